This design comes from an exercise in tuning for small area, a short achievable clock period and few clock cycles on the open sky130 flow, not from production work. At most, simulation tests tie the RTL to the original design; equivalence was not proved. Order is by start time. A run may have started before the one above it ended, and the first run may already hold edits. Some runs may be left out. An edit can pass the tests and still lose a function that they never use. No functional check of the RTL was part of runs 4 to 14 and 22.

## flow/design.v

```verilog
package sre_pkg;
    localparam int MAX_SEGMENTS = 1024;
    localparam int HEADER_BYTES = 7;
    localparam int MAP_IDX_W = (MAX_SEGMENTS > 1) ? $clog2(MAX_SEGMENTS) : 1;
    localparam int COUNT_W   = $clog2(MAX_SEGMENTS + 1);
    localparam int POS_W     = 17;
    localparam int ADDR_W    = 26;
    localparam logic [POS_W-1:0] POS_MAX     = {POS_W{1'b1}};
    localparam logic [POS_W-1:0] POS_SEG_HI  = POS_W'(1);
    localparam logic [POS_W-1:0] POS_SEG_LO  = POS_W'(2);
    localparam logic [POS_W-1:0] POS_TOT_HI  = POS_W'(3);
    localparam logic [POS_W-1:0] POS_TOT_LO  = POS_W'(4);
    localparam logic [POS_W-1:0] POS_SIZE_HI = POS_W'(5);
    localparam logic [POS_W-1:0] POS_SIZE_LO = POS_W'(HEADER_BYTES - 1);
    localparam logic [POS_W-1:0] POS_PAYLOAD = POS_W'(HEADER_BYTES);
    typedef struct packed {
        logic [7:0] data_byte;
        logic       frame_start;
    } t_in_word;
    typedef struct packed {
        logic              write_valid;
        logic [ADDR_W-1:0] write_addr;
        logic [7:0]        write_data;
        logic              header_seen;
        logic [15:0]       total_segments;
        logic [3:0]        format_code;
        logic              complete;
        logic              bad_segment;
    } t_out_word;
endpackage
module segment_reassembly_engine (
    input  logic              i_clk,
    input  logic              i_rst_n,
    input  logic              i_cfg_we,
    input  logic [3:0]        i_cfg_data,
    input  logic              i_in_valid,
    output logic              o_in_ready,
    input  logic [8:0]        i_in_word,
    output logic              o_out_valid,
    input  logic              i_out_ready,
    output logic [57:0]       o_out_word
);
    sre_pkg::t_in_word  in_word;
    sre_pkg::t_out_word out_word;
    assign in_word    = i_in_word;
    assign o_out_word = out_word;
    logic [3:0] r_stream;
    logic [sre_pkg::POS_W-1:0]   r_pos,     n_pos;
    logic                        r_match,   n_match;
    logic                        r_acc,     n_acc;
    logic [15:0]                 r_cur,     n_cur;
    logic [15:0]                 r_size,    n_size;
    logic [15:0]                 r_total,   n_total;
    logic [3:0]                  r_format,  n_format;
    logic                        r_started, n_started;
    logic [sre_pkg::COUNT_W-1:0] r_count,   n_count;
    logic [sre_pkg::ADDR_W-1:0]  r_base,    n_base;
    logic                          mem_map [sre_pkg::MAX_SEGMENTS];
    logic                          r_map_q;
    logic                          r_clr_busy;
    logic [sre_pkg::MAP_IDX_W-1:0] r_clr_idx;
    logic [sre_pkg::MAP_IDX_W-1:0] map_idx;
    logic                          map_we;
    sre_pkg::t_out_word r_q0, r_q1;
    logic [1:0]         r_qcnt;
    sre_pkg::t_out_word res;
    logic                      in_acc, out_pop;
    logic [15:0]               seg_m1;
    logic [31:0]               base_prod;
    logic [sre_pkg::POS_W-1:0] pay_off;
    logic                      bad;
    assign o_in_ready  = !r_clr_busy && (r_qcnt != 2'd2);
    assign in_acc      = i_in_valid && o_in_ready;
    assign o_out_valid = (r_qcnt != 2'd0);
    assign out_pop     = o_out_valid && i_out_ready;
    assign out_word    = r_q0;
    assign seg_m1    = r_cur - 16'd1;
    assign map_idx   = seg_m1[sre_pkg::MAP_IDX_W-1:0];
    always_comb begin
        n_pos     = r_pos;
        n_match   = r_match;
        n_acc     = r_acc;
        n_cur     = r_cur;
        n_size    = r_size;
        n_total   = r_total;
        n_format  = r_format;
        n_started = r_started;
        n_count   = r_count;
        n_base    = r_base;
        map_we    = 1'b0;
        bad       = 1'b0;
        base_prod = 32'd0;
        pay_off   = '0;
        res       = '0;
        if (in_acc) begin
            if (in_word.frame_start) begin
                n_pos = '0;
            end else if (r_pos == sre_pkg::POS_MAX) begin
                n_pos = sre_pkg::POS_MAX;
            end else begin
                n_pos = r_pos + sre_pkg::POS_W'(1);
            end
            pay_off = n_pos - sre_pkg::POS_PAYLOAD;
            if (n_pos == '0) begin
                n_match = (in_word.data_byte[7:4] == r_stream);
                n_acc   = 1'b0;
                if (n_match && !r_started) begin
                    n_format = in_word.data_byte[3:0];
                end
            end else if (r_match) begin
                if (n_pos == sre_pkg::POS_SEG_HI) begin
                    n_cur = {in_word.data_byte, 8'd0};
                end else if (n_pos == sre_pkg::POS_SEG_LO) begin
                    n_cur = {r_cur[15:8], in_word.data_byte};
                end else if (n_pos == sre_pkg::POS_TOT_HI) begin
                    if (!r_started) n_total = {in_word.data_byte, 8'd0};
                end else if (n_pos == sre_pkg::POS_TOT_LO) begin
                    if (!r_started) n_total = {r_total[15:8], in_word.data_byte};
                end else if (n_pos == sre_pkg::POS_SIZE_HI) begin
                    if (!r_started) n_size = {in_word.data_byte, 8'd0};
                end else if (n_pos == sre_pkg::POS_SIZE_LO) begin
                    if (!r_started) begin
                        n_size    = {r_size[15:8], in_word.data_byte};
                        n_started = 1'b1;
                        n_count   = '0;
                    end
                    base_prod = {16'd0, seg_m1} * {16'd0, n_size};
                    n_base    = base_prod[sre_pkg::ADDR_W-1:0];
                    if ((r_cur == 16'd0) || (r_cur > r_total) ||
                        (r_cur > 16'(sre_pkg::MAX_SEGMENTS))) begin
                        bad   = 1'b1;
                        n_acc = 1'b0;
                    end else if (r_map_q) begin
                        n_acc = 1'b0;
                    end else begin
                        map_we  = 1'b1;
                        n_count = n_count + sre_pkg::COUNT_W'(1);
                        n_acc   = 1'b1;
                    end
                end else if (r_acc) begin
                    if (pay_off < {1'b0, r_size}) begin
                        res.write_valid = 1'b1;
                        res.write_data  = in_word.data_byte;
                        res.write_addr  = r_base +
                            sre_pkg::ADDR_W'(pay_off);
                    end
                end
            end
            res.header_seen    = n_started;
            res.total_segments = n_started ? n_total : 16'd0;
            res.format_code    = n_started ? n_format : 4'd0;
            res.complete       = n_started &&
                                 ({{(16 - sre_pkg::COUNT_W){1'b0}}, n_count} == n_total);
            res.bad_segment    = bad;
        end
    end
    always_ff @(posedge i_clk) begin
        if (!i_rst_n) begin
            r_stream   <= 4'd1;
            r_pos      <= '0;
            r_match    <= 1'b0;
            r_acc      <= 1'b0;
            r_cur      <= '0;
            r_size     <= '0;
            r_total    <= '0;
            r_format   <= '0;
            r_started  <= 1'b0;
            r_count    <= '0;
            r_base     <= '0;
            r_clr_busy <= 1'b1;
            r_clr_idx  <= '0;
        end else begin
            if (i_cfg_we) r_stream <= i_cfg_data;
            r_pos     <= n_pos;
            r_match   <= n_match;
            r_acc     <= n_acc;
            r_cur     <= n_cur;
            r_size    <= n_size;
            r_total   <= n_total;
            r_format  <= n_format;
            r_started <= n_started;
            r_count   <= n_count;
            r_base    <= n_base;
            if (r_clr_busy) begin
                r_clr_idx <= r_clr_idx + sre_pkg::MAP_IDX_W'(1);
                if (r_clr_idx == sre_pkg::MAP_IDX_W'(sre_pkg::MAX_SEGMENTS - 1)) begin
                    r_clr_busy <= 1'b0;
                end
            end
        end
    end
    always_ff @(posedge i_clk) begin
        if (r_clr_busy) begin
            mem_map[r_clr_idx] <= 1'b0;
        end else if (map_we) begin
            mem_map[map_idx] <= 1'b1;
        end
        r_map_q <= mem_map[map_idx];
    end
    always_ff @(posedge i_clk) begin
        if (!i_rst_n) begin
            r_qcnt <= 2'd0;
        end else begin
            case ({in_acc, out_pop})
                2'b10:   r_qcnt <= r_qcnt + 2'd1;
                2'b01:   r_qcnt <= r_qcnt - 2'd1;
                default: r_qcnt <= r_qcnt;
            endcase
        end
    end
    always_ff @(posedge i_clk) begin
        case ({in_acc, out_pop})
            2'b10: begin
                if (r_qcnt == 2'd0) r_q0 <= res;
                else                r_q1 <= res;
            end
            2'b01: begin
                r_q0 <= r_q1;
            end
            2'b11: begin
                if (r_qcnt == 2'd1) begin
                    r_q0 <= res;
                end else begin
                    r_q0 <= r_q1;
                    r_q1 <= res;
                end
            end
            default: begin
                r_q0 <= r_q0;
            end
        endcase
    end
endmodule
```

## flow/run.sh

```bash
#!/bin/bash
# synth_recipe.tcl (not shown) runs the flow's synth.tcl, then flattens the netlist and writes it again
# the make line also repeats each setting of config.mk as NAME=value (left out here)
make -C /OpenROAD-flow-scripts/flow DESIGN_CONFIG=/design/flow/config.mk WORK_HOME=/design/flow/orfs CLKGATE_MAP_FILE= SYNTH_SCRIPT=/design/flow/synth_recipe.tcl finish
```

## flow/config.mk

```make
export PLATFORM = sky130hd
export DESIGN_NAME = segment_reassembly_engine
export DESIGN_NICKNAME = segment_reassembly_engine
export VERILOG_FILES = /design/flow/design.v
export SDC_FILE = /design/flow/constraint.sdc
export NUM_CORES = 4
export LEC_CHECK = 0
export CAP_MARGIN = 20
export CORE_MARGIN = 2
export CORE_UTILIZATION = 40
export SLEW_MARGIN = 20
```

## flow/constraint.sdc

```tcl
create_clock -name core_clock -period 9.0 [get_ports {i_clk}]
set_input_delay 1.8000 -clock core_clock [delete_from_list [all_inputs] [get_ports {i_clk}]]
set_output_delay 1.8000 -clock core_clock [all_outputs]
set_load 0.01 [all_outputs]
```

==> results of run 1 <==
cell usage after synthesis (all sizes together) (18+ instances only):
cell and count:
nor2 1262, edfxtp 1140, nand2 431, mux4 322, clkbuf 316, inv 284
fa 182, ha 140, dfxtp 127, o21ai 120, a21oi 108, mux2i 97
buf 89, nand3 80, xnor2 77, and2 62, a22oi 61, nor3 55
xor2 39, a211oi 24, nand4 24, a31oi 20, nor2b 19, and3 18
registers in the layout (all words and copies together), names as in the netlist:
register	count
r_format	4
r_base	26
r_cur	16
r_size	16
r_acc	1
r_total	16
r_map_q	1
r_clr_idx	10
r_match	1
r_q1	58
r_count	11
mem_map	1024
r_stream	4
r_q0	58
r_started	1
r_clr_busy	1
r_qcnt	2
r_pos	17
metrics by stage:
stage	instances	hold WS [ns]
2_1_floorplan	5325	0.436
3_3_place_gp	7300	0.442
3_5_place_dp	7301	0.449
4_1_cts	7560	0.457
5_1_grt	7565	0.484
6_report	7565	0.457
layer usage:
layer / track usage (%) / vias up / routed length, µm
li1: - / 18706 / -
met1: 29.1 / 21960 / 74600
met2: 35.5 / 1608 / 87600
met3: 3.23 / 345 / 12500
met4: 6.70 / 0 / 5680
met5: 0 / - / 0
cell families after synthesis:
kind of cell	Yosys count	synth area share [%]
muxes	432	12.8
buffers and inverters	694	4.03
AOI/OAI and AO/OA	441	4.33
and+or+nand+nor	2052	13.0
DFF	1267	56.0
adders and majority gates	322	8.22
xor gates and xnor gates	117	1.60
final timing paths:
path	startpoint	endpoint	slack, ns	depth (start not counted)
hold reg to reg	r_base[6]$_SDFFE_PN0P_	r_base[6]$_SDFFE_PN0P_	0.46	2
setup reg to reg	r_cur[3]$_SDFFE_PN0P_	r_base[25]$_SDFFE_PN0P_	1.0	28
setup / recovery	r_cur[3]$_SDFFE_PN0P_	r_base[25]$_SDFFE_PN0P_	1.0	28
hold / removal	r_base[6]$_SDFFE_PN0P_	r_base[6]$_SDFFE_PN0P_	0.46	2
cell type report:
cell class	instances	area, µm²
Fill cell	14679	89100
Multi-Input combinational cell	3364	26500
Clock buffer	170	3660
Tap cell	2175	2720
Timing Repair Buffer	211	1960
Inverter	289	1090
Sequential cell	1267	36800
Clock inverter	89	951
critical path: cells and delay by family, from the launching register on:
kind	cells	cell delay, ns
DFF	1	0.45
AOI/OAI and AO/OA	6	0.97
xor gates and xnor gates	2	0.97
and+or+nand+nor	8	1.79
adders and majority gates	7	3.41
buffers and inverters	5	0.24
==> results_tabular.tex, run 1 <==
\begin{tabular}{lr}
\hline
Metric & Value \\
\hline
\multicolumn{2}{l}{\textbf{Status}} \\
Status & finished clean \\
\multicolumn{2}{l}{\textbf{CTS}} \\
Setup repair bufs after CTS & 0 \\
CTS tree & done \\
Master cell of the clock root buffer & sky130\_fd\_sc\_hd\_\_clkbuf\_16 \\
Later-pin clock latency in the skew report & 0.80 ns \\
Clock H-tree levels & 4 \\
Cts-stage hold buffer count & 0 \\
Sinks on the clock net & 1267 \\
Clk buf depth & 3 \\
Num CTS Buffers & 141 \\
Post-CTS sizing & 0 \\
Clock edge transition at the registers on the reported setup and hold paths & 0.06 ns \\
\multicolumn{2}{l}{\textbf{Synthesis}} \\
Syn Inst Count & 5325 \\
Share of the synthesized area in the top cell type & 52.2\% \\
Warning count from the yosys run & 1 \\
Cell area after technology mapping & 65600 µm² \\
Avg Inst Size Synth & 12.3 µm² \\
Number of flops mapped to enable cells by yosys & 1140 \\
Syn Nets & 5665 \\
Most area-consuming cells after synthesis & sky130\_fd\_sc\_hd\_\_edfxtp\_1, sky130\_fd\_sc\_hd\_\_mux4\_2, sky130\_fd\_sc\_hd\_\_nor2\_1 \\
Top\_reg\_cell synth & sky130\_fd\_sc\_hd\_\_edfxtp\_1 \\
Number of synthesized register bits & 1267 \\
Post-synth ARST share & 0\% \\
Distinct cell type count after synthesis & 80 \\
Sequential element share of the synthesized area & 56.0\% \\
Post-synthesis cell type with the largest combined area & sky130\_fd\_sc\_hd\_\_edfxtp\_1 \\
\multicolumn{2}{l}{\textbf{GRT}} \\
Number of antenna violations at the first check in global routing & 2 \\
Wire length of the first global-routing pass & 271000 µm \\
Remaining Overflow, GRT & 0 \\
Total Routing Usage GR & 21.4\% \\
Vias in the first global route & 42228 \\
Maximum number of pins on one net before global-route repair & 286 \\
\multicolumn{2}{l}{\textbf{Timing}} \\
Highest Clock Rate & 0.125 GHz \\
Max Slew Vio Count & 0 \\
Transition at the pin with the smallest max-transition slack & 1.15 ns \\
Final cycle utilization of the critical path & 88.9\% \\
Setup Skew & 0.0681 ns \\
Number of hold violations in the final report & 0 \\
Final setup slack of the worst path & 0.999 ns \\
Unrepaired setup endpoints after global routing & no \\
Worst slew margin & 23.1\% \\
Count of final setup violators & 0 \\
Post-Route Setup TNS & 0 ns \\
Final period demand of the worst path & 8.00 ns \\
\multicolumn{2}{l}{\textbf{Cells and area}} \\
Synth-to-layout area growth & 12.3\% \\
Leading cell type in the layout, fill and taps excluded & sky130\_fd\_sc\_hd\_\_nor2\_1 \\
Post-route standard cell area excluding fillers & 73700 µm² \\
Net count, final & 5614 \\
Share of the core filled with cells & 45.3\% \\
Ant diodes & 0 \\
Most frequent cells in the layout & sky130\_fd\_sc\_hd\_\_nor2\_1, sky130\_fd\_sc\_hd\_\_edfxtp\_1, sky130\_fd\_sc\_hd\_\_nand2\_1 \\
Proportion of layout cells with a drive suffix above 1 & 14.2\% \\
\multicolumn{2}{l}{\textbf{Routing}} \\
Routed len/inst & 23.8 µm \\
DR vias & 42619 \\
Total routed wirelength & 180000 µm \\
Via/cell ratio & 5.63 \\
Number of DRC markers in iteration 0 & 4829 \\
Post-detailed-route count of antenna-violating nets & 0 \\
Initial DRT Pass Iterations & 8 \\
DRC violations left & 0 \\
\multicolumn{2}{l}{\textbf{Placed design}} \\
Global placement routability congestion & 0.879 \\
Standard cell area after detailed placement & 69000 µm² \\
Count of port buffers added during placement & 77 \\
Minimum setup slack after placement & 0.709 ns \\
Half-perimeter wire length after detailed placement & 110000 µm \\
\multicolumn{2}{l}{\textbf{Setup path}} \\
Required @ worst endpoint & 9.64 ns \\
Max stage delay on crit path & 0.82 ns \\
Crit end category & flop \\
Worst setup path category & flop to flop \\
Crit path max-delay cell type & sky130\_fd\_sc\_hd\_\_xor2\_2 \\
Launching element type of the critical path & flop \\
Most frequent cell on the critical path & sky130\_fd\_sc\_hd\_\_fa\_1 \\
Crit-path max FO & 14 \\
Arrival time at the worst endpoint & 8.64 ns \\
\multicolumn{2}{l}{\textbf{Die}} \\
Die ar. & 167000 µm² \\
Die outline width & 409 µm \\
Row cnt & 148 \\
Die Ht & 409 µm \\
Top Ports & 78 \\
Placeable core region & 163000 µm² \\
Initial Utilization & 40.3\% \\
\multicolumn{2}{l}{\textbf{Min path}} \\
Type of the tightest min-delay check & flop to flop \\
\multicolumn{2}{l}{\textbf{Flow run}} \\
\# Max-Cap Violations & 0 \\
\hline
\end{tabular}
Testbench counts, summed over its fixed seeds: cycles 133,611.
Power of run 1 is not shown: the default activity estimate is doubtful for this run.
==> run 2, diff against run 1 <==
==> flow/design.v (replaced) <==
package sre_pkg;
    localparam int MAX_SEGMENTS = 1024;
    localparam int HEADER_BYTES = 7;
    localparam int MAP_IDX_W = (MAX_SEGMENTS > 1) ? $clog2(MAX_SEGMENTS) : 1;
    localparam int COUNT_W   = $clog2(MAX_SEGMENTS + 1);
    localparam int POS_W     = 17;
    localparam int ADDR_W    = 26;
    localparam logic [POS_W-1:0] POS_MAX     = {POS_W{1'b1}};
    localparam logic [POS_W-1:0] POS_SEG_HI  = POS_W'(1);
    localparam logic [POS_W-1:0] POS_SEG_LO  = POS_W'(2);
    localparam logic [POS_W-1:0] POS_TOT_HI  = POS_W'(3);
    localparam logic [POS_W-1:0] POS_TOT_LO  = POS_W'(4);
    localparam logic [POS_W-1:0] POS_SIZE_HI = POS_W'(5);
    localparam logic [POS_W-1:0] POS_SIZE_LO = POS_W'(HEADER_BYTES - 1);
    localparam logic [POS_W-1:0] POS_PAYLOAD = POS_W'(HEADER_BYTES);
    typedef struct packed {
        logic [7:0] data_byte;
        logic       frame_start;
    } t_in_word;
    typedef struct packed {
        logic              write_valid;
        logic [ADDR_W-1:0] write_addr;
        logic [7:0]        write_data;
        logic              header_seen;
        logic [15:0]       total_segments;
        logic [3:0]        format_code;
        logic              complete;
        logic              bad_segment;
    } t_out_word;
endpackage
module segment_reassembly_engine (
    input  logic              i_clk,
    input  logic              i_rst_n,
    input  logic              i_cfg_we,
    input  logic [3:0]        i_cfg_data,
    input  logic              i_in_valid,
    output logic              o_in_ready,
    input  logic [8:0]        i_in_word,
    output logic              o_out_valid,
    input  logic              i_out_ready,
    output logic [57:0]       o_out_word
);
    logic       skid_v;
    logic [8:0] skid_w;
    logic [8:0] w;
    logic [7:0] b;
    logic       fs;
    logic       avail, go, busy;
    logic       h_valid;
    assign o_in_ready = !skid_v;
    assign avail      = skid_v | i_in_valid;
    assign go         = i_rst_n & !busy & avail & (!h_valid | i_out_ready);
    assign w          = skid_v ? skid_w : i_in_word;
    assign b          = w[8:1];
    assign fs         = w[0];
    always_ff @(posedge i_clk) begin
        if (!i_rst_n) skid_v <= 1'b0;
        else          skid_v <= avail & !go;
        if (!skid_v) skid_w <= i_in_word;
    end
    logic [3:0]  r_stream;
    logic [2:0]  hp;           
    logic        match;
    logic        acc_en;       
    logic        first;        
    logic        s_big;        
    logic [10:0] s;            
    logic [15:0] r_total;
    logic [15:0] r_size;
    logic [3:0]  r_format;
    logic        started;
    logic [10:0] count;
    logic        r_complete;
    logic [15:0] rem;
    logic [25:0] acc;
    logic [2:0]  hp_n;
    logic        is_p1, is_p2, is_p3, is_p4, is_p5, is_p6, is_pay;
    assign hp_n   = fs ? 3'd0 : ((hp == 3'd7) ? 3'd7 : hp + 3'd1);
    assign is_p1  = !fs && match && (hp == 3'd0);
    assign is_p2  = !fs && match && (hp == 3'd1);
    assign is_p3  = !fs && match && (hp == 3'd2);
    assign is_p4  = !fs && match && (hp == 3'd3);
    assign is_p5  = !fs && match && (hp == 3'd4);
    assign is_p6  = !fs && match && (hp == 3'd5);
    assign is_pay = !fs && (hp[2:1] == 2'b11);
    logic        bad_c;
    logic [10:0] cnt_base;
    logic        eq0, eq1;
    logic        rem_nz;
    assign bad_c    = s_big || (s == 11'd0) || (s > 11'd1024) ||
                      ({5'd0, s} > r_total);
    assign cnt_base = started ? count : 11'd0;
    assign eq0      = ({5'd0, cnt_base} == r_total);
    assign eq1      = ({5'd0, cnt_base} + 16'd1 == r_total);
    assign rem_nz   = (rem != 16'd0);
    logic [1023:0] ring;         
    logic [255:0]  taps;
    logic [255:0]  set_r;
    logic [1:0]    ph;
    logic [1:0]    clr_cnt;
    logic          clr;
    logic          tapmux;
    logic          r_hit, r_hv;
    logic          pend_v;
    logic [1:0]    pend_hi;
    logic          ph_now, set_now, pend_fire, set_fire, dup, newseg;
    logic [15:0]   row_sel, col_sel;
    assign clr = !i_rst_n || (clr_cnt != 2'd0);
    genvar gi;
    generate
        for (gi = 0; gi < 256; gi++) begin : g_ring
            assign taps[gi]  = ring[4*gi];
            assign set_r[gi] = row_sel[gi/16] & col_sel[gi%16];
            always_ff @(posedge i_clk) begin
                ring[4*gi+3 -: 4] <= {(ring[4*gi] & !clr) | set_r[gi], ring[4*gi+3 -: 3]};
            end
        end
    endgenerate
    assign tapmux    = taps[s[7:0]];
    assign ph_now    = (ph == s[9:8]);
    assign dup       = r_hv ? r_hit : tapmux;
    assign newseg    = !bad_c && !dup;
    assign set_now   = go && is_p6 && !bad_c && ph_now;
    assign pend_fire = pend_v && (ph == pend_hi);
    assign set_fire  = set_now || pend_fire;
    always_comb begin
        row_sel = '0;
        col_sel = '0;
        row_sel[s[7:4]] = set_fire;
        col_sel[s[3:0]] = 1'b1;
    end
    always_ff @(posedge i_clk) begin
        if (!i_rst_n) begin
            ph      <= 2'd0;
            clr_cnt <= 2'd3;
            pend_v  <= 1'b0;
        end else begin
            ph <= ph + 2'd1;
            if (clr_cnt != 2'd0) clr_cnt <= clr_cnt - 2'd1;
            if (go && is_p6 && !bad_c && !ph_now) begin
                pend_v  <= 1'b1;
                pend_hi <= s[9:8];
            end else if (pend_fire) begin
                pend_v  <= 1'b0;
            end
        end
        if (go && is_p2) begin
            r_hv <= 1'b0;
        end else if (ph_now) begin
            r_hv  <= 1'b1;
            r_hit <= tapmux;
        end
    end
    logic [2:0]  mstep;          
    logic        restart;        
    logic        mode0;
    logic [25:0] op_a, op_x, op_y, csa_s, csa_c, sum;
    logic        cin;
    logic [1:0]  dig;
    assign mode0 = restart || (match && hp == 3'd1);
    always_comb begin
        case (mstep)
            3'd1:    dig = s[7:6];
            3'd2:    dig = s[5:4];
            3'd3:    dig = s[3:2];
            default: dig = s[1:0];
        endcase
        cin = 1'b0;
        if (mode0) begin
            op_a = s[10] ? {8'd0, r_size, 2'd0} : 26'd0;
            op_x = s[9]  ? {9'd0, r_size, 1'd0} : 26'd0;
            op_y = s[8]  ? {10'd0, r_size}      : 26'd0;
        end else if (mstep != 3'd0) begin
            op_a = {acc[23:0], 2'd0};
            op_x = dig[1] ? {9'd0, r_size, 1'd0} : 26'd0;
            op_y = dig[0] ? {10'd0, r_size}      : 26'd0;
        end else begin
            op_a = acc;
            op_x = first ? {10'h3ff, ~r_size} : 26'd0;
            op_y = 26'd0;
            cin  = 1'b1;
        end
        csa_s = op_a ^ op_x ^ op_y;
        csa_c = {(op_a[24:0] & op_x[24:0]) | (op_a[24:0] & op_y[24:0]) |
                 (op_x[24:0] & op_y[24:0]), 1'b0};
        sum   = csa_s + csa_c + {25'd0, cin};
    end
    logic       h_wv, h_bad;
    logic [7:0] h_data;
    always_ff @(posedge i_clk) begin
        if (!i_rst_n) begin
            r_stream   <= 4'd1;
            hp         <= 3'd0;
            match      <= 1'b0;
            acc_en     <= 1'b0;
            first      <= 1'b0;
            started    <= 1'b0;
            count      <= 11'd0;
            r_complete <= 1'b0;
            mstep      <= 3'd0;
            restart    <= 1'b0;
            busy       <= 1'b0;
            h_valid    <= 1'b0;
        end else begin
            if (i_cfg_we) r_stream <= i_cfg_data;
            h_valid <= go | (h_valid & !i_out_ready);
            if (mode0) begin
                if (restart || (go && is_p2)) begin
                    acc     <= sum;
                    mstep   <= 3'd1;
                    restart <= 1'b0;
                end else if (mstep != 3'd0) begin
                    mstep <= (mstep == 3'd4) ? 3'd0 : mstep + 3'd1;
                end
            end else if (mstep != 3'd0) begin
                acc   <= sum;
                mstep <= (mstep == 3'd4) ? 3'd0 : mstep + 3'd1;
                if (mstep == 3'd4) busy <= 1'b0;
            end else if (go && is_pay) begin
                acc <= sum;
            end
            if (go) begin
                hp <= hp_n;
                if (fs) begin
                    match  <= (b[7:4] == r_stream);
                    acc_en <= 1'b0;
                    first  <= 1'b0;
                    if ((b[7:4] == r_stream) && !started) r_format <= b[3:0];
                end
                if (is_p1) begin
                    s_big    <= (b[7:3] != 5'd0) || (b[2] && (b[1:0] != 2'd0));
                    s[10:8]  <= b[2:0];
                end
                if (is_p2) s[7:0] <= b;
                if (is_p3 && !started) r_total[15:8] <= b;
                if (is_p4 && !started) r_total[7:0]  <= b;
                if (is_p5 && !started) r_size[15:8]  <= b;
                if (is_p6) begin
                    if (!started) begin
                        r_size[7:0] <= b;
                        started     <= 1'b1;
                        restart     <= 1'b1;
                        busy        <= 1'b1;
                        rem         <= {r_size[15:8], b};
                    end else begin
                        rem         <= r_size;
                    end
                    acc_en     <= newseg;
                    first      <= newseg;
                    count      <= cnt_base + {10'd0, newseg};
                    r_complete <= newseg ? eq1 : eq0;
                end
                if (is_pay && acc_en && rem_nz) begin
                    rem   <= rem - 16'd1;
                    first <= 1'b0;
                end
                h_wv   <= is_pay && acc_en && rem_nz;
                h_data <= (is_pay && acc_en && rem_nz) ? b : 8'd0;
                h_bad  <= is_p6 && bad_c;
            end
        end
    end
    assign o_out_valid = h_valid;
    assign o_out_word  = {h_wv,
                          acc & {26{h_wv}},
                          h_data,
                          started,
                          r_total & {16{started}},
                          r_format & {4{started}},
                          r_complete,
                          h_bad};
endmodule
==> results_tabular.tex, run 2 <==
\begin{tabular}{lr}
\hline
Metric & Value \\
\hline
\multicolumn{2}{l}{\textbf{Status}} \\
Status & finished clean (unchanged) \\
\multicolumn{2}{l}{\textbf{Setup path}} \\
Crit path max-delay cell type & sky130\_fd\_sc\_hd\_\_o31ai\_1 (was sky130\_fd\_sc\_hd\_\_xor2\_2) \\
Critical path cell sequence & inv\_1, ha\_1, nand2\_1, nor2\_1, nand2\_1, or2\_2, fa\_1, inv\_1, ha\_1, inv\_1, fa\_1, nor2b\_1, o21ai\_0, a21boi\_0, o21a\_1, o21ai\_0, a21oi\_1, o21ai\_0, a211oi\_1, o31ai\_1, o211ai\_1 \\
Total buffers and inverters traversed by the critical path & 3 (was 5) \\
Launching element type of the critical path & flop (unchanged) \\
Crit-path max FO & 18 (was 14) \\
Required @ worst endpoint & 9.38 ns (was 9.64 ns) \\
Arrival time at the worst endpoint & 6.63 ns (was 8.64 ns) \\
Max stage delay on crit path & 0.56 ns (was 0.82 ns) \\
Worst setup path category & flop to flop (unchanged) \\
Crit end category & flop (unchanged) \\
Critical path's top delay family & compound AO/OA/AOI/OAI gates (was adder cells) \\
\multicolumn{2}{l}{\textbf{GRT}} \\
Wire length of the first global-routing pass & 125000 µm (was 271000 µm) \\
Total Routing Usage GR & 17.8\% (was 21.4\%) \\
Number of antenna violations at the first check in global routing & 8 (was 2) \\
Vias in the first global route & 20914 (was 42228) \\
Remaining Overflow, GRT & 0 (unchanged) \\
Maximum number of pins on one net before global-route repair & 145 (was 286) \\
\multicolumn{2}{l}{\textbf{Timing}} \\
Setup Skew & 0.0522 ns (was 0.0681 ns) \\
Final cycle utilization of the critical path & 69.4\% (was 88.9\%) \\
Post-Route Setup TNS & 0 ns (unchanged) \\
Transition at the pin with the smallest max-transition slack & 1.18 ns (was 1.15 ns) \\
Final period demand of the worst path & 6.25 ns (was 8.00 ns) \\
Number of hold violations in the final report & 0 (unchanged) \\
Max Slew Vio Count & 0 (unchanged) \\
Worst slew margin & 20.9\% (was 23.1\%) \\
Count of final setup violators & 0 (unchanged) \\
Highest Clock Rate & 0.160 GHz (was 0.125 GHz) \\
Unrepaired setup endpoints after global routing & no (unchanged) \\
\multicolumn{2}{l}{\textbf{Placed design}} \\
Half-perimeter wire length after detailed placement & 49200 µm (was 110000 µm) \\
Global placement routability congestion & 0.876 (was 0.879) \\
Count of port buffers added during placement & 77 (unchanged) \\
\multicolumn{2}{l}{\textbf{Routing}} \\
Routed len/inst & 19.1 µm (was 23.8 µm) \\
DR vias & 20732 (was 42619) \\
Initial DRT Pass Iterations & 5 (was 8) \\
Total routed wirelength & 80200 µm (was 180000 µm) \\
Number of DRC markers in iteration 0 & 1529 (was 4829) \\
Post-detailed-route count of antenna-violating nets & 0 (unchanged) \\
DRC violations left & 0 (unchanged) \\
Via/cell ratio & 4.93 (was 5.63) \\
\multicolumn{2}{l}{\textbf{Die}} \\
Placeable core region & 86800 µm² (was 163000 µm²) \\
Die Ht & 300 µm (was 409 µm) \\
Die ar. & 89900 µm² (was 167000 µm²) \\
Initial Utilization & 40.4\% (was 40.3\%) \\
Top Ports & 78 (unchanged) \\
Row cnt & 108 (was 148) \\
Die outline width & 300 µm (was 409 µm) \\
\multicolumn{2}{l}{\textbf{Cells and area}} \\
Number of flip-flops under the largest register name & 1024 (unchanged) \\
Net count, final & 3054 (was 5614) \\
Most frequent cells in the layout & sky130\_fd\_sc\_hd\_\_dfxtp\_1, sky130\_fd\_sc\_hd\_\_nand2\_1, sky130\_fd\_sc\_hd\_\_o21ai\_0 (was sky130\_fd\_sc\_hd\_\_nor2\_1, sky130\_fd\_sc\_hd\_\_edfxtp\_1, sky130\_fd\_sc\_hd\_\_nand2\_1) \\
Largest registers & ring: 1024 flops, acc: 26 flops (was mem\_map: 1024 flops, r\_q0: 58 flops, r\_q1: 58 flops) \\
Leading cell type in the layout, fill and taps excluded & sky130\_fd\_sc\_hd\_\_dfxtp\_1 (was sky130\_fd\_sc\_hd\_\_nor2\_1) \\
Largest reg by FF count & ring (was mem\_map) \\
Count of fill cells added during filler insertion & 7707 (was 14679) \\
Proportion of layout cells with a drive suffix above 1 & 10.0\% (was 14.2\%) \\
Synth-to-layout area growth & 16.5\% (was 12.3\%) \\
\multicolumn{2}{l}{\textbf{CTS}} \\
Cts-stage hold buffer count & 0 (unchanged) \\
Clock edge transition at the registers on the reported setup and hold paths & 0.06 ns (about the same) \\
Later-pin clock latency in the skew report & 0.69 ns (was 0.80 ns) \\
Setup repair bufs after CTS & 0 (unchanged) \\
Sinks on the clock net & 1172 (was 1267) \\
Num CTS Buffers & 107 (was 141) \\
CTS tree & done (unchanged) \\
Post-CTS sizing & 0 (unchanged) \\
Clock H-tree levels & 3 (was 4) \\
Clk buf depth & 3 (unchanged) \\
Master cell of the clock root buffer & sky130\_fd\_sc\_hd\_\_clkbuf\_16 (unchanged) \\
\multicolumn{2}{l}{\textbf{Synthesis}} \\
Synth cell count leaders & sky130\_fd\_sc\_hd\_\_dfxtp\_1, sky130\_fd\_sc\_hd\_\_nand2\_1, sky130\_fd\_sc\_hd\_\_o21ai\_0, sky130\_fd\_sc\_hd\_\_clkbuf\_1, sky130\_fd\_sc\_hd\_\_edfxtp\_1 (was sky130\_fd\_sc\_hd\_\_nor2\_1, sky130\_fd\_sc\_hd\_\_edfxtp\_1, sky130\_fd\_sc\_hd\_\_nand2\_1, sky130\_fd\_sc\_hd\_\_mux4\_2, sky130\_fd\_sc\_hd\_\_clkbuf\_1) \\
Post-synth ARST share & 0\% (unchanged) \\
Number of flops mapped to enable cells by yosys & 103 (was 1140) \\
Top\_reg\_cell synth & sky130\_fd\_sc\_hd\_\_dfxtp\_1 (was sky130\_fd\_sc\_hd\_\_edfxtp\_1) \\
Syn Inst Count & 2864 (was 5325) \\
Post-synthesis cell type with the largest combined area & sky130\_fd\_sc\_hd\_\_dfxtp\_1 (was sky130\_fd\_sc\_hd\_\_edfxtp\_1) \\
Syn Nets & 2963 (was 5665) \\
Share of the synthesized area in the top cell type & 61.1\% (was 52.2\%) \\
Warning count from the yosys run & 1 (unchanged) \\
Sequential element share of the synthesized area & 70.0\% (was 56.0\%) \\
Avg Inst Size Synth & 12.2 µm² (was 12.3 µm²) \\
Cell area after technology mapping & 35000 µm² (was 65600 µm²) \\
Distinct cell type count after synthesis & 71 (was 80) \\
Number of synthesized register bits & 1172 (was 1267) \\
Most area-consuming cells after synthesis & sky130\_fd\_sc\_hd\_\_dfxtp\_1, sky130\_fd\_sc\_hd\_\_edfxtp\_1, sky130\_fd\_sc\_hd\_\_o21ai\_0 (was sky130\_fd\_sc\_hd\_\_edfxtp\_1, sky130\_fd\_sc\_hd\_\_mux4\_2, sky130\_fd\_sc\_hd\_\_nor2\_1) \\
Most frequent cell after synthesis & sky130\_fd\_sc\_hd\_\_dfxtp\_1 (was sky130\_fd\_sc\_hd\_\_nor2\_1) \\
\multicolumn{2}{l}{\textbf{Flow run}} \\
\# Max-Cap Violations & 0 (unchanged) \\
\multicolumn{2}{l}{\textbf{Min path}} \\
Type of the tightest min-delay check & flop to flop (unchanged) \\
\hline
\end{tabular}
## run 2: changes by cell type in the layout (fill, tap and decap cells not counted), sizes merged, moves of 39 or more
cell	previous run	this run
o21ai	120	320
a22oi	61	13
dfxtp	127	1069
fa	182	17
mux2i	97	40
buf	134	40
nor2	1262	87
clkinv	78	34
inv	288	71
nand3	80	39
ha	140	64
a21oi	108	69
mux4	322	59
edfxtp	1140	103
## run 2: final timing paths
kind	from	end	slack [ns]	cells after the start
setup / recovery	mstep[0]$_SDFF_PN0_	acc[24]$_DFFE_PP_	2.75	21
hold / removal	ring[550]$_DFF_P_	ring[549]$_DFF_P_	0.30	0
setup reg to reg	mstep[0]$_SDFF_PN0_	acc[24]$_DFFE_PP_	2.75	21
hold reg to reg	ring[550]$_DFF_P_	ring[549]$_DFF_P_	0.30	0
## run 2: layout make-up
cell class,count,area (µm²),share of cell area (%)
antenna,1,2.50,0.00614
clock buffer,153,3080,7.56
clock inverter,47,706,1.73
inverter,72,270,0.663
multi-input combinational,1485,9690,23.8
sequential,1172,24500,60.1
tap,1155,1450,3.54
timing repair buffer,117,1080,2.66
## run 2: routing by layer
layer,global-route usage (%),part of all wire [%],wire length (µm)
met1,24.9,46,37200
met2,28.8,46,37100
met3,2.62,5.3,4280
met4,5.08,2.0,1600
met5,0,0,0
## run 2: cell families after synthesis
logic type      share of synthesized area [%]
xor+xnor                                 1.53
buf+inv                                  2.41
simple gates                             8.99
compound gates                           8.34
mux                                      5.52
fa+ha+maj                                3.26
flops                                    70.0
## run 2: through the flow
step / std cells / setup WS [ns] / util, % / hold slack (ns) / area (µm²)
2_1_floorplan: 2864 / 3.56 / - / 0.310 / 35000
3_3_place_gp: 4001 / 2.79 / 42.6 / 0.310 / 37000
5_1_grt: 4201 / 2.19 / 47.0 / 0.298 / 40800
3_5_place_dp: 4001 / 2.84 / 42.6 / 0.312 / 37000
6_report: 4202 / 2.75 / 47.0 / 0.300 / 40800
4_1_cts: 4201 / 2.81 / 47.0 / 0.293 / 40800
Testbench counts for the RTL of run 2, summed over its fixed seeds: cycles 101,035.
Power of run 2 is not shown: the default activity estimate is doubtful for this run.
==> run 3, diff against run 2 <==
--- a/flow/design.v
+++ b/flow/design.v
@@ -48,7 +48,9 @@
     logic       avail, go, busy;
     logic       h_valid;
+    logic       is_p1, is_p2, is_p3, is_p4, is_p5, is_p6, is_pay;
+    logic       pend_v;
     assign o_in_ready = !skid_v;
     assign avail      = skid_v | i_in_valid;
-    assign go         = i_rst_n & !busy & avail & (!h_valid | i_out_ready);
+    assign go         = i_rst_n & !busy & avail & (!h_valid | i_out_ready) & !(pend_v & is_p2);
     assign w          = skid_v ? skid_w : i_in_word;
     assign b          = w[8:1];
@@ -75,5 +77,4 @@
     logic [25:0] acc;
     logic [2:0]  hp_n;
-    logic        is_p1, is_p2, is_p3, is_p4, is_p5, is_p6, is_pay;
     assign hp_n   = fs ? 3'd0 : ((hp == 3'd7) ? 3'd7 : hp + 3'd1);
     assign is_p1  = !fs && match && (hp == 3'd0);
@@ -95,48 +96,49 @@
     assign rem_nz   = (rem != 16'd0);
     logic [1023:0] ring;         
-    logic [255:0]  taps;
-    logic [255:0]  set_r;
-    logic [1:0]    ph;
-    logic [1:0]    clr_cnt;
+    logic [127:0]  taps0, taps4;
+    logic [127:0]  set_r;
+    logic [2:0]    ph;
+    logic [2:0]    clr_cnt;
     logic          clr;
-    logic          tapmux;
+    logic          tapval;
     logic          r_hit, r_hv;
-    logic          pend_v;
     logic [1:0]    pend_hi;
     logic          ph_now, set_now, pend_fire, set_fire, dup, newseg;
-    logic [15:0]   row_sel, col_sel;
-    assign clr = !i_rst_n || (clr_cnt != 2'd0);
+    logic [7:0]    row_sel;
+    logic [15:0]   col_sel;
+    assign clr = !i_rst_n || (clr_cnt != 3'd0);
     genvar gi;
     generate
-        for (gi = 0; gi < 256; gi++) begin : g_ring
-            assign taps[gi]  = ring[4*gi];
+        for (gi = 0; gi < 128; gi++) begin : g_ring
+            assign taps0[gi] = ring[8*gi];
+            assign taps4[gi] = ring[8*gi+4];
             assign set_r[gi] = row_sel[gi/16] & col_sel[gi%16];
             always_ff @(posedge i_clk) begin
-                ring[4*gi+3 -: 4] <= {(ring[4*gi] & !clr) | set_r[gi], ring[4*gi+3 -: 3]};
+                ring[8*gi+7 -: 8] <= {(ring[8*gi] & !clr) | set_r[gi], ring[8*gi+7 -: 7]};
             end
         end
     endgenerate
-    assign tapmux    = taps[s[7:0]];
-    assign ph_now    = (ph == s[9:8]);
-    assign dup       = r_hv ? r_hit : tapmux;
+    assign ph_now    = (ph[1:0] == s[8:7]);
+    assign tapval    = ((ph[2] == s[9]) ? taps0[s[6:0]] : taps4[s[6:0]]) & !clr;
+    assign dup       = r_hv ? r_hit : tapval;
     assign newseg    = !bad_c && !dup;
-    assign set_now   = go && is_p6 && !bad_c && ph_now;
-    assign pend_fire = pend_v && (ph == pend_hi);
+    assign set_now   = go && is_p6 && !bad_c && (ph == s[9:7]);
+    assign pend_fire = pend_v && (ph == {pend_hi, s[7]});
     assign set_fire  = set_now || pend_fire;
     always_comb begin
         row_sel = '0;
         col_sel = '0;
-        row_sel[s[7:4]] = set_fire;
+        row_sel[s[6:4]] = set_fire;
         col_sel[s[3:0]] = 1'b1;
     end
     always_ff @(posedge i_clk) begin
         if (!i_rst_n) begin
-            ph      <= 2'd0;
-            clr_cnt <= 2'd3;
+            ph      <= 3'd0;
+            clr_cnt <= 3'd7;
             pend_v  <= 1'b0;
         end else begin
-            ph <= ph + 2'd1;
-            if (clr_cnt != 2'd0) clr_cnt <= clr_cnt - 2'd1;
-            if (go && is_p6 && !bad_c && !ph_now) begin
+            ph <= ph + 3'd1;
+            if (clr_cnt != 3'd0) clr_cnt <= clr_cnt - 3'd1;
+            if (go && is_p6 && !bad_c && (ph != s[9:7])) begin
                 pend_v  <= 1'b1;
                 pend_hi <= s[9:8];
@@ -149,5 +151,5 @@
         end else if (ph_now) begin
             r_hv  <= 1'b1;
-            r_hit <= tapmux;
+            r_hit <= tapval;
         end
     end
==> results_tabular.tex, run 3 <==
\begin{tabular}{lr}
\hline
Metric & Value \\
\hline
\multicolumn{2}{l}{\textbf{Cells and area}} \\
Ant diodes & 0 (was 1) \\
Synth-to-layout area growth & 16.9\% (was 16.5\%) \\
Number of flip-flops under the largest register name & 1024 (unchanged) \\
Net count, final & 2975 (was 3054) \\
Largest reg by FF count & ring (unchanged) \\
Share of the core filled with cells & 47.3\% (was 47.0\%) \\
Largest registers & ring: 1024 flops, acc: 26 flops (unchanged) \\
Leading cell type in the layout, fill and taps excluded & sky130\_fd\_sc\_hd\_\_dfxtp\_1 (unchanged) \\
Most frequent cells in the layout & sky130\_fd\_sc\_hd\_\_dfxtp\_1, sky130\_fd\_sc\_hd\_\_nand2\_1, sky130\_fd\_sc\_hd\_\_o21ai\_0 (unchanged) \\
Proportion of layout cells with a drive suffix above 1 & 8.20\% (was 10.0\%) \\
\multicolumn{2}{l}{\textbf{Routing}} \\
Initial DRT Pass Iterations & 5 (unchanged) \\
DR vias & 19806 (was 20732) \\
Routed len/inst & 18.3 µm (was 19.1 µm) \\
Number of DRC markers in iteration 0 & 1244 (was 1529) \\
DRC violations left & 0 (unchanged) \\
Total routed wirelength & 75100 µm (was 80200 µm) \\
Via/cell ratio & 4.83 (was 4.93) \\
Post-detailed-route count of antenna-violating nets & 0 (unchanged) \\
\multicolumn{2}{l}{\textbf{Timing}} \\
Highest Clock Rate & 0.162 GHz (was 0.160 GHz) \\
Worst slew margin & 29.5\% (was 20.9\%) \\
Post-Route Hold Slack & 0.270 ns (was 0.300 ns) \\
Final period demand of the worst path & 6.19 ns (was 6.25 ns) \\
Transition at the pin with the smallest max-transition slack & 1.06 ns (was 1.18 ns) \\
Setup Skew & 0.0699 ns (was 0.0522 ns) \\
Final setup slack of the worst path & 2.81 ns (was 2.75 ns) \\
Final cycle utilization of the critical path & 68.8\% (was 69.4\%) \\
Max Slew Vio Count & 0 (unchanged) \\
Post-Route Setup TNS & 0 ns (unchanged) \\
Count of final setup violators & 0 (unchanged) \\
Number of hold violations in the final report & 0 (unchanged) \\
Unrepaired setup endpoints after global routing & no (unchanged) \\
\multicolumn{2}{l}{\textbf{Synthesis}} \\
Post-synth ARST share & 0\% (unchanged) \\
Number of flops mapped to enable cells by yosys & 103 (unchanged) \\
Cell area after technology mapping & 33900 µm² (was 35000 µm²) \\
Top\_reg\_cell synth & sky130\_fd\_sc\_hd\_\_dfxtp\_1 (unchanged) \\
Distinct cell type count after synthesis & 70 (was 71) \\
Post-synthesis cell type with the largest combined area & sky130\_fd\_sc\_hd\_\_dfxtp\_1 (unchanged) \\
Most area-consuming cells after synthesis & sky130\_fd\_sc\_hd\_\_dfxtp\_1, sky130\_fd\_sc\_hd\_\_edfxtp\_1, sky130\_fd\_sc\_hd\_\_nand2\_1 (was sky130\_fd\_sc\_hd\_\_dfxtp\_1, sky130\_fd\_sc\_hd\_\_edfxtp\_1, sky130\_fd\_sc\_hd\_\_o21ai\_0) \\
Warning count from the yosys run & 1 (unchanged) \\
Syn Nets & 2868 (was 2963) \\
Most frequent cell after synthesis & sky130\_fd\_sc\_hd\_\_dfxtp\_1 (unchanged) \\
Share of the synthesized area in the top cell type & 63.2\% (was 61.1\%) \\
Number of synthesized register bits & 1174 (was 1172) \\
Avg Inst Size Synth & 12.3 µm² (was 12.2 µm²) \\
Synth cell count leaders & sky130\_fd\_sc\_hd\_\_dfxtp\_1, sky130\_fd\_sc\_hd\_\_nand2\_1, sky130\_fd\_sc\_hd\_\_o21ai\_0, sky130\_fd\_sc\_hd\_\_a21oi\_1, sky130\_fd\_sc\_hd\_\_edfxtp\_1 (was sky130\_fd\_sc\_hd\_\_dfxtp\_1, sky130\_fd\_sc\_hd\_\_nand2\_1, sky130\_fd\_sc\_hd\_\_o21ai\_0, sky130\_fd\_sc\_hd\_\_clkbuf\_1, sky130\_fd\_sc\_hd\_\_edfxtp\_1) \\
Syn Inst Count & 2767 (was 2864) \\
Sequential element share of the synthesized area & 72.3\% (was 70.0\%) \\
\multicolumn{2}{l}{\textbf{CTS}} \\
Later-pin clock latency in the skew report & 0.69 ns (about the same) \\
Num CTS Buffers & 108 (was 107) \\
Clock H-tree levels & 3 (unchanged) \\
Sinks on the clock net & 1174 (was 1172) \\
Clock edge transition at the registers on the reported setup and hold paths & 0.06 ns (about the same) \\
Clk buf depth & 3 (unchanged) \\
Setup repair bufs after CTS & 0 (unchanged) \\
Post-CTS sizing & 0 (unchanged) \\
Cts-stage hold buffer count & 0 (unchanged) \\
Master cell of the clock root buffer & sky130\_fd\_sc\_hd\_\_clkbuf\_16 (unchanged) \\
CTS tree & done (unchanged) \\
\multicolumn{2}{l}{\textbf{Die}} \\
Row cnt & 106 (was 108) \\
Die ar. & 87200 µm² (was 89900 µm²) \\
Top Ports & 78 (unchanged) \\
Initial Utilization & 40.5\% (was 40.4\%) \\
Die outline width & 295 µm (was 300 µm) \\
Die Ht & 295 µm (was 300 µm) \\
Placeable core region & 83800 µm² (was 86800 µm²) \\
\multicolumn{2}{l}{\textbf{Placed design}} \\
Minimum setup slack after placement & 2.88 ns (was 2.84 ns) \\
Half-perimeter wire length after detailed placement & 46900 µm (was 49200 µm) \\
Count of port buffers added during placement & 77 (unchanged) \\
Global placement routability congestion & 0.868 (was 0.876) \\
\multicolumn{2}{l}{\textbf{Setup path}} \\
Required @ worst endpoint & 9.40 ns (was 9.38 ns) \\
Worst setup path category & flop to flop (unchanged) \\
Reg2Reg Launch Point & mstep[0]\$\_SDFF\_PN0\_ (unchanged) \\
Max stage delay on crit path & 0.51 ns (was 0.56 ns) \\
Arrival time at the worst endpoint & 6.59 ns (was 6.63 ns) \\
Critical path cell sequence & inv\_1, ha\_1, nand2\_1, nor2\_1, nand2\_1, or2\_2, fa\_1, inv\_1, ha\_1, inv\_1, fa\_1, nor2b\_1, o21a\_1, o21ai\_0, a21oi\_1, a41o\_1, o22a\_1, a21boi\_0, a211oi\_1, a211oi\_1, a21oi\_1, xor2\_1 (was inv\_1, ha\_1, nand2\_1, nor2\_1, nand2\_1, or2\_2, fa\_1, inv\_1, ha\_1, inv\_1, fa\_1, nor2b\_1, o21ai\_0, a21boi\_0, o21a\_1, o21ai\_0, a21oi\_1, o21ai\_0, a211oi\_1, o31ai\_1, o211ai\_1) \\
Launching element type of the critical path & flop (unchanged) \\
Crit-path max FO & 19 (was 18) \\
Number of cell instances on the worst register-to-register path & 22 (was 21) \\
Crit end category & flop (unchanged) \\
Crit path max-delay cell type & sky130\_fd\_sc\_hd\_\_fa\_1 (was sky130\_fd\_sc\_hd\_\_o31ai\_1) \\
Most frequent cell on the critical path & sky130\_fd\_sc\_hd\_\_inv\_1 \\
Slack of the worst reg-to-reg path & 2.81 ns (was 2.75 ns) \\
Worst flop-to-flop path endpoint & acc[24]\$\_DFFE\_PP\_ (unchanged) \\
\multicolumn{2}{l}{\textbf{GRT}} \\
Maximum number of pins on one net before global-route repair & 74 (was 145) \\
Total Routing Usage GR & 17.2\% (was 17.8\%) \\
Remaining Overflow, GRT & 0 (unchanged) \\
Vias in the first global route & 20282 (was 20914) \\
Number of antenna violations at the first check in global routing & 0 (was 8) \\
Wire length of the first global-routing pass & 117000 µm (was 125000 µm) \\
\multicolumn{2}{l}{\textbf{Min path}} \\
Hold Path Stages & 0 (unchanged) \\
Min-Delay Endpoint & ring[209]\$\_DFF\_P\_ (was ring[549]\$\_DFF\_P\_) \\
Hold Path Origin & ring[210]\$\_DFF\_P\_ (was ring[550]\$\_DFF\_P\_) \\
Type of the tightest min-delay check & flop to flop (unchanged) \\
\multicolumn{2}{l}{\textbf{Flow run}} \\
\# Max-Cap Violations & 0 (unchanged) \\
\multicolumn{2}{l}{\textbf{Status}} \\
Status & finished clean (unchanged) \\
\hline
\end{tabular}
[run 3: worst max path at each step]
stage / startpoint / to / slack, ns / depth (start not counted)
2_1_floorplan: i_rst_n / acc[0]$_DFFE_PP_ / 3.16 / 5
3_3_place_gp: mstep[0]$_SDFF_PN0_ / acc[24]$_DFFE_PP_ / 3.06 / 22
3_5_place_dp: hp[1]$_SDFFE_PN0P_ / acc[25]$_DFFE_PP_ / 2.88 / 22
4_1_cts: hp[1]$_SDFFE_PN0P_ / acc[25]$_DFFE_PP_ / 2.86 / 22
5_1_grt: mstep[0]$_SDFF_PN0_ / acc[24]$_DFFE_PP_ / 2.29 / 22
6_report: mstep[0]$_SDFF_PN0_ / acc[24]$_DFFE_PP_ / 2.81 / 22
[run 3: cells by family after synthesis]
| family | after synthesis | share of synthesized area [%] |
|---|---|---|
| fa+ha+maj | 83 | 3.44 |
| compound gates | 423 | 7.35 |
| xor+xnor | 66 | 1.70 |
| simple gates | 759 | 10.1 |
| buf+inv | 173 | 2.09 |
| flops | 1174 | 72.3 |
| mux | 89 | 3.02 |
[run 3: area by class of cell]
class                           count  area, µm²
Clock buffer                      148       3020
Timing Repair Buffer              106        988
Fill cell                        7443      44200
Inverter                           64        240
Clock inverter                     52        688
Sequential cell                  1174      24500
Multi-Input combinational cell   1420       8770
Tap cell                         1134       1420
[run 3: critical path: cells and delay by family (launching register included)]
kind,cells,cell delay (ns)
DFF,1,0.35
buffers and inverters,3,0.21
and+or+nand+nor,5,1.87
xor gates and xnor gates,1,0.15
AOI/OAI and AO/OA,9,2.16
adders and majority gates,4,1.17
[run 3: stage by stage]
step,cells,cell area (µm²)
3_3_place_gp,3896,35900
6_report,4098,39700
4_1_cts,4097,39600
3_5_place_dp,3897,35900
2_1_floorplan,2767,33900
5_1_grt,4098,39700
[run 3: per-layer routing]
layer,up-vias,part of all wire (%),global-route usage [%]
met2,402,47,28.5
met4,0,2.1,4.87
met1,9738,47,23.4
met5,-,0,0
li1,9542,-,-
met3,124,4.0,2.60
Testbench counts for the RTL of run 3, summed over its fixed seeds: cycles 101,078.
Power of run 3 is not shown: the default activity estimate is doubtful for this run.
==> run 4, diff against run 3 <==
--- a/flow/design.v
+++ b/flow/design.v
@@ -41,24 +41,8 @@
     output logic [57:0]       o_out_word
 );
-    logic       skid_v;
-    logic [8:0] skid_w;
-    logic [8:0] w;
-    logic [7:0] b;
-    logic       fs;
-    logic       avail, go, busy;
-    logic       h_valid;
-    logic       is_p1, is_p2, is_p3, is_p4, is_p5, is_p6, is_pay;
-    logic       pend_v;
-    assign o_in_ready = !skid_v;
-    assign avail      = skid_v | i_in_valid;
-    assign go         = i_rst_n & !busy & avail & (!h_valid | i_out_ready) & !(pend_v & is_p2);
-    assign w          = skid_v ? skid_w : i_in_word;
-    assign b          = w[8:1];
-    assign fs         = w[0];
-    always_ff @(posedge i_clk) begin
-        if (!i_rst_n) skid_v <= 1'b0;
-        else          skid_v <= avail & !go;
-        if (!skid_v) skid_w <= i_in_word;
-    end
+    logic        skid_v;
+    logic [8:0]  skid_w;
+    logic        h_valid, h_wv, h_bad;
+    logic [7:0]  h_data;
     logic [3:0]  r_stream;
     logic [2:0]  hp;           
@@ -76,5 +60,23 @@
     logic [15:0] rem;
     logic [25:0] acc;
+    logic        bad_r, eq0_r, eq1_r;
+    logic [2:0]  mstep;        
+    logic        restart;      
+    logic        busy;
+    logic [1023:0] ring;       
+    logic [2:0]  ph;
+    logic [2:0]  clr_cnt;
+    logic        clr;
+    logic        r_hit, r_hv;
+    logic        pend_v;
+    logic [1:0]  pend_hi;
+    logic [8:0]  w;
+    logic [7:0]  b;
+    logic        fs, avail, go;
     logic [2:0]  hp_n;
+    logic        is_p1, is_p2, is_p3, is_p4, is_p5, is_p6, is_pay;
+    assign w      = skid_v ? skid_w : i_in_word;
+    assign b      = w[8:1];
+    assign fs     = w[0];
     assign hp_n   = fs ? 3'd0 : ((hp == 3'd7) ? 3'd7 : hp + 3'd1);
     assign is_p1  = !fs && match && (hp == 3'd0);
@@ -85,27 +87,27 @@
     assign is_p6  = !fs && match && (hp == 3'd5);
     assign is_pay = !fs && (hp[2:1] == 2'b11);
-    logic        bad_c;
-    logic [10:0] cnt_base;
-    logic        eq0, eq1;
-    logic        rem_nz;
+    assign o_in_ready = !skid_v;
+    assign avail      = skid_v | i_in_valid;
+    assign go         = !busy & avail & (!h_valid | i_out_ready) & !(pend_v & is_p2);
+    always_ff @(posedge i_clk) begin
+        if (!i_rst_n) skid_v <= 1'b0;
+        else          skid_v <= avail & !go;
+        if (!skid_v) skid_w <= i_in_word;
+    end
+    logic [10:0] cnt_base, cnt_inc;
+    logic        bad_c, newseg, dup;
+    assign cnt_base = started ? count : 11'd0;
+    assign cnt_inc  = cnt_base + 11'd1;
     assign bad_c    = s_big || (s == 11'd0) || (s > 11'd1024) ||
                       ({5'd0, s} > r_total);
-    assign cnt_base = started ? count : 11'd0;
-    assign eq0      = ({5'd0, cnt_base} == r_total);
-    assign eq1      = ({5'd0, cnt_base} + 16'd1 == r_total);
-    assign rem_nz   = (rem != 16'd0);
-    logic [1023:0] ring;         
-    logic [127:0]  taps0, taps4;
-    logic [127:0]  set_r;
-    logic [2:0]    ph;
-    logic [2:0]    clr_cnt;
-    logic          clr;
-    logic          tapval;
-    logic          r_hit, r_hv;
-    logic [1:0]    pend_hi;
-    logic          ph_now, set_now, pend_fire, set_fire, dup, newseg;
-    logic [7:0]    row_sel;
-    logic [15:0]   col_sel;
-    assign clr = !i_rst_n || (clr_cnt != 3'd0);
+    always_ff @(posedge i_clk) begin
+        bad_r <= bad_c;
+        eq0_r <= ({5'd0, cnt_base} == r_total);
+        eq1_r <= ({5'd0, cnt_inc} == r_total);
+    end
+    logic [127:0] taps0, taps4, set_r;
+    logic         tapval, ph_now, pend_fire;
+    logic [7:0]   row_sel;
+    logic [15:0]  col_sel;
     genvar gi;
     generate
@@ -122,12 +124,10 @@
     assign tapval    = ((ph[2] == s[9]) ? taps0[s[6:0]] : taps4[s[6:0]]) & !clr;
     assign dup       = r_hv ? r_hit : tapval;
-    assign newseg    = !bad_c && !dup;
-    assign set_now   = go && is_p6 && !bad_c && (ph == s[9:7]);
+    assign newseg    = !bad_r && !dup;
     assign pend_fire = pend_v && (ph == {pend_hi, s[7]});
-    assign set_fire  = set_now || pend_fire;
     always_comb begin
         row_sel = '0;
         col_sel = '0;
-        row_sel[s[6:4]] = set_fire;
+        row_sel[s[6:4]] = pend_fire;
         col_sel[s[3:0]] = 1'b1;
     end
@@ -136,9 +136,11 @@
             ph      <= 3'd0;
             clr_cnt <= 3'd7;
+            clr     <= 1'b1;
             pend_v  <= 1'b0;
         end else begin
             ph <= ph + 3'd1;
             if (clr_cnt != 3'd0) clr_cnt <= clr_cnt - 3'd1;
-            if (go && is_p6 && !bad_c && (ph != s[9:7])) begin
+            else                 clr     <= 1'b0;
+            if (go && is_p6 && !bad_r) begin
                 pend_v  <= 1'b1;
                 pend_hi <= s[9:8];
@@ -154,6 +156,4 @@
         end
     end
-    logic [2:0]  mstep;          
-    logic        restart;        
     logic        mode0;
     logic [25:0] op_a, op_x, op_y, csa_s, csa_c, sum;
@@ -188,6 +188,4 @@
         sum   = csa_s + csa_c + {25'd0, cin};
     end
-    logic       h_wv, h_bad;
-    logic [7:0] h_data;
     always_ff @(posedge i_clk) begin
         if (!i_rst_n) begin
@@ -250,14 +248,14 @@
                     acc_en     <= newseg;
                     first      <= newseg;
-                    count      <= cnt_base + {10'd0, newseg};
-                    r_complete <= newseg ? eq1 : eq0;
-                end
-                if (is_pay && acc_en && rem_nz) begin
+                    count      <= newseg ? cnt_inc : cnt_base;
+                    r_complete <= newseg ? eq1_r : eq0_r;
+                end
+                if (is_pay && acc_en && (rem != 16'd0)) begin
                     rem   <= rem - 16'd1;
                     first <= 1'b0;
                 end
-                h_wv   <= is_pay && acc_en && rem_nz;
-                h_data <= (is_pay && acc_en && rem_nz) ? b : 8'd0;
-                h_bad  <= is_p6 && bad_c;
+                h_wv   <= is_pay && acc_en && (rem != 16'd0);
+                h_data <= (is_pay && acc_en && (rem != 16'd0)) ? b : 8'd0;
+                h_bad  <= is_p6 && bad_r;
             end
         end
--- a/flow/config.mk
+++ b/flow/config.mk
@@ -6,6 +6,8 @@
 export NUM_CORES = 4
 export LEC_CHECK = 0
+export ABC_CLOCK_PERIOD_IN_PS = 2500
 export CAP_MARGIN = 20
 export CORE_MARGIN = 2
 export CORE_UTILIZATION = 40
+export SETUP_SLACK_MARGIN = 5
 export SLEW_MARGIN = 20
==> results_tabular.tex, run 4 <==
\begin{tabular}{lr}
\hline
Metric & Value \\
\hline
\multicolumn{2}{l}{\textbf{CTS}} \\
Num CTS Buffers & 109 (was 108) \\
Clk buf depth & 3 (unchanged) \\
CTS tree & done (unchanged) \\
Clock H-tree levels & 3 (unchanged) \\
Master cell of the clock root buffer & sky130\_fd\_sc\_hd\_\_clkbuf\_16 (unchanged) \\
Sinks on the clock net & 1178 (was 1174) \\
Cts-stage hold buffer count & 0 (unchanged) \\
Clock edge transition at the registers on the reported setup and hold paths & 0.07 ns (was 0.06 ns) \\
Later-pin clock latency in the skew report & 0.68 ns (was 0.69 ns) \\
\multicolumn{2}{l}{\textbf{Setup path}} \\
Most frequent cell on the critical path & sky130\_fd\_sc\_hd\_\_ha\_4 (was sky130\_fd\_sc\_hd\_\_inv\_1) \\
Crit path max-delay cell type & sky130\_fd\_sc\_hd\_\_fa\_1 (unchanged) \\
Max stage delay on crit path & 0.52 ns (was 0.51 ns) \\
Crit-path max FO & 6 (was 19) \\
Arrival time at the worst endpoint & 4.95 ns (was 6.59 ns) \\
Launching element type of the critical path & flop (unchanged) \\
Number of cell instances on the worst register-to-register path & 22 (unchanged) \\
Worst flop-to-flop path endpoint & acc[23]\$\_DFFE\_PP\_ (was acc[24]\$\_DFFE\_PP\_) \\
Worst setup path category & flop to flop (unchanged) \\
Crit end category & flop (unchanged) \\
Slack of the worst reg-to-reg path & 4.47 ns (was 2.81 ns) \\
Total buffers and inverters traversed by the critical path & 4 (was 3) \\
Reg2Reg Launch Point & mstep[0]\$\_SDFF\_PN0\_ (unchanged) \\
Required @ worst endpoint & 9.42 ns (was 9.40 ns) \\
Critical path cell sequence & ha\_4, ha\_4, a222oi\_1, nor2\_1, a21oi\_2, o31ai\_4, buf\_6, buf\_16, nand2\_4, o21ai\_4, fa\_1, ha\_4, and3\_4, nand4\_1, o41ai\_4, a311oi\_4, o311ai\_4, nand2b\_1, buf\_4, buf\_6, nand2\_2, xor2\_1 (was inv\_1, ha\_1, nand2\_1, nor2\_1, nand2\_1, or2\_2, fa\_1, inv\_1, ha\_1, inv\_1, fa\_1, nor2b\_1, o21a\_1, o21ai\_0, a21oi\_1, a41o\_1, o22a\_1, a21boi\_0, a211oi\_1, a211oi\_1, a21oi\_1, xor2\_1) \\
Critical path's top delay family & compound AO/OA/AOI/OAI gates (unchanged) \\
\multicolumn{2}{l}{\textbf{GRT}} \\
Number of antenna violations at the first check in global routing & 0 (unchanged) \\
Vias in the first global route & 20711 (was 20282) \\
Total Routing Usage GR & 18.1\% (was 17.2\%) \\
Remaining Overflow, GRT & 0 (unchanged) \\
Wire length of the first global-routing pass & 122000 µm (was 117000 µm) \\
Met3 Use GR & 3.18\% (was 2.60\%) \\
Maximum number of pins on one net before global-route repair & 74 (unchanged) \\
Global route hottest layer & met2 (unchanged) \\
Met1 Track Usage GR & 24.0\% (was 23.4\%) \\
GR met2 Demand/Resource & 29.8\% (was 28.5\%) \\
\multicolumn{2}{l}{\textbf{Cells and area}} \\
Largest registers & ring: 1024 flops, acc: 26 flops (unchanged) \\
Ant diodes & 0 (unchanged) \\
Count of fill cells added during filler insertion & 7306 (was 7443) \\
Synth-to-layout area growth & 21.0\% (was 16.9\%) \\
Most frequent cells in the layout & sky130\_fd\_sc\_hd\_\_dfxtp\_1, sky130\_fd\_sc\_hd\_\_nand2\_1, sky130\_fd\_sc\_hd\_\_o2bb2ai\_1 (was sky130\_fd\_sc\_hd\_\_dfxtp\_1, sky130\_fd\_sc\_hd\_\_nand2\_1, sky130\_fd\_sc\_hd\_\_o21ai\_0) \\
Combined area of the multi-input logic cells & 9560 µm² (was 8770 µm²) \\
Post-route standard cell area excluding fillers & 41400 µm² (was 39700 µm²) \\
Leading cell type in the layout, fill and taps excluded & sky130\_fd\_sc\_hd\_\_dfxtp\_1 (unchanged) \\
Number of flip-flops under the largest register name & 1024 (unchanged) \\
Largest reg by FF count & ring (unchanged) \\
Share of the core filled with cells & 48.7\% (was 47.3\%) \\
Net count, final & 2875 (was 2975) \\
Proportion of layout cells with a drive suffix above 1 & 14.6\% (was 8.20\%) \\
Sequential cell area in the final layout & 24600 µm² (was 24500 µm²) \\
Final Non-Filler Cells & 4010 (was 4098) \\
\multicolumn{2}{l}{\textbf{Synthesis}} \\
Avg Inst Size Synth & 13.1 µm² (was 12.3 µm²) \\
Distinct cell type count after synthesis & 79 (was 70) \\
Cell area after technology mapping & 34200 µm² (was 33900 µm²) \\
Synth cell count leaders & sky130\_fd\_sc\_hd\_\_dfxtp\_1, sky130\_fd\_sc\_hd\_\_nand2\_1, sky130\_fd\_sc\_hd\_\_o2bb2ai\_1, sky130\_fd\_sc\_hd\_\_edfxtp\_1, sky130\_fd\_sc\_hd\_\_nor2\_1 (was sky130\_fd\_sc\_hd\_\_dfxtp\_1, sky130\_fd\_sc\_hd\_\_nand2\_1, sky130\_fd\_sc\_hd\_\_o21ai\_0, sky130\_fd\_sc\_hd\_\_a21oi\_1, sky130\_fd\_sc\_hd\_\_edfxtp\_1) \\
Post-synth ARST share & 0\% (unchanged) \\
Sequential element share of the synthesized area & 72.0\% (was 72.3\%) \\
Number of flops mapped to enable cells by yosys & 103 (unchanged) \\
Top\_reg\_cell synth & sky130\_fd\_sc\_hd\_\_dfxtp\_1 (unchanged) \\
Warning count from the yosys run & 1 (unchanged) \\
Syn Nets & 2717 (was 2868) \\
Syn Inst Count & 2618 (was 2767) \\
Number of synthesized register bits & 1178 (was 1174) \\
Share of the synthesized area in the top cell type & 62.9\% (was 63.2\%) \\
Most area-consuming cells after synthesis & sky130\_fd\_sc\_hd\_\_dfxtp\_1, sky130\_fd\_sc\_hd\_\_edfxtp\_1, sky130\_fd\_sc\_hd\_\_o2bb2ai\_1 (was sky130\_fd\_sc\_hd\_\_dfxtp\_1, sky130\_fd\_sc\_hd\_\_edfxtp\_1, sky130\_fd\_sc\_hd\_\_nand2\_1) \\
Most frequent cell after synthesis & sky130\_fd\_sc\_hd\_\_dfxtp\_1 (unchanged) \\
Post-synthesis cell type with the largest combined area & sky130\_fd\_sc\_hd\_\_dfxtp\_1 (unchanged) \\
\multicolumn{2}{l}{\textbf{Die}} \\
Initial Utilization & 40.3\% (was 40.5\%) \\
Die Ht & 296 µm (was 295 µm) \\
Row cnt & 107 (was 106) \\
Die outline width & 296 µm (was 295 µm) \\
Placeable core region & 84900 µm² (was 83800 µm²) \\
Top Ports & 78 (unchanged) \\
Die ar. & 87800 µm² (was 87200 µm²) \\
\multicolumn{2}{l}{\textbf{Routing}} \\
DRC violations left & 0 (unchanged) \\
Routed len/inst & 19.9 µm (was 18.3 µm) \\
DR vias & 19871 (was 19806) \\
Initial DRT Pass Iterations & 6 (was 5) \\
Number of DRC markers in iteration 0 & 1303 (was 1244) \\
Total routed wirelength & 79700 µm (was 75100 µm) \\
Via/cell ratio & 4.96 (was 4.83) \\
Post-detailed-route count of antenna-violating nets & 0 (unchanged) \\
\multicolumn{2}{l}{\textbf{Placed design}} \\
Count of port buffers added during placement & 77 (unchanged) \\
Half-perimeter wire length after detailed placement & 47300 µm (was 46900 µm) \\
Global placement routability congestion & 0.840 (was 0.868) \\
Standard cell area after detailed placement & 36200 µm² (was 35900 µm²) \\
Placed instance count & 3747 (was 3897) \\
\multicolumn{2}{l}{\textbf{Timing}} \\
Unrepaired setup endpoints after global routing & yes (was no) \\
Highest Clock Rate & 0.221 GHz (was 0.162 GHz) \\
Max Slew Vio Count & 0 (unchanged) \\
Number of hold violations in the final report & 0 (unchanged) \\
Count of final setup violators & 0 (unchanged) \\
Transition at the pin with the smallest max-transition slack & 1.13 ns (was 1.06 ns) \\
Final cycle utilization of the critical path & 50.3\% (was 68.8\%) \\
Final period demand of the worst path & 4.53 ns (was 6.19 ns) \\
Post-Route Setup TNS & 0 ns (unchanged) \\
Setup Skew & 0.0512 ns (was 0.0699 ns) \\
Worst slew margin & 24.2\% (was 29.5\%) \\
\multicolumn{2}{l}{\textbf{Min path}} \\
Hold Path Stages & 0 (unchanged) \\
Hold Path Origin & ring[762]\$\_DFF\_P\_ (was ring[210]\$\_DFF\_P\_) \\
Type of the tightest min-delay check & flop to flop (unchanged) \\
Min-Delay Endpoint & ring[761]\$\_DFF\_P\_ (was ring[209]\$\_DFF\_P\_) \\
\multicolumn{2}{l}{\textbf{Status}} \\
Status & finished clean (unchanged) \\
\multicolumn{2}{l}{\textbf{Flow run}} \\
\# Max-Cap Violations & 0 (unchanged) \\
\hline
\end{tabular}
==> run 4: cell types whose count changed in the layout (fill, tap and decap cells not counted), moves of 16 or more <==
cell / before / now
sky130_fd_sc_hd__nor2b_1: 26 / 6
sky130_fd_sc_hd__o2bb2ai_1: 0 / 128
sky130_fd_sc_hd__nand2_1: 391 / 230
sky130_fd_sc_hd__buf_4: 29 / 54
sky130_fd_sc_hd__nand3_1: 65 / 84
sky130_fd_sc_hd__ha_1: 66 / 47
sky130_fd_sc_hd__nor2_1: 102 / 78
sky130_fd_sc_hd__a21oi_1: 110 / 61
sky130_fd_sc_hd__clkbuf_8: 8 / 26
sky130_fd_sc_hd__o21ai_0: 178 / 43
sky130_fd_sc_hd__a21oi_2: 1 / 17
==> run 4: worst reg2reg max path: cells and delay by family (launching register included) <==
family	cells	cell delay (ns)
adder cells (fa/ha/maj)	4	1.14
AND/OR/NAND/NOR	6	0.71
AO/OA/AOI/OAI	7	1.48
buffers and inverters	4	0.55
flip-flops	1	0.38
XOR/XNOR	1	0.06
==> run 4: area by class of cell <==
cell class | count | share of cell area [%]
sequential | 1178 | 59.5
clock buffer | 159 | 7.88
inverter | 59 | 0.559
clock inverter | 42 | 1.48
timing repair buffer | 156 | 4.00
tap | 1144 | 3.46
multi-input combinational | 1272 | 23.1
==> run 4: how the worst max path moves through the flow <==
stage / endpoint / slack (ns) / cells past startpoint / from
finish: acc[23]$_DFFE_PP_ / 4.47 / 22 / mstep[0]$_SDFF_PN0_
global route: acc[25]$_DFFE_PP_ / 4.23 / 21 / mstep[0]$_SDFF_PN0_
CTS: acc[25]$_DFFE_PP_ / 4.55 / 21 / mstep[0]$_SDFF_PN0_
detailed placement: acc[25]$_DFFE_PP_ / 3.83 / 18 / s[2]$_DFFE_PP_
global placement: acc[25]$_DFFE_PP_ / 3.95 / 18 / s[2]$_DFFE_PP_
floorplan: acc[22]$_DFFE_PP_ / 4.68 / 23 / hp[1]$_SDFFE_PN0P_
==> run 4: kinds of logic after synthesis <==
family                     count (synthesis)  share of synthesized area, %
DFF                                     1178                          72.0
and+or+nand+nor                          622                          8.76
AOI/OAI and AO/OA                        395                          8.35
buffers and inverters                    170                          2.26
muxes                                     93                          3.22
adders and majority gates                 81                          3.34
xor gates and xnor gates                  79                          2.08
==> run 4: per-stage QoR <==
step	hold WS, ns	setup WS [ns]
after global placement	0.310	3.95
after CTS	0.302	4.55
after global routing	0.310	4.23
after floorplan	0.310	4.68
final	0.297	4.47
after detailed placement	0.312	3.83
==> run 4: metal layers <==
layer	up-vias	share of wire, %	routed length [µm]
met5	-	0	0
met4	0	2.4	1910
met3	132	5.1	4080
met2	499	47	37400
met1	9849	46	36300
li1	9391	-	-
==> run 4: timing repair <==
action	4_1_cts	5_1_grt
setup buffers	37	17
setup endpoints to repair	84	83
pin swaps	35	31
gates cloned	5	3
resized for setup	84	57
Power of run 4 is not shown: the default activity estimate is doubtful for this run.
==> run 5, diff against run 4 <==
--- a/flow/config.mk
+++ b/flow/config.mk
@@ -6,5 +6,4 @@
 export NUM_CORES = 4
 export LEC_CHECK = 0
-export ABC_CLOCK_PERIOD_IN_PS = 2500
 export CAP_MARGIN = 20
 export CORE_MARGIN = 2
==> results_tabular.tex, run 5 <==
\begin{tabular}{lr}
\hline
Metric & Value \\
\hline
\multicolumn{2}{l}{\textbf{GRT}} \\
Number of antenna violations at the first check in global routing & 0 (unchanged) \\
Maximum number of pins on one net before global-route repair & 74 (unchanged) \\
Vias in the first global route & 20711 (unchanged) \\
Total Routing Usage GR & 18.1\% (unchanged) \\
Wire length of the first global-routing pass & 122000 µm (unchanged) \\
GR met2 Demand/Resource & 29.8\% (unchanged) \\
Met1 Track Usage GR & 24.0\% (unchanged) \\
Remaining Overflow, GRT & 0 (unchanged) \\
Global route hottest layer & met2 (unchanged) \\
Met3 Use GR & 3.18\% (unchanged) \\
\multicolumn{2}{l}{\textbf{Status}} \\
Status & finished clean (unchanged) \\
\multicolumn{2}{l}{\textbf{CTS}} \\
Master cell of the clock root buffer & sky130\_fd\_sc\_hd\_\_clkbuf\_16 (unchanged) \\
Later-pin clock latency in the skew report & 0.68 ns (about the same) \\
CTS tree & done (unchanged) \\
Sinks on the clock net & 1178 (unchanged) \\
Cts-stage hold buffer count & 0 (unchanged) \\
Clock H-tree levels & 3 (unchanged) \\
Clk buf depth & 3 (unchanged) \\
Num CTS Buffers & 109 (unchanged) \\
Clock edge transition at the registers on the reported setup and hold paths & 0.07 ns (about the same) \\
\multicolumn{2}{l}{\textbf{Synthesis}} \\
Share of the synthesized area in the top cell type & 62.9\% (unchanged) \\
Avg Inst Size Synth & 13.1 µm² (unchanged) \\
Synth cell count leaders & sky130\_fd\_sc\_hd\_\_dfxtp\_1, sky130\_fd\_sc\_hd\_\_nand2\_1, sky130\_fd\_sc\_hd\_\_o2bb2ai\_1, sky130\_fd\_sc\_hd\_\_edfxtp\_1, sky130\_fd\_sc\_hd\_\_nor2\_1 (unchanged) \\
Most frequent cell after synthesis & sky130\_fd\_sc\_hd\_\_dfxtp\_1 (unchanged) \\
Top\_reg\_cell synth & sky130\_fd\_sc\_hd\_\_dfxtp\_1 (unchanged) \\
Syn Nets & 2717 (unchanged) \\
Cell area after technology mapping & 34200 µm² (unchanged) \\
Warning count from the yosys run & 1 (unchanged) \\
Number of flops mapped to enable cells by yosys & 103 (unchanged) \\
Sequential element share of the synthesized area & 72.0\% (unchanged) \\
Post-synth ARST share & 0\% (unchanged) \\
Most area-consuming cells after synthesis & sky130\_fd\_sc\_hd\_\_dfxtp\_1, sky130\_fd\_sc\_hd\_\_edfxtp\_1, sky130\_fd\_sc\_hd\_\_o2bb2ai\_1 (unchanged) \\
Number of synthesized register bits & 1178 (unchanged) \\
Post-synthesis cell type with the largest combined area & sky130\_fd\_sc\_hd\_\_dfxtp\_1 (unchanged) \\
Distinct cell type count after synthesis & 79 (unchanged) \\
Syn Inst Count & 2618 (unchanged) \\
\multicolumn{2}{l}{\textbf{Setup path}} \\
Arrival time at the worst endpoint & 4.95 ns (about the same) \\
Required @ worst endpoint & 9.42 ns (about the same) \\
Reg2Reg Launch Point & mstep[0]\$\_SDFF\_PN0\_ (unchanged) \\
Critical path cell sequence & ha\_4, ha\_4, a222oi\_1, nor2\_1, a21oi\_2, o31ai\_4, buf\_6, buf\_16, nand2\_4, o21ai\_4, fa\_1, ha\_4, and3\_4, nand4\_1, o41ai\_4, a311oi\_4, o311ai\_4, nand2b\_1, buf\_4, buf\_6, nand2\_2, xor2\_1 (unchanged) \\
Number of cell instances on the worst register-to-register path & 22 (unchanged) \\
Most frequent cell on the critical path & sky130\_fd\_sc\_hd\_\_ha\_4 (unchanged) \\
Total buffers and inverters traversed by the critical path & 4 (unchanged) \\
Critical path's top delay family & compound AO/OA/AOI/OAI gates (unchanged) \\
Slack of the worst reg-to-reg path & 4.47 ns (about the same) \\
Crit-path max FO & 6 (unchanged) \\
Crit end category & flop (unchanged) \\
Launching element type of the critical path & flop (unchanged) \\
Worst flop-to-flop path endpoint & acc[23]\$\_DFFE\_PP\_ (unchanged) \\
Worst setup path category & flop to flop (unchanged) \\
Crit path max-delay cell type & sky130\_fd\_sc\_hd\_\_fa\_1 (unchanged) \\
Max stage delay on crit path & 0.52 ns (about the same) \\
\multicolumn{2}{l}{\textbf{Flow run}} \\
\# Max-Cap Violations & 0 (unchanged) \\
\multicolumn{2}{l}{\textbf{Timing}} \\
Worst slew margin & 24.2\% (unchanged) \\
Setup Skew & 0.0512 ns (unchanged) \\
Unrepaired setup endpoints after global routing & yes (unchanged) \\
Max Slew Vio Count & 0 (unchanged) \\
Count of final setup violators & 0 (unchanged) \\
Highest Clock Rate & 0.221 GHz (unchanged) \\
Final setup slack of the worst path & 4.47 ns (unchanged) \\
Final period demand of the worst path & 4.53 ns (unchanged) \\
Number of hold violations in the final report & 0 (unchanged) \\
Post-Route Setup TNS & 0 ns (unchanged) \\
Final cycle utilization of the critical path & 50.3\% (unchanged) \\
Transition at the pin with the smallest max-transition slack & 1.13 ns (unchanged) \\
\multicolumn{2}{l}{\textbf{Die}} \\
Die ar. & 87800 µm² (unchanged) \\
Die Ht & 296 µm (unchanged) \\
Placeable core region & 84900 µm² (unchanged) \\
Initial Utilization & 40.3\% (unchanged) \\
Die outline width & 296 µm (unchanged) \\
Row cnt & 107 (unchanged) \\
Top Ports & 78 (unchanged) \\
\multicolumn{2}{l}{\textbf{Routing}} \\
Number of DRC markers in iteration 0 & 1303 (unchanged) \\
Total routed wirelength & 79700 µm (unchanged) \\
DRC violations left & 0 (unchanged) \\
Initial DRT Pass Iterations & 6 (unchanged) \\
Post-detailed-route count of antenna-violating nets & 0 (unchanged) \\
Routed len/inst & 19.9 µm (unchanged) \\
Via/cell ratio & 4.96 (unchanged) \\
DR vias & 19871 (unchanged) \\
\multicolumn{2}{l}{\textbf{Cells and area}} \\
Largest registers & ring: 1024 flops, acc: 26 flops (unchanged) \\
Synth-to-layout area growth & 21.0\% (unchanged) \\
Leading cell type in the layout, fill and taps excluded & sky130\_fd\_sc\_hd\_\_dfxtp\_1 (unchanged) \\
Proportion of layout cells with a drive suffix above 1 & 14.6\% (unchanged) \\
Ant diodes & 0 (unchanged) \\
Largest reg by FF count & ring (unchanged) \\
Number of flip-flops under the largest register name & 1024 (unchanged) \\
Net count, final & 2875 (unchanged) \\
Most frequent cells in the layout & sky130\_fd\_sc\_hd\_\_dfxtp\_1, sky130\_fd\_sc\_hd\_\_nand2\_1, sky130\_fd\_sc\_hd\_\_o2bb2ai\_1 (unchanged) \\
\multicolumn{2}{l}{\textbf{Placed design}} \\
Half-perimeter wire length after detailed placement & 47300 µm (unchanged) \\
Global placement routability congestion & 0.840 (unchanged) \\
Count of port buffers added during placement & 77 (unchanged) \\
Minimum setup slack after placement & 3.83 ns (unchanged) \\
\multicolumn{2}{l}{\textbf{Min path}} \\
Min-Delay Endpoint & ring[761]\$\_DFF\_P\_ (unchanged) \\
Hold Path Origin & ring[762]\$\_DFF\_P\_ (unchanged) \\
Hold Path Stages & 0 (unchanged) \\
Type of the tightest min-delay check & flop to flop (unchanged) \\
\hline
\end{tabular}
[run 5: cell counts after synthesis]
No cell type changed its count.
[run 5: worst register-to-register path, delay by kind of cell (launching register included)]
kind                       cells  cell delay, ns
adders and majority gates      4            1.14
DFF                            1            0.38
and+or+nand+nor                6            0.71
AOI/OAI and AO/OA              7            1.48
buffers and inverters          4            0.55
xor gates and xnor gates       1            0.06
[run 5: worst max path at each step]
stage                              from           endpoint  slack [ns]  cells after the start
floorplan            hp[1]$_SDFFE_PN0P_  acc[22]$_DFFE_PP_        4.68                     23
global placement         s[2]$_DFFE_PP_  acc[25]$_DFFE_PP_        3.95                     18
detailed placement       s[2]$_DFFE_PP_  acc[25]$_DFFE_PP_        3.83                     18
CTS                 mstep[0]$_SDFF_PN0_  acc[25]$_DFFE_PP_        4.55                     21
global route        mstep[0]$_SDFF_PN0_  acc[25]$_DFFE_PP_        4.23                     21
finish              mstep[0]$_SDFF_PN0_  acc[23]$_DFFE_PP_        4.47                     22
[run 5: metal layers]
metal / wire (µm) / share of wire (%) / vias to the layer above
met5: 0 / 0 / -
met4: 1910 / 2.4 / 0
met3: 4080 / 5.1 / 132
met2: 37400 / 47 / 499
met1: 36300 / 46 / 9849
li1: - / - / 9391
[run 5: timing repair]
| item | 4_1_cts | 5_1_grt |
|---|---|---|
| setup buffers | 37 | 17 |
| cloned | 5 | 3 |
| endpoints found under the setup margin | 84 | 83 |
| resized for setup | 84 | 57 |
| pin swaps | 35 | 31 |
[run 5: logic make-up after synthesis]
kind of cell,count (synthesis),synth area share (%)
DFF,1178,72.0
xor gates and xnor gates,79,2.08
and+or+nand+nor,622,8.76
adders and majority gates,81,3.34
AOI/OAI and AO/OA,395,8.35
buffers and inverters,170,2.26
muxes,93,3.22
[run 5: cell type report]
cell class / instances / area [µm²]
clock buffer: 159 / 3260
inverter: 59 / 231
multi-input combinational: 1272 / 9560
tap: 1144 / 1430
fill: 7306 / 43500
timing repair buffer: 156 / 1660
sequential: 1178 / 24600
clock inverter: 42 / 611
[run 5: metrics by stage]
step | hold slack [ns] | instance area [µm²] | std cells | util (%)
CTS | 0.302 | 40900 | 3990 | 48.2
floorplan | 0.310 | 34400 | 2618 | -
global route | 0.310 | 41400 | 4010 | 48.7
detailed placement | 0.312 | 36200 | 3747 | 42.7
finish | 0.297 | 41400 | 4010 | 48.7
global placement | 0.310 | 36200 | 3747 | 42.7
Power of run 5 is not shown: the default activity estimate is doubtful for this run.
==> run 6, diff against run 5 <==
==> flow/flow/run.sh (new file) <==
#!/bin/bash
# standard layout, with timing repair aiming at a larger setup margin
set -euo pipefail
bash standard.sh SETUP_SLACK_MARGIN=7 finish > standard_flow.log 2>&1
==> flow/standard.sh (new file) <==
#!/bin/bash
# synth_recipe.tcl (not shown) runs the flow's synth.tcl, then flattens the netlist and writes it again
# the make line also repeats each setting of config.mk as NAME=value (left out here)
make -C /OpenROAD-flow-scripts/flow DESIGN_CONFIG=/design/flow/config.mk WORK_HOME=/design/flow/orfs CLKGATE_MAP_FILE= SYNTH_SCRIPT=/design/flow/synth_recipe.tcl "${@:-finish}"
removed: flow/run.sh
==> results_tabular.tex, run 6 <==
\begin{tabular}{lr}
\hline
Metric & Value \\
\hline
\multicolumn{2}{l}{\textbf{Synthesis}} \\
Avg Inst Size Synth & 13.1 µm² (unchanged) \\
Post-synth ARST share & 0\% (unchanged) \\
Top\_reg\_cell synth & sky130\_fd\_sc\_hd\_\_dfxtp\_1 (unchanged) \\
Distinct cell type count after synthesis & 79 (unchanged) \\
Post-synthesis cell type with the largest combined area & sky130\_fd\_sc\_hd\_\_dfxtp\_1 (unchanged) \\
Sequential element share of the synthesized area & 72.0\% (unchanged) \\
Syn Inst Count & 2618 (unchanged) \\
Synth cell count leaders & sky130\_fd\_sc\_hd\_\_dfxtp\_1, sky130\_fd\_sc\_hd\_\_nand2\_1, sky130\_fd\_sc\_hd\_\_o2bb2ai\_1, sky130\_fd\_sc\_hd\_\_edfxtp\_1, sky130\_fd\_sc\_hd\_\_nor2\_1 (unchanged) \\
Syn Nets & 2717 (unchanged) \\
Number of synthesized register bits & 1178 (unchanged) \\
Most area-consuming cells after synthesis & sky130\_fd\_sc\_hd\_\_dfxtp\_1, sky130\_fd\_sc\_hd\_\_edfxtp\_1, sky130\_fd\_sc\_hd\_\_o2bb2ai\_1 (unchanged) \\
Most frequent cell after synthesis & sky130\_fd\_sc\_hd\_\_dfxtp\_1 (unchanged) \\
Share of the synthesized area in the top cell type & 62.9\% (unchanged) \\
Number of flops mapped to enable cells by yosys & 103 (unchanged) \\
Warning count from the yosys run & 1 (unchanged) \\
Cell area after technology mapping & 34200 µm² (unchanged) \\
\multicolumn{2}{l}{\textbf{Die}} \\
Die ar. & 87800 µm² (unchanged) \\
Row cnt & 107 (unchanged) \\
Die outline width & 296 µm (unchanged) \\
Die Ht & 296 µm (unchanged) \\
Initial Utilization & 40.3\% (unchanged) \\
Placeable core region & 84900 µm² (unchanged) \\
Top Ports & 78 (unchanged) \\
\multicolumn{2}{l}{\textbf{Cells and area}} \\
Largest registers & ring: 1024 flops, acc: 26 flops (unchanged) \\
Number of flip-flops under the largest register name & 1024 (unchanged) \\
Net count, final & 3111 (was 2875) \\
Leading cell type in the layout, fill and taps excluded & sky130\_fd\_sc\_hd\_\_dfxtp\_1 (unchanged) \\
Combined area of the multi-input logic cells & 12400 µm² (was 9560 µm²) \\
Largest reg by FF count & ring (unchanged) \\
Synth-to-layout area growth & 37.3\% (was 21.0\%) \\
Proportion of layout cells with a drive suffix above 1 & 33.7\% (was 14.6\%) \\
Count of fill cells added during filler insertion & 6669 (was 7306) \\
Sequential cell area in the final layout & 24600 µm² (about the same) \\
Most frequent cells in the layout & sky130\_fd\_sc\_hd\_\_dfxtp\_1, sky130\_fd\_sc\_hd\_\_nand2\_1, sky130\_fd\_sc\_hd\_\_buf\_6 (was sky130\_fd\_sc\_hd\_\_dfxtp\_1, sky130\_fd\_sc\_hd\_\_nand2\_1, sky130\_fd\_sc\_hd\_\_o2bb2ai\_1) \\
\multicolumn{2}{l}{\textbf{Min path}} \\
Min-Delay Endpoint & ring[994]\$\_DFF\_P\_ (was ring[761]\$\_DFF\_P\_) \\
Hold Path Stages & 0 (unchanged) \\
Hold Path Origin & ring[995]\$\_DFF\_P\_ (was ring[762]\$\_DFF\_P\_) \\
Type of the tightest min-delay check & flop to flop (unchanged) \\
\multicolumn{2}{l}{\textbf{Timing}} \\
Final cycle utilization of the critical path & 51.7\% (was 50.3\%) \\
Final period demand of the worst path & 4.65 ns (was 4.53 ns) \\
Post-Route Setup TNS & 0 ns (unchanged) \\
Max Slew Vio Count & 0 (unchanged) \\
Setup Skew & 0.0300 ns (was 0.0512 ns) \\
Worst slew margin & 28.1\% (was 24.2\%) \\
Transition at the pin with the smallest max-transition slack & 1.08 ns (was 1.13 ns) \\
Number of hold violations in the final report & 0 (unchanged) \\
Unrepaired setup endpoints after global routing & yes (unchanged) \\
Highest Clock Rate & 0.215 GHz (was 0.221 GHz) \\
Count of final setup violators & 0 (unchanged) \\
\multicolumn{2}{l}{\textbf{GRT}} \\
Total Routing Usage GR & 20.1\% (was 18.1\%) \\
Remaining Overflow, GRT & 0 (unchanged) \\
Vias in the first global route & 22103 (was 20711) \\
Maximum number of pins on one net before global-route repair & 69 (was 74) \\
Wire length of the first global-routing pass & 134000 µm (was 122000 µm) \\
Number of antenna violations at the first check in global routing & 0 (unchanged) \\
\multicolumn{2}{l}{\textbf{Status}} \\
Status & finished clean (unchanged) \\
\multicolumn{2}{l}{\textbf{Setup path}} \\
Most frequent cell on the critical path & sky130\_fd\_sc\_hd\_\_ha\_4 (unchanged) \\
Crit path max-delay cell type & sky130\_fd\_sc\_hd\_\_fa\_2 (was sky130\_fd\_sc\_hd\_\_fa\_1) \\
Arrival time at the worst endpoint & 5.06 ns (was 4.95 ns) \\
Slack of the worst reg-to-reg path & 4.35 ns (was 4.47 ns) \\
Reg2Reg Launch Point & mstep[1]\$\_SDFF\_PN0\_ (was mstep[0]\$\_SDFF\_PN0\_) \\
Max stage delay on crit path & 0.58 ns (was 0.52 ns) \\
Crit-path max FO & 5 (was 6) \\
Critical path cell sequence & ha\_4, ha\_4, a222oi\_1, nor2\_1, a21oi\_2, o31ai\_4, buf\_12, buf\_16, buf\_4, and2\_4, fa\_2, ha\_4, buf\_6, a21o\_1, a21o\_1, a21oi\_4, nor3\_4, o21bai\_4, a21oi\_4, o31ai\_4, o21bai\_1, a21oi\_2, xnor2\_1 (was ha\_4, ha\_4, a222oi\_1, nor2\_1, a21oi\_2, o31ai\_4, buf\_6, buf\_16, nand2\_4, o21ai\_4, fa\_1, ha\_4, and3\_4, nand4\_1, o41ai\_4, a311oi\_4, o311ai\_4, nand2b\_1, buf\_4, buf\_6, nand2\_2, xor2\_1) \\
Required @ worst endpoint & 9.40 ns (was 9.42 ns) \\
Critical path's top delay family & compound AO/OA/AOI/OAI gates (unchanged) \\
Number of cell instances on the worst register-to-register path & 23 (was 22) \\
Crit end category & flop (unchanged) \\
Total buffers and inverters traversed by the critical path & 4 (unchanged) \\
Worst flop-to-flop path endpoint & acc[22]\$\_DFFE\_PP\_ (was acc[23]\$\_DFFE\_PP\_) \\
Worst setup path category & flop to flop (unchanged) \\
Launching element type of the critical path & flop (unchanged) \\
\multicolumn{2}{l}{\textbf{Placed design}} \\
Half-perimeter wire length after detailed placement & 47900 µm (was 47300 µm) \\
Count of port buffers added during placement & 77 (unchanged) \\
Global placement routability congestion & 0.818 (was 0.840) \\
\multicolumn{2}{l}{\textbf{CTS}} \\
Master cell of the clock root buffer & sky130\_fd\_sc\_hd\_\_clkbuf\_16 (unchanged) \\
Later-pin clock latency in the skew report & 0.67 ns (was 0.68 ns) \\
Clock edge transition at the registers on the reported setup and hold paths & 0.06 ns (was 0.07 ns) \\
Num CTS Buffers & 108 (was 109) \\
Clk buf depth & 3 (unchanged) \\
Clock H-tree levels & 3 (unchanged) \\
Sinks on the clock net & 1178 (unchanged) \\
CTS tree & done (unchanged) \\
\multicolumn{2}{l}{\textbf{Routing}} \\
DR vias & 21525 (was 19871) \\
Initial DRT Pass Iterations & 7 (was 6) \\
Routed len/inst & 21.2 µm (was 19.9 µm) \\
DRC violations left & 0 (unchanged) \\
Via/cell ratio & 5.06 (was 4.96) \\
Post-detailed-route count of antenna-violating nets & 0 (unchanged) \\
Total routed wirelength & 90200 µm (was 79700 µm) \\
Number of DRC markers in iteration 0 & 1423 (was 1303) \\
\multicolumn{2}{l}{\textbf{Flow run}} \\
\# Max-Cap Violations & 0 (unchanged) \\
\hline
\end{tabular}
-- run 6: kinds of logic after synthesis --
kind of cell	synth area share (%)
flops	72.0
simple gates	8.76
compound gates	8.35
buf+inv	2.26
mux	3.22
fa+ha+maj	3.34
xor+xnor	2.08
-- run 6: how the worst max path moves through the flow --
stage | start | endpoint | cells past startpoint | slack [ns]
after floorplan | hp[1]$_SDFFE_PN0P_ | acc[22]$_DFFE_PP_ | 23 | 4.69
final | mstep[1]$_SDFF_PN0_ | acc[22]$_DFFE_PP_ | 23 | 4.35
after detailed placement | s[2]$_DFFE_PP_ | acc[25]$_DFFE_PP_ | 17 | 3.67
after CTS | mstep[0]$_SDFF_PN0_ | acc[25]$_DFFE_PP_ | 21 | 4.55
after global routing | mstep[1]$_SDFF_PN0_ | acc[25]$_DFFE_PP_ | 21 | 4.17
after global placement | s[2]$_DFFE_PP_ | acc[25]$_DFFE_PP_ | 17 | 3.79
-- run 6: repair_timing --
item / CTS / global route
hold endpoints to repair: 0 / 0
cloned: 31 / 0
setup endpoints to repair: 441 / 395
hold buffers: 0 / 0
gates resized for setup: 747 / 302
setup buffers: 216 / 54
pin swaps: 113 / 175
-- run 6: metal layers --
metal  up-vias  wire length (µm)  share of wire [%]  global-route usage (%)
met5         -                 0                  0                       0
met4         0              3230                3.6                    7.71
met3       202              4700                5.2                    3.42
met2       737             42900                 48                    32.8
met1     10676             39400                 44                    26.6
li1       9910                 -                  -                       -
-- run 6: cell type report --
type | instances | area share (%)
timing repair buffer | 385 | 9.69
tap | 1144 | 3.05
antenna | 1 | 0.00533
multi-input combinational | 1278 | 26.3
sequential | 1178 | 52.5
timing repair inverter | 2 | 0.0400
clock inverter | 54 | 1.27
inverter | 59 | 0.562
clock buffer | 149 | 6.56
-- run 6: through the flow --
stage          hold WS [ns]  worst slack [ns]  area (µm²)  instances  utilization (%)
5_1_grt               0.318              4.17       47000       4249             55.3
4_1_cts               0.316              4.55       44800       4195             52.7
3_3_place_gp          0.310              3.79       36500       3745             43.0
2_1_floorplan         0.310              4.69       35000       2618                -
6_report              0.311              4.35       47000       4250             55.3
3_5_place_dp          0.312              3.67       36500       3745             43.0
Power of run 6 is not shown: the default activity estimate is doubtful for this run.
==> run 7, diff against run 6 <==
==> flow/flow/run.sh (replaced) <==
#!/bin/bash
# standard layout, with timing repair aiming at a larger setup margin
set -euo pipefail
bash standard.sh SETUP_SLACK_MARGIN=6 finish > standard_flow.log 2>&1
==> results_tabular.tex, run 7 <==
\begin{tabular}{lr}
\hline
Metric & Value \\
\hline
\multicolumn{2}{l}{\textbf{Timing}} \\
Transition at the pin with the smallest max-transition slack & 1.02 ns (was 1.08 ns) \\
Final cycle utilization of the critical path & 50.1\% (was 51.7\%) \\
Final period demand of the worst path & 4.51 ns (was 4.65 ns) \\
Setup Skew & 0.0354 ns (was 0.0300 ns) \\
Post-Route Setup TNS & 0 ns (unchanged) \\
Worst slew margin & 31.7\% (was 28.1\%) \\
Unrepaired setup endpoints after global routing & yes (unchanged) \\
Highest Clock Rate & 0.222 GHz (was 0.215 GHz) \\
Max Slew Vio Count & 0 (unchanged) \\
Count of final setup violators & 0 (unchanged) \\
Number of hold violations in the final report & 0 (unchanged) \\
Post-Route Hold Slack & 0.302 ns (was 0.311 ns) \\
\multicolumn{2}{l}{\textbf{GRT}} \\
Number of antenna violations at the first check in global routing & 0 (unchanged) \\
Met1 Track Usage GR & 24.7\% (was 26.6\%) \\
Total Routing Usage GR & 18.5\% (was 20.1\%) \\
Vias in the first global route & 20960 (was 22103) \\
Remaining Overflow, GRT & 0 (unchanged) \\
Global route hottest layer & met2 (unchanged) \\
Met3 Use GR & 3.27\% (was 3.42\%) \\
Wire length of the first global-routing pass & 125000 µm (was 134000 µm) \\
GR met2 Demand/Resource & 30.3\% (was 32.8\%) \\
Maximum number of pins on one net before global-route repair & 79 (was 69) \\
\multicolumn{2}{l}{\textbf{Die}} \\
Die Ht & 296 µm (unchanged) \\
Die outline width & 296 µm (unchanged) \\
Placeable core region & 84900 µm² (unchanged) \\
Initial Utilization & 40.3\% (unchanged) \\
Top Ports & 78 (unchanged) \\
Row cnt & 107 (unchanged) \\
Die ar. & 87800 µm² (unchanged) \\
\multicolumn{2}{l}{\textbf{Status}} \\
Status & finished clean (unchanged) \\
\multicolumn{2}{l}{\textbf{Setup path}} \\
Worst setup path category & flop to flop (unchanged) \\
Launching element type of the critical path & flop (unchanged) \\
Worst setup path start & mstep[0]\$\_SDFF\_PN0\_ (was mstep[1]\$\_SDFF\_PN0\_) \\
Slack of the worst reg-to-reg path & 4.49 ns (was 4.35 ns) \\
Critical Path End & acc[25]\$\_DFFE\_PP\_ (was acc[22]\$\_DFFE\_PP\_) \\
Crit end category & flop (unchanged) \\
Number of cell instances on the worst register-to-register path & 20 (was 23) \\
Required @ worst endpoint & 9.41 ns (was 9.40 ns) \\
Crit-path max FO & 8 (was 5) \\
Reg2Reg Launch Point & mstep[0]\$\_SDFF\_PN0\_ (was mstep[1]\$\_SDFF\_PN0\_) \\
Arrival time at the worst endpoint & 4.92 ns (was 5.06 ns) \\
Worst flop-to-flop path endpoint & acc[25]\$\_DFFE\_PP\_ (was acc[22]\$\_DFFE\_PP\_) \\
\multicolumn{2}{l}{\textbf{Cells and area}} \\
Count of fill cells added during filler insertion & 7139 (was 6669) \\
Share of the core filled with cells & 50.4\% (was 55.3\%) \\
Most frequent cells in the layout & sky130\_fd\_sc\_hd\_\_dfxtp\_1, sky130\_fd\_sc\_hd\_\_nand2\_1, sky130\_fd\_sc\_hd\_\_o2bb2ai\_1 (was sky130\_fd\_sc\_hd\_\_dfxtp\_1, sky130\_fd\_sc\_hd\_\_nand2\_1, sky130\_fd\_sc\_hd\_\_buf\_6) \\
Net count, final & 2948 (was 3111) \\
Number of flip-flops under the largest register name & 1024 (unchanged) \\
Largest registers & ring: 1024 flops, acc: 26 flops (unchanged) \\
Leading cell type in the layout, fill and taps excluded & sky130\_fd\_sc\_hd\_\_dfxtp\_1 (unchanged) \\
Synth-to-layout area growth & 25.1\% (was 37.3\%) \\
Ant diodes & 0 (was 1) \\
Proportion of layout cells with a drive suffix above 1 & 22.2\% (was 33.7\%) \\
Largest reg by FF count & ring (unchanged) \\
\multicolumn{2}{l}{\textbf{Synthesis}} \\
Top\_reg\_cell synth & sky130\_fd\_sc\_hd\_\_dfxtp\_1 (unchanged) \\
Post-synth ARST share & 0\% (unchanged) \\
Post-synthesis cell type with the largest combined area & sky130\_fd\_sc\_hd\_\_dfxtp\_1 (unchanged) \\
Sequential element share of the synthesized area & 72.0\% (unchanged) \\
Most area-consuming cells after synthesis & sky130\_fd\_sc\_hd\_\_dfxtp\_1, sky130\_fd\_sc\_hd\_\_edfxtp\_1, sky130\_fd\_sc\_hd\_\_o2bb2ai\_1 (unchanged) \\
Syn Nets & 2717 (unchanged) \\
Syn Inst Count & 2618 (unchanged) \\
Distinct cell type count after synthesis & 79 (unchanged) \\
Cell area after technology mapping & 34200 µm² (unchanged) \\
Number of flops mapped to enable cells by yosys & 103 (unchanged) \\
Number of synthesized register bits & 1178 (unchanged) \\
Warning count from the yosys run & 1 (unchanged) \\
Most frequent cell after synthesis & sky130\_fd\_sc\_hd\_\_dfxtp\_1 (unchanged) \\
Synth cell count leaders & sky130\_fd\_sc\_hd\_\_dfxtp\_1, sky130\_fd\_sc\_hd\_\_nand2\_1, sky130\_fd\_sc\_hd\_\_o2bb2ai\_1, sky130\_fd\_sc\_hd\_\_edfxtp\_1, sky130\_fd\_sc\_hd\_\_nor2\_1 (unchanged) \\
Share of the synthesized area in the top cell type & 62.9\% (unchanged) \\
Avg Inst Size Synth & 13.1 µm² (unchanged) \\
\multicolumn{2}{l}{\textbf{CTS}} \\
Later-pin clock latency in the skew report & 0.67 ns (about the same) \\
CTS tree & done (unchanged) \\
Sinks on the clock net & 1178 (unchanged) \\
Clk buf depth & 3 (unchanged) \\
Clock H-tree levels & 3 (unchanged) \\
Clock edge transition at the registers on the reported setup and hold paths & 0.06 ns (about the same) \\
Master cell of the clock root buffer & sky130\_fd\_sc\_hd\_\_clkbuf\_16 (unchanged) \\
Num CTS Buffers & 110 (was 108) \\
\multicolumn{2}{l}{\textbf{Routing}} \\
Initial DRT Pass Iterations & 5 (was 7) \\
Total routed wirelength & 82100 µm (was 90200 µm) \\
DRC violations left & 0 (unchanged) \\
Number of DRC markers in iteration 0 & 1382 (was 1423) \\
Routed len/inst & 20.1 µm (was 21.2 µm) \\
Post-detailed-route count of antenna-violating nets & 0 (unchanged) \\
Via/cell ratio & 5.01 (was 5.06) \\
DR vias & 20470 (was 21525) \\
\multicolumn{2}{l}{\textbf{Flow run}} \\
\# Max-Cap Violations & 0 (unchanged) \\
\multicolumn{2}{l}{\textbf{Min path}} \\
Type of the tightest min-delay check & flop to flop (unchanged) \\
Hold Path Stages & 0 (unchanged) \\
\multicolumn{2}{l}{\textbf{Placed design}} \\
Count of port buffers added during placement & 77 (unchanged) \\
Half-perimeter wire length after detailed placement & 48000 µm (was 47900 µm) \\
Global placement routability congestion & 0.855 (was 0.818) \\
\hline
\end{tabular}
run 7: cell counts after synthesis:
No cell type changed its count.
run 7: how the worst min path moves through the flow:
stage / start / end
6_report: ring[738]$_DFF_P_ / ring[737]$_DFF_P_
5_1_grt: ring[497]$_DFF_P_ / ring[496]$_DFF_P_
4_1_cts: ring[738]$_DFF_P_ / ring[737]$_DFF_P_
3_5_place_dp: ring[1009]$_DFF_P_ / ring[1008]$_DFF_P_
3_3_place_gp: ring[345]$_DFF_P_ / ring[344]$_DFF_P_
2_1_floorplan: ring[1]$_DFF_P_ / ring[0]$_DFF_P_
run 7: layer usage:
metal	up-vias	wire length [µm]
met1	10166	36900
met4	0	2100
li1	9540	-
met3	150	4320
met2	614	38800
met5	-	0
run 7: timing repair:
item,in CTS,in global routing
cloned,16,3
pin swaps,59,44
endpoints found under the setup margin,333,200
gates resized for setup,462,135
setup buffers,91,21
hold buffers,0,0
run 7: final cells by class:
| class | instances | area (µm²) | area share [%] |
|---|---|---|---|
| clock buffers | 157 | 3270 | 7.63 |
| inverters | 59 | 246 | 0.576 |
| clock inverters | 47 | 569 | 1.33 |
| flip-flops and latches | 1178 | 24600 | 57.6 |
| multi-input cells | 1274 | 10100 | 23.5 |
| well taps | 1144 | 1430 | 3.35 |
| repair buffers | 226 | 2560 | 5.98 |
run 7: through the flow:
stage	cells	worst slack [ns]	cell area, µm²
finish	4085	4.49	42800
global route	4085	4.33	42800
CTS	4061	4.52	41900
detailed placement	3750	3.72	36400
global placement	3750	3.88	36400
floorplan	2618	4.69	34600
run 7: cells by family (layout without fill, tap and decap cells):
| group | count (synthesis) | after routing | synth area share [%] |
|---|---|---|---|
| flip-flops | 1178 | 1178 | 72.0 |
| multiplexers | 93 | 93 | 3.22 |
| XOR/XNOR | 79 | 79 | 2.08 |
| buffers and inverters | 170 | 489 | 2.26 |
| AND/OR/NAND/NOR | 622 | 626 | 8.76 |
| AO/OA/AOI/OAI | 395 | 395 | 8.35 |
| adder cells (fa/ha/maj) | 81 | 81 | 3.34 |
run 7: critical path, stage by stage, from the launching register on:
cell and delay (ns):
sky130_fd_sc_hd__dfxtp_4 0.37, sky130_fd_sc_hd__ha_4 0.17, sky130_fd_sc_hd__ha_4 0.16, sky130_fd_sc_hd__a222oi_1 0.32, sky130_fd_sc_hd__nor2_1 0.12, sky130_fd_sc_hd__a21oi_2 0.16
sky130_fd_sc_hd__o31ai_4 0.08, sky130_fd_sc_hd__buf_12 0.15, sky130_fd_sc_hd__nand2_1 0.08, sky130_fd_sc_hd__o21ai_2 0.07, sky130_fd_sc_hd__fa_1 0.53, sky130_fd_sc_hd__ha_4 0.31
sky130_fd_sc_hd__and3_4 0.19, sky130_fd_sc_hd__nand4_1 0.23, sky130_fd_sc_hd__o41ai_4 0.51, sky130_fd_sc_hd__a311oi_4 0.08, sky130_fd_sc_hd__o311ai_4 0.25, sky130_fd_sc_hd__nand2b_1 0.11
sky130_fd_sc_hd__a21oi_1 0.13, sky130_fd_sc_hd__a311oi_1 0.07, sky130_fd_sc_hd__xnor2_1 0.15
Power of run 7 is not shown: the default activity estimate is doubtful for this run.
==> run 8, diff against run 7 <==
--- a/flow/design.v
+++ b/flow/design.v
@@ -45,23 +45,24 @@
     logic        h_valid, h_wv, h_bad;
     logic [7:0]  h_data;
+    logic [25:0] h_addr;
     logic [3:0]  r_stream;
     logic [2:0]  hp;           
     logic        match;
     logic        acc_en;       
-    logic        first;        
     logic        s_big;        
     logic [10:0] s;            
-    logic [15:0] r_total;
+    logic [15:0] r_total;      
     logic [15:0] r_size;
-    logic [3:0]  r_format;
+    logic [3:0]  r_format;     
     logic        started;
-    logic [10:0] count;
+    logic [10:0] count;        
     logic        r_complete;
-    logic [15:0] rem;
+    logic [15:0] rem;          
     logic [25:0] acc;
     logic        bad_r, eq0_r, eq1_r;
-    logic [2:0]  mstep;        
+    logic [3:0]  mstep;        
     logic        restart;      
     logic        busy;
+    logic        c_a4, c_sh, c_id, c_x, c_y, c_n, c_cin;    
     logic [1023:0] ring;       
     logic [2:0]  ph;
@@ -75,5 +76,5 @@
     logic        fs, avail, go;
     logic [2:0]  hp_n;
-    logic        is_p1, is_p2, is_p3, is_p4, is_p5, is_p6, is_pay;
+    logic        is_p1, is_p2, is_p3, is_p4, is_p5, is_p6, is_pay, wv;
     assign w      = skid_v ? skid_w : i_in_word;
     assign b      = w[8:1];
@@ -87,4 +88,5 @@
     assign is_p6  = !fs && match && (hp == 3'd5);
     assign is_pay = !fs && (hp[2:1] == 2'b11);
+    assign wv     = is_pay && acc_en && (rem != 16'd0);
     assign o_in_ready = !skid_v;
     assign avail      = skid_v | i_in_valid;
@@ -96,13 +98,13 @@
     end
     logic [10:0] cnt_base, cnt_inc;
-    logic        bad_c, newseg, dup;
+    logic [15:0] tot_eff;
+    logic        newseg, dup;
     assign cnt_base = started ? count : 11'd0;
     assign cnt_inc  = cnt_base + 11'd1;
-    assign bad_c    = s_big || (s == 11'd0) || (s > 11'd1024) ||
-                      ({5'd0, s} > r_total);
-    always_ff @(posedge i_clk) begin
-        bad_r <= bad_c;
-        eq0_r <= ({5'd0, cnt_base} == r_total);
-        eq1_r <= ({5'd0, cnt_inc} == r_total);
+    assign tot_eff  = started ? r_total : rem;
+    always_ff @(posedge i_clk) begin
+        bad_r <= s_big || (s == 11'd0) || (s > 11'd1024) || ({5'd0, s} > tot_eff);
+        eq0_r <= ({5'd0, cnt_base} == tot_eff);
+        eq1_r <= ({5'd0, cnt_inc} == tot_eff);
     end
     logic [127:0] taps0, taps4, set_r;
@@ -156,35 +158,58 @@
         end
     end
-    logic        mode0;
+    logic        match_n, restart_n, busy_n, started_n;
+    logic [3:0]  mstep_n;
+    logic [10:0] s_n;
+    logic        ld_init, ld_step;
+    assign ld_init = c_a4 | (!c_sh & !c_id);       
+    assign ld_step = c_sh;
+    always_comb begin
+        match_n   = match;
+        restart_n = restart;
+        busy_n    = busy;
+        started_n = started;
+        mstep_n   = mstep;
+        s_n       = s;
+        if (go && fs) match_n = (b[7:4] == r_stream);
+        if (go && is_p1) s_n[10:8] = b[2:0];
+        if (go && is_p2) s_n[7:0]  = b;
+        if (ld_init && (restart || (go && is_p2))) begin
+            mstep_n   = 4'b0001;
+            restart_n = 1'b0;
+        end else begin
+            mstep_n = {mstep[2:0], 1'b0};
+            if (mstep[3]) busy_n = 1'b0;
+        end
+        if (go && is_p6 && !started) begin
+            started_n = 1'b1;
+            restart_n = 1'b1;
+            busy_n    = 1'b1;
+        end
+    end
     logic [25:0] op_a, op_x, op_y, csa_s, csa_c, sum;
-    logic        cin;
-    logic [1:0]  dig;
-    assign mode0 = restart || (match && hp == 3'd1);
-    always_comb begin
-        case (mstep)
-            3'd1:    dig = s[7:6];
-            3'd2:    dig = s[5:4];
-            3'd3:    dig = s[3:2];
-            default: dig = s[1:0];
-        endcase
-        cin = 1'b0;
-        if (mode0) begin
-            op_a = s[10] ? {8'd0, r_size, 2'd0} : 26'd0;
-            op_x = s[9]  ? {9'd0, r_size, 1'd0} : 26'd0;
-            op_y = s[8]  ? {10'd0, r_size}      : 26'd0;
-        end else if (mstep != 3'd0) begin
-            op_a = {acc[23:0], 2'd0};
-            op_x = dig[1] ? {9'd0, r_size, 1'd0} : 26'd0;
-            op_y = dig[0] ? {10'd0, r_size}      : 26'd0;
-        end else begin
-            op_a = acc;
-            op_x = first ? {10'h3ff, ~r_size} : 26'd0;
-            op_y = 26'd0;
-            cin  = 1'b1;
-        end
+    logic [25:0] sz1, sz2, sz4;
+    assign sz1 = {10'd0, r_size};
+    assign sz2 = {9'd0, r_size, 1'b0};
+    assign sz4 = {8'd0, r_size, 2'b0};
+    always_comb begin
+        op_a  = ({26{c_a4}} & sz4) | ({26{c_sh}} & {acc[23:0], 2'd0}) | ({26{c_id}} & acc);
+        op_x  = {26{c_x}} & sz2;
+        op_y  = ({26{c_y}} & sz1) | ({26{c_n}} & {10'h3ff, ~r_size});
         csa_s = op_a ^ op_x ^ op_y;
         csa_c = {(op_a[24:0] & op_x[24:0]) | (op_a[24:0] & op_y[24:0]) |
                  (op_x[24:0] & op_y[24:0]), 1'b0};
-        sum   = csa_s + csa_c + {25'd0, cin};
+        sum   = csa_s + csa_c + {25'd0, c_cin};
+    end
+    logic        n_init;
+    logic [1:0]  n_dig;
+    assign n_init = restart_n || (match_n && hp_n == 3'd1 && go) ||
+                    (match && hp == 3'd1 && !go);
+    always_comb begin
+        case (1'b1)
+            mstep_n[0]: n_dig = s_n[7:6];
+            mstep_n[1]: n_dig = s_n[5:4];
+            mstep_n[2]: n_dig = s_n[3:2];
+            default:    n_dig = s_n[1:0];
+        endcase
     end
     always_ff @(posedge i_clk) begin
@@ -194,38 +219,40 @@
             match      <= 1'b0;
             acc_en     <= 1'b0;
-            first      <= 1'b0;
             started    <= 1'b0;
-            count      <= 11'd0;
+            r_total    <= 16'd0;
+            r_format   <= 4'd0;
             r_complete <= 1'b0;
-            mstep      <= 3'd0;
+            mstep      <= 4'd0;
             restart    <= 1'b0;
             busy       <= 1'b0;
             h_valid    <= 1'b0;
+            c_a4 <= 1'b0; c_sh <= 1'b0; c_id <= 1'b1;
+            c_x  <= 1'b0; c_y  <= 1'b0; c_n  <= 1'b0; c_cin <= 1'b1;
         end else begin
             if (i_cfg_we) r_stream <= i_cfg_data;
             h_valid <= go | (h_valid & !i_out_ready);
-            if (mode0) begin
-                if (restart || (go && is_p2)) begin
-                    acc     <= sum;
-                    mstep   <= 3'd1;
-                    restart <= 1'b0;
-                end else if (mstep != 3'd0) begin
-                    mstep <= (mstep == 3'd4) ? 3'd0 : mstep + 3'd1;
-                end
-            end else if (mstep != 3'd0) begin
-                acc   <= sum;
-                mstep <= (mstep == 3'd4) ? 3'd0 : mstep + 3'd1;
-                if (mstep == 3'd4) busy <= 1'b0;
-            end else if (go && is_pay) begin
-                acc <= sum;
+            match   <= match_n;
+            restart <= restart_n;
+            busy    <= busy_n;
+            started <= started_n;
+            mstep   <= mstep_n;
+            if (n_init) begin
+                c_a4 <= s_n[10]; c_sh <= 1'b0; c_id <= 1'b0;
+                c_x  <= s_n[9];  c_y  <= s_n[8]; c_n <= 1'b0; c_cin <= 1'b0;
+            end else if (mstep_n[2:0] != 3'd0) begin
+                c_a4 <= 1'b0; c_sh <= 1'b1; c_id <= 1'b0;
+                c_x  <= n_dig[1]; c_y <= n_dig[0]; c_n <= 1'b0; c_cin <= 1'b0;
+            end else if (mstep_n[3]) begin
+                c_a4 <= 1'b0; c_sh <= 1'b1; c_id <= 1'b0;
+                c_x  <= (n_dig == 2'd3); c_y <= (n_dig == 2'd2);
+                c_n  <= (n_dig == 2'd0); c_cin <= (n_dig == 2'd0);
+            end else begin
+                c_a4 <= 1'b0; c_sh <= 1'b0; c_id <= 1'b1;
+                c_x  <= 1'b0; c_y  <= 1'b0; c_n <= 1'b0; c_cin <= 1'b1;
             end
             if (go) begin
                 hp <= hp_n;
-                if (fs) begin
-                    match  <= (b[7:4] == r_stream);
-                    acc_en <= 1'b0;
-                    first  <= 1'b0;
-                    if ((b[7:4] == r_stream) && !started) r_format <= b[3:0];
-                end
+                if (fs) acc_en <= 1'b0;
+                if (fs && (b[7:4] == r_stream) && !started) count[3:0] <= b[3:0];
                 if (is_p1) begin
                     s_big    <= (b[7:3] != 5'd0) || (b[2] && (b[1:0] != 2'd0));
@@ -233,40 +260,37 @@
                 end
                 if (is_p2) s[7:0] <= b;
-                if (is_p3 && !started) r_total[15:8] <= b;
-                if (is_p4 && !started) r_total[7:0]  <= b;
-                if (is_p5 && !started) r_size[15:8]  <= b;
+                if (is_p3 && !started) rem[15:8]    <= b;
+                if (is_p4 && !started) rem[7:0]     <= b;
+                if (is_p5 && !started) r_size[15:8] <= b;
                 if (is_p6) begin
                     if (!started) begin
                         r_size[7:0] <= b;
-                        started     <= 1'b1;
-                        restart     <= 1'b1;
-                        busy        <= 1'b1;
                         rem         <= {r_size[15:8], b};
+                        r_total     <= rem;
+                        r_format    <= count[3:0];
                     end else begin
                         rem         <= r_size;
                     end
                     acc_en     <= newseg;
-                    first      <= newseg;
                     count      <= newseg ? cnt_inc : cnt_base;
                     r_complete <= newseg ? eq1_r : eq0_r;
                 end
-                if (is_pay && acc_en && (rem != 16'd0)) begin
-                    rem   <= rem - 16'd1;
-                    first <= 1'b0;
-                end
-                h_wv   <= is_pay && acc_en && (rem != 16'd0);
-                h_data <= (is_pay && acc_en && (rem != 16'd0)) ? b : 8'd0;
+                if (wv) rem <= rem - 16'd1;
+                h_wv   <= wv;
+                h_data <= wv ? b : 8'd0;
+                h_addr <= wv ? acc : 26'd0;
                 h_bad  <= is_p6 && bad_r;
             end
+            if (ld_init) begin
+                if (restart || (go && is_p2)) acc <= sum;
+            end else if (ld_step) begin
+                acc <= sum;
+            end else if (go && wv) begin
+                acc <= sum;
+            end
         end
     end
     assign o_out_valid = h_valid;
-    assign o_out_word  = {h_wv,
-                          acc & {26{h_wv}},
-                          h_data,
-                          started,
-                          r_total & {16{started}},
-                          r_format & {4{started}},
-                          r_complete,
-                          h_bad};
+    assign o_out_word  = {h_wv, h_addr, h_data, started, r_total, r_format,
+                          r_complete, h_bad};
 endmodule
==> flow/run.sh (new file) <==
#!/bin/bash
# synth_recipe.tcl (not shown) runs the flow's synth.tcl, then flattens the netlist and writes it again
# the make line also repeats each setting of config.mk as NAME=value (left out here)
make -C /OpenROAD-flow-scripts/flow DESIGN_CONFIG=/design/flow/config.mk WORK_HOME=/design/flow/orfs CLKGATE_MAP_FILE= SYNTH_SCRIPT=/design/flow/synth_recipe.tcl finish
removed: flow/flow/run.sh
removed: flow/standard.sh
==> results_tabular.tex, run 8 <==
\begin{tabular}{lr}
\hline
Metric & Value \\
\hline
\multicolumn{2}{l}{\textbf{Synthesis}} \\
Proportion of synthesized area in mux cells & 4.11\% (was 3.22\%) \\
Share of synthesized cell area in and, or, nand and nor gates & 6.63\% (was 8.76\%) \\
Post-synthesis cell type with the largest combined area & sky130\_fd\_sc\_hd\_\_dfxtp\_1 (unchanged) \\
Number of synthesized register bits & 1211 (was 1178) \\
Post-synth ARST share & 0\% (unchanged) \\
Warning count from the yosys run & 1 (unchanged) \\
Synth cell count leaders & sky130\_fd\_sc\_hd\_\_dfxtp\_1, sky130\_fd\_sc\_hd\_\_nand2\_1, sky130\_fd\_sc\_hd\_\_inv\_1, sky130\_fd\_sc\_hd\_\_o22ai\_1, sky130\_fd\_sc\_hd\_\_edfxtp\_1 (was sky130\_fd\_sc\_hd\_\_dfxtp\_1, sky130\_fd\_sc\_hd\_\_nand2\_1, sky130\_fd\_sc\_hd\_\_o2bb2ai\_1, sky130\_fd\_sc\_hd\_\_edfxtp\_1, sky130\_fd\_sc\_hd\_\_nor2\_1) \\
Area fraction in compound gates after synthesis & 8.54\% (was 8.35\%) \\
Number of flops mapped to enable cells by yosys & 120 (was 103) \\
Most frequent cell after synthesis & sky130\_fd\_sc\_hd\_\_dfxtp\_1 (unchanged) \\
Top\_reg\_cell synth & sky130\_fd\_sc\_hd\_\_dfxtp\_1 (unchanged) \\
Main combinational cell family by area after synthesis & compound AO/OA/AOI/OAI gates (was simple AND/OR/NAND/NOR gates) \\
Syn Inst Count & 2708 (was 2618) \\
Sequential element share of the synthesized area & 72.3\% (was 72.0\%) \\
Syn Nets & 2802 (was 2717) \\
Avg Inst Size Synth & 13.0 µm² (was 13.1 µm²) \\
Distinct cell type count after synthesis & 77 (was 79) \\
Xor and xnor fraction of the mapped netlist area & 1.84\% (was 2.08\%) \\
Cell area after technology mapping & 35200 µm² (was 34200 µm²) \\
Share of the synthesized area in the top cell type & 62.0\% (was 62.9\%) \\
Synthesized-area fraction occupied by adder cells & 3.06\% (was 3.34\%) \\
Most area-consuming cells after synthesis & sky130\_fd\_sc\_hd\_\_dfxtp\_1, sky130\_fd\_sc\_hd\_\_edfxtp\_1, sky130\_fd\_sc\_hd\_\_o22ai\_1 (was sky130\_fd\_sc\_hd\_\_dfxtp\_1, sky130\_fd\_sc\_hd\_\_edfxtp\_1, sky130\_fd\_sc\_hd\_\_o2bb2ai\_1) \\
\multicolumn{2}{l}{\textbf{CTS}} \\
Later-pin clock latency in the skew report & 0.70 ns (was 0.67 ns) \\
Num CTS Buffers & 111 (was 110) \\
Master cell of the clock root buffer & sky130\_fd\_sc\_hd\_\_clkbuf\_16 (unchanged) \\
Cts-stage hold buffer count & 0 (unchanged) \\
Sinks on the clock net & 1211 (was 1178) \\
Clock edge transition at the registers on the reported setup and hold paths & 0.06 ns (about the same) \\
Clock H-tree levels & 3 (unchanged) \\
CTS tree & done (unchanged) \\
Clk buf depth & 3 (unchanged) \\
\multicolumn{2}{l}{\textbf{Setup path}} \\
Crit-path max FO & 6 (was 8) \\
Total buffers and inverters traversed by the critical path & 0 (was 1) \\
Required @ worst endpoint & 9.41 ns (about the same) \\
Max stage delay on crit path & 0.60 ns (was 0.53 ns) \\
Most frequent cell on the critical path & sky130\_fd\_sc\_hd\_\_a211o\_1 (was sky130\_fd\_sc\_hd\_\_ha\_4) \\
Arrival time at the worst endpoint & 4.34 ns (was 4.92 ns) \\
Worst setup path category & flop to flop (unchanged) \\
Critical path's top delay family & compound AO/OA/AOI/OAI gates (unchanged) \\
Crit end category & flop (unchanged) \\
Crit path max-delay cell type & sky130\_fd\_sc\_hd\_\_fa\_1 (unchanged) \\
Launching element type of the critical path & flop (unchanged) \\
Critical path cell sequence & mux2\_2, fa\_1, ha\_4, a211o\_1, o32a\_1, nand4\_1, a211oi\_1, a311o\_1, a31o\_2, a211o\_1, a21oi\_2, xnor2\_1 (was ha\_4, ha\_4, a222oi\_1, nor2\_1, a21oi\_2, o31ai\_4, buf\_12, nand2\_1, o21ai\_2, fa\_1, ha\_4, and3\_4, nand4\_1, o41ai\_4, a311oi\_4, o311ai\_4, nand2b\_1, a21oi\_1, a311oi\_1, xnor2\_1) \\
\multicolumn{2}{l}{\textbf{Die}} \\
Die Ht & 301 µm (was 296 µm) \\
Initial Utilization & 40.5\% (was 40.3\%) \\
Die ar. & 90400 µm² (was 87800 µm²) \\
Placeable core region & 87000 µm² (was 84900 µm²) \\
Top Ports & 78 (unchanged) \\
Die outline width & 301 µm (was 296 µm) \\
Row cnt & 108 (was 107) \\
\multicolumn{2}{l}{\textbf{Timing}} \\
Transition at the pin with the smallest max-transition slack & 1.06 ns (was 1.02 ns) \\
Worst slew margin & 29.0\% (was 31.7\%) \\
Post-Route Hold Slack & 0.290 ns (was 0.302 ns) \\
Unrepaired setup endpoints after global routing & yes (unchanged) \\
Count of final setup violators & 0 (unchanged) \\
Setup Skew & 0.0758 ns (was 0.0354 ns) \\
Number of hold violations in the final report & 0 (unchanged) \\
Post-Route Setup TNS & 0 ns (unchanged) \\
Highest Clock Rate & 0.254 GHz (was 0.222 GHz) \\
Max Slew Vio Count & 0 (unchanged) \\
Final cycle utilization of the critical path & 43.7\% (was 50.1\%) \\
Final period demand of the worst path & 3.93 ns (was 4.51 ns) \\
\multicolumn{2}{l}{\textbf{Status}} \\
Status & finished clean (unchanged) \\
\multicolumn{2}{l}{\textbf{Cells and area}} \\
Most frequent cells in the layout & sky130\_fd\_sc\_hd\_\_dfxtp\_1, sky130\_fd\_sc\_hd\_\_nand2\_1, sky130\_fd\_sc\_hd\_\_inv\_1 (was sky130\_fd\_sc\_hd\_\_dfxtp\_1, sky130\_fd\_sc\_hd\_\_nand2\_1, sky130\_fd\_sc\_hd\_\_o2bb2ai\_1) \\
Number of flip-flops under the largest register name & 1024 (unchanged) \\
Largest registers & ring: 1024 flops, acc: 26 flops, h\_addr: 26 flops (was ring: 1024 flops, acc: 26 flops) \\
Net count, final & 2939 (was 2948) \\
Count of fill cells added during filler insertion & 7532 (was 7139) \\
Leading cell type in the layout, fill and taps excluded & sky130\_fd\_sc\_hd\_\_dfxtp\_1 (unchanged) \\
Largest reg by FF count & ring (unchanged) \\
Proportion of layout cells with a drive suffix above 1 & 12.1\% (was 22.2\%) \\
Synth-to-layout area growth & 18.4\% (was 25.1\%) \\
\multicolumn{2}{l}{\textbf{Routing}} \\
Post-detailed-route count of antenna-violating nets & 0 (unchanged) \\
DR vias & 20281 (was 20470) \\
Via/cell ratio & 4.96 (was 5.01) \\
Initial DRT Pass Iterations & 7 (was 5) \\
Routed len/inst & 19.9 µm (was 20.1 µm) \\
Number of DRC markers in iteration 0 & 1585 (was 1382) \\
DRC violations left & 0 (unchanged) \\
Total routed wirelength & 81500 µm (was 82100 µm) \\
\multicolumn{2}{l}{\textbf{GRT}} \\
Wire length of the first global-routing pass & 126000 µm (was 125000 µm) \\
Number of antenna violations at the first check in global routing & 0 (unchanged) \\
Total Routing Usage GR & 18.0\% (was 18.5\%) \\
Remaining Overflow, GRT & 0 (unchanged) \\
Vias in the first global route & 20864 (was 20960) \\
Maximum number of pins on one net before global-route repair & 76 (was 79) \\
\multicolumn{2}{l}{\textbf{Placed design}} \\
Count of port buffers added during placement & 77 (unchanged) \\
Global placement routability congestion & 0.865 (was 0.855) \\
Half-perimeter wire length after detailed placement & 49000 µm (was 48000 µm) \\
\multicolumn{2}{l}{\textbf{Flow run}} \\
\# Max-Cap Violations & 0 (unchanged) \\
\multicolumn{2}{l}{\textbf{Min path}} \\
Type of the tightest min-delay check & flop to flop (unchanged) \\
\hline
\end{tabular}
-- run 8: cell types whose count changed after synthesis, moves of 13 or more --
cell                        change
sky130_fd_sc_hd__nand2_1       -50
sky130_fd_sc_hd__a222oi_1      +13
sky130_fd_sc_hd__o2bb2ai_1    -127
sky130_fd_sc_hd__and3_1        +37
sky130_fd_sc_hd__o22ai_1      +125
sky130_fd_sc_hd__nand3_1       -58
sky130_fd_sc_hd__edfxtp_1      +17
sky130_fd_sc_hd__a211oi_1      +16
sky130_fd_sc_hd__a21oi_1       -15
sky130_fd_sc_hd__dfxtp_1       +16
sky130_fd_sc_hd__and2_1        -43
sky130_fd_sc_hd__inv_1        +123
sky130_fd_sc_hd__o211ai_1      +38
-- run 8: repair_timing --
item | in CTS | in global routing
setup buffers | 20 | 12
resized for setup | 40 | 33
pin swaps | 9 | 9
endpoints found under the setup margin | 112 | 83
gates cloned | 5 | 1
-- run 8: metrics by stage --
step	cell area, µm²	util [%]	instances	setup WS (ns)
2_1_floorplan	35300	-	2708	5.00
3_3_place_gp	37100	42.6	3848	3.36
3_5_place_dp	37100	42.6	3848	3.31
4_1_cts	41400	47.6	4077	4.81
5_1_grt	41700	47.9	4091	4.93
6_report	41700	47.9	4092	5.07
-- run 8: worst paths after layout --
path	from	end	slack [ns]	depth (start not counted)
min reg2reg	ring[685]$_DFF_P_	ring[684]$_DFF_P_	0.29	0
min	ring[685]$_DFF_P_	ring[684]$_DFF_P_	0.29	0
max	r_size[6]$_DFFE_PP_	acc[25]$_DFFE_PP_	5.07	12
max reg2reg	r_size[6]$_DFFE_PP_	acc[25]$_DFFE_PP_	5.07	12
-- run 8: cell type report --
cell class / count / area, µm² / share of cell area (%)
antenna: 1 / 2.50 / 0.00600
clock buffer: 157 / 3260 / 7.82
clock inverter: 47 / 613 / 1.47
inverter: 186 / 711 / 1.70
multi-input combinational: 1200 / 8770 / 21.0
sequential: 1211 / 25500 / 61.1
tap: 1155 / 1450 / 3.47
timing repair buffer: 134 / 1410 / 3.38
timing repair inverter: 1 / 7.51 / 0.0180
-- run 8: cell families after synthesis --
group                      count (synthesis)
muxes                                    117
xor gates and xnor gates                  73
and+or+nand+nor                          493
adders and majority gates                 76
DFF                                     1211
buffers and inverters                    298
AOI/OAI and AO/OA                        440
-- run 8: per-layer routing --
metal	vias to the layer above	track usage, %	part of all wire (%)
li1	9616	-	-
met1	10041	26.0	49
met2	498	28.0	45
met3	126	2.87	4.3
met4	0	5.02	2.0
met5	-	0	0
Power of run 8 is not shown: the default activity estimate is doubtful for this run.
==> run 9, diff against run 8 <==
==> flow/flow/run.sh (new file) <==
#!/bin/bash
# standard layout, with timing repair aiming at a larger setup margin
set -euo pipefail
bash standard.sh SETUP_SLACK_MARGIN=6 finish > standard_flow.log 2>&1
==> flow/standard.sh (new file) <==
#!/bin/bash
# synth_recipe.tcl (not shown) runs the flow's synth.tcl, then flattens the netlist and writes it again
# the make line also repeats each setting of config.mk as NAME=value (left out here)
make -C /OpenROAD-flow-scripts/flow DESIGN_CONFIG=/design/flow/config.mk WORK_HOME=/design/flow/orfs CLKGATE_MAP_FILE= SYNTH_SCRIPT=/design/flow/synth_recipe.tcl "${@:-finish}"
removed: flow/run.sh
==> results_tabular.tex, run 9 <==
\begin{tabular}{lr}
\hline
Metric & Value \\
\hline
\multicolumn{2}{l}{\textbf{Min path}} \\
Min-Delay Endpoint & ring[642]\$\_DFF\_P\_ (was ring[684]\$\_DFF\_P\_) \\
Hold Path Origin & ring[643]\$\_DFF\_P\_ (was ring[685]\$\_DFF\_P\_) \\
Type of the tightest min-delay check & flop to flop (unchanged) \\
Hold Path Stages & 0 (unchanged) \\
\multicolumn{2}{l}{\textbf{CTS}} \\
Master cell of the clock root buffer & sky130\_fd\_sc\_hd\_\_clkbuf\_16 (unchanged) \\
Num CTS Buffers & 110 (was 111) \\
Clock edge transition at the registers on the reported setup and hold paths & 0.06 ns (about the same) \\
Clk buf depth & 3 (unchanged) \\
Later-pin clock latency in the skew report & 0.70 ns (about the same) \\
CTS tree & done (unchanged) \\
Clock H-tree levels & 3 (unchanged) \\
Sinks on the clock net & 1211 (unchanged) \\
\multicolumn{2}{l}{\textbf{Timing}} \\
Highest Clock Rate & 0.248 GHz (was 0.254 GHz) \\
Setup Skew & 0.0645 ns (was 0.0758 ns) \\
Count of final setup violators & 0 (unchanged) \\
Worst slew margin & 30.9\% (was 29.0\%) \\
Final period demand of the worst path & 4.03 ns (was 3.93 ns) \\
Final cycle utilization of the critical path & 44.8\% (was 43.7\%) \\
Unrepaired setup endpoints after global routing & yes (unchanged) \\
Transition at the pin with the smallest max-transition slack & 1.03 ns (was 1.06 ns) \\
Number of hold violations in the final report & 0 (unchanged) \\
Max Slew Vio Count & 0 (unchanged) \\
Post-Route Setup TNS & 0 ns (unchanged) \\
\multicolumn{2}{l}{\textbf{Cells and area}} \\
Net count, final & 3045 (was 2939) \\
Largest registers & ring: 1024 flops, acc: 26 flops, h\_addr: 26 flops (unchanged) \\
Synth-to-layout area growth & 23.3\% (was 18.4\%) \\
Leading cell type in the layout, fill and taps excluded & sky130\_fd\_sc\_hd\_\_dfxtp\_1 (unchanged) \\
Number of flip-flops under the largest register name & 1024 (unchanged) \\
Most frequent cells in the layout & sky130\_fd\_sc\_hd\_\_dfxtp\_1, sky130\_fd\_sc\_hd\_\_inv\_1, sky130\_fd\_sc\_hd\_\_nand2\_1 (was sky130\_fd\_sc\_hd\_\_dfxtp\_1, sky130\_fd\_sc\_hd\_\_nand2\_1, sky130\_fd\_sc\_hd\_\_inv\_1) \\
Final Non-Filler Cells & 4202 (was 4092) \\
Ant diodes & 0 (was 1) \\
Post-route standard cell area excluding fillers & 43400 µm² (was 41700 µm²) \\
Largest reg by FF count & ring (unchanged) \\
Proportion of layout cells with a drive suffix above 1 & 21.6\% (was 12.1\%) \\
\multicolumn{2}{l}{\textbf{Die}} \\
Die ar. & 90400 µm² (unchanged) \\
Top Ports & 78 (unchanged) \\
Die outline width & 301 µm (unchanged) \\
Die Ht & 301 µm (unchanged) \\
Row cnt & 108 (unchanged) \\
Placeable core region & 87000 µm² (unchanged) \\
Initial Utilization & 40.5\% (unchanged) \\
\multicolumn{2}{l}{\textbf{Synthesis}} \\
Most area-consuming cells after synthesis & sky130\_fd\_sc\_hd\_\_dfxtp\_1, sky130\_fd\_sc\_hd\_\_edfxtp\_1, sky130\_fd\_sc\_hd\_\_o22ai\_1 (unchanged) \\
Cell area after technology mapping & 35200 µm² (unchanged) \\
Syn Nets & 2802 (unchanged) \\
Most frequent cell after synthesis & sky130\_fd\_sc\_hd\_\_dfxtp\_1 (unchanged) \\
Number of flops mapped to enable cells by yosys & 120 (unchanged) \\
Post-synth ARST share & 0\% (unchanged) \\
Top\_reg\_cell synth & sky130\_fd\_sc\_hd\_\_dfxtp\_1 (unchanged) \\
Sequential element share of the synthesized area & 72.3\% (unchanged) \\
Syn Inst Count & 2708 (unchanged) \\
Distinct cell type count after synthesis & 77 (unchanged) \\
Avg Inst Size Synth & 13.0 µm² (unchanged) \\
Share of the synthesized area in the top cell type & 62.0\% (unchanged) \\
Number of synthesized register bits & 1211 (unchanged) \\
Warning count from the yosys run & 1 (unchanged) \\
Post-synthesis cell type with the largest combined area & sky130\_fd\_sc\_hd\_\_dfxtp\_1 (unchanged) \\
Synth cell count leaders & sky130\_fd\_sc\_hd\_\_dfxtp\_1, sky130\_fd\_sc\_hd\_\_nand2\_1, sky130\_fd\_sc\_hd\_\_inv\_1, sky130\_fd\_sc\_hd\_\_o22ai\_1, sky130\_fd\_sc\_hd\_\_edfxtp\_1 (unchanged) \\
\multicolumn{2}{l}{\textbf{Flow run}} \\
\# Max-Cap Violations & 0 (unchanged) \\
\multicolumn{2}{l}{\textbf{Routing}} \\
DR vias & 21241 (was 20281) \\
Detailed-route wire length on metal 1 & 37700 µm (was 39700 µm) \\
Post-detailed-route count of antenna-violating nets & 0 (unchanged) \\
Via/cell ratio & 5.05 (was 4.96) \\
Total routed wirelength & 86700 µm (was 81500 µm) \\
Wire length on met3 & 4420 µm (was 3530 µm) \\
Uppermost routed layer & met4 (unchanged) \\
Number of DRC markers in iteration 0 & 1518 (was 1585) \\
DRC violations left & 0 (unchanged) \\
Sum of met2 wire segment lengths after detailed routing & 41900 µm (was 36700 µm) \\
Initial DRT Pass Iterations & 5 (was 7) \\
Routed len/inst & 20.6 µm (was 19.9 µm) \\
\multicolumn{2}{l}{\textbf{GRT}} \\
Remaining Overflow, GRT & 0 (unchanged) \\
Wire length of the first global-routing pass & 132000 µm (was 126000 µm) \\
Vias in the first global route & 21836 (was 20864) \\
Number of antenna violations at the first check in global routing & 0 (unchanged) \\
Total Routing Usage GR & 19.0\% (was 18.0\%) \\
Maximum number of pins on one net before global-route repair & 77 (was 76) \\
\multicolumn{2}{l}{\textbf{Placed design}} \\
Global placement routability congestion & 0.848 (was 0.865) \\
Half-perimeter wire length after detailed placement & 50100 µm (was 49000 µm) \\
Placed instance count & 3844 (was 3848) \\
Count of port buffers added during placement & 77 (unchanged) \\
Standard cell area after detailed placement & 37400 µm² (was 37100 µm²) \\
\multicolumn{2}{l}{\textbf{Setup path}} \\
Reg2Reg Launch Point & r\_size[5]\$\_DFFE\_PP\_ (was r\_size[6]\$\_DFFE\_PP\_) \\
Required @ worst endpoint & 9.39 ns (was 9.41 ns) \\
Most frequent cell on the critical path & sky130\_fd\_sc\_hd\_\_a211o\_1 (unchanged) \\
Max stage delay on crit path & 0.52 ns (was 0.60 ns) \\
Crit end category & flop (unchanged) \\
Number of cell instances on the worst register-to-register path & 13 (was 12) \\
Crit path max-delay cell type & sky130\_fd\_sc\_hd\_\_edfxtp\_1 (was sky130\_fd\_sc\_hd\_\_fa\_1) \\
Launching element type of the critical path & flop (unchanged) \\
Worst setup path category & flop to flop (unchanged) \\
Arrival time at the worst endpoint & 4.43 ns (was 4.34 ns) \\
Worst flop-to-flop path endpoint & acc[25]\$\_DFFE\_PP\_ (unchanged) \\
Slack of the worst reg-to-reg path & 4.97 ns (was 5.07 ns) \\
Critical path cell sequence & buf\_6, mux2\_4, fa\_1, ha\_4, a211o\_1, o32a\_1, nand4\_1, a211oi\_2, a311o\_1, a31o\_4, a211o\_1, a21oi\_2, xnor2\_1 (was mux2\_2, fa\_1, ha\_4, a211o\_1, o32a\_1, nand4\_1, a211oi\_1, a311o\_1, a31o\_2, a211o\_1, a21oi\_2, xnor2\_1) \\
Crit-path max FO & 4 (was 6) \\
\multicolumn{2}{l}{\textbf{Status}} \\
Status & finished clean (unchanged) \\
\hline
\end{tabular}
run 9: worst max-delay path by stage:
stage | slack, ns | to | from | depth (start not counted)
after floorplan | 5.11 | acc[0]$_DFFE_PP_ | i_out_ready | 8
after global placement | 3.45 | acc[21]$_DFFE_PP_ | i_in_word[0] | 9
after detailed placement | 3.38 | acc[22]$_DFFE_PP_ | i_in_word[0] | 9
after CTS | 4.92 | acc[25]$_DFFE_PP_ | r_size[5]$_DFFE_PP_ | 13
after global routing | 4.82 | acc[25]$_DFFE_PP_ | r_size[4]$_DFFE_PP_ | 13
final | 4.97 | acc[25]$_DFFE_PP_ | r_size[5]$_DFFE_PP_ | 13
run 9: cell type report:
cell class,instances,area [µm²]
Timing Repair inverter,1,7.51
Sequential cell,1211,25500
Clock buffer,158,3270
Timing Repair Buffer,239,2290
Clock inverter,50,637
Fill cell,7428,43600
Tap cell,1155,1450
Multi-Input combinational cell,1202,9520
Inverter,186,728
run 9: routing by layer:
layer,track usage (%),up-vias
met2,31.9,677
met3,3.07,186
met5,0,-
met4,6.79,0
met1,24.8,10533
li1,-,9845
run 9: kinds of logic after synthesis:
kind of cell	Yosys count	share of synthesized area, %
XOR/XNOR	73	1.84
flip-flops	1211	72.3
AND/OR/NAND/NOR	493	6.63
multiplexers	117	4.11
adder cells (fa/ha/maj)	76	3.06
AO/OA/AOI/OAI	440	8.54
buffers and inverters	298	3.55
run 9: through the flow:
step	setup slack (ns)	hold slack [ns]	utilization (%)
after global placement	3.45	0.310	43.0
after detailed placement	3.38	0.312	43.0
final	4.97	0.276	49.9
after floorplan	5.11	0.310	-
after CTS	4.92	0.272	49.2
after global routing	4.82	0.275	49.9
run 9: critical path, delay by kind of cell (launching register included):
family,cells,cell delay [ns]
adder cells (fa/ha/maj),2,0.72
buffers and inverters,1,0.18
AND/OR/NAND/NOR,1,0.14
AO/OA/AOI/OAI,7,1.81
flip-flops,1,0.52
XOR/XNOR,1,0.07
multiplexers,1,0.29
run 9: repair_timing:
| item | in CTS | in global routing |
|---|---|---|
| pin swaps | 61 | 46 |
| hold endpoints to repair | 0 | 0 |
| setup buffers | 98 | 37 |
| hold buffers | 0 | 0 |
| resized for setup | 430 | 71 |
| gates cloned | 14 | 1 |
| setup endpoints to repair | 324 | 186 |
Power of run 9 is not shown: the default activity estimate is doubtful for this run.
==> run 10, diff against run 9 <==
--- a/flow/design.v
+++ b/flow/design.v
@@ -64,5 +64,7 @@
     logic        restart;      
     logic        busy;
-    logic        c_a4, c_sh, c_id, c_x, c_y, c_n, c_cin;    
+    logic        restart_w;    
+    logic [17:0] size3;        
+    logic        c_sh, c_id, c_b1, c_b2, c_b3, c_b4, c_bn, c_cin;    
     logic [1023:0] ring;       
     logic [2:0]  ph;
@@ -158,13 +160,14 @@
         end
     end
-    logic        match_n, restart_n, busy_n, started_n;
+    logic        match_n, restart_n, restart_w_n, busy_n, started_n;
     logic [3:0]  mstep_n;
     logic [10:0] s_n;
     logic        ld_init, ld_step;
-    assign ld_init = c_a4 | (!c_sh & !c_id);       
+    assign ld_init = !c_sh & !c_id;                
     assign ld_step = c_sh;
     always_comb begin
         match_n   = match;
-        restart_n = restart;
+        restart_n = restart | restart_w;
+        restart_w_n = 1'b0;
         busy_n    = busy;
         started_n = started;
@@ -174,5 +177,8 @@
         if (go && is_p1) s_n[10:8] = b[2:0];
         if (go && is_p2) s_n[7:0]  = b;
-        if (ld_init && (restart || (go && is_p2))) begin
+        if (ld_init && restart) begin
+            mstep_n   = 4'b0001;
+            restart_n = 1'b0;
+        end else if (ld_init && go && is_p2 && !restart_w) begin
             mstep_n   = 4'b0001;
             restart_n = 1'b0;
@@ -182,22 +188,38 @@
         end
         if (go && is_p6 && !started) begin
-            started_n = 1'b1;
-            restart_n = 1'b1;
-            busy_n    = 1'b1;
+            started_n   = 1'b1;
+            restart_w_n = 1'b1;
+            busy_n      = 1'b1;
         end
     end
-    logic [25:0] op_a, op_x, op_y, csa_s, csa_c, sum;
+    logic [25:0] op_a, op_b, sum;
     logic [25:0] sz1, sz2, sz4;
     assign sz1 = {10'd0, r_size};
     assign sz2 = {9'd0, r_size, 1'b0};
     assign sz4 = {8'd0, r_size, 2'b0};
+    always_ff @(posedge i_clk) size3 <= {2'd0, r_size} + {1'd0, r_size, 1'b0};
+    always_comb begin
+        op_a = ({26{c_sh}} & {acc[23:0], 2'd0}) | ({26{c_id}} & acc);
+        op_b = ({26{c_b1}} & sz1) | ({26{c_b2}} & sz2) | ({26{c_b3}} & {8'd0, size3}) |
+               ({26{c_b4}} & sz4) | ({26{c_bn}} & {10'h3ff, ~r_size});
+    end
+    logic [25:0] kg [0:5];
+    logic [25:0] kp [0:5];
     always_comb begin
-        op_a  = ({26{c_a4}} & sz4) | ({26{c_sh}} & {acc[23:0], 2'd0}) | ({26{c_id}} & acc);
-        op_x  = {26{c_x}} & sz2;
-        op_y  = ({26{c_y}} & sz1) | ({26{c_n}} & {10'h3ff, ~r_size});
-        csa_s = op_a ^ op_x ^ op_y;
-        csa_c = {(op_a[24:0] & op_x[24:0]) | (op_a[24:0] & op_y[24:0]) |
-                 (op_x[24:0] & op_y[24:0]), 1'b0};
-        sum   = csa_s + csa_c + {25'd0, c_cin};
+        kg[0] = op_a & op_b;
+        kp[0] = op_a ^ op_b;
+        kg[0][0] = kg[0][0] | (kp[0][0] & c_cin);
+        for (int l = 1; l <= 5; l++) begin
+            for (int i = 0; i < 26; i++) begin
+                if (i >= (1 << (l - 1))) begin
+                    kg[l][i] = kg[l-1][i] | (kp[l-1][i] & kg[l-1][i - (1 << (l - 1))]);
+                    kp[l][i] = kp[l-1][i] & kp[l-1][i - (1 << (l - 1))];
+                end else begin
+                    kg[l][i] = kg[l-1][i];
+                    kp[l][i] = kp[l-1][i];
+                end
+            end
+        end
+        sum = kp[0] ^ {kg[5][24:0], c_cin};
     end
     logic        n_init;
@@ -227,6 +249,7 @@
             busy       <= 1'b0;
             h_valid    <= 1'b0;
-            c_a4 <= 1'b0; c_sh <= 1'b0; c_id <= 1'b1;
-            c_x  <= 1'b0; c_y  <= 1'b0; c_n  <= 1'b0; c_cin <= 1'b1;
+            restart_w  <= 1'b0;
+            c_sh <= 1'b0; c_id <= 1'b1; c_cin <= 1'b1;
+            c_b1 <= 1'b0; c_b2 <= 1'b0; c_b3 <= 1'b0; c_b4 <= 1'b0; c_bn <= 1'b0;
         end else begin
             if (i_cfg_we) r_stream <= i_cfg_data;
@@ -234,20 +257,29 @@
             match   <= match_n;
             restart <= restart_n;
+            restart_w <= restart_w_n;
             busy    <= busy_n;
             started <= started_n;
             mstep   <= mstep_n;
+            c_sh <= 1'b0; c_id <= 1'b0; c_cin <= 1'b0;
+            c_b1 <= 1'b0; c_b2 <= 1'b0; c_b3 <= 1'b0; c_b4 <= 1'b0; c_bn <= 1'b0;
             if (n_init) begin
-                c_a4 <= s_n[10]; c_sh <= 1'b0; c_id <= 1'b0;
-                c_x  <= s_n[9];  c_y  <= s_n[8]; c_n <= 1'b0; c_cin <= 1'b0;
+                c_b1 <= (s_n[10:8] == 3'd1);
+                c_b2 <= (s_n[10:8] == 3'd2);
+                c_b3 <= (s_n[10:8] == 3'd3);
+                c_b4 <= s_n[10];
             end else if (mstep_n[2:0] != 3'd0) begin
-                c_a4 <= 1'b0; c_sh <= 1'b1; c_id <= 1'b0;
-                c_x  <= n_dig[1]; c_y <= n_dig[0]; c_n <= 1'b0; c_cin <= 1'b0;
+                c_sh <= 1'b1;
+                c_b1 <= (n_dig == 2'd1);
+                c_b2 <= (n_dig == 2'd2);
+                c_b3 <= (n_dig == 2'd3);
             end else if (mstep_n[3]) begin
-                c_a4 <= 1'b0; c_sh <= 1'b1; c_id <= 1'b0;
-                c_x  <= (n_dig == 2'd3); c_y <= (n_dig == 2'd2);
-                c_n  <= (n_dig == 2'd0); c_cin <= (n_dig == 2'd0);
+                c_sh <= 1'b1;
+                c_b1 <= (n_dig == 2'd2);
+                c_b2 <= (n_dig == 2'd3);
+                c_bn <= (n_dig == 2'd0);
+                c_cin <= (n_dig == 2'd0);
             end else begin
-                c_a4 <= 1'b0; c_sh <= 1'b0; c_id <= 1'b1;
-                c_x  <= 1'b0; c_y  <= 1'b0; c_n <= 1'b0; c_cin <= 1'b1;
+                c_id <= 1'b1;
+                c_cin <= 1'b1;
             end
             if (go) begin
@@ -283,5 +315,5 @@
             end
             if (ld_init) begin
-                if (restart || (go && is_p2)) acc <= sum;
+                if (restart || (go && is_p2 && !restart_w)) acc <= sum;
             end else if (ld_step) begin
                 acc <= sum;
==> flow/flow/run.sh (replaced) <==
#!/bin/bash
# standard layout, with timing repair aiming at a larger setup margin
set -euo pipefail
bash standard.sh SETUP_SLACK_MARGIN=6.5 finish > standard_flow.log 2>&1
==> results_tabular.tex, run 10 <==
\begin{tabular}{lr}
\hline
Metric & Value \\
\hline
\multicolumn{2}{l}{\textbf{Placed design}} \\
Count of port buffers added during placement & 77 (unchanged) \\
Minimum setup slack after placement & 4.23 ns (was 3.38 ns) \\
Global placement routability congestion & 0.844 (was 0.848) \\
Half-perimeter wire length after detailed placement & 52300 µm (was 50100 µm) \\
\multicolumn{2}{l}{\textbf{Cells and area}} \\
Leading cell type in the layout, fill and taps excluded & sky130\_fd\_sc\_hd\_\_dfxtp\_1 (unchanged) \\
Share of the core filled with cells & 53.4\% (was 49.9\%) \\
Most frequent cells in the layout & sky130\_fd\_sc\_hd\_\_dfxtp\_1, sky130\_fd\_sc\_hd\_\_inv\_1, sky130\_fd\_sc\_hd\_\_nand2\_1 (unchanged) \\
Synth-to-layout area growth & 32.8\% (was 23.3\%) \\
Net count, final & 3360 (was 3045) \\
Largest registers & ring: 1024 flops, acc: 26 flops, h\_addr: 26 flops (unchanged) \\
Number of flip-flops under the largest register name & 1024 (unchanged) \\
Count of fill cells added during filler insertion & 7194 (was 7428) \\
Largest reg by FF count & ring (unchanged) \\
Proportion of layout cells with a drive suffix above 1 & 29.8\% (was 21.6\%) \\
\multicolumn{2}{l}{\textbf{GRT}} \\
Maximum number of pins on one net before global-route repair & 67 (was 77) \\
Wire length of the first global-routing pass & 144000 µm (was 132000 µm) \\
Number of antenna violations at the first check in global routing & 5 (was 0) \\
Vias in the first global route & 23648 (was 21836) \\
Remaining Overflow, GRT & 0 (unchanged) \\
Total Routing Usage GR & 20.2\% (was 19.0\%) \\
\multicolumn{2}{l}{\textbf{Setup path}} \\
Instance count on the critical path & 16 (was 13) \\
Critical path's top delay family & buffers and inverters (was compound AO/OA/AOI/OAI gates) \\
Worst setup path category & flop to flop (unchanged) \\
Crit path max-delay cell type & sky130\_fd\_sc\_hd\_\_mux4\_2 (was sky130\_fd\_sc\_hd\_\_edfxtp\_1) \\
Max stage delay on crit path & 0.52 ns (about the same) \\
Total buffers and inverters traversed by the critical path & 7 (was 1) \\
Worst setup path start & s[9]\$\_DFFE\_PP\_ (was r\_size[5]\$\_DFFE\_PP\_) \\
Reg2Reg Launch Point & s[9]\$\_DFFE\_PP\_ (was r\_size[5]\$\_DFFE\_PP\_) \\
Crit-path max FO & 5 (was 4) \\
Crit end category & flop (unchanged) \\
Critical path cell sequence & buf\_6, xor2\_4, buf\_8, buf\_16, buf\_12, buf\_4, mux4\_2, a22oi\_2, nand4\_1, nand4\_1, a221oi\_4, buf\_12, a21o\_4, buf\_6, nor3\_4, xnor2\_1 (was buf\_6, mux2\_4, fa\_1, ha\_4, a211o\_1, o32a\_1, nand4\_1, a211oi\_2, a311o\_1, a31o\_4, a211o\_1, a21oi\_2, xnor2\_1) \\
Arrival time at the worst endpoint & 4.06 ns (was 4.43 ns) \\
Number of cell instances on the worst register-to-register path & 16 (was 13) \\
Required @ worst endpoint & 9.42 ns (was 9.39 ns) \\
Launching element type of the critical path & flop (unchanged) \\
\multicolumn{2}{l}{\textbf{CTS}} \\
Num CTS Buffers & 111 (was 110) \\
Cts-stage hold buffer count & 0 (unchanged) \\
Later-pin clock latency in the skew report & 0.69 ns (was 0.70 ns) \\
Clock H-tree levels & 3 (unchanged) \\
Sinks on the clock net & 1231 (was 1211) \\
Clock edge transition at the registers on the reported setup and hold paths & 0.07 ns (was 0.06 ns) \\
Clk buf depth & 3 (unchanged) \\
CTS tree & done (unchanged) \\
Master cell of the clock root buffer & sky130\_fd\_sc\_hd\_\_clkbuf\_16 (unchanged) \\
\multicolumn{2}{l}{\textbf{Timing}} \\
Count of final setup violators & 0 (unchanged) \\
Transition at the pin with the smallest max-transition slack & 0.911 ns (was 1.03 ns) \\
Highest Clock Rate & 0.275 GHz (was 0.248 GHz) \\
Max Slew Vio Count & 0 (unchanged) \\
Setup Skew & 0.0315 ns (was 0.0645 ns) \\
Final setup slack of the worst path & 5.36 ns (was 4.97 ns) \\
Final period demand of the worst path & 3.64 ns (was 4.03 ns) \\
Final cycle utilization of the critical path & 40.4\% (was 44.8\%) \\
Number of hold violations in the final report & 0 (unchanged) \\
Unrepaired setup endpoints after global routing & yes (unchanged) \\
Worst slew margin & 37.5\% (was 30.9\%) \\
Post-Route Setup TNS & 0 ns (unchanged) \\
\multicolumn{2}{l}{\textbf{Synthesis}} \\
Most area-consuming cells after synthesis & sky130\_fd\_sc\_hd\_\_dfxtp\_1, sky130\_fd\_sc\_hd\_\_edfxtp\_1, sky130\_fd\_sc\_hd\_\_o22ai\_1 (unchanged) \\
Distinct cell type count after synthesis & 72 (was 77) \\
Syn Inst Count & 2857 (was 2708) \\
Share of synthesized cell area in and, or, nand and nor gates & 7.64\% (was 6.63\%) \\
Synth cell count leaders & sky130\_fd\_sc\_hd\_\_dfxtp\_1, sky130\_fd\_sc\_hd\_\_nand2\_1, sky130\_fd\_sc\_hd\_\_inv\_1, sky130\_fd\_sc\_hd\_\_o22ai\_1, sky130\_fd\_sc\_hd\_\_nor2\_1 (was sky130\_fd\_sc\_hd\_\_dfxtp\_1, sky130\_fd\_sc\_hd\_\_nand2\_1, sky130\_fd\_sc\_hd\_\_inv\_1, sky130\_fd\_sc\_hd\_\_o22ai\_1, sky130\_fd\_sc\_hd\_\_edfxtp\_1) \\
Proportion of synthesized area in mux cells & 3.64\% (was 4.11\%) \\
Avg Inst Size Synth & 12.6 µm² (was 13.0 µm²) \\
Syn Nets & 2944 (was 2802) \\
Post-synthesis cell type with the largest combined area & sky130\_fd\_sc\_hd\_\_dfxtp\_1 (unchanged) \\
Sequential element share of the synthesized area & 71.6\% (was 72.3\%) \\
Xor and xnor fraction of the mapped netlist area & 2.01\% (was 1.84\%) \\
Synthesized-area fraction occupied by adder cells & 2.45\% (was 3.06\%) \\
Cell area after technology mapping & 36100 µm² (was 35200 µm²) \\
Warning count from the yosys run & 3 (was 1) \\
Main combinational cell family by area after synthesis & compound AO/OA/AOI/OAI gates (unchanged) \\
Top\_reg\_cell synth & sky130\_fd\_sc\_hd\_\_dfxtp\_1 (unchanged) \\
Number of synthesized register bits & 1231 (was 1211) \\
Most frequent cell after synthesis & sky130\_fd\_sc\_hd\_\_dfxtp\_1 (unchanged) \\
Number of flops mapped to enable cells by yosys & 120 (unchanged) \\
Share of the synthesized area in the top cell type & 61.6\% (was 62.0\%) \\
Area fraction in compound gates after synthesis & 9.26\% (was 8.54\%) \\
Post-synth ARST share & 0\% (unchanged) \\
\multicolumn{2}{l}{\textbf{Routing}} \\
Via/cell ratio & 5.18 (was 5.05) \\
Total routed wirelength & 98200 µm (was 86700 µm) \\
Initial DRT Pass Iterations & 6 (was 5) \\
Number of DRC markers in iteration 0 & 2048 (was 1518) \\
DRC violations left & 0 (unchanged) \\
DR vias & 23532 (was 21241) \\
Routed len/inst & 21.6 µm (was 20.6 µm) \\
Post-detailed-route count of antenna-violating nets & 0 (unchanged) \\
\multicolumn{2}{l}{\textbf{Die}} \\
Die ar. & 92700 µm² (was 90400 µm²) \\
Die Ht & 304 µm (was 301 µm) \\
Placeable core region & 89700 µm² (was 87000 µm²) \\
Top Ports & 78 (unchanged) \\
Row cnt & 110 (was 108) \\
Initial Utilization & 40.2\% (was 40.5\%) \\
Die outline width & 304 µm (was 301 µm) \\
\multicolumn{2}{l}{\textbf{Min path}} \\
Type of the tightest min-delay check & flop to flop (unchanged) \\
Hold Path Origin & ring[726]\$\_DFF\_P\_ (was ring[643]\$\_DFF\_P\_) \\
Hold Path Stages & 0 (unchanged) \\
\multicolumn{2}{l}{\textbf{Status}} \\
Status & finished clean (unchanged) \\
\multicolumn{2}{l}{\textbf{Flow run}} \\
\# Max-Cap Violations & 0 (unchanged) \\
\hline
\end{tabular}
==> run 10: cell count changes in the layout (fill, tap and decap cells not counted), sizes merged, moves of 16 or more <==
cell | before | now
and2 | 27 | 45
a22o | 7 | 23
mux2 | 30 | 13
o21ai | 43 | 61
buf | 219 | 390
nor2 | 102 | 126
dfxtp | 1091 | 1111
and3 | 46 | 9
nand2 | 190 | 209
==> run 10: final timing paths <==
check,slack [ns],endpoint
max reg2reg,5.36,count[5]$_DFFE_PP_
min,0.32,ring[725]$_DFF_P_
max,5.36,count[5]$_DFFE_PP_
min reg2reg,0.32,ring[725]$_DFF_P_
==> run 10: worst register-to-register path: stages (launching register included) <==
cell and delay [ns]:
sky130_fd_sc_hd__edfxtp_1 0.43, sky130_fd_sc_hd__buf_6 0.16, sky130_fd_sc_hd__xor2_4 0.16, sky130_fd_sc_hd__buf_8 0.14
sky130_fd_sc_hd__buf_16 0.13, sky130_fd_sc_hd__buf_12 0.13, sky130_fd_sc_hd__buf_4 0.13, sky130_fd_sc_hd__mux4_2 0.52
sky130_fd_sc_hd__a22oi_2 0.31, sky130_fd_sc_hd__nand4_1 0.17, sky130_fd_sc_hd__nand4_1 0.22, sky130_fd_sc_hd__a221oi_4 0.11
sky130_fd_sc_hd__buf_12 0.15, sky130_fd_sc_hd__a21o_4 0.24, sky130_fd_sc_hd__buf_6 0.12, sky130_fd_sc_hd__nor3_4 0.17
sky130_fd_sc_hd__xnor2_1 0.10
==> run 10: metrics by stage <==
step	cell area (µm²)	instances	hold WS (ns)
6_report	47900	4539	0.315
5_1_grt	47900	4538	0.319
4_1_cts	46500	4485	0.320
3_5_place_dp	38500	4017	0.312
3_3_place_gp	38500	4017	0.309
2_1_floorplan	36800	2857	0.310
==> run 10: metal layers <==
metal  up-vias  GRT usage [%]  share of wire (%)
met2       939           33.0                 47
met3       297           3.84                6.8
met4         6           8.17                4.4
li1      10757              -                  -
met1     11533           26.5                 42
met5         -              0              0.031
==> run 10: cell type report <==
class	count	area, µm²	area share [%]
Sequential cell	1231	25900	54.1
Inverter	187	748	1.56
Antenna cell	1	2.50	0.00522
Clock buffer	154	3190	6.66
Multi-Input combinational cell	1331	11300	23.6
Timing Repair Buffer	410	4590	9.58
Tap cell	1176	1470	3.07
Timing Repair inverter	1	7.51	0.0157
Clock inverter	48	698	1.46
==> run 10: cell families after synthesis <==
kind of cell             Yosys count
flip-flops                      1231
AND/OR/NAND/NOR                  578
AO/OA/AOI/OAI                    490
buffers and inverters            301
multiplexers                     106
XOR/XNOR                          82
adder cells (fa/ha/maj)           69
==> run 10: repair_timing <==
item                       4_1_cts  5_1_grt
gates resized for setup        681      212
setup endpoints to repair      457      438
pin swaps                      133       90
gates cloned                    27        1
setup buffers                  239       52
Power of run 10 is not shown: the default activity estimate is doubtful for this run.
==> run 11, diff against run 10 <==
==> flow/run.sh (new file) <==
#!/bin/bash
# synth_recipe.tcl (not shown) runs the flow's synth.tcl, then flattens the netlist and writes it again
# the make line also repeats each setting of config.mk as NAME=value (left out here)
make -C /OpenROAD-flow-scripts/flow DESIGN_CONFIG=/design/flow/config.mk WORK_HOME=/design/flow/orfs CLKGATE_MAP_FILE= SYNTH_SCRIPT=/design/flow/synth_recipe.tcl finish
removed: flow/flow/run.sh
removed: flow/standard.sh
==> results_tabular.tex, run 11 <==
\begin{tabular}{lr}
\hline
Metric & Value \\
\hline
\multicolumn{2}{l}{\textbf{Timing}} \\
Highest Clock Rate & 0.256 GHz (was 0.275 GHz) \\
Setup Skew & 0.106 ns (was 0.0315 ns) \\
Worst slew margin & 25.3\% (was 37.5\%) \\
Max Slew Vio Count & 0 (unchanged) \\
Unrepaired setup endpoints after global routing & no (was yes) \\
Number of hold violations in the final report & 0 (unchanged) \\
Final period demand of the worst path & 3.91 ns (was 3.64 ns) \\
Post-Route Setup TNS & 0 ns (unchanged) \\
Final cycle utilization of the critical path & 43.4\% (was 40.4\%) \\
Count of final setup violators & 0 (unchanged) \\
Transition at the pin with the smallest max-transition slack & 1.12 ns (was 0.911 ns) \\
\multicolumn{2}{l}{\textbf{CTS}} \\
Cts-stage hold buffer count & 0 (unchanged) \\
Sinks on the clock net & 1231 (unchanged) \\
Clock edge transition at the registers on the reported setup and hold paths & 0.06 ns (was 0.07 ns) \\
Clk buf depth & 3 (unchanged) \\
Later-pin clock latency in the skew report & 0.71 ns (was 0.69 ns) \\
Clock H-tree levels & 3 (unchanged) \\
CTS tree & done (unchanged) \\
Master cell of the clock root buffer & sky130\_fd\_sc\_hd\_\_clkbuf\_16 (unchanged) \\
Num CTS Buffers & 113 (was 111) \\
\multicolumn{2}{l}{\textbf{Synthesis}} \\
Share of the synthesized area in the top cell type & 61.6\% (unchanged) \\
Avg Inst Size Synth & 12.6 µm² (unchanged) \\
Most area-consuming cells after synthesis & sky130\_fd\_sc\_hd\_\_dfxtp\_1, sky130\_fd\_sc\_hd\_\_edfxtp\_1, sky130\_fd\_sc\_hd\_\_o22ai\_1 (unchanged) \\
Syn Nets & 2944 (unchanged) \\
Warning count from the yosys run & 3 (unchanged) \\
Number of synthesized register bits & 1231 (unchanged) \\
Top\_reg\_cell synth & sky130\_fd\_sc\_hd\_\_dfxtp\_1 (unchanged) \\
Cell area after technology mapping & 36100 µm² (unchanged) \\
Synth cell count leaders & sky130\_fd\_sc\_hd\_\_dfxtp\_1, sky130\_fd\_sc\_hd\_\_nand2\_1, sky130\_fd\_sc\_hd\_\_inv\_1, sky130\_fd\_sc\_hd\_\_o22ai\_1, sky130\_fd\_sc\_hd\_\_nor2\_1 (unchanged) \\
Post-synthesis cell type with the largest combined area & sky130\_fd\_sc\_hd\_\_dfxtp\_1 (unchanged) \\
Most frequent cell after synthesis & sky130\_fd\_sc\_hd\_\_dfxtp\_1 (unchanged) \\
Sequential element share of the synthesized area & 71.6\% (unchanged) \\
Distinct cell type count after synthesis & 72 (unchanged) \\
Post-synth ARST share & 0\% (unchanged) \\
Syn Inst Count & 2857 (unchanged) \\
Number of flops mapped to enable cells by yosys & 120 (unchanged) \\
\multicolumn{2}{l}{\textbf{Routing}} \\
Wire length on met3 & 3930 µm (was 6710 µm) \\
Post-detailed-route count of antenna-violating nets & 0 (unchanged) \\
Initial DRT Pass Iterations & 5 (was 6) \\
Uppermost routed layer & met4 (was met5) \\
Number of DRC markers in iteration 0 & 1466 (was 2048) \\
Sum of met2 wire segment lengths after detailed routing & 37500 µm (was 45900 µm) \\
DRC violations left & 0 (unchanged) \\
DR vias & 21282 (was 23532) \\
Routed len/inst & 19.4 µm (was 21.6 µm) \\
Detailed-route wire length on metal 1 & 38700 µm (was 41200 µm) \\
Total routed wirelength & 82200 µm (was 98200 µm) \\
Via/cell ratio & 5.01 (was 5.18) \\
\multicolumn{2}{l}{\textbf{Cells and area}} \\
Net count, final & 3064 (was 3360) \\
Count of fill cells added during filler insertion & 7943 (was 7194) \\
Synth-to-layout area growth & 17.8\% (was 32.8\%) \\
Proportion of layout cells with a drive suffix above 1 & 10.2\% (was 29.8\%) \\
Number of flip-flops under the largest register name & 1024 (unchanged) \\
Most frequent cells in the layout & sky130\_fd\_sc\_hd\_\_dfxtp\_1, sky130\_fd\_sc\_hd\_\_nand2\_1, sky130\_fd\_sc\_hd\_\_inv\_1 (was sky130\_fd\_sc\_hd\_\_dfxtp\_1, sky130\_fd\_sc\_hd\_\_inv\_1, sky130\_fd\_sc\_hd\_\_nand2\_1) \\
Largest reg by FF count & ring (unchanged) \\
Largest registers & ring: 1024 flops, acc: 26 flops, h\_addr: 26 flops (unchanged) \\
Combined area of the multi-input logic cells & 9280 µm² (was 11300 µm²) \\
Sequential cell area in the final layout & 25900 µm² (about the same) \\
Leading cell type in the layout, fill and taps excluded & sky130\_fd\_sc\_hd\_\_dfxtp\_1 (unchanged) \\
Ant diodes & 0 (was 1) \\
\multicolumn{2}{l}{\textbf{Setup path}} \\
Max stage delay on crit path & 0.51 ns (was 0.52 ns) \\
Worst setup path category & input pin to flop (was flop to flop) \\
Total buffers and inverters traversed by the critical path & 1 (was 7) \\
Slack of the worst reg-to-reg path & 5.14 ns (was 5.36 ns) \\
Required @ worst endpoint & 9.61 ns (was 9.42 ns) \\
Number of cell instances on the worst register-to-register path & 11 (was 16) \\
Reg2Reg Launch Point & s[9]\$\_DFFE\_PP\_ (unchanged) \\
Launching element type of the critical path & input pin (was flop) \\
Critical path's top delay family & multiplexers (was buffers and inverters) \\
Worst flop-to-flop path endpoint & count[1]\$\_DFFE\_PP\_ (was count[5]\$\_DFFE\_PP\_) \\
Crit end category & flop (unchanged) \\
Critical path cell sequence & clkdlybuf4s50\_1, nor2b\_1, nor4\_2, and2\_4, a21oi\_2, mux2i\_1, mux4\_2, a21oi\_4, mux2\_2, o32ai\_2 (was buf\_6, xor2\_4, buf\_8, buf\_16, buf\_12, buf\_4, mux4\_2, a22oi\_2, nand4\_1, nand4\_1, a221oi\_4, buf\_12, a21o\_4, buf\_6, nor3\_4, xnor2\_1) \\
Arrival time at the worst endpoint & 4.52 ns (was 4.06 ns) \\
Crit-path max FO & 5 (unchanged) \\
Crit path max-delay cell type & sky130\_fd\_sc\_hd\_\_mux4\_2 (unchanged) \\
\multicolumn{2}{l}{\textbf{Placed design}} \\
Half-perimeter wire length after detailed placement & 50300 µm (was 52300 µm) \\
Global placement routability congestion & 0.865 (was 0.844) \\
Count of port buffers added during placement & 77 (unchanged) \\
\multicolumn{2}{l}{\textbf{Die}} \\
Die outline width & 304 µm (unchanged) \\
Die ar. & 92700 µm² (unchanged) \\
Die Ht & 304 µm (unchanged) \\
Top Ports & 78 (unchanged) \\
Row cnt & 110 (unchanged) \\
Initial Utilization & 40.2\% (unchanged) \\
Placeable core region & 89700 µm² (unchanged) \\
\multicolumn{2}{l}{\textbf{GRT}} \\
Wire length of the first global-routing pass & 127000 µm (was 144000 µm) \\
Remaining Overflow, GRT & 0 (unchanged) \\
Number of antenna violations at the first check in global routing & 0 (was 5) \\
Maximum number of pins on one net before global-route repair & 76 (was 67) \\
Total Routing Usage GR & 17.5\% (was 20.2\%) \\
Vias in the first global route & 21873 (was 23648) \\
\multicolumn{2}{l}{\textbf{Status}} \\
Status & finished clean (unchanged) \\
\multicolumn{2}{l}{\textbf{Min path}} \\
Type of the tightest min-delay check & flop to flop (unchanged) \\
Hold Path Origin & ring[409]\$\_DFF\_P\_ (was ring[726]\$\_DFF\_P\_) \\
Hold Path Stages & 0 (unchanged) \\
Min-Delay Endpoint & ring[408]\$\_DFF\_P\_ (was ring[725]\$\_DFF\_P\_) \\
\multicolumn{2}{l}{\textbf{Flow run}} \\
\# Max-Cap Violations & 0 (unchanged) \\
\hline
\end{tabular}
-- run 11: cell counts after synthesis --
No cell type changed its count.
-- run 11: cell type report --
type / count / area share [%]
clock buffer: 162 / 8.04
sequential: 1231 / 60.8
tap: 1176 / 3.46
inverter: 187 / 1.68
multi-input combinational: 1325 / 21.8
timing repair buffer: 119 / 2.77
clock inverter: 44 / 1.46
-- run 11: cells by family after synthesis --
kind of cell / synth area share [%]
buffers and inverters: 3.43
AO/OA/AOI/OAI: 9.26
adder cells (fa/ha/maj): 2.45
AND/OR/NAND/NOR: 7.64
XOR/XNOR: 2.01
multiplexers: 3.64
flip-flops: 71.6
-- run 11: worst max-delay path by stage --
stage                        startpoint             endpoint  slack [ns]  depth (start not counted)
CTS                      s[0]$_DFFE_PP_   count[1]$_DFFE_PP_        4.91                         11
global route        r_size[0]$_DFFE_PP_    acc[23]$_DFFE_PP_        4.99                         13
detailed placement         i_in_word[0]  r_size[1]$_DFFE_PP_        3.66                          7
finish                      i_out_ready      c_b2$_SDFF_PN0_        5.09                         10
global placement           i_in_word[0]  r_size[1]$_DFFE_PP_        3.75                          7
floorplan                  i_in_word[0]      c_b2$_SDFF_PN0_        5.01                         10
-- run 11: routing by layer --
layer	global-route usage (%)	vias to the layer above
li1	-	10142
met1	24.1	10438
met2	28.1	546
met3	3.14	156
met4	5.45	0
met5	0	-
-- run 11: what timing repair did --
| item | 4_1_cts | 5_1_grt |
|---|---|---|
| setup buffers | 12 | 6 |
| gates resized for setup | 18 | 31 |
| setup endpoints to repair | 78 | 63 |
| gates cloned | 2 | 1 |
| pin swaps | 3 | 5 |
-- run 11: stage by stage --
| step | std cells | util, % | worst slack, ns | hold WS, ns | area (µm²) |
|---|---|---|---|---|---|
| global placement | 4017 | 42.4 | 3.75 | 0.310 | 38100 |
| floorplan | 2857 | - | 5.01 | 0.310 | 36200 |
| CTS | 4237 | 47.2 | 4.91 | 0.254 | 42400 |
| global route | 4244 | 47.4 | 4.99 | 0.275 | 42500 |
| detailed placement | 4017 | 42.4 | 3.66 | 0.312 | 38100 |
| finish | 4244 | 47.4 | 5.09 | 0.266 | 42500 |
Power of run 11 is not shown: the default activity estimate is doubtful for this run.
==> run 12, diff against run 11 <==
==> flow/flow/run.sh (new file) <==
#!/bin/bash
# standard layout, with timing repair aiming at a larger setup margin
set -euo pipefail
bash standard.sh SETUP_SLACK_MARGIN=5.7 finish > standard_flow.log 2>&1
==> flow/standard.sh (new file) <==
#!/bin/bash
# synth_recipe.tcl (not shown) runs the flow's synth.tcl, then flattens the netlist and writes it again
# the make line also repeats each setting of config.mk as NAME=value (left out here)
make -C /OpenROAD-flow-scripts/flow DESIGN_CONFIG=/design/flow/config.mk WORK_HOME=/design/flow/orfs CLKGATE_MAP_FILE= SYNTH_SCRIPT=/design/flow/synth_recipe.tcl "${@:-finish}"
removed: flow/run.sh
==> results_tabular.tex, run 12 <==
\begin{tabular}{lr}
\hline
Metric & Value \\
\hline
\multicolumn{2}{l}{\textbf{Routing}} \\
DRC violations left & 0 (unchanged) \\
Total routed wirelength & 87800 µm (was 82200 µm) \\
Post-detailed-route count of antenna-violating nets & 0 (unchanged) \\
Detailed-route wire length on metal 1 & 40100 µm (was 38700 µm) \\
DR vias & 21978 (was 21282) \\
Sum of met2 wire segment lengths after detailed routing & 40600 µm (was 37500 µm) \\
Via/cell ratio & 5.07 (was 5.01) \\
Number of DRC markers in iteration 0 & 1404 (was 1466) \\
Routed len/inst & 20.3 µm (was 19.4 µm) \\
Uppermost routed layer & met4 (unchanged) \\
Initial DRT Pass Iterations & 8 (was 5) \\
Wire length on met3 & 4840 µm (was 3930 µm) \\
\multicolumn{2}{l}{\textbf{Synthesis}} \\
Share of the synthesized area in the top cell type & 61.6\% (unchanged) \\
Number of flops mapped to enable cells by yosys & 120 (unchanged) \\
Warning count from the yosys run & 3 (unchanged) \\
Number of synthesized register bits & 1231 (unchanged) \\
Post-synthesis cell type with the largest combined area & sky130\_fd\_sc\_hd\_\_dfxtp\_1 (unchanged) \\
Cell area after technology mapping & 36100 µm² (unchanged) \\
Most frequent cell after synthesis & sky130\_fd\_sc\_hd\_\_dfxtp\_1 (unchanged) \\
Syn Nets & 2944 (unchanged) \\
Syn Inst Count & 2857 (unchanged) \\
Avg Inst Size Synth & 12.6 µm² (unchanged) \\
Post-synth ARST share & 0\% (unchanged) \\
Sequential element share of the synthesized area & 71.6\% (unchanged) \\
Distinct cell type count after synthesis & 72 (unchanged) \\
Synth cell count leaders & sky130\_fd\_sc\_hd\_\_dfxtp\_1, sky130\_fd\_sc\_hd\_\_nand2\_1, sky130\_fd\_sc\_hd\_\_inv\_1, sky130\_fd\_sc\_hd\_\_o22ai\_1, sky130\_fd\_sc\_hd\_\_nor2\_1 (unchanged) \\
Top\_reg\_cell synth & sky130\_fd\_sc\_hd\_\_dfxtp\_1 (unchanged) \\
Most area-consuming cells after synthesis & sky130\_fd\_sc\_hd\_\_dfxtp\_1, sky130\_fd\_sc\_hd\_\_edfxtp\_1, sky130\_fd\_sc\_hd\_\_o22ai\_1 (unchanged) \\
\multicolumn{2}{l}{\textbf{Setup path}} \\
Critical path's top delay family & compound AO/OA/AOI/OAI gates (was multiplexers) \\
Launching element type of the critical path & flop (was input pin) \\
Total buffers and inverters traversed by the critical path & 5 (was 1) \\
Arrival time at the worst endpoint & 4.01 ns (was 4.52 ns) \\
Crit end category & flop (unchanged) \\
Critical path cell sequence & buf\_6, xor2\_4, buf\_6, buf\_16, buf\_16, o211ai\_1, nand4\_1, a2111oi\_4, a2111oi\_4, a221oi\_4, buf\_12, a21o\_4, mux2i\_2, a21oi\_1 (was clkdlybuf4s50\_1, nor2b\_1, nor4\_2, and2\_4, a21oi\_2, mux2i\_1, mux4\_2, a21oi\_4, mux2\_2, o32ai\_2) \\
Slack of the worst reg-to-reg path & 5.42 ns (was 5.14 ns) \\
Crit-path max FO & 6 (was 5) \\
Crit path max-delay cell type & sky130\_fd\_sc\_hd\_\_a2111oi\_4 (was sky130\_fd\_sc\_hd\_\_mux4\_2) \\
Max stage delay on crit path & 0.56 ns (was 0.51 ns) \\
Worst setup path category & flop to flop (was input pin to flop) \\
Required @ worst endpoint & 9.43 ns (was 9.61 ns) \\
\multicolumn{2}{l}{\textbf{Min path}} \\
Type of the tightest min-delay check & flop to flop (unchanged) \\
\multicolumn{2}{l}{\textbf{Placed design}} \\
Count of port buffers added during placement & 77 (unchanged) \\
Global placement routability congestion & 0.873 (was 0.865) \\
Half-perimeter wire length after detailed placement & 50000 µm (was 50300 µm) \\
\multicolumn{2}{l}{\textbf{Cells and area}} \\
Leading cell type in the layout, fill and taps excluded & sky130\_fd\_sc\_hd\_\_dfxtp\_1 (unchanged) \\
Most frequent cells in the layout & sky130\_fd\_sc\_hd\_\_dfxtp\_1, sky130\_fd\_sc\_hd\_\_nand2\_1, sky130\_fd\_sc\_hd\_\_inv\_1 (unchanged) \\
Count of fill cells added during filler insertion & 7755 (was 7943) \\
Ant diodes & 0 (unchanged) \\
Share of the core filled with cells & 49.3\% (was 47.4\%) \\
Sequential cell area in the final layout & 25900 µm² (about the same) \\
Number of flip-flops under the largest register name & 1024 (unchanged) \\
Largest registers & ring: 1024 flops, acc: 26 flops, h\_addr: 26 flops (unchanged) \\
Synth-to-layout area growth & 22.6\% (was 17.8\%) \\
Combined area of the multi-input logic cells & 9940 µm² (was 9280 µm²) \\
Proportion of layout cells with a drive suffix above 1 & 16.0\% (was 10.2\%) \\
Net count, final & 3146 (was 3064) \\
Largest reg by FF count & ring (unchanged) \\
\multicolumn{2}{l}{\textbf{GRT}} \\
Total Routing Usage GR & 18.5\% (was 17.5\%) \\
Vias in the first global route & 22370 (was 21873) \\
Maximum number of pins on one net before global-route repair & 71 (was 76) \\
Remaining Overflow, GRT & 0 (unchanged) \\
Wire length of the first global-routing pass & 134000 µm (was 127000 µm) \\
Number of antenna violations at the first check in global routing & 2 (was 0) \\
\multicolumn{2}{l}{\textbf{CTS}} \\
Sinks on the clock net & 1231 (unchanged) \\
CTS tree & done (unchanged) \\
Later-pin clock latency in the skew report & 0.71 ns (about the same) \\
Clock edge transition at the registers on the reported setup and hold paths & 0.07 ns (was 0.06 ns) \\
Num CTS Buffers & 113 (unchanged) \\
Master cell of the clock root buffer & sky130\_fd\_sc\_hd\_\_clkbuf\_16 (unchanged) \\
Clock H-tree levels & 3 (unchanged) \\
Clk buf depth & 3 (unchanged) \\
Cts-stage hold buffer count & 0 (unchanged) \\
\multicolumn{2}{l}{\textbf{Timing}} \\
Final cycle utilization of the critical path & 39.8\% (was 43.4\%) \\
Max Slew Vio Count & 0 (unchanged) \\
Final period demand of the worst path & 3.58 ns (was 3.91 ns) \\
Transition at the pin with the smallest max-transition slack & 1.06 ns (was 1.12 ns) \\
Unrepaired setup endpoints after global routing & yes (was no) \\
Number of hold violations in the final report & 0 (unchanged) \\
Post-Route Setup TNS & 0 ns (unchanged) \\
Worst slew margin & 29.3\% (was 25.3\%) \\
Count of final setup violators & 0 (unchanged) \\
Highest Clock Rate & 0.279 GHz (was 0.256 GHz) \\
Setup Skew & 0.0770 ns (was 0.106 ns) \\
\multicolumn{2}{l}{\textbf{Status}} \\
Status & finished clean (unchanged) \\
\multicolumn{2}{l}{\textbf{Die}} \\
Die outline width & 304 µm (unchanged) \\
Top Ports & 78 (unchanged) \\
Row cnt & 110 (unchanged) \\
Initial Utilization & 40.2\% (unchanged) \\
Placeable core region & 89700 µm² (unchanged) \\
Die ar. & 92700 µm² (unchanged) \\
Die Ht & 304 µm (unchanged) \\
\multicolumn{2}{l}{\textbf{Flow run}} \\
\# Max-Cap Violations & 0 (unchanged) \\
\hline
\end{tabular}
==> run 12: cell counts after synthesis <==
No cell type changed its count.
==> run 12: cells by family after synthesis <==
family / after synthesis / synth area share [%]
AOI/OAI and AO/OA: 490 / 9.26
adders and majority gates: 69 / 2.45
muxes: 106 / 3.64
buffers and inverters: 301 / 3.43
DFF: 1231 / 71.6
xor gates and xnor gates: 82 / 2.01
and+or+nand+nor: 578 / 7.64
==> run 12: layer usage <==
metal,GRT usage (%),up-vias
met3,3.02,165
met2,30.2,689
li1,-,10323
met1,25.3,10801
met5,0,-
met4,5.78,0
==> run 12: cell type report <==
class | count | share of cell area [%]
Sequential cell | 1231 | 58.5
Multi-Input combinational cell | 1327 | 22.5
Clock buffer | 149 | 7.22
Timing Repair Buffer | 198 | 4.97
Tap cell | 1176 | 3.32
Clock inverter | 65 | 1.94
Inverter | 187 | 1.62
Timing Repair inverter | 1 | 0.0170
==> run 12: final timing paths <==
| check | startpoint | end | cells after the start |
|---|---|---|---|
| setup / recovery | s[9]$_DFFE_PP_ | count[1]$_DFFE_PP_ | 14 |
| hold / removal | ring[834]$_DFF_P_ | ring[833]$_DFF_P_ | 0 |
| setup reg to reg | s[9]$_DFFE_PP_ | count[1]$_DFFE_PP_ | 14 |
| hold reg to reg | ring[834]$_DFF_P_ | ring[833]$_DFF_P_ | 0 |
==> run 12: timing repair <==
item / in CTS / in global routing
setup buffers: 60 / 27
setup endpoints to repair: 262 / 125
resized for setup: 194 / 78
gates cloned: 17 / 1
pin swaps: 39 / 50
==> run 12: stage by stage <==
| step | hold WS (ns) | cell area [µm²] | cells | setup WS [ns] |
|---|---|---|---|---|
| 3_5_place_dp | 0.312 | 38200 | 4015 | 3.56 |
| 5_1_grt | 0.264 | 44300 | 4334 | 5.34 |
| 6_report | 0.258 | 44300 | 4334 | 5.42 |
| 3_3_place_gp | 0.310 | 38200 | 4015 | 3.63 |
| 2_1_floorplan | 0.310 | 36300 | 2857 | 5.08 |
| 4_1_cts | 0.258 | 43600 | 4306 | 5.46 |
Power of run 12 is not shown: the default activity estimate is doubtful for this run.
==> run 13, diff against run 12 <==
==> flow/design.v: back to that of run 8 <==
==> flow/run.sh (new file) <==
#!/bin/bash
# synth_recipe.tcl (not shown) runs the flow's synth.tcl, then flattens the netlist and writes it again
# the make line also repeats each setting of config.mk as NAME=value (left out here)
make -C /OpenROAD-flow-scripts/flow DESIGN_CONFIG=/design/flow/config.mk WORK_HOME=/design/flow/orfs CLKGATE_MAP_FILE= SYNTH_SCRIPT=/design/flow/synth_recipe.tcl finish
--- a/flow/config.mk
+++ b/flow/config.mk
@@ -9,4 +9,5 @@
 export CORE_MARGIN = 2
 export CORE_UTILIZATION = 40
+export CTS_BUF_LIST = sky130_fd_sc_hd__clkbuf_8
 export SETUP_SLACK_MARGIN = 5
 export SLEW_MARGIN = 20
removed: flow/flow/run.sh
removed: flow/standard.sh
==> results_tabular.tex, run 13 <==
\begin{tabular}{lr}
\hline
Metric & Value \\
\hline
\multicolumn{2}{l}{\textbf{Min path}} \\
Type of the tightest min-delay check & flop to flop (unchanged) \\
Hold Path Stages & 0 (unchanged) \\
\multicolumn{2}{l}{\textbf{Routing}} \\
Post-detailed-route count of antenna-violating nets & 0 (unchanged) \\
DR vias & 20617 (was 21978) \\
Via/cell ratio & 4.92 (was 5.07) \\
Total routed wirelength & 81600 µm (was 87800 µm) \\
Routed len/inst & 19.5 µm (was 20.3 µm) \\
Number of DRC markers in iteration 0 & 1576 (was 1404) \\
DRC violations left & 0 (unchanged) \\
Initial DRT Pass Iterations & 6 (was 8) \\
\multicolumn{2}{l}{\textbf{Synthesis}} \\
Syn Nets & 2802 (was 2944) \\
Area fraction in compound gates after synthesis & 8.54\% (was 9.26\%) \\
Cell area after technology mapping & 35200 µm² (was 36100 µm²) \\
Xor and xnor fraction of the mapped netlist area & 1.84\% (was 2.01\%) \\
Most area-consuming cells after synthesis & sky130\_fd\_sc\_hd\_\_dfxtp\_1, sky130\_fd\_sc\_hd\_\_edfxtp\_1, sky130\_fd\_sc\_hd\_\_o22ai\_1 (unchanged) \\
Share of synthesized cell area in and, or, nand and nor gates & 6.63\% (was 7.64\%) \\
Post-synthesis cell type with the largest combined area & sky130\_fd\_sc\_hd\_\_dfxtp\_1 (unchanged) \\
Top\_reg\_cell synth & sky130\_fd\_sc\_hd\_\_dfxtp\_1 (unchanged) \\
Synth cell count leaders & sky130\_fd\_sc\_hd\_\_dfxtp\_1, sky130\_fd\_sc\_hd\_\_nand2\_1, sky130\_fd\_sc\_hd\_\_inv\_1, sky130\_fd\_sc\_hd\_\_o22ai\_1, sky130\_fd\_sc\_hd\_\_edfxtp\_1 (was sky130\_fd\_sc\_hd\_\_dfxtp\_1, sky130\_fd\_sc\_hd\_\_nand2\_1, sky130\_fd\_sc\_hd\_\_inv\_1, sky130\_fd\_sc\_hd\_\_o22ai\_1, sky130\_fd\_sc\_hd\_\_nor2\_1) \\
Synthesized-area fraction occupied by adder cells & 3.06\% (was 2.45\%) \\
Number of flops mapped to enable cells by yosys & 120 (unchanged) \\
Post-synth ARST share & 0\% (unchanged) \\
Warning count from the yosys run & 1 (was 3) \\
Number of synthesized register bits & 1211 (was 1231) \\
Distinct cell type count after synthesis & 77 (was 72) \\
Sequential element share of the synthesized area & 72.3\% (was 71.6\%) \\
Share of the synthesized area in the top cell type & 62.0\% (was 61.6\%) \\
Avg Inst Size Synth & 13.0 µm² (was 12.6 µm²) \\
Syn Inst Count & 2708 (was 2857) \\
Proportion of synthesized area in mux cells & 4.11\% (was 3.64\%) \\
Most frequent cell after synthesis & sky130\_fd\_sc\_hd\_\_dfxtp\_1 (unchanged) \\
Main combinational cell family by area after synthesis & compound AO/OA/AOI/OAI gates (unchanged) \\
\multicolumn{2}{l}{\textbf{Setup path}} \\
Number of cell instances on the worst register-to-register path & 12 (was 14) \\
Crit-path max FO & 6 (unchanged) \\
Launching element type of the critical path & flop (unchanged) \\
Worst setup path category & flop to flop (unchanged) \\
Arrival time at the worst endpoint & 4.53 ns (was 4.01 ns) \\
Required @ worst endpoint & 9.58 ns (was 9.43 ns) \\
Crit end category & flop (unchanged) \\
\multicolumn{2}{l}{\textbf{Die}} \\
Die Ht & 301 µm (was 304 µm) \\
Top Ports & 78 (unchanged) \\
Initial Utilization & 40.5\% (was 40.2\%) \\
Die ar. & 90400 µm² (was 92700 µm²) \\
Die outline width & 301 µm (was 304 µm) \\
Placeable core region & 87000 µm² (was 89700 µm²) \\
Row cnt & 108 (was 110) \\
\multicolumn{2}{l}{\textbf{Timing}} \\
Post-Route Setup TNS & 0 ns (unchanged) \\
Count of final setup violators & 0 (unchanged) \\
Final period demand of the worst path & 3.95 ns (was 3.58 ns) \\
Setup Skew & 0.0433 ns (was 0.0770 ns) \\
Final cycle utilization of the critical path & 43.9\% (was 39.8\%) \\
Unrepaired setup endpoints after global routing & yes (unchanged) \\
Highest Clock Rate & 0.253 GHz (was 0.279 GHz) \\
Number of hold violations in the final report & 0 (unchanged) \\
Worst slew margin & 30.0\% (was 29.3\%) \\
Max Slew Vio Count & 0 (unchanged) \\
Transition at the pin with the smallest max-transition slack & 1.05 ns (was 1.06 ns) \\
\multicolumn{2}{l}{\textbf{Cells and area}} \\
Net count, final & 2993 (was 3146) \\
Most frequent cells in the layout & sky130\_fd\_sc\_hd\_\_dfxtp\_1, sky130\_fd\_sc\_hd\_\_clkbuf\_8, sky130\_fd\_sc\_hd\_\_inv\_1 (was sky130\_fd\_sc\_hd\_\_dfxtp\_1, sky130\_fd\_sc\_hd\_\_nand2\_1, sky130\_fd\_sc\_hd\_\_inv\_1) \\
Synth-to-layout area growth & 17.9\% (was 22.6\%) \\
Largest registers & ring: 1024 flops, acc: 26 flops, h\_addr: 26 flops (unchanged) \\
Proportion of layout cells with a drive suffix above 1 & 13.8\% (was 16.0\%) \\
Largest reg by FF count & ring (unchanged) \\
Number of flip-flops under the largest register name & 1024 (unchanged) \\
Leading cell type in the layout, fill and taps excluded & sky130\_fd\_sc\_hd\_\_dfxtp\_1 (unchanged) \\
Share of the core filled with cells & 47.7\% (was 49.3\%) \\
\multicolumn{2}{l}{\textbf{Placed design}} \\
Global placement routability congestion & 0.865 (was 0.873) \\
Count of port buffers added during placement & 77 (unchanged) \\
Half-perimeter wire length after detailed placement & 49000 µm (was 50000 µm) \\
\multicolumn{2}{l}{\textbf{CTS}} \\
Clock H-tree levels & 4 (was 3) \\
Clk buf depth & 3 (unchanged) \\
CTS tree & done (unchanged) \\
Sinks on the clock net & 1211 (was 1231) \\
Clock edge transition at the registers on the reported setup and hold paths & 0.06 ns (was 0.07 ns) \\
Master cell of the clock root buffer & sky130\_fd\_sc\_hd\_\_clkbuf\_8 (was sky130\_fd\_sc\_hd\_\_clkbuf\_16) \\
Later-pin clock latency in the skew report & 0.83 ns (was 0.71 ns) \\
Num CTS Buffers & 180 (was 113) \\
\multicolumn{2}{l}{\textbf{GRT}} \\
Remaining Overflow, GRT & 0 (unchanged) \\
Total Routing Usage GR & 18.2\% (was 18.5\%) \\
Vias in the first global route & 21450 (was 22370) \\
Number of antenna violations at the first check in global routing & 2 (unchanged) \\
Maximum number of pins on one net before global-route repair & 76 (was 71) \\
Wire length of the first global-routing pass & 126000 µm (was 134000 µm) \\
\multicolumn{2}{l}{\textbf{Flow run}} \\
\# Max-Cap Violations & 0 (unchanged) \\
\multicolumn{2}{l}{\textbf{Status}} \\
Status & finished clean (unchanged) \\
\hline
\end{tabular}
[run 13: worst max-delay path, cell delays in order (launching register included)]
cell and delay (ns):
sky130_fd_sc_hd__edfxtp_1 0.47, sky130_fd_sc_hd__mux2_2 0.38, sky130_fd_sc_hd__fa_1 0.60, sky130_fd_sc_hd__ha_4 0.24, sky130_fd_sc_hd__a211o_1 0.28, sky130_fd_sc_hd__o32a_1 0.33
sky130_fd_sc_hd__nand4_1 0.16, sky130_fd_sc_hd__a211oi_2 0.11, sky130_fd_sc_hd__a311o_1 0.36, sky130_fd_sc_hd__a31o_4 0.25, sky130_fd_sc_hd__a211o_1 0.28, sky130_fd_sc_hd__a21oi_2 0.15
sky130_fd_sc_hd__xnor2_1 0.07
[run 13: path summary, 6_finish.rpt]
path / endpoint / start / slack, ns
setup / recovery: acc[25]$_DFFE_PP_ / r_size[6]$_DFFE_PP_ / 5.05
hold / removal: ring[270]$_DFF_P_ / ring[271]$_DFF_P_ / 0.31
setup reg to reg: acc[25]$_DFFE_PP_ / r_size[6]$_DFFE_PP_ / 5.05
hold reg to reg: ring[270]$_DFF_P_ / ring[271]$_DFF_P_ / 0.31
[run 13: metal layers]
layer  routed length [µm]  part of all wire [%]  track usage (%)
met1                39100                    48             25.7
met2                36700                    45             27.8
met3                 4080                   5.0             3.36
met4                 1700                   2.1             6.79
met5                    0                     0                0
[run 13: cell families after synthesis]
family / count (synthesis)
muxes: 117
DFF: 1211
xor gates and xnor gates: 73
AOI/OAI and AO/OA: 440
adders and majority gates: 76
buffers and inverters: 298
and+or+nand+nor: 493
[run 13: area by class of cell]
| cell class | instances | area (µm²) |
|---|---|---|
| clock inverter | 87 | 683 |
| timing repair inverter | 1 | 7.51 |
| sequential | 1211 | 25500 |
| antenna | 1 | 2.50 |
| fill | 7592 | 45500 |
| clock buffer | 234 | 3220 |
| timing repair buffer | 119 | 1230 |
| tap | 1155 | 1450 |
| multi-input combinational | 1200 | 8740 |
| inverter | 186 | 704 |
[run 13: what timing repair did]
| item | 4_1_cts | 5_1_grt |
|---|---|---|
| pin swaps | 9 | 13 |
| gates cloned | 4 | 0 |
| setup buffers | 12 | 7 |
| hold buffers | 0 | 0 |
| endpoints found under the setup margin | 102 | 73 |
| resized for setup | 42 | 20 |
[run 13: metrics by stage]
| step | worst slack (ns) | cell area [µm²] | instances | hold slack [ns] |
|---|---|---|---|---|
| 4_1_cts | 5.01 | 41400 | 4185 | 0.298 |
| 3_5_place_dp | 3.31 | 37100 | 3848 | 0.312 |
| 3_3_place_gp | 3.36 | 37100 | 3848 | 0.310 |
| 2_1_floorplan | 5.00 | 35300 | 2708 | 0.310 |
| 6_report | 5.05 | 41500 | 4194 | 0.308 |
| 5_1_grt | 4.91 | 41500 | 4194 | 0.298 |
Power of run 13 is not shown: the default activity estimate is doubtful for this run.
==> run 14, diff against run 13 <==
--- a/flow/design.v
+++ b/flow/design.v
@@ -45,9 +45,9 @@
     logic        h_valid, h_wv, h_bad;
     logic [7:0]  h_data;
-    logic [25:0] h_addr;
     logic [3:0]  r_stream;
     logic [2:0]  hp;           
     logic        match;
     logic        acc_en;       
+    logic        first;        
     logic        s_big;        
     logic [10:0] s;            
@@ -66,6 +66,6 @@
     logic        c_a4, c_sh, c_id, c_x, c_y, c_n, c_cin;    
     logic [1023:0] ring;       
-    logic [2:0]  ph;
-    logic [2:0]  clr_cnt;
+    logic [3:0]  ph;
+    logic [3:0]  clr_cnt;
     logic        clr;
     logic        r_hit, r_hv;
@@ -108,39 +108,46 @@
         eq1_r <= ({5'd0, cnt_inc} == tot_eff);
     end
-    logic [127:0] taps0, taps4, set_r;
-    logic         tapval, ph_now, pend_fire;
-    logic [7:0]   row_sel;
-    logic [15:0]  col_sel;
+    logic [63:0]  taps [4];
+    logic [63:0]  set_r;
+    logic [3:0]   tapsel;
+    logic [1:0]   tk;
+    logic         tapval, tvalid, ph_now, pend_fire;
+    logic [7:0]   row_sel, col_sel;
     genvar gi;
     generate
-        for (gi = 0; gi < 128; gi++) begin : g_ring
-            assign taps0[gi] = ring[8*gi];
-            assign taps4[gi] = ring[8*gi+4];
-            assign set_r[gi] = row_sel[gi/16] & col_sel[gi%16];
+        for (gi = 0; gi < 64; gi++) begin : g_ring
+            assign taps[0][gi] = ring[16*gi];
+            assign taps[1][gi] = ring[16*gi+12];
+            assign taps[2][gi] = ring[16*gi+8];
+            assign taps[3][gi] = ring[16*gi+4];
+            assign set_r[gi]   = row_sel[gi/8] & col_sel[gi%8];
             always_ff @(posedge i_clk) begin
-                ring[8*gi+7 -: 8] <= {(ring[8*gi] & !clr) | set_r[gi], ring[8*gi+7 -: 7]};
+                ring[16*gi+15 -: 16] <= {(ring[16*gi] & !clr) | set_r[gi], ring[16*gi+15 -: 15]};
             end
         end
     endgenerate
-    assign ph_now    = (ph[1:0] == s[8:7]);
-    assign tapval    = ((ph[2] == s[9]) ? taps0[s[6:0]] : taps4[s[6:0]]) & !clr;
+    assign ph_now    = (ph[1:0] == s[7:6]);
+    assign tk        = ph[3:2] - s[9:8];
+    assign tapsel    = {taps[3][s[5:0]], taps[2][s[5:0]], taps[1][s[5:0]], taps[0][s[5:0]]};
+    assign tvalid    = !clr || ((tk != 2'd0) && (ph[3:2] >= tk));
+    assign tapval    = tapsel[tk] & tvalid;
     assign dup       = r_hv ? r_hit : tapval;
     assign newseg    = !bad_r && !dup;
-    assign pend_fire = pend_v && (ph == {pend_hi, s[7]});
+    assign pend_fire = pend_v && (ph == {pend_hi, s[7:6]});
     always_comb begin
         row_sel = '0;
         col_sel = '0;
-        row_sel[s[6:4]] = pend_fire;
-        col_sel[s[3:0]] = 1'b1;
+        row_sel[s[5:3]] = pend_fire;
+        col_sel[s[2:0]] = 1'b1;
     end
     always_ff @(posedge i_clk) begin
         if (!i_rst_n) begin
-            ph      <= 3'd0;
-            clr_cnt <= 3'd7;
+            ph      <= 4'd0;
+            clr_cnt <= 4'd15;
             clr     <= 1'b1;
             pend_v  <= 1'b0;
         end else begin
-            ph <= ph + 3'd1;
-            if (clr_cnt != 3'd0) clr_cnt <= clr_cnt - 3'd1;
+            ph <= ph + 4'd1;
+            if (clr_cnt != 4'd0) clr_cnt <= clr_cnt - 4'd1;
             else                 clr     <= 1'b0;
             if (go && is_p6 && !bad_r) begin
@@ -158,5 +165,5 @@
         end
     end
-    logic        match_n, restart_n, busy_n, started_n;
+    logic        match_n, restart_n, busy_n, started_n, first_n;
     logic [3:0]  mstep_n;
     logic [10:0] s_n;
@@ -170,4 +177,8 @@
         started_n = started;
         mstep_n   = mstep;
+        first_n   = first;
+        if (go && fs) first_n = 1'b0;
+        if (go && is_p6) first_n = newseg;
+        if (go && wv) first_n = 1'b0;
         s_n       = s;
         if (go && fs) match_n = (b[7:4] == r_stream);
@@ -227,4 +238,5 @@
             busy       <= 1'b0;
             h_valid    <= 1'b0;
+            first      <= 1'b0;
             c_a4 <= 1'b0; c_sh <= 1'b0; c_id <= 1'b1;
             c_x  <= 1'b0; c_y  <= 1'b0; c_n  <= 1'b0; c_cin <= 1'b1;
@@ -237,4 +249,5 @@
             started <= started_n;
             mstep   <= mstep_n;
+            first   <= first_n;
             if (n_init) begin
                 c_a4 <= s_n[10]; c_sh <= 1'b0; c_id <= 1'b0;
@@ -249,5 +262,5 @@
             end else begin
                 c_a4 <= 1'b0; c_sh <= 1'b0; c_id <= 1'b1;
-                c_x  <= 1'b0; c_y  <= 1'b0; c_n <= 1'b0; c_cin <= 1'b1;
+                c_x  <= 1'b0; c_y  <= 1'b0; c_n <= 1'b0; c_cin <= !first_n;
             end
             if (go) begin
@@ -279,5 +292,4 @@
                 h_wv   <= wv;
                 h_data <= wv ? b : 8'd0;
-                h_addr <= wv ? acc : 26'd0;
                 h_bad  <= is_p6 && bad_r;
             end
@@ -292,5 +304,5 @@
     end
     assign o_out_valid = h_valid;
-    assign o_out_word  = {h_wv, h_addr, h_data, started, r_total, r_format,
+    assign o_out_word  = {h_wv, acc & {26{h_wv}}, h_data, started, r_total, r_format,
                           r_complete, h_bad};
 endmodule
--- a/flow/config.mk
+++ b/flow/config.mk
@@ -9,5 +9,4 @@
 export CORE_MARGIN = 2
 export CORE_UTILIZATION = 40
-export CTS_BUF_LIST = sky130_fd_sc_hd__clkbuf_8
 export SETUP_SLACK_MARGIN = 5
 export SLEW_MARGIN = 20
==> results_tabular.tex, run 14 <==
\begin{tabular}{lr}
\hline
Metric & Value \\
\hline
\multicolumn{2}{l}{\textbf{Synthesis}} \\
Top\_reg\_cell synth & sky130\_fd\_sc\_hd\_\_dfxtp\_1 (unchanged) \\
Syn Inst Count & 2464 (was 2708) \\
Distinct cell type count after synthesis & 70 (was 77) \\
Share of the synthesized area in the top cell type & 64.5\% (was 62.0\%) \\
Sequential element share of the synthesized area & 72.8\% (was 72.3\%) \\
Most area-consuming cells after synthesis & sky130\_fd\_sc\_hd\_\_dfxtp\_1, sky130\_fd\_sc\_hd\_\_edfxtp\_1, sky130\_fd\_sc\_hd\_\_mux4\_2 (was sky130\_fd\_sc\_hd\_\_dfxtp\_1, sky130\_fd\_sc\_hd\_\_edfxtp\_1, sky130\_fd\_sc\_hd\_\_o22ai\_1) \\
Syn Nets & 2560 (was 2802) \\
Number of synthesized register bits & 1188 (was 1211) \\
Cell area after technology mapping & 34000 µm² (was 35200 µm²) \\
Post-synth ARST share & 0\% (unchanged) \\
Post-synthesis cell type with the largest combined area & sky130\_fd\_sc\_hd\_\_dfxtp\_1 (unchanged) \\
Number of flops mapped to enable cells by yosys & 94 (was 120) \\
Warning count from the yosys run & 2 (was 1) \\
Avg Inst Size Synth & 13.8 µm² (was 13.0 µm²) \\
Synth cell count leaders & sky130\_fd\_sc\_hd\_\_dfxtp\_1, sky130\_fd\_sc\_hd\_\_inv\_1, sky130\_fd\_sc\_hd\_\_nor2\_1, sky130\_fd\_sc\_hd\_\_nand2\_1, sky130\_fd\_sc\_hd\_\_edfxtp\_1 (was sky130\_fd\_sc\_hd\_\_dfxtp\_1, sky130\_fd\_sc\_hd\_\_nand2\_1, sky130\_fd\_sc\_hd\_\_inv\_1, sky130\_fd\_sc\_hd\_\_o22ai\_1, sky130\_fd\_sc\_hd\_\_edfxtp\_1) \\
Most frequent cell after synthesis & sky130\_fd\_sc\_hd\_\_dfxtp\_1 (unchanged) \\
\multicolumn{2}{l}{\textbf{Setup path}} \\
Crit end category & flop (unchanged) \\
Required @ worst endpoint & 9.27 ns (was 9.58 ns) \\
Arrival time at the worst endpoint & 4.29 ns (was 4.53 ns) \\
Worst setup path category & input pin to flop (was flop to flop) \\
Launching element type of the critical path & input pin (was flop) \\
Crit-path max FO & 13 (was 6) \\
\multicolumn{2}{l}{\textbf{CTS}} \\
CTS tree & done (unchanged) \\
Clock H-tree levels & 3 (was 4) \\
Master cell of the clock root buffer & sky130\_fd\_sc\_hd\_\_clkbuf\_16 (was sky130\_fd\_sc\_hd\_\_clkbuf\_8) \\
Clock edge transition at the registers on the reported setup and hold paths & 0.06 ns (about the same) \\
Num CTS Buffers & 105 (was 180) \\
Sinks on the clock net & 1188 (was 1211) \\
Later-pin clock latency in the skew report & 0.67 ns (was 0.83 ns) \\
Clk buf depth & 3 (unchanged) \\
\multicolumn{2}{l}{\textbf{Timing}} \\
Count of final setup violators & 0 (unchanged) \\
Final cycle utilization of the critical path & 44.7\% (was 43.9\%) \\
Final setup slack of the worst path & 4.98 ns (was 5.05 ns) \\
Unrepaired setup endpoints after global routing & yes (unchanged) \\
Final period demand of the worst path & 4.02 ns (was 3.95 ns) \\
Highest Clock Rate & 0.249 GHz (was 0.253 GHz) \\
Max Slew Vio Count & 0 (unchanged) \\
Transition at the pin with the smallest max-transition slack & 1.01 ns (was 1.05 ns) \\
Post-Route Setup TNS & 0 ns (unchanged) \\
Setup Skew & 0.0367 ns (was 0.0433 ns) \\
Number of hold violations in the final report & 0 (unchanged) \\
Worst slew margin & 30.7\% (was 30.0\%) \\
\multicolumn{2}{l}{\textbf{Cells and area}} \\
Count of fill cells added during filler insertion & 7311 (was 7592) \\
Number of flip-flops under the largest register name & 1024 (unchanged) \\
Leading cell type in the layout, fill and taps excluded & sky130\_fd\_sc\_hd\_\_dfxtp\_1 (unchanged) \\
Net count, final & 2694 (was 2993) \\
Proportion of layout cells with a drive suffix above 1 & 13.4\% (was 13.8\%) \\
Most frequent cells in the layout & sky130\_fd\_sc\_hd\_\_dfxtp\_1, sky130\_fd\_sc\_hd\_\_inv\_1, sky130\_fd\_sc\_hd\_\_nor2\_1 (was sky130\_fd\_sc\_hd\_\_dfxtp\_1, sky130\_fd\_sc\_hd\_\_clkbuf\_8, sky130\_fd\_sc\_hd\_\_inv\_1) \\
Largest reg by FF count & ring (unchanged) \\
Largest registers & ring: 1024 flops, acc: 26 flops (was ring: 1024 flops, acc: 26 flops, h\_addr: 26 flops) \\
Synth-to-layout area growth & 18.1\% (was 17.9\%) \\
\multicolumn{2}{l}{\textbf{Die}} \\
Initial Utilization & 40.5\% (about the same) \\
Die ar. & 87200 µm² (was 90400 µm²) \\
Row cnt & 106 (was 108) \\
Placeable core region & 83800 µm² (was 87000 µm²) \\
Top Ports & 78 (unchanged) \\
Die Ht & 295 µm (was 301 µm) \\
Die outline width & 295 µm (was 301 µm) \\
\multicolumn{2}{l}{\textbf{Placed design}} \\
Global placement routability congestion & 0.856 (was 0.865) \\
Half-perimeter wire length after detailed placement & 45400 µm (was 49000 µm) \\
Count of port buffers added during placement & 77 (unchanged) \\
Minimum setup slack after placement & 3.17 ns (was 3.31 ns) \\
\multicolumn{2}{l}{\textbf{GRT}} \\
Total Routing Usage GR & 16.2\% (was 18.2\%) \\
Maximum number of pins on one net before global-route repair & 67 (was 76) \\
Vias in the first global route & 18913 (was 21450) \\
Number of antenna violations at the first check in global routing & 1 (was 2) \\
Wire length of the first global-routing pass & 109000 µm (was 126000 µm) \\
Remaining Overflow, GRT & 0 (unchanged) \\
\multicolumn{2}{l}{\textbf{Min path}} \\
Type of the tightest min-delay check & flop to flop (unchanged) \\
\multicolumn{2}{l}{\textbf{Routing}} \\
DR vias & 18562 (was 20617) \\
Total routed wirelength & 71100 µm (was 81600 µm) \\
Initial DRT Pass Iterations & 5 (was 6) \\
Routed len/inst & 18.6 µm (was 19.5 µm) \\
Via/cell ratio & 4.85 (was 4.92) \\
Number of DRC markers in iteration 0 & 1253 (was 1576) \\
Post-detailed-route count of antenna-violating nets & 0 (unchanged) \\
DRC violations left & 0 (unchanged) \\
\multicolumn{2}{l}{\textbf{Status}} \\
Status & finished clean (unchanged) \\
\multicolumn{2}{l}{\textbf{Flow run}} \\
\# Max-Cap Violations & 0 (unchanged) \\
\hline
\end{tabular}
[run 14: worst paths after layout]
kind	start	to	slack (ns)	depth (start not counted)
hold reg to reg	ring[690]$_DFF_P_	ring[689]$_DFF_P_	0.31	0
setup / recovery	i_in_valid	rem[4]$_DFFE_PP_	4.98	7
hold / removal	ring[690]$_DFF_P_	ring[689]$_DFF_P_	0.31	0
setup reg to reg	r_size[2]$_DFFE_PP_	acc[23]$_DFFE_PP_	5.02	14
[run 14: final cells by class]
| type | instances | area (µm²) | share of cell area [%] |
|---|---|---|---|
| antenna | 3 | 7.51 | 0.0187 |
| clock buffer | 143 | 3000 | 7.49 |
| clock inverter | 53 | 684 | 1.71 |
| inverter | 132 | 503 | 1.25 |
| multi-input combinational | 1059 | 8590 | 21.4 |
| sequential | 1188 | 24700 | 61.7 |
| tap | 1134 | 1420 | 3.54 |
| timing repair buffer | 111 | 1140 | 2.84 |
| timing repair inverter | 1 | 5.00 | 0.0125 |
[run 14: worst max-delay path, stage by stage]
cell and delay, ns:
sky130_fd_sc_hd__clkdlybuf4s50_1 0.48, sky130_fd_sc_hd__nor2_1 0.06, sky130_fd_sc_hd__or3_4 0.46, sky130_fd_sc_hd__a31oi_1 0.25, sky130_fd_sc_hd__buf_4 0.26, sky130_fd_sc_hd__nand2_1 0.22
sky130_fd_sc_hd__a31oi_1 0.74
[run 14: routing by layer]
metal	track usage [%]	vias to the layer above	part of all wire [%]
li1	-	8775	-
met5	0	-	0
met4	4.88	0	2.4
met2	27.2	486	47
met3	2.69	130	4.6
met1	21.6	9171	46
[run 14: what timing repair did]
item,in CTS,in global routing
hold buffers,0,0
gates resized for setup,31,30
pin swaps,4,9
endpoints found under the setup margin,146,83
cloned,5,1
setup buffers,7,12
[run 14: through the flow]
stage / instance area (µm²) / instances / utilization, % / hold WS, ns
final: 40100 / 3824 / 47.8 / 0.313
after CTS: 39900 / 3808 / 47.6 / 0.314
after global placement: 35900 / 3600 / 42.8 / 0.309
after detailed placement: 35900 / 3600 / 42.8 / 0.312
after floorplan: 34000 / 2464 / - / 0.310
after global routing: 40100 / 3821 / 47.8 / 0.309
[run 14: cells by family after synthesis]
logic type	Yosys count	synth area share, %
flip-flops	1188	72.8
buffers and inverters	220	2.70
XOR/XNOR	68	1.75
multiplexers	148	6.86
adder cells (fa/ha/maj)	78	3.27
AND/OR/NAND/NOR	424	6.08
AO/OA/AOI/OAI	338	6.51
Power of run 14 is not shown: the default activity estimate is doubtful for this run.
==> run 15, diff against run 14 <==
--- a/flow/design.v
+++ b/flow/design.v
@@ -64,5 +64,7 @@
     logic        restart;      
     logic        busy;
-    logic        c_a4, c_sh, c_id, c_x, c_y, c_n, c_cin;    
+    logic        restart_w;    
+    logic [17:0] size3;        
+    logic        c_sh, c_id, c_b1, c_b2, c_b3, c_b4, c_bn, c_cin;    
     logic [1023:0] ring;       
     logic [3:0]  ph;
@@ -91,5 +93,6 @@
     assign o_in_ready = !skid_v;
     assign avail      = skid_v | i_in_valid;
-    assign go         = !busy & avail & (!h_valid | i_out_ready) & !(pend_v & is_p2);
+    assign go         = !busy & avail & (!h_valid | i_out_ready) & !(pend_v & is_p2) &
+                        !(is_p6 & !r_hv);
     always_ff @(posedge i_clk) begin
         if (!i_rst_n) skid_v <= 1'b0;
@@ -132,5 +135,5 @@
     assign tvalid    = !clr || ((tk != 2'd0) && (ph[3:2] >= tk));
     assign tapval    = tapsel[tk] & tvalid;
-    assign dup       = r_hv ? r_hit : tapval;
+    assign dup       = r_hit;
     assign newseg    = !bad_r && !dup;
     assign pend_fire = pend_v && (ph == {pend_hi, s[7:6]});
@@ -165,13 +168,14 @@
         end
     end
-    logic        match_n, restart_n, busy_n, started_n, first_n;
+    logic        match_n, restart_n, restart_w_n, busy_n, started_n, first_n;
     logic [3:0]  mstep_n;
     logic [10:0] s_n;
     logic        ld_init, ld_step;
-    assign ld_init = c_a4 | (!c_sh & !c_id);       
+    assign ld_init = !c_sh & !c_id;                
     assign ld_step = c_sh;
     always_comb begin
         match_n   = match;
-        restart_n = restart;
+        restart_n = restart | restart_w;
+        restart_w_n = 1'b0;
         busy_n    = busy;
         started_n = started;
@@ -185,5 +189,8 @@
         if (go && is_p1) s_n[10:8] = b[2:0];
         if (go && is_p2) s_n[7:0]  = b;
-        if (ld_init && (restart || (go && is_p2))) begin
+        if (ld_init && restart) begin
+            mstep_n   = 4'b0001;
+            restart_n = 1'b0;
+        end else if (ld_init && go && is_p2 && !restart_w) begin
             mstep_n   = 4'b0001;
             restart_n = 1'b0;
@@ -193,22 +200,38 @@
         end
         if (go && is_p6 && !started) begin
-            started_n = 1'b1;
-            restart_n = 1'b1;
-            busy_n    = 1'b1;
+            started_n   = 1'b1;
+            restart_w_n = 1'b1;
+            busy_n      = 1'b1;
         end
     end
-    logic [25:0] op_a, op_x, op_y, csa_s, csa_c, sum;
+    logic [25:0] op_a, op_b, sum;
     logic [25:0] sz1, sz2, sz4;
     assign sz1 = {10'd0, r_size};
     assign sz2 = {9'd0, r_size, 1'b0};
     assign sz4 = {8'd0, r_size, 2'b0};
+    always_ff @(posedge i_clk) size3 <= {2'd0, r_size} + {1'd0, r_size, 1'b0};
+    always_comb begin
+        op_a = ({26{c_sh}} & {acc[23:0], 2'd0}) | ({26{c_id}} & acc);
+        op_b = ({26{c_b1}} & sz1) | ({26{c_b2}} & sz2) | ({26{c_b3}} & {8'd0, size3}) |
+               ({26{c_b4}} & sz4) | ({26{c_bn}} & {10'h3ff, ~r_size});
+    end
+    logic [25:0] kg [0:5];
+    logic [25:0] kp [0:5];
     always_comb begin
-        op_a  = ({26{c_a4}} & sz4) | ({26{c_sh}} & {acc[23:0], 2'd0}) | ({26{c_id}} & acc);
-        op_x  = {26{c_x}} & sz2;
-        op_y  = ({26{c_y}} & sz1) | ({26{c_n}} & {10'h3ff, ~r_size});
-        csa_s = op_a ^ op_x ^ op_y;
-        csa_c = {(op_a[24:0] & op_x[24:0]) | (op_a[24:0] & op_y[24:0]) |
-                 (op_x[24:0] & op_y[24:0]), 1'b0};
-        sum   = csa_s + csa_c + {25'd0, c_cin};
+        kg[0] = op_a & op_b;
+        kp[0] = op_a ^ op_b;
+        kg[0][0] = kg[0][0] | (kp[0][0] & c_cin);
+        for (int l = 1; l <= 5; l++) begin
+            for (int i = 0; i < 26; i++) begin
+                if (i >= (1 << (l - 1))) begin
+                    kg[l][i] = kg[l-1][i] | (kp[l-1][i] & kg[l-1][i - (1 << (l - 1))]);
+                    kp[l][i] = kp[l-1][i] & kp[l-1][i - (1 << (l - 1))];
+                end else begin
+                    kg[l][i] = kg[l-1][i];
+                    kp[l][i] = kp[l-1][i];
+                end
+            end
+        end
+        sum = kp[0] ^ {kg[5][24:0], c_cin};
     end
     logic        n_init;
@@ -239,6 +262,7 @@
             h_valid    <= 1'b0;
             first      <= 1'b0;
-            c_a4 <= 1'b0; c_sh <= 1'b0; c_id <= 1'b1;
-            c_x  <= 1'b0; c_y  <= 1'b0; c_n  <= 1'b0; c_cin <= 1'b1;
+            restart_w  <= 1'b0;
+            c_sh <= 1'b0; c_id <= 1'b1; c_cin <= 1'b1;
+            c_b1 <= 1'b0; c_b2 <= 1'b0; c_b3 <= 1'b0; c_b4 <= 1'b0; c_bn <= 1'b0;
         end else begin
             if (i_cfg_we) r_stream <= i_cfg_data;
@@ -246,21 +270,30 @@
             match   <= match_n;
             restart <= restart_n;
+            restart_w <= restart_w_n;
             busy    <= busy_n;
             started <= started_n;
             mstep   <= mstep_n;
             first   <= first_n;
+            c_sh <= 1'b0; c_id <= 1'b0; c_cin <= 1'b0;
+            c_b1 <= 1'b0; c_b2 <= 1'b0; c_b3 <= 1'b0; c_b4 <= 1'b0; c_bn <= 1'b0;
             if (n_init) begin
-                c_a4 <= s_n[10]; c_sh <= 1'b0; c_id <= 1'b0;
-                c_x  <= s_n[9];  c_y  <= s_n[8]; c_n <= 1'b0; c_cin <= 1'b0;
+                c_b1 <= (s_n[10:8] == 3'd1);
+                c_b2 <= (s_n[10:8] == 3'd2);
+                c_b3 <= (s_n[10:8] == 3'd3);
+                c_b4 <= s_n[10];
             end else if (mstep_n[2:0] != 3'd0) begin
-                c_a4 <= 1'b0; c_sh <= 1'b1; c_id <= 1'b0;
-                c_x  <= n_dig[1]; c_y <= n_dig[0]; c_n <= 1'b0; c_cin <= 1'b0;
+                c_sh <= 1'b1;
+                c_b1 <= (n_dig == 2'd1);
+                c_b2 <= (n_dig == 2'd2);
+                c_b3 <= (n_dig == 2'd3);
             end else if (mstep_n[3]) begin
-                c_a4 <= 1'b0; c_sh <= 1'b1; c_id <= 1'b0;
-                c_x  <= (n_dig == 2'd3); c_y <= (n_dig == 2'd2);
-                c_n  <= (n_dig == 2'd0); c_cin <= (n_dig == 2'd0);
+                c_sh <= 1'b1;
+                c_b1 <= (n_dig == 2'd2);
+                c_b2 <= (n_dig == 2'd3);
+                c_bn <= (n_dig == 2'd0);
+                c_cin <= (n_dig == 2'd0);
             end else begin
-                c_a4 <= 1'b0; c_sh <= 1'b0; c_id <= 1'b1;
-                c_x  <= 1'b0; c_y  <= 1'b0; c_n <= 1'b0; c_cin <= !first_n;
+                c_id <= 1'b1;
+                c_cin <= !first_n;
             end
             if (go) begin
@@ -295,5 +328,5 @@
             end
             if (ld_init) begin
-                if (restart || (go && is_p2)) acc <= sum;
+                if (restart || (go && is_p2 && !restart_w)) acc <= sum;
             end else if (ld_step) begin
                 acc <= sum;
==> flow/flow/run.sh (new file) <==
#!/bin/bash
# standard layout, with timing repair aiming at a larger setup margin
set -euo pipefail
bash standard.sh SETUP_SLACK_MARGIN=5.7 finish > standard_flow.log 2>&1
==> flow/standard.sh (new file) <==
#!/bin/bash
# synth_recipe.tcl (not shown) runs the flow's synth.tcl, then flattens the netlist and writes it again
# the make line also repeats each setting of config.mk as NAME=value (left out here)
make -C /OpenROAD-flow-scripts/flow DESIGN_CONFIG=/design/flow/config.mk WORK_HOME=/design/flow/orfs CLKGATE_MAP_FILE= SYNTH_SCRIPT=/design/flow/synth_recipe.tcl "${@:-finish}"
removed: flow/run.sh
==> results_tabular.tex, run 15 <==
\begin{tabular}{lr}
\hline
Metric & Value \\
\hline
\multicolumn{2}{l}{\textbf{Die}} \\
Die Ht & 298 µm (was 295 µm) \\
Row cnt & 107 (was 106) \\
Placeable core region & 85300 µm² (was 83800 µm²) \\
Die outline width & 298 µm (was 295 µm) \\
Die ar. & 88500 µm² (was 87200 µm²) \\
Initial Utilization & 40.4\% (was 40.5\%) \\
Top Ports & 78 (unchanged) \\
\multicolumn{2}{l}{\textbf{Min path}} \\
Type of the tightest min-delay check & flop to flop (unchanged) \\
Min-Delay Endpoint & ring[338]\$\_DFF\_P\_ (was ring[689]\$\_DFF\_P\_) \\
Hold Path Stages & 0 (unchanged) \\
Hold Path Origin & ring[339]\$\_DFF\_P\_ (was ring[690]\$\_DFF\_P\_) \\
\multicolumn{2}{l}{\textbf{Cells and area}} \\
Largest registers & ring: 1024 flops, acc: 26 flops, size3: 18 flops (was ring: 1024 flops, acc: 26 flops) \\
Combined area of the multi-input logic cells & 9000 µm² (was 8590 µm²) \\
Count of fill cells added during filler insertion & 7334 (was 7311) \\
Net count, final & 2827 (was 2694) \\
Leading cell type in the layout, fill and taps excluded & sky130\_fd\_sc\_hd\_\_dfxtp\_1 (unchanged) \\
Sequential cell area in the final layout & 25100 µm² (was 24700 µm²) \\
Final Non-Filler Cells & 3979 (was 3824) \\
Number of flip-flops under the largest register name & 1024 (unchanged) \\
Synth-to-layout area growth & 21.4\% (was 18.1\%) \\
Ant diodes & 0 (was 3) \\
Largest reg by FF count & ring (unchanged) \\
Most frequent cells in the layout & sky130\_fd\_sc\_hd\_\_dfxtp\_1, sky130\_fd\_sc\_hd\_\_clkbuf\_16, sky130\_fd\_sc\_hd\_\_inv\_1 (was sky130\_fd\_sc\_hd\_\_dfxtp\_1, sky130\_fd\_sc\_hd\_\_inv\_1, sky130\_fd\_sc\_hd\_\_nor2\_1) \\
Proportion of layout cells with a drive suffix above 1 & 18.2\% (was 13.4\%) \\
\multicolumn{2}{l}{\textbf{Routing}} \\
Number of DRC markers in iteration 0 & 1399 (was 1253) \\
Initial DRT Pass Iterations & 8 (was 5) \\
Via/cell ratio & 4.85 (about the same) \\
Total routed wirelength & 72500 µm (was 71100 µm) \\
DRC violations left & 0 (unchanged) \\
Routed len/inst & 18.2 µm (was 18.6 µm) \\
Post-detailed-route count of antenna-violating nets & 0 (unchanged) \\
DR vias & 19312 (was 18562) \\
\multicolumn{2}{l}{\textbf{Setup path}} \\
Required @ worst endpoint & 7.20 ns (was 9.27 ns) \\
Crit path max-delay cell type & sky130\_fd\_sc\_hd\_\_edfxtp\_1 (was sky130\_fd\_sc\_hd\_\_a31oi\_1) \\
Slack of the worst reg-to-reg path & 5.50 ns (was 5.02 ns) \\
Launching element type of the critical path & flop (was input pin) \\
Crit-path max FO & 6 (was 13) \\
Arrival time at the worst endpoint & 1.74 ns (was 4.29 ns) \\
Critical path cell sequence & buf\_6, buf\_6, buf\_6, and2\_4, buf\_6 (was clkdlybuf4s50\_1, nor2\_1, or3\_4, a31oi\_1, buf\_4, nand2\_1, a31oi\_1) \\
Worst flop-to-flop path endpoint & acc[24]\$\_DFFE\_PP\_ (was acc[23]\$\_DFFE\_PP\_) \\
Reg2Reg Launch Point & r\_size[4]\$\_DFFE\_PP\_ (was r\_size[2]\$\_DFFE\_PP\_) \\
Number of cell instances on the worst register-to-register path & 11 (was 14) \\
Crit end category & output port (was flop) \\
Worst setup path category & flop to output port (was input pin to flop) \\
Max stage delay on crit path & 0.42 ns (was 0.74 ns) \\
Most frequent cell on the critical path & sky130\_fd\_sc\_hd\_\_buf\_6 (was sky130\_fd\_sc\_hd\_\_a31oi\_1) \\
\multicolumn{2}{l}{\textbf{Synthesis}} \\
Number of flops mapped to enable cells by yosys & 94 (unchanged) \\
Top\_reg\_cell synth & sky130\_fd\_sc\_hd\_\_dfxtp\_1 (unchanged) \\
Share of the synthesized area in the top cell type & 64.7\% (was 64.5\%) \\
Most area-consuming cells after synthesis & sky130\_fd\_sc\_hd\_\_dfxtp\_1, sky130\_fd\_sc\_hd\_\_edfxtp\_1, sky130\_fd\_sc\_hd\_\_mux4\_2 (unchanged) \\
Number of synthesized register bits & 1208 (was 1188) \\
Post-synth ARST share & 0\% (unchanged) \\
Cell area after technology mapping & 34500 µm² (was 34000 µm²) \\
Sequential element share of the synthesized area & 72.9\% (was 72.8\%) \\
Synth cell count leaders & sky130\_fd\_sc\_hd\_\_dfxtp\_1, sky130\_fd\_sc\_hd\_\_inv\_1, sky130\_fd\_sc\_hd\_\_nand2\_1, sky130\_fd\_sc\_hd\_\_nor2\_1, sky130\_fd\_sc\_hd\_\_edfxtp\_1 (was sky130\_fd\_sc\_hd\_\_dfxtp\_1, sky130\_fd\_sc\_hd\_\_inv\_1, sky130\_fd\_sc\_hd\_\_nor2\_1, sky130\_fd\_sc\_hd\_\_nand2\_1, sky130\_fd\_sc\_hd\_\_edfxtp\_1) \\
Most frequent cell after synthesis & sky130\_fd\_sc\_hd\_\_dfxtp\_1 (unchanged) \\
Avg Inst Size Synth & 13.6 µm² (was 13.8 µm²) \\
Syn Nets & 2616 (was 2560) \\
Syn Inst Count & 2527 (was 2464) \\
Warning count from the yosys run & 4 (was 2) \\
Post-synthesis cell type with the largest combined area & sky130\_fd\_sc\_hd\_\_dfxtp\_1 (unchanged) \\
Distinct cell type count after synthesis & 80 (was 70) \\
\multicolumn{2}{l}{\textbf{Timing}} \\
Post-Route Setup TNS & 0 ns (unchanged) \\
Max Slew Vio Count & 0 (unchanged) \\
Highest Clock Rate & 0.283 GHz (was 0.249 GHz) \\
Number of hold violations in the final report & 0 (unchanged) \\
Final cycle utilization of the critical path & 39.3\% (was 44.7\%) \\
Worst slew margin & 36.5\% (was 30.7\%) \\
Count of final setup violators & 0 (unchanged) \\
Setup Skew & 0.0632 ns (was 0.0367 ns) \\
Unrepaired setup endpoints after global routing & yes (unchanged) \\
Transition at the pin with the smallest max-transition slack & 0.951 ns (was 1.01 ns) \\
Final period demand of the worst path & 3.54 ns (was 4.02 ns) \\
\multicolumn{2}{l}{\textbf{Placed design}} \\
Placed instance count & 3677 (was 3600) \\
Half-perimeter wire length after detailed placement & 43900 µm (was 45400 µm) \\
Count of port buffers added during placement & 77 (unchanged) \\
Global placement routability congestion & 0.876 (was 0.856) \\
\multicolumn{2}{l}{\textbf{GRT}} \\
Total Routing Usage GR & 16.1\% (was 16.2\%) \\
Number of antenna violations at the first check in global routing & 0 (was 1) \\
Vias in the first global route & 19641 (was 18913) \\
Wire length of the first global-routing pass & 112000 µm (was 109000 µm) \\
Remaining Overflow, GRT & 0 (unchanged) \\
Maximum number of pins on one net before global-route repair & 45 (was 67) \\
\multicolumn{2}{l}{\textbf{CTS}} \\
Clock H-tree levels & 3 (unchanged) \\
Master cell of the clock root buffer & sky130\_fd\_sc\_hd\_\_clkbuf\_16 (unchanged) \\
CTS tree & done (unchanged) \\
Clock edge transition at the registers on the reported setup and hold paths & 0.06 ns (about the same) \\
Sinks on the clock net & 1208 (was 1188) \\
Later-pin clock latency in the skew report & 0.70 ns (was 0.67 ns) \\
Num CTS Buffers & 112 (was 105) \\
Clk buf depth & 3 (unchanged) \\
\multicolumn{2}{l}{\textbf{Flow run}} \\
\# Max-Cap Violations & 0 (unchanged) \\
\multicolumn{2}{l}{\textbf{Status}} \\
Status & finished clean (unchanged) \\
\hline
\end{tabular}
[run 15: layer usage]
| metal | routed length [µm] | GRT usage (%) | share of wire [%] | vias up |
|---|---|---|---|---|
| li1 | - | - | - | 9258 |
| met1 | 33200 | 21.6 | 46 | 9377 |
| met2 | 33500 | 26.0 | 46 | 523 |
| met3 | 3450 | 2.89 | 4.7 | 154 |
| met4 | 2430 | 6.07 | 3.4 | 0 |
| met5 | 0 | 0 | 0 | - |
[run 15: worst max path at each step]
stage | start | endpoint | cells past startpoint
detailed placement | i_in_word[0] | acc[19]$_DFFE_PP_ | 8
global placement | i_in_word[0] | acc[19]$_DFFE_PP_ | 8
floorplan | i_out_ready | c_b2$_SDFF_PN0_ | 10
CTS | h_wv$_DFFE_PP_ | o_out_word[32] | 5
global route | r_size[4]$_DFFE_PP_ | acc[25]$_DFFE_PP_ | 12
finish | h_wv$_DFFE_PP_ | o_out_word[32] | 5
[run 15: logic make-up (layout without fill, tap and decap cells)]
family	after synthesis	in the layout	share of synthesized area, %
adders and majority gates	71	71	2.64
buffers and inverters	199	504	2.33
DFF	1208	1208	72.9
and+or+nand+nor	431	434	6.16
muxes	135	135	5.87
AOI/OAI and AO/OA	397	397	7.92
xor gates and xnor gates	86	86	2.19
[run 15: per-stage QoR]
step                      utilization, %  setup WS, ns  hold WS [ns]  instance area (µm²)
after floorplan                        -          5.29         0.310                34600
after global placement              42.8          3.91         0.310                36500
after detailed placement            42.8          3.75         0.312                36500
after CTS                           48.5          5.45         0.307                41400
after global routing                49.1          5.34         0.306                41900
final                               49.1          5.46         0.311                41900
[run 15: cell type report]
class                      instances  area share (%)
clock inverter                    63            2.02
sequential                      1208            60.1
timing repair buffer             177            4.24
clock buffer                     148            7.67
multi-input combinational       1123            21.5
tap                             1144            3.42
inverter                         116            1.09
[run 15: worst max-delay path, delay by kind of cell, from the launching register on]
kind / cells / cell delay [ns]
AND/OR/NAND/NOR: 1 / 0.13
flip-flops: 1 / 0.42
buffers and inverters: 4 / 0.51
[run 15: timing repair]
item | CTS | global route
cloned | 8 | 1
pin swaps | 41 | 42
hold buffers | 0 | 0
endpoints found under the setup margin | 219 | 120
resized for setup | 234 | 77
setup buffers | 61 | 21
Testbench counts for the RTL of run 15, summed over its fixed seeds: cycles 102,196.
Power of run 15 is not shown: the default activity estimate is doubtful for this run.
==> run 16, diff against run 15 <==
--- a/flow/design.v
+++ b/flow/design.v
@@ -93,6 +93,5 @@
     assign o_in_ready = !skid_v;
     assign avail      = skid_v | i_in_valid;
-    assign go         = !busy & avail & (!h_valid | i_out_ready) & !(pend_v & is_p2) &
-                        !(is_p6 & !r_hv);
+    assign go         = !busy & avail & (!h_valid | i_out_ready) & !(pend_v & is_p2);
     always_ff @(posedge i_clk) begin
         if (!i_rst_n) skid_v <= 1'b0;
@@ -135,5 +134,5 @@
     assign tvalid    = !clr || ((tk != 2'd0) && (ph[3:2] >= tk));
     assign tapval    = tapsel[tk] & tvalid;
-    assign dup       = r_hit;
+    assign dup       = r_hv ? r_hit : tapval;
     assign newseg    = !bad_r && !dup;
     assign pend_fire = pend_v && (ph == {pend_hi, s[7:6]});
==> results_tabular.tex, run 16 <==
\begin{tabular}{lr}
\hline
Metric & Value \\
\hline
\multicolumn{2}{l}{\textbf{Timing}} \\
Transition at the pin with the smallest max-transition slack & 0.815 ns (was 0.951 ns) \\
Final setup slack of the worst path & 5.40 ns (was 5.46 ns) \\
Count of final setup violators & 0 (unchanged) \\
Post-Route Hold Slack & 0.306 ns (was 0.311 ns) \\
Setup Skew & 0.0238 ns (was 0.0632 ns) \\
Max Slew Vio Count & 0 (unchanged) \\
Highest Clock Rate & 0.277 GHz (was 0.283 GHz) \\
Post-Route Setup TNS & 0 ns (unchanged) \\
Unrepaired setup endpoints after global routing & yes (unchanged) \\
Final period demand of the worst path & 3.60 ns (was 3.54 ns) \\
Number of hold violations in the final report & 0 (unchanged) \\
Worst slew margin & 44.1\% (was 36.5\%) \\
Final cycle utilization of the critical path & 40.0\% (was 39.3\%) \\
\multicolumn{2}{l}{\textbf{Setup path}} \\
Worst setup path category & flop to flop (was flop to output port) \\
Required @ worst endpoint & 9.43 ns (was 7.20 ns) \\
Critical path's top delay family & multiplexers (was buffers and inverters) \\
Instance count on the critical path & 13 (was 5) \\
Crit-path max FO & 15 (was 6) \\
Critical path cell sequence & buf\_6, buf\_16, buf\_4, mux4\_2, mux2i\_1, o22ai\_1, a211oi\_2, a2111oi\_1, a2111oi\_4, buf\_12, nand4\_1, xnor2\_1, and2\_1 (was buf\_6, buf\_6, buf\_6, and2\_4, buf\_6) \\
Reg2Reg Launch Point & s[0]\$\_DFFE\_PP\_ (was r\_size[4]\$\_DFFE\_PP\_) \\
Worst setup path start & s[0]\$\_DFFE\_PP\_ (was h\_wv\$\_DFFE\_PP\_) \\
Critical Path End & count[9]\$\_DFFE\_PP\_ (was o\_out\_word[32]) \\
Launching element type of the critical path & flop (unchanged) \\
Total buffers and inverters traversed by the critical path & 4 (unchanged) \\
Arrival time at the worst endpoint & 4.03 ns (was 1.74 ns) \\
Number of cell instances on the worst register-to-register path & 13 (was 11) \\
Slack of the worst reg-to-reg path & 5.40 ns (was 5.50 ns) \\
Crit end category & flop (was output port) \\
Max stage delay on crit path & 0.52 ns (was 0.42 ns) \\
Worst flop-to-flop path endpoint & count[9]\$\_DFFE\_PP\_ (was acc[24]\$\_DFFE\_PP\_) \\
Crit path max-delay cell type & sky130\_fd\_sc\_hd\_\_mux4\_2 (was sky130\_fd\_sc\_hd\_\_edfxtp\_1) \\
\multicolumn{2}{l}{\textbf{Synthesis}} \\
Most area-consuming cells after synthesis & sky130\_fd\_sc\_hd\_\_dfxtp\_1, sky130\_fd\_sc\_hd\_\_edfxtp\_1, sky130\_fd\_sc\_hd\_\_mux4\_2 (unchanged) \\
Top\_reg\_cell synth & sky130\_fd\_sc\_hd\_\_dfxtp\_1 (unchanged) \\
Sequential element share of the synthesized area & 72.9\% (about the same) \\
Avg Inst Size Synth & 13.7 µm² (was 13.6 µm²) \\
Synth cell count leaders & sky130\_fd\_sc\_hd\_\_dfxtp\_1, sky130\_fd\_sc\_hd\_\_inv\_1, sky130\_fd\_sc\_hd\_\_nor2\_1, sky130\_fd\_sc\_hd\_\_nand2\_1, sky130\_fd\_sc\_hd\_\_edfxtp\_1 (was sky130\_fd\_sc\_hd\_\_dfxtp\_1, sky130\_fd\_sc\_hd\_\_inv\_1, sky130\_fd\_sc\_hd\_\_nand2\_1, sky130\_fd\_sc\_hd\_\_nor2\_1, sky130\_fd\_sc\_hd\_\_edfxtp\_1) \\
Syn Nets & 2602 (was 2616) \\
Cell area after technology mapping & 34500 µm² (about the same) \\
Post-synthesis cell type with the largest combined area & sky130\_fd\_sc\_hd\_\_dfxtp\_1 (unchanged) \\
Number of flops mapped to enable cells by yosys & 94 (unchanged) \\
Distinct cell type count after synthesis & 70 (was 80) \\
Syn Inst Count & 2513 (was 2527) \\
Most frequent cell after synthesis & sky130\_fd\_sc\_hd\_\_dfxtp\_1 (unchanged) \\
Warning count from the yosys run & 4 (unchanged) \\
Post-synth ARST share & 0\% (unchanged) \\
Number of synthesized register bits & 1208 (unchanged) \\
Share of the synthesized area in the top cell type & 64.7\% (about the same) \\
\multicolumn{2}{l}{\textbf{Routing}} \\
Post-detailed-route count of antenna-violating nets & 0 (unchanged) \\
Number of DRC markers in iteration 0 & 1094 (was 1399) \\
Via/cell ratio & 4.88 (was 4.85) \\
DRC violations left & 0 (unchanged) \\
DR vias & 19356 (was 19312) \\
Total routed wirelength & 75300 µm (was 72500 µm) \\
Routed len/inst & 19.0 µm (was 18.2 µm) \\
Initial DRT Pass Iterations & 5 (was 8) \\
\multicolumn{2}{l}{\textbf{Placed design}} \\
Global placement routability congestion & 0.870 (was 0.876) \\
Minimum setup slack after placement & 3.74 ns (was 3.75 ns) \\
Half-perimeter wire length after detailed placement & 46500 µm (was 43900 µm) \\
Count of port buffers added during placement & 77 (unchanged) \\
\multicolumn{2}{l}{\textbf{CTS}} \\
Cts-stage hold buffer count & 0 (unchanged) \\
Clock edge transition at the registers on the reported setup and hold paths & 0.06 ns (about the same) \\
Master cell of the clock root buffer & sky130\_fd\_sc\_hd\_\_clkbuf\_16 (unchanged) \\
Clk buf depth & 3 (unchanged) \\
Num CTS Buffers & 108 (was 112) \\
Later-pin clock latency in the skew report & 0.68 ns (was 0.70 ns) \\
Sinks on the clock net & 1208 (unchanged) \\
Clock H-tree levels & 3 (unchanged) \\
CTS tree & done (unchanged) \\
\multicolumn{2}{l}{\textbf{Cells and area}} \\
Share of the core filled with cells & 49.2\% (was 49.1\%) \\
Number of flip-flops under the largest register name & 1024 (unchanged) \\
Largest reg by FF count & ring (unchanged) \\
Synth-to-layout area growth & 21.8\% (was 21.4\%) \\
Sequential cell area in the final layout & 25200 µm² (was 25100 µm²) \\
Leading cell type in the layout, fill and taps excluded & sky130\_fd\_sc\_hd\_\_dfxtp\_1 (unchanged) \\
Proportion of layout cells with a drive suffix above 1 & 19.3\% (was 18.2\%) \\
Largest registers & ring: 1024 flops, acc: 26 flops, size3: 18 flops (unchanged) \\
Net count, final & 2822 (was 2827) \\
Most frequent cells in the layout & sky130\_fd\_sc\_hd\_\_dfxtp\_1, sky130\_fd\_sc\_hd\_\_inv\_1, sky130\_fd\_sc\_hd\_\_clkbuf\_16 (was sky130\_fd\_sc\_hd\_\_dfxtp\_1, sky130\_fd\_sc\_hd\_\_clkbuf\_16, sky130\_fd\_sc\_hd\_\_inv\_1) \\
Count of fill cells added during filler insertion & 7266 (was 7334) \\
Combined area of the multi-input logic cells & 9200 µm² (was 9000 µm²) \\
\multicolumn{2}{l}{\textbf{Die}} \\
Top Ports & 78 (unchanged) \\
Initial Utilization & 40.4\% (about the same) \\
Placeable core region & 85300 µm² (unchanged) \\
Die Ht & 297 µm (was 298 µm) \\
Row cnt & 107 (unchanged) \\
Die ar. & 88500 µm² (about the same) \\
Die outline width & 297 µm (was 298 µm) \\
\multicolumn{2}{l}{\textbf{GRT}} \\
Number of antenna violations at the first check in global routing & 3 (was 0) \\
Remaining Overflow, GRT & 0 (unchanged) \\
Maximum number of pins on one net before global-route repair & 67 (was 45) \\
Vias in the first global route & 19414 (was 19641) \\
Total Routing Usage GR & 16.6\% (was 16.1\%) \\
Wire length of the first global-routing pass & 114000 µm (was 112000 µm) \\
\multicolumn{2}{l}{\textbf{Status}} \\
Status & finished clean (unchanged) \\
\multicolumn{2}{l}{\textbf{Flow run}} \\
\# Max-Cap Violations & 0 (unchanged) \\
\multicolumn{2}{l}{\textbf{Min path}} \\
Hold Path Stages & 0 (unchanged) \\
Type of the tightest min-delay check & flop to flop (unchanged) \\
\hline
\end{tabular}
==> run 16: worst min-delay path by stage <==
stage	startpoint	endpoint	slack [ns]
floorplan	ring[1]$_DFF_P_	ring[0]$_DFF_P_	0.31
global placement	ring[377]$_DFF_P_	ring[376]$_DFF_P_	0.31
detailed placement	ring[101]$_DFF_P_	ring[100]$_DFF_P_	0.31
CTS	ring[2]$_DFF_P_	ring[1]$_DFF_P_	0.31
global route	ring[49]$_DFF_P_	ring[48]$_DFF_P_	0.31
finish	ring[18]$_DFF_P_	ring[17]$_DFF_P_	0.31
==> run 16: final cells by class <==
class | instances | share of cell area, %
inverters | 128 | 1.17
well taps | 1144 | 3.41
clock buffers | 156 | 7.50
multi-input cells | 1100 | 21.9
flip-flops and latches | 1208 | 59.9
repair buffers | 187 | 4.52
clock inverters | 44 | 1.53
diodes | 2 | 0.0119
==> run 16: stage by stage <==
step | cells | area [µm²]
final | 3969 | 42000
after CTS | 3931 | 41400
after floorplan | 2513 | 34600
after global placement | 3667 | 36600
after detailed placement | 3667 | 36600
after global routing | 3969 | 42000
==> run 16: cells by family after synthesis <==
group,Yosys count,share of synthesized area [%]
adder cells (fa/ha/maj),71,2.67
buffers and inverters,209,2.41
multiplexers,145,6.72
AO/OA/AOI/OAI,348,6.83
AND/OR/NAND/NOR,446,6.27
flip-flops,1208,72.9
XOR/XNOR,86,2.19
==> run 16: layer usage <==
metal	share of wire, %	vias to the layer above	track usage (%)
met4	3.6	0	6.46
met5	0	-	0
met1	45	9462	22.1
li1	-	9165	-
met3	5.4	162	3.28
met2	46	567	26.6
==> run 16: what timing repair did <==
item                                   in CTS  in global routing
gates resized for setup                   284                 67
setup buffers                              54                 32
setup endpoints to repair                 238                 97
cloned                                     10                  4
pin swaps                                  23                 36
endpoints found under the hold margin       0                  0
==> run 16: worst reg2reg max path: cells and delay by family, from the launching register on <==
kind / cells / cell delay, ns
and+or+nand+nor: 2 / 0.27
DFF: 1 / 0.44
muxes: 2 / 0.91
buffers and inverters: 4 / 0.78
xor gates and xnor gates: 1 / 0.15
AOI/OAI and AO/OA: 4 / 0.82
Testbench counts for the RTL of run 16, summed over its fixed seeds: cycles 101,478.
Power of run 16 is not shown: the default activity estimate is doubtful for this run.
==> run 17, diff against run 16 <==
--- a/flow/design.v
+++ b/flow/design.v
@@ -93,5 +93,6 @@
     assign o_in_ready = !skid_v;
     assign avail      = skid_v | i_in_valid;
-    assign go         = !busy & avail & (!h_valid | i_out_ready) & !(pend_v & is_p2);
+    assign go         = !busy & avail & (!h_valid | i_out_ready) & !(pend_v & is_p2) &
+                        !(is_p6 & !r_hv);
     always_ff @(posedge i_clk) begin
         if (!i_rst_n) skid_v <= 1'b0;
@@ -134,5 +135,5 @@
     assign tvalid    = !clr || ((tk != 2'd0) && (ph[3:2] >= tk));
     assign tapval    = tapsel[tk] & tvalid;
-    assign dup       = r_hv ? r_hit : tapval;
+    assign dup       = r_hit;
     assign newseg    = !bad_r && !dup;
     assign pend_fire = pend_v && (ph == {pend_hi, s[7:6]});
==> flow/flow/run.sh (replaced) <==
#!/bin/bash
# standard layout, with timing repair aiming at a larger setup margin
set -euo pipefail
bash standard.sh SETUP_SLACK_MARGIN=6.0 finish > standard_flow.log 2>&1
==> results_tabular.tex, run 17 <==
\begin{tabular}{lr}
\hline
Metric & Value \\
\hline
\multicolumn{2}{l}{\textbf{Status}} \\
Status & finished clean (unchanged) \\
\multicolumn{2}{l}{\textbf{Setup path}} \\
Arrival time at the worst endpoint & 1.67 ns (was 4.03 ns) \\
Crit end category & output port (was flop) \\
Worst setup path category & flop to output port (was flop to flop) \\
Crit-path max FO & 7 (was 15) \\
Required @ worst endpoint & 7.20 ns (was 9.43 ns) \\
Launching element type of the critical path & flop (unchanged) \\
\multicolumn{2}{l}{\textbf{Timing}} \\
Count of final setup violators & 0 (unchanged) \\
Max Slew Vio Count & 0 (unchanged) \\
Number of hold violations in the final report & 0 (unchanged) \\
Setup Skew & 0.0501 ns (was 0.0238 ns) \\
Post-Route Setup TNS & 0 ns (unchanged) \\
Final period demand of the worst path & 3.47 ns (was 3.60 ns) \\
Transition at the pin with the smallest max-transition slack & 0.789 ns (was 0.815 ns) \\
Worst slew margin & 45.9\% (was 44.1\%) \\
Unrepaired setup endpoints after global routing & yes (unchanged) \\
Final setup slack of the worst path & 5.53 ns (was 5.40 ns) \\
Final cycle utilization of the critical path & 38.6\% (was 40.0\%) \\
Highest Clock Rate & 0.288 GHz (was 0.277 GHz) \\
\multicolumn{2}{l}{\textbf{Die}} \\
Die Ht & 298 µm (was 297 µm) \\
Placeable core region & 85300 µm² (unchanged) \\
Die outline width & 298 µm (was 297 µm) \\
Die ar. & 88500 µm² (about the same) \\
Row cnt & 107 (unchanged) \\
Top Ports & 78 (unchanged) \\
Initial Utilization & 40.4\% (about the same) \\
\multicolumn{2}{l}{\textbf{Synthesis}} \\
Synth cell count leaders & sky130\_fd\_sc\_hd\_\_dfxtp\_1, sky130\_fd\_sc\_hd\_\_inv\_1, sky130\_fd\_sc\_hd\_\_nand2\_1, sky130\_fd\_sc\_hd\_\_nor2\_1, sky130\_fd\_sc\_hd\_\_edfxtp\_1 (was sky130\_fd\_sc\_hd\_\_dfxtp\_1, sky130\_fd\_sc\_hd\_\_inv\_1, sky130\_fd\_sc\_hd\_\_nor2\_1, sky130\_fd\_sc\_hd\_\_nand2\_1, sky130\_fd\_sc\_hd\_\_edfxtp\_1) \\
Warning count from the yosys run & 4 (unchanged) \\
Sequential element share of the synthesized area & 72.9\% (about the same) \\
Post-synthesis cell type with the largest combined area & sky130\_fd\_sc\_hd\_\_dfxtp\_1 (unchanged) \\
Distinct cell type count after synthesis & 80 (was 70) \\
Top\_reg\_cell synth & sky130\_fd\_sc\_hd\_\_dfxtp\_1 (unchanged) \\
Post-synth ARST share & 0\% (unchanged) \\
Cell area after technology mapping & 34500 µm² (about the same) \\
Number of synthesized register bits & 1208 (unchanged) \\
Share of the synthesized area in the top cell type & 64.7\% (about the same) \\
Syn Inst Count & 2527 (was 2513) \\
Syn Nets & 2616 (was 2602) \\
Most frequent cell after synthesis & sky130\_fd\_sc\_hd\_\_dfxtp\_1 (unchanged) \\
Number of flops mapped to enable cells by yosys & 94 (unchanged) \\
Avg Inst Size Synth & 13.6 µm² (was 13.7 µm²) \\
Most area-consuming cells after synthesis & sky130\_fd\_sc\_hd\_\_dfxtp\_1, sky130\_fd\_sc\_hd\_\_edfxtp\_1, sky130\_fd\_sc\_hd\_\_mux4\_2 (unchanged) \\
\multicolumn{2}{l}{\textbf{Routing}} \\
Routed len/inst & 18.6 µm (was 19.0 µm) \\
Via/cell ratio & 4.89 (was 4.88) \\
Post-detailed-route count of antenna-violating nets & 0 (unchanged) \\
Total routed wirelength & 74900 µm (was 75300 µm) \\
Number of DRC markers in iteration 0 & 1465 (was 1094) \\
Initial DRT Pass Iterations & 5 (unchanged) \\
DR vias & 19722 (was 19356) \\
DRC violations left & 0 (unchanged) \\
\multicolumn{2}{l}{\textbf{Cells and area}} \\
Largest reg by FF count & ring (unchanged) \\
Number of flip-flops under the largest register name & 1024 (unchanged) \\
Leading cell type in the layout, fill and taps excluded & sky130\_fd\_sc\_hd\_\_dfxtp\_1 (unchanged) \\
Net count, final & 2884 (was 2822) \\
Largest registers & ring: 1024 flops, acc: 26 flops, size3: 18 flops (unchanged) \\
Most frequent cells in the layout & sky130\_fd\_sc\_hd\_\_dfxtp\_1, sky130\_fd\_sc\_hd\_\_clkbuf\_16, sky130\_fd\_sc\_hd\_\_buf\_4 (was sky130\_fd\_sc\_hd\_\_dfxtp\_1, sky130\_fd\_sc\_hd\_\_inv\_1, sky130\_fd\_sc\_hd\_\_clkbuf\_16) \\
Proportion of layout cells with a drive suffix above 1 & 22.6\% (was 19.3\%) \\
Synth-to-layout area growth & 23.1\% (was 21.8\%) \\
Ant diodes & 0 (was 2) \\
\multicolumn{2}{l}{\textbf{CTS}} \\
Cts-stage hold buffer count & 0 (unchanged) \\
Later-pin clock latency in the skew report & 0.69 ns (was 0.68 ns) \\
CTS tree & done (unchanged) \\
Clk buf depth & 3 (unchanged) \\
Sinks on the clock net & 1208 (unchanged) \\
Clock H-tree levels & 3 (unchanged) \\
Master cell of the clock root buffer & sky130\_fd\_sc\_hd\_\_clkbuf\_16 (unchanged) \\
Num CTS Buffers & 112 (was 108) \\
Clock edge transition at the registers on the reported setup and hold paths & 0.06 ns (about the same) \\
\multicolumn{2}{l}{\textbf{Min path}} \\
Type of the tightest min-delay check & flop to flop (unchanged) \\
\multicolumn{2}{l}{\textbf{Flow run}} \\
\# Max-Cap Violations & 0 (unchanged) \\
\multicolumn{2}{l}{\textbf{Placed design}} \\
Global placement routability congestion & 0.865 (was 0.870) \\
Count of port buffers added during placement & 77 (unchanged) \\
Minimum setup slack after placement & 3.80 ns (was 3.74 ns) \\
Half-perimeter wire length after detailed placement & 44700 µm (was 46500 µm) \\
\multicolumn{2}{l}{\textbf{GRT}} \\
Maximum number of pins on one net before global-route repair & 46 (was 67) \\
Number of antenna violations at the first check in global routing & 0 (was 3) \\
Remaining Overflow, GRT & 0 (unchanged) \\
Total Routing Usage GR & 16.6\% (about the same) \\
Vias in the first global route & 20017 (was 19414) \\
Wire length of the first global-routing pass & 115000 µm (was 114000 µm) \\
\hline
\end{tabular}
run 17: cell types whose count changed in the layout (fill, tap and decap cells not counted), sizes merged, moves of 7 or more:
| cell | before | now |
|---|---|---|
| o211ai | 5 | 23 |
| nand2b | 21 | 14 |
| nor3 | 27 | 37 |
| a21oi | 67 | 85 |
| nor2 | 123 | 110 |
| nand3 | 45 | 33 |
| mux2i | 59 | 70 |
| dlygate4sd2 | 32 | 0 |
| o221ai | 2 | 19 |
| mux4 | 67 | 52 |
| a22oi | 13 | 5 |
| buf | 132 | 212 |
run 17: timing repair:
| action | in CTS | in global routing |
|---|---|---|
| pin swaps | 39 | 40 |
| endpoints found under the hold margin | 0 | 0 |
| setup buffers | 96 | 37 |
| setup endpoints to repair | 303 | 192 |
| resized for setup | 397 | 105 |
| gates cloned | 12 | 3 |
run 17: kinds of logic (layout without fill, tap and decap cells):
logic type	after synthesis	in the layout	share of synthesized area, %
mux	135	135	5.87
xor+xnor	86	86	2.19
flops	1208	1208	72.9
compound gates	397	397	7.92
buf+inv	199	557	2.33
simple gates	431	436	6.16
fa+ha+maj	71	71	2.64
run 17: metrics by stage:
| step | utilization, % | std cells | instance area [µm²] | hold WS, ns |
|---|---|---|---|---|
| after floorplan | - | 2527 | 34800 | 0.310 |
| after global placement | 42.9 | 3677 | 36600 | 0.310 |
| after detailed placement | 42.9 | 3677 | 36600 | 0.312 |
| after CTS | 48.9 | 3994 | 41700 | 0.279 |
| after global routing | 49.8 | 4034 | 42400 | 0.297 |
| final | 49.8 | 4034 | 42400 | 0.280 |
run 17: final timing paths:
| path | startpoint | slack, ns | cells after the start | to |
|---|---|---|---|---|
| setup reg to reg | r_size[4]$_DFFE_PP_ | 5.56 | 13 | acc[25]$_DFFE_PP_ |
| setup / recovery | h_wv$_DFFE_PP_ | 5.53 | 4 | o_out_word[33] |
| hold / removal | ring[387]$_DFF_P_ | 0.28 | 0 | ring[386]$_DFF_P_ |
| hold reg to reg | ring[387]$_DFF_P_ | 0.28 | 0 | ring[386]$_DFF_P_ |
run 17: per-layer routing:
metal  track usage (%)  routed length [µm]  vias up
met3              2.87                3530      184
met4              6.10                2590        0
li1                  -                   -     9374
met1              21.8               33800     9583
met5                 0                   0        -
met2              27.3               35000      581
run 17: cell type report:
class                   instances  area (µm²)
repair buffers                232        2290
clock inverters                47         507
multi-input cells            1125        9250
fillers                      7192       42800
inverters                     116         459
clock buffers                 162        3310
well taps                    1144        1430
flip-flops and latches       1208       25200
run 17: critical path, cell delays in order, from the launching register on:
cell and delay, ns:
sky130_fd_sc_hd__edfxtp_1 0.42, sky130_fd_sc_hd__buf_6 0.17, sky130_fd_sc_hd__buf_16 0.14, sky130_fd_sc_hd__and2_4 0.14, sky130_fd_sc_hd__buf_6 0.12
Testbench counts for the RTL of run 17, summed over its fixed seeds: cycles 102,196.
Power of run 17 is not shown: the default activity estimate is doubtful for this run.
==> run 18, diff against run 17 <==
==> flow/flow/run.sh (replaced) <==
#!/bin/bash
# standard layout, with timing repair aiming at a larger setup margin
set -euo pipefail
bash standard.sh SETUP_SLACK_MARGIN=5.7 finish > standard_flow.log 2>&1
--- a/flow/config.mk
+++ b/flow/config.mk
@@ -9,4 +9,6 @@
 export CORE_MARGIN = 2
 export CORE_UTILIZATION = 40
+export CTS_CLUSTER_DIAMETER = 150
+export CTS_CLUSTER_SIZE = 30
 export SETUP_SLACK_MARGIN = 5
 export SLEW_MARGIN = 20
==> results_tabular.tex, run 18 <==
\begin{tabular}{lr}
\hline
Metric & Value \\
\hline
\multicolumn{2}{l}{\textbf{CTS}} \\
Clock H-tree levels & 2 (was 3) \\
Clk buf depth & 3 (unchanged) \\
Master cell of the clock root buffer & sky130\_fd\_sc\_hd\_\_clkbuf\_16 (unchanged) \\
Clock edge transition at the registers on the reported setup and hold paths & 0.12 ns (was 0.06 ns) \\
CTS tree & done (unchanged) \\
Later-pin clock latency in the skew report & 0.64 ns (was 0.69 ns) \\
Num CTS Buffers & 46 (was 112) \\
Sinks on the clock net & 1208 (unchanged) \\
\multicolumn{2}{l}{\textbf{Synthesis}} \\
Top\_reg\_cell synth & sky130\_fd\_sc\_hd\_\_dfxtp\_1 (unchanged) \\
Number of flops mapped to enable cells by yosys & 94 (unchanged) \\
Post-synth ARST share & 0\% (unchanged) \\
Avg Inst Size Synth & 13.6 µm² (unchanged) \\
Cell area after technology mapping & 34500 µm² (unchanged) \\
Share of the synthesized area in the top cell type & 64.7\% (unchanged) \\
Syn Inst Count & 2527 (unchanged) \\
Distinct cell type count after synthesis & 80 (unchanged) \\
Warning count from the yosys run & 4 (unchanged) \\
Sequential element share of the synthesized area & 72.9\% (unchanged) \\
Synth cell count leaders & sky130\_fd\_sc\_hd\_\_dfxtp\_1, sky130\_fd\_sc\_hd\_\_inv\_1, sky130\_fd\_sc\_hd\_\_nand2\_1, sky130\_fd\_sc\_hd\_\_nor2\_1, sky130\_fd\_sc\_hd\_\_edfxtp\_1 (unchanged) \\
Most area-consuming cells after synthesis & sky130\_fd\_sc\_hd\_\_dfxtp\_1, sky130\_fd\_sc\_hd\_\_edfxtp\_1, sky130\_fd\_sc\_hd\_\_mux4\_2 (unchanged) \\
Syn Nets & 2616 (unchanged) \\
Most frequent cell after synthesis & sky130\_fd\_sc\_hd\_\_dfxtp\_1 (unchanged) \\
Number of synthesized register bits & 1208 (unchanged) \\
Post-synthesis cell type with the largest combined area & sky130\_fd\_sc\_hd\_\_dfxtp\_1 (unchanged) \\
\multicolumn{2}{l}{\textbf{GRT}} \\
Maximum number of pins on one net before global-route repair & 45 (was 46) \\
Total Routing Usage GR & 15.5\% (was 16.6\%) \\
Met1 Track Usage GR & 21.2\% (was 21.8\%) \\
Global route hottest layer & met2 (unchanged) \\
Vias in the first global route & 18814 (was 20017) \\
GR met2 Demand/Resource & 25.1\% (was 27.3\%) \\
Wire length of the first global-routing pass & 108000 µm (was 115000 µm) \\
Remaining Overflow, GRT & 0 (unchanged) \\
Met3 Use GR & 2.37\% (was 2.87\%) \\
Number of antenna violations at the first check in global routing & 1 (was 0) \\
\multicolumn{2}{l}{\textbf{Cells and area}} \\
Ant diodes & 0 (unchanged) \\
Synth-to-layout area growth & 13.3\% (was 23.1\%) \\
Largest reg by FF count & ring (unchanged) \\
Leading cell type in the layout, fill and taps excluded & sky130\_fd\_sc\_hd\_\_dfxtp\_1 (unchanged) \\
Most frequent cells in the layout & sky130\_fd\_sc\_hd\_\_dfxtp\_1, sky130\_fd\_sc\_hd\_\_inv\_1, sky130\_fd\_sc\_hd\_\_nand2\_1 (was sky130\_fd\_sc\_hd\_\_dfxtp\_1, sky130\_fd\_sc\_hd\_\_clkbuf\_16, sky130\_fd\_sc\_hd\_\_buf\_4) \\
Largest registers & ring: 1024 flops, acc: 26 flops, size3: 18 flops (unchanged) \\
Net count, final & 2758 (was 2884) \\
Proportion of layout cells with a drive suffix above 1 & 13.8\% (was 22.6\%) \\
Number of flip-flops under the largest register name & 1024 (unchanged) \\
\multicolumn{2}{l}{\textbf{Placed design}} \\
Global placement routability congestion & 0.876 (was 0.865) \\
Count of port buffers added during placement & 77 (unchanged) \\
Half-perimeter wire length after detailed placement & 43900 µm (was 44700 µm) \\
\multicolumn{2}{l}{\textbf{Timing}} \\
Highest Clock Rate & 0.283 GHz (was 0.288 GHz) \\
Number of hold violations in the final report & 0 (unchanged) \\
Final period demand of the worst path & 3.54 ns (was 3.47 ns) \\
Max Slew Vio Count & 0 (unchanged) \\
Post-Route Setup TNS & 0 ns (unchanged) \\
Final cycle utilization of the critical path & 39.3\% (was 38.6\%) \\
Transition at the pin with the smallest max-transition slack & 0.928 ns (was 0.789 ns) \\
Count of final setup violators & 0 (unchanged) \\
Setup Skew & 0.0323 ns (was 0.0501 ns) \\
Worst slew margin & 38.0\% (was 45.9\%) \\
Unrepaired setup endpoints after global routing & yes (unchanged) \\
\multicolumn{2}{l}{\textbf{Die}} \\
Top Ports & 78 (unchanged) \\
Die ar. & 88500 µm² (unchanged) \\
Die outline width & 298 µm (unchanged) \\
Placeable core region & 85300 µm² (unchanged) \\
Initial Utilization & 40.4\% (unchanged) \\
Die Ht & 298 µm (unchanged) \\
Row cnt & 107 (unchanged) \\
\multicolumn{2}{l}{\textbf{Flow run}} \\
\# Max-Cap Violations & 0 (unchanged) \\
\multicolumn{2}{l}{\textbf{Status}} \\
Status & finished clean (unchanged) \\
\multicolumn{2}{l}{\textbf{Min path}} \\
Type of the tightest min-delay check & flop to flop (unchanged) \\
\multicolumn{2}{l}{\textbf{Setup path}} \\
Crit end category & flop (was output port) \\
Launching element type of the critical path & flop (unchanged) \\
Crit-path max FO & 5 (was 7) \\
Required @ worst endpoint & 9.44 ns (was 7.20 ns) \\
Worst setup path category & flop to flop (was flop to output port) \\
Arrival time at the worst endpoint & 3.98 ns (was 1.67 ns) \\
\multicolumn{2}{l}{\textbf{Routing}} \\
DR vias & 18742 (was 19722) \\
Initial DRT Pass Iterations & 7 (was 5) \\
Routed len/inst & 18.5 µm (was 18.6 µm) \\
Number of DRC markers in iteration 0 & 1340 (was 1465) \\
DRC violations left & 0 (unchanged) \\
Total routed wirelength & 70700 µm (was 74900 µm) \\
Post-detailed-route count of antenna-violating nets & 0 (unchanged) \\
Via/cell ratio & 4.90 (was 4.89) \\
\hline
\end{tabular}
-- run 18: cell counts after synthesis --
No cell type changed its count.
-- run 18: timing repair --
item / 4_1_cts / 5_1_grt
endpoints found under the setup margin: 224 / 134
setup buffers: 65 / 13
hold buffers: 0 / 0
pin swaps: 45 / 32
resized for setup: 252 / 59
cloned: 9 / 1
-- run 18: path summary, 6_finish.rpt --
path                                     startpoint                end  slack (ns)  cells past startpoint
worst max-delay path            r_size[4]$_DFFE_PP_  acc[24]$_DFFE_PP_        5.46                     11
worst min-delay path              ring[417]$_DFF_P_  ring[416]$_DFF_P_        0.31                      0
worst max register to register  r_size[4]$_DFFE_PP_  acc[24]$_DFFE_PP_        5.46                     11
worst min register to register    ring[417]$_DFF_P_  ring[416]$_DFF_P_        0.31                      0
-- run 18: metrics by stage --
stage | cell area [µm²] | hold WS [ns] | setup slack (ns) | cells | utilization [%]
final | 39000 | 0.312 | 5.46 | 3826 | 45.8
after detailed placement | 36500 | 0.312 | 3.75 | 3677 | 42.8
after global placement | 36500 | 0.310 | 3.91 | 3677 | 42.8
after floorplan | 34600 | 0.310 | 5.29 | 2527 | -
after global routing | 39000 | 0.329 | 5.31 | 3826 | 45.8
after CTS | 38700 | 0.314 | 5.44 | 3812 | 45.4
-- run 18: layout make-up --
cell class	instances	area, µm²
timing repair buffer	173	1730
tap	1144	1430
inverter	116	455
clock inverter	4	75.1
multi-input combinational	1124	8990
sequential	1208	25200
fill	7559	46200
clock buffer	57	1210
-- run 18: worst max-delay path: stages (launching register included) --
cell	delay, ns
sky130_fd_sc_hd__edfxtp_1	0.49
sky130_fd_sc_hd__a222oi_1	0.37
sky130_fd_sc_hd__o211ai_1	0.15
sky130_fd_sc_hd__ha_1	0.35
sky130_fd_sc_hd__a21o_1	0.22
sky130_fd_sc_hd__buf_4	0.14
sky130_fd_sc_hd__or4_4	0.49
sky130_fd_sc_hd__a21oi_4	0.18
sky130_fd_sc_hd__a211oi_4	0.10
sky130_fd_sc_hd__o41ai_4	0.25
sky130_fd_sc_hd__or4b_4	0.51
sky130_fd_sc_hd__o311ai_2	0.09
-- run 18: cells by family (layout without fill, tap and decap cells) --
group / count (synthesis) / in the layout / synth area share [%]
AND/OR/NAND/NOR: 431 / 435 / 6.16
multiplexers: 135 / 135 / 5.87
adder cells (fa/ha/maj): 71 / 71 / 2.64
buffers and inverters: 199 / 350 / 2.33
AO/OA/AOI/OAI: 397 / 397 / 7.92
flip-flops: 1208 / 1208 / 72.9
XOR/XNOR: 86 / 86 / 2.19
-- run 18: metal layers --
layer,routed length (µm),vias to the layer above
met2,32200,460
met5,13,-
met1,33000,9143
met4,2480,2
li1,-,9012
met3,2960,125
Power of run 18 is not shown: the default activity estimate is doubtful for this run.
==> run 19, diff against run 18 <==
--- a/flow/design.v
+++ b/flow/design.v
@@ -45,4 +45,5 @@
     logic        h_valid, h_wv, h_bad;
     logic [7:0]  h_data;
+    logic [25:0] h_addr;
     logic [3:0]  r_stream;
     logic [2:0]  hp;           
@@ -61,10 +62,11 @@
     logic [25:0] acc;
     logic        bad_r, eq0_r, eq1_r;
-    logic [3:0]  mstep;        
-    logic        restart;      
+    logic [4:0]  hst;          
+    logic [1:0]  rcnt;         
     logic        busy;
-    logic        restart_w;    
     logic [17:0] size3;        
-    logic        c_sh, c_id, c_b1, c_b2, c_b3, c_b4, c_bn, c_cin;    
+    logic [17:0] m_r;          
+    logic        m_neg;        
+    logic        c_sh, c_id, c_cin;    
     logic [1023:0] ring;       
     logic [3:0]  ph;
@@ -168,51 +170,32 @@
         end
     end
-    logic        match_n, restart_n, restart_w_n, busy_n, started_n, first_n;
-    logic [3:0]  mstep_n;
-    logic [10:0] s_n;
-    logic        ld_init, ld_step;
-    assign ld_init = !c_sh & !c_id;                
-    assign ld_step = c_sh;
+    logic        match_n, busy_n, started_n, first_n, trig;
+    logic [4:0]  hst_n;
+    logic [1:0]  rcnt_n;
+    assign trig = (go && is_p2) || (rcnt == 2'd1);
     always_comb begin
         match_n   = match;
-        restart_n = restart | restart_w;
-        restart_w_n = 1'b0;
         busy_n    = busy;
         started_n = started;
-        mstep_n   = mstep;
         first_n   = first;
+        rcnt_n    = (rcnt != 2'd0) ? rcnt - 2'd1 : 2'd0;
         if (go && fs) first_n = 1'b0;
         if (go && is_p6) first_n = newseg;
         if (go && wv) first_n = 1'b0;
-        s_n       = s;
         if (go && fs) match_n = (b[7:4] == r_stream);
-        if (go && is_p1) s_n[10:8] = b[2:0];
-        if (go && is_p2) s_n[7:0]  = b;
-        if (ld_init && restart) begin
-            mstep_n   = 4'b0001;
-            restart_n = 1'b0;
-        end else if (ld_init && go && is_p2 && !restart_w) begin
-            mstep_n   = 4'b0001;
-            restart_n = 1'b0;
-        end else begin
-            mstep_n = {mstep[2:0], 1'b0};
-            if (mstep[3]) busy_n = 1'b0;
-        end
+        if (trig) hst_n = 5'b00001;
+        else      hst_n = {hst[3:0], 1'b0};
+        if (hst[3]) busy_n = 1'b0;
         if (go && is_p6 && !started) begin
-            started_n   = 1'b1;
-            restart_w_n = 1'b1;
-            busy_n      = 1'b1;
+            started_n = 1'b1;
+            rcnt_n    = 2'd2;
+            busy_n    = 1'b1;
         end
     end
     logic [25:0] op_a, op_b, sum;
-    logic [25:0] sz1, sz2, sz4;
-    assign sz1 = {10'd0, r_size};
-    assign sz2 = {9'd0, r_size, 1'b0};
-    assign sz4 = {8'd0, r_size, 2'b0};
     always_ff @(posedge i_clk) size3 <= {2'd0, r_size} + {1'd0, r_size, 1'b0};
     always_comb begin
         op_a = ({26{c_sh}} & {acc[23:0], 2'd0}) | ({26{c_id}} & acc);
-        op_b = ({26{c_b1}} & sz1) | ({26{c_b2}} & sz2) | ({26{c_b3}} & {8'd0, size3}) |
-               ({26{c_b4}} & sz4) | ({26{c_bn}} & {10'h3ff, ~r_size});
+        op_b = {{8{m_neg}}, m_r};
     end
     logic [25:0] kg [0:5];
@@ -235,15 +218,36 @@
         sum = kp[0] ^ {kg[5][24:0], c_cin};
     end
-    logic        n_init;
-    logic [1:0]  n_dig;
-    assign n_init = restart_n || (match_n && hp_n == 3'd1 && go) ||
-                    (match && hp == 3'd1 && !go);
+    logic [1:0]  dig;
+    logic [17:0] m_step, m_init;
+    logic        n_step_neg;
+    function automatic logic [17:0] mult(input logic [1:0] d, input logic [15:0] sz,
+                                         input logic [17:0] sz3);
+        case (d)
+            2'd0:    mult = 18'd0;
+            2'd1:    mult = {2'd0, sz};
+            2'd2:    mult = {1'd0, sz, 1'b0};
+            default: mult = sz3;
+        endcase
+    endfunction
     always_comb begin
         case (1'b1)
-            mstep_n[0]: n_dig = s_n[7:6];
-            mstep_n[1]: n_dig = s_n[5:4];
-            mstep_n[2]: n_dig = s_n[3:2];
-            default:    n_dig = s_n[1:0];
+            hst[0]:  dig = s[7:6];
+            hst[1]:  dig = s[5:4];
+            default: dig = s[3:2];
         endcase
+        m_init     = s[10] ? {r_size, 2'b0} : mult(s[9:8], r_size, size3);
+        n_step_neg = 1'b0;
+        if (hst[3:0] == 4'd0) begin
+            m_step = 18'd0;
+        end else if (!hst[3]) begin
+            m_step = mult(dig, r_size, size3);
+        end else begin
+            case (s[1:0])
+                2'd0:    begin m_step = {2'b11, ~r_size}; n_step_neg = 1'b1; end
+                2'd1:    m_step = 18'd0;
+                2'd2:    m_step = {2'd0, r_size};
+                default: m_step = {1'd0, r_size, 1'b0};
+            endcase
+        end
     end
     always_ff @(posedge i_clk) begin
@@ -257,43 +261,29 @@
             r_format   <= 4'd0;
             r_complete <= 1'b0;
-            mstep      <= 4'd0;
-            restart    <= 1'b0;
+            hst        <= 5'd0;
+            rcnt       <= 2'd0;
             busy       <= 1'b0;
             h_valid    <= 1'b0;
             first      <= 1'b0;
-            restart_w  <= 1'b0;
             c_sh <= 1'b0; c_id <= 1'b1; c_cin <= 1'b1;
-            c_b1 <= 1'b0; c_b2 <= 1'b0; c_b3 <= 1'b0; c_b4 <= 1'b0; c_bn <= 1'b0;
+            m_r  <= 18'd0; m_neg <= 1'b0;
         end else begin
             if (i_cfg_we) r_stream <= i_cfg_data;
             h_valid <= go | (h_valid & !i_out_ready);
             match   <= match_n;
-            restart <= restart_n;
-            restart_w <= restart_w_n;
+            rcnt    <= rcnt_n;
             busy    <= busy_n;
             started <= started_n;
-            mstep   <= mstep_n;
+            hst     <= hst_n;
             first   <= first_n;
-            c_sh <= 1'b0; c_id <= 1'b0; c_cin <= 1'b0;
-            c_b1 <= 1'b0; c_b2 <= 1'b0; c_b3 <= 1'b0; c_b4 <= 1'b0; c_bn <= 1'b0;
-            if (n_init) begin
-                c_b1 <= (s_n[10:8] == 3'd1);
-                c_b2 <= (s_n[10:8] == 3'd2);
-                c_b3 <= (s_n[10:8] == 3'd3);
-                c_b4 <= s_n[10];
-            end else if (mstep_n[2:0] != 3'd0) begin
-                c_sh <= 1'b1;
-                c_b1 <= (n_dig == 2'd1);
-                c_b2 <= (n_dig == 2'd2);
-                c_b3 <= (n_dig == 2'd3);
-            end else if (mstep_n[3]) begin
-                c_sh <= 1'b1;
-                c_b1 <= (n_dig == 2'd2);
-                c_b2 <= (n_dig == 2'd3);
-                c_bn <= (n_dig == 2'd0);
-                c_cin <= (n_dig == 2'd0);
+            if (trig) begin
+                c_sh <= 1'b0; c_id <= 1'b0; c_cin <= 1'b0;
+                m_r  <= m_init; m_neg <= 1'b0;
+            end else if (hst[3:0] != 4'd0) begin
+                c_sh <= 1'b1; c_id <= 1'b0; c_cin <= n_step_neg;
+                m_r  <= m_step; m_neg <= n_step_neg;
             end else begin
-                c_id <= 1'b1;
-                c_cin <= !first_n;
+                c_sh <= 1'b0; c_id <= 1'b1; c_cin <= !first_n;
+                m_r  <= 18'd0; m_neg <= 1'b0;
             end
             if (go) begin
@@ -325,9 +315,8 @@
                 h_wv   <= wv;
                 h_data <= wv ? b : 8'd0;
+                h_addr <= wv ? sum : 26'd0;
                 h_bad  <= is_p6 && bad_r;
             end
-            if (ld_init) begin
-                if (restart || (go && is_p2 && !restart_w)) acc <= sum;
-            end else if (ld_step) begin
+            if (hst != 5'd0) begin
                 acc <= sum;
             end else if (go && wv) begin
@@ -337,5 +326,5 @@
     end
     assign o_out_valid = h_valid;
-    assign o_out_word  = {h_wv, acc & {26{h_wv}}, h_data, started, r_total, r_format,
+    assign o_out_word  = {h_wv, h_addr, h_data, started, r_total, r_format,
                           r_complete, h_bad};
 endmodule
==> flow/flow/run.sh (replaced) <==
#!/bin/bash
# standard layout, with timing repair aiming at a larger setup margin
set -euo pipefail
bash standard.sh SETUP_SLACK_MARGIN=6.0 finish > standard_flow.log 2>&1
--- a/flow/config.mk
+++ b/flow/config.mk
@@ -9,6 +9,6 @@
 export CORE_MARGIN = 2
 export CORE_UTILIZATION = 40
-export CTS_CLUSTER_DIAMETER = 150
-export CTS_CLUSTER_SIZE = 30
+export CTS_CLUSTER_DIAMETER = 120
+export CTS_CLUSTER_SIZE = 24
 export SETUP_SLACK_MARGIN = 5
 export SLEW_MARGIN = 20
==> results_tabular.tex, run 19 <==
\begin{tabular}{lr}
\hline
Metric & Value \\
\hline
\multicolumn{2}{l}{\textbf{Synthesis}} \\
Share of the synthesized area in the top cell type & 62.2\% (was 64.7\%) \\
Avg Inst Size Synth & 13.7 µm² (was 13.6 µm²) \\
Syn Nets & 2751 (was 2616) \\
Number of flops mapped to enable cells by yosys & 120 (was 94) \\
Cell area after technology mapping & 36300 µm² (was 34500 µm²) \\
Most area-consuming cells after synthesis & sky130\_fd\_sc\_hd\_\_dfxtp\_1, sky130\_fd\_sc\_hd\_\_edfxtp\_1, sky130\_fd\_sc\_hd\_\_mux4\_2 (unchanged) \\
Share of synthesized cell area in and, or, nand and nor gates & 5.48\% (was 6.16\%) \\
Warning count from the yosys run & 4 (unchanged) \\
Synthesized-area fraction occupied by adder cells & 2.70\% (was 2.64\%) \\
Sequential element share of the synthesized area & 72.1\% (was 72.9\%) \\
Area fraction in compound gates after synthesis & 7.42\% (was 7.92\%) \\
Xor and xnor fraction of the mapped netlist area & 2.19\% (about the same) \\
Top\_reg\_cell synth & sky130\_fd\_sc\_hd\_\_dfxtp\_1 (unchanged) \\
Proportion of synthesized area in mux cells & 7.39\% (was 5.87\%) \\
Distinct cell type count after synthesis & 69 (was 80) \\
Main combinational cell family by area after synthesis & compound AO/OA/AOI/OAI gates (unchanged) \\
Most frequent cell after synthesis & sky130\_fd\_sc\_hd\_\_dfxtp\_1 (unchanged) \\
Post-synthesis cell type with the largest combined area & sky130\_fd\_sc\_hd\_\_dfxtp\_1 (unchanged) \\
Synth cell count leaders & sky130\_fd\_sc\_hd\_\_dfxtp\_1, sky130\_fd\_sc\_hd\_\_nor2\_1, sky130\_fd\_sc\_hd\_\_edfxtp\_1, sky130\_fd\_sc\_hd\_\_inv\_1, sky130\_fd\_sc\_hd\_\_nand2\_1 (was sky130\_fd\_sc\_hd\_\_dfxtp\_1, sky130\_fd\_sc\_hd\_\_inv\_1, sky130\_fd\_sc\_hd\_\_nand2\_1, sky130\_fd\_sc\_hd\_\_nor2\_1, sky130\_fd\_sc\_hd\_\_edfxtp\_1) \\
Post-synth ARST share & 0\% (unchanged) \\
Syn Inst Count & 2657 (was 2527) \\
Number of synthesized register bits & 1249 (was 1208) \\
\multicolumn{2}{l}{\textbf{Routing}} \\
Number of DRC markers in iteration 0 & 1474 (was 1340) \\
Via/cell ratio & 4.98 (was 4.90) \\
Post-detailed-route count of antenna-violating nets & 0 (unchanged) \\
Total routed wirelength & 79200 µm (was 70700 µm) \\
DR vias & 19951 (was 18742) \\
DRC violations left & 0 (unchanged) \\
Initial DRT Pass Iterations & 5 (was 7) \\
Routed len/inst & 19.8 µm (was 18.5 µm) \\
\multicolumn{2}{l}{\textbf{Min path}} \\
Type of the tightest min-delay check & flop to flop (unchanged) \\
Hold Path Stages & 0 (unchanged) \\
\multicolumn{2}{l}{\textbf{Cells and area}} \\
Leading cell type in the layout, fill and taps excluded & sky130\_fd\_sc\_hd\_\_dfxtp\_1 (unchanged) \\
Synth-to-layout area growth & 14.6\% (was 13.3\%) \\
Post-route standard cell area excluding fillers & 41600 µm² (was 39000 µm²) \\
Most frequent cells in the layout & sky130\_fd\_sc\_hd\_\_dfxtp\_1, sky130\_fd\_sc\_hd\_\_edfxtp\_1, sky130\_fd\_sc\_hd\_\_inv\_1 (was sky130\_fd\_sc\_hd\_\_dfxtp\_1, sky130\_fd\_sc\_hd\_\_inv\_1, sky130\_fd\_sc\_hd\_\_nand2\_1) \\
Proportion of layout cells with a drive suffix above 1 & 18.2\% (was 13.8\%) \\
Ant diodes & 0 (unchanged) \\
Share of the core filled with cells & 46.2\% (was 45.8\%) \\
Number of flip-flops under the largest register name & 1024 (unchanged) \\
Net count, final & 2909 (was 2758) \\
Largest registers & ring: 1024 flops, acc: 26 flops, h\_addr: 26 flops (was ring: 1024 flops, acc: 26 flops, size3: 18 flops) \\
Largest reg by FF count & ring (unchanged) \\
\multicolumn{2}{l}{\textbf{Timing}} \\
Final period demand of the worst path & 3.11 ns (was 3.54 ns) \\
Post-Route Setup TNS & 0 ns (unchanged) \\
Setup Skew & 0.0460 ns (was 0.0323 ns) \\
Number of hold violations in the final report & 0 (unchanged) \\
Final cycle utilization of the critical path & 34.6\% (was 39.3\%) \\
Count of final setup violators & 0 (unchanged) \\
Highest Clock Rate & 0.322 GHz (was 0.283 GHz) \\
Max Slew Vio Count & 0 (unchanged) \\
Worst slew margin & 28.9\% (was 38.0\%) \\
Transition at the pin with the smallest max-transition slack & 1.06 ns (was 0.928 ns) \\
Unrepaired setup endpoints after global routing & yes (unchanged) \\
\multicolumn{2}{l}{\textbf{Die}} \\
Die outline width & 305 µm (was 298 µm) \\
Die Ht & 305 µm (was 298 µm) \\
Row cnt & 110 (was 107) \\
Initial Utilization & 40.4\% (about the same) \\
Die ar. & 93200 µm² (was 88500 µm²) \\
Top Ports & 78 (unchanged) \\
Placeable core region & 90000 µm² (was 85300 µm²) \\
\multicolumn{2}{l}{\textbf{CTS}} \\
Clk buf depth & 3 (unchanged) \\
Clock H-tree levels & 2 (unchanged) \\
Clock edge transition at the registers on the reported setup and hold paths & 0.09 ns (was 0.12 ns) \\
CTS tree & done (unchanged) \\
Master cell of the clock root buffer & sky130\_fd\_sc\_hd\_\_clkbuf\_16 (unchanged) \\
Later-pin clock latency in the skew report & 0.66 ns (was 0.64 ns) \\
Sinks on the clock net & 1249 (was 1208) \\
Num CTS Buffers & 58 (was 46) \\
\multicolumn{2}{l}{\textbf{Setup path}} \\
Worst setup path category & input pin to flop (was flop to flop) \\
Launching element type of the critical path & input pin (was flop) \\
Arrival time at the worst endpoint & 3.46 ns (was 3.98 ns) \\
Crit end category & flop (unchanged) \\
Number of cell instances on the worst register-to-register path & 9 (was 11) \\
Crit-path max FO & 7 (was 5) \\
Required @ worst endpoint & 9.35 ns (was 9.44 ns) \\
\multicolumn{2}{l}{\textbf{GRT}} \\
Vias in the first global route & 20059 (was 18814) \\
Total Routing Usage GR & 16.5\% (was 15.5\%) \\
Maximum number of pins on one net before global-route repair & 68 (was 45) \\
Remaining Overflow, GRT & 0 (unchanged) \\
Number of antenna violations at the first check in global routing & 2 (was 1) \\
Wire length of the first global-routing pass & 120000 µm (was 108000 µm) \\
\multicolumn{2}{l}{\textbf{Placed design}} \\
Half-perimeter wire length after detailed placement & 49400 µm (was 43900 µm) \\
Standard cell area after detailed placement & 38300 µm² (was 36500 µm²) \\
Global placement routability congestion & 0.840 (was 0.876) \\
Count of port buffers added during placement & 77 (unchanged) \\
\multicolumn{2}{l}{\textbf{Status}} \\
Status & finished clean (unchanged) \\
\multicolumn{2}{l}{\textbf{Flow run}} \\
\# Max-Cap Violations & 0 (unchanged) \\
\hline
\end{tabular}
-- run 19: path summary, 6_finish.rpt --
path	from	to	slack, ns
max reg2reg	rem[8]$_DFFE_PP_	rem[11]$_DFFE_PP_	6.03
min	ring[162]$_DFF_P_	ring[161]$_DFF_P_	0.32
max	i_in_word[0]	acc[18]$_DFFE_PP_	5.89
min reg2reg	ring[162]$_DFF_P_	ring[161]$_DFF_P_	0.32
-- run 19: what timing repair did --
action	4_1_cts	5_1_grt
gates resized for setup	393	74
endpoints found under the setup margin	378	150
gates cloned	11	5
setup buffers	71	31
hold buffers	0	0
pin swaps	30	25
-- run 19: worst max-delay path, cell delays in order --
cell and delay [ns]:
sky130_fd_sc_hd__buf_8 0.10, sky130_fd_sc_hd__mux2i_4 0.21, sky130_fd_sc_hd__buf_6 0.13, sky130_fd_sc_hd__and4_4 0.27
sky130_fd_sc_hd__o31ai_4 0.10, sky130_fd_sc_hd__buf_12 0.15, sky130_fd_sc_hd__nor2_4 0.14, sky130_fd_sc_hd__nor3_4 0.07
sky130_fd_sc_hd__buf_6 0.15, sky130_fd_sc_hd__nor2_4 0.18, sky130_fd_sc_hd__buf_12 0.16
-- run 19: final cells by class --
| class | count | area [µm²] |
|---|---|---|
| clock inverters | 6 | 90.1 |
| repair inverters | 1 | 7.51 |
| repair buffers | 208 | 1900 |
| clock buffers | 67 | 1490 |
| multi-input cells | 1179 | 9940 |
| flip-flops and latches | 1249 | 26300 |
| inverters | 118 | 467 |
| well taps | 1176 | 1470 |
| fillers | 8009 | 48400 |
-- run 19: layer usage --
layer	global-route usage, %	wire length, µm	vias to the layer above
met5	0	28	-
met4	4.86	1920	4
li1	-	-	9517
met1	22.5	35800	9809
met3	2.34	3760	116
met2	27.4	37800	505
-- run 19: cells by family after synthesis --
| kind of cell | Yosys count |
|---|---|
| muxes | 180 |
| DFF | 1249 |
| xor gates and xnor gates | 91 |
| adders and majority gates | 76 |
| buffers and inverters | 235 |
| AOI/OAI and AO/OA | 418 |
| and+or+nand+nor | 408 |
-- run 19: metrics by stage --
| step | setup WS (ns) | cells | hold WS (ns) |
|---|---|---|---|
| 2_1_floorplan | 5.12 | 2657 | 0.310 |
| 3_3_place_gp | 2.88 | 3812 | 0.310 |
| 3_5_place_dp | 3.31 | 3813 | 0.312 |
| 4_1_cts | 5.90 | 3968 | 0.298 |
| 5_1_grt | 5.85 | 4004 | 0.309 |
| 6_report | 5.89 | 4004 | 0.317 |
Testbench counts for the RTL of run 19, summed over its fixed seeds: cycles 102,196.
Power of run 19 is not shown: the default activity estimate is doubtful for this run.
==> run 20, diff against run 19 <==
--- a/flow/config.mk
+++ b/flow/config.mk
@@ -8,5 +8,5 @@
 export CAP_MARGIN = 20
 export CORE_MARGIN = 2
-export CORE_UTILIZATION = 40
+export CORE_UTILIZATION = 60
 export CTS_CLUSTER_DIAMETER = 120
 export CTS_CLUSTER_SIZE = 24
==> results_tabular.tex, run 20 <==
\begin{tabular}{lr}
\hline
Metric & Value \\
\hline
\multicolumn{2}{l}{\textbf{Synthesis}} \\
Post-synthesis cell type with the largest combined area & sky130\_fd\_sc\_hd\_\_dfxtp\_1 (unchanged) \\
Warning count from the yosys run & 4 (unchanged) \\
Sequential element share of the synthesized area & 72.1\% (unchanged) \\
Synth cell count leaders & sky130\_fd\_sc\_hd\_\_dfxtp\_1, sky130\_fd\_sc\_hd\_\_nor2\_1, sky130\_fd\_sc\_hd\_\_edfxtp\_1, sky130\_fd\_sc\_hd\_\_inv\_1, sky130\_fd\_sc\_hd\_\_nand2\_1 (unchanged) \\
Distinct cell type count after synthesis & 69 (unchanged) \\
Most frequent cell after synthesis & sky130\_fd\_sc\_hd\_\_dfxtp\_1 (unchanged) \\
Syn Nets & 2751 (unchanged) \\
Most area-consuming cells after synthesis & sky130\_fd\_sc\_hd\_\_dfxtp\_1, sky130\_fd\_sc\_hd\_\_edfxtp\_1, sky130\_fd\_sc\_hd\_\_mux4\_2 (unchanged) \\
Share of the synthesized area in the top cell type & 62.2\% (unchanged) \\
Number of flops mapped to enable cells by yosys & 120 (unchanged) \\
Avg Inst Size Synth & 13.7 µm² (unchanged) \\
Syn Inst Count & 2657 (unchanged) \\
Cell area after technology mapping & 36300 µm² (unchanged) \\
Top\_reg\_cell synth & sky130\_fd\_sc\_hd\_\_dfxtp\_1 (unchanged) \\
Number of synthesized register bits & 1249 (unchanged) \\
Post-synth ARST share & 0\% (unchanged) \\
\multicolumn{2}{l}{\textbf{Timing}} \\
Transition at the pin with the smallest max-transition slack & 1.06 ns (about the same) \\
Setup Skew & 0.0307 ns (was 0.0460 ns) \\
Post-Route Setup TNS & 0 ns (unchanged) \\
Final period demand of the worst path & 3.14 ns (was 3.11 ns) \\
Highest Clock Rate & 0.319 GHz (was 0.322 GHz) \\
Worst slew margin & 29.1\% (was 28.9\%) \\
Unrepaired setup endpoints after global routing & yes (unchanged) \\
Number of hold violations in the final report & 0 (unchanged) \\
Max Slew Vio Count & 0 (unchanged) \\
Count of final setup violators & 0 (unchanged) \\
Final cycle utilization of the critical path & 34.8\% (was 34.6\%) \\
\multicolumn{2}{l}{\textbf{Cells and area}} \\
Leading cell type in the layout, fill and taps excluded & sky130\_fd\_sc\_hd\_\_dfxtp\_1 (unchanged) \\
Sequential cell area in the final layout & 26300 µm² (about the same) \\
Net count, final & 2910 (was 2909) \\
Largest registers & ring: 1024 flops, acc: 26 flops, h\_addr: 26 flops (unchanged) \\
Share of the core filled with cells & 68.5\% (was 46.2\%) \\
Final Non-Filler Cells & 3612 (was 4004) \\
Combined area of the multi-input logic cells & 9880 µm² (was 9940 µm²) \\
Proportion of layout cells with a drive suffix above 1 & 18.1\% (was 18.2\%) \\
Synth-to-layout area growth & 13.5\% (was 14.6\%) \\
Number of flip-flops under the largest register name & 1024 (unchanged) \\
Count of fill cells added during filler insertion & 4306 (was 8009) \\
Largest reg by FF count & ring (unchanged) \\
Ant diodes & 0 (unchanged) \\
Most frequent cells in the layout & sky130\_fd\_sc\_hd\_\_dfxtp\_1, sky130\_fd\_sc\_hd\_\_edfxtp\_1, sky130\_fd\_sc\_hd\_\_inv\_1, sky130\_fd\_sc\_hd\_\_nor2\_1, sky130\_fd\_sc\_hd\_\_buf\_4 (was sky130\_fd\_sc\_hd\_\_dfxtp\_1, sky130\_fd\_sc\_hd\_\_edfxtp\_1, sky130\_fd\_sc\_hd\_\_inv\_1) \\
\multicolumn{2}{l}{\textbf{Setup path}} \\
Slack of the worst reg-to-reg path & 5.98 ns (was 6.03 ns) \\
Most frequent cell on the critical path & sky130\_fd\_sc\_hd\_\_buf\_4 \\
Total buffers and inverters traversed by the critical path & 7 (was 5) \\
Required @ worst endpoint & 9.51 ns (was 9.35 ns) \\
Critical path cell sequence & buf\_8, mux2i\_4, buf\_6, inv\_6, nor3\_4, buf\_4, a31oi\_4, o21ai\_4, buf\_4, buf\_4, nor3\_4, buf\_12, mux2i\_1, nor2\_1 (was buf\_8, mux2i\_4, buf\_6, and4\_4, o31ai\_4, buf\_12, nor2\_4, nor3\_4, buf\_6, nor2\_4, buf\_12) \\
Crit-path max FO & 10 (was 7) \\
Worst setup path category & input pin to flop (unchanged) \\
Launching element type of the critical path & input pin (unchanged) \\
Worst setup path start & i\_in\_word[0] (unchanged) \\
Reg2Reg Launch Point & c\_id\$\_SDFF\_PN1\_ (was rem[8]\$\_DFFE\_PP\_) \\
Worst flop-to-flop path endpoint & h\_addr[24]\$\_SDFFCE\_PP0P\_ (was rem[11]\$\_DFFE\_PP\_) \\
Critical path's top delay family & buffers and inverters (unchanged) \\
Max stage delay on crit path & 0.21 ns (was 0.27 ns) \\
Number of cell instances on the worst register-to-register path & 12 (was 9) \\
Crit path max-delay cell type & sky130\_fd\_sc\_hd\_\_a31oi\_4 (was sky130\_fd\_sc\_hd\_\_and4\_4) \\
Crit end category & flop (unchanged) \\
Arrival time at the worst endpoint & 3.65 ns (was 3.46 ns) \\
\multicolumn{2}{l}{\textbf{GRT}} \\
Maximum number of pins on one net before global-route repair & 68 (unchanged) \\
Wire length of the first global-routing pass & 117000 µm (was 120000 µm) \\
Total Routing Usage GR & 24.4\% (was 16.5\%) \\
Number of antenna violations at the first check in global routing & 0 (was 2) \\
Remaining Overflow, GRT & 0 (unchanged) \\
Vias in the first global route & 19749 (was 20059) \\
\multicolumn{2}{l}{\textbf{Die}} \\
Initial Utilization & 60.4\% (was 40.4\%) \\
Die ar. & 62500 µm² (was 93200 µm²) \\
Top Ports & 78 (unchanged) \\
Die outline width & 250 µm (was 305 µm) \\
Placeable core region & 60100 µm² (was 90000 µm²) \\
Row cnt & 90 (was 110) \\
Die Ht & 250 µm (was 305 µm) \\
\multicolumn{2}{l}{\textbf{Min path}} \\
Min-Delay Endpoint & ring[88]\$\_DFF\_P\_ (was ring[161]\$\_DFF\_P\_) \\
Type of the tightest min-delay check & flop to flop (unchanged) \\
Hold Path Stages & 0 (unchanged) \\
Hold Path Origin & ring[89]\$\_DFF\_P\_ (was ring[162]\$\_DFF\_P\_) \\
\multicolumn{2}{l}{\textbf{CTS}} \\
Clk buf depth & 3 (unchanged) \\
Clock edge transition at the registers on the reported setup and hold paths & 0.10 ns (was 0.09 ns) \\
Master cell of the clock root buffer & sky130\_fd\_sc\_hd\_\_clkbuf\_16 (unchanged) \\
Num CTS Buffers & 58 (unchanged) \\
CTS tree & done (unchanged) \\
Sinks on the clock net & 1249 (unchanged) \\
Later-pin clock latency in the skew report & 0.66 ns (about the same) \\
Clock H-tree levels & 2 (unchanged) \\
\multicolumn{2}{l}{\textbf{Flow run}} \\
\# Max-Cap Violations & 0 (unchanged) \\
\multicolumn{2}{l}{\textbf{Routing}} \\
DRC violations left & 0 (unchanged) \\
Post-detailed-route count of antenna-violating nets & 0 (unchanged) \\
Routed len/inst & 21.5 µm (was 19.8 µm) \\
DR vias & 20111 (was 19951) \\
Initial DRT Pass Iterations & 5 (unchanged) \\
Number of DRC markers in iteration 0 & 1137 (was 1474) \\
Via/cell ratio & 5.57 (was 4.98) \\
Total routed wirelength & 77700 µm (was 79200 µm) \\
\multicolumn{2}{l}{\textbf{Placed design}} \\
Half-perimeter wire length after detailed placement & 46900 µm (was 49400 µm) \\
Global placement routability congestion & 0.901 (was 0.840) \\
Count of port buffers added during placement & 77 (unchanged) \\
Placed instance count & 3415 (was 3813) \\
\multicolumn{2}{l}{\textbf{Status}} \\
Status & finished clean (unchanged) \\
\hline
\end{tabular}
==> run 20: worst max-delay path by stage <==
stage / endpoint / slack [ns] / cells after the start
2_1_floorplan: r_size[10]$_DFFE_PP_ / 5.12 / 8
3_3_place_gp: count[10]$_DFFE_PP_ / 3.87 / 8
3_5_place_dp: count[8]$_DFFE_PP_ / 3.76 / 9
4_1_cts: o_out_word[0] / 5.91 / 1
5_1_grt: m_r[13]$_SDFF_PN0_ / 5.86 / 13
6_report: r_total[14]$_SDFFE_PN0N_ / 5.86 / 14
==> run 20: per-stage QoR <==
stage,hold WS [ns],instance area (µm²),setup slack (ns)
global route,0.304,41200,5.86
finish,0.312,41200,5.86
detailed placement,0.312,37800,3.76
CTS,0.298,40500,5.91
floorplan,0.310,36500,5.12
global placement,0.309,37800,3.87
==> run 20: what timing repair did <==
action,4_1_cts,5_1_grt
hold buffers,0,0
setup buffers,74,30
pin swaps,29,22
resized for setup,392,72
setup endpoints to repair,370,206
cloned,15,4
==> run 20: cell type report <==
type,instances,area share (%)
clock buffer,70,3.63
inverter,118,1.19
sequential,1249,63.7
tap,782,2.37
clock inverter,4,0.258
timing repair buffer,208,4.76
timing repair inverter,3,0.0729
multi-input combinational,1178,24.0
==> run 20: cell families after synthesis <==
family / synth area share (%)
AO/OA/AOI/OAI: 7.42
XOR/XNOR: 2.19
adder cells (fa/ha/maj): 2.70
buffers and inverters: 2.67
flip-flops: 72.1
multiplexers: 7.39
AND/OR/NAND/NOR: 5.48
==> run 20: layer usage <==
layer,wire [µm],track usage (%),share of wire [%]
met1,34400,32.9,44
met2,37000,40.2,48
met3,3530,3.65,4.5
met4,2780,9.07,3.6
met5,0,0,0
Power of run 20 is not shown: the default activity estimate is doubtful for this run.
==> run 21, diff against run 20 <==
--- a/flow/config.mk
+++ b/flow/config.mk
@@ -8,7 +8,7 @@
 export CAP_MARGIN = 20
 export CORE_MARGIN = 2
-export CORE_UTILIZATION = 60
-export CTS_CLUSTER_DIAMETER = 120
-export CTS_CLUSTER_SIZE = 24
+export CORE_UTILIZATION = 40
+export CTS_CLUSTER_DIAMETER = 150
+export CTS_CLUSTER_SIZE = 30
 export SETUP_SLACK_MARGIN = 5
 export SLEW_MARGIN = 20
==> results_tabular.tex, run 21 <==
\begin{tabular}{lr}
\hline
Metric & Value \\
\hline
\multicolumn{2}{l}{\textbf{Status}} \\
Status & finished clean (unchanged) \\
\multicolumn{2}{l}{\textbf{Cells and area}} \\
Number of flip-flops under the largest register name & 1024 (unchanged) \\
Largest reg by FF count & ring (unchanged) \\
Synth-to-layout area growth & 13.7\% (was 13.5\%) \\
Combined area of the multi-input logic cells & 9850 µm² (was 9880 µm²) \\
Leading cell type in the layout, fill and taps excluded & sky130\_fd\_sc\_hd\_\_dfxtp\_1 (unchanged) \\
Net count, final & 2900 (was 2910) \\
Count of fill cells added during filler insertion & 8040 (was 4306) \\
Ant diodes & 0 (unchanged) \\
Largest registers & ring: 1024 flops, acc: 26 flops, h\_addr: 26 flops (unchanged) \\
Most frequent cells in the layout & sky130\_fd\_sc\_hd\_\_dfxtp\_1, sky130\_fd\_sc\_hd\_\_edfxtp\_1, sky130\_fd\_sc\_hd\_\_nor2\_1 (was sky130\_fd\_sc\_hd\_\_dfxtp\_1, sky130\_fd\_sc\_hd\_\_edfxtp\_1, sky130\_fd\_sc\_hd\_\_inv\_1, sky130\_fd\_sc\_hd\_\_nor2\_1, sky130\_fd\_sc\_hd\_\_buf\_4) \\
Proportion of layout cells with a drive suffix above 1 & 17.5\% (was 18.1\%) \\
Sequential cell area in the final layout & 26300 µm² (about the same) \\
\multicolumn{2}{l}{\textbf{Flow run}} \\
\# Max-Cap Violations & 0 (unchanged) \\
\multicolumn{2}{l}{\textbf{GRT}} \\
Total Routing Usage GR & 16.5\% (was 24.4\%) \\
Remaining Overflow, GRT & 0 (unchanged) \\
Wire length of the first global-routing pass & 120000 µm (was 117000 µm) \\
Vias in the first global route & 19879 (was 19749) \\
Maximum number of pins on one net before global-route repair & 68 (unchanged) \\
Number of antenna violations at the first check in global routing & 1 (was 0) \\
\multicolumn{2}{l}{\textbf{CTS}} \\
Clock edge transition at the registers on the reported setup and hold paths & 0.12 ns (was 0.10 ns) \\
Later-pin clock latency in the skew report & 0.66 ns (about the same) \\
Cts-stage hold buffer count & 0 (unchanged) \\
Clock H-tree levels & 2 (unchanged) \\
Sinks on the clock net & 1249 (unchanged) \\
Clk buf depth & 3 (unchanged) \\
Num CTS Buffers & 47 (was 58) \\
Master cell of the clock root buffer & sky130\_fd\_sc\_hd\_\_clkbuf\_16 (unchanged) \\
CTS tree & done (unchanged) \\
\multicolumn{2}{l}{\textbf{Timing}} \\
Final cycle utilization of the critical path & 34.2\% (was 34.8\%) \\
Number of hold violations in the final report & 0 (unchanged) \\
Count of final setup violators & 0 (unchanged) \\
Setup Skew & 0.0444 ns (was 0.0307 ns) \\
Max Slew Vio Count & 0 (unchanged) \\
Highest Clock Rate & 0.325 GHz (was 0.319 GHz) \\
Post-Route Setup TNS & 0 ns (unchanged) \\
Unrepaired setup endpoints after global routing & yes (unchanged) \\
Worst slew margin & 28.1\% (was 29.1\%) \\
Final period demand of the worst path & 3.08 ns (was 3.14 ns) \\
Transition at the pin with the smallest max-transition slack & 1.08 ns (was 1.06 ns) \\
\multicolumn{2}{l}{\textbf{Synthesis}} \\
Xor and xnor fraction of the mapped netlist area & 2.19\% (unchanged) \\
Sequential element share of the synthesized area & 72.1\% (unchanged) \\
Number of synthesized register bits & 1249 (unchanged) \\
Distinct cell type count after synthesis & 69 (unchanged) \\
Warning count from the yosys run & 4 (unchanged) \\
Post-synthesis cell type with the largest combined area & sky130\_fd\_sc\_hd\_\_dfxtp\_1 (unchanged) \\
Synthesized-area fraction occupied by adder cells & 2.70\% (unchanged) \\
Share of the synthesized area in the top cell type & 62.2\% (unchanged) \\
Share of synthesized cell area in and, or, nand and nor gates & 5.48\% (unchanged) \\
Top\_reg\_cell synth & sky130\_fd\_sc\_hd\_\_dfxtp\_1 (unchanged) \\
Avg Inst Size Synth & 13.7 µm² (unchanged) \\
Syn Inst Count & 2657 (unchanged) \\
Synth cell count leaders & sky130\_fd\_sc\_hd\_\_dfxtp\_1, sky130\_fd\_sc\_hd\_\_nor2\_1, sky130\_fd\_sc\_hd\_\_edfxtp\_1, sky130\_fd\_sc\_hd\_\_inv\_1, sky130\_fd\_sc\_hd\_\_nand2\_1 (unchanged) \\
Most area-consuming cells after synthesis & sky130\_fd\_sc\_hd\_\_dfxtp\_1, sky130\_fd\_sc\_hd\_\_edfxtp\_1, sky130\_fd\_sc\_hd\_\_mux4\_2 (unchanged) \\
Area fraction in compound gates after synthesis & 7.42\% (unchanged) \\
Cell area after technology mapping & 36300 µm² (unchanged) \\
Main combinational cell family by area after synthesis & compound AO/OA/AOI/OAI gates (unchanged) \\
Most frequent cell after synthesis & sky130\_fd\_sc\_hd\_\_dfxtp\_1 (unchanged) \\
Proportion of synthesized area in mux cells & 7.39\% (unchanged) \\
Number of flops mapped to enable cells by yosys & 120 (unchanged) \\
Post-synth ARST share & 0\% (unchanged) \\
Syn Nets & 2751 (unchanged) \\
\multicolumn{2}{l}{\textbf{Min path}} \\
Min-Delay Endpoint & ring[161]\$\_DFF\_P\_ (was ring[88]\$\_DFF\_P\_) \\
Type of the tightest min-delay check & flop to flop (unchanged) \\
Hold Path Origin & ring[162]\$\_DFF\_P\_ (was ring[89]\$\_DFF\_P\_) \\
Hold Path Stages & 0 (unchanged) \\
\multicolumn{2}{l}{\textbf{Setup path}} \\
Worst setup path category & input pin to flop (unchanged) \\
Crit-path max FO & 5 (was 10) \\
Slack of the worst reg-to-reg path & 6.01 ns (was 5.98 ns) \\
Critical path cell sequence & buf\_8, nor2\_4, or3\_4, a31oi\_4, nor2b\_4, nand2\_4, clkinvlp\_4, buf\_12, nand2\_8, nor3\_4, buf\_6 (was buf\_8, mux2i\_4, buf\_6, inv\_6, nor3\_4, buf\_4, a31oi\_4, o21ai\_4, buf\_4, buf\_4, nor3\_4, buf\_12, mux2i\_1, nor2\_1) \\
Launching element type of the critical path & input pin (unchanged) \\
Worst flop-to-flop path endpoint & r\_hit\$\_DFFE\_PP\_ (was h\_addr[24]\$\_SDFFCE\_PP0P\_) \\
Critical path's top delay family & simple AND/OR/NAND/NOR gates (was buffers and inverters) \\
Arrival time at the worst endpoint & 3.43 ns (was 3.65 ns) \\
Max stage delay on crit path & 0.41 ns (was 0.21 ns) \\
Number of cell instances on the worst register-to-register path & 7 (was 12) \\
Required @ worst endpoint & 9.36 ns (was 9.51 ns) \\
Crit end category & flop (unchanged) \\
Total buffers and inverters traversed by the critical path & 4 (was 7) \\
Reg2Reg Launch Point & s[0]\$\_DFFE\_PP\_ (was c\_id\$\_SDFF\_PN1\_) \\
Crit path max-delay cell type & sky130\_fd\_sc\_hd\_\_or3\_4 (was sky130\_fd\_sc\_hd\_\_a31oi\_4) \\
\multicolumn{2}{l}{\textbf{Die}} \\
Die Ht & 305 µm (was 250 µm) \\
Die outline width & 305 µm (was 250 µm) \\
Die ar. & 93200 µm² (was 62500 µm²) \\
Top Ports & 78 (unchanged) \\
Row cnt & 110 (was 90) \\
Placeable core region & 90000 µm² (was 60100 µm²) \\
Initial Utilization & 40.4\% (was 60.4\%) \\
\multicolumn{2}{l}{\textbf{Routing}} \\
Post-detailed-route count of antenna-violating nets & 0 (unchanged) \\
Number of DRC markers in iteration 0 & 1480 (was 1137) \\
Total routed wirelength & 78900 µm (was 77700 µm) \\
Via/cell ratio & 4.95 (was 5.57) \\
DR vias & 19778 (was 20111) \\
DRC violations left & 0 (unchanged) \\
Initial DRT Pass Iterations & 5 (unchanged) \\
Routed len/inst & 19.8 µm (was 21.5 µm) \\
\multicolumn{2}{l}{\textbf{Placed design}} \\
Half-perimeter wire length after detailed placement & 49400 µm (was 46900 µm) \\
Count of port buffers added during placement & 77 (unchanged) \\
Global placement routability congestion & 0.840 (was 0.901) \\
\hline
\end{tabular}
run 21: changes by cell type in the layout (fill, tap and decap cells not counted), sizes merged:
| cell | change |
|---|---|
| dlygate4sd2 | +3 |
| bufbuf | -5 |
| nand2 | +1 |
| clkdlybuf4s50 | -2 |
| clkinv | -2 |
| buf | +3 |
| clkbuf | -12 |
run 21: cells by family (layout without fill, tap and decap cells):
kind of cell / Yosys count / count (layout)
AO/OA/AOI/OAI: 418 / 418
XOR/XNOR: 91 / 91
adder cells (fa/ha/maj): 76 / 76
buffers and inverters: 235 / 388
flip-flops: 1249 / 1249
multiplexers: 180 / 180
AND/OR/NAND/NOR: 408 / 414
run 21: what timing repair did:
action	in CTS	in global routing
gates resized for setup	391	59
setup buffers	69	34
pin swaps	30	28
endpoints found under the setup margin	378	150
cloned	12	5
run 21: final cells by class:
class / count / share of cell area [%]
well taps: 1176 / 3.56
repair buffers: 210 / 4.72
repair inverters: 1 / 0.0182
clock inverters: 4 / 0.179
flip-flops and latches: 1249 / 63.6
clock buffers: 55 / 2.95
multi-input cells: 1179 / 23.9
inverters: 118 / 1.12
run 21: metal layers:
| layer | global-route usage [%] | vias to the layer above | routed length, µm |
|---|---|---|---|
| met5 | 0 | - | 13 |
| li1 | - | 9465 | - |
| met2 | 27.3 | 403 | 37400 |
| met4 | 3.95 | 2 | 1570 |
| met3 | 2.54 | 99 | 3320 |
| met1 | 22.7 | 9809 | 36600 |
run 21: metrics by stage:
stage               instances  hold WS (ns)  util [%]  cell area [µm²]  worst slack (ns)
global route             3992         0.312      45.9            41300              5.88
finish                   3992         0.310      45.9            41300              5.92
global placement         3812         0.310      42.6            38300              2.88
detailed placement       3813         0.312      42.6            38300              3.31
floorplan                2657         0.310         -            36500              5.12
CTS                      3953         0.305      45.2            40700              5.89
run 21: how the worst max path moves through the flow:
stage                                end  slack, ns  cells past startpoint         startpoint
floorplan           r_size[10]$_DFFE_PP_       5.12                      8         i_in_valid
global placement      count[4]$_DFFE_PP_       2.88                      7       i_in_word[0]
global route                  o_in_ready       5.88                      3  skid_v$_SDFF_PN0_
detailed placement   r_size[5]$_DFFE_PP_       3.31                      7       i_in_word[0]
finish               r_size[8]$_DFFE_PP_       5.92                     11         i_in_valid
CTS                           o_in_ready       5.89                      3  skid_v$_SDFF_PN0_
Power of run 21 is not shown: the default activity estimate is doubtful for this run.
==> run 22, diff against run 21 <==
--- a/flow/design.v
+++ b/flow/design.v
@@ -41,5 +41,6 @@
     output logic [57:0]       o_out_word
 );
-    logic        skid_v;
+    logic        skid_v;       
+    logic        in_rdy;       
     logic [8:0]  skid_w;
     logic        h_valid, h_wv, h_bad;
@@ -93,11 +94,12 @@
     assign is_pay = !fs && (hp[2:1] == 2'b11);
     assign wv     = is_pay && acc_en && (rem != 16'd0);
-    assign o_in_ready = !skid_v;
+    assign o_in_ready = in_rdy;
+    assign skid_v     = !in_rdy;
     assign avail      = skid_v | i_in_valid;
     assign go         = !busy & avail & (!h_valid | i_out_ready) & !(pend_v & is_p2) &
                         !(is_p6 & !r_hv);
     always_ff @(posedge i_clk) begin
-        if (!i_rst_n) skid_v <= 1'b0;
-        else          skid_v <= avail & !go;
+        if (!i_rst_n) in_rdy <= 1'b1;
+        else          in_rdy <= !(avail & !go);
         if (!skid_v) skid_w <= i_in_word;
     end
--- a/flow/config.mk
+++ b/flow/config.mk
@@ -9,6 +9,6 @@
 export CORE_MARGIN = 2
 export CORE_UTILIZATION = 40
-export CTS_CLUSTER_DIAMETER = 150
-export CTS_CLUSTER_SIZE = 30
+export CTS_CLUSTER_DIAMETER = 135
+export CTS_CLUSTER_SIZE = 27
 export SETUP_SLACK_MARGIN = 5
 export SLEW_MARGIN = 20
==> results_tabular.tex, run 22 <==
\begin{tabular}{lr}
\hline
Metric & Value \\
\hline
\multicolumn{2}{l}{\textbf{Status}} \\
Status & finished clean (unchanged) \\
\multicolumn{2}{l}{\textbf{Synthesis}} \\
Post-synth ARST share & 0\% (unchanged) \\
Syn Inst Count & 2707 (was 2657) \\
Most frequent cell after synthesis & sky130\_fd\_sc\_hd\_\_dfxtp\_1 (unchanged) \\
Proportion of synthesized area in mux cells & 6.93\% (was 7.39\%) \\
Cell area after technology mapping & 36400 µm² (was 36300 µm²) \\
Sequential element share of the synthesized area & 72.0\% (was 72.1\%) \\
Warning count from the yosys run & 4 (unchanged) \\
Top\_reg\_cell synth & sky130\_fd\_sc\_hd\_\_dfxtp\_1 (unchanged) \\
Avg Inst Size Synth & 13.4 µm² (was 13.7 µm²) \\
Post-synthesis cell type with the largest combined area & sky130\_fd\_sc\_hd\_\_dfxtp\_1 (unchanged) \\
Number of synthesized register bits & 1249 (unchanged) \\
Distinct cell type count after synthesis & 69 (unchanged) \\
Area fraction in compound gates after synthesis & 7.69\% (was 7.42\%) \\
Number of flops mapped to enable cells by yosys & 120 (unchanged) \\
Synth cell count leaders & sky130\_fd\_sc\_hd\_\_dfxtp\_1, sky130\_fd\_sc\_hd\_\_nor2\_1, sky130\_fd\_sc\_hd\_\_edfxtp\_1, sky130\_fd\_sc\_hd\_\_inv\_1, sky130\_fd\_sc\_hd\_\_nand2\_1 (unchanged) \\
Synthesized-area fraction occupied by adder cells & 2.70\% (about the same) \\
Xor and xnor fraction of the mapped netlist area & 2.21\% (was 2.19\%) \\
Most area-consuming cells after synthesis & sky130\_fd\_sc\_hd\_\_dfxtp\_1, sky130\_fd\_sc\_hd\_\_edfxtp\_1, sky130\_fd\_sc\_hd\_\_mux4\_2 (unchanged) \\
Share of synthesized cell area in and, or, nand and nor gates & 5.78\% (was 5.48\%) \\
Syn Nets & 2801 (was 2751) \\
Main combinational cell family by area after synthesis & compound AO/OA/AOI/OAI gates (unchanged) \\
Share of the synthesized area in the top cell type & 62.1\% (was 62.2\%) \\
\multicolumn{2}{l}{\textbf{CTS}} \\
CTS tree & done (unchanged) \\
Master cell of the clock root buffer & sky130\_fd\_sc\_hd\_\_clkbuf\_16 (unchanged) \\
Clock H-tree levels & 2 (unchanged) \\
Num CTS Buffers & 52 (was 47) \\
Cts-stage hold buffer count & 0 (unchanged) \\
Sinks on the clock net & 1249 (unchanged) \\
Later-pin clock latency in the skew report & 0.66 ns (about the same) \\
Clock edge transition at the registers on the reported setup and hold paths & 0.11 ns (was 0.12 ns) \\
Clk buf depth & 3 (unchanged) \\
\multicolumn{2}{l}{\textbf{Routing}} \\
Number of DRC markers in iteration 0 & 1285 (was 1480) \\
Initial DRT Pass Iterations & 5 (unchanged) \\
Routed len/inst & 19.6 µm (was 19.8 µm) \\
Via/cell ratio & 5.01 (was 4.95) \\
DR vias & 20218 (was 19778) \\
Post-detailed-route count of antenna-violating nets & 0 (unchanged) \\
Total routed wirelength & 79200 µm (was 78900 µm) \\
DRC violations left & 0 (unchanged) \\
\multicolumn{2}{l}{\textbf{GRT}} \\
Wire length of the first global-routing pass & 121000 µm (was 120000 µm) \\
Maximum number of pins on one net before global-route repair & 68 (unchanged) \\
Remaining Overflow, GRT & 0 (unchanged) \\
Number of antenna violations at the first check in global routing & 0 (was 1) \\
Total Routing Usage GR & 16.6\% (was 16.5\%) \\
Vias in the first global route & 20380 (was 19879) \\
\multicolumn{2}{l}{\textbf{Die}} \\
Top Ports & 78 (unchanged) \\
Die outline width & 306 µm (was 305 µm) \\
Placeable core region & 90000 µm² (unchanged) \\
Row cnt & 110 (unchanged) \\
Die Ht & 306 µm (was 305 µm) \\
Initial Utilization & 40.4\% (about the same) \\
Die ar. & 93400 µm² (was 93200 µm²) \\
\multicolumn{2}{l}{\textbf{Cells and area}} \\
Final Non-Filler Cells & 4039 (was 3992) \\
Leading cell type in the layout, fill and taps excluded & sky130\_fd\_sc\_hd\_\_dfxtp\_1 (unchanged) \\
Largest registers & ring: 1024 flops, acc: 26 flops, h\_addr: 26 flops (unchanged) \\
Synth-to-layout area growth & 14.4\% (was 13.7\%) \\
Ant diodes & 0 (unchanged) \\
Count of fill cells added during filler insertion & 7958 (was 8040) \\
Proportion of layout cells with a drive suffix above 1 & 16.8\% (was 17.5\%) \\
Net count, final & 2945 (was 2900) \\
Number of flip-flops under the largest register name & 1024 (unchanged) \\
Most frequent cells in the layout & sky130\_fd\_sc\_hd\_\_dfxtp\_1, sky130\_fd\_sc\_hd\_\_nor2\_1, sky130\_fd\_sc\_hd\_\_edfxtp\_1 (was sky130\_fd\_sc\_hd\_\_dfxtp\_1, sky130\_fd\_sc\_hd\_\_edfxtp\_1, sky130\_fd\_sc\_hd\_\_nor2\_1) \\
Largest reg by FF count & ring (unchanged) \\
\multicolumn{2}{l}{\textbf{Flow run}} \\
\# Max-Cap Violations & 0 (unchanged) \\
\multicolumn{2}{l}{\textbf{Timing}} \\
Final cycle utilization of the critical path & 35.1\% (was 34.2\%) \\
Post-Route Setup TNS & 0 ns (unchanged) \\
Final period demand of the worst path & 3.16 ns (was 3.08 ns) \\
Transition at the pin with the smallest max-transition slack & 0.789 ns (was 1.08 ns) \\
Worst slew margin & 45.9\% (was 28.1\%) \\
Count of final setup violators & 0 (unchanged) \\
Setup Skew & 0.0383 ns (was 0.0444 ns) \\
Max Slew Vio Count & 0 (unchanged) \\
Number of hold violations in the final report & 0 (unchanged) \\
Unrepaired setup endpoints after global routing & yes (unchanged) \\
Highest Clock Rate & 0.316 GHz (was 0.325 GHz) \\
\multicolumn{2}{l}{\textbf{Min path}} \\
Type of the tightest min-delay check & flop to flop (unchanged) \\
\multicolumn{2}{l}{\textbf{Setup path}} \\
Critical path cell sequence & buf\_12, a22o\_4, ha\_4, a21o\_1, or3\_4, o211ai\_4, a31oi\_4, a211o\_1, a221o\_1, a21o\_1, xor2\_1 (was buf\_8, nor2\_4, or3\_4, a31oi\_4, nor2b\_4, nand2\_4, clkinvlp\_4, buf\_12, nand2\_8, nor3\_4, buf\_6) \\
Arrival time at the worst endpoint & 3.56 ns (was 3.43 ns) \\
Crit path max-delay cell type & sky130\_fd\_sc\_hd\_\_or3\_4 (unchanged) \\
Required @ worst endpoint & 9.40 ns (was 9.36 ns) \\
Total buffers and inverters traversed by the critical path & 1 (was 4) \\
Most frequent cell on the critical path & sky130\_fd\_sc\_hd\_\_a21o\_1 \\
Critical path's top delay family & compound AO/OA/AOI/OAI gates (was simple AND/OR/NAND/NOR gates) \\
Worst setup path category & flop to flop (was input pin to flop) \\
Max stage delay on crit path & 0.38 ns (was 0.41 ns) \\
Launching element type of the critical path & flop (was input pin) \\
Crit end category & flop (unchanged) \\
Crit-path max FO & 10 (was 5) \\
\multicolumn{2}{l}{\textbf{Placed design}} \\
Placed instance count & 3860 (was 3813) \\
Count of port buffers added during placement & 77 (unchanged) \\
Global placement routability congestion & 0.847 (was 0.840) \\
Half-perimeter wire length after detailed placement & 48900 µm (was 49400 µm) \\
\hline
\end{tabular}
==> run 22: metal layers <==
layer  vias to the layer above  GRT usage, %  wire length, µm
met2                       476          28.2            37900
met4                         0          4.16             1920
met3                       114          2.22             3300
li1                       9614             -                -
met5                         -             0                0
met1                     10014          22.3            36100
==> run 22: logic make-up (layout without fill, tap and decap cells) <==
group | after synthesis | after routing
flops | 1249 | 1249
simple gates | 441 | 446
compound gates | 431 | 431
buf+inv | 241 | 392
mux | 177 | 177
xor+xnor | 92 | 92
fa+ha+maj | 76 | 76
==> run 22: path summary, 6_finish.rpt <==
kind                                         from                 to  slack, ns  cells after the start
worst max-delay path              c_sh$_SDFF_PP0_  acc[25]$_DFFE_PP_       5.84                     11
worst min-delay path            ring[167]$_DFF_P_  ring[166]$_DFF_P_       0.30                      0
worst max register to register    c_sh$_SDFF_PP0_  acc[25]$_DFFE_PP_       5.84                     11
worst min register to register  ring[167]$_DFF_P_  ring[166]$_DFF_P_       0.30                      0
==> run 22: per-stage QoR <==
stage          instance area [µm²]  setup slack [ns]  hold WS [ns]  util (%)
3_5_place_dp                 38500              3.24         0.312      42.7
5_1_grt                      41600              5.79         0.319      46.2
3_3_place_gp                 38500              3.33         0.310      42.7
6_report                     41600              5.84         0.301      46.2
4_1_cts                      41000              5.82         0.308      45.6
2_1_floorplan                36600              5.44         0.310         -
==> run 22: what timing repair did <==
action / 4_1_cts / 5_1_grt
cloned: 13 / 0
gates resized for setup: 391 / 73
setup buffers: 69 / 31
endpoints found under the setup margin: 378 / 142
pin swaps: 33 / 33
==> run 22: cell type report <==
class	instances	area, µm²	share of cell area, %
Clock buffer	62	1340	3.22
Clock inverter	4	96.3	0.232
Inverter	121	485	1.17
Multi-Input combinational cell	1222	10000	24.1
Sequential cell	1249	26300	63.1
Tap cell	1176	1470	3.54
Timing Repair Buffer	204	1930	4.64
Timing Repair inverter	1	8.76	0.0210
Power of run 22 is not shown: the default activity estimate is doubtful for this run.
==> run 23, diff against run 22 <==
--- a/flow/design.v
+++ b/flow/design.v
@@ -79,5 +79,5 @@
     logic [8:0]  w;
     logic [7:0]  b;
-    logic        fs, avail, go;
+    logic        fs, avail, go, blk;
     logic [2:0]  hp_n;
     logic        is_p1, is_p2, is_p3, is_p4, is_p5, is_p6, is_pay, wv;
@@ -97,6 +97,6 @@
     assign skid_v     = !in_rdy;
     assign avail      = skid_v | i_in_valid;
-    assign go         = !busy & avail & (!h_valid | i_out_ready) & !(pend_v & is_p2) &
-                        !(is_p6 & !r_hv);
+    assign blk        = busy | (match & (((hp == 3'd1) & pend_v) | ((hp == 3'd5) & !r_hv)));
+    assign go         = !blk & avail & (!h_valid | i_out_ready);
     always_ff @(posedge i_clk) begin
         if (!i_rst_n) in_rdy <= 1'b1;
==> results_tabular.tex, run 23 <==
\begin{tabular}{lr}
\hline
Metric & Value \\
\hline
\multicolumn{2}{l}{\textbf{Setup path}} \\
Worst setup path start & h\_addr[9]\$\_SDFFCE\_PN0P\_ (was c\_sh\$\_SDFF\_PP0\_) \\
Critical path cell sequence & buf\_2 (was buf\_12, a22o\_4, ha\_4, a21o\_1, or3\_4, o211ai\_4, a31oi\_4, a211o\_1, a221o\_1, a21o\_1, xor2\_1) \\
Crit path max-delay cell type & sky130\_fd\_sc\_hd\_\_edfxtp\_1 (was sky130\_fd\_sc\_hd\_\_or3\_4) \\
Max stage delay on crit path & 0.46 ns (was 0.38 ns) \\
Worst setup path category & flop to output port (was flop to flop) \\
Critical path's top delay family & flip-flops (was compound AO/OA/AOI/OAI gates) \\
Reg2Reg Launch Point & s[0]\$\_DFFE\_PP\_ (was c\_sh\$\_SDFF\_PP0\_) \\
Required @ worst endpoint & 7.20 ns (was 9.40 ns) \\
Slack of the worst reg-to-reg path & 6.03 ns (was 5.84 ns) \\
Crit end category & output port (was flop) \\
Launching element type of the critical path & flop (unchanged) \\
Number of cell instances on the worst register-to-register path & 8 (was 11) \\
Arrival time at the worst endpoint & 1.29 ns (was 3.56 ns) \\
Worst flop-to-flop path endpoint & r\_hit\$\_DFFE\_PP\_ (was acc[25]\$\_DFFE\_PP\_) \\
Total buffers and inverters traversed by the critical path & 1 (unchanged) \\
Crit-path max FO & 1 (was 10) \\
\multicolumn{2}{l}{\textbf{GRT}} \\
Vias in the first global route & 20203 (was 20380) \\
Wire length of the first global-routing pass & 121000 µm (about the same) \\
Maximum number of pins on one net before global-route repair & 68 (unchanged) \\
Remaining Overflow, GRT & 0 (unchanged) \\
Number of antenna violations at the first check in global routing & 0 (unchanged) \\
Total Routing Usage GR & 16.6\% (about the same) \\
\multicolumn{2}{l}{\textbf{Die}} \\
Die ar. & 93900 µm² (was 93400 µm²) \\
Top Ports & 78 (unchanged) \\
Initial Utilization & 40.5\% (was 40.4\%) \\
Row cnt & 110 (unchanged) \\
Placeable core region & 90300 µm² (was 90000 µm²) \\
Die outline width & 306 µm (about the same) \\
Die Ht & 306 µm (about the same) \\
\multicolumn{2}{l}{\textbf{Min path}} \\
Type of the tightest min-delay check & flop to flop (unchanged) \\
Min-Delay Endpoint & ring[398]\$\_DFF\_P\_ (was ring[166]\$\_DFF\_P\_) \\
Hold Path Origin & ring[399]\$\_DFF\_P\_ (was ring[167]\$\_DFF\_P\_) \\
Hold Path Stages & 0 (unchanged) \\
\multicolumn{2}{l}{\textbf{Routing}} \\
Initial DRT Pass Iterations & 5 (unchanged) \\
Post-detailed-route count of antenna-violating nets & 0 (unchanged) \\
Total routed wirelength & 79400 µm (was 79200 µm) \\
DRC violations left & 0 (unchanged) \\
Routed len/inst & 19.6 µm (about the same) \\
DR vias & 20255 (was 20218) \\
Via/cell ratio & 4.99 (was 5.01) \\
Number of DRC markers in iteration 0 & 1180 (was 1285) \\
\multicolumn{2}{l}{\textbf{Timing}} \\
Max Slew Vio Count & 0 (unchanged) \\
Post-Route Setup TNS & 0 ns (unchanged) \\
Count of final setup violators & 0 (unchanged) \\
Worst slew margin & 26.9\% (was 45.9\%) \\
Setup Skew & 0.0361 ns (was 0.0383 ns) \\
Final cycle utilization of the critical path & 34.3\% (was 35.1\%) \\
Number of hold violations in the final report & 0 (unchanged) \\
Unrepaired setup endpoints after global routing & yes (unchanged) \\
Transition at the pin with the smallest max-transition slack & 1.10 ns (was 0.789 ns) \\
Highest Clock Rate & 0.324 GHz (was 0.316 GHz) \\
Final period demand of the worst path & 3.09 ns (was 3.16 ns) \\
\multicolumn{2}{l}{\textbf{Synthesis}} \\
Sequential element share of the synthesized area & 71.6\% (was 72.0\%) \\
Share of the synthesized area in the top cell type & 61.8\% (was 62.1\%) \\
Most frequent cell after synthesis & sky130\_fd\_sc\_hd\_\_dfxtp\_1 (unchanged) \\
Warning count from the yosys run & 4 (unchanged) \\
Syn Nets & 2841 (was 2801) \\
Synth cell count leaders & sky130\_fd\_sc\_hd\_\_dfxtp\_1, sky130\_fd\_sc\_hd\_\_nand2\_1, sky130\_fd\_sc\_hd\_\_nor2\_1, sky130\_fd\_sc\_hd\_\_edfxtp\_1, sky130\_fd\_sc\_hd\_\_inv\_1 (was sky130\_fd\_sc\_hd\_\_dfxtp\_1, sky130\_fd\_sc\_hd\_\_nor2\_1, sky130\_fd\_sc\_hd\_\_edfxtp\_1, sky130\_fd\_sc\_hd\_\_inv\_1, sky130\_fd\_sc\_hd\_\_nand2\_1) \\
Cell area after technology mapping & 36600 µm² (was 36400 µm²) \\
Post-synthesis cell type with the largest combined area & sky130\_fd\_sc\_hd\_\_dfxtp\_1 (unchanged) \\
Post-synth ARST share & 0\% (unchanged) \\
Number of flops mapped to enable cells by yosys & 120 (unchanged) \\
Syn Inst Count & 2749 (was 2707) \\
Avg Inst Size Synth & 13.3 µm² (was 13.4 µm²) \\
Most area-consuming cells after synthesis & sky130\_fd\_sc\_hd\_\_dfxtp\_1, sky130\_fd\_sc\_hd\_\_edfxtp\_1, sky130\_fd\_sc\_hd\_\_mux4\_2 (unchanged) \\
Top\_reg\_cell synth & sky130\_fd\_sc\_hd\_\_dfxtp\_1 (unchanged) \\
Distinct cell type count after synthesis & 76 (was 69) \\
Number of synthesized register bits & 1249 (unchanged) \\
\multicolumn{2}{l}{\textbf{Cells and area}} \\
Number of flip-flops under the largest register name & 1024 (unchanged) \\
Count of fill cells added during filler insertion & 8034 (was 7958) \\
Largest registers & ring: 1024 flops, acc: 26 flops, h\_addr: 26 flops (unchanged) \\
Ant diodes & 0 (unchanged) \\
Net count, final & 2960 (was 2945) \\
Leading cell type in the layout, fill and taps excluded & sky130\_fd\_sc\_hd\_\_dfxtp\_1 (unchanged) \\
Proportion of layout cells with a drive suffix above 1 & 14.9\% (was 16.8\%) \\
Largest reg by FF count & ring (unchanged) \\
Most frequent cells in the layout & sky130\_fd\_sc\_hd\_\_dfxtp\_1, sky130\_fd\_sc\_hd\_\_nand2\_1, sky130\_fd\_sc\_hd\_\_edfxtp\_1 (was sky130\_fd\_sc\_hd\_\_dfxtp\_1, sky130\_fd\_sc\_hd\_\_nor2\_1, sky130\_fd\_sc\_hd\_\_edfxtp\_1) \\
Synth-to-layout area growth & 12.6\% (was 14.4\%) \\
Share of the core filled with cells & 45.6\% (was 46.2\%) \\
\multicolumn{2}{l}{\textbf{CTS}} \\
Num CTS Buffers & 52 (unchanged) \\
Clock edge transition at the registers on the reported setup and hold paths & 0.12 ns (was 0.11 ns) \\
Master cell of the clock root buffer & sky130\_fd\_sc\_hd\_\_clkbuf\_16 (unchanged) \\
Clock H-tree levels & 2 (unchanged) \\
Later-pin clock latency in the skew report & 0.66 ns (about the same) \\
Sinks on the clock net & 1249 (unchanged) \\
Clk buf depth & 3 (unchanged) \\
CTS tree & done (unchanged) \\
\multicolumn{2}{l}{\textbf{Flow run}} \\
\# Max-Cap Violations & 0 (unchanged) \\
\multicolumn{2}{l}{\textbf{Placed design}} \\
Count of port buffers added during placement & 77 (unchanged) \\
Half-perimeter wire length after detailed placement & 50400 µm (was 48900 µm) \\
Global placement routability congestion & 0.839 (was 0.847) \\
\multicolumn{2}{l}{\textbf{Status}} \\
Status & finished clean (unchanged) \\
\hline
\end{tabular}
-- run 23: worst max path at each step --
stage / end / depth (start not counted)
4_1_cts: o_out_word[40] / 1
5_1_grt: o_out_word[40] / 1
3_5_place_dp: r_size[9]$_DFFE_PP_ / 8
2_1_floorplan: r_size[10]$_DFFE_PP_ / 7
6_report: o_out_word[40] / 1
3_3_place_gp: acc[22]$_DFFE_PP_ / 8
-- run 23: worst register-to-register path, delay by kind of cell (launching register included) --
kind                   cells  cell delay [ns]
AND/OR/NAND/NOR            2             0.55
flip-flops                 1             0.38
multiplexers               2             1.08
AO/OA/AOI/OAI              2             0.38
buffers and inverters      2             0.32
-- run 23: timing repair --
item                       4_1_cts  5_1_grt
setup buffers                   52       27
resized for setup              360       39
hold buffers                     0        0
setup endpoints to repair      359      135
cloned                          12        1
pin swaps                       16       14
-- run 23: kinds of logic (layout without fill, tap and decap cells) --
logic type	count (synthesis)	after routing	synth area share, %
AND/OR/NAND/NOR	457	462	5.99
multiplexers	180	180	6.83
flip-flops	1249	1249	71.6
AO/OA/AOI/OAI	463	463	8.16
adder cells (fa/ha/maj)	74	74	2.59
buffers and inverters	235	361	2.65
XOR/XNOR	91	91	2.18
-- run 23: final cells by class --
type                            instances  area, µm²  share of cell area, %
Sequential cell                      1249      26300                   63.7
Clock buffer                           62       1360                   3.30
Tap cell                             1176       1470                   3.57
Inverter                              113        438                   1.06
Clock inverter                          4       87.6                  0.213
Timing Repair inverter                  2       15.0                 0.0364
Multi-Input combinational cell       1270      10000                   24.3
Timing Repair Buffer                  180       1570                   3.80
-- run 23: metrics by stage --
| stage | setup WS [ns] | instance area, µm² | hold slack (ns) | cells |
|---|---|---|---|---|
| after floorplan | 5.27 | 36800 | 0.310 | 2749 |
| after global placement | 4.32 | 38600 | 0.310 | 3898 |
| after detailed placement | 4.21 | 38600 | 0.312 | 3898 |
| after CTS | 5.88 | 40800 | 0.303 | 4028 |
| after global routing | 5.88 | 41200 | 0.316 | 4056 |
| final | 5.91 | 41200 | 0.310 | 4056 |
-- run 23: routing by layer --
layer	track usage, %	vias to the layer above	part of all wire, %
met5	0	-	0
met4	3.83	0	2.1
met3	1.90	104	3.9
met2	28.5	443	48
met1	22.4	9994	46
li1	-	9714	-
Testbench counts for the RTL of run 23, summed over its fixed seeds: cycles 102,197.
Power of run 23 is not shown: the default activity estimate is doubtful for this run.
==> run 24, diff against run 23 <==
--- a/flow/config.mk
+++ b/flow/config.mk
@@ -9,6 +9,6 @@
 export CORE_MARGIN = 2
 export CORE_UTILIZATION = 40
-export CTS_CLUSTER_DIAMETER = 135
-export CTS_CLUSTER_SIZE = 27
+export CTS_CLUSTER_DIAMETER = 150
+export CTS_CLUSTER_SIZE = 30
 export SETUP_SLACK_MARGIN = 5
 export SLEW_MARGIN = 20
==> results_tabular.tex, run 24 <==
\begin{tabular}{lr}
\hline
Metric & Value \\
\hline
\multicolumn{2}{l}{\textbf{Synthesis}} \\
Share of synthesized cell area in and, or, nand and nor gates & 5.99\% (unchanged) \\
Syn Inst Count & 2749 (unchanged) \\
Synth cell count leaders & sky130\_fd\_sc\_hd\_\_dfxtp\_1, sky130\_fd\_sc\_hd\_\_nand2\_1, sky130\_fd\_sc\_hd\_\_nor2\_1, sky130\_fd\_sc\_hd\_\_edfxtp\_1, sky130\_fd\_sc\_hd\_\_inv\_1 (unchanged) \\
Synthesized-area fraction occupied by adder cells & 2.59\% (unchanged) \\
Post-synth ARST share & 0\% (unchanged) \\
Distinct cell type count after synthesis & 76 (unchanged) \\
Most area-consuming cells after synthesis & sky130\_fd\_sc\_hd\_\_dfxtp\_1, sky130\_fd\_sc\_hd\_\_edfxtp\_1, sky130\_fd\_sc\_hd\_\_mux4\_2 (unchanged) \\
Warning count from the yosys run & 4 (unchanged) \\
Syn Nets & 2841 (unchanged) \\
Sequential element share of the synthesized area & 71.6\% (unchanged) \\
Xor and xnor fraction of the mapped netlist area & 2.18\% (unchanged) \\
Top\_reg\_cell synth & sky130\_fd\_sc\_hd\_\_dfxtp\_1 (unchanged) \\
Number of flops mapped to enable cells by yosys & 120 (unchanged) \\
Number of synthesized register bits & 1249 (unchanged) \\
Main combinational cell family by area after synthesis & compound AO/OA/AOI/OAI gates (unchanged) \\
Share of the synthesized area in the top cell type & 61.8\% (unchanged) \\
Proportion of synthesized area in mux cells & 6.83\% (unchanged) \\
Area fraction in compound gates after synthesis & 8.16\% (unchanged) \\
Cell area after technology mapping & 36600 µm² (unchanged) \\
Avg Inst Size Synth & 13.3 µm² (unchanged) \\
Post-synthesis cell type with the largest combined area & sky130\_fd\_sc\_hd\_\_dfxtp\_1 (unchanged) \\
Most frequent cell after synthesis & sky130\_fd\_sc\_hd\_\_dfxtp\_1 (unchanged) \\
\multicolumn{2}{l}{\textbf{Routing}} \\
Number of DRC markers in iteration 0 & 1409 (was 1180) \\
Via/cell ratio & 5.01 (was 4.99) \\
DRC violations left & 0 (unchanged) \\
Total routed wirelength & 79400 µm (about the same) \\
Post-detailed-route count of antenna-violating nets & 0 (unchanged) \\
DR vias & 20333 (was 20255) \\
Routed len/inst & 19.6 µm (about the same) \\
Initial DRT Pass Iterations & 7 (was 5) \\
\multicolumn{2}{l}{\textbf{Setup path}} \\
Launching element type of the critical path & flop (unchanged) \\
Crit-path max FO & 1 (unchanged) \\
Critical path's top delay family & flip-flops (unchanged) \\
Number of cell instances on the worst register-to-register path & 9 (was 8) \\
Critical path cell sequence & buf\_2 (unchanged) \\
Total buffers and inverters traversed by the critical path & 1 (unchanged) \\
Reg2Reg Launch Point & s[0]\$\_DFFE\_PP\_ (unchanged) \\
Arrival time at the worst endpoint & 1.28 ns (was 1.29 ns) \\
Worst setup path category & flop to output port (unchanged) \\
Instance count on the critical path & 1 (unchanged) \\
Crit end category & output port (unchanged) \\
Max stage delay on crit path & 0.46 ns (about the same) \\
Worst setup path start & h\_addr[9]\$\_SDFFCE\_PN0P\_ (unchanged) \\
Crit path max-delay cell type & sky130\_fd\_sc\_hd\_\_edfxtp\_1 (unchanged) \\
Required @ worst endpoint & 7.20 ns (about the same) \\
\multicolumn{2}{l}{\textbf{CTS}} \\
Cts-stage hold buffer count & 0 (unchanged) \\
Clk buf depth & 3 (unchanged) \\
Num CTS Buffers & 47 (was 52) \\
CTS tree & done (unchanged) \\
Clock edge transition at the registers on the reported setup and hold paths & 0.12 ns (about the same) \\
Sinks on the clock net & 1249 (unchanged) \\
Master cell of the clock root buffer & sky130\_fd\_sc\_hd\_\_clkbuf\_16 (unchanged) \\
Later-pin clock latency in the skew report & 0.66 ns (about the same) \\
Clock H-tree levels & 2 (unchanged) \\
\multicolumn{2}{l}{\textbf{Cells and area}} \\
Number of flip-flops under the largest register name & 1024 (unchanged) \\
Net count, final & 2967 (was 2960) \\
Count of fill cells added during filler insertion & 8034 (unchanged) \\
Share of the core filled with cells & 45.6\% (about the same) \\
Largest reg by FF count & ring (unchanged) \\
Proportion of layout cells with a drive suffix above 1 & 15.1\% (was 14.9\%) \\
Ant diodes & 0 (unchanged) \\
Leading cell type in the layout, fill and taps excluded & sky130\_fd\_sc\_hd\_\_dfxtp\_1 (unchanged) \\
Synth-to-layout area growth & 12.5\% (was 12.6\%) \\
Largest registers & ring: 1024 flops, acc: 26 flops, h\_addr: 26 flops (unchanged) \\
Most frequent cells in the layout & sky130\_fd\_sc\_hd\_\_dfxtp\_1, sky130\_fd\_sc\_hd\_\_nand2\_1, sky130\_fd\_sc\_hd\_\_edfxtp\_1 (unchanged) \\
\multicolumn{2}{l}{\textbf{Min path}} \\
Hold Path Origin & ring[511]\$\_DFF\_P\_ (was ring[399]\$\_DFF\_P\_) \\
Type of the tightest min-delay check & flop to flop (unchanged) \\
Hold Path Stages & 0 (unchanged) \\
\multicolumn{2}{l}{\textbf{GRT}} \\
Number of antenna violations at the first check in global routing & 0 (unchanged) \\
Total Routing Usage GR & 16.5\% (was 16.6\%) \\
Remaining Overflow, GRT & 0 (unchanged) \\
Maximum number of pins on one net before global-route repair & 68 (unchanged) \\
Wire length of the first global-routing pass & 120000 µm (was 121000 µm) \\
Vias in the first global route & 20118 (was 20203) \\
\multicolumn{2}{l}{\textbf{Status}} \\
Status & finished clean (unchanged) \\
\multicolumn{2}{l}{\textbf{Timing}} \\
Count of final setup violators & 0 (unchanged) \\
Max Slew Vio Count & 0 (unchanged) \\
Final period demand of the worst path & 3.08 ns (was 3.09 ns) \\
Transition at the pin with the smallest max-transition slack & 0.898 ns (was 1.10 ns) \\
Number of hold violations in the final report & 0 (unchanged) \\
Highest Clock Rate & 0.324 GHz (about the same) \\
Post-Route Setup TNS & 0 ns (unchanged) \\
Final cycle utilization of the critical path & 34.3\% (about the same) \\
Setup Skew & 0.0483 ns (was 0.0361 ns) \\
Post-Route Hold Slack & 0.312 ns (was 0.310 ns) \\
Final setup slack of the worst path & 5.92 ns (was 5.91 ns) \\
Unrepaired setup endpoints after global routing & yes (unchanged) \\
Worst slew margin & 39.9\% (was 26.9\%) \\
\multicolumn{2}{l}{\textbf{Die}} \\
Initial Utilization & 40.5\% (unchanged) \\
Row cnt & 110 (unchanged) \\
Die outline width & 306 µm (unchanged) \\
Top Ports & 78 (unchanged) \\
Die ar. & 93900 µm² (unchanged) \\
Die Ht & 306 µm (unchanged) \\
Placeable core region & 90300 µm² (unchanged) \\
\multicolumn{2}{l}{\textbf{Placed design}} \\
Minimum setup slack after placement & 4.21 ns (unchanged) \\
Count of port buffers added during placement & 77 (unchanged) \\
Global placement routability congestion & 0.839 (unchanged) \\
Half-perimeter wire length after detailed placement & 50400 µm (unchanged) \\
\multicolumn{2}{l}{\textbf{Flow run}} \\
\# Max-Cap Violations & 0 (unchanged) \\
\hline
\end{tabular}
run 24: layout make-up:
cell class | count | area [µm²] | area share [%]
Sequential cell | 1249 | 26300 | 63.8
Multi-Input combinational cell | 1270 | 9980 | 24.2
Timing Repair Buffer | 192 | 1700 | 4.13
Tap cell | 1176 | 1470 | 3.57
Clock buffer | 55 | 1230 | 2.98
Inverter | 113 | 438 | 1.06
Clock inverter | 4 | 63.8 | 0.155
Timing Repair inverter | 2 | 15.0 | 0.0365
run 24: layer usage:
metal / wire (µm) / global-route usage (%) / vias to the layer above
li1: - / - / 9737
met1: 36900 / 22.4 / 10043
met2: 38100 / 28.2 / 439
met3: 2730 / 1.79 / 114
met4: 1700 / 4.02 / 0
met5: 0 / 0 / -
run 24: worst paths after layout:
| kind | end | slack [ns] |
|---|---|---|
| worst max register to register | r_hit$_DFFE_PP_ | 6.01 |
| worst min-delay path | ring[510]$_DFF_P_ | 0.31 |
| worst min register to register | ring[510]$_DFF_P_ | 0.31 |
| worst max-delay path | o_out_word[40] | 5.92 |
run 24: repair_timing:
action	in CTS	in global routing
gates resized for setup	357	44
gates cloned	11	2
setup buffers	52	39
pin swaps	16	11
endpoints found under the setup margin	359	162
run 24: kinds of logic after synthesis:
kind of cell             count (synthesis)
AND/OR/NAND/NOR                        457
XOR/XNOR                                91
flip-flops                            1249
buffers and inverters                  235
multiplexers                           180
AO/OA/AOI/OAI                          463
adder cells (fa/ha/maj)                 74
run 24: through the flow:
stage | instance area (µm²) | std cells
finish | 41200 | 4061
global route | 41200 | 4061
CTS | 40600 | 4020
detailed placement | 38600 | 3898
global placement | 38600 | 3898
floorplan | 36800 | 2749
Power of run 24 is not shown: the default activity estimate is doubtful for this run.
==> run 25, diff against run 24 <==
--- a/flow/config.mk
+++ b/flow/config.mk
@@ -8,5 +8,5 @@
 export CAP_MARGIN = 20
 export CORE_MARGIN = 2
-export CORE_UTILIZATION = 40
+export CORE_UTILIZATION = 50
 export CTS_CLUSTER_DIAMETER = 150
 export CTS_CLUSTER_SIZE = 30
==> results_tabular.tex, run 25 <==
\begin{tabular}{lr}
\hline
Metric & Value \\
\hline
\multicolumn{2}{l}{\textbf{Routing}} \\
Via/cell ratio & 5.28 (was 5.01) \\
Uppermost routed layer & met4 (unchanged) \\
Routed len/inst & 20.4 µm (was 19.6 µm) \\
Number of DRC markers in iteration 0 & 1440 (was 1409) \\
Initial DRT Pass Iterations & 5 (was 7) \\
Sum of met2 wire segment lengths after detailed routing & 37500 µm (was 38100 µm) \\
Post-detailed-route count of antenna-violating nets & 0 (unchanged) \\
Detailed-route wire length on metal 1 & 36000 µm (was 36900 µm) \\
Wire length on met3 & 3090 µm (was 2730 µm) \\
DR vias & 20259 (was 20333) \\
DRC violations left & 0 (unchanged) \\
Total routed wirelength & 78400 µm (was 79400 µm) \\
\multicolumn{2}{l}{\textbf{Die}} \\
Initial Utilization & 50.3\% (was 40.5\%) \\
Top Ports & 78 (unchanged) \\
Die ar. & 75400 µm² (was 93900 µm²) \\
Die outline width & 275 µm (was 306 µm) \\
Placeable core region & 72700 µm² (was 90300 µm²) \\
Die Ht & 275 µm (was 306 µm) \\
Row cnt & 99 (was 110) \\
\multicolumn{2}{l}{\textbf{Setup path}} \\
Critical path cell sequence & buf\_2 (unchanged) \\
Crit-path max FO & 1 (unchanged) \\
Launching element type of the critical path & flop (unchanged) \\
Crit path max-delay cell type & sky130\_fd\_sc\_hd\_\_edfxtp\_1 (unchanged) \\
Crit end category & output port (unchanged) \\
Critical path's top delay family & flip-flops (unchanged) \\
Slack of the worst reg-to-reg path & 6.00 ns (was 6.01 ns) \\
Max stage delay on crit path & 0.48 ns (was 0.46 ns) \\
Total buffers and inverters traversed by the critical path & 1 (unchanged) \\
Worst setup path category & flop to output port (unchanged) \\
Required @ worst endpoint & 7.20 ns (about the same) \\
Arrival time at the worst endpoint & 1.30 ns (was 1.28 ns) \\
\multicolumn{2}{l}{\textbf{Cells and area}} \\
Leading cell type in the layout, fill and taps excluded & sky130\_fd\_sc\_hd\_\_dfxtp\_1 (unchanged) \\
Number of flip-flops under the largest register name & 1024 (unchanged) \\
Final Non-Filler Cells & 3835 (was 4061) \\
Ant diodes & 0 (unchanged) \\
Largest registers & ring: 1024 flops, acc: 26 flops, h\_addr: 26 flops (unchanged) \\
Synth-to-layout area growth & 11.7\% (was 12.5\%) \\
Largest reg by FF count & ring (unchanged) \\
Most frequent cells in the layout & sky130\_fd\_sc\_hd\_\_dfxtp\_1, sky130\_fd\_sc\_hd\_\_nand2\_1, sky130\_fd\_sc\_hd\_\_edfxtp\_1 (unchanged) \\
Post-route standard cell area excluding fillers & 40900 µm² (was 41200 µm²) \\
Net count, final & 2955 (was 2967) \\
Proportion of layout cells with a drive suffix above 1 & 14.8\% (was 15.1\%) \\
Count of fill cells added during filler insertion & 5911 (was 8034) \\
\multicolumn{2}{l}{\textbf{GRT}} \\
Maximum number of pins on one net before global-route repair & 51 (was 68) \\
Wire length of the first global-routing pass & 119000 µm (was 120000 µm) \\
Vias in the first global route & 19843 (was 20118) \\
Remaining Overflow, GRT & 0 (unchanged) \\
Total Routing Usage GR & 20.6\% (was 16.5\%) \\
Number of antenna violations at the first check in global routing & 0 (unchanged) \\
\multicolumn{2}{l}{\textbf{Timing}} \\
Number of hold violations in the final report & 0 (unchanged) \\
Final cycle utilization of the critical path & 34.5\% (was 34.3\%) \\
Post-Route Setup TNS & 0 ns (unchanged) \\
Max Slew Vio Count & 0 (unchanged) \\
Highest Clock Rate & 0.322 GHz (was 0.324 GHz) \\
Final period demand of the worst path & 3.10 ns (was 3.08 ns) \\
Unrepaired setup endpoints after global routing & yes (unchanged) \\
Post-Route Hold Slack & 0.317 ns (was 0.312 ns) \\
Transition at the pin with the smallest max-transition slack & 0.900 ns (was 0.898 ns) \\
Setup Skew & 0.0299 ns (was 0.0483 ns) \\
Count of final setup violators & 0 (unchanged) \\
Worst slew margin & 39.8\% (was 39.9\%) \\
\multicolumn{2}{l}{\textbf{Synthesis}} \\
Avg Inst Size Synth & 13.3 µm² (unchanged) \\
Sequential element share of the synthesized area & 71.6\% (unchanged) \\
Share of the synthesized area in the top cell type & 61.8\% (unchanged) \\
Warning count from the yosys run & 4 (unchanged) \\
Most frequent cell after synthesis & sky130\_fd\_sc\_hd\_\_dfxtp\_1 (unchanged) \\
Post-synth ARST share & 0\% (unchanged) \\
Synth cell count leaders & sky130\_fd\_sc\_hd\_\_dfxtp\_1, sky130\_fd\_sc\_hd\_\_nand2\_1, sky130\_fd\_sc\_hd\_\_nor2\_1, sky130\_fd\_sc\_hd\_\_edfxtp\_1, sky130\_fd\_sc\_hd\_\_inv\_1 (unchanged) \\
Cell area after technology mapping & 36600 µm² (unchanged) \\
Top\_reg\_cell synth & sky130\_fd\_sc\_hd\_\_dfxtp\_1 (unchanged) \\
Syn Nets & 2841 (unchanged) \\
Syn Inst Count & 2749 (unchanged) \\
Post-synthesis cell type with the largest combined area & sky130\_fd\_sc\_hd\_\_dfxtp\_1 (unchanged) \\
Number of flops mapped to enable cells by yosys & 120 (unchanged) \\
Most area-consuming cells after synthesis & sky130\_fd\_sc\_hd\_\_dfxtp\_1, sky130\_fd\_sc\_hd\_\_edfxtp\_1, sky130\_fd\_sc\_hd\_\_mux4\_2 (unchanged) \\
Distinct cell type count after synthesis & 76 (unchanged) \\
Number of synthesized register bits & 1249 (unchanged) \\
\multicolumn{2}{l}{\textbf{CTS}} \\
CTS tree & done (unchanged) \\
Clock H-tree levels & 2 (unchanged) \\
Clk buf depth & 3 (unchanged) \\
Later-pin clock latency in the skew report & 0.66 ns (about the same) \\
Num CTS Buffers & 47 (unchanged) \\
Master cell of the clock root buffer & sky130\_fd\_sc\_hd\_\_clkbuf\_16 (unchanged) \\
Sinks on the clock net & 1249 (unchanged) \\
Clock edge transition at the registers on the reported setup and hold paths & 0.12 ns (about the same) \\
\multicolumn{2}{l}{\textbf{Placed design}} \\
Half-perimeter wire length after detailed placement & 49400 µm (was 50400 µm) \\
Placed instance count & 3678 (was 3898) \\
Global placement routability congestion & 0.865 (was 0.839) \\
Standard cell area after detailed placement & 38300 µm² (was 38600 µm²) \\
Count of port buffers added during placement & 77 (unchanged) \\
\multicolumn{2}{l}{\textbf{Min path}} \\
Type of the tightest min-delay check & flop to flop (unchanged) \\
\multicolumn{2}{l}{\textbf{Status}} \\
Status & finished clean (unchanged) \\
\multicolumn{2}{l}{\textbf{Flow run}} \\
\# Max-Cap Violations & 0 (unchanged) \\
\hline
\end{tabular}
-- run 25: cell count changes in the layout (fill, tap and decap cells not counted), moves of 4 or more --
cell | previous run | this run
sky130_fd_sc_hd__clkbuf_1 | 7 | 11
sky130_fd_sc_hd__buf_12 | 8 | 13
sky130_fd_sc_hd__buf_4 | 95 | 79
sky130_fd_sc_hd__buf_2 | 43 | 48
sky130_fd_sc_hd__buf_6 | 23 | 18
-- run 25: cell type report --
| cell class | count | area (µm²) | area share (%) |
|---|---|---|---|
| inverter | 113 | 442 | 1.08 |
| multi-input combinational | 1268 | 9980 | 24.4 |
| clock buffer | 59 | 1240 | 3.04 |
| timing repair buffer | 182 | 1660 | 4.07 |
| clock inverter | 3 | 66.3 | 0.162 |
| timing repair inverter | 2 | 15.0 | 0.0367 |
| tap | 959 | 1200 | 2.94 |
| sequential | 1249 | 26300 | 64.3 |
-- run 25: logic make-up after synthesis --
family / count (synthesis) / share of synthesized area [%]
mux: 180 / 6.83
fa+ha+maj: 74 / 2.59
xor+xnor: 91 / 2.18
simple gates: 457 / 5.99
compound gates: 463 / 8.16
flops: 1249 / 71.6
buf+inv: 235 / 2.65
-- run 25: metrics by stage --
stage	util, %	setup WS [ns]
4_1_cts	55.6	5.81
5_1_grt	56.2	5.81
3_5_place_dp	52.7	4.13
2_1_floorplan	-	5.27
3_3_place_gp	52.7	4.12
6_report	56.2	5.90
-- run 25: per-layer routing --
metal,vias up,global-route usage (%)
met3,101,2.56
met4,0,5.01
met5,-,0
li1,9707,-
met1,10028,28.6
met2,423,34.7
-- run 25: repair_timing --
| action | CTS | global route |
|---|---|---|
| hold buffers | 0 | 0 |
| setup buffers | 58 | 28 |
| gates cloned | 9 | 0 |
| gates resized for setup | 353 | 52 |
| pin swaps | 13 | 15 |
| setup endpoints to repair | 351 | 137 |
-- run 25: final timing paths --
| path | cells after the start | end | from |
|---|---|---|---|
| worst max-delay path | 1 | o_out_word[54] | h_addr[23]$_SDFFCE_PN0P_ |
| worst min-delay path | 0 | ring[266]$_DFF_P_ | ring[267]$_DFF_P_ |
| worst max register to register | 10 | r_hit$_DFFE_PP_ | s[1]$_DFFE_PP_ |
| worst min register to register | 0 | ring[266]$_DFF_P_ | ring[267]$_DFF_P_ |
Power of run 25 is not shown: the default activity estimate is doubtful for this run.
==> run 26, diff against run 25 <==
==> flow/flow/run.sh (replaced) <==
#!/bin/bash
# standard layout, with timing repair aiming at a larger setup margin
set -euo pipefail
bash standard.sh SETUP_SLACK_MARGIN=5.85 finish > standard_flow.log 2>&1
--- a/flow/config.mk
+++ b/flow/config.mk
@@ -8,5 +8,5 @@
 export CAP_MARGIN = 20
 export CORE_MARGIN = 2
-export CORE_UTILIZATION = 50
+export CORE_UTILIZATION = 40
 export CTS_CLUSTER_DIAMETER = 150
 export CTS_CLUSTER_SIZE = 30
==> results_tabular.tex, run 26 <==
\begin{tabular}{lr}
\hline
Metric & Value \\
\hline
\multicolumn{2}{l}{\textbf{CTS}} \\
Clock edge transition at the registers on the reported setup and hold paths & 0.12 ns (about the same) \\
Sinks on the clock net & 1249 (unchanged) \\
Later-pin clock latency in the skew report & 0.65 ns (was 0.66 ns) \\
Num CTS Buffers & 47 (unchanged) \\
CTS tree & done (unchanged) \\
Clk buf depth & 3 (unchanged) \\
Cts-stage hold buffer count & 0 (unchanged) \\
Clock H-tree levels & 2 (unchanged) \\
Master cell of the clock root buffer & sky130\_fd\_sc\_hd\_\_clkbuf\_16 (unchanged) \\
\multicolumn{2}{l}{\textbf{Timing}} \\
Final cycle utilization of the critical path & 34.7\% (was 34.5\%) \\
Worst slew margin & 37.5\% (was 39.8\%) \\
Setup Skew & 0.0197 ns (was 0.0299 ns) \\
Final period demand of the worst path & 3.12 ns (was 3.10 ns) \\
Transition at the pin with the smallest max-transition slack & 0.935 ns (was 0.900 ns) \\
Number of hold violations in the final report & 0 (unchanged) \\
Highest Clock Rate & 0.320 GHz (was 0.322 GHz) \\
Unrepaired setup endpoints after global routing & no (was yes) \\
Max Slew Vio Count & 0 (unchanged) \\
Post-Route Setup TNS & 0 ns (unchanged) \\
Count of final setup violators & 0 (unchanged) \\
\multicolumn{2}{l}{\textbf{Synthesis}} \\
Post-synthesis cell type with the largest combined area & sky130\_fd\_sc\_hd\_\_dfxtp\_1 (unchanged) \\
Sequential element share of the synthesized area & 71.6\% (unchanged) \\
Share of the synthesized area in the top cell type & 61.8\% (unchanged) \\
Syn Inst Count & 2749 (unchanged) \\
Most frequent cell after synthesis & sky130\_fd\_sc\_hd\_\_dfxtp\_1 (unchanged) \\
Distinct cell type count after synthesis & 76 (unchanged) \\
Xor and xnor fraction of the mapped netlist area & 2.18\% (unchanged) \\
Cell area after technology mapping & 36600 µm² (unchanged) \\
Avg Inst Size Synth & 13.3 µm² (unchanged) \\
Synth cell count leaders & sky130\_fd\_sc\_hd\_\_dfxtp\_1, sky130\_fd\_sc\_hd\_\_nand2\_1, sky130\_fd\_sc\_hd\_\_nor2\_1, sky130\_fd\_sc\_hd\_\_edfxtp\_1, sky130\_fd\_sc\_hd\_\_inv\_1 (unchanged) \\
Most area-consuming cells after synthesis & sky130\_fd\_sc\_hd\_\_dfxtp\_1, sky130\_fd\_sc\_hd\_\_edfxtp\_1, sky130\_fd\_sc\_hd\_\_mux4\_2 (unchanged) \\
Main combinational cell family by area after synthesis & compound AO/OA/AOI/OAI gates (unchanged) \\
Share of synthesized cell area in and, or, nand and nor gates & 5.99\% (unchanged) \\
Number of flops mapped to enable cells by yosys & 120 (unchanged) \\
Warning count from the yosys run & 4 (unchanged) \\
Number of synthesized register bits & 1249 (unchanged) \\
Top\_reg\_cell synth & sky130\_fd\_sc\_hd\_\_dfxtp\_1 (unchanged) \\
Synthesized-area fraction occupied by adder cells & 2.59\% (unchanged) \\
Syn Nets & 2841 (unchanged) \\
Post-synth ARST share & 0\% (unchanged) \\
Area fraction in compound gates after synthesis & 8.16\% (unchanged) \\
Proportion of synthesized area in mux cells & 6.83\% (unchanged) \\
\multicolumn{2}{l}{\textbf{Routing}} \\
Initial DRT Pass Iterations & 7 (was 5) \\
DR vias & 20151 (was 20259) \\
Number of DRC markers in iteration 0 & 1286 (was 1440) \\
Routed len/inst & 19.5 µm (was 20.4 µm) \\
Total routed wirelength & 78700 µm (was 78400 µm) \\
DRC violations left & 0 (unchanged) \\
Post-detailed-route count of antenna-violating nets & 0 (unchanged) \\
Via/cell ratio & 5.00 (was 5.28) \\
\multicolumn{2}{l}{\textbf{Cells and area}} \\
Proportion of layout cells with a drive suffix above 1 & 12.0\% (was 14.8\%) \\
Largest reg by FF count & ring (unchanged) \\
Number of flip-flops under the largest register name & 1024 (unchanged) \\
Leading cell type in the layout, fill and taps excluded & sky130\_fd\_sc\_hd\_\_dfxtp\_1 (unchanged) \\
Largest registers & ring: 1024 flops, acc: 26 flops, h\_addr: 26 flops (unchanged) \\
Most frequent cells in the layout & sky130\_fd\_sc\_hd\_\_dfxtp\_1, sky130\_fd\_sc\_hd\_\_nand2\_1, sky130\_fd\_sc\_hd\_\_edfxtp\_1 (unchanged) \\
Ant diodes & 0 (unchanged) \\
Net count, final & 2932 (was 2955) \\
Synth-to-layout area growth & 11.7\% (about the same) \\
\multicolumn{2}{l}{\textbf{Setup path}} \\
Max stage delay on crit path & 0.30 ns (was 0.48 ns) \\
Launching element type of the critical path & input pin (was flop) \\
Total buffers and inverters traversed by the critical path & 3 (was 1) \\
Crit path max-delay cell type & sky130\_fd\_sc\_hd\_\_o21ai\_2 (was sky130\_fd\_sc\_hd\_\_edfxtp\_1) \\
Worst setup path category & input pin to flop (was flop to output port) \\
Critical path's top delay family & simple AND/OR/NAND/NOR gates (was flip-flops) \\
Arrival time at the worst endpoint & 3.48 ns (was 1.30 ns) \\
Required @ worst endpoint & 9.36 ns (was 7.20 ns) \\
Critical path cell sequence & clkdlybuf4s15\_2, nor2b\_4, a311oi\_4, and2b\_2, buf\_12, nand2\_8, clkinvlp\_4, nand4\_1, o21ai\_2 (was buf\_2) \\
Crit-path max FO & 5 (was 1) \\
Crit end category & flop (was output port) \\
\multicolumn{2}{l}{\textbf{Placed design}} \\
Count of port buffers added during placement & 77 (unchanged) \\
Half-perimeter wire length after detailed placement & 50600 µm (was 49400 µm) \\
Global placement routability congestion & 0.875 (was 0.865) \\
\multicolumn{2}{l}{\textbf{Die}} \\
Die outline width & 306 µm (was 275 µm) \\
Row cnt & 110 (was 99) \\
Top Ports & 78 (unchanged) \\
Placeable core region & 90300 µm² (was 72700 µm²) \\
Initial Utilization & 40.5\% (was 50.3\%) \\
Die Ht & 306 µm (was 275 µm) \\
Die ar. & 93900 µm² (was 75400 µm²) \\
\multicolumn{2}{l}{\textbf{GRT}} \\
Maximum number of pins on one net before global-route repair & 68 (was 51) \\
Total Routing Usage GR & 16.2\% (was 20.6\%) \\
Vias in the first global route & 20189 (was 19843) \\
Wire length of the first global-routing pass & 119000 µm (about the same) \\
Remaining Overflow, GRT & 0 (unchanged) \\
Number of antenna violations at the first check in global routing & 1 (was 0) \\
\multicolumn{2}{l}{\textbf{Min path}} \\
Type of the tightest min-delay check & flop to flop (unchanged) \\
\multicolumn{2}{l}{\textbf{Status}} \\
Status & finished clean (unchanged) \\
\multicolumn{2}{l}{\textbf{Flow run}} \\
\# Max-Cap Violations & 0 (unchanged) \\
\hline
\end{tabular}
==> run 26: cell types whose count changed in the layout (fill, tap and decap cells not counted), sizes merged, moves of 2 or more <==
| cell | change |
|---|---|
| bufbuf | -2 |
| dlymetal6s2s | +2 |
| clkdlybuf4s15 | +38 |
| buf | -74 |
| dlygate4sd2 | +3 |
| nand2 | +3 |
| clkbuf | +6 |
==> run 26: timing repair <==
| item | 4_1_cts | 5_1_grt |
|---|---|---|
| endpoints found under the hold margin | 0 | 0 |
| gates resized for setup | 204 | 64 |
| endpoints found under the setup margin | 350 | 156 |
| pin swaps | 7 | 15 |
| setup buffers | 33 | 22 |
| cloned | 8 | 6 |
==> run 26: cell families (layout without fill, tap and decap cells) <==
family | Yosys count | count (layout)
compound gates | 463 | 463
xor+xnor | 91 | 91
fa+ha+maj | 74 | 74
buf+inv | 235 | 332
flops | 1249 | 1249
mux | 180 | 180
simple gates | 457 | 463
==> run 26: path summary, 6_finish.rpt <==
path | start | end | slack, ns | cells past startpoint
min | ring[322]$_DFF_P_ | ring[321]$_DFF_P_ | 0.32 | 0
max reg2reg | c_id$_SDFF_PN1_ | h_addr[24]$_SDFFCE_PN0P_ | 5.95 | 10
min reg2reg | ring[322]$_DFF_P_ | ring[321]$_DFF_P_ | 0.32 | 0
max | i_in_valid | count[1]$_DFFE_PP_ | 5.88 | 9
==> run 26: layer usage <==
layer | vias to the layer above | wire length [µm] | global-route usage [%] | share of wire, %
met5 | - | 0 | 0 | 0
li1 | 9669 | - | - | -
met3 | 96 | 3150 | 2.12 | 4.0
met2 | 402 | 37500 | 27.5 | 48
met4 | 0 | 1750 | 4.02 | 2.2
met1 | 9984 | 36300 | 22.0 | 46
==> run 26: cell type report <==
cell class,count,area (µm²)
Fill cell,8010,49400
Sequential cell,1249,26300
Multi-Input combinational cell,1271,9890
Timing Repair Buffer,155,1490
Tap cell,1176,1470
Clock buffer,58,1240
Inverter,113,439
Clock inverter,3,66.3
Timing Repair inverter,3,22.5
==> run 26: through the flow <==
step                utilization, %  worst slack (ns)  std cells  hold slack, ns  area, µm²
floorplan                        -              5.27       2749           0.310      36700
global placement              42.7              4.31       3898           0.310      38500
detailed placement            42.7              4.23       3898           0.312      38500
CTS                           44.8              5.71       4000           0.325      40400
global route                  45.3              5.84       4028           0.332      40900
finish                        45.3              5.88       4028           0.319      40900
Power of run 26 is not shown: the default activity estimate is doubtful for this run.
==> run 27, diff against run 26 <==
==> flow/flow/run.sh (replaced) <==
#!/bin/bash
# standard layout, with timing repair aiming at a larger setup margin
set -euo pipefail
bash standard.sh SETUP_SLACK_MARGIN=6.15 finish > standard_flow.log 2>&1
==> results_tabular.tex, run 27 <==
\begin{tabular}{lr}
\hline
Metric & Value \\
\hline
\multicolumn{2}{l}{\textbf{Status}} \\
Status & finished clean (unchanged) \\
\multicolumn{2}{l}{\textbf{Setup path}} \\
Crit-path max FO & 1 (was 5) \\
Required @ worst endpoint & 7.20 ns (was 9.36 ns) \\
Crit path max-delay cell type & sky130\_fd\_sc\_hd\_\_edfxtp\_1 (was sky130\_fd\_sc\_hd\_\_o21ai\_2) \\
Arrival time at the worst endpoint & 1.26 ns (was 3.48 ns) \\
Max stage delay on crit path & 0.45 ns (was 0.30 ns) \\
Critical path's top delay family & flip-flops (was simple AND/OR/NAND/NOR gates) \\
Total buffers and inverters traversed by the critical path & 1 (was 3) \\
Crit end category & output port (was flop) \\
Critical path cell sequence & buf\_2 (was clkdlybuf4s15\_2, nor2b\_4, a311oi\_4, and2b\_2, buf\_12, nand2\_8, clkinvlp\_4, nand4\_1, o21ai\_2) \\
Launching element type of the critical path & flop (was input pin) \\
Worst setup path category & flop to output port (was input pin to flop) \\
\multicolumn{2}{l}{\textbf{Routing}} \\
DRC violations left & 0 (unchanged) \\
Number of DRC markers in iteration 0 & 1342 (was 1286) \\
Routed len/inst & 19.7 µm (was 19.5 µm) \\
Post-detailed-route count of antenna-violating nets & 0 (unchanged) \\
DR vias & 20520 (was 20151) \\
Via/cell ratio & 5.00 (about the same) \\
Initial DRT Pass Iterations & 7 (unchanged) \\
Total routed wirelength & 80800 µm (was 78700 µm) \\
\multicolumn{2}{l}{\textbf{Timing}} \\
Highest Clock Rate & 0.326 GHz (was 0.320 GHz) \\
Max Slew Vio Count & 0 (unchanged) \\
Post-Route Hold Slack & 0.317 ns (was 0.319 ns) \\
Count of final setup violators & 0 (unchanged) \\
Final period demand of the worst path & 3.06 ns (was 3.12 ns) \\
Worst slew margin & 29.7\% (was 37.5\%) \\
Number of hold violations in the final report & 0 (unchanged) \\
Final cycle utilization of the critical path & 34.0\% (was 34.7\%) \\
Setup Skew & 0.0251 ns (was 0.0197 ns) \\
Post-Route Setup TNS & 0 ns (unchanged) \\
Transition at the pin with the smallest max-transition slack & 1.05 ns (was 0.935 ns) \\
Unrepaired setup endpoints after global routing & yes (was no) \\
\multicolumn{2}{l}{\textbf{CTS}} \\
Num CTS Buffers & 47 (unchanged) \\
Clock H-tree levels & 2 (unchanged) \\
Sinks on the clock net & 1249 (unchanged) \\
CTS tree & done (unchanged) \\
Master cell of the clock root buffer & sky130\_fd\_sc\_hd\_\_clkbuf\_16 (unchanged) \\
Clk buf depth & 3 (unchanged) \\
Later-pin clock latency in the skew report & 0.64 ns (was 0.65 ns) \\
Clock edge transition at the registers on the reported setup and hold paths & 0.12 ns (about the same) \\
\multicolumn{2}{l}{\textbf{Synthesis}} \\
Post-synth ARST share & 0\% (unchanged) \\
Share of the synthesized area in the top cell type & 61.8\% (unchanged) \\
Xor and xnor fraction of the mapped netlist area & 2.18\% (unchanged) \\
Share of synthesized cell area in and, or, nand and nor gates & 5.99\% (unchanged) \\
Post-synthesis cell type with the largest combined area & sky130\_fd\_sc\_hd\_\_dfxtp\_1 (unchanged) \\
Distinct cell type count after synthesis & 76 (unchanged) \\
Synthesized-area fraction occupied by adder cells & 2.59\% (unchanged) \\
Syn Nets & 2841 (unchanged) \\
Most frequent cell after synthesis & sky130\_fd\_sc\_hd\_\_dfxtp\_1 (unchanged) \\
Area fraction in compound gates after synthesis & 8.16\% (unchanged) \\
Avg Inst Size Synth & 13.3 µm² (unchanged) \\
Sequential element share of the synthesized area & 71.6\% (unchanged) \\
Warning count from the yosys run & 4 (unchanged) \\
Synth cell count leaders & sky130\_fd\_sc\_hd\_\_dfxtp\_1, sky130\_fd\_sc\_hd\_\_nand2\_1, sky130\_fd\_sc\_hd\_\_nor2\_1, sky130\_fd\_sc\_hd\_\_edfxtp\_1, sky130\_fd\_sc\_hd\_\_inv\_1 (unchanged) \\
Number of flops mapped to enable cells by yosys & 120 (unchanged) \\
Proportion of synthesized area in mux cells & 6.83\% (unchanged) \\
Syn Inst Count & 2749 (unchanged) \\
Number of synthesized register bits & 1249 (unchanged) \\
Most area-consuming cells after synthesis & sky130\_fd\_sc\_hd\_\_dfxtp\_1, sky130\_fd\_sc\_hd\_\_edfxtp\_1, sky130\_fd\_sc\_hd\_\_mux4\_2 (unchanged) \\
Main combinational cell family by area after synthesis & compound AO/OA/AOI/OAI gates (unchanged) \\
Top\_reg\_cell synth & sky130\_fd\_sc\_hd\_\_dfxtp\_1 (unchanged) \\
Cell area after technology mapping & 36600 µm² (unchanged) \\
\multicolumn{2}{l}{\textbf{Cells and area}} \\
Synth-to-layout area growth & 15.3\% (was 11.7\%) \\
Net count, final & 3013 (was 2932) \\
Number of flip-flops under the largest register name & 1024 (unchanged) \\
Largest reg by FF count & ring (unchanged) \\
Most frequent cells in the layout & sky130\_fd\_sc\_hd\_\_dfxtp\_1, sky130\_fd\_sc\_hd\_\_nand2\_1, sky130\_fd\_sc\_hd\_\_buf\_4 (was sky130\_fd\_sc\_hd\_\_dfxtp\_1, sky130\_fd\_sc\_hd\_\_nand2\_1, sky130\_fd\_sc\_hd\_\_edfxtp\_1) \\
Leading cell type in the layout, fill and taps excluded & sky130\_fd\_sc\_hd\_\_dfxtp\_1 (unchanged) \\
Post-route standard cell area excluding fillers & 42200 µm² (was 40900 µm²) \\
Largest registers & ring: 1024 flops, acc: 26 flops, h\_addr: 26 flops (unchanged) \\
Ant diodes & 0 (unchanged) \\
Proportion of layout cells with a drive suffix above 1 & 18.6\% (was 12.0\%) \\
\multicolumn{2}{l}{\textbf{GRT}} \\
Vias in the first global route & 20914 (was 20189) \\
Remaining Overflow, GRT & 0 (unchanged) \\
Number of antenna violations at the first check in global routing & 0 (was 1) \\
Total Routing Usage GR & 16.8\% (was 16.2\%) \\
Wire length of the first global-routing pass & 123000 µm (was 119000 µm) \\
Maximum number of pins on one net before global-route repair & 68 (unchanged) \\
\multicolumn{2}{l}{\textbf{Placed design}} \\
Global placement routability congestion & 0.849 (was 0.875) \\
Count of port buffers added during placement & 77 (unchanged) \\
Standard cell area after detailed placement & 38600 µm² (was 38500 µm²) \\
Half-perimeter wire length after detailed placement & 50700 µm (was 50600 µm) \\
\multicolumn{2}{l}{\textbf{Die}} \\
Die ar. & 93900 µm² (unchanged) \\
Initial Utilization & 40.5\% (unchanged) \\
Placeable core region & 90300 µm² (unchanged) \\
Die Ht & 306 µm (unchanged) \\
Row cnt & 110 (unchanged) \\
Die outline width & 306 µm (unchanged) \\
Top Ports & 78 (unchanged) \\
\multicolumn{2}{l}{\textbf{Flow run}} \\
\# Max-Cap Violations & 0 (unchanged) \\
\multicolumn{2}{l}{\textbf{Min path}} \\
Type of the tightest min-delay check & flop to flop (unchanged) \\
\hline
\end{tabular}
## run 27: cell counts after synthesis
Identical to the previous run, type by type.
## run 27: worst paths after layout
path	from	end	slack, ns	cells after the start
max	h_addr[9]$_SDFFCE_PN0P_	o_out_word[40]	5.94	1
min	ring[258]$_DFF_P_	ring[257]$_DFF_P_	0.32	0
max reg2reg	acc[0]$_DFFE_PP_	h_addr[24]$_SDFFCE_PN0P_	6.08	12
min reg2reg	ring[258]$_DFF_P_	ring[257]$_DFF_P_	0.32	0
## run 27: logic make-up after synthesis
kind of cell | after synthesis
xor+xnor | 91
mux | 180
compound gates | 463
fa+ha+maj | 74
simple gates | 457
buf+inv | 235
flops | 1249
## run 27: stage by stage
step,setup slack (ns),cells,util [%]
3_3_place_gp,4.30,3898,42.8
2_1_floorplan,5.27,2749,-
4_1_cts,5.86,4068,45.9
3_5_place_dp,4.25,3898,42.8
5_1_grt,5.88,4107,46.7
6_report,5.94,4107,46.7
## run 27: timing repair
| action | 4_1_cts | 5_1_grt |
|---|---|---|
| cloned | 12 | 0 |
| pin swaps | 32 | 43 |
| hold buffers | 0 | 0 |
| setup endpoints to repair | 372 | 167 |
| setup buffers | 99 | 39 |
| hold endpoints to repair | 0 | 0 |
| resized for setup | 443 | 84 |
## run 27: area by class of cell
class | count | area [µm²]
Timing Repair Buffer | 238 | 2260
Sequential cell | 1249 | 26300
Multi-Input combinational cell | 1270 | 10400
Clock inverter | 3 | 66.3
Fill cell | 7918 | 48100
Timing Repair inverter | 2 | 15.0
Inverter | 113 | 442
Tap cell | 1176 | 1470
Clock buffer | 56 | 1230
## run 27: layer usage
layer	wire, µm	global-route usage [%]	vias up	share of wire [%]
li1	-	-	9844	-
met1	36600	22.4	10180	45
met2	39800	29.2	406	49
met3	2920	2.00	90	3.6
met4	1480	3.92	0	1.8
met5	0	0	-	0
Power of run 27 is not shown: the default activity estimate is doubtful for this run.
==> run 28, diff against run 27 <==
==> flow/flow/run.sh (replaced) <==
#!/bin/bash
# standard layout, with timing repair aiming at a larger setup margin
set -euo pipefail
bash standard.sh SETUP_SLACK_MARGIN=6.0 finish > standard_flow.log 2>&1
--- a/flow/config.mk
+++ b/flow/config.mk
@@ -13,2 +13,3 @@
 export SETUP_SLACK_MARGIN = 5
 export SLEW_MARGIN = 20
+export TNS_END_PERCENT = 60
==> results_tabular.tex, run 28 <==
\begin{tabular}{lr}
\hline
Metric & Value \\
\hline
\multicolumn{2}{l}{\textbf{Status}} \\
Status & finished clean (unchanged) \\
\multicolumn{2}{l}{\textbf{Cells and area}} \\
Leading cell type in the layout, fill and taps excluded & sky130\_fd\_sc\_hd\_\_dfxtp\_1 (unchanged) \\
Largest registers & ring: 1024 flops, acc: 26 flops, h\_addr: 26 flops (unchanged) \\
Final Non-Filler Cells & 4028 (was 4107) \\
Combined area of the multi-input logic cells & 9880 µm² (was 10400 µm²) \\
Count of fill cells added during filler insertion & 8004 (was 7918) \\
Proportion of layout cells with a drive suffix above 1 & 13.7\% (was 18.6\%) \\
Ant diodes & 0 (unchanged) \\
Number of flip-flops under the largest register name & 1024 (unchanged) \\
Largest reg by FF count & ring (unchanged) \\
Most frequent cells in the layout & sky130\_fd\_sc\_hd\_\_dfxtp\_1, sky130\_fd\_sc\_hd\_\_nand2\_1, sky130\_fd\_sc\_hd\_\_edfxtp\_1 (was sky130\_fd\_sc\_hd\_\_dfxtp\_1, sky130\_fd\_sc\_hd\_\_nand2\_1, sky130\_fd\_sc\_hd\_\_buf\_4) \\
Synth-to-layout area growth & 11.5\% (was 15.3\%) \\
Net count, final & 2933 (was 3013) \\
Sequential cell area in the final layout & 26300 µm² (unchanged) \\
\multicolumn{2}{l}{\textbf{Timing}} \\
Final cycle utilization of the critical path & 34.0\% (about the same) \\
Worst slew margin & 28.3\% (was 29.7\%) \\
Max Slew Vio Count & 0 (unchanged) \\
Transition at the pin with the smallest max-transition slack & 1.08 ns (was 1.05 ns) \\
Unrepaired setup endpoints after global routing & yes (unchanged) \\
Post-Route Setup TNS & 0 ns (unchanged) \\
Highest Clock Rate & 0.327 GHz (was 0.326 GHz) \\
Final period demand of the worst path & 3.06 ns (about the same) \\
Post-Route Hold Slack & 0.313 ns (was 0.317 ns) \\
Setup Skew & 0.0376 ns (was 0.0251 ns) \\
Number of hold violations in the final report & 0 (unchanged) \\
Count of final setup violators & 0 (unchanged) \\
\multicolumn{2}{l}{\textbf{Setup path}} \\
Arrival time at the worst endpoint & 1.26 ns (about the same) \\
Crit-path max FO & 2 (was 1) \\
Required @ worst endpoint & 7.20 ns (about the same) \\
Worst setup path category & flop to output port (unchanged) \\
Number of cell instances on the worst register-to-register path & 9 (was 12) \\
Slack of the worst reg-to-reg path & 6.03 ns (was 6.08 ns) \\
Crit end category & output port (unchanged) \\
Reg2Reg Launch Point & acc[9]\$\_DFFE\_PP\_ (was acc[0]\$\_DFFE\_PP\_) \\
Worst flop-to-flop path endpoint & h\_addr[21]\$\_SDFFCE\_PN0P\_ (was h\_addr[24]\$\_SDFFCE\_PN0P\_) \\
Launching element type of the critical path & flop (unchanged) \\
\multicolumn{2}{l}{\textbf{CTS}} \\
Clock H-tree levels & 2 (unchanged) \\
Clock edge transition at the registers on the reported setup and hold paths & 0.12 ns (about the same) \\
CTS tree & done (unchanged) \\
Cts-stage hold buffer count & 0 (unchanged) \\
Master cell of the clock root buffer & sky130\_fd\_sc\_hd\_\_clkbuf\_16 (unchanged) \\
Later-pin clock latency in the skew report & 0.66 ns (was 0.64 ns) \\
Num CTS Buffers & 47 (unchanged) \\
Sinks on the clock net & 1249 (unchanged) \\
Clk buf depth & 3 (unchanged) \\
\multicolumn{2}{l}{\textbf{Die}} \\
Placeable core region & 90300 µm² (unchanged) \\
Die outline width & 306 µm (unchanged) \\
Top Ports & 78 (unchanged) \\
Row cnt & 110 (unchanged) \\
Die ar. & 93900 µm² (unchanged) \\
Die Ht & 306 µm (unchanged) \\
Initial Utilization & 40.5\% (unchanged) \\
\multicolumn{2}{l}{\textbf{Placed design}} \\
Count of port buffers added during placement & 77 (unchanged) \\
Placed instance count & 3897 (was 3898) \\
Half-perimeter wire length after detailed placement & 50400 µm (was 50700 µm) \\
Global placement routability congestion & 0.853 (was 0.849) \\
\multicolumn{2}{l}{\textbf{Routing}} \\
Routed len/inst & 19.7 µm (about the same) \\
DRC violations left & 0 (unchanged) \\
Number of DRC markers in iteration 0 & 1508 (was 1342) \\
Via/cell ratio & 4.98 (was 5.00) \\
DR vias & 20075 (was 20520) \\
Post-detailed-route count of antenna-violating nets & 0 (unchanged) \\
Total routed wirelength & 79400 µm (was 80800 µm) \\
Initial DRT Pass Iterations & 6 (was 7) \\
\multicolumn{2}{l}{\textbf{Synthesis}} \\
Synth cell count leaders & sky130\_fd\_sc\_hd\_\_dfxtp\_1, sky130\_fd\_sc\_hd\_\_nand2\_1, sky130\_fd\_sc\_hd\_\_nor2\_1, sky130\_fd\_sc\_hd\_\_edfxtp\_1, sky130\_fd\_sc\_hd\_\_inv\_1 (unchanged) \\
Most frequent cell after synthesis & sky130\_fd\_sc\_hd\_\_dfxtp\_1 (unchanged) \\
Sequential element share of the synthesized area & 71.6\% (unchanged) \\
Number of synthesized register bits & 1249 (unchanged) \\
Top\_reg\_cell synth & sky130\_fd\_sc\_hd\_\_dfxtp\_1 (unchanged) \\
Distinct cell type count after synthesis & 76 (unchanged) \\
Post-synthesis cell type with the largest combined area & sky130\_fd\_sc\_hd\_\_dfxtp\_1 (unchanged) \\
Number of flops mapped to enable cells by yosys & 120 (unchanged) \\
Most area-consuming cells after synthesis & sky130\_fd\_sc\_hd\_\_dfxtp\_1, sky130\_fd\_sc\_hd\_\_edfxtp\_1, sky130\_fd\_sc\_hd\_\_mux4\_2 (unchanged) \\
Post-synth ARST share & 0\% (unchanged) \\
Warning count from the yosys run & 4 (unchanged) \\
Syn Inst Count & 2749 (unchanged) \\
Syn Nets & 2841 (unchanged) \\
Share of the synthesized area in the top cell type & 61.8\% (unchanged) \\
Avg Inst Size Synth & 13.3 µm² (unchanged) \\
Cell area after technology mapping & 36600 µm² (unchanged) \\
\multicolumn{2}{l}{\textbf{GRT}} \\
Wire length of the first global-routing pass & 120000 µm (was 123000 µm) \\
Remaining Overflow, GRT & 0 (unchanged) \\
Number of antenna violations at the first check in global routing & 0 (unchanged) \\
Total Routing Usage GR & 16.5\% (was 16.8\%) \\
Maximum number of pins on one net before global-route repair & 68 (unchanged) \\
Vias in the first global route & 19861 (was 20914) \\
\multicolumn{2}{l}{\textbf{Min path}} \\
Min-Delay Endpoint & ring[389]\$\_DFF\_P\_ (was ring[257]\$\_DFF\_P\_) \\
Type of the tightest min-delay check & flop to flop (unchanged) \\
Hold Path Stages & 0 (unchanged) \\
Hold Path Origin & ring[390]\$\_DFF\_P\_ (was ring[258]\$\_DFF\_P\_) \\
\multicolumn{2}{l}{\textbf{Flow run}} \\
\# Max-Cap Violations & 0 (unchanged) \\
\hline
\end{tabular}
run 28: cell counts after synthesis:
Identical to the previous run, type by type.
run 28: how the worst max path moves through the flow:
| stage | slack [ns] | endpoint | start | depth (start not counted) |
|---|---|---|---|---|
| floorplan | 5.27 | r_size[10]$_DFFE_PP_ | i_in_valid | 7 |
| global placement | 4.34 | r_size[10]$_DFFE_PP_ | i_in_valid | 8 |
| finish | 5.94 | o_out_word[22] | started$_SDFFE_PN0P_ | 2 |
| detailed placement | 4.21 | r_size[9]$_DFFE_PP_ | i_in_valid | 8 |
| CTS | 5.86 | o_out_word[57] | h_wv$_DFFE_PP_ | 1 |
| global route | 5.89 | o_out_word[22] | started$_SDFFE_PN0P_ | 2 |
run 28: through the flow:
step / instance area (µm²) / setup WS [ns] / utilization (%)
after global routing: 40800 / 5.89 / 45.2
after detailed placement: 38600 / 4.21 / 42.7
final: 40800 / 5.94 / 45.2
after CTS: 40700 / 5.86 / 45.0
after floorplan: 36800 / 5.27 / -
after global placement: 38600 / 4.34 / 42.7
run 28: timing repair:
item,in CTS,in global routing
gates cloned,9,1
gates resized for setup,258,94
pin swaps,14,6
setup endpoints to repair,359,130
setup buffers,41,20
run 28: metal layers:
layer	wire, µm	global-route usage (%)	vias up
met2	37500	27.6	475
met1	37100	22.7	9836
met4	1940	4.40	0
met5	0	0	-
met3	2910	2.00	100
li1	-	-	9664
run 28: final cells by class:
type,count,area share (%)
well taps,1176,3.61
repair inverters,2,0.0307
clock buffers,56,2.96
repair buffers,160,3.52
clock inverters,4,0.202
multi-input cells,1268,24.2
flip-flops and latches,1249,64.4
inverters,113,1.08
run 28: cell families (layout without fill, tap and decap cells):
logic type / after synthesis / in the layout / synth area share, %
adder cells (fa/ha/maj): 74 / 74 / 2.59
XOR/XNOR: 91 / 91 / 2.18
AND/OR/NAND/NOR: 457 / 460 / 5.99
buffers and inverters: 235 / 335 / 2.65
multiplexers: 180 / 180 / 6.83
AO/OA/AOI/OAI: 463 / 463 / 8.16
flip-flops: 1249 / 1249 / 71.6
run 28: critical path: stages, from the launching register on:
cell,delay [ns]
sky130_fd_sc_hd__dfxtp_4,0.37
sky130_fd_sc_hd__buf_12,0.13
sky130_fd_sc_hd__buf_6,0.11
Power of run 28 is not shown: the default activity estimate is doubtful for this run.
==> run 29, diff against run 28 <==
--- a/flow/config.mk
+++ b/flow/config.mk
@@ -13,3 +13,3 @@
 export SETUP_SLACK_MARGIN = 5
 export SLEW_MARGIN = 20
-export TNS_END_PERCENT = 60
+export TNS_END_PERCENT = 30
==> results_tabular.tex, run 29 <==
\begin{tabular}{lr}
\hline
Metric & Value \\
\hline
\multicolumn{2}{l}{\textbf{Cells and area}} \\
Proportion of layout cells with a drive suffix above 1 & 13.0\% (was 13.7\%) \\
Net count, final & 2928 (was 2933) \\
Ant diodes & 0 (unchanged) \\
Largest registers & ring: 1024 flops, acc: 26 flops, h\_addr: 26 flops (unchanged) \\
Combined area of the multi-input logic cells & 9920 µm² (was 9880 µm²) \\
Most frequent cells in the layout & sky130\_fd\_sc\_hd\_\_dfxtp\_1, sky130\_fd\_sc\_hd\_\_nand2\_1, sky130\_fd\_sc\_hd\_\_edfxtp\_1 (unchanged) \\
Leading cell type in the layout, fill and taps excluded & sky130\_fd\_sc\_hd\_\_dfxtp\_1 (unchanged) \\
Synth-to-layout area growth & 11.8\% (was 11.5\%) \\
Sequential cell area in the final layout & 26300 µm² (about the same) \\
Largest reg by FF count & ring (unchanged) \\
Number of flip-flops under the largest register name & 1024 (unchanged) \\
Count of fill cells added during filler insertion & 8005 (was 8004) \\
\multicolumn{2}{l}{\textbf{Setup path}} \\
Worst setup path start & r\_total[12]\$\_SDFFE\_PN0N\_ (was started\$\_SDFFE\_PN0P\_) \\
Instance count on the critical path & 1 (was 2) \\
Total buffers and inverters traversed by the critical path & 1 (was 2) \\
Arrival time at the worst endpoint & 1.28 ns (was 1.26 ns) \\
Worst setup path category & flop to output port (unchanged) \\
Critical Path End & o\_out\_word[18] (was o\_out\_word[22]) \\
Critical path cell sequence & clkdlybuf4s15\_1 (was buf\_12, buf\_6) \\
Required @ worst endpoint & 7.20 ns (about the same) \\
Crit end category & output port (unchanged) \\
Worst flop-to-flop path endpoint & bad\_r\$\_DFF\_P\_ (was h\_addr[21]\$\_SDFFCE\_PN0P\_) \\
Crit path max-delay cell type & sky130\_fd\_sc\_hd\_\_dfxtp\_1 (was sky130\_fd\_sc\_hd\_\_dfxtp\_4) \\
Critical path's top delay family & flip-flops (unchanged) \\
Crit-path max FO & 3 (was 2) \\
Reg2Reg Launch Point & started\$\_SDFFE\_PN0P\_ (was acc[9]\$\_DFFE\_PP\_) \\
Slack of the worst reg-to-reg path & 6.02 ns (was 6.03 ns) \\
Number of cell instances on the worst register-to-register path & 12 (was 9) \\
Launching element type of the critical path & flop (unchanged) \\
Max stage delay on crit path & 0.39 ns (was 0.37 ns) \\
\multicolumn{2}{l}{\textbf{Synthesis}} \\
Post-synth ARST share & 0\% (unchanged) \\
Top\_reg\_cell synth & sky130\_fd\_sc\_hd\_\_dfxtp\_1 (unchanged) \\
Avg Inst Size Synth & 13.3 µm² (unchanged) \\
Post-synthesis cell type with the largest combined area & sky130\_fd\_sc\_hd\_\_dfxtp\_1 (unchanged) \\
Synth cell count leaders & sky130\_fd\_sc\_hd\_\_dfxtp\_1, sky130\_fd\_sc\_hd\_\_nand2\_1, sky130\_fd\_sc\_hd\_\_nor2\_1, sky130\_fd\_sc\_hd\_\_edfxtp\_1, sky130\_fd\_sc\_hd\_\_inv\_1 (unchanged) \\
Syn Inst Count & 2749 (unchanged) \\
Syn Nets & 2841 (unchanged) \\
Most area-consuming cells after synthesis & sky130\_fd\_sc\_hd\_\_dfxtp\_1, sky130\_fd\_sc\_hd\_\_edfxtp\_1, sky130\_fd\_sc\_hd\_\_mux4\_2 (unchanged) \\
Cell area after technology mapping & 36600 µm² (unchanged) \\
Number of flops mapped to enable cells by yosys & 120 (unchanged) \\
Most frequent cell after synthesis & sky130\_fd\_sc\_hd\_\_dfxtp\_1 (unchanged) \\
Warning count from the yosys run & 4 (unchanged) \\
Share of the synthesized area in the top cell type & 61.8\% (unchanged) \\
Number of synthesized register bits & 1249 (unchanged) \\
Distinct cell type count after synthesis & 76 (unchanged) \\
Sequential element share of the synthesized area & 71.6\% (unchanged) \\
\multicolumn{2}{l}{\textbf{GRT}} \\
Vias in the first global route & 20261 (was 19861) \\
Wire length of the first global-routing pass & 121000 µm (was 120000 µm) \\
GR met2 Demand/Resource & 28.2\% (was 27.6\%) \\
Total Routing Usage GR & 16.5\% (about the same) \\
Maximum number of pins on one net before global-route repair & 68 (unchanged) \\
Met3 Use GR & 1.69\% (was 2.00\%) \\
Met1 Track Usage GR & 22.4\% (was 22.7\%) \\
Remaining Overflow, GRT & 0 (unchanged) \\
Number of antenna violations at the first check in global routing & 0 (unchanged) \\
Global route hottest layer & met2 (unchanged) \\
\multicolumn{2}{l}{\textbf{CTS}} \\
Num CTS Buffers & 47 (unchanged) \\
Clk buf depth & 3 (unchanged) \\
Sinks on the clock net & 1249 (unchanged) \\
Master cell of the clock root buffer & sky130\_fd\_sc\_hd\_\_clkbuf\_16 (unchanged) \\
Cts-stage hold buffer count & 0 (unchanged) \\
Later-pin clock latency in the skew report & 0.64 ns (was 0.66 ns) \\
Clock edge transition at the registers on the reported setup and hold paths & 0.12 ns (about the same) \\
CTS tree & done (unchanged) \\
Clock H-tree levels & 2 (unchanged) \\
\multicolumn{2}{l}{\textbf{Timing}} \\
Count of final setup violators & 0 (unchanged) \\
Post-Route Setup TNS & 0 ns (unchanged) \\
Unrepaired setup endpoints after global routing & yes (unchanged) \\
Final cycle utilization of the critical path & 34.2\% (was 34.0\%) \\
Setup Skew & 0.0202 ns (was 0.0376 ns) \\
Final period demand of the worst path & 3.08 ns (was 3.06 ns) \\
Highest Clock Rate & 0.325 GHz (was 0.327 GHz) \\
Max Slew Vio Count & 0 (unchanged) \\
Number of hold violations in the final report & 0 (unchanged) \\
Post-Route Hold Slack & 0.322 ns (was 0.313 ns) \\
Final setup slack of the worst path & 5.92 ns (was 5.94 ns) \\
Transition at the pin with the smallest max-transition slack & 1.08 ns (about the same) \\
Worst slew margin & 28.1\% (was 28.3\%) \\
\multicolumn{2}{l}{\textbf{Die}} \\
Initial Utilization & 40.5\% (unchanged) \\
Die Ht & 306 µm (unchanged) \\
Placeable core region & 90300 µm² (unchanged) \\
Die outline width & 306 µm (unchanged) \\
Top Ports & 78 (unchanged) \\
Die ar. & 93900 µm² (unchanged) \\
Row cnt & 110 (unchanged) \\
\multicolumn{2}{l}{\textbf{Routing}} \\
Total routed wirelength & 79700 µm (was 79400 µm) \\
DR vias & 19995 (was 20075) \\
Routed len/inst & 19.8 µm (was 19.7 µm) \\
Post-detailed-route count of antenna-violating nets & 0 (unchanged) \\
Initial DRT Pass Iterations & 7 (was 6) \\
DRC violations left & 0 (unchanged) \\
Number of DRC markers in iteration 0 & 1264 (was 1508) \\
Via/cell ratio & 4.97 (was 4.98) \\
\multicolumn{2}{l}{\textbf{Placed design}} \\
Count of port buffers added during placement & 77 (unchanged) \\
Minimum setup slack after placement & 4.21 ns (about the same) \\
Half-perimeter wire length after detailed placement & 50800 µm (was 50400 µm) \\
Global placement routability congestion & 0.871 (was 0.853) \\
\multicolumn{2}{l}{\textbf{Status}} \\
Status & finished clean (unchanged) \\
\multicolumn{2}{l}{\textbf{Flow run}} \\
\# Max-Cap Violations & 0 (unchanged) \\
\multicolumn{2}{l}{\textbf{Min path}} \\
Type of the tightest min-delay check & flop to flop (unchanged) \\
\hline
\end{tabular}
[run 29: how the worst min path moves through the flow]
stage / startpoint / to / slack (ns) / depth (start not counted)
after floorplan: ring[1]$_DFF_P_ / ring[0]$_DFF_P_ / 0.31 / 0
after global placement: ring[653]$_DFF_P_ / ring[652]$_DFF_P_ / 0.31 / 0
after detailed placement: ring[385]$_DFF_P_ / ring[384]$_DFF_P_ / 0.31 / 0
after CTS: ring[469]$_DFF_P_ / ring[468]$_DFF_P_ / 0.33 / 0
after global routing: ring[469]$_DFF_P_ / ring[468]$_DFF_P_ / 0.33 / 0
final: ring[339]$_DFF_P_ / ring[338]$_DFF_P_ / 0.32 / 0
[run 29: logic make-up (layout without fill, tap and decap cells)]
family / Yosys count / in the layout / synth area share, %
compound gates: 463 / 463 / 8.16
xor+xnor: 91 / 91 / 2.18
fa+ha+maj: 74 / 74 / 2.59
buf+inv: 235 / 327 / 2.65
flops: 1249 / 1249 / 71.6
mux: 180 / 180 / 6.83
simple gates: 457 / 462 / 5.99
[run 29: area by class of cell]
class	count	share of cell area, %
Inverter	113	1.08
Timing Repair Buffer	152	3.64
Clock buffer	56	3.01
Clock inverter	3	0.162
Timing Repair inverter	3	0.0551
Sequential cell	1249	64.2
Tap cell	1176	3.60
Multi-Input combinational cell	1270	24.2
[run 29: routing by layer]
metal  vias up  routed length (µm)  share of wire, %
met4         0                1600               2.0
li1       9663                   -                 -
met5         -                   0                 0
met3        91                2670               3.3
met1      9866               37100                47
met2       375               38400                48
[run 29: stage by stage]
step	util, %	area, µm²	instances
2_1_floorplan	-	36700	2749
4_1_cts	45.0	40600	3999
3_3_place_gp	42.7	38500	3897
5_1_grt	45.3	40900	4022
3_5_place_dp	42.7	38500	3897
6_report	45.3	40900	4022
[run 29: repair_timing]
action                     CTS  global route
setup endpoints to repair  358           210
pin swaps                   11            11
setup buffers               32            20
gates cloned                11             3
hold endpoints to repair     0             0
resized for setup          256            68
Power of run 29 is not shown: the default activity estimate is doubtful for this run.

-- afterwards: timing with drivers on the ports --
Ports are ideal in the flow. The routed layouts listed here were re-timed in OpenROAD.
Step 1 (the two cells are an assumption about what drives the block):
set clk [get_ports {i_clk}]
set_driving_cell -lib_cell sky130_fd_sc_hd__clkbuf_16 $clk
set_driving_cell -lib_cell sky130_fd_sc_hd__buf_2 [delete_from_list [all_inputs] $clk]
Step 2 moves the port delays by t, midway between the first and last clock arrival at a register: inputs arrive t later, outputs are due t later. That takes back most of the time a late clock gives input paths.
Three values: ideal ports, drivers, drivers and shift; two values: the first two.
run | t (ns) | slack for setup (ns) | hold WS [ns] | worst setup path after step 2
run 1 | 0.847 | 0.999 / 0.999 / 0.594 | 0.457 / 0.457 / 0.457 | input to register
run 2 | 0.726 | 2.752 / 2.752 / 2.752 | 0.300 / 0.300 / 0.300 | register to register
run 3 | 0.724 | 2.812 / 2.812 / 2.812 | 0.270 / 0.270 / 0.270 | register to register
run 4 | 0.722 | 4.470 / 4.470 / 4.450 | 0.297 / 0.297 / 0.297 | input to register
run 5 | 0.722 | 4.470 / 4.470 / 4.450 | 0.297 / 0.297 / 0.297 | input to register
run 6 | 0.728 | 4.346 / 4.346 / 4.346 | 0.311 / 0.311 / 0.311 | register to register
run 7 | 0.728 | 4.491 / 4.491 / 4.491 | 0.302 / 0.302 / 0.302 | register to register
run 8 | 0.728 | 5.068 / 5.056 / 4.392 | 0.290 / 0.290 / 0.290 | input to register
run 9 | 0.732 | 4.968 / 4.968 / 4.968 | 0.276 / 0.276 / 0.276 | register to register
run 10 | 0.740 | 5.362 / 5.362 / 4.645 | 0.315 / 0.315 / 0.315 | input to register
run 11 | 0.729 | 5.094 / 5.113 / 4.407 | 0.266 / 0.266 / 0.266 | input to register
run 12 | 0.738 | 5.416 / 5.416 / 4.886 | 0.258 / 0.258 / 0.258 | input to register
run 13 | 0.870 | 5.051 / 5.051 / 4.240 | 0.308 / 0.308 / 0.308 | input to register
run 14 | 0.713 | 4.979 / 5.010 / 4.297 | 0.313 / 0.313 / 0.313 | input to register
run 15 | 0.736 | 5.463 / 5.399 / 5.043 | 0.311 / 0.311 / 0.311 | input to register
run 16 | 0.728 | 5.396 / 5.396 / 5.007 | 0.306 / 0.306 / 0.306 | input to register
run 17 | 0.724 | 5.525 / 5.460 / 5.036 | 0.280 / 0.280 / 0.280 | input to register
run 18 | 0.691 | 5.464 / 5.414 / 5.079 | 0.312 / 0.312 / 0.312 | input to register
run 19 | 0.708 | 5.890 / 5.866 / 5.206 | 0.317 / 0.317 / 0.317 | input to register
run 20 | 0.702 | 5.865 / 5.866 / 5.164 | 0.312 / 0.312 / 0.312 | input to register
run 21 | 0.696 | 5.924 / 5.866 / 5.235 | 0.310 / 0.310 / 0.310 | input to register
run 22 | 0.708 | 5.839 / 5.839 / 5.194 | 0.301 / 0.301 / 0.301 | input to register
run 23 | 0.699 | 5.913 / 5.852 / 5.306 | 0.310 / 0.310 / 0.310 | input to register
run 24 | 0.701 | 5.917 / 5.853 / 5.329 | 0.312 / 0.312 / 0.312 | input to register
run 25 | 0.704 | 5.898 / 5.837 / 5.283 | 0.317 / 0.317 / 0.317 | input to register
run 26 | 0.706 | 5.875 / 5.829 / 5.213 | 0.319 / 0.319 / 0.319 | input to register
run 27 | 0.697 | 5.936 / 5.871 / 5.484 | 0.317 / 0.317 / 0.317 | input to register
run 28 | 0.707 | 5.939 / 5.872 / 5.282 | 0.313 / 0.313 / 0.313 | input to register
run 29 | 0.685 | 5.921 / 5.860 / 5.322 | 0.322 / 0.322 / 0.322 | input to register
After both steps every run listed still meets setup and hold. For run 13, which loses most, drivers alone change the setup slack by 0.000 ns; drivers and shift together by -0.811 ns.
